What follows belongs to an exercise in optimizing a design on an open flow for small area, a short achievable clock period and few clock cycles per item; a production flow would make more cautious choices.
Where RTL was checked, it was by simulation tests only, not by an equivalence proof against the original.
Order is by start time. A run may have started before the one above it ended, and the first run may already hold edits.
Some runs may be left out. An edit can pass the tests and still lose a function that they never use.
No functional check of the RTL was part of runs 2, 6, 12, 13 and 16 to 18.
Power is estimated from default activity; no workload was simulated.

==> flow/design.v <==
package mtdtmf_pkg;
	localparam int SINE_TABLE_DEPTH = 256;
	localparam int PHASE_WIDTH      = 16;
	localparam int COUNT_WIDTH      = 16;
	localparam int ADDR_W           = $clog2(SINE_TABLE_DEPTH);
	localparam int SAMPLE_W         = 17;
	localparam int CHAR_W           = 8;
	localparam int CFG_INDEX_W      = 3;
	localparam int CFG_DATA_W       = 64;
	localparam logic [COUNT_WIDTH-1:0] COUNT_MAX = '1;
	localparam logic [CFG_INDEX_W-1:0] REG_LOW_STEPS  = 3'd0;
	localparam logic [CFG_INDEX_W-1:0] REG_HIGH_STEPS = 3'd1;
	localparam logic [CFG_INDEX_W-1:0] REG_AMPLITUDE  = 3'd2;
	localparam logic [CFG_INDEX_W-1:0] REG_TONE_LEN   = 3'd3;
	localparam logic [CFG_INDEX_W-1:0] REG_SHORT_GAP  = 3'd4;
	localparam logic [CFG_INDEX_W-1:0] REG_LETTER_GAP = 3'd5;
	localparam logic [14:0] AMPLITUDE_RST  = 15'd16384;
	localparam logic [15:0] TONE_LEN_RST   = 16'd4000;
	localparam logic [15:0] SHORT_GAP_RST  = 16'd400;
	localparam logic [15:0] LETTER_GAP_RST = 16'd4000;
	typedef struct packed {
		logic [47:0] low_steps;
		logic [63:0] high_steps;
		logic [14:0] amplitude;
		logic [15:0] tone_len;
		logic [15:0] short_gap;
		logic [15:0] letter_gap;
	} cfg_t;
	typedef struct packed {
		logic signed [SAMPLE_W-1:0] sum;
		logic                       active;
		logic                       done;
		logic                       rejected;
	} seq_res_t;
	function automatic logic signed [15:0] sine_rom(input logic [ADDR_W-1:0] addr);
		case (addr)
			8'd0: sine_rom = 16'h0000;
			8'd1: sine_rom = 16'h0324;
			8'd2: sine_rom = 16'h0647;
			8'd3: sine_rom = 16'h096a;
			8'd4: sine_rom = 16'h0c8b;
			8'd5: sine_rom = 16'h0fab;
			8'd6: sine_rom = 16'h12c8;
			8'd7: sine_rom = 16'h15e2;
			8'd8: sine_rom = 16'h18f9;
			8'd9: sine_rom = 16'h1c0b;
			8'd10: sine_rom = 16'h1f1a;
			8'd11: sine_rom = 16'h2224;
			8'd12: sine_rom = 16'h2529;
			8'd13: sine_rom = 16'h2827;
			8'd14: sine_rom = 16'h2b20;
			8'd15: sine_rom = 16'h2e12;
			8'd16: sine_rom = 16'h30fd;
			8'd17: sine_rom = 16'h33e1;
			8'd18: sine_rom = 16'h36bd;
			8'd19: sine_rom = 16'h3990;
			8'd20: sine_rom = 16'h3c5a;
			8'd21: sine_rom = 16'h3f1b;
			8'd22: sine_rom = 16'h41d2;
			8'd23: sine_rom = 16'h447f;
			8'd24: sine_rom = 16'h4722;
			8'd25: sine_rom = 16'h49ba;
			8'd26: sine_rom = 16'h4c46;
			8'd27: sine_rom = 16'h4ec7;
			8'd28: sine_rom = 16'h513b;
			8'd29: sine_rom = 16'h53a3;
			8'd30: sine_rom = 16'h55fe;
			8'd31: sine_rom = 16'h584c;
			8'd32: sine_rom = 16'h5a8c;
			8'd33: sine_rom = 16'h5cbe;
			8'd34: sine_rom = 16'h5ee2;
			8'd35: sine_rom = 16'h60f7;
			8'd36: sine_rom = 16'h62fe;
			8'd37: sine_rom = 16'h64f4;
			8'd38: sine_rom = 16'h66dc;
			8'd39: sine_rom = 16'h68b3;
			8'd40: sine_rom = 16'h6a7a;
			8'd41: sine_rom = 16'h6c31;
			8'd42: sine_rom = 16'h6dd7;
			8'd43: sine_rom = 16'h6f6c;
			8'd44: sine_rom = 16'h70ef;
			8'd45: sine_rom = 16'h7261;
			8'd46: sine_rom = 16'h73c2;
			8'd47: sine_rom = 16'h7511;
			8'd48: sine_rom = 16'h764d;
			8'd49: sine_rom = 16'h7777;
			8'd50: sine_rom = 16'h788f;
			8'd51: sine_rom = 16'h7993;
			8'd52: sine_rom = 16'h7a86;
			8'd53: sine_rom = 16'h7b65;
			8'd54: sine_rom = 16'h7c31;
			8'd55: sine_rom = 16'h7cea;
			8'd56: sine_rom = 16'h7d90;
			8'd57: sine_rom = 16'h7e22;
			8'd58: sine_rom = 16'h7ea1;
			8'd59: sine_rom = 16'h7f0c;
			8'd60: sine_rom = 16'h7f64;
			8'd61: sine_rom = 16'h7fa8;
			8'd62: sine_rom = 16'h7fd9;
			8'd63: sine_rom = 16'h7ff7;
			8'd64: sine_rom = 16'h7fff;
			8'd65: sine_rom = 16'h7ff7;
			8'd66: sine_rom = 16'h7fd9;
			8'd67: sine_rom = 16'h7fa8;
			8'd68: sine_rom = 16'h7f64;
			8'd69: sine_rom = 16'h7f0c;
			8'd70: sine_rom = 16'h7ea1;
			8'd71: sine_rom = 16'h7e22;
			8'd72: sine_rom = 16'h7d90;
			8'd73: sine_rom = 16'h7cea;
			8'd74: sine_rom = 16'h7c31;
			8'd75: sine_rom = 16'h7b65;
			8'd76: sine_rom = 16'h7a86;
			8'd77: sine_rom = 16'h7993;
			8'd78: sine_rom = 16'h788f;
			8'd79: sine_rom = 16'h7777;
			8'd80: sine_rom = 16'h764d;
			8'd81: sine_rom = 16'h7511;
			8'd82: sine_rom = 16'h73c2;
			8'd83: sine_rom = 16'h7261;
			8'd84: sine_rom = 16'h70ef;
			8'd85: sine_rom = 16'h6f6c;
			8'd86: sine_rom = 16'h6dd7;
			8'd87: sine_rom = 16'h6c31;
			8'd88: sine_rom = 16'h6a7a;
			8'd89: sine_rom = 16'h68b3;
			8'd90: sine_rom = 16'h66dc;
			8'd91: sine_rom = 16'h64f4;
			8'd92: sine_rom = 16'h62fe;
			8'd93: sine_rom = 16'h60f7;
			8'd94: sine_rom = 16'h5ee2;
			8'd95: sine_rom = 16'h5cbe;
			8'd96: sine_rom = 16'h5a8c;
			8'd97: sine_rom = 16'h584c;
			8'd98: sine_rom = 16'h55fe;
			8'd99: sine_rom = 16'h53a3;
			8'd100: sine_rom = 16'h513b;
			8'd101: sine_rom = 16'h4ec7;
			8'd102: sine_rom = 16'h4c46;
			8'd103: sine_rom = 16'h49ba;
			8'd104: sine_rom = 16'h4722;
			8'd105: sine_rom = 16'h447f;
			8'd106: sine_rom = 16'h41d2;
			8'd107: sine_rom = 16'h3f1b;
			8'd108: sine_rom = 16'h3c5a;
			8'd109: sine_rom = 16'h3990;
			8'd110: sine_rom = 16'h36bd;
			8'd111: sine_rom = 16'h33e1;
			8'd112: sine_rom = 16'h30fd;
			8'd113: sine_rom = 16'h2e12;
			8'd114: sine_rom = 16'h2b20;
			8'd115: sine_rom = 16'h2827;
			8'd116: sine_rom = 16'h2529;
			8'd117: sine_rom = 16'h2224;
			8'd118: sine_rom = 16'h1f1a;
			8'd119: sine_rom = 16'h1c0b;
			8'd120: sine_rom = 16'h18f9;
			8'd121: sine_rom = 16'h15e2;
			8'd122: sine_rom = 16'h12c8;
			8'd123: sine_rom = 16'h0fab;
			8'd124: sine_rom = 16'h0c8b;
			8'd125: sine_rom = 16'h096a;
			8'd126: sine_rom = 16'h0647;
			8'd127: sine_rom = 16'h0324;
			8'd128: sine_rom = 16'h0000;
			8'd129: sine_rom = 16'hfcdc;
			8'd130: sine_rom = 16'hf9b9;
			8'd131: sine_rom = 16'hf696;
			8'd132: sine_rom = 16'hf375;
			8'd133: sine_rom = 16'hf055;
			8'd134: sine_rom = 16'hed38;
			8'd135: sine_rom = 16'hea1e;
			8'd136: sine_rom = 16'he707;
			8'd137: sine_rom = 16'he3f5;
			8'd138: sine_rom = 16'he0e6;
			8'd139: sine_rom = 16'hdddc;
			8'd140: sine_rom = 16'hdad7;
			8'd141: sine_rom = 16'hd7d9;
			8'd142: sine_rom = 16'hd4e0;
			8'd143: sine_rom = 16'hd1ee;
			8'd144: sine_rom = 16'hcf03;
			8'd145: sine_rom = 16'hcc1f;
			8'd146: sine_rom = 16'hc943;
			8'd147: sine_rom = 16'hc670;
			8'd148: sine_rom = 16'hc3a6;
			8'd149: sine_rom = 16'hc0e5;
			8'd150: sine_rom = 16'hbe2e;
			8'd151: sine_rom = 16'hbb81;
			8'd152: sine_rom = 16'hb8de;
			8'd153: sine_rom = 16'hb646;
			8'd154: sine_rom = 16'hb3ba;
			8'd155: sine_rom = 16'hb139;
			8'd156: sine_rom = 16'haec5;
			8'd157: sine_rom = 16'hac5d;
			8'd158: sine_rom = 16'haa02;
			8'd159: sine_rom = 16'ha7b4;
			8'd160: sine_rom = 16'ha574;
			8'd161: sine_rom = 16'ha342;
			8'd162: sine_rom = 16'ha11e;
			8'd163: sine_rom = 16'h9f09;
			8'd164: sine_rom = 16'h9d02;
			8'd165: sine_rom = 16'h9b0c;
			8'd166: sine_rom = 16'h9924;
			8'd167: sine_rom = 16'h974d;
			8'd168: sine_rom = 16'h9586;
			8'd169: sine_rom = 16'h93cf;
			8'd170: sine_rom = 16'h9229;
			8'd171: sine_rom = 16'h9094;
			8'd172: sine_rom = 16'h8f11;
			8'd173: sine_rom = 16'h8d9f;
			8'd174: sine_rom = 16'h8c3e;
			8'd175: sine_rom = 16'h8aef;
			8'd176: sine_rom = 16'h89b3;
			8'd177: sine_rom = 16'h8889;
			8'd178: sine_rom = 16'h8771;
			8'd179: sine_rom = 16'h866d;
			8'd180: sine_rom = 16'h857a;
			8'd181: sine_rom = 16'h849b;
			8'd182: sine_rom = 16'h83cf;
			8'd183: sine_rom = 16'h8316;
			8'd184: sine_rom = 16'h8270;
			8'd185: sine_rom = 16'h81de;
			8'd186: sine_rom = 16'h815f;
			8'd187: sine_rom = 16'h80f4;
			8'd188: sine_rom = 16'h809c;
			8'd189: sine_rom = 16'h8058;
			8'd190: sine_rom = 16'h8027;
			8'd191: sine_rom = 16'h8009;
			8'd192: sine_rom = 16'h8001;
			8'd193: sine_rom = 16'h8009;
			8'd194: sine_rom = 16'h8027;
			8'd195: sine_rom = 16'h8058;
			8'd196: sine_rom = 16'h809c;
			8'd197: sine_rom = 16'h80f4;
			8'd198: sine_rom = 16'h815f;
			8'd199: sine_rom = 16'h81de;
			8'd200: sine_rom = 16'h8270;
			8'd201: sine_rom = 16'h8316;
			8'd202: sine_rom = 16'h83cf;
			8'd203: sine_rom = 16'h849b;
			8'd204: sine_rom = 16'h857a;
			8'd205: sine_rom = 16'h866d;
			8'd206: sine_rom = 16'h8771;
			8'd207: sine_rom = 16'h8889;
			8'd208: sine_rom = 16'h89b3;
			8'd209: sine_rom = 16'h8aef;
			8'd210: sine_rom = 16'h8c3e;
			8'd211: sine_rom = 16'h8d9f;
			8'd212: sine_rom = 16'h8f11;
			8'd213: sine_rom = 16'h9094;
			8'd214: sine_rom = 16'h9229;
			8'd215: sine_rom = 16'h93cf;
			8'd216: sine_rom = 16'h9586;
			8'd217: sine_rom = 16'h974d;
			8'd218: sine_rom = 16'h9924;
			8'd219: sine_rom = 16'h9b0c;
			8'd220: sine_rom = 16'h9d02;
			8'd221: sine_rom = 16'h9f09;
			8'd222: sine_rom = 16'ha11e;
			8'd223: sine_rom = 16'ha342;
			8'd224: sine_rom = 16'ha574;
			8'd225: sine_rom = 16'ha7b4;
			8'd226: sine_rom = 16'haa02;
			8'd227: sine_rom = 16'hac5d;
			8'd228: sine_rom = 16'haec5;
			8'd229: sine_rom = 16'hb139;
			8'd230: sine_rom = 16'hb3ba;
			8'd231: sine_rom = 16'hb646;
			8'd232: sine_rom = 16'hb8de;
			8'd233: sine_rom = 16'hbb81;
			8'd234: sine_rom = 16'hbe2e;
			8'd235: sine_rom = 16'hc0e5;
			8'd236: sine_rom = 16'hc3a6;
			8'd237: sine_rom = 16'hc670;
			8'd238: sine_rom = 16'hc943;
			8'd239: sine_rom = 16'hcc1f;
			8'd240: sine_rom = 16'hcf03;
			8'd241: sine_rom = 16'hd1ee;
			8'd242: sine_rom = 16'hd4e0;
			8'd243: sine_rom = 16'hd7d9;
			8'd244: sine_rom = 16'hdad7;
			8'd245: sine_rom = 16'hdddc;
			8'd246: sine_rom = 16'he0e6;
			8'd247: sine_rom = 16'he3f5;
			8'd248: sine_rom = 16'he707;
			8'd249: sine_rom = 16'hea1e;
			8'd250: sine_rom = 16'hed38;
			8'd251: sine_rom = 16'hf055;
			8'd252: sine_rom = 16'hf375;
			8'd253: sine_rom = 16'hf696;
			8'd254: sine_rom = 16'hf9b9;
			8'd255: sine_rom = 16'hfcdc;
			default: sine_rom = 16'h0000;
		endcase
	endfunction
	function automatic logic [COUNT_WIDTH-1:0] sat_len(input logic [15:0] len);
		logic [23:0] wide;
		wide = 24'(len);
		if (wide > 24'(COUNT_MAX)) begin
			sat_len = COUNT_MAX;
		end else begin
			sat_len = COUNT_WIDTH'(wide);
		end
	endfunction
endpackage
module mtdtmf_seq (
	input  logic              clk,
	input  logic              arst_n,
	input  logic              fire,
	input  logic              action,
	input  logic [mtdtmf_pkg::CHAR_W-1:0] char_code,
	input  mtdtmf_pkg::cfg_t              cfg,
	output mtdtmf_pkg::seq_res_t          res
);
	typedef enum logic [1:0] {
		KIND_IDLE,
		KIND_TONE,
		KIND_SHORT,
		KIND_LETTER
	} kind_t;
	kind_t                  kind_q, kind_d;
	logic [3:0]             key_q, key_d;
	logic [2:0]             presses_q, presses_d;
	logic [mtdtmf_pkg::COUNT_WIDTH-1:0] count_q, count_d;
	logic [mtdtmf_pkg::PHASE_WIDTH-1:0] low_phase_q, low_phase_d;
	logic [mtdtmf_pkg::PHASE_WIDTH-1:0] high_phase_q, high_phase_d;
	logic [3:0]             map_key;
	logic [2:0]             map_presses;
	logic [1:0]             lo_sel;
	logic [1:0]             hi_sel;
	logic [mtdtmf_pkg::PHASE_WIDTH-1:0] lo_step;
	logic [mtdtmf_pkg::PHASE_WIDTH-1:0] hi_step;
	logic [mtdtmf_pkg::ADDR_W-1:0]      lo_addr;
	logic [mtdtmf_pkg::ADDR_W-1:0]      hi_addr;
	logic signed [mtdtmf_pkg::SAMPLE_W-1:0] sine_sum;
	logic [mtdtmf_pkg::COUNT_WIDTH-1:0] count_inc;
	logic [mtdtmf_pkg::COUNT_WIDTH-1:0] tone_len;
	logic [mtdtmf_pkg::COUNT_WIDTH-1:0] short_len;
	logic [mtdtmf_pkg::COUNT_WIDTH-1:0] letter_len;
	logic [2:0]             presses_dec;
	always_comb begin
		map_key     = 4'd0;
		map_presses = 3'd0;
		if (char_code >= "1" && char_code <= "9") begin
			map_key     = 4'(char_code - "1");
			map_presses = 3'd1;
		end else if (char_code == "0") begin
			map_key     = 4'd10;
			map_presses = 3'd1;
		end else if (char_code >= "a" && char_code <= "c") begin
			map_key     = 4'd1;
			map_presses = 3'(char_code - "a" + 8'd2);
		end else if (char_code >= "d" && char_code <= "f") begin
			map_key     = 4'd2;
			map_presses = 3'(char_code - "d" + 8'd2);
		end else if (char_code >= "g" && char_code <= "i") begin
			map_key     = 4'd3;
			map_presses = 3'(char_code - "g" + 8'd2);
		end else if (char_code >= "j" && char_code <= "l") begin
			map_key     = 4'd4;
			map_presses = 3'(char_code - "j" + 8'd2);
		end else if (char_code >= "m" && char_code <= "o") begin
			map_key     = 4'd5;
			map_presses = 3'(char_code - "m" + 8'd2);
		end else if (char_code >= "p" && char_code <= "r") begin
			map_key     = 4'd6;
			map_presses = 3'(char_code - "p" + 8'd2);
		end else if (char_code == "s") begin
			map_key     = 4'd6;
			map_presses = 3'd5;
		end else if (char_code >= "t" && char_code <= "v") begin
			map_key     = 4'd7;
			map_presses = 3'(char_code - "t" + 8'd2);
		end else if (char_code >= "w" && char_code <= "y") begin
			map_key     = 4'd8;
			map_presses = 3'(char_code - "w" + 8'd2);
		end else if (char_code == "z") begin
			map_key     = 4'd8;
			map_presses = 3'd5;
		end else if (char_code == ".") begin
			map_key     = 4'd9;
			map_presses = 3'd2;
		end else if (char_code == "!") begin
			map_key     = 4'd9;
			map_presses = 3'd3;
		end else if (char_code == "?") begin
			map_key     = 4'd9;
			map_presses = 3'd4;
		end else if (char_code == "#") begin
			map_key     = 4'd9;
			map_presses = 3'd1;
		end else if (char_code == " ") begin
			map_key     = 4'd10;
			map_presses = 3'd2;
		end
	end
	always_comb begin
		case (key_q)
			4'd0, 4'd11: begin lo_sel = 2'd0; hi_sel = 2'd0; end
			4'd1, 4'd12: begin lo_sel = 2'd1; hi_sel = 2'd0; end
			4'd2, 4'd13: begin lo_sel = 2'd2; hi_sel = 2'd0; end
			4'd3, 4'd14: begin lo_sel = 2'd0; hi_sel = 2'd1; end
			4'd4, 4'd15: begin lo_sel = 2'd1; hi_sel = 2'd1; end
			4'd5:        begin lo_sel = 2'd2; hi_sel = 2'd1; end
			4'd6:        begin lo_sel = 2'd0; hi_sel = 2'd2; end
			4'd7:        begin lo_sel = 2'd1; hi_sel = 2'd2; end
			4'd8:        begin lo_sel = 2'd2; hi_sel = 2'd2; end
			4'd9:        begin lo_sel = 2'd0; hi_sel = 2'd3; end
			4'd10:       begin lo_sel = 2'd1; hi_sel = 2'd3; end
			default:     begin lo_sel = 2'd0; hi_sel = 2'd0; end
		endcase
	end
	assign lo_step = cfg.low_steps[{lo_sel, 4'b0000} +: mtdtmf_pkg::PHASE_WIDTH];
	assign hi_step = cfg.high_steps[{hi_sel, 4'b0000} +: mtdtmf_pkg::PHASE_WIDTH];
	assign lo_addr = mtdtmf_pkg::ADDR_W'(((mtdtmf_pkg::PHASE_WIDTH + mtdtmf_pkg::ADDR_W)'(low_phase_q) * mtdtmf_pkg::SINE_TABLE_DEPTH)
		>> mtdtmf_pkg::PHASE_WIDTH);
	assign hi_addr = mtdtmf_pkg::ADDR_W'(((mtdtmf_pkg::PHASE_WIDTH + mtdtmf_pkg::ADDR_W)'(high_phase_q) * mtdtmf_pkg::SINE_TABLE_DEPTH)
		>> mtdtmf_pkg::PHASE_WIDTH);
	assign sine_sum = mtdtmf_pkg::SAMPLE_W'(mtdtmf_pkg::sine_rom(lo_addr)) + mtdtmf_pkg::SAMPLE_W'(mtdtmf_pkg::sine_rom(hi_addr));
	assign count_inc   = count_q + 1'b1;
	assign short_len   = mtdtmf_pkg::sat_len(cfg.short_gap);
	assign letter_len  = mtdtmf_pkg::sat_len(cfg.letter_gap);
	assign tone_len    = (mtdtmf_pkg::sat_len(cfg.tone_len) == '0) ? mtdtmf_pkg::COUNT_WIDTH'(1) : mtdtmf_pkg::sat_len(cfg.tone_len);
	assign presses_dec = (presses_q != 3'd0) ? presses_q - 3'd1 : 3'd0;
	always_comb begin
		kind_d       = kind_q;
		key_d        = key_q;
		presses_d    = presses_q;
		count_d      = count_q;
		low_phase_d  = low_phase_q;
		high_phase_d = high_phase_q;
		res          = '0;
		if (!action) begin
			if (kind_q != KIND_IDLE || map_presses == 3'd0) begin
				res.rejected = 1'b1;
			end else begin
				key_d        = map_key;
				presses_d    = map_presses;
				kind_d       = KIND_TONE;
				count_d      = '0;
				low_phase_d  = '0;
				high_phase_d = '0;
			end
			res.active = (kind_d != KIND_IDLE);
		end else begin
			case (kind_q)
				KIND_TONE: begin
					res.sum      = sine_sum;
					res.active   = 1'b1;
					low_phase_d  = low_phase_q + lo_step;
					high_phase_d = high_phase_q + hi_step;
					count_d      = count_inc;
					if (count_inc >= tone_len) begin
						presses_d = presses_dec;
						count_d   = '0;
						if (presses_dec != 3'd0) begin
							if (short_len == '0) begin
								low_phase_d  = '0;
								high_phase_d = '0;
							end else begin
								kind_d = KIND_SHORT;
							end
						end else if (letter_len == '0) begin
							kind_d   = KIND_IDLE;
							res.done = 1'b1;
						end else begin
							kind_d = KIND_LETTER;
						end
					end
				end
				KIND_SHORT: begin
					res.active = 1'b1;
					count_d    = count_inc;
					if (count_inc >= short_len) begin
						kind_d       = KIND_TONE;
						count_d      = '0;
						low_phase_d  = '0;
						high_phase_d = '0;
					end
				end
				KIND_LETTER: begin
					res.active = 1'b1;
					count_d    = count_inc;
					if (count_inc >= letter_len) begin
						kind_d   = KIND_IDLE;
						count_d  = '0;
						res.done = 1'b1;
					end
				end
				default: begin
				end
			endcase
		end
	end
	always_ff @(posedge clk or negedge arst_n) begin
		if (!arst_n) begin
			kind_q       <= KIND_IDLE;
			key_q        <= '0;
			presses_q    <= '0;
			count_q      <= '0;
			low_phase_q  <= '0;
			high_phase_q <= '0;
		end else if (fire) begin
			kind_q       <= kind_d;
			key_q        <= key_d;
			presses_q    <= presses_d;
			count_q      <= count_d;
			low_phase_q  <= low_phase_d;
			high_phase_q <= high_phase_d;
		end
	end
endmodule
module multitap_dtmf_tone_generator (
	input  logic                   clk,
	input  logic                   arst_n,
	input  logic                   s_tvalid,
	output logic                   s_tready,
	input  logic [7:0]             s_tdata,    
	input  logic                   s_tuser,    
	output logic                   m_tvalid,
	input  logic                   m_tready,
	output logic [23:0]            m_tdata,    
	output logic                   m_tlast,    
	input  logic                   cfg_valid,
	output logic                   cfg_ready,
	input  logic [mtdtmf_pkg::CFG_INDEX_W-1:0] cfg_index,
	input  logic [mtdtmf_pkg::CFG_DATA_W-1:0]  cfg_data
);
	mtdtmf_pkg::cfg_t                cfg_q;
	logic                valid_s1;
	logic                action_s1;
	logic [mtdtmf_pkg::CHAR_W-1:0]   char_s1;
	logic                valid_s2;
	mtdtmf_pkg::seq_res_t            res_s2;
	mtdtmf_pkg::seq_res_t            seq_res;
	logic                m_valid_q;
	logic signed [mtdtmf_pkg::SAMPLE_W-1:0] sample_q;
	logic                active_q;
	logic                done_q;
	logic                rejected_q;
	logic                out_free;
	logic                s2_ready;
	logic                s1_ready;
	logic                fire;
	logic [mtdtmf_pkg::SAMPLE_W-1:0] mag;
	logic [32:0]         prod;
	logic [mtdtmf_pkg::SAMPLE_W-1:0] scaled;
	logic signed [mtdtmf_pkg::SAMPLE_W-1:0] sample_d;
	assign cfg_ready = 1'b1;
	always_ff @(posedge clk or negedge arst_n) begin
		if (!arst_n) begin
			cfg_q.low_steps  <= '0;
			cfg_q.high_steps <= '0;
			cfg_q.amplitude  <= mtdtmf_pkg::AMPLITUDE_RST;
			cfg_q.tone_len   <= mtdtmf_pkg::TONE_LEN_RST;
			cfg_q.short_gap  <= mtdtmf_pkg::SHORT_GAP_RST;
			cfg_q.letter_gap <= mtdtmf_pkg::LETTER_GAP_RST;
		end else if (cfg_valid && cfg_ready) begin
			case (cfg_index)
				mtdtmf_pkg::REG_LOW_STEPS:  cfg_q.low_steps  <= cfg_data[47:0];
				mtdtmf_pkg::REG_HIGH_STEPS: cfg_q.high_steps <= cfg_data;
				mtdtmf_pkg::REG_AMPLITUDE:  cfg_q.amplitude  <= cfg_data[14:0];
				mtdtmf_pkg::REG_TONE_LEN:   cfg_q.tone_len   <= cfg_data[15:0];
				mtdtmf_pkg::REG_SHORT_GAP:  cfg_q.short_gap  <= cfg_data[15:0];
				mtdtmf_pkg::REG_LETTER_GAP: cfg_q.letter_gap <= cfg_data[15:0];
				default: begin
				end
			endcase
		end
	end
	assign out_free = !m_valid_q || m_tready;
	assign s2_ready = !valid_s2 || out_free;
	assign s1_ready = !valid_s1 || s2_ready;
	assign s_tready = s1_ready;
	assign fire     = valid_s1 && s2_ready;
	always_ff @(posedge clk or negedge arst_n) begin
		if (!arst_n) begin
			valid_s1 <= 1'b0;
		end else if (s1_ready) begin
			valid_s1 <= s_tvalid;
		end
	end
	always_ff @(posedge clk) begin
		if (s_tvalid && s1_ready) begin
			action_s1 <= s_tuser;
			char_s1   <= s_tdata;
		end
	end
	mtdtmf_seq u_seq (
		.clk       (clk),
		.arst_n    (arst_n),
		.fire      (fire),
		.action    (action_s1),
		.char_code (char_s1),
		.cfg       (cfg_q),
		.res       (seq_res)
	);
	always_ff @(posedge clk or negedge arst_n) begin
		if (!arst_n) begin
			valid_s2 <= 1'b0;
		end else if (s2_ready) begin
			valid_s2 <= valid_s1;
		end
	end
	always_ff @(posedge clk) begin
		if (fire) begin
			res_s2 <= seq_res;
		end
	end
	assign mag      = res_s2.sum[mtdtmf_pkg::SAMPLE_W-1] ? mtdtmf_pkg::SAMPLE_W'(-res_s2.sum) : mtdtmf_pkg::SAMPLE_W'(res_s2.sum);
	assign prod     = 33'(cfg_q.amplitude) * 33'(mag) + 33'd16384;
	assign scaled   = prod[15 +: mtdtmf_pkg::SAMPLE_W];
	assign sample_d = res_s2.sum[mtdtmf_pkg::SAMPLE_W-1] ? -$signed(scaled) : $signed(scaled);
	always_ff @(posedge clk or negedge arst_n) begin
		if (!arst_n) begin
			m_valid_q <= 1'b0;
		end else if (out_free) begin
			m_valid_q <= valid_s2;
		end
	end
	always_ff @(posedge clk) begin
		if (valid_s2 && out_free) begin
			sample_q   <= sample_d;
			active_q   <= res_s2.active;
			done_q     <= res_s2.done;
			rejected_q <= res_s2.rejected;
		end
	end
	assign m_tvalid = m_valid_q;
	assign m_tdata  = {5'd0, rejected_q, active_q, sample_q};
	assign m_tlast  = done_q;
endmodule
==> flow/run.sh <==
#!/bin/bash
# synth_recipe.tcl (not shown) runs the flow's synth.tcl, then flattens the netlist and writes it again
# the make line also repeats each setting of config.mk as NAME=value (left out here)
make -C /OpenROAD-flow-scripts/flow DESIGN_CONFIG=/design/flow/config.mk WORK_HOME=/design/flow/orfs CLKGATE_MAP_FILE= SYNTH_SCRIPT=/design/flow/synth_recipe.tcl finish
==> flow/config.mk <==
export PLATFORM = sky130hd
export DESIGN_NAME = multitap_dtmf_tone_generator
export DESIGN_NICKNAME = multitap_dtmf_tone_generator
export VERILOG_FILES = /design/flow/design.v
export SDC_FILE = /design/flow/constraint.sdc
export NUM_CORES = 4
export LEC_CHECK = 0
export CAP_MARGIN = 20
export CORE_MARGIN = 2
export CORE_UTILIZATION = 40
export SLEW_MARGIN = 20
==> flow/constraint.sdc <==
create_clock -name core_clock -period 9.0 [get_ports {clk}]
set_input_delay 1.8000 -clock core_clock [delete_from_list [all_inputs] [get_ports {clk}]]
set_output_delay 1.8000 -clock core_clock [all_outputs]
set_load 0.01 [all_outputs]
==> run summary, run 1 <==
- After Yosys synthesis, XOR and XNOR cells account for 2.63% of the synthesized area.
- The layout has between 8000 and 9000 filler cells.
- The die is 293 um wide.
- The number of antenna violations at the first check in global routing is 5.
- Routability-driven placement finished with a final weighted congestion of 1.04.
- The tightest min-delay check is of the reg2reg type.
- The worst max-slew margin expressed relative to the limit is 28.0%.
- Setup violations remaining at the end of the flow were counted as 0.
- Setup repair after global routing left no endpoint under its margin.
- Summing over every cut layer, the via total after detailed routing is 30300.
- The fraction of registers with async set or reset after synthesis is around 83%.
- The final hold violation count is 0.
- In this run the worst path has a maximum fanout of 8.
- The floorplan has 105 rows.
- The largest individual stage delay along the critical path comes from the cell sky130_fd_sc_hd__fa_1.
- The Yosys step of the flow raised 2 warnings.
- The cell count after synthesis is 3954.
- The clock latency reported for the late side of the worst-skew pair is around 560 ps.
- Entering global routing, the biggest net connects 129 pins.
- The number of nets in the final layout is 4436.
- The run finished with no timing, DRC or antenna violations.
- The area enclosed by the die boundary is 0.0857 sq mm.
- The count of buffers inserted at the top-level ports is 102.
- STA classifies the critical path startpoint as a flip-flop.
- The detailed router finished its first iteration with 3549 violations.
- Of the total synthesized cell area, the portion taken by AND, OR, NAND and NOR gates is 17.2%.
- After detailed routing, the average wire length per cell comes to 22.1 um.
- The share of the cycle needed by the critical path after routing is 93.1%.
- The peak per-stage delay on the critical path is 540 ps.
- The overall die height is 293 um.
- For the finished layout, the period the worst path requires is 8380 ps.
- The initial utilization of the core area, before any placement, comes to just over 40%.
- The register area share after synthesis is between 20 and 25%.
- The floorplan core area is 0.0822 sq mm.
- The cell seen most often among critical-path stages is sky130_fd_sc_hd__fa_1.
- In the global route stage, overall resource usage came out at 25.2%.
- Data on the critical path arrives at its endpoint at 8670 ps.
- The endpoint kind of the worst setup timing path is a flip-flop.
- The first global-routing pass estimated 171000 um of wire.
- The worst hold path begins at res_s2[0].
- The cell area that synthesis handed to floorplanning was 0.0333 sq mm.
- The average instance in the mapped netlist occupies 8.43 sq um.
- The clock sink count is 284.
- The startpoint of the most critical setup path is res_s2[5].
- TritonCTS built the clock tree.
- The total length of routed wires is 110000 um.
- The remaining antenna violation count after routing is 0.
- The share of the synthesized area in compound gates (AO/OA/AOI/OAI) is 20.2%.
- Synthesis inferred 284 register bits.
- The origin of the critical flop-to-flop path is res_s2[5].
- The number of clock buffers added by TritonCTS is 35.
- The number of buffers on the longest clock path is 3.
- The root buffer cell chosen for the clock tree is sky130_fd_sc_hd__clkbuf_16.
- The number of different library cells in the post-synthesis netlist is 99.
- In the routed layout, each cell is associated on average with a via count of roughly 6.1.
- Before antenna repair, the detailed router went through 8 iterations.
- The total overflow left after global routing is 0.
- The post-synthesis mux area share is 8.73%.
- Based on the critical path, the design can be clocked at up to 119 MHz.
- The clock-pin slew reported for the worst setup and hold paths after clock tree synthesis is approximately 60 ps.
- The half-perimeter wire length after detailed placement is 80600 um.
- The number of pins with negative max-slew slack in the final report is 0.
- The library cell used most frequently in the layout, excluding fill and tap cells, is sky130_fd_sc_hd__nand2_1.
- Between clock sinks in the finished design, the worst skew comes to 34.1 ps.
- The synthesized netlist devotes between 20% and 30% of its cell area to adder and majority cells.
- For the pin with the worst max-slew slack, the measured transition is 1080 ps.
- The layout cell share with drive strength beyond 1 is between 10% and 20%.
- The start-to-end type of the worst setup path is reg2reg.
- Leaving out fill and tap cells, the most frequent cells in the layout are sky130_fd_sc_hd__nand2_1, sky130_fd_sc_hd__inv_1, sky130_fd_sc_hd__o21ai_0, sky130_fd_sc_hd__ha_1, sky130_fd_sc_hd__nor2_1.
- The remaining design rule violation count is 0.
- The synthesis-to-layout area growth is 9.18%.
- The via count of the first global-routing pass is 29000.
- After routing, the total negative slack on setup checks comes to 0 ps.
- The tool flagged a number of max-cap violations equal to 0.
- The largest family of logic cells by synthesized area is adder cells.
- The required time at the endpoint of the critical path is 9290 ps.
- The top flip-flop cell by instance count after synthesis is sky130_fd_sc_hd__dfrtp_1.
- The H-tree depth is 2.
- around 110 I/O pins were placed.
- The number of buffers inserted by post-CTS setup repair is 0.
- The number of synthesized flops with an enable pin is 49.
worst paths after layout:
kind	end	slack, ps	depth (start not counted)
max in group asynchronous	u_seq.high_phase_q[12]	6400	2
max reg2reg	sample_q[15]	620	28
min in group asynchronous	cfg_q[32]	1280	1
min	rejected_q	430	0
max	sample_q[15]	620	28
min reg2reg	rejected_q	430	0
registers in the layout (all words and copies together), names as in the netlist, 2 cells and up:
signal	count
u_seq.high_phase_q	16
u_seq.presses_q	3
u_seq.key_q	4
sample_q	17
u_seq.low_phase_q	16
cfg_q	175
u_seq.count_q	16
u_seq.kind_q	2
char_s1	8
res_s2	20
metal layers:
layer	track usage [%]	vias to the layer above	part of all wire, %
met2	40.0	1397	46
li1	-	13800	-
met1	35.0	14800	43
met3	3.82	294	7.8
met5	0	-	0.046
met4	8.64	8	3.4
cells by family (layout without fill, tap and decap cells):
family | Yosys count | in the layout
xor gates and xnor gates | 100 | 100
adders and majority gates | 467 | 467
AOI/OAI and AO/OA | 1035 | 1035
buffers and inverters | 614 | 569
muxes | 235 | 235
other | 2 | 7
and+or+nand+nor | 1217 | 1217
DFF | 284 | 284
layout make-up:
class	instances	area [sq um]	share of cell area, %
clock buffer	50	1000	2.76
inverter	336	1260	3.47
antenna	1	2.50	0.00688
timing repair buffer	171	1580	4.33
clock inverter	12	163	0.447
multi-input combinational	3060	23700	65.0
tap	1070	1340	3.68
sequential	284	7390	20.3
synthesized netlist by cell type, types with 31 or more instances:
library cell / n / area share (%)
sky130_fd_sc_hd__o21ai_0: 282 / 4.2
sky130_fd_sc_hd__a211oi_1: 50 / 1.1
sky130_fd_sc_hd__nand2_1: 452 / 5.1
sky130_fd_sc_hd__dfrtp_1: 219 / 16
sky130_fd_sc_hd__o211ai_1: 51 / 1.1
sky130_fd_sc_hd__mux2i_1: 31 / 0.93
sky130_fd_sc_hd__mux2_2: 171 / 5.8
sky130_fd_sc_hd__nor3_1: 88 / 1.3
sky130_fd_sc_hd__nand3_1: 88 / 1.3
sky130_fd_sc_hd__o31ai_1: 40 / 0.90
sky130_fd_sc_hd__buf_1: 37 / 0.42
sky130_fd_sc_hd__xnor2_1: 67 / 1.8
sky130_fd_sc_hd__a21o_1: 42 / 0.95
sky130_fd_sc_hd__inv_1: 330 / 3.7
sky130_fd_sc_hd__clkbuf_1: 214 / 2.4
sky130_fd_sc_hd__ha_1: 271 / 10
sky130_fd_sc_hd__and2_1: 123 / 2.3
sky130_fd_sc_hd__nor2_1: 257 / 2.9
sky130_fd_sc_hd__nand2b_1: 36 / 0.68
sky130_fd_sc_hd__nor2b_1: 47 / 0.88
sky130_fd_sc_hd__a21oi_1: 255 / 3.8
sky130_fd_sc_hd__a31oi_1: 45 / 0.84
sky130_fd_sc_hd__xor2_1: 33 / 0.87
sky130_fd_sc_hd__fa_1: 196 / 12
sky130_fd_sc_hd__edfxtp_1: 49 / 4.4
stage by stage:
step	instances	instance area, sq um	setup slack, ps	hold WS, ps	util (%)
floorplan	3958	33400	1180	400	-
global placement	4920	35200	507	409	42.8
detailed placement	4920	35200	398	417	42.8
CTS	4982	36300	401	433	44.2
global route	4983	36400	27.7	437	44.3
finish	4984	36400	619	431	44.3
critical path, delay by kind of cell (launching register included):
kind                     cells  cell delay [ps]
AND/OR/NAND/NOR              9             1580
XOR/XNOR                     2              370
adder cells (fa/ha/maj)      7             3440
buffers and inverters        4              380
AO/OA/AOI/OAI                6             1880
flip-flops                   1              460
repair_timing:
item	4_1_cts	5_1_grt
gates resized for setup	0	3
hold buffers	0	0
endpoints found under the setup margin	0	3
Testbench counts, summed over its fixed seeds: cycles 76,941, items 76,773.
Power of run 1 is left out: the tool's default activity adds up to more than one toggle a clock period on the data nets, which glitch-free logic cannot reach.
==> run 2: changes to the inputs <==
==> flow/design.v (replaced) <==
package mtdtmf_pkg;
	localparam int PHASE_WIDTH = 16;
	localparam int COUNT_WIDTH = 16;
	localparam int SAMPLE_W    = 17;
	localparam int CHAR_W      = 8;
	localparam int CFG_INDEX_W = 3;
	localparam int CFG_DATA_W  = 64;
	localparam logic [14:0] AMPLITUDE_RST  = 15'd16384;
	localparam logic [15:0] TONE_LEN_RST   = 16'd4000;
	localparam logic [15:0] SHORT_GAP_RST  = 16'd400;
	localparam logic [15:0] LETTER_GAP_RST = 16'd4000;
	function automatic logic [14:0] sine_q(input logic [6:0] idx);
		case (idx)
			7'd0: sine_q = 15'd0;
			7'd1: sine_q = 15'd804;
			7'd2: sine_q = 15'd1607;
			7'd3: sine_q = 15'd2410;
			7'd4: sine_q = 15'd3211;
			7'd5: sine_q = 15'd4011;
			7'd6: sine_q = 15'd4808;
			7'd7: sine_q = 15'd5602;
			7'd8: sine_q = 15'd6393;
			7'd9: sine_q = 15'd7179;
			7'd10: sine_q = 15'd7962;
			7'd11: sine_q = 15'd8740;
			7'd12: sine_q = 15'd9513;
			7'd13: sine_q = 15'd10279;
			7'd14: sine_q = 15'd11040;
			7'd15: sine_q = 15'd11794;
			7'd16: sine_q = 15'd12541;
			7'd17: sine_q = 15'd13281;
			7'd18: sine_q = 15'd14013;
			7'd19: sine_q = 15'd14736;
			7'd20: sine_q = 15'd15450;
			7'd21: sine_q = 15'd16155;
			7'd22: sine_q = 15'd16850;
			7'd23: sine_q = 15'd17535;
			7'd24: sine_q = 15'd18210;
			7'd25: sine_q = 15'd18874;
			7'd26: sine_q = 15'd19526;
			7'd27: sine_q = 15'd20167;
			7'd28: sine_q = 15'd20795;
			7'd29: sine_q = 15'd21411;
			7'd30: sine_q = 15'd22014;
			7'd31: sine_q = 15'd22604;
			7'd32: sine_q = 15'd23180;
			7'd33: sine_q = 15'd23742;
			7'd34: sine_q = 15'd24290;
			7'd35: sine_q = 15'd24823;
			7'd36: sine_q = 15'd25342;
			7'd37: sine_q = 15'd25844;
			7'd38: sine_q = 15'd26332;
			7'd39: sine_q = 15'd26803;
			7'd40: sine_q = 15'd27258;
			7'd41: sine_q = 15'd27697;
			7'd42: sine_q = 15'd28119;
			7'd43: sine_q = 15'd28524;
			7'd44: sine_q = 15'd28911;
			7'd45: sine_q = 15'd29281;
			7'd46: sine_q = 15'd29634;
			7'd47: sine_q = 15'd29969;
			7'd48: sine_q = 15'd30285;
			7'd49: sine_q = 15'd30583;
			7'd50: sine_q = 15'd30863;
			7'd51: sine_q = 15'd31123;
			7'd52: sine_q = 15'd31366;
			7'd53: sine_q = 15'd31589;
			7'd54: sine_q = 15'd31793;
			7'd55: sine_q = 15'd31978;
			7'd56: sine_q = 15'd32144;
			7'd57: sine_q = 15'd32290;
			7'd58: sine_q = 15'd32417;
			7'd59: sine_q = 15'd32524;
			7'd60: sine_q = 15'd32612;
			7'd61: sine_q = 15'd32680;
			7'd62: sine_q = 15'd32729;
			7'd63: sine_q = 15'd32759;
			7'd64: sine_q = 15'd32767;
			default: sine_q = 15'd0;
		endcase
	endfunction
	function automatic logic [16:0] sine17(input logic [7:0] addr);
		logic [6:0]  idx;
		logic [16:0] mag;
		idx = addr[6] ? (7'd64 - {1'b0, addr[5:0]}) : {1'b0, addr[5:0]};
		mag = {2'b00, sine_q(idx)};
		sine17 = addr[7] ? (17'd0 - mag) : mag;
	endfunction
endpackage
module mtdtmf_seq (
	input  logic        clk,
	input  logic        arst_n,
	input  logic        fire,
	input  logic        action,
	input  logic [7:0]  char_code,
	input  logic [47:0] low_steps,
	input  logic [63:0] high_steps,
	input  logic [15:0] tone_len_cfg,
	input  logic [15:0] short_gap,
	input  logic [15:0] letter_gap,
	output logic [16:0] res_sum,
	output logic        res_active,
	output logic        res_done,
	output logic        res_rejected
);
	localparam logic [1:0] KIND_IDLE   = 2'd0;
	localparam logic [1:0] KIND_TONE   = 2'd1;
	localparam logic [1:0] KIND_SHORT  = 2'd2;
	localparam logic [1:0] KIND_LETTER = 2'd3;
	logic [1:0]  kind_q, kind_d;
	logic [3:0]  key_q, key_d;
	logic [2:0]  presses_q, presses_d;
	logic [15:0] count_q, count_d;
	logic [15:0] low_phase_q, low_phase_d;
	logic [15:0] high_phase_q, high_phase_d;
	logic [3:0]  map_key;
	logic [2:0]  map_presses;
	logic [1:0]  lo_sel, hi_sel;
	logic [15:0] lo_step, hi_step;
	logic [15:0] count_inc;
	logic [15:0] tone_len;
	logic [2:0]  presses_dec;
	logic [16:0] sine_sum;
	always_comb begin
		map_key     = 4'd0;
		map_presses = 3'd0;
		if (char_code >= "1" && char_code <= "9") begin
			map_key     = 4'(char_code - "1");
			map_presses = 3'd1;
		end else if (char_code == "0") begin
			map_key     = 4'd10;
			map_presses = 3'd1;
		end else if (char_code >= "a" && char_code <= "c") begin
			map_key     = 4'd1;
			map_presses = 3'(char_code - "a" + 8'd2);
		end else if (char_code >= "d" && char_code <= "f") begin
			map_key     = 4'd2;
			map_presses = 3'(char_code - "d" + 8'd2);
		end else if (char_code >= "g" && char_code <= "i") begin
			map_key     = 4'd3;
			map_presses = 3'(char_code - "g" + 8'd2);
		end else if (char_code >= "j" && char_code <= "l") begin
			map_key     = 4'd4;
			map_presses = 3'(char_code - "j" + 8'd2);
		end else if (char_code >= "m" && char_code <= "o") begin
			map_key     = 4'd5;
			map_presses = 3'(char_code - "m" + 8'd2);
		end else if (char_code >= "p" && char_code <= "r") begin
			map_key     = 4'd6;
			map_presses = 3'(char_code - "p" + 8'd2);
		end else if (char_code == "s") begin
			map_key     = 4'd6;
			map_presses = 3'd5;
		end else if (char_code >= "t" && char_code <= "v") begin
			map_key     = 4'd7;
			map_presses = 3'(char_code - "t" + 8'd2);
		end else if (char_code >= "w" && char_code <= "y") begin
			map_key     = 4'd8;
			map_presses = 3'(char_code - "w" + 8'd2);
		end else if (char_code == "z") begin
			map_key     = 4'd8;
			map_presses = 3'd5;
		end else if (char_code == ".") begin
			map_key     = 4'd9;
			map_presses = 3'd2;
		end else if (char_code == "!") begin
			map_key     = 4'd9;
			map_presses = 3'd3;
		end else if (char_code == "?") begin
			map_key     = 4'd9;
			map_presses = 3'd4;
		end else if (char_code == "#") begin
			map_key     = 4'd9;
			map_presses = 3'd1;
		end else if (char_code == " ") begin
			map_key     = 4'd10;
			map_presses = 3'd2;
		end
	end
	always_comb begin
		case (key_q)
			4'd0:    begin lo_sel = 2'd0; hi_sel = 2'd0; end
			4'd1:    begin lo_sel = 2'd1; hi_sel = 2'd0; end
			4'd2:    begin lo_sel = 2'd2; hi_sel = 2'd0; end
			4'd3:    begin lo_sel = 2'd0; hi_sel = 2'd1; end
			4'd4:    begin lo_sel = 2'd1; hi_sel = 2'd1; end
			4'd5:    begin lo_sel = 2'd2; hi_sel = 2'd1; end
			4'd6:    begin lo_sel = 2'd0; hi_sel = 2'd2; end
			4'd7:    begin lo_sel = 2'd1; hi_sel = 2'd2; end
			4'd8:    begin lo_sel = 2'd2; hi_sel = 2'd2; end
			4'd9:    begin lo_sel = 2'd0; hi_sel = 2'd3; end
			4'd10:   begin lo_sel = 2'd1; hi_sel = 2'd3; end
			default: begin lo_sel = 2'bxx; hi_sel = 2'bxx; end
		endcase
	end
	assign lo_step = (lo_sel == 2'd0) ? low_steps[15:0] : (lo_sel == 2'd1) ? low_steps[31:16] : low_steps[47:32];
	assign hi_step = high_steps[{hi_sel, 4'b0000} +: 16];
	assign sine_sum    = mtdtmf_pkg::sine17(low_phase_q[15:8]) + mtdtmf_pkg::sine17(high_phase_q[15:8]);
	assign count_inc   = count_q + 16'd1;
	assign tone_len    = (tone_len_cfg == 16'd0) ? 16'd1 : tone_len_cfg;
	assign presses_dec = presses_q - 3'd1;
	always_comb begin
		kind_d       = kind_q;
		key_d        = key_q;
		presses_d    = presses_q;
		count_d      = count_q;
		low_phase_d  = low_phase_q;
		high_phase_d = high_phase_q;
		res_sum      = 17'd0;
		res_active   = 1'b0;
		res_done     = 1'b0;
		res_rejected = 1'b0;
		if (!action) begin
			if (kind_q != KIND_IDLE || map_presses == 3'd0) begin
				res_rejected = 1'b1;
				res_active   = (kind_q != KIND_IDLE);
			end else begin
				key_d        = map_key;
				presses_d    = map_presses;
				kind_d       = KIND_TONE;
				count_d      = '0;
				low_phase_d  = '0;
				high_phase_d = '0;
				res_active   = 1'b1;
			end
		end else begin
			case (kind_q)
				KIND_TONE: begin
					res_sum      = sine_sum;
					res_active   = 1'b1;
					low_phase_d  = low_phase_q + lo_step;
					high_phase_d = high_phase_q + hi_step;
					count_d      = count_inc;
					if (count_inc >= tone_len) begin
						presses_d = presses_dec;
						count_d   = '0;
						if (presses_dec != 3'd0) begin
							if (short_gap == '0) begin
								low_phase_d  = '0;
								high_phase_d = '0;
							end else begin
								kind_d = KIND_SHORT;
							end
						end else if (letter_gap == '0) begin
							kind_d   = KIND_IDLE;
							res_done = 1'b1;
						end else begin
							kind_d = KIND_LETTER;
						end
					end
				end
				KIND_SHORT: begin
					res_active = 1'b1;
					count_d    = count_inc;
					if (count_inc >= short_gap) begin
						kind_d       = KIND_TONE;
						count_d      = '0;
						low_phase_d  = '0;
						high_phase_d = '0;
					end
				end
				KIND_LETTER: begin
					res_active = 1'b1;
					count_d    = count_inc;
					if (count_inc >= letter_gap) begin
						kind_d   = KIND_IDLE;
						count_d  = '0;
						res_done = 1'b1;
					end
				end
				default: begin
				end
			endcase
		end
	end
	always_ff @(posedge clk or negedge arst_n) begin
		if (!arst_n) begin
			kind_q <= KIND_IDLE;
		end else if (fire) begin
			kind_q <= kind_d;
		end
	end
	always_ff @(posedge clk) begin
		if (fire) begin
			key_q        <= key_d;
			presses_q    <= presses_d;
			count_q      <= count_d;
			low_phase_q  <= low_phase_d;
			high_phase_q <= high_phase_d;
		end
	end
endmodule
module multitap_dtmf_tone_generator (
	input  logic        clk,
	input  logic        arst_n,
	input  logic        s_tvalid,
	output logic        s_tready,
	input  logic [7:0]  s_tdata,    
	input  logic        s_tuser,    
	output logic        m_tvalid,
	input  logic        m_tready,
	output logic [23:0] m_tdata,    
	output logic        m_tlast,    
	input  logic        cfg_valid,
	output logic        cfg_ready,
	input  logic [2:0]  cfg_index,
	input  logic [63:0] cfg_data
);
	logic [47:0] low_steps_q;
	logic [63:0] high_steps_q;
	logic [14:0] amplitude_q;
	logic [15:0] tone_len_q;
	logic [15:0] short_gap_q;
	logic [15:0] letter_gap_q;
	logic        skid_v;
	logic [8:0]  skid_d;
	logic        in_v;
	logic [8:0]  in_d;
	logic        v2;
	logic [16:0] sum2;
	logic        act2, done2, rej2;
	logic        vo;
	logic [16:0] sample_q;
	logic        act_q, done_q, rej_q;
	logic        out_free, r2_free, fire;
	logic [16:0] seq_sum;
	logic        seq_act, seq_done, seq_rej;
	logic [32:0] prod;
	assign cfg_ready = 1'b1;
	always_ff @(posedge clk) begin
		if (!arst_n) begin
			low_steps_q  <= '0;
			high_steps_q <= '0;
			amplitude_q  <= 15'd16384;
			tone_len_q   <= 16'd4000;
			short_gap_q  <= 16'd400;
			letter_gap_q <= 16'd4000;
		end else if (cfg_valid) begin
			case (cfg_index)
				3'd0: low_steps_q  <= cfg_data[47:0];
				3'd1: high_steps_q <= cfg_data;
				3'd2: amplitude_q  <= cfg_data[14:0];
				3'd3: tone_len_q   <= cfg_data[15:0];
				3'd4: short_gap_q  <= cfg_data[15:0];
				3'd5: letter_gap_q <= cfg_data[15:0];
				default: begin
				end
			endcase
		end
	end
	assign out_free = !vo || m_tready;
	assign r2_free  = !v2 || out_free;
	assign in_v     = skid_v || s_tvalid;
	assign in_d     = skid_v ? skid_d : {s_tuser, s_tdata};
	assign fire     = in_v && r2_free;
	assign s_tready = !skid_v;
	always_ff @(posedge clk or negedge arst_n) begin
		if (!arst_n) begin
			skid_v <= 1'b0;
		end else if (fire) begin
			skid_v <= 1'b0;
		end else if (s_tvalid) begin
			skid_v <= 1'b1;
		end
	end
	always_ff @(posedge clk) begin
		if (!skid_v) begin
			skid_d <= {s_tuser, s_tdata};
		end
	end
	mtdtmf_seq u_seq (
		.clk          (clk),
		.arst_n       (arst_n),
		.fire         (fire),
		.action       (in_d[8]),
		.char_code    (in_d[7:0]),
		.low_steps    (low_steps_q),
		.high_steps   (high_steps_q),
		.tone_len_cfg (tone_len_q),
		.short_gap    (short_gap_q),
		.letter_gap   (letter_gap_q),
		.res_sum      (seq_sum),
		.res_active   (seq_act),
		.res_done     (seq_done),
		.res_rejected (seq_rej)
	);
	always_ff @(posedge clk or negedge arst_n) begin
		if (!arst_n) begin
			v2 <= 1'b0;
		end else if (r2_free) begin
			v2 <= fire;
		end
	end
	always_ff @(posedge clk) begin
		if (fire) begin
			sum2  <= seq_sum;
			act2  <= seq_act;
			done2 <= seq_done;
			rej2  <= seq_rej;
		end
	end
	assign prod = $signed({18'd0, amplitude_q}) * $signed({{16{sum2[16]}}, sum2})
		+ 33'd16384 - {32'd0, sum2[16]};
	always_ff @(posedge clk or negedge arst_n) begin
		if (!arst_n) begin
			vo <= 1'b0;
		end else if (out_free) begin
			vo <= v2;
		end
	end
	always_ff @(posedge clk) begin
		if (v2 && out_free) begin
			sample_q <= prod[31:15];
			act_q    <= act2;
			done_q   <= done2;
			rej_q    <= rej2;
		end
	end
	assign m_tvalid = vo;
	assign m_tdata  = {5'd0, rej_q, act_q, sample_q};
	assign m_tlast  = done_q;
endmodule
--- a/flow/config.mk
+++ b/flow/config.mk
@@ -5,7 +5,9 @@
 export SDC_FILE = /design/flow/constraint.sdc
 export NUM_CORES = 4
 export LEC_CHECK = 0
+export ABC_CLOCK_PERIOD_IN_PS = 4000
 export CAP_MARGIN = 20
 export CORE_MARGIN = 2
-export CORE_UTILIZATION = 40
+export CORE_UTILIZATION = 50
+export SETUP_SLACK_MARGIN = 4.5
 export SLEW_MARGIN = 20
==> run summary, run 2 <==
- The worst voltage drop across the vdd grid is 0.000306 V.
- RSZ-0062 raised after global routing: yes (was no).
- The routing usage on met3 came to 3.54% (was 3.82%).
- The via count of the first global-routing pass is 25700 (was 29000).
- The global-route congestion overflow total is 0 (unchanged).
- For this design the static power due to leakage is about 0.015 uW.
- The worst max-slew margin expressed relative to the limit is 27.1% (was 28.0%).
- The met2 capacity usage during global routing is 46.1% (was 40.0%).
- The cell count after synthesis is 3499 (was 3954).
- The routed length per instance is 19.8 um (was 22.1 um).
- The half-perimeter wire length after detailed placement is 62200 um (was 80600 um).
- The clock-pin slew reported for the worst setup and hold paths after clock tree synthesis came to 60 ps (about the same).
- The synthesis-to-layout area growth is 19.0% (was 9.18%).
- The most common cell after layout, fill and taps aside was sky130_fd_sc_hd__nand2_1 (unchanged).
- The count of hold buffers inserted by post-cts repair is 0 (unchanged).
- The remaining antenna violation count after routing came to 0 (unchanged).
- The total placed cells including tap cells came to 4215 (was 4920).
- The endpoint kind of the worst setup timing path is a flip-flop (unchanged).
- The total length of routed wires is 88600 um (was 110000 um).
- The highest net fanout along the worst path is 4 (was 8).
- The share of the cycle needed by the critical path after routing is 70.1% (was 93.1%).
- The number of buffers on the longest clock path is 3 (unchanged).
- The H-tree depth is 2 (unchanged).
- The register area share after synthesis is 22.3% (was 22.1%).
- The maximum clock skew at final layout is 26.6 ps (was 34.1 ps).
- The maximum clock frequency is 158 MHz (was 119 MHz).
- The count of buffers inserted at the top-level ports was 102 (unchanged).
- Most area-consuming cells after synthesis: sky130_fd_sc_hd__fa_1, sky130_fd_sc_hd__dfxtp_1, sky130_fd_sc_hd__edfxtp_1 (was sky130_fd_sc_hd__dfrtp_1, sky130_fd_sc_hd__fa_1, sky130_fd_sc_hd__ha_1).
- The number of placement rows came to 90 (was 105).
- The most common cell in the netlist is sky130_fd_sc_hd__nand2_1 (unchanged).
- The start-to-end type of the worst setup path is reg2reg (unchanged).
- The layer with the highest usage after global routing is met2 (unchanged).
- The first-pass GRT wire length was 140000 um (was 171000 um).
- The area enclosed by the die boundary is 0.0623 sq mm (was 0.0857 sq mm).
- The share of the synthesized area in the top cell type was 18.6% (was 16.4%).
- Top flop regs: high_steps_q: 64 flops, low_steps_q: 48 flops (was cfg_q: 175 flops, res_s2: 20 flops, sample_q: 17 flops).
- The fraction of registers with async set or reset after synthesis came to 1.74% (was 82.7%).
- The kind of start point of the critical path is a flip-flop (unchanged).
- The placer congestion estimate is 0.918 (was 1.04).
- The data arrival time of the worst path is 6590 ps (was 8670 ps).
- Top library cells by usage in the layout, fill and taps aside: sky130_fd_sc_hd__nand2_1, sky130_fd_sc_hd__inv_1, sky130_fd_sc_hd__fa_1, sky130_fd_sc_hd__buf_4, sky130_fd_sc_hd__ha_1 (was sky130_fd_sc_hd__nand2_1, sky130_fd_sc_hd__inv_1, sky130_fd_sc_hd__o21ai_0, sky130_fd_sc_hd__ha_1, sky130_fd_sc_hd__nor2_1).
- The number of antenna violations at the first check in global routing came to 0 (was 5).
- The clock sink count is 288 (was 284).
- The required time at the endpoint of the critical path came to 9280 ps (was 9290 ps).
- The clock buffer count from CTS came to 35 (unchanged).
- The overall die height is 250 um (was 293 um).
- The final hold violation count is 0 (unchanged).
- The number of nets in the final layout came to 4234 (was 4436).
- The synthesized area is 0.0302 sq mm (was 0.0333 sq mm).
- The number of maximum-capacitance constraint violations came to 0 (unchanged).
- The most flop-heavy register was high_steps_q (was cfg_q).
- The root buffer cell was sky130_fd_sc_hd__clkbuf_16 (unchanged).
- The vias per cell is 5.77 (was 6.08).
- The initial standard-cell utilization of the core came to 50.3% (was 40.5%).
- The number of pins with negative max-slew slack in the final report is 0 (unchanged).
- The count of boundary I/O pins is 109 (unchanged).
- Run status: timing/DRC/antenna clean (unchanged).
- The initial detailed-routing violation count is 2537 (was 3549).
- The remaining design rule violation count is 0 (unchanged).
- Synth cell count leaders: sky130_fd_sc_hd__nand2_1, sky130_fd_sc_hd__inv_1, sky130_fd_sc_hd__fa_1 (was sky130_fd_sc_hd__nand2_1, sky130_fd_sc_hd__inv_1, sky130_fd_sc_hd__o21ai_0).
- The clock latency reported for the late side of the worst-skew pair came to 560 ps (about the same).
- The routed via count is 25800 (was 30300).
- The number of setup violations in the final report is 0 (unchanged).
- The number of synthesized flops with an enable pin is 95 (was 49).
- The number of storage elements in the synthesis netlist came to 288 (was 284).
- The post-layout minimum cycle time is 6310 ps (was 8380 ps).
- The actual slew at the worst max-slew pin is 1090 ps (was 1080 ps).
- The number of warnings issued by yosys is 2 (unchanged).
- The number of detailed-routing iterations run before antenna repair is 7 (was 8).
- The horizontal extent of the die is 250 um (was 293 um).
- For this design the ratio of total power to cell area is around 290 mW/mm^2.
- The average footprint of a synthesized cell is 8.62 sq um (was 8.43 sq um).
- The cell type contributing the most total cell area after synthesis is sky130_fd_sc_hd__fa_1 (was sky130_fd_sc_hd__dfrtp_1).
- The largest net degree at the start of global routing is 114 (was 129).
- The number of different library cells in the post-synthesis netlist is 111 (was 99).
- The sum of negative setup slack is 0 ps (unchanged).
- The non-filler instance count after layout is 4476 (was 4984).
- The class of the tightest hold or removal check is reg2reg (unchanged).
- The global-route usage over all layers came to 27.9% (was 25.2%).
- The TritonCTS clock tree is built (unchanged).
- The layout cell share with drive strength beyond 1 is 16.0% (was 10.5%).
- The global routing met1 resource utilization is 39.0% (was 35.0%).
- The top flip-flop cell by instance count after synthesis is sky130_fd_sc_hd__dfxtp_1 (was sky130_fd_sc_hd__dfrtp_1).
- The floorplan core area was 0.0600 sq mm (was 0.0822 sq mm).
- The number of flip-flops in the largest register is 64 (was 175).
-- run 2: routing by layer --
metal,vias up,wire length (um)
met5,-,0
met4,0,2250
met3,160,5620
met2,924,41200
met1,12700,39500
li1,12000,-
-- run 2: final timing paths --
kind	from	endpoint	slack, ps	cells after the start
setup / recovery	sum2[4]	sample_q[16]	2690	25
hold reg to reg	rej2	rej_q	430	0
setup reg to reg	sum2[4]	sample_q[16]	2690	25
hold / removal	rej2	rej_q	430	0
min in group asynchronous	arst_n	vo	1250	1
max in group asynchronous	arst_n	u_seq.kind_q[1]	7300	1
-- run 2: area by class of cell --
type,instances,area [sq um]
Antenna cell,1,2.50
Clock buffer,48,1040
Clock inverter,15,156
Fill cell,5250,24100
Inverter,437,1690
Multi-Input combinational cell,2580,22300
Sequential cell,288,6770
Tap cell,782,978
Timing Repair Buffer,322,2900
Timing Repair inverter,3,15.0
-- run 2: where the power goes --
part | internal [uW] | leakage, uW | switching, uW
registers | 1650 | 0.00250 | 161
clock network | 849 | 0.000581 | 617
logic | 3230 | 0.0122 | 3970
-- run 2: worst max-delay path: stages (launching register included) --
cell,delay [ps]
sky130_fd_sc_hd__edfxtp_1,500
sky130_fd_sc_hd__buf_6,170
sky130_fd_sc_hd__and2_4,150
sky130_fd_sc_hd__fa_1,530
sky130_fd_sc_hd__inv_1,50
sky130_fd_sc_hd__fa_2,430
sky130_fd_sc_hd__fa_2,540
sky130_fd_sc_hd__inv_2,40
sky130_fd_sc_hd__fa_2,390
sky130_fd_sc_hd__fa_1,520
sky130_fd_sc_hd__inv_2,40
sky130_fd_sc_hd__fa_1,490
sky130_fd_sc_hd__inv_2,50
sky130_fd_sc_hd__ha_4,210
sky130_fd_sc_hd__a21o_1,170
sky130_fd_sc_hd__a21o_1,170
sky130_fd_sc_hd__a211o_1,290
sky130_fd_sc_hd__a21oi_4,200
sky130_fd_sc_hd__nor3_4,70
sky130_fd_sc_hd__o31ai_4,240
sky130_fd_sc_hd__o21ai_2,140
sky130_fd_sc_hd__a31oi_4,230
sky130_fd_sc_hd__buf_6,130
sky130_fd_sc_hd__o21ai_2,60
sky130_fd_sc_hd__nor2_1,130
sky130_fd_sc_hd__xnor2_1,80
-- run 2: stage by stage --
step	utilization (%)	cell area (sq um)	hold slack, ps	power [uW]	setup WS [ps]
after floorplan	-	30700	400	6170	2920
after global placement	53.2	31900	416	7380	2190
after detailed placement	53.2	31900	419	7540	2070
after CTS	58.4	35100	430	10000	2650
after global routing	59.8	35900	425	11300	2500
final	59.8	35900	427	10500	2690
-- run 2: repair_timing --
item | CTS | global route
gates cloned | 7 | 2
pin swaps | 77 | 79
hold endpoints to repair | 0 | 0
resized for setup | 195 | 94
setup buffers | 136 | 51
setup endpoints to repair | 104 | 96
-- run 2: cell families (layout without fill, tap and decap cells) --
| kind of cell | after synthesis | count (layout) | synth area share [%] |
|---|---|---|---|
| mux | 82 | 82 | 3.75 |
| simple gates | 1158 | 1159 | 17.7 |
| buf+inv | 639 | 825 | 8.37 |
| fa+ha+maj | 488 | 488 | 27.2 |
| xor+xnor | 120 | 123 | 3.84 |
| flops | 288 | 288 | 22.3 |
| compound gates | 722 | 722 | 16.8 |
| other cells | 2 | 7 | 0.0249 |
==> run 3: changes to the inputs <==
--- a/flow/design.v
+++ b/flow/design.v
@@ -325,7 +325,13 @@
 	logic        out_free, r2_free, fire;
 	logic [16:0] seq_sum;
 	logic        seq_act, seq_done, seq_rej;
-	logic [32:0] prod;
+	logic        v3;
+	logic [16:0] sum3;
+	logic [16:0] xh3;
+	logic        act3, done3, rej3;
+	logic        r3_free;
+	logic [25:0] xlo;
+	logic [24:0] yhi;
 	assign cfg_ready = 1'b1;
 	always_ff @(posedge clk) begin
 		if (!arst_n) begin
@@ -349,7 +355,8 @@
 		end
 	end
 	assign out_free = !vo || m_tready;
-	assign r2_free  = !v2 || out_free;
+	assign r3_free  = !v3 || out_free;
+	assign r2_free  = !v2 || r3_free;
 	assign in_v     = skid_v || s_tvalid;
 	assign in_d     = skid_v ? skid_d : {s_tuser, s_tdata};
 	assign fire     = in_v && r2_free;
@@ -399,21 +406,37 @@
 			rej2  <= seq_rej;
 		end
 	end
-	assign prod = $signed({18'd0, amplitude_q}) * $signed({{16{sum2[16]}}, sum2})
-		+ 33'd16384 - {32'd0, sum2[16]};
+	assign xlo = $signed(sum2) * $signed({1'b0, amplitude_q[7:0]}) + 26'sd16384 - $signed({25'd0, sum2[16]});
+	always_ff @(posedge clk or negedge arst_n) begin
+		if (!arst_n) begin
+			v3 <= 1'b0;
+		end else if (r3_free) begin
+			v3 <= v2;
+		end
+	end
+	always_ff @(posedge clk) begin
+		if (v2 && r3_free) begin
+			sum3  <= sum2;
+			xh3   <= xlo[24:8];
+			act3  <= act2;
+			done3 <= done2;
+			rej3  <= rej2;
+		end
+	end
+	assign yhi = $signed(sum3) * $signed({1'b0, amplitude_q[14:8]}) + $signed(xh3);
 	always_ff @(posedge clk or negedge arst_n) begin
 		if (!arst_n) begin
 			vo <= 1'b0;
 		end else if (out_free) begin
-			vo <= v2;
+			vo <= v3;
 		end
 	end
 	always_ff @(posedge clk) begin
-		if (v2 && out_free) begin
-			sample_q <= prod[31:15];
-			act_q    <= act2;
-			done_q   <= done2;
-			rej_q    <= rej2;
+		if (v3 && out_free) begin
+			sample_q <= yhi[23:7];
+			act_q    <= act3;
+			done_q   <= done3;
+			rej_q    <= rej3;
 		end
 	end
 	assign m_tvalid = vo;
--- a/flow/config.mk
+++ b/flow/config.mk
@@ -5,9 +5,9 @@
 export SDC_FILE = /design/flow/constraint.sdc
 export NUM_CORES = 4
 export LEC_CHECK = 0
-export ABC_CLOCK_PERIOD_IN_PS = 4000
+export ABC_CLOCK_PERIOD_IN_PS = 3500
 export CAP_MARGIN = 20
 export CORE_MARGIN = 2
 export CORE_UTILIZATION = 50
-export SETUP_SLACK_MARGIN = 4.5
+export SETUP_SLACK_MARGIN = 5
 export SLEW_MARGIN = 20
==> run summary, run 3 <==
- The peak per-stage delay on the critical path is 540 ps (about the same).
- The highest net fanout along the worst path is 8 (was 4).
- Counting stages on the worst path, the most repeated cell is sky130_fd_sc_hd__fa_1.
- The required time at the endpoint of the critical path is 9340 ps (was 9280 ps).
- The layout cell share with drive strength beyond 1 is 17.5% (was 16.0%).
- The maximum clock frequency is 173 MHz (was 158 MHz).
- The maximum clock skew at final layout is 42.5 ps (was 26.6 ps).
- The synthesized area is 0.0306 sq mm (was 0.0302 sq mm).
- The area enclosed by the die boundary was 0.0632 sq mm (was 0.0623 sq mm).
- The data arrival time of the worst path is 6130 ps (was 6590 ps).
- The initial standard-cell utilization of the core is 50.6% (was 50.3%).
- The number of storage elements in the synthesis netlist is 326 (was 288).
- The sum of negative setup slack was 0 ps (unchanged).
- The number of buffers on the longest clock path is 3 (unchanged).
- The final hold violation count is 0 (unchanged).
- Walking the worst path, the cells encountered are and2_1, fa_1, fa_1, inv_1, fa_1, inv_1, fa_1, fa_1, ha_1, and4_1, a21oi_1, o21ai_2, o211a_1, o21a_1, o21a_1, or3_4, a31oi_4, xnor2_1.
- The remaining design rule violation count is 0 (unchanged).
- The H-tree depth is 2 (unchanged).
- The number of synthesized flops with an enable pin is 132 (was 95).
- The floorplan core area is 0.0605 sq mm (was 0.0600 sq mm).
- The total placed cells including tap cells is 4248 (was 4215).
- The sum of buffers and inverters on the critical path is 2 (was 6).
- The placer congestion estimate is 0.869 (was 0.918).
- Most area-consuming cells after synthesis: sky130_fd_sc_hd__fa_1, sky130_fd_sc_hd__edfxtp_1, sky130_fd_sc_hd__dfxtp_1 (was sky130_fd_sc_hd__fa_1, sky130_fd_sc_hd__dfxtp_1, sky130_fd_sc_hd__edfxtp_1).
- The clock buffer count from CTS is 40 (was 35).
- The number of nets in the final layout is 4269 (was 4234).
- The start-to-end type of the worst setup path is reg2reg (unchanged).
- The actual slew at the worst max-slew pin was 982 ps (was 1090 ps).
- The routed via count was 26000 (was 25800).
- The count of buffers inserted at the top-level ports came to 102 (unchanged).
- The overall power after layout was 10200 uW (was 10500 uW).
- The remaining antenna violation count after routing was 0 (unchanged).
- The number of pins with negative max-slew slack in the final report is 0 (unchanged).
- The share of the cycle needed by the critical path after routing came to 64.4% (was 70.1%).
- The first-pass GRT wire length is 140000 um (about the same).
- The routed length per instance is 19.3 um (was 19.8 um).
- The vias per cell is 5.72 (was 5.77).
- The root buffer cell is sky130_fd_sc_hd__clkbuf_16 (unchanged).
- The post-layout minimum cycle time is 5790 ps (was 6310 ps).
- The cell count after synthesis was 3514 (was 3499).
- The non-filler instance count after layout was 4537 (was 4476).
- The clock latency reported for the late side of the worst-skew pair came to 590 ps (was 560 ps).
- The via count of the first global-routing pass came to 26100 (was 25700).
- The fraction of registers with async set or reset after synthesis is 1.84% (was 1.74%).
- The kind of start point of the critical path is a flip-flop (unchanged).
- The number of flip-flops in the largest register was 64 (unchanged).
- Top library cells by usage in the layout, fill and taps aside: sky130_fd_sc_hd__nand2_1, sky130_fd_sc_hd__inv_1, sky130_fd_sc_hd__fa_1, sky130_fd_sc_hd__ha_1, sky130_fd_sc_hd__nor2_1 (was sky130_fd_sc_hd__nand2_1, sky130_fd_sc_hd__inv_1, sky130_fd_sc_hd__fa_1, sky130_fd_sc_hd__buf_4, sky130_fd_sc_hd__ha_1).
- The count of inserted antenna diode cells is 0 (was 1).
- The register area share after synthesis is 25.7% (was 22.3%).
- The top cell family by delay on the critical path is adder cells (unchanged).
- The count of boundary I/O pins is 109 (unchanged).
- The half-perimeter wire length after detailed placement came to 60900 um (was 62200 um).
- The number of setup violations in the final report is 0 (unchanged).
- Top flop regs: high_steps_q: 64 flops, low_steps_q: 48 flops (unchanged).
- The most flop-heavy register is high_steps_q (unchanged).
- The number of filler cells placed in the layout is 5176 (was 5250).
- The clock-pin slew reported for the worst setup and hold paths after clock tree synthesis came to 60 ps (about the same).
- The worst voltage drop across the vdd grid is 0.000236 V (was 0.000306 V).
- The number of detailed-routing iterations run before antenna repair is 6 (was 7).
- The number of placement rows is 90 (unchanged).
- The TritonCTS clock tree is built (unchanged).
- The total length of routed wires was 87700 um (was 88600 um).
- The synthesis-to-layout area growth is 21.6% (was 19.0%).
- The number of different library cells in the post-synthesis netlist is 113 (was 111).
- The global-route usage over all layers is 27.6% (was 27.9%).
- The number of maximum-capacitance constraint violations was 0 (unchanged).
- The cell type contributing the most total cell area after synthesis is sky130_fd_sc_hd__fa_1 (unchanged).
- The initial detailed-routing violation count was 1649 (was 2537).
- The cell at the slowest stage of the critical path is sky130_fd_sc_hd__fa_1 (was sky130_fd_sc_hd__fa_2).
- The endpoint kind of the worst setup timing path is a flip-flop (unchanged).
- The horizontal extent of the die came to 251 um (was 250 um).
- The worst max-slew margin expressed relative to the limit is 34.3% (was 27.1%).
- The leakage power summed over all cells is 0.0155 uW (was 0.0152 uW).
- The share of the synthesized area in the top cell type is 15.4% (was 18.6%).
- The overall die height is 251 um (was 250 um).
- Synth cell count leaders: sky130_fd_sc_hd__nand2_1, sky130_fd_sc_hd__inv_1, sky130_fd_sc_hd__fa_1 (unchanged).
- The post-route worst hold slack was 423 ps (was 427 ps).
- RSZ-0062 raised after global routing: yes (unchanged).
- The average footprint of a synthesized cell was 8.71 sq um (was 8.62 sq um).
- The top flip-flop cell by instance count after synthesis is sky130_fd_sc_hd__dfxtp_1 (unchanged).
- The most common cell after layout, fill and taps aside is sky130_fd_sc_hd__nand2_1 (unchanged).
- The global-route congestion overflow total is 0 (unchanged).
- The number of warnings issued by yosys is 2 (unchanged).
- The class of the tightest hold or removal check is reg2reg (unchanged).
- The number of antenna violations at the first check in global routing is 1 (was 0).
- The largest net degree at the start of global routing is 96 (was 114).
- The clock sink count is 326 (was 288).
- The most common cell in the netlist is sky130_fd_sc_hd__nand2_1 (unchanged).
- Run status: timing/DRC/antenna clean (unchanged).
- The power density over the cells is 274 mW/mm^2 (was 292 mW/mm^2).
[run 3: cell count changes after synthesis, sizes merged, moves of 14 or more]
cell    change
nor2       +39
inv        -48
nor3       +30
mux2i      -17
and2       +35
edfxtp     +37
fa         -45
clkbuf     -14
ha         +23
[run 3: worst reg2reg max path, cell delays in order, from the launching register on]
cell and delay [ps]:
sky130_fd_sc_hd__edfxtp_1 520, sky130_fd_sc_hd__and2_1 240, sky130_fd_sc_hd__fa_1 500, sky130_fd_sc_hd__fa_1 490, sky130_fd_sc_hd__inv_1 50, sky130_fd_sc_hd__fa_1 540
sky130_fd_sc_hd__inv_1 60, sky130_fd_sc_hd__fa_1 500, sky130_fd_sc_hd__fa_1 500, sky130_fd_sc_hd__ha_1 370, sky130_fd_sc_hd__and4_1 220, sky130_fd_sc_hd__a21oi_1 200
sky130_fd_sc_hd__o21ai_2 110, sky130_fd_sc_hd__o211a_1 230, sky130_fd_sc_hd__o21a_1 180, sky130_fd_sc_hd__o21a_1 200, sky130_fd_sc_hd__or3_4 340, sky130_fd_sc_hd__a31oi_4 190
sky130_fd_sc_hd__xnor2_1 90
[run 3: cell type report]
cell class	count	area [sq um]	area share [%]
Clock buffer	51	1060	2.85
Clock inverter	22	345	0.928
Inverter	389	1500	4.03
Multi-Input combinational cell	2626	22200	59.7
Sequential cell	326	7910	21.2
Tap cell	782	978	2.63
Timing Repair Buffer	339	3200	8.60
Timing Repair inverter	2	8.76	0.0235
[run 3: cell families after synthesis]
logic type / count (synthesis) / share of synthesized area (%)
flip-flops: 326 / 25.7
XOR/XNOR: 120 / 3.63
AO/OA/AOI/OAI: 714 / 16.4
multiplexers: 63 / 2.94
AND/OR/NAND/NOR: 1257 / 19.1
other: 2 / 0.0245
adder cells (fa/ha/maj): 464 / 24.7
buffers and inverters: 568 / 7.39
[run 3: power breakdown]
| group | internal [uW] | switching (uW) | leakage, uW |
|---|---|---|---|
| clock network | 1020 | 703 | 0.000668 |
| registers | 1880 | 228 | 0.00288 |
| logic | 2990 | 3380 | 0.0120 |
| total | 5900 | 4310 | 0.0155 |
[run 3: repair_timing]
item                       4_1_cts  5_1_grt
resized for setup              215      157
hold buffers                     0        0
pin swaps                       92      109
setup buffers                  141       67
gates cloned                     8        0
setup endpoints to repair      168      146
[run 3: final timing paths]
kind / start / endpoint / slack [ps] / cells past startpoint
max: sum2[10] / xh3[16] / 3210 / 18
max in group asynchronous: arst_n / u_seq.kind_q[0] / 7230 / 1
min: rej2 / rej3 / 420 / 0
min reg2reg: rej2 / rej3 / 420 / 0
max reg2reg: sum2[10] / xh3[16] / 3210 / 18
min in group asynchronous: arst_n / vo / 1260 / 1
[run 3: per-stage QoR]
step,cell area [sq um],setup slack [ps],util [%]
floorplan,31200,3510,-
global placement,32500,1920,53.7
detailed placement,32500,1860,53.8
CTS,36000,3040,59.6
global route,37200,2980,61.5
finish,37200,3210,61.5
[run 3: per-layer routing]
layer  GRT usage, %  share of wire [%]  vias to the layer above
met4           7.31                2.7                        0
met2           46.6                 48                      750
met1           37.6                 44                    12800
met5              0                  0                        -
met3           3.29                5.0                      153
li1               -                  -                    12300
Testbench counts for the RTL of run 3, summed over its fixed seeds: cycles 76,941, items 76,773.
==> run 4: changes to the inputs <==
--- a/flow/config.mk
+++ b/flow/config.mk
@@ -5,9 +5,7 @@
 export SDC_FILE = /design/flow/constraint.sdc
 export NUM_CORES = 4
 export LEC_CHECK = 0
-export ABC_CLOCK_PERIOD_IN_PS = 3500
 export CAP_MARGIN = 20
 export CORE_MARGIN = 2
 export CORE_UTILIZATION = 50
-export SETUP_SLACK_MARGIN = 5
 export SLEW_MARGIN = 20
==> run summary, run 4 <==
- Run status: timing/DRC/antenna clean (unchanged).
- The adder-cell share of the synthesized area is 24.7% (unchanged).
- The most flop-heavy register is high_steps_q (unchanged).
- The number of different library cells in the post-synthesis netlist is 113 (unchanged).
- The share of the cycle needed by the critical path after routing is 85.4% (was 64.4%).
- The number of flip-flops in the largest register is 64 (unchanged).
- The first-pass GRT wire length is 133000 um (was 140000 um).
- The post-layout minimum cycle time is 7690 ps (was 5790 ps).
- The number of antenna violations at the first check in global routing is 0 (was 1).
- The routed via count is 24600 (was 26000).
- The pre-CTS setup slack is 1430 ps (was 1860 ps).
- The initial detailed-routing violation count is 1750 (was 1649).
- Top library cells by usage in the layout, fill and taps aside: sky130_fd_sc_hd__nand2_1, sky130_fd_sc_hd__inv_1, sky130_fd_sc_hd__fa_1, sky130_fd_sc_hd__ha_1, sky130_fd_sc_hd__nor2_1 (unchanged).
- The most common cell after layout, fill and taps aside was sky130_fd_sc_hd__nand2_1 (unchanged).
- The class of the tightest hold or removal check is reg2reg (unchanged).
- The hold-critical path depth came to 0 (unchanged).
- The cell type contributing the most total cell area after synthesis was sky130_fd_sc_hd__fa_1 (unchanged).
- The origin of the critical flop-to-flop path is u_seq.high_phase_q[8] (was sum2[10]).
- The actual slew at the worst max-slew pin came to 1060 ps (was 982 ps).
- The average footprint of a synthesized cell is 8.71 sq um (unchanged).
- The cell count after synthesis was 3514 (unchanged).
- The power density over the cells is 243 mW/mm^2 (was 274 mW/mm^2).
- Most area-consuming cells after synthesis: sky130_fd_sc_hd__fa_1, sky130_fd_sc_hd__edfxtp_1, sky130_fd_sc_hd__dfxtp_1 (unchanged).
- The via count of the first global-routing pass came to 24900 (was 26100).
- The post-route worst setup slack is 1310 ps (was 3210 ps).
- The count of inserted antenna diode cells is 0 (unchanged).
- The start-to-end type of the worst setup path is reg2reg (unchanged).
- The origin of the worst min-delay path is rej2 (unchanged).
- The count of boundary I/O pins is 109 (unchanged).
- The clock latency reported for the late side of the worst-skew pair is 580 ps (was 590 ps).
- The largest net degree at the start of global routing is 116 (was 96).
- The synthesis-to-layout area growth is 9.28% (was 21.6%).
- The floorplan core area is 0.0605 sq mm (unchanged).
- The terminating pin of the worst hold path is rej3 (unchanged).
- The leakage power summed over all cells is 0.0140 uW (was 0.0155 uW).
- The number of resized instances in the post-cts repair step is 0 (was 215).
- The number of storage elements in the synthesis netlist is 326 (unchanged).
- The half-perimeter wire length after detailed placement is 61600 um (was 60900 um).
- The xor-xnor portion of the synthesized cell area came to 3.63% (unchanged).
- The kind of start point of the critical path was a flip-flop (unchanged).
- The sum of negative setup slack is 0 ps (unchanged).
- The remaining design rule violation count is 0 (unchanged).
- The number of filler cells placed in the layout is 5530 (was 5176).
- The fraction of registers with async set or reset after synthesis is 1.84% (unchanged).
- The worst reg2reg path depth was 25 (was 18).
- RSZ-0062 raised after global routing: no (was yes).
- The top flip-flop cell by instance count after synthesis is sky130_fd_sc_hd__dfxtp_1 (unchanged).
- The clock buffer count from CTS is 39 (was 40).
- The horizontal extent of the die is 251 um (unchanged).
- The worst max-slew margin expressed relative to the limit is 29.5% (was 34.3%).
- The total length of routed wires is 81000 um (was 87700 um).
- The number of pins with negative max-slew slack in the final report is 0 (unchanged).
- The routed length per instance is 18.7 um (was 19.3 um).
- The number of buffers inserted by post-CTS setup repair was 0 (was 141).
- The remaining antenna violation count after routing was 0 (unchanged).
- The post-synthesis mux area share was 2.94% (unchanged).
- The global-route congestion overflow total came to 0 (unchanged).
- The area enclosed by the die boundary is 0.0632 sq mm (unchanged).
- The clock-pin slew reported for the worst setup and hold paths after clock tree synthesis is 60 ps (about the same).
- The capturing point of the worst reg2reg path is sum2[16] (was xh3[16]).
- The number of placement rows is 90 (unchanged).
- Synth cell count leaders: sky130_fd_sc_hd__nand2_1, sky130_fd_sc_hd__inv_1, sky130_fd_sc_hd__fa_1 (unchanged).
- The synthesized-area fraction occupied by and/or/nand/nor cells is 19.1% (unchanged).
- The largest family of logic cells by synthesized area is adder cells (unchanged).
- The count of hold buffers inserted by post-cts repair was 0 (unchanged).
- The number of synthesized flops with an enable pin is 132 (unchanged).
- The number of detailed-routing iterations run before antenna repair is 6 (unchanged).
- The maximum clock frequency is 130 MHz (was 173 MHz).
- The synthesized area is 0.0306 sq mm (unchanged).
- The number of nets in the final layout is 4057 (was 4269).
- The maximum clock skew at final layout came to 29.3 ps (was 42.5 ps).
- The data arrival time of the worst path is 8110 ps (was 6130 ps).
- The required time at the endpoint of the critical path came to 9420 ps (was 9340 ps).
- The initial standard-cell utilization of the core was 50.6% (unchanged).
- The flop-to-flop setup slack is 1310 ps (was 3210 ps).
- The share of the synthesized area in compound gates (AO/OA/AOI/OAI) is 16.4% (unchanged).
- The placer congestion estimate is 0.892 (was 0.869).
- The number of buffers on the longest clock path came to 3 (unchanged).
- The TritonCTS clock tree is built (unchanged).
- The root buffer cell was sky130_fd_sc_hd__clkbuf_16 (unchanged).
- The number of setup violations in the final report is 0 (unchanged).
- The overall die height came to 251 um (unchanged).
- Top flop regs: high_steps_q: 64 flops, low_steps_q: 48 flops (unchanged).
- The vias per cell is 5.69 (was 5.72).
- The most common cell in the netlist is sky130_fd_sc_hd__nand2_1 (unchanged).
- The clock sink count is 326 (unchanged).
- The global-route usage over all layers is 26.1% (was 27.6%).
- The register area share after synthesis was 25.7% (unchanged).
- The endpoint kind of the worst setup timing path was a flip-flop (unchanged).
- The worst voltage drop across the vdd grid came to 0.000156 V (was 0.000236 V).
- The count of buffers inserted at the top-level ports came to 102 (unchanged).
- The highest net fanout along the worst path is 35 (was 8).
- The number of maximum-capacitance constraint violations is 0 (unchanged).
- The final hold violation count is 0 (unchanged).
- The number of warnings issued by yosys is 2 (unchanged).
- The layout cell share with drive strength beyond 1 is 5.45% (was 17.5%).
- The share of the synthesized area in the top cell type came to 15.4% (unchanged).
- The H-tree depth came to 2 (unchanged).
## run 4: cell counts after synthesis
Identical to the previous run, type by type.
## run 4: how the worst max path moves through the flow
stage                                  to  depth (start not counted)                  start
global route                     sum2[16]                         25  u_seq.high_phase_q[8]
detailed placement               sum2[16]                         25  u_seq.high_phase_q[8]
floorplan           u_seq.high_phase_q[0]                         14             s_tdata[0]
CTS                              sum2[16]                         25  u_seq.high_phase_q[8]
finish                           sum2[16]                         25  u_seq.high_phase_q[8]
global placement                 sum2[16]                         25  u_seq.high_phase_q[8]
## run 4: through the flow
| stage | instances | power (uW) | util (%) | instance area, sq um | hold WS (ps) |
|---|---|---|---|---|---|
| 5_1_grt | 4325 | 8820 | 55.3 | 33400 | 426 |
| 3_3_place_gp | 4251 | 6430 | 53.0 | 32100 | 405 |
| 6_report | 4325 | 8140 | 55.3 | 33400 | 422 |
| 3_5_place_dp | 4252 | 6490 | 53.1 | 32100 | 405 |
| 2_1_floorplan | 3518 | 5350 | - | 30600 | 400 |
| 4_1_cts | 4324 | 8170 | 55.3 | 33400 | 421 |
## run 4: cell families (layout without fill, tap and decap cells)
group,Yosys count,after routing
AO/OA/AOI/OAI,714,714
XOR/XNOR,120,120
adder cells (fa/ha/maj),464,464
buffers and inverters,568,593
flip-flops,326,326
multiplexers,63,63
other,2,6
AND/OR/NAND/NOR,1257,1257
## run 4: where the power goes
part | switching (uW) | internal [uW]
combinational | 2570 | 1780
sequential | 267 | 1880
clock | 692 | 947
total | 3520 | 4610
## run 4: critical path, stage by stage (launching register included)
cell and delay [ps]:
sky130_fd_sc_hd__edfxtp_1 610, sky130_fd_sc_hd__clkinv_1 280, sky130_fd_sc_hd__ha_1 560, sky130_fd_sc_hd__nor2b_2 160
sky130_fd_sc_hd__xnor2_4 770, sky130_fd_sc_hd__inv_2 390, sky130_fd_sc_hd__and2_1 310, sky130_fd_sc_hd__o211ai_1 80
sky130_fd_sc_hd__o31ai_1 90, sky130_fd_sc_hd__o32ai_1 520, sky130_fd_sc_hd__inv_1 90, sky130_fd_sc_hd__ha_1 280
sky130_fd_sc_hd__nand2_1 60, sky130_fd_sc_hd__o21ai_0 160, sky130_fd_sc_hd__fa_1 510, sky130_fd_sc_hd__a21oi_1 150
sky130_fd_sc_hd__o21bai_1 110, sky130_fd_sc_hd__a21o_1 190, sky130_fd_sc_hd__a21o_1 190, sky130_fd_sc_hd__a21oi_1 180
sky130_fd_sc_hd__o21ai_0 130, sky130_fd_sc_hd__a2111oi_0 690, sky130_fd_sc_hd__o311ai_0 320, sky130_fd_sc_hd__a2111oi_0 460
sky130_fd_sc_hd__a21oi_1 80, sky130_fd_sc_hd__nor2_1 90
## run 4: per-layer routing
layer | global-route usage (%) | routed length [um]
met5 | 0 | 0
met4 | 5.60 | 1580
met3 | 2.94 | 3790
met2 | 43.8 | 38500
met1 | 36.4 | 37100
## run 4: final cells by class
class | instances | area [sq um] | share of cell area [%]
Sequential cell | 326 | 7880 | 23.6
Clock buffer | 54 | 1120 | 3.36
Multi-Input combinational cell | 2624 | 20500 | 61.4
Clock inverter | 18 | 215 | 0.644
Inverter | 389 | 1460 | 4.37
Tap cell | 782 | 978 | 2.93
Timing Repair Buffer | 132 | 1250 | 3.73
==> run 5: changes to the inputs <==
--- a/flow/config.mk
+++ b/flow/config.mk
@@ -5,6 +5,7 @@
 export SDC_FILE = /design/flow/constraint.sdc
 export NUM_CORES = 4
 export LEC_CHECK = 0
+export ABC_AREA = 1
 export CAP_MARGIN = 20
 export CORE_MARGIN = 2
 export CORE_UTILIZATION = 50
==> run summary, run 5 <==
- The number of nets in the final layout is 4495 (was 4057).
- The hold-critical path depth is 0 (unchanged).
- The number of detailed-routing iterations run before antenna repair is 6 (unchanged).
- The clock buffer count from CTS is 40 (was 39).
- The initial standard-cell utilization of the core came to 50.6% (about the same).
- The number of resized instances in the post-cts repair step was 0 (unchanged).
- The synthesis-to-layout area growth is 9.35% (was 9.28%).
- The origin of the critical flop-to-flop path is u_seq.low_phase_q[8] (was u_seq.high_phase_q[8]).
- The initial detailed-routing violation count is 1829 (was 1750).
- The cell count after synthesis was 3932 (was 3514).
- The adder-cell share of the synthesized area is 25.3% (was 24.7%).
- The root buffer cell is sky130_fd_sc_hd__clkbuf_16 (unchanged).
- The most common cell in the netlist is sky130_fd_sc_hd__inv_1 (was sky130_fd_sc_hd__nand2_1).
- The number of setup violations in the final report is 0 (unchanged).
- The most flop-heavy register is high_steps_q (unchanged).
- The clock sink count was 326 (unchanged).
- The terminating pin of the worst hold path is act_q (was rej3).
- The cell at the slowest stage of the critical path is sky130_fd_sc_hd__edfxtp_1 (was sky130_fd_sc_hd__xnor2_4).
- The leakage power summed over all cells is 0.0166 uW (was 0.0140 uW).
- The power density over the cells is 323 mW/mm^2 (was 243 mW/mm^2).
- The flop-to-flop setup slack is 2600 ps (was 1310 ps).
- The post-route worst setup slack is 2600 ps (was 1310 ps).
- The required time at the endpoint of the critical path is 9410 ps (was 9420 ps).
- The total length of routed wires is 81400 um (was 81000 um).
- The highest net fanout along the worst path is 17 (was 35).
- The actual slew at the worst max-slew pin is 1070 ps (was 1060 ps).
- The number of flip-flops in the largest register is 64 (unchanged).
- The placer congestion estimate is 0.948 (was 0.892).
- The clock-pin slew reported for the worst setup and hold paths after clock tree synthesis came to 50 ps (was 60 ps).
- The xor-xnor portion of the synthesized cell area is 3.34% (was 3.63%).
- The floorplan core area is 0.0590 sq mm (was 0.0605 sq mm).
- The power share of the sequential group came to 22.6% (was 26.4%).
- The number of synthesized flops with an enable pin was 132 (unchanged).
- The routed via count is 24900 (was 24600).
- The first-pass GRT wire length came to 133000 um (about the same).
- The area enclosed by the die boundary is 0.0617 sq mm (was 0.0632 sq mm).
- The number of maximum-capacitance constraint violations is 0 (unchanged).
- The remaining design rule violation count was 0 (unchanged).
- The clock latency reported for the late side of the worst-skew pair came to 580 ps (about the same).
- The count of hold buffers inserted by post-cts repair came to 0 (unchanged).
- The synthesized-area fraction occupied by and/or/nand/nor cells is 19.8% (was 19.1%).
- The worst max-slew margin expressed relative to the limit is 28.7% (was 29.5%).
- The number of antenna violations at the first check in global routing was 1 (was 0).
- The class of the tightest hold or removal check is reg2reg (unchanged).
- The share of the synthesized area in compound gates (AO/OA/AOI/OAI) is 12.9% (was 16.4%).
- The most common cell after layout, fill and taps aside is sky130_fd_sc_hd__inv_1 (was sky130_fd_sc_hd__nand2_1).
- The maximum clock skew at final layout is 24.9 ps (was 29.3 ps).
- The largest net degree at the start of global routing is 108 (was 116).
- The cell type contributing the most total cell area after synthesis is sky130_fd_sc_hd__fa_1 (unchanged).
- The relative contribution of combinational cells to total power is 62.6% (was 53.4%).
- The routed length per instance is 17.1 um (was 18.7 um).
- The maximum clock frequency is 156 MHz (was 130 MHz).
- Most area-consuming cells after synthesis: sky130_fd_sc_hd__fa_1, sky130_fd_sc_hd__edfxtp_1, sky130_fd_sc_hd__dfxtp_1 (unchanged).
- Top flop regs: high_steps_q: 64 flops, low_steps_q: 48 flops (unchanged).
- The number of warnings issued by yosys is 2 (unchanged).
- The share of the synthesized area in the top cell type is 15.8% (was 15.4%).
- The layout cell share with drive strength beyond 1 came to 4.85% (was 5.45%).
- The peak per-stage delay on the critical path is 600 ps (was 770 ps).
- The average footprint of a synthesized cell is 7.60 sq um (was 8.71 sq um).
- The number of buffers on the longest clock path was 3 (unchanged).
- The via count of the first global-routing pass is 24500 (was 24900).
- The kind of start point of the critical path is a flip-flop (unchanged).
- The number of different library cells in the post-synthesis netlist is 65 (was 113).
- The global-route usage over all layers is 26.6% (was 26.1%).
- The sum of negative setup slack was 0 ps (unchanged).
- The endpoint kind of the worst setup timing path was a flip-flop (unchanged).
- The pre-CTS setup slack is 2720 ps (was 1430 ps).
- The post-layout minimum cycle time is 6400 ps (was 7690 ps).
- Run status: timing/DRC/antenna clean (unchanged).
- The synthesized area is 0.0299 sq mm (was 0.0306 sq mm).
- Synth cell count leaders: sky130_fd_sc_hd__inv_1, sky130_fd_sc_hd__nand2_1, sky130_fd_sc_hd__nor2_1 (was sky130_fd_sc_hd__nand2_1, sky130_fd_sc_hd__inv_1, sky130_fd_sc_hd__fa_1).
- The vias per cell came to 5.23 (was 5.69).
- The fraction of registers with async set or reset after synthesis was 1.84% (unchanged).
- The share of the cycle needed by the critical path after routing is 71.1% (was 85.4%).
- The final hold violation count is 0 (unchanged).
- The internal power of the cells is 5340 uW (was 4610 uW).
- The worst voltage drop across the vdd grid is 0.000259 V (was 0.000156 V).
- The count of boundary I/O pins is 109 (unchanged).
- The share of total power in the clock network is 14.8% (was 20.1%).
- The data arrival time of the worst path is 6810 ps (was 8110 ps).
- The number of placement rows is 89 (was 90).
- The start-to-end type of the worst setup path was reg2reg (unchanged).
- The H-tree depth was 2 (unchanged).
- The origin of the worst min-delay path is act3 (was rej2).
- The number of storage elements in the synthesis netlist was 326 (unchanged).
- The capturing point of the worst reg2reg path is sum2[15] (was sum2[16]).
- The count of buffers inserted at the top-level ports is 102 (unchanged).
- The global-route congestion overflow total is 0 (unchanged).
- The half-perimeter wire length after detailed placement is 61600 um (about the same).
- The horizontal extent of the die is 248 um (was 251 um).
- The worst reg2reg path depth was 33 (was 25).
- The fraction of power spent switching nets is 49.4% (was 43.3%).
- RSZ-0062 raised after global routing: no (unchanged).
- The remaining antenna violation count after routing is 0 (unchanged).
- The switching power summed over all nets is 5200 uW (was 3520 uW).
- The top flip-flop cell by instance count after synthesis is sky130_fd_sc_hd__dfxtp_1 (unchanged).
- The number of pins with negative max-slew slack in the final report is 0 (unchanged).
- Top library cells by usage in the layout, fill and taps aside: sky130_fd_sc_hd__inv_1, sky130_fd_sc_hd__nand2_1, sky130_fd_sc_hd__nor2_1, sky130_fd_sc_hd__o21ai_0, sky130_fd_sc_hd__fa_1 (was sky130_fd_sc_hd__nand2_1, sky130_fd_sc_hd__inv_1, sky130_fd_sc_hd__fa_1, sky130_fd_sc_hd__ha_1, sky130_fd_sc_hd__nor2_1).
- The overall die height was 248 um (was 251 um).
- The TritonCTS clock tree is built (unchanged).
- The register area share after synthesis came to 26.4% (was 25.7%).
- The post-synthesis mux area share was 0% (was 2.94%).
- The cell seen most often among critical-path stages is sky130_fd_sc_hd__nand2_1 (was sky130_fd_sc_hd__a21oi_1).
- The largest family of logic cells by synthesized area was adder cells (unchanged).
- The number of buffers inserted by post-CTS setup repair is 0 (unchanged).
[run 5: critical path, delay by kind of cell (launching register included)]
kind	cells	cell delay, ps
adder cells (fa/ha/maj)	3	860
AND/OR/NAND/NOR	9	1290
flip-flops	1	600
buffers and inverters	7	850
AO/OA/AOI/OAI	13	2450
XOR/XNOR	1	170
[run 5: cell type report]
class,instances,area (sq um)
fillers,5742,26400
multi-input cells,2675,18400
flip-flops and latches,326,7880
inverters,775,2920
repair buffers,132,1240
clock buffers,60,1150
well taps,773,967
clock inverters,12,108
diodes,1,2.50
[run 5: logic make-up (layout without fill, tap and decap cells)]
logic type | after synthesis | count (layout)
buffers and inverters | 935 | 979
flip-flops | 326 | 326
adder cells (fa/ha/maj) | 464 | 464
AND/OR/NAND/NOR | 1405 | 1405
AO/OA/AOI/OAI | 689 | 689
other | 2 | 7
XOR/XNOR | 111 | 111
[run 5: worst max-delay path by stage]
| stage | start | endpoint | slack, ps | cells after the start |
|---|---|---|---|---|
| 4_1_cts | u_seq.low_phase_q[8] | sum2[15] | 2700 | 33 |
| 2_1_floorplan | s_tdata[0] | u_seq.high_phase_q[0] | 3230 | 22 |
| 3_5_place_dp | u_seq.low_phase_q[8] | sum2[15] | 2720 | 33 |
| 5_1_grt | u_seq.low_phase_q[8] | sum2[15] | 1950 | 33 |
| 6_report | u_seq.low_phase_q[8] | sum2[15] | 2600 | 33 |
| 3_3_place_gp | u_seq.low_phase_q[8] | sum2[15] | 2790 | 33 |
[run 5: metal layers]
| metal | track usage (%) | up-vias | routed length [um] |
|---|---|---|---|
| li1 | - | 12400 | - |
| met2 | 43.4 | 639 | 37300 |
| met4 | 9.32 | 0 | 2850 |
| met5 | 0 | - | 0 |
| met1 | 36.4 | 11600 | 37000 |
| met3 | 3.19 | 150 | 4190 |
[run 5: stage by stage]
step | instance area, sq um | util, % | power, uW | std cells | hold slack (ps)
after floorplan | 29900 | - | 7270 | 3936 | 400
after global placement | 31400 | 53.2 | 8980 | 4681 | 402
after detailed placement | 31400 | 53.2 | 8970 | 4681 | 414
after CTS | 32700 | 55.3 | 10600 | 4753 | 419
after global routing | 32700 | 55.3 | 11600 | 4753 | 427
final | 32700 | 55.3 | 10500 | 4754 | 421
[run 5: power by group through the flow]
stage / Clock [uW] / Combinational, uW / Sequential, uW
after floorplan: 0 / 5050 / 2220
after global placement: 0 / 6570 / 2410
after detailed placement: 0 / 6570 / 2410
after CTS: 1600 / 6610 / 2380
after global routing: 1660 / 7550 / 2410
final: 1560 / 6600 / 2380
==> run 6: changes to the inputs <==
--- a/flow/design.v
+++ b/flow/design.v
@@ -79,12 +79,8 @@
 			default: sine_q = 15'd0;
 		endcase
 	endfunction
-	function automatic logic [16:0] sine17(input logic [7:0] addr);
-		logic [6:0]  idx;
-		logic [16:0] mag;
-		idx = addr[6] ? (7'd64 - {1'b0, addr[5:0]}) : {1'b0, addr[5:0]};
-		mag = {2'b00, sine_q(idx)};
-		sine17 = addr[7] ? (17'd0 - mag) : mag;
+	function automatic logic [6:0] sine_idx(input logic [6:0] addr);
+		sine_idx = addr[6] ? (7'd64 - {1'b0, addr[5:0]}) : {1'b0, addr[5:0]};
 	endfunction
 endpackage
 module mtdtmf_seq (
@@ -98,7 +94,10 @@
 	input  logic [15:0] tone_len_cfg,
 	input  logic [15:0] short_gap,
 	input  logic [15:0] letter_gap,
-	output logic [16:0] res_sum,
+	output logic [6:0]  res_lo_idx,
+	output logic        res_lo_neg,
+	output logic [6:0]  res_hi_idx,
+	output logic        res_hi_neg,
 	output logic        res_active,
 	output logic        res_done,
 	output logic        res_rejected
@@ -120,7 +119,6 @@
 	logic [15:0] count_inc;
 	logic [15:0] tone_len;
 	logic [2:0]  presses_dec;
-	logic [16:0] sine_sum;
 	always_comb begin
 		map_key     = 4'd0;
 		map_presses = 3'd0;
@@ -195,7 +193,6 @@
 	end
 	assign lo_step = (lo_sel == 2'd0) ? low_steps[15:0] : (lo_sel == 2'd1) ? low_steps[31:16] : low_steps[47:32];
 	assign hi_step = high_steps[{hi_sel, 4'b0000} +: 16];
-	assign sine_sum    = mtdtmf_pkg::sine17(low_phase_q[15:8]) + mtdtmf_pkg::sine17(high_phase_q[15:8]);
 	assign count_inc   = count_q + 16'd1;
 	assign tone_len    = (tone_len_cfg == 16'd0) ? 16'd1 : tone_len_cfg;
 	assign presses_dec = presses_q - 3'd1;
@@ -206,7 +203,10 @@
 		count_d      = count_q;
 		low_phase_d  = low_phase_q;
 		high_phase_d = high_phase_q;
-		res_sum      = 17'd0;
+		res_lo_idx   = 7'd0;
+		res_lo_neg   = 1'b0;
+		res_hi_idx   = 7'd0;
+		res_hi_neg   = 1'b0;
 		res_active   = 1'b0;
 		res_done     = 1'b0;
 		res_rejected = 1'b0;
@@ -226,7 +226,10 @@
 		end else begin
 			case (kind_q)
 				KIND_TONE: begin
-					res_sum      = sine_sum;
+					res_lo_idx   = mtdtmf_pkg::sine_idx(low_phase_q[14:8]);
+					res_lo_neg   = low_phase_q[15];
+					res_hi_idx   = mtdtmf_pkg::sine_idx(high_phase_q[14:8]);
+					res_hi_neg   = high_phase_q[15];
 					res_active   = 1'b1;
 					low_phase_d  = low_phase_q + lo_step;
 					high_phase_d = high_phase_q + hi_step;
@@ -316,22 +319,27 @@
 	logic [8:0]  skid_d;
 	logic        in_v;
 	logic [8:0]  in_d;
+	logic        adv, fire;
+	logic [6:0]  seq_lo_idx, seq_hi_idx;
+	logic        seq_lo_neg, seq_hi_neg;
+	logic        seq_act, seq_done, seq_rej;
 	logic        v2;
-	logic [16:0] sum2;
+	logic [6:0]  lo_idx2, hi_idx2;
+	logic        lo_neg2, hi_neg2;
 	logic        act2, done2, rej2;
-	logic        vo;
-	logic [16:0] sample_q;
-	logic        act_q, done_q, rej_q;
-	logic        out_free, r2_free, fire;
-	logic [16:0] seq_sum;
-	logic        seq_act, seq_done, seq_rej;
+	logic [16:0] lo_val, hi_val, sum_d;
 	logic        v3;
 	logic [16:0] sum3;
-	logic [16:0] xh3;
 	logic        act3, done3, rej3;
-	logic        r3_free;
 	logic [25:0] xlo;
+	logic        v4;
+	logic [16:0] sum4;
+	logic [16:0] xh4;
+	logic        act4, done4, rej4;
 	logic [24:0] yhi;
+	logic        vo;
+	logic [16:0] sample_q;
+	logic        act_q, done_q, rej_q;
 	assign cfg_ready = 1'b1;
 	always_ff @(posedge clk) begin
 		if (!arst_n) begin
@@ -354,12 +362,10 @@
 			endcase
 		end
 	end
-	assign out_free = !vo || m_tready;
-	assign r3_free  = !v3 || out_free;
-	assign r2_free  = !v2 || r3_free;
+	assign adv      = !vo || m_tready;
 	assign in_v     = skid_v || s_tvalid;
 	assign in_d     = skid_v ? skid_d : {s_tuser, s_tdata};
-	assign fire     = in_v && r2_free;
+	assign fire     = in_v && adv;
 	assign s_tready = !skid_v;
 	always_ff @(posedge clk or negedge arst_n) begin
 		if (!arst_n) begin
@@ -386,7 +392,10 @@
 		.tone_len_cfg (tone_len_q),
 		.short_gap    (short_gap_q),
 		.letter_gap   (letter_gap_q),
-		.res_sum      (seq_sum),
+		.res_lo_idx   (seq_lo_idx),
+		.res_lo_neg   (seq_lo_neg),
+		.res_hi_idx   (seq_hi_idx),
+		.res_hi_neg   (seq_hi_neg),
 		.res_active   (seq_act),
 		.res_done     (seq_done),
 		.res_rejected (seq_rej)
@@ -394,49 +403,55 @@
 	always_ff @(posedge clk or negedge arst_n) begin
 		if (!arst_n) begin
 			v2 <= 1'b0;
-		end else if (r2_free) begin
-			v2 <= fire;
+			v3 <= 1'b0;
+			v4 <= 1'b0;
+			vo <= 1'b0;
+		end else if (adv) begin
+			v2 <= in_v;
+			v3 <= v2;
+			v4 <= v3;
+			vo <= v4;
 		end
 	end
 	always_ff @(posedge clk) begin
-		if (fire) begin
-			sum2  <= seq_sum;
-			act2  <= seq_act;
-			done2 <= seq_done;
-			rej2  <= seq_rej;
-		end
-	end
-	assign xlo = $signed(sum2) * $signed({1'b0, amplitude_q[7:0]}) + 26'sd16384 - $signed({25'd0, sum2[16]});
-	always_ff @(posedge clk or negedge arst_n) begin
-		if (!arst_n) begin
-			v3 <= 1'b0;
-		end else if (r3_free) begin
-			v3 <= v2;
+		if (adv) begin
+			lo_idx2 <= seq_lo_idx;
+			lo_neg2 <= seq_lo_neg;
+			hi_idx2 <= seq_hi_idx;
+			hi_neg2 <= seq_hi_neg;
+			act2    <= seq_act;
+			done2   <= seq_done;
+			rej2    <= seq_rej;
 		end
 	end
+	assign lo_val = {2'b00, mtdtmf_pkg::sine_q(lo_idx2)} ^ {17{lo_neg2}};
+	assign hi_val = {2'b00, mtdtmf_pkg::sine_q(hi_idx2)} ^ {17{hi_neg2}};
+	assign sum_d  = lo_val + hi_val + {15'd0, lo_neg2 & hi_neg2, lo_neg2 ^ hi_neg2};
 	always_ff @(posedge clk) begin
-		if (v2 && r3_free) begin
-			sum3  <= sum2;
-			xh3   <= xlo[24:8];
+		if (adv) begin
+			sum3  <= sum_d;
 			act3  <= act2;
 			done3 <= done2;
 			rej3  <= rej2;
 		end
 	end
-	assign yhi = $signed(sum3) * $signed({1'b0, amplitude_q[14:8]}) + $signed(xh3);
-	always_ff @(posedge clk or negedge arst_n) begin
-		if (!arst_n) begin
-			vo <= 1'b0;
-		end else if (out_free) begin
-			vo <= v3;
+	assign xlo = $signed(sum3) * $signed({1'b0, amplitude_q[7:0]}) + 26'sd16384 - $signed({25'd0, sum3[16]});
+	always_ff @(posedge clk) begin
+		if (adv) begin
+			sum4  <= sum3;
+			xh4   <= xlo[24:8];
+			act4  <= act3;
+			done4 <= done3;
+			rej4  <= rej3;
 		end
 	end
+	assign yhi = $signed(sum4) * $signed({1'b0, amplitude_q[14:8]}) + $signed(xh4);
 	always_ff @(posedge clk) begin
-		if (v3 && out_free) begin
+		if (adv) begin
 			sample_q <= yhi[23:7];
-			act_q    <= act3;
-			done_q   <= done3;
-			rej_q    <= rej3;
+			act_q    <= act4;
+			done_q   <= done4;
+			rej_q    <= rej4;
 		end
 	end
 	assign m_tvalid = vo;
--- a/flow/config.mk
+++ b/flow/config.mk
@@ -9,4 +9,5 @@
 export CAP_MARGIN = 20
 export CORE_MARGIN = 2
 export CORE_UTILIZATION = 50
+export SETUP_SLACK_MARGIN = 4
 export SLEW_MARGIN = 20
==> run summary, run 6 <==
- Run status: timing/DRC/antenna clean (unchanged).
- The clock-pin slew reported for the worst setup and hold paths after clock tree synthesis is 60 ps (was 50 ps).
- The horizontal extent of the die is 250 um (was 248 um).
- The vias per cell came to 5.25 (was 5.23).
- The share of the cycle needed by the critical path after routing is 61.2% (was 71.1%).
- The root buffer cell is sky130_fd_sc_hd__clkbuf_16 (unchanged).
- The global-route congestion overflow total came to 0 (unchanged).
- The cell type contributing the most total cell area after synthesis is sky130_fd_sc_hd__fa_1 (unchanged).
- The number of nets in the final layout was 4582 (was 4495).
- The layout cell share with drive strength beyond 1 is 7.37% (was 4.85%).
- The clock sink count came to 346 (was 326).
- The maximum clock skew at final layout was 20.9 ps (was 24.9 ps).
- The sum of negative setup slack is 0 ps (unchanged).
- The number of setup violations in the final report came to 0 (unchanged).
- The post-route worst setup slack is 3490 ps (was 2600 ps).
- The overall die height is 250 um (was 248 um).
- The number of maximum-capacitance constraint violations is 0 (unchanged).
- The number of filler cells placed in the layout was 5745 (was 5742).
- Synth cell count leaders: sky130_fd_sc_hd__inv_1, sky130_fd_sc_hd__nand2_1, sky130_fd_sc_hd__nor2_1 (unchanged).
- The count of inserted antenna diode cells was 0 (was 1).
- The routed via count was 25300 (was 24900).
- The number of antenna violations at the first check in global routing is 0 (was 1).
- The TritonCTS clock tree is built (unchanged).
- The placer congestion estimate is 0.935 (was 0.948).
- The synthesized area is 0.0304 sq mm (was 0.0299 sq mm).
- The first-pass GRT wire length was 132000 um (was 133000 um).
- The count of buffers inserted at the top-level ports is 102 (unchanged).
- The half-perimeter wire length after detailed placement came to 59900 um (was 61600 um).
- The clock buffer count from CTS was 42 (was 40).
- The most flop-heavy register is high_steps_q (unchanged).
- The initial detailed-routing violation count is 1857 (was 1829).
- The highest net fanout along the worst path is 5 (was 17).
- The remaining design rule violation count was 0 (unchanged).
- Most area-consuming cells after synthesis: sky130_fd_sc_hd__fa_1, sky130_fd_sc_hd__edfxtp_1, sky130_fd_sc_hd__dfxtp_1 (unchanged).
- The clock latency reported for the late side of the worst-skew pair came to 590 ps (was 580 ps).
- The number of synthesized flops with an enable pin is 151 (was 132).
- The area enclosed by the die boundary is 0.0627 sq mm (was 0.0617 sq mm).
- The fraction of registers with async set or reset after synthesis was 2.02% (was 1.84%).
- The count of boundary I/O pins is 109 (unchanged).
- The top flip-flop cell by instance count after synthesis is sky130_fd_sc_hd__dfxtp_1 (unchanged).
- The number of flip-flops in the largest register came to 64 (unchanged).
- The sum of buffers and inverters on the critical path is 5 (was 7).
- RSZ-0062 raised after global routing: yes (was no).
- The utilization after layout was 56.9% (was 55.3%).
- The maximum clock frequency came to 181 MHz (was 156 MHz).
- The number of storage elements in the synthesis netlist was 346 (was 326).
- The final hold violation count is 0 (unchanged).
- The number of detailed-routing iterations run before antenna repair was 7 (was 6).
- The number of warnings issued by yosys came to 2 (unchanged).
- The number of buffers on the longest clock path is 3 (unchanged).
- The cell count after synthesis is 3926 (was 3932).
- The share of the synthesized area in the top cell type is 15.6% (was 15.8%).
- The multi-input logic area came to 0.0188 sq mm (was 0.0184 sq mm).
- The floorplan core area is 0.0602 sq mm (was 0.0590 sq mm).
- The register cell area after layout is 0.00852 sq mm (was 0.00788 sq mm).
- The average footprint of a synthesized cell is 7.74 sq um (was 7.60 sq um).
- The remaining antenna violation count after routing is 0 (unchanged).
- The required time at the endpoint of the critical path was 9330 ps (was 9410 ps).
- The kind of start point of the critical path is a flip-flop (unchanged).
- The top cell family by delay on the critical path is adder cells (was compound AO/OA/AOI/OAI gates).
- The pre-CTS setup slack is 3080 ps (was 2720 ps).
- The peak per-stage delay on the critical path is 580 ps (was 600 ps).
- The class of the tightest hold or removal check is reg2reg (unchanged).
- The synthesis-to-layout area growth is 12.9% (was 9.35%).
- Walking the worst path, the cells encountered are buf_6, buf_6, nand2_4, fa_2, inv_2, fa_1, fa_1, fa_1, fa_2, ha_4, nand2_4, nor3_4, nand2_1, o211ai_1, a21o_1, a21o_1, a21oi_4, buf_4, buf_6, o21ai_4, a21oi_2, xor2_1.
- Top flop regs: high_steps_q: 64 flops, low_steps_q: 48 flops (unchanged).
- The via count of the first global-routing pass was 25100 (was 24500).
- The cell at the slowest stage of the critical path is sky130_fd_sc_hd__fa_1 (was sky130_fd_sc_hd__edfxtp_1).
- The post-layout minimum cycle time is 5510 ps (was 6400 ps).
- The initial standard-cell utilization of the core came to 50.4% (was 50.6%).
- The count of hold buffers inserted by post-cts repair is 0 (unchanged).
- The largest net degree at the start of global routing is 124 (was 108).
- The routed length per instance is 16.8 um (was 17.1 um).
- The number of placement rows is 90 (was 89).
- The total length of routed wires was 81000 um (was 81400 um).
- The number of pins with negative max-slew slack in the final report is 0 (unchanged).
- The register area share after synthesis came to 27.9% (was 26.4%).
- The number of different library cells in the post-synthesis netlist was 62 (was 65).
- The start-to-end type of the worst setup path is reg2reg (unchanged).
- The actual slew at the worst max-slew pin is 1050 ps (was 1070 ps).
- The worst max-slew margin expressed relative to the limit was 30.1% (was 28.7%).
- The global-route usage over all layers is 26.0% (was 26.6%).
- The endpoint kind of the worst setup timing path was a flip-flop (unchanged).
- Top library cells by usage in the layout, fill and taps aside: sky130_fd_sc_hd__inv_1, sky130_fd_sc_hd__nand2_1, sky130_fd_sc_hd__nor2_1, sky130_fd_sc_hd__o21ai_0, sky130_fd_sc_hd__ha_1 (was sky130_fd_sc_hd__inv_1, sky130_fd_sc_hd__nand2_1, sky130_fd_sc_hd__nor2_1, sky130_fd_sc_hd__o21ai_0, sky130_fd_sc_hd__fa_1).
- The most common cell in the netlist is sky130_fd_sc_hd__inv_1 (unchanged).
- The most common cell after layout, fill and taps aside was sky130_fd_sc_hd__inv_1 (unchanged).
- The data arrival time of the worst path came to 5840 ps (was 6810 ps).
- The H-tree depth came to 2 (unchanged).
==> run 6: changes by cell type after synthesis, moves of 16 or more <==
cell and delta:
sky130_fd_sc_hd__buf_2 -16, sky130_fd_sc_hd__clkbuf_1 +28, sky130_fd_sc_hd__edfxtp_1 +19, sky130_fd_sc_hd__ha_1 +23, sky130_fd_sc_hd__nand3_1 -35, sky130_fd_sc_hd__o211ai_1 +16
==> run 6: cell families after synthesis <==
family                   count (synthesis)  share of synthesized area, %
AND/OR/NAND/NOR                       1354                          18.2
flip-flops                             346                          27.9
other                                    2                        0.0247
buffers and inverters                  918                          11.5
AO/OA/AOI/OAI                          696                          12.9
adder cells (fa/ha/maj)                489                          26.0
XOR/XNOR                               121                          3.49
==> run 6: layout make-up <==
type / instances / share of cell area [%]
inverters: 754 / 8.36
multi-input cells: 2666 / 54.8
flip-flops and latches: 346 / 24.8
clock buffers: 65 / 3.50
clock inverters: 12 / 0.412
repair buffers: 202 / 5.28
well taps: 782 / 2.85
==> run 6: timing repair <==
action,in CTS,in global routing
setup buffers,37,40
pin swaps,29,39
resized for setup,41,81
endpoints found under the setup margin,43,79
hold endpoints to repair,0,0
==> run 6: final timing paths <==
kind,start,slack [ps],cells past startpoint,endpoint
min,act3,420,0,act4
max reg2reg,sum3[5],3490,22,xh4[13]
max in group asynchronous,arst_n,7410,1,u_seq.kind_q[1]
min in group asynchronous,arst_n,1190,1,skid_v
min reg2reg,act3,420,0,act4
max,sum3[5],3490,22,xh4[13]
==> run 6: worst register-to-register path, stage by stage, from the launching register on <==
cell	delay [ps]
sky130_fd_sc_hd__edfxtp_1	420
sky130_fd_sc_hd__buf_6	150
sky130_fd_sc_hd__buf_6	110
sky130_fd_sc_hd__nand2_4	50
sky130_fd_sc_hd__fa_2	540
sky130_fd_sc_hd__inv_2	40
sky130_fd_sc_hd__fa_1	450
sky130_fd_sc_hd__fa_1	500
sky130_fd_sc_hd__fa_1	580
sky130_fd_sc_hd__fa_2	460
sky130_fd_sc_hd__ha_4	300
sky130_fd_sc_hd__nand2_4	50
sky130_fd_sc_hd__nor3_4	190
sky130_fd_sc_hd__nand2_1	70
sky130_fd_sc_hd__o211ai_1	270
sky130_fd_sc_hd__a21o_1	200
sky130_fd_sc_hd__a21o_1	200
sky130_fd_sc_hd__a21oi_4	90
sky130_fd_sc_hd__buf_4	140
sky130_fd_sc_hd__buf_6	110
sky130_fd_sc_hd__o21ai_4	140
sky130_fd_sc_hd__a21oi_2	70
sky130_fd_sc_hd__xor2_1	140
==> run 6: through the flow <==
step / hold WS [ps] / cell area [sq um] / std cells
4_1_cts: 421 / 33700 / 4787
5_1_grt: 425 / 34300 / 4827
2_1_floorplan: 400 / 30500 / 3930
6_report: 419 / 34300 / 4827
3_3_place_gp: 404 / 32000 / 4673
3_5_place_dp: 406 / 32000 / 4673
==> run 6: per-layer routing <==
layer / wire length [um] / vias up / track usage (%)
li1: - / 12600 / -
met1: 36500 / 11900 / 34.8
met2: 37900 / 724 / 44.1
met3: 4450 / 130 / 3.41
met4: 2180 / 0 / 7.32
met5: 0 / - / 0
Power of run 6 is not shown: the default activity estimate is doubtful for this run.
==> run 7: changes to the inputs <==
--- a/flow/design.v
+++ b/flow/design.v
@@ -91,12 +91,14 @@
 	input  logic [7:0]  char_code,
 	input  logic [47:0] low_steps,
 	input  logic [63:0] high_steps,
-	input  logic [15:0] tone_len_cfg,
-	input  logic [15:0] short_gap,
-	input  logic [15:0] letter_gap,
-	output logic [6:0]  res_lo_idx,
+	input  logic [15:0] tone_last,     
+	input  logic [15:0] short_last,    
+	input  logic        short_zero,    
+	input  logic [15:0] letter_last,   
+	input  logic        letter_zero,   
+	output logic [14:0] res_lo_val,    
 	output logic        res_lo_neg,
-	output logic [6:0]  res_hi_idx,
+	output logic [14:0] res_hi_val,
 	output logic        res_hi_neg,
 	output logic        res_active,
 	output logic        res_done,
@@ -117,8 +119,11 @@
 	logic [1:0]  lo_sel, hi_sel;
 	logic [15:0] lo_step, hi_step;
 	logic [15:0] count_inc;
-	logic [15:0] tone_len;
+	logic [15:0] seg_last;
+	logic        seg_end;
 	logic [2:0]  presses_dec;
+	logic        tone_sample;
+	logic [6:0]  lo_idx, hi_idx;
 	always_comb begin
 		map_key     = 4'd0;
 		map_presses = 3'd0;
@@ -194,19 +199,29 @@
 	assign lo_step = (lo_sel == 2'd0) ? low_steps[15:0] : (lo_sel == 2'd1) ? low_steps[31:16] : low_steps[47:32];
 	assign hi_step = high_steps[{hi_sel, 4'b0000} +: 16];
 	assign count_inc   = count_q + 16'd1;
-	assign tone_len    = (tone_len_cfg == 16'd0) ? 16'd1 : tone_len_cfg;
 	assign presses_dec = presses_q - 3'd1;
 	always_comb begin
+		case (kind_q)
+			KIND_SHORT:  seg_last = short_last;
+			KIND_LETTER: seg_last = letter_last;
+			default:     seg_last = tone_last;
+		endcase
+	end
+	assign seg_end = (count_q >= seg_last);
+	assign tone_sample = action && (kind_q == KIND_TONE);
+	assign lo_idx      = tone_sample ? mtdtmf_pkg::sine_idx(low_phase_q[14:8]) : 7'd0;
+	assign hi_idx      = tone_sample ? mtdtmf_pkg::sine_idx(high_phase_q[14:8]) : 7'd0;
+	assign res_lo_neg  = tone_sample && low_phase_q[15];
+	assign res_hi_neg  = tone_sample && high_phase_q[15];
+	assign res_lo_val  = mtdtmf_pkg::sine_q(lo_idx) ^ {15{res_lo_neg}};
+	assign res_hi_val  = mtdtmf_pkg::sine_q(hi_idx) ^ {15{res_hi_neg}};
+	always_comb begin
 		kind_d       = kind_q;
 		key_d        = key_q;
 		presses_d    = presses_q;
 		count_d      = count_q;
 		low_phase_d  = low_phase_q;
 		high_phase_d = high_phase_q;
-		res_lo_idx   = 7'd0;
-		res_lo_neg   = 1'b0;
-		res_hi_idx   = 7'd0;
-		res_hi_neg   = 1'b0;
 		res_active   = 1'b0;
 		res_done     = 1'b0;
 		res_rejected = 1'b0;
@@ -226,25 +241,21 @@
 		end else begin
 			case (kind_q)
 				KIND_TONE: begin
-					res_lo_idx   = mtdtmf_pkg::sine_idx(low_phase_q[14:8]);
-					res_lo_neg   = low_phase_q[15];
-					res_hi_idx   = mtdtmf_pkg::sine_idx(high_phase_q[14:8]);
-					res_hi_neg   = high_phase_q[15];
 					res_active   = 1'b1;
 					low_phase_d  = low_phase_q + lo_step;
 					high_phase_d = high_phase_q + hi_step;
 					count_d      = count_inc;
-					if (count_inc >= tone_len) begin
+					if (seg_end) begin
 						presses_d = presses_dec;
 						count_d   = '0;
 						if (presses_dec != 3'd0) begin
-							if (short_gap == '0) begin
+							if (short_zero) begin
 								low_phase_d  = '0;
 								high_phase_d = '0;
 							end else begin
 								kind_d = KIND_SHORT;
 							end
-						end else if (letter_gap == '0) begin
+						end else if (letter_zero) begin
 							kind_d   = KIND_IDLE;
 							res_done = 1'b1;
 						end else begin
@@ -255,7 +266,7 @@
 				KIND_SHORT: begin
 					res_active = 1'b1;
 					count_d    = count_inc;
-					if (count_inc >= short_gap) begin
+					if (seg_end) begin
 						kind_d       = KIND_TONE;
 						count_d      = '0;
 						low_phase_d  = '0;
@@ -265,7 +276,7 @@
 				KIND_LETTER: begin
 					res_active = 1'b1;
 					count_d    = count_inc;
-					if (count_inc >= letter_gap) begin
+					if (seg_end) begin
 						kind_d   = KIND_IDLE;
 						count_d  = '0;
 						res_done = 1'b1;
@@ -293,6 +304,468 @@
 		end
 	end
 endmodule
+module mtdtmf_mul_lo (input logic [14:0] a, input logic [16:0] s, output logic [15:0] xh);
+	wire p1 = (a[0] & s[8]) ^ (a[1] & s[7]);
+	wire p2 = (a[0] & s[8]) & (a[1] & s[7]);
+	wire p3 = (a[1] & s[8]) ^ (a[2] & s[7]) ^ (a[3] & s[6]);
+	wire p4 = ((a[1] & s[8]) & (a[2] & s[7])) | ((a[1] & s[8]) & (a[3] & s[6])) | ((a[2] & s[7]) & (a[3] & s[6]));
+	wire p5 = (a[2] & s[8]) ^ (a[3] & s[7]) ^ (a[4] & s[6]);
+	wire p6 = ((a[2] & s[8]) & (a[3] & s[7])) | ((a[2] & s[8]) & (a[4] & s[6])) | ((a[3] & s[7]) & (a[4] & s[6]));
+	wire p7 = (a[3] & s[8]) ^ (a[4] & s[7]) ^ (a[5] & s[6]);
+	wire p8 = ((a[3] & s[8]) & (a[4] & s[7])) | ((a[3] & s[8]) & (a[5] & s[6])) | ((a[4] & s[7]) & (a[5] & s[6]));
+	wire p9 = (a[4] & s[8]) ^ (a[5] & s[7]) ^ (a[6] & s[6]);
+	wire p10 = ((a[4] & s[8]) & (a[5] & s[7])) | ((a[4] & s[8]) & (a[6] & s[6])) | ((a[5] & s[7]) & (a[6] & s[6]));
+	wire p11 = (a[5] & s[8]) ^ (a[6] & s[7]) ^ (a[7] & s[6]);
+	wire p12 = ((a[5] & s[8]) & (a[6] & s[7])) | ((a[5] & s[8]) & (a[7] & s[6])) | ((a[6] & s[7]) & (a[7] & s[6]));
+	wire p13 = (a[6] & s[8]) ^ (a[7] & s[7]) ^ (a[8] & s[6]);
+	wire p14 = ((a[6] & s[8]) & (a[7] & s[7])) | ((a[6] & s[8]) & (a[8] & s[6])) | ((a[7] & s[7]) & (a[8] & s[6]));
+	wire p15 = (a[0] & s[5]) ^ (a[1] & s[4]);
+	wire p16 = (a[0] & s[5]) & (a[1] & s[4]);
+	wire p17 = (a[0] & s[6]) ^ (a[1] & s[5]) ^ (a[2] & s[4]);
+	wire p18 = ((a[0] & s[6]) & (a[1] & s[5])) | ((a[0] & s[6]) & (a[2] & s[4])) | ((a[1] & s[5]) & (a[2] & s[4]));
+	wire p19 = (a[3] & s[3]) ^ (a[4] & s[2]);
+	wire p20 = (a[3] & s[3]) & (a[4] & s[2]);
+	wire p21 = (a[0] & s[7]) ^ (a[1] & s[6]) ^ (a[2] & s[5]);
+	wire p22 = ((a[0] & s[7]) & (a[1] & s[6])) | ((a[0] & s[7]) & (a[2] & s[5])) | ((a[1] & s[6]) & (a[2] & s[5]));
+	wire p23 = (a[3] & s[4]) ^ (a[4] & s[3]) ^ (a[5] & s[2]);
+	wire p24 = ((a[3] & s[4]) & (a[4] & s[3])) | ((a[3] & s[4]) & (a[5] & s[2])) | ((a[4] & s[3]) & (a[5] & s[2]));
+	wire p25 = (a[6] & s[1]) ^ (a[7] & s[0]);
+	wire p26 = (a[6] & s[1]) & (a[7] & s[0]);
+	wire p27 = p1 ^ (a[2] & s[6]) ^ (a[3] & s[5]);
+	wire p28 = (p1 & (a[2] & s[6])) | (p1 & (a[3] & s[5])) | ((a[2] & s[6]) & (a[3] & s[5]));
+	wire p29 = (a[4] & s[4]) ^ (a[5] & s[3]) ^ (a[6] & s[2]);
+	wire p30 = ((a[4] & s[4]) & (a[5] & s[3])) | ((a[4] & s[4]) & (a[6] & s[2])) | ((a[5] & s[3]) & (a[6] & s[2]));
+	wire p31 = (a[7] & s[1]) ^ (a[8] & s[0]) ^ s[16];
+	wire p32 = ((a[7] & s[1]) & (a[8] & s[0])) | ((a[7] & s[1]) & s[16]) | ((a[8] & s[0]) & s[16]);
+	wire p33 = p2 ^ p3 ^ (a[4] & s[5]);
+	wire p34 = (p2 & p3) | (p2 & (a[4] & s[5])) | (p3 & (a[4] & s[5]));
+	wire p35 = (a[5] & s[4]) ^ (a[6] & s[3]) ^ (a[7] & s[2]);
+	wire p36 = ((a[5] & s[4]) & (a[6] & s[3])) | ((a[5] & s[4]) & (a[7] & s[2])) | ((a[6] & s[3]) & (a[7] & s[2]));
+	wire p37 = (a[8] & s[1]) ^ (a[9] & s[0]) ^ s[16];
+	wire p38 = ((a[8] & s[1]) & (a[9] & s[0])) | ((a[8] & s[1]) & s[16]) | ((a[9] & s[0]) & s[16]);
+	wire p39 = p4 ^ p5 ^ (a[5] & s[5]);
+	wire p40 = (p4 & p5) | (p4 & (a[5] & s[5])) | (p5 & (a[5] & s[5]));
+	wire p41 = (a[6] & s[4]) ^ (a[7] & s[3]) ^ (a[8] & s[2]);
+	wire p42 = ((a[6] & s[4]) & (a[7] & s[3])) | ((a[6] & s[4]) & (a[8] & s[2])) | ((a[7] & s[3]) & (a[8] & s[2]));
+	wire p43 = (a[9] & s[1]) ^ (a[10] & s[0]) ^ s[16];
+	wire p44 = ((a[9] & s[1]) & (a[10] & s[0])) | ((a[9] & s[1]) & s[16]) | ((a[10] & s[0]) & s[16]);
+	wire p45 = p6 ^ p7 ^ (a[6] & s[5]);
+	wire p46 = (p6 & p7) | (p6 & (a[6] & s[5])) | (p7 & (a[6] & s[5]));
+	wire p47 = (a[7] & s[4]) ^ (a[8] & s[3]) ^ (a[9] & s[2]);
+	wire p48 = ((a[7] & s[4]) & (a[8] & s[3])) | ((a[7] & s[4]) & (a[9] & s[2])) | ((a[8] & s[3]) & (a[9] & s[2]));
+	wire p49 = (a[10] & s[1]) ^ (a[11] & s[0]) ^ s[16];
+	wire p50 = ((a[10] & s[1]) & (a[11] & s[0])) | ((a[10] & s[1]) & s[16]) | ((a[11] & s[0]) & s[16]);
+	wire p51 = p8 ^ p9 ^ (a[7] & s[5]);
+	wire p52 = (p8 & p9) | (p8 & (a[7] & s[5])) | (p9 & (a[7] & s[5]));
+	wire p53 = (a[8] & s[4]) ^ (a[9] & s[3]) ^ (a[10] & s[2]);
+	wire p54 = ((a[8] & s[4]) & (a[9] & s[3])) | ((a[8] & s[4]) & (a[10] & s[2])) | ((a[9] & s[3]) & (a[10] & s[2]));
+	wire p55 = (a[11] & s[1]) ^ (a[12] & s[0]) ^ s[16];
+	wire p56 = ((a[11] & s[1]) & (a[12] & s[0])) | ((a[11] & s[1]) & s[16]) | ((a[12] & s[0]) & s[16]);
+	wire p57 = p10 ^ p11 ^ (a[8] & s[5]);
+	wire p58 = (p10 & p11) | (p10 & (a[8] & s[5])) | (p11 & (a[8] & s[5]));
+	wire p59 = (a[9] & s[4]) ^ (a[10] & s[3]) ^ (a[11] & s[2]);
+	wire p60 = ((a[9] & s[4]) & (a[10] & s[3])) | ((a[9] & s[4]) & (a[11] & s[2])) | ((a[10] & s[3]) & (a[11] & s[2]));
+	wire p61 = (a[12] & s[1]) ^ (a[13] & s[0]) ^ s[16];
+	wire p62 = ((a[12] & s[1]) & (a[13] & s[0])) | ((a[12] & s[1]) & s[16]) | ((a[13] & s[0]) & s[16]);
+	wire p63 = p12 ^ p13 ^ (a[9] & s[5]);
+	wire p64 = (p12 & p13) | (p12 & (a[9] & s[5])) | (p13 & (a[9] & s[5]));
+	wire p65 = (a[10] & s[4]) ^ (a[11] & s[3]) ^ (a[12] & s[2]);
+	wire p66 = ((a[10] & s[4]) & (a[11] & s[3])) | ((a[10] & s[4]) & (a[12] & s[2])) | ((a[11] & s[3]) & (a[12] & s[2]));
+	wire p67 = (a[13] & s[1]) ^ (a[14] & s[0]) ^ ~s[16];
+	wire p68 = ((a[13] & s[1]) & (a[14] & s[0])) | ((a[13] & s[1]) & ~s[16]) | ((a[14] & s[0]) & ~s[16]);
+	wire p69 = p14 ^ (a[7] & s[8]) ^ (a[8] & s[7]);
+	wire p70 = (p14 & (a[7] & s[8])) | (p14 & (a[8] & s[7])) | ((a[7] & s[8]) & (a[8] & s[7]));
+	wire p71 = (a[9] & s[6]) ^ (a[10] & s[5]) ^ (a[11] & s[4]);
+	wire p72 = ((a[9] & s[6]) & (a[10] & s[5])) | ((a[9] & s[6]) & (a[11] & s[4])) | ((a[10] & s[5]) & (a[11] & s[4]));
+	wire p73 = (a[12] & s[3]) ^ (a[13] & s[2]) ^ (a[14] & s[1]);
+	wire p74 = ((a[12] & s[3]) & (a[13] & s[2])) | ((a[12] & s[3]) & (a[14] & s[1])) | ((a[13] & s[2]) & (a[14] & s[1]));
+	wire p75 = (a[8] & s[8]) ^ (a[9] & s[7]) ^ (a[10] & s[6]);
+	wire p76 = ((a[8] & s[8]) & (a[9] & s[7])) | ((a[8] & s[8]) & (a[10] & s[6])) | ((a[9] & s[7]) & (a[10] & s[6]));
+	wire p77 = (a[11] & s[5]) ^ (a[12] & s[4]) ^ (a[13] & s[3]);
+	wire p78 = ((a[11] & s[5]) & (a[12] & s[4])) | ((a[11] & s[5]) & (a[13] & s[3])) | ((a[12] & s[4]) & (a[13] & s[3]));
+	wire p79 = (a[9] & s[8]) ^ (a[10] & s[7]) ^ (a[11] & s[6]);
+	wire p80 = ((a[9] & s[8]) & (a[10] & s[7])) | ((a[9] & s[8]) & (a[11] & s[6])) | ((a[10] & s[7]) & (a[11] & s[6]));
+	wire p81 = (a[0] & s[3]) ^ (a[1] & s[2]);
+	wire p82 = (a[0] & s[3]) & (a[1] & s[2]);
+	wire p83 = (a[0] & s[4]) ^ (a[1] & s[3]) ^ (a[2] & s[2]);
+	wire p84 = ((a[0] & s[4]) & (a[1] & s[3])) | ((a[0] & s[4]) & (a[2] & s[2])) | ((a[1] & s[3]) & (a[2] & s[2]));
+	wire p85 = (a[3] & s[1]) ^ (a[4] & s[0]);
+	wire p86 = (a[3] & s[1]) & (a[4] & s[0]);
+	wire p87 = p15 ^ (a[2] & s[3]) ^ (a[3] & s[2]);
+	wire p88 = (p15 & (a[2] & s[3])) | (p15 & (a[3] & s[2])) | ((a[2] & s[3]) & (a[3] & s[2]));
+	wire p89 = (a[4] & s[1]) ^ (a[5] & s[0]) ^ s[16];
+	wire p90 = ((a[4] & s[1]) & (a[5] & s[0])) | ((a[4] & s[1]) & s[16]) | ((a[5] & s[0]) & s[16]);
+	wire p91 = p16 ^ p17 ^ p19;
+	wire p92 = (p16 & p17) | (p16 & p19) | (p17 & p19);
+	wire p93 = (a[5] & s[1]) ^ (a[6] & s[0]) ^ s[16];
+	wire p94 = ((a[5] & s[1]) & (a[6] & s[0])) | ((a[5] & s[1]) & s[16]) | ((a[6] & s[0]) & s[16]);
+	wire p95 = p18 ^ p20 ^ p21;
+	wire p96 = (p18 & p20) | (p18 & p21) | (p20 & p21);
+	wire p97 = p23 ^ p25 ^ s[16];
+	wire p98 = (p23 & p25) | (p23 & s[16]) | (p25 & s[16]);
+	wire p99 = p22 ^ p24 ^ p26;
+	wire p100 = (p22 & p24) | (p22 & p26) | (p24 & p26);
+	wire p101 = p27 ^ p29 ^ p31;
+	wire p102 = (p27 & p29) | (p27 & p31) | (p29 & p31);
+	wire p103 = p28 ^ p30 ^ p32;
+	wire p104 = (p28 & p30) | (p28 & p32) | (p30 & p32);
+	wire p105 = p33 ^ p35 ^ p37;
+	wire p106 = (p33 & p35) | (p33 & p37) | (p35 & p37);
+	wire p107 = p34 ^ p36 ^ p38;
+	wire p108 = (p34 & p36) | (p34 & p38) | (p36 & p38);
+	wire p109 = p39 ^ p41 ^ p43;
+	wire p110 = (p39 & p41) | (p39 & p43) | (p41 & p43);
+	wire p111 = p40 ^ p42 ^ p44;
+	wire p112 = (p40 & p42) | (p40 & p44) | (p42 & p44);
+	wire p113 = p45 ^ p47 ^ p49;
+	wire p114 = (p45 & p47) | (p45 & p49) | (p47 & p49);
+	wire p115 = p46 ^ p48 ^ p50;
+	wire p116 = (p46 & p48) | (p46 & p50) | (p48 & p50);
+	wire p117 = p51 ^ p53 ^ p55;
+	wire p118 = (p51 & p53) | (p51 & p55) | (p53 & p55);
+	wire p119 = p52 ^ p54 ^ p56;
+	wire p120 = (p52 & p54) | (p52 & p56) | (p54 & p56);
+	wire p121 = p57 ^ p59 ^ p61;
+	wire p122 = (p57 & p59) | (p57 & p61) | (p59 & p61);
+	wire p123 = p58 ^ p60 ^ p62;
+	wire p124 = (p58 & p60) | (p58 & p62) | (p60 & p62);
+	wire p125 = p63 ^ p65 ^ p67;
+	wire p126 = (p63 & p65) | (p63 & p67) | (p65 & p67);
+	wire p127 = p64 ^ p66 ^ p68;
+	wire p128 = (p64 & p66) | (p64 & p68) | (p66 & p68);
+	wire p129 = p69 ^ p71 ^ p73;
+	wire p130 = (p69 & p71) | (p69 & p73) | (p71 & p73);
+	wire p131 = p70 ^ p72 ^ p74;
+	wire p132 = (p70 & p72) | (p70 & p74) | (p72 & p74);
+	wire p133 = p75 ^ p77 ^ (a[14] & s[2]);
+	wire p134 = (p75 & p77) | (p75 & (a[14] & s[2])) | (p77 & (a[14] & s[2]));
+	wire p135 = p76 ^ p78 ^ p79;
+	wire p136 = (p76 & p78) | (p76 & p79) | (p78 & p79);
+	wire p137 = (a[12] & s[5]) ^ (a[13] & s[4]) ^ (a[14] & s[3]);
+	wire p138 = ((a[12] & s[5]) & (a[13] & s[4])) | ((a[12] & s[5]) & (a[14] & s[3])) | ((a[13] & s[4]) & (a[14] & s[3]));
+	wire p139 = p80 ^ (a[10] & s[8]) ^ (a[11] & s[7]);
+	wire p140 = (p80 & (a[10] & s[8])) | (p80 & (a[11] & s[7])) | ((a[10] & s[8]) & (a[11] & s[7]));
+	wire p141 = (a[12] & s[6]) ^ (a[13] & s[5]) ^ (a[14] & s[4]);
+	wire p142 = ((a[12] & s[6]) & (a[13] & s[5])) | ((a[12] & s[6]) & (a[14] & s[4])) | ((a[13] & s[5]) & (a[14] & s[4]));
+	wire p143 = (a[11] & s[8]) ^ (a[12] & s[7]) ^ (a[13] & s[6]);
+	wire p144 = ((a[11] & s[8]) & (a[12] & s[7])) | ((a[11] & s[8]) & (a[13] & s[6])) | ((a[12] & s[7]) & (a[13] & s[6]));
+	wire p145 = (a[0] & s[2]) ^ (a[1] & s[1]);
+	wire p146 = (a[0] & s[2]) & (a[1] & s[1]);
+	wire p147 = p81 ^ (a[2] & s[1]) ^ (a[3] & s[0]);
+	wire p148 = (p81 & (a[2] & s[1])) | (p81 & (a[3] & s[0])) | ((a[2] & s[1]) & (a[3] & s[0]));
+	wire p149 = p82 ^ p83 ^ p85;
+	wire p150 = (p82 & p83) | (p82 & p85) | (p83 & p85);
+	wire p151 = p84 ^ p86 ^ p87;
+	wire p152 = (p84 & p86) | (p84 & p87) | (p86 & p87);
+	wire p153 = p88 ^ p90 ^ p91;
+	wire p154 = (p88 & p90) | (p88 & p91) | (p90 & p91);
+	wire p155 = p92 ^ p94 ^ p95;
+	wire p156 = (p92 & p94) | (p92 & p95) | (p94 & p95);
+	wire p157 = p96 ^ p98 ^ p99;
+	wire p158 = (p96 & p98) | (p96 & p99) | (p98 & p99);
+	wire p159 = p100 ^ p102 ^ p103;
+	wire p160 = (p100 & p102) | (p100 & p103) | (p102 & p103);
+	wire p161 = p104 ^ p106 ^ p107;
+	wire p162 = (p104 & p106) | (p104 & p107) | (p106 & p107);
+	wire p163 = p108 ^ p110 ^ p111;
+	wire p164 = (p108 & p110) | (p108 & p111) | (p110 & p111);
+	wire p165 = p112 ^ p114 ^ p115;
+	wire p166 = (p112 & p114) | (p112 & p115) | (p114 & p115);
+	wire p167 = p116 ^ p118 ^ p119;
+	wire p168 = (p116 & p118) | (p116 & p119) | (p118 & p119);
+	wire p169 = p120 ^ p122 ^ p123;
+	wire p170 = (p120 & p122) | (p120 & p123) | (p122 & p123);
+	wire p171 = p124 ^ p126 ^ p127;
+	wire p172 = (p124 & p126) | (p124 & p127) | (p126 & p127);
+	wire p173 = p128 ^ p130 ^ p131;
+	wire p174 = (p128 & p130) | (p128 & p131) | (p130 & p131);
+	wire p175 = p132 ^ p134 ^ p135;
+	wire p176 = (p132 & p134) | (p132 & p135) | (p134 & p135);
+	wire p177 = p136 ^ p138 ^ p139;
+	wire p178 = (p136 & p138) | (p136 & p139) | (p138 & p139);
+	wire p179 = p140 ^ p142 ^ p143;
+	wire p180 = (p140 & p142) | (p140 & p143) | (p142 & p143);
+	wire p181 = p144 ^ (a[12] & s[8]) ^ (a[13] & s[7]);
+	wire p182 = (p144 & (a[12] & s[8])) | (p144 & (a[13] & s[7])) | ((a[12] & s[8]) & (a[13] & s[7]));
+	wire p183 = (a[0] & s[1]) ^ (a[1] & s[0]);
+	wire p184 = (a[0] & s[1]) & (a[1] & s[0]);
+	wire p185 = p145 ^ (a[2] & s[0]) ^ s[16];
+	wire p186 = (p145 & (a[2] & s[0])) | (p145 & s[16]) | ((a[2] & s[0]) & s[16]);
+	wire p187 = p146 ^ p147 ^ s[16];
+	wire p188 = (p146 & p147) | (p146 & s[16]) | (p147 & s[16]);
+	wire p189 = p148 ^ p149 ^ s[16];
+	wire p190 = (p148 & p149) | (p148 & s[16]) | (p149 & s[16]);
+	wire p191 = p150 ^ p151 ^ p89;
+	wire p192 = (p150 & p151) | (p150 & p89) | (p151 & p89);
+	wire p193 = p152 ^ p153 ^ p93;
+	wire p194 = (p152 & p153) | (p152 & p93) | (p153 & p93);
+	wire p195 = p154 ^ p155 ^ p97;
+	wire p196 = (p154 & p155) | (p154 & p97) | (p155 & p97);
+	wire p197 = p156 ^ p157 ^ p101;
+	wire p198 = (p156 & p157) | (p156 & p101) | (p157 & p101);
+	wire p199 = p158 ^ p159 ^ p105;
+	wire p200 = (p158 & p159) | (p158 & p105) | (p159 & p105);
+	wire p201 = p160 ^ p161 ^ p109;
+	wire p202 = (p160 & p161) | (p160 & p109) | (p161 & p109);
+	wire p203 = p162 ^ p163 ^ p113;
+	wire p204 = (p162 & p163) | (p162 & p113) | (p163 & p113);
+	wire p205 = p164 ^ p165 ^ p117;
+	wire p206 = (p164 & p165) | (p164 & p117) | (p165 & p117);
+	wire p207 = p166 ^ p167 ^ p121;
+	wire p208 = (p166 & p167) | (p166 & p121) | (p167 & p121);
+	wire p209 = p168 ^ p169 ^ p125;
+	wire p210 = (p168 & p169) | (p168 & p125) | (p169 & p125);
+	wire p211 = p170 ^ p171 ^ p129;
+	wire p212 = (p170 & p171) | (p170 & p129) | (p171 & p129);
+	wire p213 = p172 ^ p173 ^ p133;
+	wire p214 = (p172 & p173) | (p172 & p133) | (p173 & p133);
+	wire p215 = p174 ^ p175 ^ p137;
+	wire p216 = (p174 & p175) | (p174 & p137) | (p175 & p137);
+	wire p217 = p176 ^ p177 ^ p141;
+	wire p218 = (p176 & p177) | (p176 & p141) | (p177 & p141);
+	wire p219 = p178 ^ p179 ^ (a[14] & s[5]);
+	wire p220 = (p178 & p179) | (p178 & (a[14] & s[5])) | (p179 & (a[14] & s[5]));
+	wire p221 = p180 ^ p181 ^ (a[14] & s[6]);
+	wire p222 = (p180 & p181) | (p180 & (a[14] & s[6])) | (p181 & (a[14] & s[6]));
+	wire p223 = p182 ^ (a[13] & s[8]) ^ (a[14] & s[7]);
+	wire p224 = (p182 & (a[13] & s[8])) | (p182 & (a[14] & s[7])) | ((a[13] & s[8]) & (a[14] & s[7]));
+	wire [24:0] ra = {1'b0,1'b0,p224,p222,p220,p218,p216,p214,p212,p210,p208,p206,p204,p202,p200,p198,p196,p194,p192,p190,p188,p186,p184,p183,(a[0] & s[0])};
+	wire [24:0] rb = {1'b0,1'b0,(a[14] & s[8]),p223,p221,p219,p217,p215,p213,p211,p209,p207,p205,p203,p201,p199,p197,p195,p193,p191,p189,p187,p185,s[16],s[16]};
+	wire [24:0] x = ra + rb;
+	assign xh = x[24:9];
+endmodule
+module mtdtmf_mul_hi (input logic [14:0] a, input logic [16:0] s, input logic [15:0] xh, output logic [16:0] y);
+	wire q1 = ~(a[0] & s[16]) ^ (a[1] & s[15]);
+	wire q2 = ~(a[0] & s[16]) & (a[1] & s[15]);
+	wire q3 = ~(a[1] & s[16]) ^ (a[2] & s[15]);
+	wire q4 = ~(a[1] & s[16]) & (a[2] & s[15]);
+	wire q5 = ~(a[2] & s[16]) ^ (a[3] & s[15]);
+	wire q6 = ~(a[2] & s[16]) & (a[3] & s[15]);
+	wire q7 = ~(a[3] & s[16]) ^ (a[4] & s[15]);
+	wire q8 = ~(a[3] & s[16]) & (a[4] & s[15]);
+	wire q9 = ~(a[4] & s[16]) ^ (a[5] & s[15]);
+	wire q10 = ~(a[4] & s[16]) & (a[5] & s[15]);
+	wire q11 = ~(a[5] & s[16]) ^ (a[6] & s[15]);
+	wire q12 = ~(a[5] & s[16]) & (a[6] & s[15]);
+	wire q13 = ~(a[6] & s[16]) ^ (a[7] & s[15]);
+	wire q14 = ~(a[6] & s[16]) & (a[7] & s[15]);
+	wire q15 = ~(a[7] & s[16]) ^ (a[8] & s[15]);
+	wire q16 = ~(a[7] & s[16]) & (a[8] & s[15]);
+	wire q17 = (a[0] & s[14]) ^ (a[1] & s[13]);
+	wire q18 = (a[0] & s[14]) & (a[1] & s[13]);
+	wire q19 = (a[0] & s[15]) ^ (a[1] & s[14]) ^ (a[2] & s[13]);
+	wire q20 = ((a[0] & s[15]) & (a[1] & s[14])) | ((a[0] & s[15]) & (a[2] & s[13])) | ((a[1] & s[14]) & (a[2] & s[13]));
+	wire q21 = (a[3] & s[12]) ^ (a[4] & s[11]);
+	wire q22 = (a[3] & s[12]) & (a[4] & s[11]);
+	wire q23 = q1 ^ (a[2] & s[14]) ^ (a[3] & s[13]);
+	wire q24 = (q1 & (a[2] & s[14])) | (q1 & (a[3] & s[13])) | ((a[2] & s[14]) & (a[3] & s[13]));
+	wire q25 = (a[4] & s[12]) ^ (a[5] & s[11]) ^ (a[6] & s[10]);
+	wire q26 = ((a[4] & s[12]) & (a[5] & s[11])) | ((a[4] & s[12]) & (a[6] & s[10])) | ((a[5] & s[11]) & (a[6] & s[10]));
+	wire q27 = (a[7] & s[9]) ^ xh[7];
+	wire q28 = (a[7] & s[9]) & xh[7];
+	wire q29 = q2 ^ q3 ^ (a[3] & s[14]);
+	wire q30 = (q2 & q3) | (q2 & (a[3] & s[14])) | (q3 & (a[3] & s[14]));
+	wire q31 = (a[4] & s[13]) ^ (a[5] & s[12]) ^ (a[6] & s[11]);
+	wire q32 = ((a[4] & s[13]) & (a[5] & s[12])) | ((a[4] & s[13]) & (a[6] & s[11])) | ((a[5] & s[12]) & (a[6] & s[11]));
+	wire q33 = (a[7] & s[10]) ^ (a[8] & s[9]) ^ xh[8];
+	wire q34 = ((a[7] & s[10]) & (a[8] & s[9])) | ((a[7] & s[10]) & xh[8]) | ((a[8] & s[9]) & xh[8]);
+	wire q35 = q4 ^ q5 ^ (a[4] & s[14]);
+	wire q36 = (q4 & q5) | (q4 & (a[4] & s[14])) | (q5 & (a[4] & s[14]));
+	wire q37 = (a[5] & s[13]) ^ (a[6] & s[12]) ^ (a[7] & s[11]);
+	wire q38 = ((a[5] & s[13]) & (a[6] & s[12])) | ((a[5] & s[13]) & (a[7] & s[11])) | ((a[6] & s[12]) & (a[7] & s[11]));
+	wire q39 = (a[8] & s[10]) ^ (a[9] & s[9]) ^ xh[9];
+	wire q40 = ((a[8] & s[10]) & (a[9] & s[9])) | ((a[8] & s[10]) & xh[9]) | ((a[9] & s[9]) & xh[9]);
+	wire q41 = q6 ^ q7 ^ (a[5] & s[14]);
+	wire q42 = (q6 & q7) | (q6 & (a[5] & s[14])) | (q7 & (a[5] & s[14]));
+	wire q43 = (a[6] & s[13]) ^ (a[7] & s[12]) ^ (a[8] & s[11]);
+	wire q44 = ((a[6] & s[13]) & (a[7] & s[12])) | ((a[6] & s[13]) & (a[8] & s[11])) | ((a[7] & s[12]) & (a[8] & s[11]));
+	wire q45 = (a[9] & s[10]) ^ (a[10] & s[9]) ^ xh[10];
+	wire q46 = ((a[9] & s[10]) & (a[10] & s[9])) | ((a[9] & s[10]) & xh[10]) | ((a[10] & s[9]) & xh[10]);
+	wire q47 = q8 ^ q9 ^ (a[6] & s[14]);
+	wire q48 = (q8 & q9) | (q8 & (a[6] & s[14])) | (q9 & (a[6] & s[14]));
+	wire q49 = (a[7] & s[13]) ^ (a[8] & s[12]) ^ (a[9] & s[11]);
+	wire q50 = ((a[7] & s[13]) & (a[8] & s[12])) | ((a[7] & s[13]) & (a[9] & s[11])) | ((a[8] & s[12]) & (a[9] & s[11]));
+	wire q51 = (a[10] & s[10]) ^ (a[11] & s[9]) ^ xh[11];
+	wire q52 = ((a[10] & s[10]) & (a[11] & s[9])) | ((a[10] & s[10]) & xh[11]) | ((a[11] & s[9]) & xh[11]);
+	wire q53 = q10 ^ q11 ^ (a[7] & s[14]);
+	wire q54 = (q10 & q11) | (q10 & (a[7] & s[14])) | (q11 & (a[7] & s[14]));
+	wire q55 = (a[8] & s[13]) ^ (a[9] & s[12]) ^ (a[10] & s[11]);
+	wire q56 = ((a[8] & s[13]) & (a[9] & s[12])) | ((a[8] & s[13]) & (a[10] & s[11])) | ((a[9] & s[12]) & (a[10] & s[11]));
+	wire q57 = (a[11] & s[10]) ^ (a[12] & s[9]) ^ xh[12];
+	wire q58 = ((a[11] & s[10]) & (a[12] & s[9])) | ((a[11] & s[10]) & xh[12]) | ((a[12] & s[9]) & xh[12]);
+	wire q59 = q12 ^ q13 ^ (a[8] & s[14]);
+	wire q60 = (q12 & q13) | (q12 & (a[8] & s[14])) | (q13 & (a[8] & s[14]));
+	wire q61 = (a[9] & s[13]) ^ (a[10] & s[12]) ^ (a[11] & s[11]);
+	wire q62 = ((a[9] & s[13]) & (a[10] & s[12])) | ((a[9] & s[13]) & (a[11] & s[11])) | ((a[10] & s[12]) & (a[11] & s[11]));
+	wire q63 = (a[12] & s[10]) ^ (a[13] & s[9]) ^ xh[13];
+	wire q64 = ((a[12] & s[10]) & (a[13] & s[9])) | ((a[12] & s[10]) & xh[13]) | ((a[13] & s[9]) & xh[13]);
+	wire q65 = q14 ^ q15 ^ (a[9] & s[14]);
+	wire q66 = (q14 & q15) | (q14 & (a[9] & s[14])) | (q15 & (a[9] & s[14]));
+	wire q67 = (a[10] & s[13]) ^ (a[11] & s[12]) ^ (a[12] & s[11]);
+	wire q68 = ((a[10] & s[13]) & (a[11] & s[12])) | ((a[10] & s[13]) & (a[12] & s[11])) | ((a[11] & s[12]) & (a[12] & s[11]));
+	wire q69 = (a[13] & s[10]) ^ (a[14] & s[9]) ^ xh[14];
+	wire q70 = ((a[13] & s[10]) & (a[14] & s[9])) | ((a[13] & s[10]) & xh[14]) | ((a[14] & s[9]) & xh[14]);
+	wire q71 = q16 ^ ~(a[8] & s[16]) ^ (a[9] & s[15]);
+	wire q72 = (q16 & ~(a[8] & s[16])) | (q16 & (a[9] & s[15])) | (~(a[8] & s[16]) & (a[9] & s[15]));
+	wire q73 = (a[10] & s[14]) ^ (a[11] & s[13]) ^ (a[12] & s[12]);
+	wire q74 = ((a[10] & s[14]) & (a[11] & s[13])) | ((a[10] & s[14]) & (a[12] & s[12])) | ((a[11] & s[13]) & (a[12] & s[12]));
+	wire q75 = (a[13] & s[11]) ^ (a[14] & s[10]) ^ xh[15];
+	wire q76 = ((a[13] & s[11]) & (a[14] & s[10])) | ((a[13] & s[11]) & xh[15]) | ((a[14] & s[10]) & xh[15]);
+	wire q77 = ~(a[9] & s[16]) ^ (a[10] & s[15]) ^ (a[11] & s[14]);
+	wire q78 = (~(a[9] & s[16]) & (a[10] & s[15])) | (~(a[9] & s[16]) & (a[11] & s[14])) | ((a[10] & s[15]) & (a[11] & s[14]));
+	wire q79 = (a[12] & s[13]) ^ (a[13] & s[12]);
+	wire q80 = (a[12] & s[13]) & (a[13] & s[12]);
+	wire q81 = ~(a[10] & s[16]) ^ (a[11] & s[15]);
+	wire q82 = ~(a[10] & s[16]) & (a[11] & s[15]);
+	wire q83 = (a[0] & s[12]) ^ (a[1] & s[11]);
+	wire q84 = (a[0] & s[12]) & (a[1] & s[11]);
+	wire q85 = (a[0] & s[13]) ^ (a[1] & s[12]) ^ (a[2] & s[11]);
+	wire q86 = ((a[0] & s[13]) & (a[1] & s[12])) | ((a[0] & s[13]) & (a[2] & s[11])) | ((a[1] & s[12]) & (a[2] & s[11]));
+	wire q87 = (a[3] & s[10]) ^ (a[4] & s[9]);
+	wire q88 = (a[3] & s[10]) & (a[4] & s[9]);
+	wire q89 = q17 ^ (a[2] & s[12]) ^ (a[3] & s[11]);
+	wire q90 = (q17 & (a[2] & s[12])) | (q17 & (a[3] & s[11])) | ((a[2] & s[12]) & (a[3] & s[11]));
+	wire q91 = (a[4] & s[10]) ^ (a[5] & s[9]) ^ xh[5];
+	wire q92 = ((a[4] & s[10]) & (a[5] & s[9])) | ((a[4] & s[10]) & xh[5]) | ((a[5] & s[9]) & xh[5]);
+	wire q93 = q18 ^ q19 ^ q21;
+	wire q94 = (q18 & q19) | (q18 & q21) | (q19 & q21);
+	wire q95 = (a[5] & s[10]) ^ (a[6] & s[9]) ^ xh[6];
+	wire q96 = ((a[5] & s[10]) & (a[6] & s[9])) | ((a[5] & s[10]) & xh[6]) | ((a[6] & s[9]) & xh[6]);
+	wire q97 = q20 ^ q22 ^ q23;
+	wire q98 = (q20 & q22) | (q20 & q23) | (q22 & q23);
+	wire q99 = q25 ^ q27 ^ 1'b1;
+	wire q100 = (q25 & q27) | (q25 & 1'b1) | (q27 & 1'b1);
+	wire q101 = q24 ^ q26 ^ q28;
+	wire q102 = (q24 & q26) | (q24 & q28) | (q26 & q28);
+	wire q103 = q29 ^ q31 ^ q33;
+	wire q104 = (q29 & q31) | (q29 & q33) | (q31 & q33);
+	wire q105 = q30 ^ q32 ^ q34;
+	wire q106 = (q30 & q32) | (q30 & q34) | (q32 & q34);
+	wire q107 = q35 ^ q37 ^ q39;
+	wire q108 = (q35 & q37) | (q35 & q39) | (q37 & q39);
+	wire q109 = q36 ^ q38 ^ q40;
+	wire q110 = (q36 & q38) | (q36 & q40) | (q38 & q40);
+	wire q111 = q41 ^ q43 ^ q45;
+	wire q112 = (q41 & q43) | (q41 & q45) | (q43 & q45);
+	wire q113 = q42 ^ q44 ^ q46;
+	wire q114 = (q42 & q44) | (q42 & q46) | (q44 & q46);
+	wire q115 = q47 ^ q49 ^ q51;
+	wire q116 = (q47 & q49) | (q47 & q51) | (q49 & q51);
+	wire q117 = q48 ^ q50 ^ q52;
+	wire q118 = (q48 & q50) | (q48 & q52) | (q50 & q52);
+	wire q119 = q53 ^ q55 ^ q57;
+	wire q120 = (q53 & q55) | (q53 & q57) | (q55 & q57);
+	wire q121 = q54 ^ q56 ^ q58;
+	wire q122 = (q54 & q56) | (q54 & q58) | (q56 & q58);
+	wire q123 = q59 ^ q61 ^ q63;
+	wire q124 = (q59 & q61) | (q59 & q63) | (q61 & q63);
+	wire q125 = q60 ^ q62 ^ q64;
+	wire q126 = (q60 & q62) | (q60 & q64) | (q62 & q64);
+	wire q127 = q65 ^ q67 ^ q69;
+	wire q128 = (q65 & q67) | (q65 & q69) | (q67 & q69);
+	wire q129 = q66 ^ q68 ^ q70;
+	wire q130 = (q66 & q68) | (q66 & q70) | (q68 & q70);
+	wire q131 = q71 ^ q73 ^ q75;
+	wire q132 = (q71 & q73) | (q71 & q75) | (q73 & q75);
+	wire q133 = q72 ^ q74 ^ q76;
+	wire q134 = (q72 & q74) | (q72 & q76) | (q74 & q76);
+	wire q135 = q77 ^ q79 ^ (a[14] & s[11]);
+	wire q136 = (q77 & q79) | (q77 & (a[14] & s[11])) | (q79 & (a[14] & s[11]));
+	wire q137 = q78 ^ q80 ^ q81;
+	wire q138 = (q78 & q80) | (q78 & q81) | (q80 & q81);
+	wire q139 = (a[12] & s[14]) ^ (a[13] & s[13]) ^ (a[14] & s[12]);
+	wire q140 = ((a[12] & s[14]) & (a[13] & s[13])) | ((a[12] & s[14]) & (a[14] & s[12])) | ((a[13] & s[13]) & (a[14] & s[12]));
+	wire q141 = q82 ^ ~(a[11] & s[16]) ^ (a[12] & s[15]);
+	wire q142 = (q82 & ~(a[11] & s[16])) | (q82 & (a[12] & s[15])) | (~(a[11] & s[16]) & (a[12] & s[15]));
+	wire q143 = (a[13] & s[14]) ^ (a[14] & s[13]);
+	wire q144 = (a[13] & s[14]) & (a[14] & s[13]);
+	wire q145 = ~(a[12] & s[16]) ^ (a[13] & s[15]);
+	wire q146 = ~(a[12] & s[16]) & (a[13] & s[15]);
+	wire q147 = (a[0] & s[11]) ^ (a[1] & s[10]);
+	wire q148 = (a[0] & s[11]) & (a[1] & s[10]);
+	wire q149 = q83 ^ (a[2] & s[10]) ^ (a[3] & s[9]);
+	wire q150 = (q83 & (a[2] & s[10])) | (q83 & (a[3] & s[9])) | ((a[2] & s[10]) & (a[3] & s[9]));
+	wire q151 = q84 ^ q85 ^ q87;
+	wire q152 = (q84 & q85) | (q84 & q87) | (q85 & q87);
+	wire q153 = q86 ^ q88 ^ q89;
+	wire q154 = (q86 & q88) | (q86 & q89) | (q88 & q89);
+	wire q155 = q90 ^ q92 ^ q93;
+	wire q156 = (q90 & q92) | (q90 & q93) | (q92 & q93);
+	wire q157 = q94 ^ q96 ^ q97;
+	wire q158 = (q94 & q96) | (q94 & q97) | (q96 & q97);
+	wire q159 = q98 ^ q100 ^ q101;
+	wire q160 = (q98 & q100) | (q98 & q101) | (q100 & q101);
+	wire q161 = q102 ^ q104 ^ q105;
+	wire q162 = (q102 & q104) | (q102 & q105) | (q104 & q105);
+	wire q163 = q106 ^ q108 ^ q109;
+	wire q164 = (q106 & q108) | (q106 & q109) | (q108 & q109);
+	wire q165 = q110 ^ q112 ^ q113;
+	wire q166 = (q110 & q112) | (q110 & q113) | (q112 & q113);
+	wire q167 = q114 ^ q116 ^ q117;
+	wire q168 = (q114 & q116) | (q114 & q117) | (q116 & q117);
+	wire q169 = q118 ^ q120 ^ q121;
+	wire q170 = (q118 & q120) | (q118 & q121) | (q120 & q121);
+	wire q171 = q122 ^ q124 ^ q125;
+	wire q172 = (q122 & q124) | (q122 & q125) | (q124 & q125);
+	wire q173 = q126 ^ q128 ^ q129;
+	wire q174 = (q126 & q128) | (q126 & q129) | (q128 & q129);
+	wire q175 = q130 ^ q132 ^ q133;
+	wire q176 = (q130 & q132) | (q130 & q133) | (q132 & q133);
+	wire q177 = q134 ^ q136 ^ q137;
+	wire q178 = (q134 & q136) | (q134 & q137) | (q136 & q137);
+	wire q179 = q138 ^ q140 ^ q141;
+	wire q180 = (q138 & q140) | (q138 & q141) | (q140 & q141);
+	wire q181 = q142 ^ q144 ^ q145;
+	wire q182 = (q142 & q144) | (q142 & q145) | (q144 & q145);
+	wire q183 = q146 ^ ~(a[13] & s[16]);
+	wire q184 = q146 & ~(a[13] & s[16]);
+	wire q185 = (a[0] & s[10]) ^ (a[1] & s[9]);
+	wire q186 = (a[0] & s[10]) & (a[1] & s[9]);
+	wire q187 = q147 ^ (a[2] & s[9]) ^ xh[2];
+	wire q188 = (q147 & (a[2] & s[9])) | (q147 & xh[2]) | ((a[2] & s[9]) & xh[2]);
+	wire q189 = q148 ^ q149 ^ xh[3];
+	wire q190 = (q148 & q149) | (q148 & xh[3]) | (q149 & xh[3]);
+	wire q191 = q150 ^ q151 ^ xh[4];
+	wire q192 = (q150 & q151) | (q150 & xh[4]) | (q151 & xh[4]);
+	wire q193 = q152 ^ q153 ^ q91;
+	wire q194 = (q152 & q153) | (q152 & q91) | (q153 & q91);
+	wire q195 = q154 ^ q155 ^ q95;
+	wire q196 = (q154 & q155) | (q154 & q95) | (q155 & q95);
+	wire q197 = q156 ^ q157 ^ q99;
+	wire q198 = (q156 & q157) | (q156 & q99) | (q157 & q99);
+	wire q199 = q158 ^ q159 ^ q103;
+	wire q200 = (q158 & q159) | (q158 & q103) | (q159 & q103);
+	wire q201 = q160 ^ q161 ^ q107;
+	wire q202 = (q160 & q161) | (q160 & q107) | (q161 & q107);
+	wire q203 = q162 ^ q163 ^ q111;
+	wire q204 = (q162 & q163) | (q162 & q111) | (q163 & q111);
+	wire q205 = q164 ^ q165 ^ q115;
+	wire q206 = (q164 & q165) | (q164 & q115) | (q165 & q115);
+	wire q207 = q166 ^ q167 ^ q119;
+	wire q208 = (q166 & q167) | (q166 & q119) | (q167 & q119);
+	wire q209 = q168 ^ q169 ^ q123;
+	wire q210 = (q168 & q169) | (q168 & q123) | (q169 & q123);
+	wire q211 = q170 ^ q171 ^ q127;
+	wire q212 = (q170 & q171) | (q170 & q127) | (q171 & q127);
+	wire q213 = q172 ^ q173 ^ q131;
+	wire q214 = (q172 & q173) | (q172 & q131) | (q173 & q131);
+	wire q215 = q174 ^ q175 ^ q135;
+	wire q216 = (q174 & q175) | (q174 & q135) | (q175 & q135);
+	wire q217 = q176 ^ q177 ^ q139;
+	wire q218 = (q176 & q177) | (q176 & q139) | (q177 & q139);
+	wire q219 = q178 ^ q179 ^ q143;
+	wire q220 = (q178 & q179) | (q178 & q143) | (q179 & q143);
+	wire q221 = q180 ^ q181 ^ (a[14] & s[14]);
+	wire q222 = (q180 & q181) | (q180 & (a[14] & s[14])) | (q181 & (a[14] & s[14]));
+	wire q223 = q182 ^ q183 ^ (a[14] & s[15]);
+	wire q224 = (q182 & q183) | (q182 & (a[14] & s[15])) | (q183 & (a[14] & s[15]));
+	wire q225 = q184 ^ ~(a[14] & s[16]);
+	wire q226 = q184 & ~(a[14] & s[16]);
+	wire [22:0] ra = {q226,q224,q222,q220,q218,q216,q214,q212,q210,q208,q206,q204,q202,q200,q198,q196,q194,q192,q190,q188,q186,q185,(a[0] & s[9])};
+	wire [22:0] rb = {1'b1,q225,q223,q221,q219,q217,q215,q213,q211,q209,q207,q205,q203,q201,q199,q197,q195,q193,q191,q189,q187,xh[1],xh[0]};
+	wire [22:0] z = ra + rb;
+	assign y = z[22:6];
+endmodule
 module multitap_dtmf_tone_generator (
 	input  logic        clk,
 	input  logic        arst_n,
@@ -312,67 +785,81 @@
 	logic [47:0] low_steps_q;
 	logic [63:0] high_steps_q;
 	logic [14:0] amplitude_q;
-	logic [15:0] tone_len_q;
-	logic [15:0] short_gap_q;
-	logic [15:0] letter_gap_q;
+	logic [15:0] tone_last_q;
+	logic [15:0] short_last_q;
+	logic        short_zero_q;
+	logic [15:0] letter_last_q;
+	logic        letter_zero_q;
+	logic [15:0] len_last;
+	logic        len_zero;
 	logic        skid_v;
 	logic [8:0]  skid_d;
-	logic        in_v;
-	logic [8:0]  in_d;
+	logic        v1;
+	logic [8:0]  d1;
 	logic        adv, fire;
-	logic [6:0]  seq_lo_idx, seq_hi_idx;
+	logic [14:0] seq_lo_val, seq_hi_val;
 	logic        seq_lo_neg, seq_hi_neg;
 	logic        seq_act, seq_done, seq_rej;
 	logic        v2;
-	logic [6:0]  lo_idx2, hi_idx2;
+	logic [14:0] lo_val2, hi_val2;
 	logic        lo_neg2, hi_neg2;
 	logic        act2, done2, rej2;
-	logic [16:0] lo_val, hi_val, sum_d;
+	logic [16:0] sum_d;
 	logic        v3;
 	logic [16:0] sum3;
 	logic        act3, done3, rej3;
-	logic [25:0] xlo;
+	logic [15:0] xh_d;
 	logic        v4;
-	logic [16:0] sum4;
-	logic [16:0] xh4;
+	logic [7:0]  sh4;
+	logic [15:0] xh4;
 	logic        act4, done4, rej4;
-	logic [24:0] yhi;
+	logic [16:0] sample_d;
 	logic        vo;
 	logic [16:0] sample_q;
 	logic        act_q, done_q, rej_q;
 	assign cfg_ready = 1'b1;
+	assign len_zero = (cfg_data[15:0] == 16'd0);
+	assign len_last = len_zero ? 16'd0 : cfg_data[15:0] - 16'd1;
 	always_ff @(posedge clk) begin
 		if (!arst_n) begin
-			low_steps_q  <= '0;
-			high_steps_q <= '0;
-			amplitude_q  <= 15'd16384;
-			tone_len_q   <= 16'd4000;
-			short_gap_q  <= 16'd400;
-			letter_gap_q <= 16'd4000;
+			low_steps_q   <= '0;
+			high_steps_q  <= '0;
+			amplitude_q   <= 15'd16384;
+			tone_last_q   <= 16'd3999;
+			short_last_q  <= 16'd399;
+			short_zero_q  <= 1'b0;
+			letter_last_q <= 16'd3999;
+			letter_zero_q <= 1'b0;
 		end else if (cfg_valid) begin
 			case (cfg_index)
 				3'd0: low_steps_q  <= cfg_data[47:0];
 				3'd1: high_steps_q <= cfg_data;
 				3'd2: amplitude_q  <= cfg_data[14:0];
-				3'd3: tone_len_q   <= cfg_data[15:0];
-				3'd4: short_gap_q  <= cfg_data[15:0];
-				3'd5: letter_gap_q <= cfg_data[15:0];
+				3'd3: tone_last_q  <= len_last;
+				3'd4: begin
+					short_last_q <= len_last;
+					short_zero_q <= len_zero;
+				end
+				3'd5: begin
+					letter_last_q <= len_last;
+					letter_zero_q <= len_zero;
+				end
 				default: begin
 				end
 			endcase
 		end
 	end
 	assign adv      = !vo || m_tready;
-	assign in_v     = skid_v || s_tvalid;
-	assign in_d     = skid_v ? skid_d : {s_tuser, s_tdata};
-	assign fire     = in_v && adv;
+	assign fire     = v1 && adv;
 	assign s_tready = !skid_v;
 	always_ff @(posedge clk or negedge arst_n) begin
 		if (!arst_n) begin
 			skid_v <= 1'b0;
-		end else if (fire) begin
+			v1     <= 1'b0;
+		end else if (adv) begin
 			skid_v <= 1'b0;
-		end else if (s_tvalid) begin
+			v1     <= skid_v || s_tvalid;
+		end else if (s_tvalid && !skid_v) begin
 			skid_v <= 1'b1;
 		end
 	end
@@ -380,21 +867,26 @@
 		if (!skid_v) begin
 			skid_d <= {s_tuser, s_tdata};
 		end
+		if (adv) begin
+			d1 <= skid_v ? skid_d : {s_tuser, s_tdata};
+		end
 	end
 	mtdtmf_seq u_seq (
 		.clk          (clk),
 		.arst_n       (arst_n),
 		.fire         (fire),
-		.action       (in_d[8]),
-		.char_code    (in_d[7:0]),
+		.action       (d1[8]),
+		.char_code    (d1[7:0]),
 		.low_steps    (low_steps_q),
 		.high_steps   (high_steps_q),
-		.tone_len_cfg (tone_len_q),
-		.short_gap    (short_gap_q),
-		.letter_gap   (letter_gap_q),
-		.res_lo_idx   (seq_lo_idx),
+		.tone_last    (tone_last_q),
+		.short_last   (short_last_q),
+		.short_zero   (short_zero_q),
+		.letter_last  (letter_last_q),
+		.letter_zero  (letter_zero_q),
+		.res_lo_val   (seq_lo_val),
 		.res_lo_neg   (seq_lo_neg),
-		.res_hi_idx   (seq_hi_idx),
+		.res_hi_val   (seq_hi_val),
 		.res_hi_neg   (seq_hi_neg),
 		.res_active   (seq_act),
 		.res_done     (seq_done),
@@ -407,7 +899,7 @@
 			v4 <= 1'b0;
 			vo <= 1'b0;
 		end else if (adv) begin
-			v2 <= in_v;
+			v2 <= v1;
 			v3 <= v2;
 			v4 <= v3;
 			vo <= v4;
@@ -415,18 +907,17 @@
 	end
 	always_ff @(posedge clk) begin
 		if (adv) begin
-			lo_idx2 <= seq_lo_idx;
+			lo_val2 <= seq_lo_val;
 			lo_neg2 <= seq_lo_neg;
-			hi_idx2 <= seq_hi_idx;
+			hi_val2 <= seq_hi_val;
 			hi_neg2 <= seq_hi_neg;
 			act2    <= seq_act;
 			done2   <= seq_done;
 			rej2    <= seq_rej;
 		end
 	end
-	assign lo_val = {2'b00, mtdtmf_pkg::sine_q(lo_idx2)} ^ {17{lo_neg2}};
-	assign hi_val = {2'b00, mtdtmf_pkg::sine_q(hi_idx2)} ^ {17{hi_neg2}};
-	assign sum_d  = lo_val + hi_val + {15'd0, lo_neg2 & hi_neg2, lo_neg2 ^ hi_neg2};
+	assign sum_d = {{2{lo_neg2}}, lo_val2} + {{2{hi_neg2}}, hi_val2}
+		+ {15'd0, lo_neg2 & hi_neg2, lo_neg2 ^ hi_neg2};
 	always_ff @(posedge clk) begin
 		if (adv) begin
 			sum3  <= sum_d;
@@ -435,20 +926,29 @@
 			rej3  <= rej2;
 		end
 	end
-	assign xlo = $signed(sum3) * $signed({1'b0, amplitude_q[7:0]}) + 26'sd16384 - $signed({25'd0, sum3[16]});
+	mtdtmf_mul_lo u_mul_lo (
+		.a  (amplitude_q),
+		.s  (sum3),
+		.xh (xh_d)
+	);
 	always_ff @(posedge clk) begin
 		if (adv) begin
-			sum4  <= sum3;
-			xh4   <= xlo[24:8];
+			sh4   <= sum3[16:9];
+			xh4   <= xh_d;
 			act4  <= act3;
 			done4 <= done3;
 			rej4  <= rej3;
 		end
 	end
-	assign yhi = $signed(sum4) * $signed({1'b0, amplitude_q[14:8]}) + $signed(xh4);
+	mtdtmf_mul_hi u_mul_hi (
+		.a  (amplitude_q),
+		.s  ({sh4, 9'd0}),
+		.xh (xh4),
+		.y  (sample_d)
+	);
 	always_ff @(posedge clk) begin
 		if (adv) begin
-			sample_q <= yhi[23:7];
+			sample_q <= sample_d;
 			act_q    <= act4;
 			done_q   <= done4;
 			rej_q    <= rej4;
--- a/flow/config.mk
+++ b/flow/config.mk
@@ -9,5 +9,5 @@
 export CAP_MARGIN = 20
 export CORE_MARGIN = 2
 export CORE_UTILIZATION = 50
-export SETUP_SLACK_MARGIN = 4
+export SETUP_SLACK_MARGIN = 5.0
 export SLEW_MARGIN = 20
==> run summary, run 7 <==
- The initial standard-cell utilization of the core was 50.3% (was 50.4%).
- The count of inserted antenna diode cells was 0 (unchanged).
- The worst max-slew margin expressed relative to the limit came to 29.7% (was 30.1%).
- Top library cells by usage in the layout, fill and taps aside: sky130_fd_sc_hd__nand2_1, sky130_fd_sc_hd__inv_1, sky130_fd_sc_hd__nor2_1, sky130_fd_sc_hd__o21ai_0, sky130_fd_sc_hd__a21oi_1 (was sky130_fd_sc_hd__inv_1, sky130_fd_sc_hd__nand2_1, sky130_fd_sc_hd__nor2_1, sky130_fd_sc_hd__o21ai_0, sky130_fd_sc_hd__ha_1).
- The count of hold buffers inserted by post-cts repair was 0 (unchanged).
- The actual slew at the worst max-slew pin came to 1050 ps (about the same).
- The number of different library cells in the post-synthesis netlist was 69 (was 62).
- The maximum clock skew at final layout was 35.4 ps (was 20.9 ps).
- The routed via count is 24800 (was 25300).
- The cell type contributing the most total cell area after synthesis is sky130_fd_sc_hd__edfxtp_1 (was sky130_fd_sc_hd__fa_1).
- The post-route cell area is 0.0337 sq mm (was 0.0343 sq mm).
- The met2 capacity usage during global routing is 44.1% (about the same).
- The number of buffers on the longest clock path came to 3 (unchanged).
- The number of storage elements in the synthesis netlist came to 363 (was 346).
- The share of the cycle needed by the critical path after routing is 52.0% (was 61.2%).
- Cell internal power was estimated by the tool at 6610 uW.
- Cell breakdown of the critical path: buf_6, nand2_2, inv_2, ha_4, inv_2, fa_2, fa_1, inv_2, fa_2, fa_2, ha_4, nand2_4, nor2_4, nand2_2, o211ai_1, a31oi_2, o21ai_2, nand2_1, o211ai_1, nand2_1, o311ai_2, xor2_1 (was buf_6, buf_6, nand2_4, fa_2, inv_2, fa_1, fa_1, fa_1, fa_2, ha_4, nand2_4, nor3_4, nand2_1, o211ai_1, a21o_1, a21o_1, a21oi_4, buf_4, buf_6, o21ai_4, a21oi_2, xor2_1).
- The global-route usage over all layers is 27.7% (was 26.0%).
- The top flip-flop cell by instance count after synthesis is sky130_fd_sc_hd__dfxtp_1 (unchanged).
- The horizontal extent of the die is 244 um (was 250 um).
- The class of the tightest hold or removal check was reg2reg (unchanged).
- The routing usage on met3 is 3.68% (was 3.41%).
- The final hold violation count is 0 (unchanged).
- The kind of start point of the critical path is a flip-flop (unchanged).
- The synthesized area came to 0.0288 sq mm (was 0.0304 sq mm).
- The multi-input logic area was 0.0177 sq mm (was 0.0188 sq mm).
- The most common cell after layout, fill and taps aside was sky130_fd_sc_hd__nand2_1 (was sky130_fd_sc_hd__inv_1).
- The power density over the cells is 357 mW/mm^2.
- The routed length per instance came to 18.1 um (was 16.8 um).
- In this run, the clock network consumes between 10% and 20% of the power.
- The cell count after synthesis is 3663 (was 3926).
- The clock sink count is 363 (was 346).
- The data arrival time of the worst path is 5010 ps (was 5840 ps).
- The via count of the first global-routing pass is 24300 (was 25100).
- Registers are responsible for 23.7% of the overall power.
- RSZ-0062 raised after global routing: yes (unchanged).
- The vias per cell is 5.41 (was 5.25).
- Most area-consuming cells after synthesis: sky130_fd_sc_hd__edfxtp_1, sky130_fd_sc_hd__fa_1, sky130_fd_sc_hd__dfxtp_1 (was sky130_fd_sc_hd__fa_1, sky130_fd_sc_hd__edfxtp_1, sky130_fd_sc_hd__dfxtp_1).
- The average footprint of a synthesized cell is 7.87 sq um (was 7.74 sq um).
- The root buffer cell is sky130_fd_sc_hd__clkbuf_16 (unchanged).
- The TritonCTS clock tree is built (unchanged).
- The endpoint kind of the worst setup timing path is a flip-flop (unchanged).
- The clock-pin slew reported for the worst setup and hold paths after clock tree synthesis is 70 ps (was 60 ps).
- The placer congestion estimate is 0.928 (was 0.935).
- The number of antenna violations at the first check in global routing is 1 (was 0).
- The peak per-stage delay on the critical path is 570 ps (was 580 ps).
- The global-route congestion overflow total came to 0 (unchanged).
- The remaining design rule violation count is 0 (unchanged).
- The post-route worst setup slack came to 4320 ps (was 3490 ps).
- The number of setup violations in the final report is 0 (unchanged).
- The layout cell share with drive strength beyond 1 is 12.3% (was 7.37%).
- The pre-CTS setup slack is 3900 ps (was 3080 ps).
- The half-perimeter wire length after detailed placement is 59500 um (was 59900 um).
- The number of synthesized flops with an enable pin came to 165 (was 151).
- The sum of negative setup slack was 0 ps (unchanged).
- The number of placement rows is 88 (was 90).
- The cell at the slowest stage of the critical path is sky130_fd_sc_hd__fa_2 (was sky130_fd_sc_hd__fa_1).
- The floorplan core area was 0.0574 sq mm (was 0.0602 sq mm).
- The number of filler cells placed in the layout came to 5212 (was 5745).
- The worst voltage drop across the vdd grid is just under 0.0005 V.
- Summed over all cells, the static leakage comes to 0.0159 uW.
- The clock latency reported for the late side of the worst-skew pair is 600 ps (was 590 ps).
- The total length of routed wires is 83000 um (was 81000 um).
- The number of maximum-capacitance constraint violations is 0 (unchanged).
- For this design the total switching power over the nets is 5430 uW.
- The most common cell in the netlist is sky130_fd_sc_hd__nand2_1 (was sky130_fd_sc_hd__inv_1).
- The synthesis-to-layout area growth is 16.7% (was 12.9%).
- Top flop regs: high_steps_q: 64 flops, low_steps_q: 48 flops (unchanged).
- The most flop-heavy register is high_steps_q (unchanged).
- The count of buffers inserted at the top-level ports came to 102 (unchanged).
- The H-tree depth was 2 (unchanged).
- The start-to-end type of the worst setup path is reg2reg (unchanged).
- The clock buffer count from CTS is 44 (was 42).
- The area enclosed by the die boundary came to 0.0596 sq mm (was 0.0627 sq mm).
- The layer with the highest usage after global routing is met2 (unchanged).
- The count of boundary I/O pins is 109 (unchanged).
- The maximum clock frequency is 214 MHz (was 181 MHz).
- Run status: timing/DRC/antenna clean (unchanged).
- The top cell family by delay on the critical path is adder cells (unchanged).
- The instance area after placement is 0.0308 sq mm (was 0.0320 sq mm).
- The fraction of power spent switching nets is 45.1%.
- The first-pass GRT wire length came to 132000 um (about the same).
- The fraction of registers with async set or reset after synthesis is 2.20% (was 2.02%).
- The number of detailed-routing iterations run before antenna repair is 5 (was 7).
- The number of nets in the final layout was 4247 (was 4582).
- The remaining antenna violation count after routing is 0 (unchanged).
- The relative contribution of combinational cells to total power is between 60% and 70%.
- The overall die height is 244 um (was 250 um).
- The largest net degree at the start of global routing came to 99 (was 124).
- The number of pins with negative max-slew slack in the final report is 0 (unchanged).
- The sum of buffers and inverters on the critical path is 4 (was 5).
- The register cell area after layout came to 0.00899 sq mm (was 0.00852 sq mm).
- The global routing met1 resource utilization is 39.6% (was 34.8%).
- Synth cell count leaders: sky130_fd_sc_hd__nand2_1, sky130_fd_sc_hd__inv_1, sky130_fd_sc_hd__nor2_1 (was sky130_fd_sc_hd__inv_1, sky130_fd_sc_hd__nand2_1, sky130_fd_sc_hd__nor2_1).
- The initial detailed-routing violation count is 1780 (was 1857).
- The register area share after synthesis is 31.1% (was 27.9%).
- The share of the synthesized area in the top cell type is 17.2% (was 15.6%).
- The required time at the endpoint of the critical path was 9330 ps (about the same).
- The utilization after layout came to 58.7% (was 56.9%).
- The highest net fanout along the worst path is 3 (was 5).
- The number of warnings issued by yosys is 2 (unchanged).
- The number of flip-flops in the largest register is 64 (unchanged).
- The post-layout minimum cycle time is 4680 ps (was 5510 ps).
## run 7: worst register-to-register path: cells and delay by family (launching register included)
family	cells	cell delay, ps
compound gates	5	680
xor+xnor	1	170
fa+ha+maj	6	2440
buf+inv	4	290
flops	1	420
simple gates	6	430
## run 7: path summary, 6_finish.rpt
kind                       slack, ps            to      from  depth (start not counted)
min                              410        sh4[1]  sum3[10]                          0
max reg2reg                     4320  sample_q[15]    sh4[6]                         22
min in group asynchronous       1220            v2    arst_n                          1
max in group asynchronous       6470            v1    arst_n                          2
min reg2reg                      410        sh4[1]  sum3[10]                          0
max                             4320  sample_q[15]    sh4[6]                         22
## run 7: cell type report
type | instances | share of cell area (%)
inverters | 638 | 7.23
well taps | 765 | 2.84
flip-flops and latches | 363 | 26.7
multi-input cells | 2503 | 52.5
repair buffers | 224 | 6.21
clock inverters | 21 | 0.926
clock buffers | 61 | 3.61
## run 7: kinds of logic after synthesis
logic type                 after synthesis  synth area share [%]
AOI/OAI and AO/OA                      743                  14.5
xor gates and xnor gates               108                  3.28
adders and majority gates              392                  22.2
buffers and inverters                  802                  10.7
DFF                                    363                  31.1
other                                    2                0.0260
and+or+nand+nor                       1253                  18.2
## run 7: layer usage
| metal | vias up | part of all wire, % |
|---|---|---|
| met5 | - | 0.016 |
| met4 | 2 | 2.8 |
| met3 | 152 | 5.9 |
| met2 | 747 | 45 |
| met1 | 11900 | 46 |
| li1 | 12000 | - |
## run 7: stage by stage
stage / hold slack, ps / power [uW] / instances
floorplan: 400 / 7490 / 3667
global placement: 401 / 9000 / 4399
detailed placement: 405 / 9120 / 4399
CTS: 399 / 11500 / 4543
global route: 409 / 13000 / 4575
finish: 405 / 12000 / 4575
## run 7: what timing repair did
item	in CTS	in global routing
resized for setup	79	94
pin swaps	53	52
endpoints found under the setup margin	124	160
gates cloned	0	1
setup buffers	62	31
## run 7: power by group through the flow
stage | clock network (uW) | registers [uW] | logic [uW]
floorplan | 0 | 2730 | 4760
global placement | 0 | 2990 | 6010
detailed placement | 0 | 3000 | 6110
CTS | 1900 | 2860 | 6720
global route | 1960 | 2900 | 8150
finish | 1860 | 2850 | 7320
Testbench counts for the RTL of run 7, summed over its fixed seeds: cycles 76,989, items 76,773.
==> run 8: changes to the inputs <==
--- a/flow/config.mk
+++ b/flow/config.mk
@@ -9,5 +9,5 @@
 export CAP_MARGIN = 20
 export CORE_MARGIN = 2
 export CORE_UTILIZATION = 50
-export SETUP_SLACK_MARGIN = 5.0
+export SETUP_SLACK_MARGIN = 4.5
 export SLEW_MARGIN = 20
==> run summary, run 8 <==
- Run status: timing/DRC/antenna clean (unchanged).
- The count of boundary I/O pins came to 109 (unchanged).
- The hold-critical path depth is 0 (unchanged).
- The horizontal extent of the die was 244 um (unchanged).
- The placer congestion estimate came to 0.918 (was 0.928).
- The number of different library cells in the post-synthesis netlist came to 69 (unchanged).
- Cell breakdown of the critical path: nand2_1, inv_2, ha_4, inv_2, fa_2, fa_1, inv_2, fa_2, fa_1, ha_4, nand2_4, nor2_4, nand2_2, o211ai_1, a31oi_2, o21ai_2, nand2_1, o211ai_1, nand2_1, o311ai_2, xor2_1 (was buf_6, nand2_2, inv_2, ha_4, inv_2, fa_2, fa_1, inv_2, fa_2, fa_2, ha_4, nand2_4, nor2_4, nand2_2, o211ai_1, a31oi_2, o21ai_2, nand2_1, o211ai_1, nand2_1, o311ai_2, xor2_1).
- The overall power after layout is 11900 uW (was 12000 uW).
- The sum of negative setup slack is 0 ps (unchanged).
- The synthesized area was 0.0288 sq mm (unchanged).
- The most flop-heavy register was high_steps_q (unchanged).
- The clock buffer count from CTS came to 42 (was 44).
- The largest net degree at the start of global routing came to 98 (was 99).
- The origin of the critical flop-to-flop path is sh4[6] (unchanged).
- The start-to-end type of the worst setup path is reg2reg (unchanged).
- The half-perimeter wire length after detailed placement is 59200 um (was 59500 um).
- The total length of routed wires is 82100 um (was 83000 um).
- The leakage power summed over all cells was 0.0158 uW (was 0.0159 uW).
- The clock latency reported for the late side of the worst-skew pair was 570 ps (was 600 ps).
- The global routing met1 resource utilization is 38.2% (was 39.6%).
- The power density over the cells is 355 mW/mm^2 (was 357 mW/mm^2).
- The number of detailed-routing iterations run before antenna repair came to 5 (unchanged).
- The number of antenna violations at the first check in global routing is 0 (was 1).
- The remaining design rule violation count is 0 (unchanged).
- The worst max-slew margin expressed relative to the limit is 33.2% (was 29.7%).
- The top cell family by delay on the critical path is adder cells (unchanged).
- Most area-consuming cells after synthesis: sky130_fd_sc_hd__edfxtp_1, sky130_fd_sc_hd__fa_1, sky130_fd_sc_hd__dfxtp_1 (unchanged).
- The number of maximum-capacitance constraint violations is 0 (unchanged).
- The maximum clock skew at final layout is 23.3 ps (was 35.4 ps).
- The most common cell after layout, fill and taps aside is sky130_fd_sc_hd__nand2_1 (unchanged).
- The clock-pin slew reported for the worst setup and hold paths after clock tree synthesis came to 60 ps (was 70 ps).
- The share of the synthesized area in the top cell type is 17.2% (unchanged).
- The post-layout minimum cycle time was 4700 ps (was 4680 ps).
- The initial detailed-routing violation count is 1956 (was 1780).
- The worst voltage drop across the vdd grid is 0.000380 V (was 0.000496 V).
- The share of the synthesized area in compound gates (AO/OA/AOI/OAI) is 14.5% (unchanged).
- The number of filler cells placed in the layout came to 5204 (was 5212).
- The layer with the highest usage after global routing is met2 (unchanged).
- The layout cell share with drive strength beyond 1 is 11.5% (was 12.3%).
- The count of inserted antenna diode cells is 0 (unchanged).
- RSZ-0062 raised after global routing: yes (unchanged).
- The clock sink count is 363 (unchanged).
- The sum of buffers and inverters on the critical path came to 3 (was 4).
- The maximum clock frequency is 213 MHz (was 214 MHz).
- The flop-to-flop setup slack is 4300 ps (was 4320 ps).
- The actual slew at the worst max-slew pin was 994 ps (was 1050 ps).
- The top flip-flop cell by instance count after synthesis was sky130_fd_sc_hd__dfxtp_1 (unchanged).
- The cell type contributing the most total cell area after synthesis is sky130_fd_sc_hd__edfxtp_1 (unchanged).
- The number of storage elements in the synthesis netlist is 363 (unchanged).
- The terminating pin of the worst hold path is rej_q (was sh4[1]).
- The H-tree depth came to 2 (unchanged).
- The largest family of logic cells by synthesized area is adder cells (unchanged).
- The post-route cell area is 0.0334 sq mm (was 0.0337 sq mm).
- The count of hold buffers inserted by post-cts repair is 0 (unchanged).
- The peak per-stage delay on the critical path is 570 ps (about the same).
- The fraction of registers with async set or reset after synthesis came to 2.20% (unchanged).
- The number of buffers on the longest clock path is 3 (unchanged).
- The area enclosed by the die boundary was 0.0596 sq mm (unchanged).
- The remaining antenna violation count after routing is 0 (unchanged).
- The number of placement rows is 88 (unchanged).
- The routing usage on met3 was 3.82% (was 3.68%).
- The xor-xnor portion of the synthesized cell area came to 3.28% (unchanged).
- The data arrival time of the worst path is 5010 ps (about the same).
- The cell at the slowest stage of the critical path is sky130_fd_sc_hd__fa_1 (was sky130_fd_sc_hd__fa_2).
- The kind of start point of the critical path is a flip-flop (unchanged).
- The overall die height is 244 um (unchanged).
- The number of flip-flops in the largest register was 64 (unchanged).
- The most common cell in the netlist is sky130_fd_sc_hd__nand2_1 (unchanged).
- The routed length per instance is 18.0 um (was 18.1 um).
- The worst reg2reg path depth is 21 (was 22).
- The origin of the worst min-delay path was rej4 (was sum3[10]).
- The post-route worst hold slack is 412 ps (was 405 ps).
- The global-route usage over all layers was 27.2% (was 27.7%).
- The initial standard-cell utilization of the core is 50.3% (unchanged).
- The via count of the first global-routing pass is 24000 (was 24300).
- The highest net fanout along the worst path was 5 (was 3).
- The endpoint kind of the worst setup timing path is a flip-flop (unchanged).
- The share of the cycle needed by the critical path after routing was 52.2% (was 52.0%).
- The global-route congestion overflow total came to 0 (unchanged).
- The number of nets in the final layout is 4243 (was 4247).
- The vias per cell came to 5.39 (was 5.41).
- The met2 capacity usage during global routing was 43.6% (was 44.1%).
- Synth cell count leaders: sky130_fd_sc_hd__nand2_1, sky130_fd_sc_hd__inv_1, sky130_fd_sc_hd__nor2_1 (unchanged).
- The number of pins with negative max-slew slack in the final report is 0 (unchanged).
- The routed via count is 24600 (was 24800).
- The first-pass GRT wire length is 130000 um (was 132000 um).
- The cell count after synthesis was 3663 (unchanged).
- The average footprint of a synthesized cell is 7.87 sq um (unchanged).
- The final hold violation count is 0 (unchanged).
- The number of setup violations in the final report came to 0 (unchanged).
- The count of buffers inserted at the top-level ports is 102 (unchanged).
- The class of the tightest hold or removal check is reg2reg (unchanged).
- The floorplan core area is 0.0574 sq mm (unchanged).
- The adder-cell share of the synthesized area is 22.2% (unchanged).
- The instance area after placement came to 0.0305 sq mm (was 0.0308 sq mm).
- The synthesized-area fraction occupied by and/or/nand/nor cells is 18.2% (unchanged).
- The number of warnings issued by yosys is 2 (unchanged).
- The capturing point of the worst reg2reg path is sample_q[15] (unchanged).
- The synthesis-to-layout area growth came to 15.7% (was 16.7%).
- The post-synthesis mux area share came to 0% (unchanged).
- The root buffer cell is sky130_fd_sc_hd__clkbuf_16 (unchanged).
- The number of synthesized flops with an enable pin is 165 (unchanged).
- The register area share after synthesis is 31.1% (unchanged).
- The required time at the endpoint of the critical path was 9310 ps (was 9330 ps).
- The TritonCTS clock tree was built (unchanged).
- Top flop regs: high_steps_q: 64 flops, low_steps_q: 48 flops (unchanged).
- Top library cells by usage in the layout, fill and taps aside: sky130_fd_sc_hd__nand2_1, sky130_fd_sc_hd__inv_1, sky130_fd_sc_hd__nor2_1, sky130_fd_sc_hd__o21ai_0, sky130_fd_sc_hd__a21oi_1 (unchanged).
## run 8: logic make-up (layout without fill, tap and decap cells)
family | count (synthesis) | after routing
simple gates | 1253 | 1253
fa+ha+maj | 392 | 392
other cells | 2 | 6
flops | 363 | 363
xor+xnor | 108 | 108
compound gates | 743 | 743
buf+inv | 802 | 938
## run 8: worst register-to-register path, stage by stage (launching register included)
cell and delay, ps:
sky130_fd_sc_hd__edfxtp_1 480, sky130_fd_sc_hd__nand2_1 120, sky130_fd_sc_hd__inv_2 50, sky130_fd_sc_hd__ha_4 260, sky130_fd_sc_hd__inv_2 40, sky130_fd_sc_hd__fa_2 530
sky130_fd_sc_hd__fa_1 430, sky130_fd_sc_hd__inv_2 70, sky130_fd_sc_hd__fa_2 440, sky130_fd_sc_hd__fa_1 570, sky130_fd_sc_hd__ha_4 230, sky130_fd_sc_hd__nand2_4 70
sky130_fd_sc_hd__nor2_4 40, sky130_fd_sc_hd__nand2_2 50, sky130_fd_sc_hd__o211ai_1 110, sky130_fd_sc_hd__a31oi_2 260, sky130_fd_sc_hd__o21ai_2 120, sky130_fd_sc_hd__nand2_1 70
sky130_fd_sc_hd__o211ai_1 110, sky130_fd_sc_hd__nand2_1 110, sky130_fd_sc_hd__o311ai_2 100, sky130_fd_sc_hd__xor2_1 180
## run 8: area by class of cell
type                            instances  area [sq um]  area share [%]
Multi-Input combinational cell       2502         17500            52.5
Clock buffer                           64          1320            3.94
Timing Repair Buffer                  223          2000            5.99
Sequential cell                       363          8990            26.9
Inverter                              638          2410            7.24
Tap cell                              765           957            2.87
Clock inverter                         13           158           0.472
## run 8: metal layers
layer | wire length [um] | up-vias
li1 | - | 12000
met1 | 37700 | 11800
met2 | 37400 | 733
met3 | 4880 | 118
met4 | 2170 | 0
met5 | 0 | -
## run 8: worst max path at each step
stage                     cells past startpoint            to           start
final                                        21  sample_q[15]          sh4[6]
after global placement                       16       xh4[13]  amplitude_q[0]
after detailed placement                     16       xh4[13]  amplitude_q[0]
after global routing                         20  sample_q[15]          sh4[6]
after CTS                                    21  sample_q[15]          sh4[6]
after floorplan                              18  sample_q[16]          sh4[6]
## run 8: what timing repair did
item | 4_1_cts | 5_1_grt
setup endpoints to repair | 28 | 78
gates resized for setup | 93 | 86
setup buffers | 66 | 26
pin swaps | 55 | 85
## run 8: report_power, final
part           total, uW  switching (uW)  leakage, uW  internal [uW]
registers           2830             342      0.00332           2480
logic               7230            4290       0.0118           2940
clock network       1800             701     0.000720           1100
total              11900            5330       0.0158           6530
## run 8: through the flow
step                setup slack [ps]  util, %  cells
global placement                3880     53.2   4398
CTS                             4330     57.3   4541
finish                          4300     58.2   4568
floorplan                       4460        -   3667
global route                    4130     58.2   4568
detailed placement              3770     53.2   4398
==> run 9: changes to the inputs <==
--- a/flow/config.mk
+++ b/flow/config.mk
@@ -9,5 +9,6 @@
 export CAP_MARGIN = 20
 export CORE_MARGIN = 2
 export CORE_UTILIZATION = 50
-export SETUP_SLACK_MARGIN = 4.5
+export SETUP_SLACK_MARGIN = 5
 export SLEW_MARGIN = 20
+export TNS_END_PERCENT = 5
==> run summary, run 9 <==
- Run status: timing/DRC/antenna clean (unchanged).
- The overall power after layout is 11500 uW (was 11900 uW).
- The number of maximum-capacitance constraint violations was 0 (unchanged).
- The root buffer cell is sky130_fd_sc_hd__clkbuf_16 (unchanged).
- The top flip-flop cell by instance count after synthesis is sky130_fd_sc_hd__dfxtp_1 (unchanged).
- The share of the synthesized area in the top cell type is 17.2% (unchanged).
- The routed via count is 24500 (was 24600).
- The sum of buffers and inverters on the critical path was 6 (was 3).
- The global-route usage over all layers came to 27.6% (was 27.2%).
- The H-tree depth is 2 (unchanged).
- The total length of routed wires is 82000 um (was 82100 um).
- The floorplan core area is 0.0574 sq mm (unchanged).
- The clock buffer count from CTS was 42 (unchanged).
- The highest net fanout along the worst path is 3 (was 5).
- The maximum clock skew at final layout was 19.8 ps (was 23.3 ps).
- Synth cell count leaders: sky130_fd_sc_hd__nand2_1, sky130_fd_sc_hd__inv_1, sky130_fd_sc_hd__nor2_1 (unchanged).
- The number of filler cells placed in the layout came to 5195 (was 5204).
- The worst voltage drop across the vdd grid is 0.000377 V (was 0.000380 V).
- The required time at the endpoint of the critical path is 9320 ps (was 9310 ps).
- The start-to-end type of the worst setup path is reg2reg (unchanged).
- The number of detailed-routing iterations run before antenna repair came to 5 (unchanged).
- The endpoint kind of the worst setup timing path is a flip-flop (unchanged).
- The number of nets in the final layout is 4222 (was 4243).
- The count of buffers inserted at the top-level ports is 102 (unchanged).
- The clock-pin slew reported for the worst setup and hold paths after clock tree synthesis is 60 ps (about the same).
- The area enclosed by the die boundary is 0.0596 sq mm (unchanged).
- The post-route cell area is 0.0331 sq mm (was 0.0334 sq mm).
- The synthesized area is 0.0288 sq mm (unchanged).
- The remaining antenna violation count after routing is 0 (unchanged).
- The average footprint of a synthesized cell is 7.87 sq um (unchanged).
- RSZ-0062 raised after global routing: yes (unchanged).
- The number of antenna violations at the first check in global routing is 1 (was 0).
- The layout cell share with drive strength beyond 1 is 10.4% (was 11.5%).
- The number of placement rows is 88 (unchanged).
- The largest net degree at the start of global routing was 128 (was 98).
- The leakage power summed over all cells is 0.0157 uW (was 0.0158 uW).
- The initial detailed-routing violation count is 1822 (was 1956).
- The clock latency reported for the late side of the worst-skew pair was 590 ps (was 570 ps).
- The initial standard-cell utilization of the core is 50.3% (unchanged).
- The sum of negative setup slack is 0 ps (unchanged).
- The number of storage elements in the synthesis netlist is 363 (unchanged).
- The cell count after synthesis came to 3663 (unchanged).
- The class of the tightest hold or removal check was reg2reg (unchanged).
- The actual slew at the worst max-slew pin is 1060 ps (was 994 ps).
- The TritonCTS clock tree was built (unchanged).
- The first-pass GRT wire length came to 132000 um (was 130000 um).
- Cell breakdown of the critical path: buf_6, nand2_1, inv_1, fa_1, inv_1, fa_1, inv_1, fa_2, fa_1, ha_1, nand2_1, o21ai_2, a21oi_2, buf_4, o21ai_4, a21oi_2, nor3_1, nor2_1, buf_4, xnor2_1 (was nand2_1, inv_2, ha_4, inv_2, fa_2, fa_1, inv_2, fa_2, fa_1, ha_4, nand2_4, nor2_4, nand2_2, o211ai_1, a31oi_2, o21ai_2, nand2_1, o211ai_1, nand2_1, o311ai_2, xor2_1).
- The overall die height came to 244 um (unchanged).
- Top flop regs: high_steps_q: 64 flops, low_steps_q: 48 flops (unchanged).
- The number of different library cells in the post-synthesis netlist is 69 (unchanged).
- The global-route congestion overflow total is 0 (unchanged).
- The most common cell in the netlist is sky130_fd_sc_hd__nand2_1 (unchanged).
- The number of flip-flops in the largest register is 64 (unchanged).
- The kind of start point of the critical path was a flip-flop (unchanged).
- The count of hold buffers inserted by post-cts repair was 0 (unchanged).
- The power density over the cells is 348 mW/mm^2 (was 355 mW/mm^2).
- The most common cell after layout, fill and taps aside is sky130_fd_sc_hd__nand2_1 (unchanged).
- The post-route worst hold slack is 419 ps (was 412 ps).
- The share of the cycle needed by the critical path after routing is 52.2% (about the same).
- The remaining design rule violation count came to 0 (unchanged).
- The post-route worst setup slack is 4300 ps (about the same).
- The instance area after placement is 0.0308 sq mm (was 0.0305 sq mm).
- The cell type contributing the most total cell area after synthesis is sky130_fd_sc_hd__edfxtp_1 (unchanged).
- The horizontal extent of the die is 244 um (unchanged).
- The number of buffers on the longest clock path is 3 (unchanged).
- The final hold violation count is 0 (unchanged).
- The via count of the first global-routing pass was 24300 (was 24000).
- The worst max-slew margin expressed relative to the limit was 28.5% (was 33.2%).
- The maximum clock frequency is 213 MHz (about the same).
- The count of boundary I/O pins came to 109 (unchanged).
- The peak per-stage delay on the critical path came to 540 ps (was 570 ps).
- The register area share after synthesis was 31.1% (unchanged).
- Most area-consuming cells after synthesis: sky130_fd_sc_hd__edfxtp_1, sky130_fd_sc_hd__fa_1, sky130_fd_sc_hd__dfxtp_1 (unchanged).
- The fraction of registers with async set or reset after synthesis is 2.20% (unchanged).
- The vias per cell is 5.40 (was 5.39).
- The half-perimeter wire length after detailed placement is 60300 um (was 59200 um).
- The data arrival time of the worst path was 5010 ps (about the same).
- The placer congestion estimate came to 0.939 (was 0.918).
- The number of setup violations in the final report was 0 (unchanged).
- The number of synthesized flops with an enable pin came to 165 (unchanged).
- The synthesis-to-layout area growth was 14.9% (was 15.7%).
- The clock sink count is 363 (unchanged).
- The number of pins with negative max-slew slack in the final report is 0 (unchanged).
- The cell at the slowest stage of the critical path is sky130_fd_sc_hd__fa_1 (unchanged).
- The most flop-heavy register is high_steps_q (unchanged).
- The routed length per instance is 18.0 um (about the same).
- The top cell family by delay on the critical path is adder cells (unchanged).
- The pre-CTS setup slack is 3930 ps (was 3770 ps).
- Top library cells by usage in the layout, fill and taps aside: sky130_fd_sc_hd__nand2_1, sky130_fd_sc_hd__inv_1, sky130_fd_sc_hd__nor2_1, sky130_fd_sc_hd__o21ai_0, sky130_fd_sc_hd__a21oi_1 (unchanged).
- The number of warnings issued by yosys is 2 (unchanged).
- The post-layout minimum cycle time is 4700 ps (about the same).
## run 9: cell counts after synthesis
No cell type changed its count.
## run 9: power breakdown
group	internal [uW]	switching (uW)	leakage (uW)	total, uW
Clock	1100	725	0.000721	1820
Combinational	2710	4170	0.0117	6880
Sequential	2480	345	0.00332	2830
## run 9: path summary, 6_finish.rpt
| path | depth (start not counted) | to | start | slack (ps) |
|---|---|---|---|---|
| max in group asynchronous | 2 | skid_v | arst_n | 7050 |
| min in group asynchronous | 1 | vo | arst_n | 1130 |
| setup reg to reg | 20 | xh4[9] | sum3[6] | 4300 |
| setup / recovery | 20 | xh4[9] | sum3[6] | 4300 |
| hold / removal | 0 | sh4[3] | sum3[12] | 420 |
| hold reg to reg | 0 | sh4[3] | sum3[12] | 420 |
## run 9: per-layer routing
metal | global-route usage [%] | vias to the layer above | share of wire [%]
met5 | 0 | - | 0
met4 | 7.48 | 0 | 2.6
met3 | 3.73 | 117 | 5.6
met2 | 44.0 | 718 | 45
met1 | 39.4 | 11800 | 47
li1 | - | 11900 | -
## run 9: worst register-to-register path: stages, from the launching register on
cell and delay, ps:
sky130_fd_sc_hd__edfxtp_1 470, sky130_fd_sc_hd__buf_6 170, sky130_fd_sc_hd__nand2_1 60, sky130_fd_sc_hd__inv_1 50, sky130_fd_sc_hd__fa_1 540, sky130_fd_sc_hd__inv_1 60
sky130_fd_sc_hd__fa_1 490, sky130_fd_sc_hd__inv_1 50, sky130_fd_sc_hd__fa_2 520, sky130_fd_sc_hd__fa_1 420, sky130_fd_sc_hd__ha_1 310, sky130_fd_sc_hd__nand2_1 70
sky130_fd_sc_hd__o21ai_2 170, sky130_fd_sc_hd__a21oi_2 70, sky130_fd_sc_hd__buf_4 160, sky130_fd_sc_hd__o21ai_4 170, sky130_fd_sc_hd__a21oi_2 100, sky130_fd_sc_hd__nor3_1 190
sky130_fd_sc_hd__nor2_1 100, sky130_fd_sc_hd__buf_4 140, sky130_fd_sc_hd__xnor2_1 120
## run 9: layout make-up
type	count	area (sq um)	area share, %
diodes	1	2.50	0.00756
inverters	638	2410	7.28
well taps	765	957	2.89
multi-input cells	2502	17400	52.6
clock inverters	22	302	0.910
flip-flops and latches	363	9000	27.2
clock buffers	55	1170	3.54
repair buffers	202	1850	5.57
## run 9: timing repair
| item | CTS | global route |
|---|---|---|
| gates resized for setup | 43 | 46 |
| setup buffers | 52 | 21 |
| pin swaps | 35 | 34 |
| setup endpoints to repair | 126 | 197 |
## run 9: metrics by stage
| step | std cells | util [%] |
|---|---|---|
| final | 4548 | 57.7 |
| after global routing | 4547 | 57.7 |
| after CTS | 4525 | 57.2 |
| after detailed placement | 4396 | 53.6 |
| after global placement | 4396 | 53.6 |
| after floorplan | 3667 | - |
## run 9: logic make-up after synthesis
family,after synthesis,share of synthesized area [%]
other,2,0.0260
AOI/OAI and AO/OA,743,14.5
xor gates and xnor gates,108,3.28
buffers and inverters,802,10.7
and+or+nand+nor,1253,18.2
DFF,363,31.1
adders and majority gates,392,22.2
==> run 10: changes to the inputs <==
--- a/flow/config.mk
+++ b/flow/config.mk
@@ -9,6 +9,6 @@
 export CAP_MARGIN = 20
 export CORE_MARGIN = 2
 export CORE_UTILIZATION = 50
-export SETUP_SLACK_MARGIN = 5
+export SETUP_SLACK_MARGIN = 4.2
 export SLEW_MARGIN = 20
 export TNS_END_PERCENT = 5
==> run summary, run 10 <==
- Run status: timing/DRC/antenna clean (unchanged).
- The worst max-slew margin expressed relative to the limit was 31.2% (was 28.5%).
- The met3 layer wire length in the routed design is 4980 um (was 4560 um).
- The synthesized area was 0.0288 sq mm (unchanged).
- The clock sink count is 363 (unchanged).
- The count of boundary I/O pins is 109 (unchanged).
- The met1 routed wirelength after detailed routing came to 37200 um (was 38300 um).
- The post-route worst hold slack came to 412 ps (was 419 ps).
- The top cell family by delay on the critical path is adder cells (unchanged).
- The class of the tightest hold or removal check was reg2reg (unchanged).
- The remaining design rule violation count is 0 (unchanged).
- The vias per cell is 5.40 (about the same).
- The maximum clock skew at final layout was 26.9 ps (was 19.8 ps).
- The initial standard-cell utilization of the core came to 50.3% (unchanged).
- The power density over the cells is 341 mW/mm^2 (was 348 mW/mm^2).
- The via count of the first global-routing pass was 23800 (was 24300).
- Most area-consuming cells after synthesis: sky130_fd_sc_hd__edfxtp_1, sky130_fd_sc_hd__fa_1, sky130_fd_sc_hd__dfxtp_1 (unchanged).
- The final hold violation count is 0 (unchanged).
- The H-tree depth is 2 (unchanged).
- Cell breakdown of the critical path: buf_6, nand2_1, inv_1, fa_1, inv_1, fa_1, inv_1, fa_1, inv_1, fa_1, inv_1, fa_1, ha_4, nand2_1, o21ai_2, nand3_1, nand2_2, nand3_1, nand2_2, a21o_1, xor2_1 (was buf_6, nand2_1, inv_1, fa_1, inv_1, fa_1, inv_1, fa_2, fa_1, ha_1, nand2_1, o21ai_2, a21oi_2, buf_4, o21ai_4, a21oi_2, nor3_1, nor2_1, buf_4, xnor2_1).
- The synthesis-to-layout area growth is 12.6% (was 14.9%).
- The share of the cycle needed by the critical path after routing was 52.8% (was 52.2%).
- The kind of start point of the critical path is a flip-flop (unchanged).
- The TritonCTS clock tree is built (unchanged).
- The overall die height is 244 um (unchanged).
- The startpoint of the most critical setup path is sum3[6] (unchanged).
- The area enclosed by the die boundary came to 0.0596 sq mm (unchanged).
- The global-route congestion overflow total is 0 (unchanged).
- The count of inserted antenna diode cells was 0 (was 1).
- The instance area after placement is 0.0304 sq mm (was 0.0308 sq mm).
- The number of antenna violations at the first check in global routing is 0 (was 1).
- The root buffer cell is sky130_fd_sc_hd__clkbuf_16 (unchanged).
- The share of the synthesized area in the top cell type is 17.2% (unchanged).
- The most common cell after layout, fill and taps aside was sky130_fd_sc_hd__nand2_1 (unchanged).
- The floorplan core area is 0.0574 sq mm (unchanged).
- The total length of routed wires is 81100 um (was 82000 um).
- The layout cell share with drive strength beyond 1 was 8.10% (was 10.4%).
- The number of storage elements in the synthesis netlist is 363 (unchanged).
- The number of filler cells placed in the layout is 5233 (was 5195).
- The most flop-heavy register is high_steps_q (unchanged).
- The cell at the slowest stage of the critical path is sky130_fd_sc_hd__edfxtp_1 (was sky130_fd_sc_hd__fa_1).
- Top flop regs: high_steps_q: 64 flops, low_steps_q: 48 flops (unchanged).
- The topmost layer with routed signal wires is met4 (unchanged).
- The routed via count is 24400 (was 24500).
- The number of warnings issued by yosys is 2 (unchanged).
- The routed length per instance is 18.0 um (about the same).
- The sum of buffers and inverters on the critical path came to 6 (unchanged).
- The number of pins with negative max-slew slack in the final report was 0 (unchanged).
- The clock buffer count from CTS is 42 (unchanged).
- The average footprint of a synthesized cell is 7.87 sq um (unchanged).
- The sum of negative setup slack is 0 ps (unchanged).
- The origin of the worst min-delay path is act2 (was sum3[12]).
- The horizontal extent of the die is 244 um (unchanged).
- The number of nets in the final layout is 4191 (was 4222).
- The non-filler instance count after layout is 4517 (was 4548).
- The placer congestion estimate came to 0.921 (was 0.939).
- The initial detailed-routing violation count is 1994 (was 1822).
- The half-perimeter wire length after detailed placement is 59800 um (was 60300 um).
- The endpoint kind of the worst setup timing path is a flip-flop (unchanged).
- The first-pass GRT wire length is 129000 um (was 132000 um).
- The top flip-flop cell by instance count after synthesis is sky130_fd_sc_hd__dfxtp_1 (unchanged).
- The number of placement rows is 88 (unchanged).
- The most common cell in the netlist was sky130_fd_sc_hd__nand2_1 (unchanged).
- Synth cell count leaders: sky130_fd_sc_hd__nand2_1, sky130_fd_sc_hd__inv_1, sky130_fd_sc_hd__nor2_1 (unchanged).
- The maximum clock frequency was 211 MHz (was 213 MHz).
- The utilization after layout was 56.6% (was 57.7%).
- The actual slew at the worst max-slew pin came to 1030 ps (was 1060 ps).
- The number of maximum-capacitance constraint violations is 0 (unchanged).
- The post-route cell area came to 0.0325 sq mm (was 0.0331 sq mm).
- The count of buffers inserted at the top-level ports came to 102 (unchanged).
- The clock latency reported for the late side of the worst-skew pair came to 600 ps (was 590 ps).
- The highest net fanout along the worst path came to 5 (was 3).
- The cell type contributing the most total cell area after synthesis is sky130_fd_sc_hd__edfxtp_1 (unchanged).
- RSZ-0062 raised after global routing: yes (unchanged).
- The global-route usage over all layers is 27.2% (was 27.6%).
- The largest net degree at the start of global routing was 117 (was 128).
- The total placed cells including tap cells came to 4396 (unchanged).
- The routed length on met2 came to 36700 um (was 37000 um).
- The fraction of registers with async set or reset after synthesis was 2.20% (unchanged).
- The number of synthesized flops with an enable pin came to 165 (unchanged).
- The number of setup violations in the final report is 0 (unchanged).
- The remaining antenna violation count after routing is 0 (unchanged).
- The data arrival time of the worst path is 5070 ps (was 5010 ps).
- The clock-pin slew reported for the worst setup and hold paths after clock tree synthesis is 60 ps (about the same).
- The peak per-stage delay on the critical path came to 510 ps (was 540 ps).
- The register area share after synthesis is 31.1% (unchanged).
- The required time at the endpoint of the critical path came to 9320 ps (about the same).
- The start-to-end type of the worst setup path is reg2reg (unchanged).
- The leakage power summed over all cells is 0.0155 uW (was 0.0157 uW).
- The post-layout minimum cycle time was 4750 ps (was 4700 ps).
- The worst voltage drop across the vdd grid is 0.000352 V (was 0.000377 V).
- The number of buffers on the longest clock path is 3 (unchanged).
- The number of flip-flops in the largest register is 64 (unchanged).
- Top library cells by usage in the layout, fill and taps aside: sky130_fd_sc_hd__nand2_1, sky130_fd_sc_hd__inv_1, sky130_fd_sc_hd__nor2_1, sky130_fd_sc_hd__o21ai_0, sky130_fd_sc_hd__a21oi_1 (unchanged).
- The number of detailed-routing iterations run before antenna repair is 6 (was 5).
- The number of different library cells in the post-synthesis netlist is 69 (unchanged).
- The cell count after synthesis is 3663 (unchanged).
- The origin of the critical flop-to-flop path was sum3[6] (unchanged).
## run 10: metal layers
| metal | vias up | global-route usage [%] |
|---|---|---|
| met5 | - | 0 |
| met4 | 0 | 7.73 |
| met3 | 132 | 4.17 |
| met2 | 727 | 42.9 |
| met1 | 11700 | 38.7 |
| li1 | 11900 | - |
## run 10: worst paths after layout
path                            endpoint  slack [ps]  cells past startpoint
worst max-delay path             xh4[10]        4250                     21
worst min-delay path                act3         410                      0
worst max register to register   xh4[10]        4250                     21
worst min register to register      act3         410                      0
max in group asynchronous             vo        6490                      2
min in group asynchronous             v3        1150                      1
## run 10: area by class of cell
| cell class | count | area [sq um] | share of cell area [%] |
|---|---|---|---|
| Clock buffer | 59 | 1180 | 3.62 |
| Timing Repair Buffer | 171 | 1570 | 4.84 |
| Sequential cell | 363 | 8990 | 27.7 |
| Inverter | 638 | 2410 | 7.41 |
| Multi-Input combinational cell | 2502 | 17200 | 52.8 |
| Tap cell | 765 | 957 | 2.95 |
| Clock inverter | 19 | 211 | 0.651 |
## run 10: power by group
group          internal [uW]  switching [uW]  total, uW
registers               2480             389       2870
logic                   2510            3970       6490
clock network            986             736       1720
## run 10: cells by family after synthesis
group | after synthesis | synth area share, %
flops | 363 | 31.1
compound gates | 743 | 14.5
buf+inv | 802 | 10.7
simple gates | 1253 | 18.2
fa+ha+maj | 392 | 22.2
xor+xnor | 108 | 3.28
other cells | 2 | 0.0260
## run 10: per-stage QoR
stage,setup slack (ps),total power (uW)
floorplan,4130,7110
global placement,3850,8640
detailed placement,3740,8750
CTS,4170,10700
global route,4060,12000
finish,4250,11100
## run 10: timing repair
item / 4_1_cts / 5_1_grt
pin swaps: 2 / 32
hold buffers: 0 / 0
setup buffers: 16 / 27
gates resized for setup: 35 / 61
setup endpoints to repair: 20 / 25
==> run 11: changes to the inputs <==
--- a/flow/config.mk
+++ b/flow/config.mk
@@ -9,6 +9,6 @@
 export CAP_MARGIN = 20
 export CORE_MARGIN = 2
 export CORE_UTILIZATION = 50
-export SETUP_SLACK_MARGIN = 4.2
+export SETUP_SLACK_MARGIN = 3.5
 export SLEW_MARGIN = 20
 export TNS_END_PERCENT = 5
==> run summary, run 11 <==
- The TritonCTS clock tree is built (unchanged).
- The final hold violation count was 0 (unchanged).
- The top cell family by delay on the critical path is adder cells (unchanged).
- The endpoint kind of the worst setup timing path is a flip-flop (unchanged).
- The share of the cycle needed by the critical path after routing is 58.6% (was 52.8%).
- The number of setup violations in the final report came to 0 (unchanged).
- The number of synthesized flops with an enable pin is 165 (unchanged).
- Top library cells by usage in the layout, fill and taps aside: sky130_fd_sc_hd__nand2_1, sky130_fd_sc_hd__inv_1, sky130_fd_sc_hd__nor2_1, sky130_fd_sc_hd__o21ai_0, sky130_fd_sc_hd__a21oi_1 (unchanged).
- The initial standard-cell utilization of the core is 50.3% (unchanged).
- The number of warnings issued by yosys was 2 (unchanged).
- The number of pins with negative max-slew slack in the final report came to 0 (unchanged).
- The clock latency reported for the late side of the worst-skew pair is 600 ps (about the same).
- The routed via count is 24000 (was 24400).
- The sum of buffers and inverters on the critical path came to 3 (was 6).
- The overall power after layout came to 10500 uW (was 11100 uW).
- The overall die height came to 244 um (unchanged).
- The top flip-flop cell by instance count after synthesis is sky130_fd_sc_hd__dfxtp_1 (unchanged).
- The post-route cell area came to 0.0318 sq mm (was 0.0325 sq mm).
- The global-route usage over all layers is 26.9% (was 27.2%).
- The leakage power summed over all cells came to 0.0153 uW (was 0.0155 uW).
- The count of hold buffers inserted by post-cts repair is 0 (unchanged).
- The remaining design rule violation count is 0 (unchanged).
- The non-filler instance count after layout is 4477 (was 4517).
- The worst reg2reg path depth is 21 (unchanged).
- RSZ-0062 raised after global routing: yes (unchanged).
- The number of different library cells in the post-synthesis netlist is 69 (unchanged).
- The hold-critical path depth was 0 (unchanged).
- The actual slew at the worst max-slew pin is 1000 ps (was 1030 ps).
- The vias per cell is 5.37 (was 5.40).
- The kind of start point of the critical path is a flip-flop (unchanged).
- Cell breakdown of the critical path: nand2_1, inv_1, ha_1, inv_1, fa_1, fa_1, inv_1, fa_1, fa_1, ha_1, nand2_1, nor2_1, nand2_1, o211ai_1, a31oi_1, o21ai_0, nand2_1, o211ai_1, nand2_1, o311ai_0, xor2_1 (was buf_6, nand2_1, inv_1, fa_1, inv_1, fa_1, inv_1, fa_1, inv_1, fa_1, inv_1, fa_1, ha_4, nand2_1, o21ai_2, nand3_1, nand2_2, nand3_1, nand2_2, a21o_1, xor2_1).
- Synth cell count leaders: sky130_fd_sc_hd__nand2_1, sky130_fd_sc_hd__inv_1, sky130_fd_sc_hd__nor2_1 (unchanged).
- The number of placement rows is 88 (unchanged).
- The maximum clock skew at final layout is 36.6 ps (was 26.9 ps).
- The register area share after synthesis was 31.1% (unchanged).
- The routed length per instance came to 17.8 um (was 18.0 um).
- The clock buffer count from CTS came to 43 (was 42).
- The number of antenna violations at the first check in global routing is 0 (unchanged).
- The required time at the endpoint of the critical path is 9320 ps (about the same).
- The number of buffers on the longest clock path was 3 (unchanged).
- The remaining antenna violation count after routing is 0 (unchanged).
- The number of storage elements in the synthesis netlist came to 363 (unchanged).
- The synthesized area was 0.0288 sq mm (unchanged).
- The post-route worst setup slack came to 3720 ps (was 4250 ps).
- The cell count after synthesis is 3663 (unchanged).
- The peak per-stage delay on the critical path was 620 ps (was 510 ps).
- The layout cell share with drive strength beyond 1 is 5.31% (was 8.10%).
- The flop-to-flop setup slack is 3720 ps (was 4250 ps).
- The placer congestion estimate was 0.925 (was 0.921).
- The number of flip-flops in the largest register is 64 (unchanged).
- The cell seen most often among critical-path stages is sky130_fd_sc_hd__nand2_1.
- The number of nets in the final layout came to 4152 (was 4191).
- The global-route congestion overflow total came to 0 (unchanged).
- The cell type contributing the most total cell area after synthesis was sky130_fd_sc_hd__edfxtp_1 (unchanged).
- The highest net fanout along the worst path is 15 (was 5).
- The most common cell after layout, fill and taps aside is sky130_fd_sc_hd__nand2_1 (unchanged).
- The total placed cells including tap cells came to 4395 (was 4396).
- The share of the synthesized area in the top cell type is 17.2% (unchanged).
- The clock-pin slew reported for the worst setup and hold paths after clock tree synthesis is 60 ps (about the same).
- The H-tree depth is 2 (unchanged).
- The via count of the first global-routing pass came to 23700 (was 23800).
- The worst voltage drop across the vdd grid was 0.000251 V (was 0.000352 V).
- The floorplan core area was 0.0574 sq mm (unchanged).
- The count of inserted antenna diode cells is 0 (unchanged).
- The largest net degree at the start of global routing was 106 (was 117).
- The half-perimeter wire length after detailed placement was 59400 um (was 59800 um).
- Top flop regs: high_steps_q: 64 flops, low_steps_q: 48 flops (unchanged).
- The clock sink count was 363 (unchanged).
- The maximum clock frequency was 190 MHz (was 211 MHz).
- The capturing point of the worst reg2reg path is sample_q[15] (was xh4[10]).
- The start-to-end type of the worst setup path was reg2reg (unchanged).
- The cell at the slowest stage of the critical path is sky130_fd_sc_hd__edfxtp_1 (unchanged).
- The fraction of registers with async set or reset after synthesis is 2.20% (unchanged).
- The origin of the critical flop-to-flop path is sh4[6] (was sum3[6]).
- The most flop-heavy register is high_steps_q (unchanged).
- Run status: timing/DRC/antenna clean (unchanged).
- The synthesis-to-layout area growth came to 10.3% (was 12.6%).
- The count of boundary I/O pins is 109 (unchanged).
- The data arrival time of the worst path is 5600 ps (was 5070 ps).
- The class of the tightest hold or removal check is reg2reg (unchanged).
- The power density over the cells was 331 mW/mm^2 (was 341 mW/mm^2).
- The post-layout minimum cycle time came to 5280 ps (was 4750 ps).
- The origin of the worst min-delay path is act2 (unchanged).
- The count of buffers inserted at the top-level ports is 102 (unchanged).
- The area enclosed by the die boundary was 0.0596 sq mm (unchanged).
- The total length of routed wires was 79600 um (was 81100 um).
- The number of detailed-routing iterations run before antenna repair came to 5 (was 6).
- The initial detailed-routing violation count came to 1787 (was 1994).
- The sum of negative setup slack is 0 ps (unchanged).
- The worst max-slew margin expressed relative to the limit was 33.2% (was 31.2%).
- The terminating pin of the worst hold path is act3 (unchanged).
- The number of maximum-capacitance constraint violations is 0 (unchanged).
- The pre-CTS setup slack was 3610 ps (was 3740 ps).
- The instance area after placement is 0.0304 sq mm (about the same).
- Most area-consuming cells after synthesis: sky130_fd_sc_hd__edfxtp_1, sky130_fd_sc_hd__fa_1, sky130_fd_sc_hd__dfxtp_1 (unchanged).
- The average footprint of a synthesized cell was 7.87 sq um (unchanged).
- The root buffer cell is sky130_fd_sc_hd__clkbuf_16 (unchanged).
- The most common cell in the netlist is sky130_fd_sc_hd__nand2_1 (unchanged).
- The first-pass GRT wire length was 128000 um (was 129000 um).
- The horizontal extent of the die is 244 um (unchanged).
[run 11: how the worst max path moves through the flow]
stage,start,end,slack [ps],depth (start not counted)
after global placement,amplitude_q[6],sample_q[16],3790,17
after global routing,sum3[5],xh4[13],3480,18
after detailed placement,amplitude_q[5],sample_q[16],3610,16
after floorplan,amplitude_q[4],sample_q[16],4050,18
after CTS,amplitude_q[5],sample_q[16],3610,16
final,sh4[6],sample_q[15],3720,21
[run 11: kinds of logic (layout without fill, tap and decap cells)]
group	count (synthesis)	in the layout	synth area share (%)
adders and majority gates	392	392	22.2
and+or+nand+nor	1253	1253	18.2
DFF	363	363	31.1
xor gates and xnor gates	108	108	3.28
AOI/OAI and AO/OA	743	743	14.5
buffers and inverters	802	847	10.7
other	2	6	0.0260
[run 11: repair_timing]
action / 4_1_cts / 5_1_grt
gates resized for setup: 0 / 8
setup buffers: 0 / 4
setup endpoints to repair: 0 / 6
hold endpoints to repair: 0 / 0
[run 11: routing by layer]
metal | part of all wire (%) | global-route usage, % | routed length [um] | up-vias
met1 | 47 | 38.8 | 37400 | 11500
met2 | 45 | 43.0 | 36200 | 683
li1 | - | - | - | 11800
met4 | 2.2 | 6.92 | 1750 | 0
met3 | 5.4 | 3.16 | 4280 | 103
met5 | 0 | 0 | 0 | -
[run 11: area by class of cell]
type                            count  area (sq um)
Clock buffer                       56          1180
Tap cell                          765           957
Inverter                          638          2400
Fill cell                        5430         25500
Multi-Input combinational cell   2502         16900
Timing Repair Buffer              131          1240
Clock inverter                     22           220
Sequential cell                   363          8970
[run 11: through the flow]
stage / hold WS, ps / utilization, %
2_1_floorplan: 400 / -
3_3_place_gp: 400 / 53.0
3_5_place_dp: 406 / 53.0
4_1_cts: 419 / 55.4
5_1_grt: 422 / 55.5
6_report: 419 / 55.5
[run 11: where the power goes]
group	total (uW)	internal [uW]	switching (uW)
combinational	5860	2170	3690
sequential	2960	2490	475
clock	1710	989	726
==> run 12: changes to the inputs <==
==> flow/design.v (replaced) <==
package mtdtmf_pkg;
	localparam int PHASE_WIDTH = 16;
	localparam int COUNT_WIDTH = 16;
	localparam int SAMPLE_W    = 17;
	localparam int CHAR_W      = 8;
	localparam int CFG_INDEX_W = 3;
	localparam int CFG_DATA_W  = 64;
	localparam logic [14:0] AMPLITUDE_RST  = 15'd16384;
	localparam logic [15:0] TONE_LEN_RST   = 16'd4000;
	localparam logic [15:0] SHORT_GAP_RST  = 16'd400;
	localparam logic [15:0] LETTER_GAP_RST = 16'd4000;
	function automatic logic [14:0] sine_q(input logic [6:0] idx);
		case (idx)
			7'd0: sine_q = 15'd0;
			7'd1: sine_q = 15'd804;
			7'd2: sine_q = 15'd1607;
			7'd3: sine_q = 15'd2410;
			7'd4: sine_q = 15'd3211;
			7'd5: sine_q = 15'd4011;
			7'd6: sine_q = 15'd4808;
			7'd7: sine_q = 15'd5602;
			7'd8: sine_q = 15'd6393;
			7'd9: sine_q = 15'd7179;
			7'd10: sine_q = 15'd7962;
			7'd11: sine_q = 15'd8740;
			7'd12: sine_q = 15'd9513;
			7'd13: sine_q = 15'd10279;
			7'd14: sine_q = 15'd11040;
			7'd15: sine_q = 15'd11794;
			7'd16: sine_q = 15'd12541;
			7'd17: sine_q = 15'd13281;
			7'd18: sine_q = 15'd14013;
			7'd19: sine_q = 15'd14736;
			7'd20: sine_q = 15'd15450;
			7'd21: sine_q = 15'd16155;
			7'd22: sine_q = 15'd16850;
			7'd23: sine_q = 15'd17535;
			7'd24: sine_q = 15'd18210;
			7'd25: sine_q = 15'd18874;
			7'd26: sine_q = 15'd19526;
			7'd27: sine_q = 15'd20167;
			7'd28: sine_q = 15'd20795;
			7'd29: sine_q = 15'd21411;
			7'd30: sine_q = 15'd22014;
			7'd31: sine_q = 15'd22604;
			7'd32: sine_q = 15'd23180;
			7'd33: sine_q = 15'd23742;
			7'd34: sine_q = 15'd24290;
			7'd35: sine_q = 15'd24823;
			7'd36: sine_q = 15'd25342;
			7'd37: sine_q = 15'd25844;
			7'd38: sine_q = 15'd26332;
			7'd39: sine_q = 15'd26803;
			7'd40: sine_q = 15'd27258;
			7'd41: sine_q = 15'd27697;
			7'd42: sine_q = 15'd28119;
			7'd43: sine_q = 15'd28524;
			7'd44: sine_q = 15'd28911;
			7'd45: sine_q = 15'd29281;
			7'd46: sine_q = 15'd29634;
			7'd47: sine_q = 15'd29969;
			7'd48: sine_q = 15'd30285;
			7'd49: sine_q = 15'd30583;
			7'd50: sine_q = 15'd30863;
			7'd51: sine_q = 15'd31123;
			7'd52: sine_q = 15'd31366;
			7'd53: sine_q = 15'd31589;
			7'd54: sine_q = 15'd31793;
			7'd55: sine_q = 15'd31978;
			7'd56: sine_q = 15'd32144;
			7'd57: sine_q = 15'd32290;
			7'd58: sine_q = 15'd32417;
			7'd59: sine_q = 15'd32524;
			7'd60: sine_q = 15'd32612;
			7'd61: sine_q = 15'd32680;
			7'd62: sine_q = 15'd32729;
			7'd63: sine_q = 15'd32759;
			7'd64: sine_q = 15'd32767;
			default: sine_q = 15'd0;
		endcase
	endfunction
	function automatic logic [6:0] sine_idx(input logic [6:0] addr);
		sine_idx = addr[6] ? (7'd64 - {1'b0, addr[5:0]}) : {1'b0, addr[5:0]};
	endfunction
endpackage
module mtdtmf_seq (
	input  logic        clk,
	input  logic        arst_n,
	input  logic        fire,
	input  logic        action,
	input  logic [7:0]  char_code,
	input  logic [47:0] low_steps,
	input  logic [63:0] high_steps,
	input  logic [15:0] tone_last,     
	input  logic [15:0] short_last,    
	input  logic        short_zero,    
	input  logic [15:0] letter_last,   
	input  logic        letter_zero,   
	output logic [14:0] res_lo_val,    
	output logic        res_lo_neg,
	output logic [14:0] res_hi_val,
	output logic        res_hi_neg,
	output logic        res_active,
	output logic        res_done,
	output logic        res_rejected
);
	localparam logic [1:0] KIND_IDLE   = 2'd0;
	localparam logic [1:0] KIND_TONE   = 2'd1;
	localparam logic [1:0] KIND_SHORT  = 2'd2;
	localparam logic [1:0] KIND_LETTER = 2'd3;
	logic [1:0]  kind_q, kind_d;
	logic [3:0]  key_q, key_d;
	logic [2:0]  presses_q, presses_d;
	logic [15:0] count_q, count_d;
	logic [15:0] low_phase_q, low_phase_d;
	logic [15:0] high_phase_q, high_phase_d;
	logic [3:0]  map_key;
	logic [2:0]  map_presses;
	logic [1:0]  lo_sel, hi_sel;
	logic [15:0] lo_step, hi_step;
	logic [15:0] count_inc;
	logic [15:0] seg_last;
	logic        seg_end;
	logic [2:0]  presses_dec;
	logic        tone_sample;
	logic [6:0]  lo_idx, hi_idx;
	always_comb begin
		map_key     = 4'd0;
		map_presses = 3'd0;
		if (char_code >= "1" && char_code <= "9") begin
			map_key     = 4'(char_code - "1");
			map_presses = 3'd1;
		end else if (char_code == "0") begin
			map_key     = 4'd10;
			map_presses = 3'd1;
		end else if (char_code >= "a" && char_code <= "c") begin
			map_key     = 4'd1;
			map_presses = 3'(char_code - "a" + 8'd2);
		end else if (char_code >= "d" && char_code <= "f") begin
			map_key     = 4'd2;
			map_presses = 3'(char_code - "d" + 8'd2);
		end else if (char_code >= "g" && char_code <= "i") begin
			map_key     = 4'd3;
			map_presses = 3'(char_code - "g" + 8'd2);
		end else if (char_code >= "j" && char_code <= "l") begin
			map_key     = 4'd4;
			map_presses = 3'(char_code - "j" + 8'd2);
		end else if (char_code >= "m" && char_code <= "o") begin
			map_key     = 4'd5;
			map_presses = 3'(char_code - "m" + 8'd2);
		end else if (char_code >= "p" && char_code <= "r") begin
			map_key     = 4'd6;
			map_presses = 3'(char_code - "p" + 8'd2);
		end else if (char_code == "s") begin
			map_key     = 4'd6;
			map_presses = 3'd5;
		end else if (char_code >= "t" && char_code <= "v") begin
			map_key     = 4'd7;
			map_presses = 3'(char_code - "t" + 8'd2);
		end else if (char_code >= "w" && char_code <= "y") begin
			map_key     = 4'd8;
			map_presses = 3'(char_code - "w" + 8'd2);
		end else if (char_code == "z") begin
			map_key     = 4'd8;
			map_presses = 3'd5;
		end else if (char_code == ".") begin
			map_key     = 4'd9;
			map_presses = 3'd2;
		end else if (char_code == "!") begin
			map_key     = 4'd9;
			map_presses = 3'd3;
		end else if (char_code == "?") begin
			map_key     = 4'd9;
			map_presses = 3'd4;
		end else if (char_code == "#") begin
			map_key     = 4'd9;
			map_presses = 3'd1;
		end else if (char_code == " ") begin
			map_key     = 4'd10;
			map_presses = 3'd2;
		end
	end
	always_comb begin
		case (key_q)
			4'd0:    begin lo_sel = 2'd0; hi_sel = 2'd0; end
			4'd1:    begin lo_sel = 2'd1; hi_sel = 2'd0; end
			4'd2:    begin lo_sel = 2'd2; hi_sel = 2'd0; end
			4'd3:    begin lo_sel = 2'd0; hi_sel = 2'd1; end
			4'd4:    begin lo_sel = 2'd1; hi_sel = 2'd1; end
			4'd5:    begin lo_sel = 2'd2; hi_sel = 2'd1; end
			4'd6:    begin lo_sel = 2'd0; hi_sel = 2'd2; end
			4'd7:    begin lo_sel = 2'd1; hi_sel = 2'd2; end
			4'd8:    begin lo_sel = 2'd2; hi_sel = 2'd2; end
			4'd9:    begin lo_sel = 2'd0; hi_sel = 2'd3; end
			4'd10:   begin lo_sel = 2'd1; hi_sel = 2'd3; end
			default: begin lo_sel = 2'bxx; hi_sel = 2'bxx; end
		endcase
	end
	assign lo_step = (lo_sel == 2'd0) ? low_steps[15:0] : (lo_sel == 2'd1) ? low_steps[31:16] : low_steps[47:32];
	assign hi_step = high_steps[{hi_sel, 4'b0000} +: 16];
	assign count_inc   = count_q + 16'd1;
	assign presses_dec = presses_q - 3'd1;
	always_comb begin
		case (kind_q)
			KIND_SHORT:  seg_last = short_last;
			KIND_LETTER: seg_last = letter_last;
			default:     seg_last = tone_last;
		endcase
	end
	assign seg_end = (count_q >= seg_last);
	assign tone_sample = action && (kind_q == KIND_TONE);
	assign lo_idx      = tone_sample ? mtdtmf_pkg::sine_idx(low_phase_q[14:8]) : 7'd0;
	assign hi_idx      = tone_sample ? mtdtmf_pkg::sine_idx(high_phase_q[14:8]) : 7'd0;
	assign res_lo_neg  = tone_sample && low_phase_q[15];
	assign res_hi_neg  = tone_sample && high_phase_q[15];
	assign res_lo_val  = mtdtmf_pkg::sine_q(lo_idx) ^ {15{res_lo_neg}};
	assign res_hi_val  = mtdtmf_pkg::sine_q(hi_idx) ^ {15{res_hi_neg}};
	always_comb begin
		kind_d       = kind_q;
		key_d        = key_q;
		presses_d    = presses_q;
		count_d      = count_q;
		low_phase_d  = low_phase_q;
		high_phase_d = high_phase_q;
		res_active   = 1'b0;
		res_done     = 1'b0;
		res_rejected = 1'b0;
		if (!action) begin
			if (kind_q != KIND_IDLE || map_presses == 3'd0) begin
				res_rejected = 1'b1;
				res_active   = (kind_q != KIND_IDLE);
			end else begin
				key_d        = map_key;
				presses_d    = map_presses;
				kind_d       = KIND_TONE;
				count_d      = '0;
				low_phase_d  = '0;
				high_phase_d = '0;
				res_active   = 1'b1;
			end
		end else begin
			case (kind_q)
				KIND_TONE: begin
					res_active   = 1'b1;
					low_phase_d  = low_phase_q + lo_step;
					high_phase_d = high_phase_q + hi_step;
					count_d      = count_inc;
					if (seg_end) begin
						presses_d = presses_dec;
						count_d   = '0;
						if (presses_dec != 3'd0) begin
							if (short_zero) begin
								low_phase_d  = '0;
								high_phase_d = '0;
							end else begin
								kind_d = KIND_SHORT;
							end
						end else if (letter_zero) begin
							kind_d   = KIND_IDLE;
							res_done = 1'b1;
						end else begin
							kind_d = KIND_LETTER;
						end
					end
				end
				KIND_SHORT: begin
					res_active = 1'b1;
					count_d    = count_inc;
					if (seg_end) begin
						kind_d       = KIND_TONE;
						count_d      = '0;
						low_phase_d  = '0;
						high_phase_d = '0;
					end
				end
				KIND_LETTER: begin
					res_active = 1'b1;
					count_d    = count_inc;
					if (seg_end) begin
						kind_d   = KIND_IDLE;
						count_d  = '0;
						res_done = 1'b1;
					end
				end
				default: begin
				end
			endcase
		end
	end
	always_ff @(posedge clk or negedge arst_n) begin
		if (!arst_n) begin
			kind_q <= KIND_IDLE;
		end else if (fire) begin
			kind_q <= kind_d;
		end
	end
	always_ff @(posedge clk) begin
		if (fire) begin
			key_q        <= key_d;
			presses_q    <= presses_d;
			count_q      <= count_d;
			low_phase_q  <= low_phase_d;
			high_phase_q <= high_phase_d;
		end
	end
endmodule
module mtdtmf_mul_lo (input logic [14:0] a, input logic [16:0] s, output logic [15:0] ha, output logic [15:0] hb, output logic hc);
	wire p1 = (a[0] & s[8]) ^ (a[1] & s[7]);
	wire p2 = (a[0] & s[8]) & (a[1] & s[7]);
	wire p3 = (a[0] & s[9]) ^ (a[1] & s[8]) ^ (a[2] & s[7]);
	wire p4 = ((a[0] & s[9]) & (a[1] & s[8])) | ((a[0] & s[9]) & (a[2] & s[7])) | ((a[1] & s[8]) & (a[2] & s[7]));
	wire p5 = (a[3] & s[6]) ^ (a[4] & s[5]);
	wire p6 = (a[3] & s[6]) & (a[4] & s[5]);
	wire p7 = (a[0] & s[10]) ^ (a[1] & s[9]) ^ (a[2] & s[8]);
	wire p8 = ((a[0] & s[10]) & (a[1] & s[9])) | ((a[0] & s[10]) & (a[2] & s[8])) | ((a[1] & s[9]) & (a[2] & s[8]));
	wire p9 = (a[3] & s[7]) ^ (a[4] & s[6]) ^ (a[5] & s[5]);
	wire p10 = ((a[3] & s[7]) & (a[4] & s[6])) | ((a[3] & s[7]) & (a[5] & s[5])) | ((a[4] & s[6]) & (a[5] & s[5]));
	wire p11 = (a[6] & s[4]) ^ (a[7] & s[3]);
	wire p12 = (a[6] & s[4]) & (a[7] & s[3]);
	wire p13 = (a[0] & s[11]) ^ (a[1] & s[10]) ^ (a[2] & s[9]);
	wire p14 = ((a[0] & s[11]) & (a[1] & s[10])) | ((a[0] & s[11]) & (a[2] & s[9])) | ((a[1] & s[10]) & (a[2] & s[9]));
	wire p15 = (a[3] & s[8]) ^ (a[4] & s[7]) ^ (a[5] & s[6]);
	wire p16 = ((a[3] & s[8]) & (a[4] & s[7])) | ((a[3] & s[8]) & (a[5] & s[6])) | ((a[4] & s[7]) & (a[5] & s[6]));
	wire p17 = (a[6] & s[5]) ^ (a[7] & s[4]) ^ (a[8] & s[3]);
	wire p18 = ((a[6] & s[5]) & (a[7] & s[4])) | ((a[6] & s[5]) & (a[8] & s[3])) | ((a[7] & s[4]) & (a[8] & s[3]));
	wire p19 = (a[9] & s[2]) ^ (a[10] & s[1]);
	wire p20 = (a[9] & s[2]) & (a[10] & s[1]);
	wire p21 = (a[1] & s[11]) ^ (a[2] & s[10]) ^ (a[3] & s[9]);
	wire p22 = ((a[1] & s[11]) & (a[2] & s[10])) | ((a[1] & s[11]) & (a[3] & s[9])) | ((a[2] & s[10]) & (a[3] & s[9]));
	wire p23 = (a[4] & s[8]) ^ (a[5] & s[7]) ^ (a[6] & s[6]);
	wire p24 = ((a[4] & s[8]) & (a[5] & s[7])) | ((a[4] & s[8]) & (a[6] & s[6])) | ((a[5] & s[7]) & (a[6] & s[6]));
	wire p25 = (a[7] & s[5]) ^ (a[8] & s[4]) ^ (a[9] & s[3]);
	wire p26 = ((a[7] & s[5]) & (a[8] & s[4])) | ((a[7] & s[5]) & (a[9] & s[3])) | ((a[8] & s[4]) & (a[9] & s[3]));
	wire p27 = (a[10] & s[2]) ^ (a[11] & s[1]) ^ (a[12] & s[0]);
	wire p28 = ((a[10] & s[2]) & (a[11] & s[1])) | ((a[10] & s[2]) & (a[12] & s[0])) | ((a[11] & s[1]) & (a[12] & s[0]));
	wire p29 = (a[2] & s[11]) ^ (a[3] & s[10]) ^ (a[4] & s[9]);
	wire p30 = ((a[2] & s[11]) & (a[3] & s[10])) | ((a[2] & s[11]) & (a[4] & s[9])) | ((a[3] & s[10]) & (a[4] & s[9]));
	wire p31 = (a[5] & s[8]) ^ (a[6] & s[7]) ^ (a[7] & s[6]);
	wire p32 = ((a[5] & s[8]) & (a[6] & s[7])) | ((a[5] & s[8]) & (a[7] & s[6])) | ((a[6] & s[7]) & (a[7] & s[6]));
	wire p33 = (a[8] & s[5]) ^ (a[9] & s[4]) ^ (a[10] & s[3]);
	wire p34 = ((a[8] & s[5]) & (a[9] & s[4])) | ((a[8] & s[5]) & (a[10] & s[3])) | ((a[9] & s[4]) & (a[10] & s[3]));
	wire p35 = (a[11] & s[2]) ^ (a[12] & s[1]) ^ (a[13] & s[0]);
	wire p36 = ((a[11] & s[2]) & (a[12] & s[1])) | ((a[11] & s[2]) & (a[13] & s[0])) | ((a[12] & s[1]) & (a[13] & s[0]));
	wire p37 = (a[3] & s[11]) ^ (a[4] & s[10]) ^ (a[5] & s[9]);
	wire p38 = ((a[3] & s[11]) & (a[4] & s[10])) | ((a[3] & s[11]) & (a[5] & s[9])) | ((a[4] & s[10]) & (a[5] & s[9]));
	wire p39 = (a[6] & s[8]) ^ (a[7] & s[7]) ^ (a[8] & s[6]);
	wire p40 = ((a[6] & s[8]) & (a[7] & s[7])) | ((a[6] & s[8]) & (a[8] & s[6])) | ((a[7] & s[7]) & (a[8] & s[6]));
	wire p41 = (a[9] & s[5]) ^ (a[10] & s[4]) ^ (a[11] & s[3]);
	wire p42 = ((a[9] & s[5]) & (a[10] & s[4])) | ((a[9] & s[5]) & (a[11] & s[3])) | ((a[10] & s[4]) & (a[11] & s[3]));
	wire p43 = (a[12] & s[2]) ^ (a[13] & s[1]) ^ (a[14] & s[0]);
	wire p44 = ((a[12] & s[2]) & (a[13] & s[1])) | ((a[12] & s[2]) & (a[14] & s[0])) | ((a[13] & s[1]) & (a[14] & s[0]));
	wire p45 = (a[4] & s[11]) ^ (a[5] & s[10]) ^ (a[6] & s[9]);
	wire p46 = ((a[4] & s[11]) & (a[5] & s[10])) | ((a[4] & s[11]) & (a[6] & s[9])) | ((a[5] & s[10]) & (a[6] & s[9]));
	wire p47 = (a[7] & s[8]) ^ (a[8] & s[7]) ^ (a[9] & s[6]);
	wire p48 = ((a[7] & s[8]) & (a[8] & s[7])) | ((a[7] & s[8]) & (a[9] & s[6])) | ((a[8] & s[7]) & (a[9] & s[6]));
	wire p49 = (a[10] & s[5]) ^ (a[11] & s[4]) ^ (a[12] & s[3]);
	wire p50 = ((a[10] & s[5]) & (a[11] & s[4])) | ((a[10] & s[5]) & (a[12] & s[3])) | ((a[11] & s[4]) & (a[12] & s[3]));
	wire p51 = (a[5] & s[11]) ^ (a[6] & s[10]) ^ (a[7] & s[9]);
	wire p52 = ((a[5] & s[11]) & (a[6] & s[10])) | ((a[5] & s[11]) & (a[7] & s[9])) | ((a[6] & s[10]) & (a[7] & s[9]));
	wire p53 = (a[8] & s[8]) ^ (a[9] & s[7]) ^ (a[10] & s[6]);
	wire p54 = ((a[8] & s[8]) & (a[9] & s[7])) | ((a[8] & s[8]) & (a[10] & s[6])) | ((a[9] & s[7]) & (a[10] & s[6]));
	wire p55 = (a[6] & s[11]) ^ (a[7] & s[10]) ^ (a[8] & s[9]);
	wire p56 = ((a[6] & s[11]) & (a[7] & s[10])) | ((a[6] & s[11]) & (a[8] & s[9])) | ((a[7] & s[10]) & (a[8] & s[9]));
	wire p57 = (a[0] & s[5]) ^ (a[1] & s[4]);
	wire p58 = (a[0] & s[5]) & (a[1] & s[4]);
	wire p59 = (a[0] & s[6]) ^ (a[1] & s[5]) ^ (a[2] & s[4]);
	wire p60 = ((a[0] & s[6]) & (a[1] & s[5])) | ((a[0] & s[6]) & (a[2] & s[4])) | ((a[1] & s[5]) & (a[2] & s[4]));
	wire p61 = (a[3] & s[3]) ^ (a[4] & s[2]);
	wire p62 = (a[3] & s[3]) & (a[4] & s[2]);
	wire p63 = (a[0] & s[7]) ^ (a[1] & s[6]) ^ (a[2] & s[5]);
	wire p64 = ((a[0] & s[7]) & (a[1] & s[6])) | ((a[0] & s[7]) & (a[2] & s[5])) | ((a[1] & s[6]) & (a[2] & s[5]));
	wire p65 = (a[3] & s[4]) ^ (a[4] & s[3]) ^ (a[5] & s[2]);
	wire p66 = ((a[3] & s[4]) & (a[4] & s[3])) | ((a[3] & s[4]) & (a[5] & s[2])) | ((a[4] & s[3]) & (a[5] & s[2]));
	wire p67 = (a[6] & s[1]) ^ (a[7] & s[0]);
	wire p68 = (a[6] & s[1]) & (a[7] & s[0]);
	wire p69 = p1 ^ (a[2] & s[6]) ^ (a[3] & s[5]);
	wire p70 = (p1 & (a[2] & s[6])) | (p1 & (a[3] & s[5])) | ((a[2] & s[6]) & (a[3] & s[5]));
	wire p71 = (a[4] & s[4]) ^ (a[5] & s[3]) ^ (a[6] & s[2]);
	wire p72 = ((a[4] & s[4]) & (a[5] & s[3])) | ((a[4] & s[4]) & (a[6] & s[2])) | ((a[5] & s[3]) & (a[6] & s[2]));
	wire p73 = (a[7] & s[1]) ^ (a[8] & s[0]) ^ s[16];
	wire p74 = ((a[7] & s[1]) & (a[8] & s[0])) | ((a[7] & s[1]) & s[16]) | ((a[8] & s[0]) & s[16]);
	wire p75 = p2 ^ p3 ^ p5;
	wire p76 = (p2 & p3) | (p2 & p5) | (p3 & p5);
	wire p77 = (a[5] & s[4]) ^ (a[6] & s[3]) ^ (a[7] & s[2]);
	wire p78 = ((a[5] & s[4]) & (a[6] & s[3])) | ((a[5] & s[4]) & (a[7] & s[2])) | ((a[6] & s[3]) & (a[7] & s[2]));
	wire p79 = (a[8] & s[1]) ^ (a[9] & s[0]) ^ s[16];
	wire p80 = ((a[8] & s[1]) & (a[9] & s[0])) | ((a[8] & s[1]) & s[16]) | ((a[9] & s[0]) & s[16]);
	wire p81 = p4 ^ p6 ^ p7;
	wire p82 = (p4 & p6) | (p4 & p7) | (p6 & p7);
	wire p83 = p9 ^ p11 ^ (a[8] & s[2]);
	wire p84 = (p9 & p11) | (p9 & (a[8] & s[2])) | (p11 & (a[8] & s[2]));
	wire p85 = (a[9] & s[1]) ^ (a[10] & s[0]) ^ s[16];
	wire p86 = ((a[9] & s[1]) & (a[10] & s[0])) | ((a[9] & s[1]) & s[16]) | ((a[10] & s[0]) & s[16]);
	wire p87 = p8 ^ p10 ^ p12;
	wire p88 = (p8 & p10) | (p8 & p12) | (p10 & p12);
	wire p89 = p13 ^ p15 ^ p17;
	wire p90 = (p13 & p15) | (p13 & p17) | (p15 & p17);
	wire p91 = p19 ^ (a[11] & s[0]) ^ s[16];
	wire p92 = (p19 & (a[11] & s[0])) | (p19 & s[16]) | ((a[11] & s[0]) & s[16]);
	wire p93 = p14 ^ p16 ^ p18;
	wire p94 = (p14 & p16) | (p14 & p18) | (p16 & p18);
	wire p95 = p20 ^ p21 ^ p23;
	wire p96 = (p20 & p21) | (p20 & p23) | (p21 & p23);
	wire p97 = p25 ^ p27 ^ s[16];
	wire p98 = (p25 & p27) | (p25 & s[16]) | (p27 & s[16]);
	wire p99 = p22 ^ p24 ^ p26;
	wire p100 = (p22 & p24) | (p22 & p26) | (p24 & p26);
	wire p101 = p28 ^ p29 ^ p31;
	wire p102 = (p28 & p29) | (p28 & p31) | (p29 & p31);
	wire p103 = p33 ^ p35 ^ s[16];
	wire p104 = (p33 & p35) | (p33 & s[16]) | (p35 & s[16]);
	wire p105 = p30 ^ p32 ^ p34;
	wire p106 = (p30 & p32) | (p30 & p34) | (p32 & p34);
	wire p107 = p36 ^ p37 ^ p39;
	wire p108 = (p36 & p37) | (p36 & p39) | (p37 & p39);
	wire p109 = p41 ^ p43 ^ ~s[16];
	wire p110 = (p41 & p43) | (p41 & ~s[16]) | (p43 & ~s[16]);
	wire p111 = p38 ^ p40 ^ p42;
	wire p112 = (p38 & p40) | (p38 & p42) | (p40 & p42);
	wire p113 = p44 ^ p45 ^ p47;
	wire p114 = (p44 & p45) | (p44 & p47) | (p45 & p47);
	wire p115 = p49 ^ (a[13] & s[2]) ^ (a[14] & s[1]);
	wire p116 = (p49 & (a[13] & s[2])) | (p49 & (a[14] & s[1])) | ((a[13] & s[2]) & (a[14] & s[1]));
	wire p117 = p46 ^ p48 ^ p50;
	wire p118 = (p46 & p48) | (p46 & p50) | (p48 & p50);
	wire p119 = p51 ^ p53 ^ (a[11] & s[5]);
	wire p120 = (p51 & p53) | (p51 & (a[11] & s[5])) | (p53 & (a[11] & s[5]));
	wire p121 = (a[12] & s[4]) ^ (a[13] & s[3]) ^ (a[14] & s[2]);
	wire p122 = ((a[12] & s[4]) & (a[13] & s[3])) | ((a[12] & s[4]) & (a[14] & s[2])) | ((a[13] & s[3]) & (a[14] & s[2]));
	wire p123 = p52 ^ p54 ^ p55;
	wire p124 = (p52 & p54) | (p52 & p55) | (p54 & p55);
	wire p125 = (a[9] & s[8]) ^ (a[10] & s[7]) ^ (a[11] & s[6]);
	wire p126 = ((a[9] & s[8]) & (a[10] & s[7])) | ((a[9] & s[8]) & (a[11] & s[6])) | ((a[10] & s[7]) & (a[11] & s[6]));
	wire p127 = (a[12] & s[5]) ^ (a[13] & s[4]) ^ (a[14] & s[3]);
	wire p128 = ((a[12] & s[5]) & (a[13] & s[4])) | ((a[12] & s[5]) & (a[14] & s[3])) | ((a[13] & s[4]) & (a[14] & s[3]));
	wire p129 = p56 ^ (a[7] & s[11]) ^ (a[8] & s[10]);
	wire p130 = (p56 & (a[7] & s[11])) | (p56 & (a[8] & s[10])) | ((a[7] & s[11]) & (a[8] & s[10]));
	wire p131 = (a[9] & s[9]) ^ (a[10] & s[8]) ^ (a[11] & s[7]);
	wire p132 = ((a[9] & s[9]) & (a[10] & s[8])) | ((a[9] & s[9]) & (a[11] & s[7])) | ((a[10] & s[8]) & (a[11] & s[7]));
	wire p133 = (a[12] & s[6]) ^ (a[13] & s[5]) ^ (a[14] & s[4]);
	wire p134 = ((a[12] & s[6]) & (a[13] & s[5])) | ((a[12] & s[6]) & (a[14] & s[4])) | ((a[13] & s[5]) & (a[14] & s[4]));
	wire p135 = (a[8] & s[11]) ^ (a[9] & s[10]) ^ (a[10] & s[9]);
	wire p136 = ((a[8] & s[11]) & (a[9] & s[10])) | ((a[8] & s[11]) & (a[10] & s[9])) | ((a[9] & s[10]) & (a[10] & s[9]));
	wire p137 = (a[11] & s[8]) ^ (a[12] & s[7]) ^ (a[13] & s[6]);
	wire p138 = ((a[11] & s[8]) & (a[12] & s[7])) | ((a[11] & s[8]) & (a[13] & s[6])) | ((a[12] & s[7]) & (a[13] & s[6]));
	wire p139 = (a[9] & s[11]) ^ (a[10] & s[10]) ^ (a[11] & s[9]);
	wire p140 = ((a[9] & s[11]) & (a[10] & s[10])) | ((a[9] & s[11]) & (a[11] & s[9])) | ((a[10] & s[10]) & (a[11] & s[9]));
	wire p141 = (a[0] & s[3]) ^ (a[1] & s[2]);
	wire p142 = (a[0] & s[3]) & (a[1] & s[2]);
	wire p143 = (a[0] & s[4]) ^ (a[1] & s[3]) ^ (a[2] & s[2]);
	wire p144 = ((a[0] & s[4]) & (a[1] & s[3])) | ((a[0] & s[4]) & (a[2] & s[2])) | ((a[1] & s[3]) & (a[2] & s[2]));
	wire p145 = (a[3] & s[1]) ^ (a[4] & s[0]);
	wire p146 = (a[3] & s[1]) & (a[4] & s[0]);
	wire p147 = p57 ^ (a[2] & s[3]) ^ (a[3] & s[2]);
	wire p148 = (p57 & (a[2] & s[3])) | (p57 & (a[3] & s[2])) | ((a[2] & s[3]) & (a[3] & s[2]));
	wire p149 = (a[4] & s[1]) ^ (a[5] & s[0]) ^ s[16];
	wire p150 = ((a[4] & s[1]) & (a[5] & s[0])) | ((a[4] & s[1]) & s[16]) | ((a[5] & s[0]) & s[16]);
	wire p151 = p58 ^ p59 ^ p61;
	wire p152 = (p58 & p59) | (p58 & p61) | (p59 & p61);
	wire p153 = (a[5] & s[1]) ^ (a[6] & s[0]) ^ s[16];
	wire p154 = ((a[5] & s[1]) & (a[6] & s[0])) | ((a[5] & s[1]) & s[16]) | ((a[6] & s[0]) & s[16]);
	wire p155 = p60 ^ p62 ^ p63;
	wire p156 = (p60 & p62) | (p60 & p63) | (p62 & p63);
	wire p157 = p65 ^ p67 ^ s[16];
	wire p158 = (p65 & p67) | (p65 & s[16]) | (p67 & s[16]);
	wire p159 = p64 ^ p66 ^ p68;
	wire p160 = (p64 & p66) | (p64 & p68) | (p66 & p68);
	wire p161 = p69 ^ p71 ^ p73;
	wire p162 = (p69 & p71) | (p69 & p73) | (p71 & p73);
	wire p163 = p70 ^ p72 ^ p74;
	wire p164 = (p70 & p72) | (p70 & p74) | (p72 & p74);
	wire p165 = p75 ^ p77 ^ p79;
	wire p166 = (p75 & p77) | (p75 & p79) | (p77 & p79);
	wire p167 = p76 ^ p78 ^ p80;
	wire p168 = (p76 & p78) | (p76 & p80) | (p78 & p80);
	wire p169 = p81 ^ p83 ^ p85;
	wire p170 = (p81 & p83) | (p81 & p85) | (p83 & p85);
	wire p171 = p82 ^ p84 ^ p86;
	wire p172 = (p82 & p84) | (p82 & p86) | (p84 & p86);
	wire p173 = p87 ^ p89 ^ p91;
	wire p174 = (p87 & p89) | (p87 & p91) | (p89 & p91);
	wire p175 = p88 ^ p90 ^ p92;
	wire p176 = (p88 & p90) | (p88 & p92) | (p90 & p92);
	wire p177 = p93 ^ p95 ^ p97;
	wire p178 = (p93 & p95) | (p93 & p97) | (p95 & p97);
	wire p179 = p94 ^ p96 ^ p98;
	wire p180 = (p94 & p96) | (p94 & p98) | (p96 & p98);
	wire p181 = p99 ^ p101 ^ p103;
	wire p182 = (p99 & p101) | (p99 & p103) | (p101 & p103);
	wire p183 = p100 ^ p102 ^ p104;
	wire p184 = (p100 & p102) | (p100 & p104) | (p102 & p104);
	wire p185 = p105 ^ p107 ^ p109;
	wire p186 = (p105 & p107) | (p105 & p109) | (p107 & p109);
	wire p187 = p106 ^ p108 ^ p110;
	wire p188 = (p106 & p108) | (p106 & p110) | (p108 & p110);
	wire p189 = p111 ^ p113 ^ p115;
	wire p190 = (p111 & p113) | (p111 & p115) | (p113 & p115);
	wire p191 = p112 ^ p114 ^ p116;
	wire p192 = (p112 & p114) | (p112 & p116) | (p114 & p116);
	wire p193 = p117 ^ p119 ^ p121;
	wire p194 = (p117 & p119) | (p117 & p121) | (p119 & p121);
	wire p195 = p118 ^ p120 ^ p122;
	wire p196 = (p118 & p120) | (p118 & p122) | (p120 & p122);
	wire p197 = p123 ^ p125 ^ p127;
	wire p198 = (p123 & p125) | (p123 & p127) | (p125 & p127);
	wire p199 = p124 ^ p126 ^ p128;
	wire p200 = (p124 & p126) | (p124 & p128) | (p126 & p128);
	wire p201 = p129 ^ p131 ^ p133;
	wire p202 = (p129 & p131) | (p129 & p133) | (p131 & p133);
	wire p203 = p130 ^ p132 ^ p134;
	wire p204 = (p130 & p132) | (p130 & p134) | (p132 & p134);
	wire p205 = p135 ^ p137 ^ (a[14] & s[5]);
	wire p206 = (p135 & p137) | (p135 & (a[14] & s[5])) | (p137 & (a[14] & s[5]));
	wire p207 = p136 ^ p138 ^ p139;
	wire p208 = (p136 & p138) | (p136 & p139) | (p138 & p139);
	wire p209 = (a[12] & s[8]) ^ (a[13] & s[7]) ^ (a[14] & s[6]);
	wire p210 = ((a[12] & s[8]) & (a[13] & s[7])) | ((a[12] & s[8]) & (a[14] & s[6])) | ((a[13] & s[7]) & (a[14] & s[6]));
	wire p211 = p140 ^ (a[10] & s[11]) ^ (a[11] & s[10]);
	wire p212 = (p140 & (a[10] & s[11])) | (p140 & (a[11] & s[10])) | ((a[10] & s[11]) & (a[11] & s[10]));
	wire p213 = (a[12] & s[9]) ^ (a[13] & s[8]) ^ (a[14] & s[7]);
	wire p214 = ((a[12] & s[9]) & (a[13] & s[8])) | ((a[12] & s[9]) & (a[14] & s[7])) | ((a[13] & s[8]) & (a[14] & s[7]));
	wire p215 = (a[11] & s[11]) ^ (a[12] & s[10]) ^ (a[13] & s[9]);
	wire p216 = ((a[11] & s[11]) & (a[12] & s[10])) | ((a[11] & s[11]) & (a[13] & s[9])) | ((a[12] & s[10]) & (a[13] & s[9]));
	wire p217 = (a[0] & s[2]) ^ (a[1] & s[1]);
	wire p218 = (a[0] & s[2]) & (a[1] & s[1]);
	wire p219 = p141 ^ (a[2] & s[1]) ^ (a[3] & s[0]);
	wire p220 = (p141 & (a[2] & s[1])) | (p141 & (a[3] & s[0])) | ((a[2] & s[1]) & (a[3] & s[0]));
	wire p221 = p142 ^ p143 ^ p145;
	wire p222 = (p142 & p143) | (p142 & p145) | (p143 & p145);
	wire p223 = p144 ^ p146 ^ p147;
	wire p224 = (p144 & p146) | (p144 & p147) | (p146 & p147);
	wire p225 = p148 ^ p150 ^ p151;
	wire p226 = (p148 & p150) | (p148 & p151) | (p150 & p151);
	wire p227 = p152 ^ p154 ^ p155;
	wire p228 = (p152 & p154) | (p152 & p155) | (p154 & p155);
	wire p229 = p156 ^ p158 ^ p159;
	wire p230 = (p156 & p158) | (p156 & p159) | (p158 & p159);
	wire p231 = p160 ^ p162 ^ p163;
	wire p232 = (p160 & p162) | (p160 & p163) | (p162 & p163);
	wire p233 = p164 ^ p166 ^ p167;
	wire p234 = (p164 & p166) | (p164 & p167) | (p166 & p167);
	wire p235 = p168 ^ p170 ^ p171;
	wire p236 = (p168 & p170) | (p168 & p171) | (p170 & p171);
	wire p237 = p172 ^ p174 ^ p175;
	wire p238 = (p172 & p174) | (p172 & p175) | (p174 & p175);
	wire p239 = p176 ^ p178 ^ p179;
	wire p240 = (p176 & p178) | (p176 & p179) | (p178 & p179);
	wire p241 = p180 ^ p182 ^ p183;
	wire p242 = (p180 & p182) | (p180 & p183) | (p182 & p183);
	wire p243 = p184 ^ p186 ^ p187;
	wire p244 = (p184 & p186) | (p184 & p187) | (p186 & p187);
	wire p245 = p188 ^ p190 ^ p191;
	wire p246 = (p188 & p190) | (p188 & p191) | (p190 & p191);
	wire p247 = p192 ^ p194 ^ p195;
	wire p248 = (p192 & p194) | (p192 & p195) | (p194 & p195);
	wire p249 = p196 ^ p198 ^ p199;
	wire p250 = (p196 & p198) | (p196 & p199) | (p198 & p199);
	wire p251 = p200 ^ p202 ^ p203;
	wire p252 = (p200 & p202) | (p200 & p203) | (p202 & p203);
	wire p253 = p204 ^ p206 ^ p207;
	wire p254 = (p204 & p206) | (p204 & p207) | (p206 & p207);
	wire p255 = p208 ^ p210 ^ p211;
	wire p256 = (p208 & p210) | (p208 & p211) | (p210 & p211);
	wire p257 = p212 ^ p214 ^ p215;
	wire p258 = (p212 & p214) | (p212 & p215) | (p214 & p215);
	wire p259 = p216 ^ (a[12] & s[11]) ^ (a[13] & s[10]);
	wire p260 = (p216 & (a[12] & s[11])) | (p216 & (a[13] & s[10])) | ((a[12] & s[11]) & (a[13] & s[10]));
	wire p261 = (a[0] & s[1]) ^ (a[1] & s[0]);
	wire p262 = (a[0] & s[1]) & (a[1] & s[0]);
	wire p263 = p217 ^ (a[2] & s[0]) ^ s[16];
	wire p264 = (p217 & (a[2] & s[0])) | (p217 & s[16]) | ((a[2] & s[0]) & s[16]);
	wire p265 = p218 ^ p219 ^ s[16];
	wire p266 = (p218 & p219) | (p218 & s[16]) | (p219 & s[16]);
	wire p267 = p220 ^ p221 ^ s[16];
	wire p268 = (p220 & p221) | (p220 & s[16]) | (p221 & s[16]);
	wire p269 = p222 ^ p223 ^ p149;
	wire p270 = (p222 & p223) | (p222 & p149) | (p223 & p149);
	wire p271 = p224 ^ p225 ^ p153;
	wire p272 = (p224 & p225) | (p224 & p153) | (p225 & p153);
	wire p273 = p226 ^ p227 ^ p157;
	wire p274 = (p226 & p227) | (p226 & p157) | (p227 & p157);
	wire p275 = p228 ^ p229 ^ p161;
	wire p276 = (p228 & p229) | (p228 & p161) | (p229 & p161);
	wire p277 = p230 ^ p231 ^ p165;
	wire p278 = (p230 & p231) | (p230 & p165) | (p231 & p165);
	wire p279 = p232 ^ p233 ^ p169;
	wire p280 = (p232 & p233) | (p232 & p169) | (p233 & p169);
	wire p281 = p234 ^ p235 ^ p173;
	wire p282 = (p234 & p235) | (p234 & p173) | (p235 & p173);
	wire p283 = p236 ^ p237 ^ p177;
	wire p284 = (p236 & p237) | (p236 & p177) | (p237 & p177);
	wire p285 = p238 ^ p239 ^ p181;
	wire p286 = (p238 & p239) | (p238 & p181) | (p239 & p181);
	wire p287 = p240 ^ p241 ^ p185;
	wire p288 = (p240 & p241) | (p240 & p185) | (p241 & p185);
	wire p289 = p242 ^ p243 ^ p189;
	wire p290 = (p242 & p243) | (p242 & p189) | (p243 & p189);
	wire p291 = p244 ^ p245 ^ p193;
	wire p292 = (p244 & p245) | (p244 & p193) | (p245 & p193);
	wire p293 = p246 ^ p247 ^ p197;
	wire p294 = (p246 & p247) | (p246 & p197) | (p247 & p197);
	wire p295 = p248 ^ p249 ^ p201;
	wire p296 = (p248 & p249) | (p248 & p201) | (p249 & p201);
	wire p297 = p250 ^ p251 ^ p205;
	wire p298 = (p250 & p251) | (p250 & p205) | (p251 & p205);
	wire p299 = p252 ^ p253 ^ p209;
	wire p300 = (p252 & p253) | (p252 & p209) | (p253 & p209);
	wire p301 = p254 ^ p255 ^ p213;
	wire p302 = (p254 & p255) | (p254 & p213) | (p255 & p213);
	wire p303 = p256 ^ p257 ^ (a[14] & s[8]);
	wire p304 = (p256 & p257) | (p256 & (a[14] & s[8])) | (p257 & (a[14] & s[8]));
	wire p305 = p258 ^ p259 ^ (a[14] & s[9]);
	wire p306 = (p258 & p259) | (p258 & (a[14] & s[9])) | (p259 & (a[14] & s[9]));
	wire p307 = p260 ^ (a[13] & s[11]) ^ (a[14] & s[10]);
	wire p308 = (p260 & (a[13] & s[11])) | (p260 & (a[14] & s[10])) | ((a[13] & s[11]) & (a[14] & s[10]));
	wire [12:0] lsum = {1'b0, {p280,p278,p276,p274,p272,p270,p268,p266,p264,p262,p261,(a[0] & s[0])}} + {1'b0, {p281,p279,p277,p275,p273,p271,p269,p267,p265,p263,s[16],s[16]}};
	assign ha = {1'b0,1'b0,p308,p306,p304,p302,p300,p298,p296,p294,p292,p290,p288,p286,p284,p282};
	assign hb = {1'b0,1'b0,(a[14] & s[11]),p307,p305,p303,p301,p299,p297,p295,p293,p291,p289,p287,p285,p283};
	assign hc = lsum[12];
endmodule
module mtdtmf_mul_hi (input logic [14:0] a, input logic [16:0] s, input logic [15:0] ha, input logic [15:0] hb, input logic hc, output logic [16:0] y);
	wire q1 = ~(a[0] & s[16]) ^ (a[1] & s[15]) ^ (a[2] & s[14]);
	wire q2 = (~(a[0] & s[16]) & (a[1] & s[15])) | (~(a[0] & s[16]) & (a[2] & s[14])) | ((a[1] & s[15]) & (a[2] & s[14]));
	wire q3 = ~(a[1] & s[16]) ^ (a[2] & s[15]) ^ (a[3] & s[14]);
	wire q4 = (~(a[1] & s[16]) & (a[2] & s[15])) | (~(a[1] & s[16]) & (a[3] & s[14])) | ((a[2] & s[15]) & (a[3] & s[14]));
	wire q5 = ~(a[2] & s[16]) ^ (a[3] & s[15]) ^ (a[4] & s[14]);
	wire q6 = (~(a[2] & s[16]) & (a[3] & s[15])) | (~(a[2] & s[16]) & (a[4] & s[14])) | ((a[3] & s[15]) & (a[4] & s[14]));
	wire q7 = ~(a[3] & s[16]) ^ (a[4] & s[15]) ^ (a[5] & s[14]);
	wire q8 = (~(a[3] & s[16]) & (a[4] & s[15])) | (~(a[3] & s[16]) & (a[5] & s[14])) | ((a[4] & s[15]) & (a[5] & s[14]));
	wire q9 = ~(a[4] & s[16]) ^ (a[5] & s[15]) ^ (a[6] & s[14]);
	wire q10 = (~(a[4] & s[16]) & (a[5] & s[15])) | (~(a[4] & s[16]) & (a[6] & s[14])) | ((a[5] & s[15]) & (a[6] & s[14]));
	wire q11 = ~(a[5] & s[16]) ^ (a[6] & s[15]) ^ (a[7] & s[14]);
	wire q12 = (~(a[5] & s[16]) & (a[6] & s[15])) | (~(a[5] & s[16]) & (a[7] & s[14])) | ((a[6] & s[15]) & (a[7] & s[14]));
	wire q13 = ~(a[6] & s[16]) ^ (a[7] & s[15]) ^ (a[8] & s[14]);
	wire q14 = (~(a[6] & s[16]) & (a[7] & s[15])) | (~(a[6] & s[16]) & (a[8] & s[14])) | ((a[7] & s[15]) & (a[8] & s[14]));
	wire q15 = ~(a[7] & s[16]) ^ (a[8] & s[15]) ^ (a[9] & s[14]);
	wire q16 = (~(a[7] & s[16]) & (a[8] & s[15])) | (~(a[7] & s[16]) & (a[9] & s[14])) | ((a[8] & s[15]) & (a[9] & s[14]));
	wire q17 = ~(a[8] & s[16]) ^ (a[9] & s[15]) ^ (a[10] & s[14]);
	wire q18 = (~(a[8] & s[16]) & (a[9] & s[15])) | (~(a[8] & s[16]) & (a[10] & s[14])) | ((a[9] & s[15]) & (a[10] & s[14]));
	wire q19 = ~(a[9] & s[16]) ^ (a[10] & s[15]) ^ (a[11] & s[14]);
	wire q20 = (~(a[9] & s[16]) & (a[10] & s[15])) | (~(a[9] & s[16]) & (a[11] & s[14])) | ((a[10] & s[15]) & (a[11] & s[14]));
	wire q21 = ~(a[10] & s[16]) ^ (a[11] & s[15]) ^ (a[12] & s[14]);
	wire q22 = (~(a[10] & s[16]) & (a[11] & s[15])) | (~(a[10] & s[16]) & (a[12] & s[14])) | ((a[11] & s[15]) & (a[12] & s[14]));
	wire q23 = ~(a[11] & s[16]) ^ (a[12] & s[15]);
	wire q24 = ~(a[11] & s[16]) & (a[12] & s[15]);
	wire q25 = (a[0] & s[14]) ^ (a[1] & s[13]);
	wire q26 = (a[0] & s[14]) & (a[1] & s[13]);
	wire q27 = (a[0] & s[15]) ^ (a[1] & s[14]) ^ (a[2] & s[13]);
	wire q28 = ((a[0] & s[15]) & (a[1] & s[14])) | ((a[0] & s[15]) & (a[2] & s[13])) | ((a[1] & s[14]) & (a[2] & s[13]));
	wire q29 = (a[3] & s[12]) ^ ha[3];
	wire q30 = (a[3] & s[12]) & ha[3];
	wire q31 = q1 ^ (a[3] & s[13]) ^ (a[4] & s[12]);
	wire q32 = (q1 & (a[3] & s[13])) | (q1 & (a[4] & s[12])) | ((a[3] & s[13]) & (a[4] & s[12]));
	wire q33 = ha[4] ^ hb[4] ^ 1'b1;
	wire q34 = (ha[4] & hb[4]) | (ha[4] & 1'b1) | (hb[4] & 1'b1);
	wire q35 = q2 ^ q3 ^ (a[4] & s[13]);
	wire q36 = (q2 & q3) | (q2 & (a[4] & s[13])) | (q3 & (a[4] & s[13]));
	wire q37 = (a[5] & s[12]) ^ ha[5] ^ hb[5];
	wire q38 = ((a[5] & s[12]) & ha[5]) | ((a[5] & s[12]) & hb[5]) | (ha[5] & hb[5]);
	wire q39 = q4 ^ q5 ^ (a[5] & s[13]);
	wire q40 = (q4 & q5) | (q4 & (a[5] & s[13])) | (q5 & (a[5] & s[13]));
	wire q41 = (a[6] & s[12]) ^ ha[6] ^ hb[6];
	wire q42 = ((a[6] & s[12]) & ha[6]) | ((a[6] & s[12]) & hb[6]) | (ha[6] & hb[6]);
	wire q43 = q6 ^ q7 ^ (a[6] & s[13]);
	wire q44 = (q6 & q7) | (q6 & (a[6] & s[13])) | (q7 & (a[6] & s[13]));
	wire q45 = (a[7] & s[12]) ^ ha[7] ^ hb[7];
	wire q46 = ((a[7] & s[12]) & ha[7]) | ((a[7] & s[12]) & hb[7]) | (ha[7] & hb[7]);
	wire q47 = q8 ^ q9 ^ (a[7] & s[13]);
	wire q48 = (q8 & q9) | (q8 & (a[7] & s[13])) | (q9 & (a[7] & s[13]));
	wire q49 = (a[8] & s[12]) ^ ha[8] ^ hb[8];
	wire q50 = ((a[8] & s[12]) & ha[8]) | ((a[8] & s[12]) & hb[8]) | (ha[8] & hb[8]);
	wire q51 = q10 ^ q11 ^ (a[8] & s[13]);
	wire q52 = (q10 & q11) | (q10 & (a[8] & s[13])) | (q11 & (a[8] & s[13]));
	wire q53 = (a[9] & s[12]) ^ ha[9] ^ hb[9];
	wire q54 = ((a[9] & s[12]) & ha[9]) | ((a[9] & s[12]) & hb[9]) | (ha[9] & hb[9]);
	wire q55 = q12 ^ q13 ^ (a[9] & s[13]);
	wire q56 = (q12 & q13) | (q12 & (a[9] & s[13])) | (q13 & (a[9] & s[13]));
	wire q57 = (a[10] & s[12]) ^ ha[10] ^ hb[10];
	wire q58 = ((a[10] & s[12]) & ha[10]) | ((a[10] & s[12]) & hb[10]) | (ha[10] & hb[10]);
	wire q59 = q14 ^ q15 ^ (a[10] & s[13]);
	wire q60 = (q14 & q15) | (q14 & (a[10] & s[13])) | (q15 & (a[10] & s[13]));
	wire q61 = (a[11] & s[12]) ^ ha[11] ^ hb[11];
	wire q62 = ((a[11] & s[12]) & ha[11]) | ((a[11] & s[12]) & hb[11]) | (ha[11] & hb[11]);
	wire q63 = q16 ^ q17 ^ (a[11] & s[13]);
	wire q64 = (q16 & q17) | (q16 & (a[11] & s[13])) | (q17 & (a[11] & s[13]));
	wire q65 = (a[12] & s[12]) ^ ha[12] ^ hb[12];
	wire q66 = ((a[12] & s[12]) & ha[12]) | ((a[12] & s[12]) & hb[12]) | (ha[12] & hb[12]);
	wire q67 = q18 ^ q19 ^ (a[12] & s[13]);
	wire q68 = (q18 & q19) | (q18 & (a[12] & s[13])) | (q19 & (a[12] & s[13]));
	wire q69 = (a[13] & s[12]) ^ ha[13] ^ hb[13];
	wire q70 = ((a[13] & s[12]) & ha[13]) | ((a[13] & s[12]) & hb[13]) | (ha[13] & hb[13]);
	wire q71 = q20 ^ q21 ^ (a[13] & s[13]);
	wire q72 = (q20 & q21) | (q20 & (a[13] & s[13])) | (q21 & (a[13] & s[13]));
	wire q73 = (a[14] & s[12]) ^ ha[14] ^ hb[14];
	wire q74 = ((a[14] & s[12]) & ha[14]) | ((a[14] & s[12]) & hb[14]) | (ha[14] & hb[14]);
	wire q75 = q22 ^ q23 ^ (a[13] & s[14]);
	wire q76 = (q22 & q23) | (q22 & (a[13] & s[14])) | (q23 & (a[13] & s[14]));
	wire q77 = (a[14] & s[13]) ^ ha[15] ^ hb[15];
	wire q78 = ((a[14] & s[13]) & ha[15]) | ((a[14] & s[13]) & hb[15]) | (ha[15] & hb[15]);
	wire q79 = q24 ^ ~(a[12] & s[16]) ^ (a[13] & s[15]);
	wire q80 = (q24 & ~(a[12] & s[16])) | (q24 & (a[13] & s[15])) | (~(a[12] & s[16]) & (a[13] & s[15]));
	wire q81 = (a[0] & s[12]) ^ ha[0];
	wire q82 = (a[0] & s[12]) & ha[0];
	wire q83 = (a[0] & s[13]) ^ (a[1] & s[12]) ^ ha[1];
	wire q84 = ((a[0] & s[13]) & (a[1] & s[12])) | ((a[0] & s[13]) & ha[1]) | ((a[1] & s[12]) & ha[1]);
	wire q85 = q25 ^ (a[2] & s[12]) ^ ha[2];
	wire q86 = (q25 & (a[2] & s[12])) | (q25 & ha[2]) | ((a[2] & s[12]) & ha[2]);
	wire q87 = q26 ^ q27 ^ q29;
	wire q88 = (q26 & q27) | (q26 & q29) | (q27 & q29);
	wire q89 = q28 ^ q30 ^ q31;
	wire q90 = (q28 & q30) | (q28 & q31) | (q30 & q31);
	wire q91 = q32 ^ q34 ^ q35;
	wire q92 = (q32 & q34) | (q32 & q35) | (q34 & q35);
	wire q93 = q36 ^ q38 ^ q39;
	wire q94 = (q36 & q38) | (q36 & q39) | (q38 & q39);
	wire q95 = q40 ^ q42 ^ q43;
	wire q96 = (q40 & q42) | (q40 & q43) | (q42 & q43);
	wire q97 = q44 ^ q46 ^ q47;
	wire q98 = (q44 & q46) | (q44 & q47) | (q46 & q47);
	wire q99 = q48 ^ q50 ^ q51;
	wire q100 = (q48 & q50) | (q48 & q51) | (q50 & q51);
	wire q101 = q52 ^ q54 ^ q55;
	wire q102 = (q52 & q54) | (q52 & q55) | (q54 & q55);
	wire q103 = q56 ^ q58 ^ q59;
	wire q104 = (q56 & q58) | (q56 & q59) | (q58 & q59);
	wire q105 = q60 ^ q62 ^ q63;
	wire q106 = (q60 & q62) | (q60 & q63) | (q62 & q63);
	wire q107 = q64 ^ q66 ^ q67;
	wire q108 = (q64 & q66) | (q64 & q67) | (q66 & q67);
	wire q109 = q68 ^ q70 ^ q71;
	wire q110 = (q68 & q70) | (q68 & q71) | (q70 & q71);
	wire q111 = q72 ^ q74 ^ q75;
	wire q112 = (q72 & q74) | (q72 & q75) | (q74 & q75);
	wire q113 = q76 ^ q78 ^ q79;
	wire q114 = (q76 & q78) | (q76 & q79) | (q78 & q79);
	wire q115 = q80 ^ ~(a[13] & s[16]);
	wire q116 = q80 & ~(a[13] & s[16]);
	wire q117 = q81 ^ hb[0];
	wire q118 = q81 & hb[0];
	wire q119 = q82 ^ q83 ^ hb[1];
	wire q120 = (q82 & q83) | (q82 & hb[1]) | (q83 & hb[1]);
	wire q121 = q84 ^ q85 ^ hb[2];
	wire q122 = (q84 & q85) | (q84 & hb[2]) | (q85 & hb[2]);
	wire q123 = q86 ^ q87 ^ hb[3];
	wire q124 = (q86 & q87) | (q86 & hb[3]) | (q87 & hb[3]);
	wire q125 = q88 ^ q89 ^ q33;
	wire q126 = (q88 & q89) | (q88 & q33) | (q89 & q33);
	wire q127 = q90 ^ q91 ^ q37;
	wire q128 = (q90 & q91) | (q90 & q37) | (q91 & q37);
	wire q129 = q92 ^ q93 ^ q41;
	wire q130 = (q92 & q93) | (q92 & q41) | (q93 & q41);
	wire q131 = q94 ^ q95 ^ q45;
	wire q132 = (q94 & q95) | (q94 & q45) | (q95 & q45);
	wire q133 = q96 ^ q97 ^ q49;
	wire q134 = (q96 & q97) | (q96 & q49) | (q97 & q49);
	wire q135 = q98 ^ q99 ^ q53;
	wire q136 = (q98 & q99) | (q98 & q53) | (q99 & q53);
	wire q137 = q100 ^ q101 ^ q57;
	wire q138 = (q100 & q101) | (q100 & q57) | (q101 & q57);
	wire q139 = q102 ^ q103 ^ q61;
	wire q140 = (q102 & q103) | (q102 & q61) | (q103 & q61);
	wire q141 = q104 ^ q105 ^ q65;
	wire q142 = (q104 & q105) | (q104 & q65) | (q105 & q65);
	wire q143 = q106 ^ q107 ^ q69;
	wire q144 = (q106 & q107) | (q106 & q69) | (q107 & q69);
	wire q145 = q108 ^ q109 ^ q73;
	wire q146 = (q108 & q109) | (q108 & q73) | (q109 & q73);
	wire q147 = q110 ^ q111 ^ q77;
	wire q148 = (q110 & q111) | (q110 & q77) | (q111 & q77);
	wire q149 = q112 ^ q113 ^ (a[14] & s[14]);
	wire q150 = (q112 & q113) | (q112 & (a[14] & s[14])) | (q113 & (a[14] & s[14]));
	wire q151 = q114 ^ q115 ^ (a[14] & s[15]);
	wire q152 = (q114 & q115) | (q114 & (a[14] & s[15])) | (q115 & (a[14] & s[15]));
	wire q153 = q116 ^ ~(a[14] & s[16]);
	wire q154 = q116 & ~(a[14] & s[16]);
	wire [19:0] ra = {q154,q152,q150,q148,q146,q144,q142,q140,q138,q136,q134,q132,q130,q128,q126,q124,q122,q120,q118,q117};
	wire [19:0] rb = {1'b1,q153,q151,q149,q147,q145,q143,q141,q139,q137,q135,q133,q131,q129,q127,q125,q123,q121,q119,hc};
	wire [19:0] z = ra + rb;
	assign y = z[19:3];
endmodule
module multitap_dtmf_tone_generator (
	input  logic        clk,
	input  logic        arst_n,
	input  logic        s_tvalid,
	output logic        s_tready,
	input  logic [7:0]  s_tdata,    
	input  logic        s_tuser,    
	output logic        m_tvalid,
	input  logic        m_tready,
	output logic [23:0] m_tdata,    
	output logic        m_tlast,    
	input  logic        cfg_valid,
	output logic        cfg_ready,
	input  logic [2:0]  cfg_index,
	input  logic [63:0] cfg_data
);
	logic [47:0] low_steps_q;
	logic [63:0] high_steps_q;
	logic [14:0] amplitude_q;
	logic [15:0] tone_last_q;
	logic [15:0] short_last_q;
	logic        short_zero_q;
	logic [15:0] letter_last_q;
	logic        letter_zero_q;
	logic [15:0] len_last;
	logic        len_zero;
	logic        skid_v;
	logic [8:0]  skid_d;
	logic        v1;
	logic [8:0]  d1;
	logic        adv, fire;
	logic [14:0] seq_lo_val, seq_hi_val;
	logic        seq_lo_neg, seq_hi_neg;
	logic        seq_act, seq_done, seq_rej;
	logic        v2;
	logic [14:0] lo_val2, hi_val2;
	logic        lo_neg2, hi_neg2;
	logic        act2, done2, rej2;
	logic [16:0] sum_d;
	logic        v3;
	logic [16:0] sum3;
	logic        act3, done3, rej3;
	logic [15:0] ha_d, hb_d;
	logic        hc_d;
	logic        v4;
	logic [4:0]  sh4;
	logic [15:0] ha4, hb4;
	logic        hc4;
	logic        act4, done4, rej4;
	logic [16:0] sample_d;
	logic        vo;
	logic [16:0] sample_q;
	logic        act_q, done_q, rej_q;
	assign cfg_ready = 1'b1;
	assign len_zero = (cfg_data[15:0] == 16'd0);
	assign len_last = len_zero ? 16'd0 : cfg_data[15:0] - 16'd1;
	always_ff @(posedge clk) begin
		if (!arst_n) begin
			low_steps_q   <= '0;
			high_steps_q  <= '0;
			amplitude_q   <= 15'd16384;
			tone_last_q   <= 16'd3999;
			short_last_q  <= 16'd399;
			short_zero_q  <= 1'b0;
			letter_last_q <= 16'd3999;
			letter_zero_q <= 1'b0;
		end else if (cfg_valid) begin
			case (cfg_index)
				3'd0: low_steps_q  <= cfg_data[47:0];
				3'd1: high_steps_q <= cfg_data;
				3'd2: amplitude_q  <= cfg_data[14:0];
				3'd3: tone_last_q  <= len_last;
				3'd4: begin
					short_last_q <= len_last;
					short_zero_q <= len_zero;
				end
				3'd5: begin
					letter_last_q <= len_last;
					letter_zero_q <= len_zero;
				end
				default: begin
				end
			endcase
		end
	end
	assign adv      = !vo || m_tready;
	assign fire     = v1 && adv;
	assign s_tready = !skid_v;
	always_ff @(posedge clk or negedge arst_n) begin
		if (!arst_n) begin
			skid_v <= 1'b0;
			v1     <= 1'b0;
		end else if (adv) begin
			skid_v <= 1'b0;
			v1     <= skid_v || s_tvalid;
		end else if (s_tvalid && !skid_v) begin
			skid_v <= 1'b1;
		end
	end
	always_ff @(posedge clk) begin
		if (!skid_v) begin
			skid_d <= {s_tuser, s_tdata};
		end
		if (adv) begin
			d1 <= skid_v ? skid_d : {s_tuser, s_tdata};
		end
	end
	mtdtmf_seq u_seq (
		.clk          (clk),
		.arst_n       (arst_n),
		.fire         (fire),
		.action       (d1[8]),
		.char_code    (d1[7:0]),
		.low_steps    (low_steps_q),
		.high_steps   (high_steps_q),
		.tone_last    (tone_last_q),
		.short_last   (short_last_q),
		.short_zero   (short_zero_q),
		.letter_last  (letter_last_q),
		.letter_zero  (letter_zero_q),
		.res_lo_val   (seq_lo_val),
		.res_lo_neg   (seq_lo_neg),
		.res_hi_val   (seq_hi_val),
		.res_hi_neg   (seq_hi_neg),
		.res_active   (seq_act),
		.res_done     (seq_done),
		.res_rejected (seq_rej)
	);
	always_ff @(posedge clk or negedge arst_n) begin
		if (!arst_n) begin
			v2 <= 1'b0;
			v3 <= 1'b0;
			v4 <= 1'b0;
			vo <= 1'b0;
		end else if (adv) begin
			v2 <= v1;
			v3 <= v2;
			v4 <= v3;
			vo <= v4;
		end
	end
	always_ff @(posedge clk) begin
		if (adv) begin
			lo_val2 <= seq_lo_val;
			lo_neg2 <= seq_lo_neg;
			hi_val2 <= seq_hi_val;
			hi_neg2 <= seq_hi_neg;
			act2    <= seq_act;
			done2   <= seq_done;
			rej2    <= seq_rej;
		end
	end
	assign sum_d = {{2{lo_neg2}}, lo_val2} + {{2{hi_neg2}}, hi_val2}
		+ {15'd0, lo_neg2 & hi_neg2, lo_neg2 ^ hi_neg2};
	always_ff @(posedge clk) begin
		if (adv) begin
			sum3  <= sum_d;
			act3  <= act2;
			done3 <= done2;
			rej3  <= rej2;
		end
	end
	mtdtmf_mul_lo u_mul_lo (
		.a  (amplitude_q),
		.s  (sum3),
		.ha (ha_d),
		.hb (hb_d),
		.hc (hc_d)
	);
	always_ff @(posedge clk) begin
		if (adv) begin
			sh4   <= sum3[16:12];
			ha4   <= ha_d;
			hb4   <= hb_d;
			hc4   <= hc_d;
			act4  <= act3;
			done4 <= done3;
			rej4  <= rej3;
		end
	end
	mtdtmf_mul_hi u_mul_hi (
		.a  (amplitude_q),
		.s  ({sh4, 12'd0}),
		.ha (ha4),
		.hb (hb4),
		.hc (hc4),
		.y  (sample_d)
	);
	always_ff @(posedge clk) begin
		if (adv) begin
			sample_q <= sample_d;
			act_q    <= act4;
			done_q   <= done4;
			rej_q    <= rej4;
		end
	end
	assign m_tvalid = vo;
	assign m_tdata  = {5'd0, rej_q, act_q, sample_q};
	assign m_tlast  = done_q;
endmodule
--- a/flow/config.mk
+++ b/flow/config.mk
@@ -9,6 +9,6 @@
 export CAP_MARGIN = 20
 export CORE_MARGIN = 2
 export CORE_UTILIZATION = 50
-export SETUP_SLACK_MARGIN = 3.5
+export SETUP_SLACK_MARGIN = 4.5
 export SLEW_MARGIN = 20
 export TNS_END_PERCENT = 5
==> run summary, run 12 <==
- The number of flip-flops in the largest register is 64 (unchanged).
- The count of inserted antenna diode cells is 0 (unchanged).
- The switching power summed over all nets was 4800 uW (was 4890 uW).
- The required time at the endpoint of the critical path is 9310 ps (was 9320 ps).
- The clock-pin slew reported for the worst setup and hold paths after clock tree synthesis was 60 ps (about the same).
- Run status: timing/DRC/antenna clean (unchanged).
- The remaining antenna violation count after routing was 0 (unchanged).
- The pre-CTS setup slack is 3800 ps (was 3610 ps).
- The initial detailed-routing violation count was 1810 (was 1787).
- The cell count after synthesis is 3569 (was 3663).
- The final hold violation count came to 0 (unchanged).
- The cell at the slowest stage of the critical path is sky130_fd_sc_hd__fa_1 (was sky130_fd_sc_hd__edfxtp_1).
- The clock sink count came to 374 (was 363).
- The root buffer cell is sky130_fd_sc_hd__clkbuf_16 (unchanged).
- The most flop-heavy register was high_steps_q (unchanged).
- The number of synthesized flops with an enable pin is 176 (was 165).
- The peak per-stage delay on the critical path was 560 ps (was 620 ps).
- The global-route congestion overflow total was 0 (unchanged).
- The share of total power in the clock network is 17.9% (was 16.3%).
- The synthesis-to-layout area growth was 12.3% (was 10.3%).
- The relative contribution of combinational cells to total power came to 54.2% (was 55.6%).
- The number of setup violations in the final report is 0 (unchanged).
- The number of detailed-routing iterations run before antenna repair is 6 (was 5).
- The remaining design rule violation count came to 0 (unchanged).
- The share of the cycle needed by the critical path after routing was 50.8% (was 58.6%).
- The count of buffers inserted at the top-level ports was 102 (unchanged).
- The cell type contributing the most total cell area after synthesis is sky130_fd_sc_hd__edfxtp_1 (unchanged).
- The origin of the worst min-delay path was sum3[12] (was act2).
- The number of filler cells placed in the layout is 5207 (was 5430).
- The number of maximum-capacitance constraint violations is 0 (unchanged).
- The maximum clock frequency is 219 MHz (was 190 MHz).
- The routed length per instance came to 17.9 um (was 17.8 um).
- Top library cells by usage in the layout, fill and taps aside: sky130_fd_sc_hd__nand2_1, sky130_fd_sc_hd__inv_1, sky130_fd_sc_hd__nor2_1, sky130_fd_sc_hd__o21ai_0, sky130_fd_sc_hd__a21oi_1 (unchanged).
- The leakage power summed over all cells is 0.0154 uW (was 0.0153 uW).
- The post-route worst setup slack was 4430 ps (was 3720 ps).
- The count of hold buffers inserted by post-cts repair is 0 (unchanged).
- The horizontal extent of the die was 243 um (was 244 um).
- The kind of start point of the critical path was a flip-flop (unchanged).
- The number of warnings issued by yosys is 2 (unchanged).
- The layout cell share with drive strength beyond 1 was 6.67% (was 5.31%).
- The power density over the cells is 340 mW/mm^2 (was 331 mW/mm^2).
- The via count of the first global-routing pass is 23700 (about the same).
- The fraction of registers with async set or reset after synthesis is 2.14% (was 2.20%).
- The global-route usage over all layers is 26.8% (was 26.9%).
- The hold-critical path depth was 0 (unchanged).
- The most common cell after layout, fill and taps aside is sky130_fd_sc_hd__nand2_1 (unchanged).
- The vias per cell is 5.46 (was 5.37).
- The data arrival time of the worst path is 4890 ps (was 5600 ps).
- The clock latency reported for the late side of the worst-skew pair came to 600 ps (about the same).
- The origin of the critical flop-to-flop path is sh4[2] (was sh4[6]).
- The share of the synthesized area in the top cell type is 18.5% (was 17.2%).
- The cell seen most often among critical-path stages was sky130_fd_sc_hd__nand2_2 (was sky130_fd_sc_hd__nand2_1).
- The first-pass GRT wire length is 127000 um (was 128000 um).
- The worst reg2reg path depth is 21 (unchanged).
- The placer congestion estimate is 0.915 (was 0.925).
- The top cell family by delay on the critical path is adder cells (unchanged).
- The count of boundary I/O pins is 109 (unchanged).
- The register area share after synthesis is 32.5% (was 31.1%).
- Most area-consuming cells after synthesis: sky130_fd_sc_hd__edfxtp_1, sky130_fd_sc_hd__fa_1, sky130_fd_sc_hd__dfxtp_1 (unchanged).
- The worst voltage drop across the vdd grid is 0.000329 V (was 0.000251 V).
- The internal power of the cells is 6120 uW (was 5650 uW).
- The terminating pin of the worst hold path is sh4[0] (was act3).
- The clock buffer count from CTS came to 45 (was 43).
- The fraction of power spent switching nets is 43.9% (was 46.4%).
- The post-layout minimum cycle time is 4570 ps (was 5280 ps).
- The class of the tightest hold or removal check was reg2reg (unchanged).
- The initial standard-cell utilization of the core came to 50.6% (was 50.3%).
- The H-tree depth is 2 (unchanged).
- The actual slew at the worst max-slew pin was 1060 ps (was 1000 ps).
- The routed via count is 24000 (about the same).
- Cell breakdown of the critical path: buf_6, buf_6, nand2_1, inv_2, fa_1, fa_1, fa_1, fa_1, ha_4, a21oi_2, nor2_1, a211oi_2, o21ai_4, nand3_2, nand2_2, nand2_2, nand2_2, nand2_2, nand2_2, a21oi_2, xor2_1 (was nand2_1, inv_1, ha_1, inv_1, fa_1, fa_1, inv_1, fa_1, fa_1, ha_1, nand2_1, nor2_1, nand2_1, o211ai_1, a31oi_1, o21ai_0, nand2_1, o211ai_1, nand2_1, o311ai_0, xor2_1).
- RSZ-0062 raised after global routing: yes (unchanged).
- The highest net fanout along the worst path came to 8 (was 15).
- The number of buffers on the longest clock path is 3 (unchanged).
- The TritonCTS clock tree was built (unchanged).
- The number of placement rows is 87 (was 88).
- The total length of routed wires is 78700 um (was 79600 um).
- The capturing point of the worst reg2reg path was sample_q[16] (was sample_q[15]).
- Synth cell count leaders: sky130_fd_sc_hd__nand2_1, sky130_fd_sc_hd__inv_1, sky130_fd_sc_hd__nor2_1 (unchanged).
- The maximum clock skew at final layout came to 32.1 ps (was 36.6 ps).
- The average footprint of a synthesized cell is 8.00 sq um (was 7.87 sq um).
- The flop-to-flop setup slack came to 4430 ps (was 3720 ps).
- The half-perimeter wire length after detailed placement is 57500 um (was 59400 um).
- The most common cell in the netlist is sky130_fd_sc_hd__nand2_1 (unchanged).
- The number of storage elements in the synthesis netlist came to 374 (was 363).
- The area enclosed by the die boundary was 0.0590 sq mm (was 0.0596 sq mm).
- The floorplan core area is 0.0564 sq mm (was 0.0574 sq mm).
- The number of nets in the final layout is 4069 (was 4152).
- The number of different library cells in the post-synthesis netlist is 61 (was 69).
- The top flip-flop cell by instance count after synthesis is sky130_fd_sc_hd__dfxtp_1 (unchanged).
- The sum of buffers and inverters on the critical path is 3 (unchanged).
- The sum of negative setup slack is 0 ps (unchanged).
- The synthesized area is 0.0286 sq mm (was 0.0288 sq mm).
- The endpoint kind of the worst setup timing path is a flip-flop (unchanged).
- The power share of the sequential group is 27.9% (was 28.1%).
- The number of antenna violations at the first check in global routing was 1 (was 0).
- The worst max-slew margin expressed relative to the limit is 29.2% (was 33.2%).
- Top flop regs: high_steps_q: 64 flops, low_steps_q: 48 flops (unchanged).
- The overall die height came to 243 um (was 244 um).
- The number of pins with negative max-slew slack in the final report is 0 (unchanged).
- The largest net degree at the start of global routing is 114 (was 106).
- The start-to-end type of the worst setup path is reg2reg (unchanged).
[run 12: cell types whose count changed after synthesis, moves of 7 or more]
cell                       delta
sky130_fd_sc_hd__inv_1       -29
sky130_fd_sc_hd__nand3_1      -7
sky130_fd_sc_hd__nand2_2      -9
sky130_fd_sc_hd__a21oi_1     -18
sky130_fd_sc_hd__buf_2        +9
sky130_fd_sc_hd__o21ai_0     -20
sky130_fd_sc_hd__edfxtp_1    +11
sky130_fd_sc_hd__fa_1        +14
sky130_fd_sc_hd__ha_1        -24
sky130_fd_sc_hd__xor2_1      -14
[run 12: stage by stage]
stage	hold WS (ps)	cells	total power, uW	area [sq um]	utilization [%]
finish	416	4399	10900	32100	56.9
global route	422	4399	11900	32100	56.9
CTS	417	4390	10600	31900	56.6
detailed placement	405	4299	8530	30200	53.5
global placement	401	4299	8420	30200	53.5
floorplan	400	3573	6970	28600	-
[run 12: metal layers]
layer	global-route usage [%]	part of all wire (%)	vias to the layer above	routed length, um
li1	-	-	11500	-
met1	36.9	44	11600	34600
met2	43.8	47	784	37000
met3	3.69	6.1	144	4820
met4	8.66	3.0	2	2340
met5	0	0.017	-	13
[run 12: worst register-to-register path, delay by kind of cell (launching register included)]
| kind | cells | cell delay, ps |
|---|---|---|
| flops | 1 | 510 |
| buf+inv | 3 | 370 |
| fa+ha+maj | 5 | 2210 |
| simple gates | 8 | 510 |
| xor+xnor | 1 | 80 |
| compound gates | 4 | 630 |
[run 12: logic make-up after synthesis]
kind of cell / after synthesis / synth area share (%)
adders and majority gates: 382 / 22.3
DFF: 374 / 32.5
xor gates and xnor gates: 92 / 2.82
AOI/OAI and AO/OA: 710 / 14.1
buffers and inverters: 777 / 10.4
other: 2 / 0.0263
and+or+nand+nor: 1232 / 17.8
[run 12: how the worst max path moves through the flow]
stage / slack (ps) / end / depth (start not counted) / startpoint
2_1_floorplan: 4270 / sample_q[16] / 22 / amplitude_q[0]
4_1_cts: 4310 / sample_q[16] / 23 / amplitude_q[0]
3_3_place_gp: 3820 / sample_q[16] / 23 / amplitude_q[2]
6_report: 4430 / sample_q[16] / 21 / sh4[2]
3_5_place_dp: 3800 / sample_q[16] / 21 / amplitude_q[2]
5_1_grt: 4220 / sample_q[16] / 20 / sh4[2]
[run 12: power by group through the flow]
| stage | Combinational [uW] | Clock (uW) | Sequential, uW |
|---|---|---|---|
| final | 5920 | 1950 | 3040 |
| after global routing | 6690 | 2060 | 3100 |
| after CTS | 5590 | 1990 | 3040 |
| after detailed placement | 5440 | 0 | 3090 |
| after global placement | 5350 | 0 | 3070 |
| after floorplan | 4130 | 0 | 2840 |
[run 12: area by class of cell]
cell class	instances	area (sq um)	share of cell area, %
flip-flops and latches	374	9300	29.0
clock buffers	71	1480	4.61
well taps	756	946	2.95
clock inverters	13	178	0.554
repair buffers	155	1430	4.45
repair inverters	1	5.00	0.0156
inverters	607	2290	7.13
multi-input cells	2422	16500	51.3
[run 12: repair_timing]
| item | 4_1_cts | 5_1_grt |
|---|---|---|
| cloned | 0 | 1 |
| endpoints found under the setup margin | 25 | 30 |
| setup buffers | 7 | 8 |
| pin swaps | 0 | 19 |
| gates resized for setup | 11 | 23 |
==> run 13: changes to the inputs <==
--- a/flow/config.mk
+++ b/flow/config.mk
@@ -9,6 +9,6 @@
 export CAP_MARGIN = 20
 export CORE_MARGIN = 2
 export CORE_UTILIZATION = 50
-export SETUP_SLACK_MARGIN = 4.5
+export SETUP_SLACK_MARGIN = 4.8
 export SLEW_MARGIN = 20
 export TNS_END_PERCENT = 5
==> run summary, run 13 <==
- Run status: timing/DRC/antenna clean (unchanged).
- The final hold violation count is 0 (unchanged).
- The cell type contributing the most total cell area after synthesis is sky130_fd_sc_hd__edfxtp_1 (unchanged).
- The root buffer cell is sky130_fd_sc_hd__clkbuf_16 (unchanged).
- The initial standard-cell utilization of the core is 50.6% (unchanged).
- The clock-pin slew reported for the worst setup and hold paths after clock tree synthesis is 60 ps (about the same).
- The clock buffer count from CTS is 44 (was 45).
- The sum of negative setup slack came to 0 ps (unchanged).
- The post-layout minimum cycle time came to 4450 ps (was 4570 ps).
- The number of filler cells placed in the layout is 5297 (was 5207).
- The top flip-flop cell by instance count after synthesis is sky130_fd_sc_hd__dfxtp_1 (unchanged).
- The number of setup violations in the final report is 0 (unchanged).
- The maximum clock frequency is 225 MHz (was 219 MHz).
- The power density over the cells is 337 mW/mm^2 (was 340 mW/mm^2).
- The half-perimeter wire length after detailed placement is 57300 um (was 57500 um).
- The remaining antenna violation count after routing is 0 (unchanged).
- The initial detailed-routing violation count is 1910 (was 1810).
- The remaining design rule violation count came to 0 (unchanged).
- The switching power summed over all nets is 4800 uW (about the same).
- The share of total power in the clock network is 16.6% (was 17.9%).
- The most common cell after layout, fill and taps aside is sky130_fd_sc_hd__nand2_1 (unchanged).
- The share of the synthesized area in the top cell type came to 18.5% (unchanged).
- The clock sink count is 374 (unchanged).
- The horizontal extent of the die is 243 um (unchanged).
- The number of different library cells in the post-synthesis netlist came to 61 (unchanged).
- The actual slew at the worst max-slew pin is 1020 ps (was 1060 ps).
- The leakage power summed over all cells came to 0.0154 uW (about the same).
- The average footprint of a synthesized cell is 8.00 sq um (unchanged).
- The routed length per instance was 17.8 um (was 17.9 um).
- The number of flip-flops in the largest register is 64 (unchanged).
- The placer congestion estimate is 0.950 (was 0.915).
- The worst voltage drop across the vdd grid is 0.000330 V (was 0.000329 V).
- The total placed cells including tap cells was 4301 (was 4299).
- The total length of routed wires is 78600 um (was 78700 um).
- The data arrival time of the worst path is 4780 ps (was 4890 ps).
- The cell count after synthesis is 3569 (unchanged).
- The first-pass GRT wire length is 127000 um (about the same).
- The overall die height is 243 um (unchanged).
- The largest net degree at the start of global routing is 114 (unchanged).
- The number of detailed-routing iterations run before antenna repair is 6 (unchanged).
- The routed via count is 23800 (was 24000).
- The count of inserted antenna diode cells is 0 (unchanged).
- The number of synthesized flops with an enable pin came to 176 (unchanged).
- The endpoint kind of the worst setup timing path is a flip-flop (unchanged).
- The number of maximum-capacitance constraint violations is 0 (unchanged).
- Top flop regs: high_steps_q: 64 flops, low_steps_q: 48 flops (unchanged).
- The internal power of the cells is 6020 uW (was 6120 uW).
- The count of buffers inserted at the top-level ports is 102 (unchanged).
- The start-to-end type of the worst setup path is reg2reg (unchanged).
- The count of hold buffers inserted by post-cts repair came to 0 (unchanged).
- The via count of the first global-routing pass is 23800 (was 23700).
- The number of nets in the final layout was 4084 (was 4069).
- Synth cell count leaders: sky130_fd_sc_hd__nand2_1, sky130_fd_sc_hd__inv_1, sky130_fd_sc_hd__nor2_1 (unchanged).
- The count of boundary I/O pins was 109 (unchanged).
- The TritonCTS clock tree is built (unchanged).
- The share of the cycle needed by the critical path after routing is 49.5% (was 50.8%).
- The class of the tightest hold or removal check was reg2reg (unchanged).
- The area enclosed by the die boundary came to 0.0590 sq mm (unchanged).
- The highest net fanout along the worst path was 6 (was 8).
- The vias per cell is 5.39 (was 5.46).
- Top library cells by usage in the layout, fill and taps aside: sky130_fd_sc_hd__nand2_1, sky130_fd_sc_hd__inv_1, sky130_fd_sc_hd__nor2_1, sky130_fd_sc_hd__o21ai_0, sky130_fd_sc_hd__a21oi_1 (unchanged).
- The maximum clock skew at final layout is 44.3 ps (was 32.1 ps).
- The H-tree depth is 2 (unchanged).
- The number of antenna violations at the first check in global routing was 0 (was 1).
- The fraction of registers with async set or reset after synthesis is 2.14% (unchanged).
- RSZ-0062 raised after global routing: yes (unchanged).
- The number of pins with negative max-slew slack in the final report is 0 (unchanged).
- The power share of the sequential group came to 28.0% (was 27.9%).
- Most area-consuming cells after synthesis: sky130_fd_sc_hd__edfxtp_1, sky130_fd_sc_hd__fa_1, sky130_fd_sc_hd__dfxtp_1 (unchanged).
- The number of storage elements in the synthesis netlist came to 374 (unchanged).
- The post-route worst hold slack is 414 ps (was 416 ps).
- The required time at the endpoint of the critical path is 9330 ps (was 9310 ps).
- The synthesized area was 0.0286 sq mm (unchanged).
- The floorplan core area is 0.0564 sq mm (unchanged).
- The number of placement rows is 87 (unchanged).
- The global-route congestion overflow total was 0 (unchanged).
- The most common cell in the netlist is sky130_fd_sc_hd__nand2_1 (unchanged).
- The layout cell share with drive strength beyond 1 is 6.92% (was 6.67%).
- The non-filler instance count after layout is 4412 (was 4399).
- The number of warnings issued by yosys came to 2 (unchanged).
- The relative contribution of combinational cells to total power was 55.4% (was 54.2%).
- The kind of start point of the critical path is a flip-flop (unchanged).
- The clock latency reported for the late side of the worst-skew pair was 600 ps (about the same).
- The most flop-heavy register is high_steps_q (unchanged).
- The global-route usage over all layers is 26.8% (about the same).
- The overall power after layout was 10800 uW (was 10900 uW).
- The number of buffers on the longest clock path came to 3 (unchanged).
- The register area share after synthesis was 32.5% (unchanged).
- The worst max-slew margin expressed relative to the limit is 32.2% (was 29.2%).
- The fraction of power spent switching nets is 44.4% (was 43.9%).
- The synthesis-to-layout area growth is 12.3% (about the same).
[run 13: timing repair]
item	4_1_cts	5_1_grt
endpoints found under the hold margin	0	0
resized for setup	22	19
setup buffers	20	10
pin swaps	14	15
endpoints found under the setup margin	34	123
[run 13: metrics by stage]
stage                     utilization (%)  instance area (sq um)  setup slack, ps
after floorplan                         -                  28700             4590
after detailed placement             53.6                  30200             4130
after global routing                 56.9                  32100             4340
final                                56.9                  32100             4550
after global placement               53.6                  30200             4200
after CTS                            56.6                  31900             4500
[run 13: worst paths after layout]
check | to | startpoint | slack (ps) | cells after the start
min in group asynchronous | v1 | arst_n | 1160 | 1
max | sample_q[12] | sh4[2] | 4550 | 18
max reg2reg | sample_q[12] | sh4[2] | 4550 | 18
max in group asynchronous | skid_v | arst_n | 6540 | 2
min | sh4[0] | sum3[12] | 410 | 0
min reg2reg | sh4[0] | sum3[12] | 410 | 0
[run 13: kinds of logic (layout without fill, tap and decap cells)]
| logic type | Yosys count | count (layout) | synth area share [%] |
|---|---|---|---|
| simple gates | 1232 | 1232 | 17.8 |
| buf+inv | 777 | 860 | 10.4 |
| xor+xnor | 92 | 92 | 2.82 |
| other cells | 2 | 6 | 0.0263 |
| compound gates | 710 | 710 | 14.1 |
| flops | 374 | 374 | 32.5 |
| fa+ha+maj | 382 | 382 | 22.3 |
[run 13: layout make-up]
class	instances	area, sq um	area share, %
multi-input combinational	2422	16500	51.4
sequential	374	9300	29.0
inverter	607	2290	7.15
timing repair buffer	172	1580	4.91
clock buffer	64	1270	3.96
tap	756	946	2.95
clock inverter	17	194	0.605
[run 13: critical path, cell delays in order, from the launching register on]
cell,delay (ps)
sky130_fd_sc_hd__edfxtp_1,510
sky130_fd_sc_hd__buf_6,190
sky130_fd_sc_hd__nand2_1,60
sky130_fd_sc_hd__inv_1,50
sky130_fd_sc_hd__fa_1,460
sky130_fd_sc_hd__fa_1,530
sky130_fd_sc_hd__fa_1,430
sky130_fd_sc_hd__fa_1,570
sky130_fd_sc_hd__ha_4,220
sky130_fd_sc_hd__a21oi_1,140
sky130_fd_sc_hd__nor2_1,60
sky130_fd_sc_hd__a211oi_2,230
sky130_fd_sc_hd__o21ai_4,110
sky130_fd_sc_hd__nand3_2,80
sky130_fd_sc_hd__nand2_2,60
sky130_fd_sc_hd__buf_4,130
sky130_fd_sc_hd__buf_4,120
sky130_fd_sc_hd__buf_4,120
sky130_fd_sc_hd__xor2_1,130
[run 13: layer usage]
| metal | track usage (%) | part of all wire (%) | vias to the layer above | wire length, um |
|---|---|---|---|---|
| met3 | 3.38 | 5.4 | 104 | 4280 |
| met2 | 44.5 | 47 | 701 | 37200 |
| met5 | 0 | 0 | - | 0 |
| met1 | 37.3 | 45 | 11400 | 35500 |
| li1 | - | - | 11600 | - |
| met4 | 6.42 | 2.1 | 0 | 1680 |
[run 13: power by group through the flow]
stage	clock (uW)	sequential [uW]	combinational [uW]
after floorplan	0	2840	4200
after global placement	0	3060	5410
after detailed placement	0	3080	5520
after CTS	1840	3020	5840
after global routing	1910	3080	6790
final	1800	3030	6000
==> run 14: changes to the inputs <==
--- a/flow/design.v
+++ b/flow/design.v
@@ -96,6 +96,7 @@
 	input  logic        short_zero,    
 	input  logic [15:0] letter_last,   
 	input  logic        letter_zero,   
+	output logic        res_tone,      
 	output logic [14:0] res_lo_val,    
 	output logic        res_lo_neg,
 	output logic [14:0] res_hi_val,
@@ -122,7 +123,6 @@
 	logic [15:0] seg_last;
 	logic        seg_end;
 	logic [2:0]  presses_dec;
-	logic        tone_sample;
 	logic [6:0]  lo_idx, hi_idx;
 	always_comb begin
 		map_key     = 4'd0;
@@ -208,11 +208,11 @@
 		endcase
 	end
 	assign seg_end = (count_q >= seg_last);
-	assign tone_sample = action && (kind_q == KIND_TONE);
-	assign lo_idx      = tone_sample ? mtdtmf_pkg::sine_idx(low_phase_q[14:8]) : 7'd0;
-	assign hi_idx      = tone_sample ? mtdtmf_pkg::sine_idx(high_phase_q[14:8]) : 7'd0;
-	assign res_lo_neg  = tone_sample && low_phase_q[15];
-	assign res_hi_neg  = tone_sample && high_phase_q[15];
+	assign res_tone    = action && (kind_q == KIND_TONE);
+	assign lo_idx      = mtdtmf_pkg::sine_idx(low_phase_q[14:8]);
+	assign hi_idx      = mtdtmf_pkg::sine_idx(high_phase_q[14:8]);
+	assign res_lo_neg  = low_phase_q[15];
+	assign res_hi_neg  = high_phase_q[15];
 	assign res_lo_val  = mtdtmf_pkg::sine_q(lo_idx) ^ {15{res_lo_neg}};
 	assign res_hi_val  = mtdtmf_pkg::sine_q(hi_idx) ^ {15{res_hi_neg}};
 	always_comb begin
@@ -805,18 +805,21 @@
 	logic [15:0] len_last;
 	logic        len_zero;
 	logic        skid_v;
+	logic        in_ready;
 	logic [8:0]  skid_d;
 	logic        v1;
 	logic [8:0]  d1;
 	logic        adv, fire;
+	logic        seq_tone;
 	logic [14:0] seq_lo_val, seq_hi_val;
 	logic        seq_lo_neg, seq_hi_neg;
 	logic        seq_act, seq_done, seq_rej;
 	logic        v2;
+	logic        tone2;
 	logic [14:0] lo_val2, hi_val2;
 	logic        lo_neg2, hi_neg2;
 	logic        act2, done2, rej2;
-	logic [16:0] sum_d;
+	logic [16:0] sum_raw, sum_d;
 	logic        v3;
 	logic [16:0] sum3;
 	logic        act3, done3, rej3;
@@ -865,16 +868,19 @@
 	end
 	assign adv      = !vo || m_tready;
 	assign fire     = v1 && adv;
-	assign s_tready = !skid_v;
+	assign s_tready = in_ready;
 	always_ff @(posedge clk or negedge arst_n) begin
 		if (!arst_n) begin
-			skid_v <= 1'b0;
-			v1     <= 1'b0;
+			skid_v   <= 1'b0;
+			in_ready <= 1'b1;
+			v1       <= 1'b0;
 		end else if (adv) begin
-			skid_v <= 1'b0;
-			v1     <= skid_v || s_tvalid;
+			skid_v   <= 1'b0;
+			in_ready <= 1'b1;
+			v1       <= skid_v || s_tvalid;
 		end else if (s_tvalid && !skid_v) begin
-			skid_v <= 1'b1;
+			skid_v   <= 1'b1;
+			in_ready <= 1'b0;
 		end
 	end
 	always_ff @(posedge clk) begin
@@ -898,6 +904,7 @@
 		.short_zero   (short_zero_q),
 		.letter_last  (letter_last_q),
 		.letter_zero  (letter_zero_q),
+		.res_tone     (seq_tone),
 		.res_lo_val   (seq_lo_val),
 		.res_lo_neg   (seq_lo_neg),
 		.res_hi_val   (seq_hi_val),
@@ -921,6 +928,7 @@
 	end
 	always_ff @(posedge clk) begin
 		if (adv) begin
+			tone2   <= seq_tone;
 			lo_val2 <= seq_lo_val;
 			lo_neg2 <= seq_lo_neg;
 			hi_val2 <= seq_hi_val;
@@ -930,8 +938,9 @@
 			rej2    <= seq_rej;
 		end
 	end
-	assign sum_d = {{2{lo_neg2}}, lo_val2} + {{2{hi_neg2}}, hi_val2}
+	assign sum_raw = {{2{lo_neg2}}, lo_val2} + {{2{hi_neg2}}, hi_val2}
 		+ {15'd0, lo_neg2 & hi_neg2, lo_neg2 ^ hi_neg2};
+	assign sum_d   = tone2 ? sum_raw : 17'd0;
 	always_ff @(posedge clk) begin
 		if (adv) begin
 			sum3  <= sum_d;
--- a/flow/config.mk
+++ b/flow/config.mk
@@ -9,6 +9,6 @@
 export CAP_MARGIN = 20
 export CORE_MARGIN = 2
 export CORE_UTILIZATION = 50
-export SETUP_SLACK_MARGIN = 4.8
+export SETUP_SLACK_MARGIN = 5.0
 export SLEW_MARGIN = 20
 export TNS_END_PERCENT = 5
==> run summary, run 14 <==
- The endpoint kind of the worst setup timing path is a flip-flop (unchanged).
- The global-route congestion overflow total was 0 (unchanged).
- The peak per-stage delay on the critical path is 580 ps (was 570 ps).
- The post-route worst hold slack is 404 ps (was 414 ps).
- The most common cell in the netlist was sky130_fd_sc_hd__nand2_1 (unchanged).
- The number of nets in the final layout came to 4109 (was 4084).
- The first-pass GRT wire length is 131000 um (was 127000 um).
- The number of antenna violations at the first check in global routing is 6 (was 0).
- The number of detailed-routing iterations run before antenna repair was 6 (unchanged).
- The required time at the endpoint of the critical path is 9330 ps (about the same).
- The TritonCTS clock tree is built (unchanged).
- The worst max-slew margin expressed relative to the limit is 29.0% (was 32.2%).
- The initial standard-cell utilization of the core is 50.7% (was 50.6%).
- The number of buffers on the longest clock path is 3 (unchanged).
- The register area share after synthesis is 32.5% (about the same).
- The top flip-flop cell by instance count after synthesis is sky130_fd_sc_hd__dfxtp_1 (unchanged).
- The post-layout minimum cycle time is 4410 ps (was 4450 ps).
- The leakage power summed over all cells came to 0.0157 uW (was 0.0154 uW).
- The number of setup violations in the final report was 0 (unchanged).
- The routed length per instance is 18.3 um (was 17.8 um).
- The placer congestion estimate is 0.912 (was 0.950).
- The clock buffer count from CTS came to 45 (was 44).
- Most area-consuming cells after synthesis: sky130_fd_sc_hd__edfxtp_1, sky130_fd_sc_hd__fa_1, sky130_fd_sc_hd__dfxtp_1 (unchanged).
- The average footprint of a synthesized cell is 8.00 sq um (about the same).
- The number of filler cells placed in the layout is 5308 (was 5297).
- The synthesis-to-layout area growth was 12.9% (was 12.3%).
- The number of warnings issued by yosys is 2 (unchanged).
- The fraction of registers with async set or reset after synthesis is 2.39% (was 2.14%).
- The number of maximum-capacitance constraint violations is 0 (unchanged).
- The layout cell share with drive strength beyond 1 is 7.68% (was 6.92%).
- The total length of routed wires is 81200 um (was 78600 um).
- The number of synthesized flops with an enable pin came to 177 (was 176).
- The cell type contributing the most total cell area after synthesis is sky130_fd_sc_hd__edfxtp_1 (unchanged).
- The largest net degree at the start of global routing is 132 (was 114).
- The number of placement rows is 87 (unchanged).
- The vias per cell is 5.43 (was 5.39).
- The most common cell after layout, fill and taps aside is sky130_fd_sc_hd__nand2_1 (unchanged).
- The worst voltage drop across the vdd grid is 0.000324 V (was 0.000330 V).
- The clock-pin slew reported for the worst setup and hold paths after clock tree synthesis came to 60 ps (about the same).
- The start-to-end type of the worst setup path is reg2reg (unchanged).
- The kind of start point of the critical path was a flip-flop (unchanged).
- The maximum clock frequency is 227 MHz (was 225 MHz).
- The synthesized area is 0.0287 sq mm (was 0.0286 sq mm).
- The top cell family by delay on the critical path is adder cells (unchanged).
- The highest net fanout along the worst path is 9 (was 6).
- The utilization after layout is 57.3% (was 56.9%).
- The multi-input logic area came to 0.0166 sq mm (was 0.0165 sq mm).
- The via count of the first global-routing pass was 24400 (was 23800).
- The clock latency reported for the late side of the worst-skew pair came to 600 ps (about the same).
- RSZ-0062 raised after global routing: yes (unchanged).
- The actual slew at the worst max-slew pin is 1060 ps (was 1020 ps).
- The number of storage elements in the synthesis netlist is 376 (was 374).
- The global-route usage over all layers was 27.6% (was 26.8%).
- The horizontal extent of the die is 244 um (was 243 um).
- The sum of negative setup slack is 0 ps (unchanged).
- The root buffer cell is sky130_fd_sc_hd__clkbuf_16 (unchanged).
- The initial detailed-routing violation count is 2045 (was 1910).
- The routed via count is 24100 (was 23800).
- Top flop regs: high_steps_q: 64 flops, low_steps_q: 48 flops (unchanged).
- The maximum clock skew at final layout was 28.8 ps (was 44.3 ps).
- The register cell area after layout came to 0.00938 sq mm (was 0.00930 sq mm).
- Synth cell count leaders: sky130_fd_sc_hd__nand2_1, sky130_fd_sc_hd__inv_1, sky130_fd_sc_hd__nor2_1 (unchanged).
- The number of flip-flops in the largest register was 64 (unchanged).
- The remaining design rule violation count is 0 (unchanged).
- The post-route cell area is 0.0324 sq mm (was 0.0321 sq mm).
- The final hold violation count is 0 (unchanged).
- The power density over the cells was 383 mW/mm^2 (was 337 mW/mm^2).
- The floorplan core area is 0.0566 sq mm (was 0.0564 sq mm).
- The share of the cycle needed by the critical path after routing is 49.0% (was 49.5%).
- The remaining antenna violation count after routing is 0 (unchanged).
- The count of boundary I/O pins was 109 (unchanged).
- Top library cells by usage in the layout, fill and taps aside: sky130_fd_sc_hd__nand2_1, sky130_fd_sc_hd__inv_1, sky130_fd_sc_hd__nor2_1, sky130_fd_sc_hd__o21ai_0, sky130_fd_sc_hd__a21oi_1 (unchanged).
- The overall die height is 244 um (was 243 um).
- Run status: timing/DRC/antenna clean (unchanged).
- The area enclosed by the die boundary is 0.0594 sq mm (was 0.0590 sq mm).
- The number of different library cells in the post-synthesis netlist is 62 (was 61).
- The count of buffers inserted at the top-level ports is 102 (unchanged).
- The half-perimeter wire length after detailed placement is 59300 um (was 57300 um).
- The cell at the slowest stage of the critical path is sky130_fd_sc_hd__fa_2 (was sky130_fd_sc_hd__fa_1).
- The most flop-heavy register is high_steps_q (unchanged).
- The H-tree depth is 2 (unchanged).
- The clock sink count was 376 (was 374).
- The instance area after placement is 0.0305 sq mm (was 0.0302 sq mm).
- The sum of buffers and inverters on the critical path is 3 (was 5).
- The class of the tightest hold or removal check is reg2reg (unchanged).
- The number of pins with negative max-slew slack in the final report is 0 (unchanged).
- Cell breakdown of the critical path: buf_6, buf_4, nand2_1, inv_1, fa_2, fa_2, fa_1, fa_1, ha_4, nand2_1, nor2_2, nand3_2, o2111ai_4, nand3_2, nand2_2, a31oi_4, o21ai_2, a21oi_2, xor2_1 (was buf_6, nand2_1, inv_1, fa_1, fa_1, fa_1, fa_1, ha_4, a21oi_1, nor2_1, a211oi_2, o21ai_4, nand3_2, nand2_2, buf_4, buf_4, buf_4, xor2_1).
- The count of hold buffers inserted by post-cts repair is 0 (unchanged).
- The cell count after synthesis is 3591 (was 3569).
- The data arrival time of the worst path is 4750 ps (was 4780 ps).
- The share of the synthesized area in the top cell type is 18.5% (about the same).
==> run 14: cell types whose count changed in the layout (fill, tap and decap cells not counted), sizes merged, moves of 9 or more <==
cell	previous run	this run
nand2	661	651
inv	604	626
nor2	376	385
nor3	46	56
o21ai	300	315
==> run 14: path summary, 6_finish.rpt <==
kind                                         to  slack (ps)  cells after the start     start
max in group asynchronous       u_seq.kind_q[1]        7580                      1    arst_n
worst min register to register           sh4[0]         400                      0  sum3[12]
worst max-delay path               sample_q[16]        4590                     19    sh4[3]
min in group asynchronous                skid_v        1110                      1    arst_n
worst max register to register     sample_q[16]        4590                     19    sh4[3]
worst min-delay path                     sh4[0]         400                      0  sum3[12]
==> run 14: cells by family after synthesis <==
group	after synthesis	synth area share, %
AND/OR/NAND/NOR	1237	18.0
buffers and inverters	796	10.6
AO/OA/AOI/OAI	719	14.2
adder cells (fa/ha/maj)	379	22.1
flip-flops	376	32.5
XOR/XNOR	82	2.55
other	2	0.0262
==> run 14: power breakdown <==
part	internal, uW	switching [uW]	leakage (uW)
sequential	2600	441	0.00346
combinational	2830	4680	0.0115
clock	1090	780	0.000730
==> run 14: layout make-up <==
type                    instances  area share [%]
well taps                     756            2.92
clock inverters                19           0.664
flip-flops and latches        376            28.9
clock buffers                  64            3.97
repair buffers                169            4.85
inverters                     633            7.39
multi-input cells            2423            51.2
diodes                          4          0.0309
repair inverters                1          0.0154
==> run 14: what timing repair did <==
action	CTS	global route
pin swaps	11	13
cloned	0	1
setup buffers	23	10
resized for setup	23	29
endpoints found under the setup margin	95	197
==> run 14: layer usage <==
layer / global-route usage (%) / vias to the layer above / part of all wire [%]
li1: - / 11600 / -
met1: 38.6 / 11700 / 45
met2: 45.0 / 663 / 47
met3: 3.54 / 120 / 5.5
met4: 7.91 / 0 / 2.6
met5: 0 / - / 0
==> run 14: through the flow <==
stage               power, uW  instances  worst slack, ps
floorplan                8190       3595             4770
CTS                     12300       4430             4640
global placement        10100       4324             4300
detailed placement      10200       4324             4230
global route            13500       4445             4380
finish                  12400       4445             4590
Testbench counts for the RTL of run 14, summed over its fixed seeds: cycles 76,989, items 76,773.
==> run 15: changes to the inputs <==
--- a/flow/config.mk
+++ b/flow/config.mk
@@ -9,6 +9,6 @@
 export CAP_MARGIN = 20
 export CORE_MARGIN = 2
 export CORE_UTILIZATION = 50
-export SETUP_SLACK_MARGIN = 5.0
+export SETUP_SLACK_MARGIN = 4.8
 export SLEW_MARGIN = 20
 export TNS_END_PERCENT = 5
==> run summary, run 15 <==
- The adder-cell share of the synthesized area is 22.1% (unchanged).
- The synthesis-to-layout area growth was 12.6% (was 12.9%).
- The global-route usage over all layers is 26.9% (was 27.6%).
- The remaining antenna violation count after routing came to 0 (unchanged).
- The TritonCTS clock tree was built (unchanged).
- Top library cells by usage in the layout, fill and taps aside: sky130_fd_sc_hd__nand2_1, sky130_fd_sc_hd__inv_1, sky130_fd_sc_hd__nor2_1, sky130_fd_sc_hd__o21ai_0, sky130_fd_sc_hd__a21oi_1 (unchanged).
- The most flop-heavy register was high_steps_q (unchanged).
- The power density over the cells is 380 mW/mm^2 (was 383 mW/mm^2).
- The number of setup violations in the final report was 0 (unchanged).
- The layout cell share with drive strength beyond 1 is 7.18% (was 7.68%).
- The number of placement rows came to 87 (unchanged).
- The cell type contributing the most total cell area after synthesis is sky130_fd_sc_hd__edfxtp_1 (unchanged).
- The H-tree depth is 2 (unchanged).
- The global-route congestion overflow total came to 0 (unchanged).
- The number of flip-flops in the largest register is 64 (unchanged).
- The sum of negative setup slack is 0 ps (unchanged).
- The via count of the first global-routing pass is 23900 (was 24400).
- The leakage power summed over all cells was 0.0156 uW (was 0.0157 uW).
- The maximum clock frequency is 228 MHz (was 227 MHz).
- The share of the cycle needed by the critical path after routing is 48.8% (was 49.0%).
- The share of the synthesized area in compound gates (AO/OA/AOI/OAI) came to 14.2% (unchanged).
- The root buffer cell is sky130_fd_sc_hd__clkbuf_16 (unchanged).
- The most common cell after layout, fill and taps aside was sky130_fd_sc_hd__nand2_1 (unchanged).
- The overall die height is 244 um (unchanged).
- The placer congestion estimate was 0.942 (was 0.912).
- The largest net degree at the start of global routing is 82 (was 132).
- The floorplan core area is 0.0566 sq mm (unchanged).
- The remaining design rule violation count was 0 (unchanged).
- The origin of the critical flop-to-flop path is amplitude_q[5] (was sh4[3]).
- The first-pass GRT wire length is 128000 um (was 131000 um).
- The kind of start point of the critical path is a flip-flop (unchanged).
- The share of the synthesized area in the top cell type was 18.5% (unchanged).
- The clock latency reported for the late side of the worst-skew pair is 610 ps (was 600 ps).
- The cell that appears most often on the critical path is sky130_fd_sc_hd__fa_1.
- Top flop regs: high_steps_q: 64 flops, low_steps_q: 48 flops (unchanged).
- The startpoint of the most critical setup path is amplitude_q[5] (was sh4[3]).
- Cell breakdown of the critical path: buf_12, nand2_1, fa_1, fa_1, fa_1, fa_1, ha_4, nand2_1, nor2_2, nand3_1, o2111ai_2, nand3_1, nand2_2, a31oi_4, o21ai_2, a21oi_2, xor2_1 (was buf_6, buf_4, nand2_1, inv_1, fa_2, fa_2, fa_1, fa_1, ha_4, nand2_1, nor2_2, nand3_2, o2111ai_4, nand3_2, nand2_2, a31oi_4, o21ai_2, a21oi_2, xor2_1).
- The number of different library cells in the post-synthesis netlist was 62 (unchanged).
- The start-to-end type of the worst setup path is reg2reg (unchanged).
- The flop-to-flop setup slack was 4610 ps (was 4590 ps).
- The peak per-stage delay on the critical path is 540 ps (was 580 ps).
- The required time at the endpoint of the critical path is 9340 ps (was 9330 ps).
- The routed length per instance came to 18.0 um (was 18.3 um).
- The hold-critical path depth came to 0 (unchanged).
- The worst reg2reg path depth was 17 (was 19).
- Synth cell count leaders: sky130_fd_sc_hd__nand2_1, sky130_fd_sc_hd__inv_1, sky130_fd_sc_hd__nor2_1 (unchanged).
- The class of the tightest hold or removal check is reg2reg (unchanged).
- The routed via count is 24100 (about the same).
- The post-route cell area is 0.0323 sq mm (was 0.0324 sq mm).
- The worst max-slew margin expressed relative to the limit is 30.3% (was 29.0%).
- The worst voltage drop across the vdd grid is 0.000446 V (was 0.000324 V).
- The overall power after layout is 12300 uW (was 12400 uW).
- The capturing point of the worst reg2reg path is sample_q[16] (unchanged).
- The count of boundary I/O pins is 109 (unchanged).
- The data arrival time of the worst path is 4730 ps (was 4750 ps).
- The area enclosed by the die boundary is 0.0594 sq mm (unchanged).
- The vias per cell is 5.44 (was 5.43).
- The number of warnings issued by yosys is 2 (unchanged).
- The initial detailed-routing violation count is 1964 (was 2045).
- The xor-xnor portion of the synthesized cell area came to 2.55% (unchanged).
- The total length of routed wires is 79900 um (was 81200 um).
- The origin of the worst min-delay path is act3 (was sum3[12]).
- The synthesized-area fraction occupied by and/or/nand/nor cells is 18.0% (unchanged).
- The count of hold buffers inserted by post-cts repair is 0 (unchanged).
- The count of buffers inserted at the top-level ports came to 102 (unchanged).
- The final hold violation count is 0 (unchanged).
- Most area-consuming cells after synthesis: sky130_fd_sc_hd__edfxtp_1, sky130_fd_sc_hd__fa_1, sky130_fd_sc_hd__dfxtp_1 (unchanged).
- The endpoint kind of the worst setup timing path is a flip-flop (unchanged).
- The register area share after synthesis is 32.5% (unchanged).
- The most common cell in the netlist is sky130_fd_sc_hd__nand2_1 (unchanged).
- The clock sink count is 376 (unchanged).
- The terminating pin of the worst hold path is act4 (was sh4[0]).
- The post-layout minimum cycle time came to 4390 ps (was 4410 ps).
- The instance area after placement came to 0.0305 sq mm (about the same).
- The number of antenna violations at the first check in global routing is 4 (was 6).
- The horizontal extent of the die is 244 um (unchanged).
- The post-synthesis mux area share was 0% (unchanged).
- The maximum clock skew at final layout is 36.4 ps (was 28.8 ps).
- The cell count after synthesis is 3591 (unchanged).
- The number of nets in the final layout came to 4102 (was 4109).
- The number of synthesized flops with an enable pin came to 177 (unchanged).
- The number of maximum-capacitance constraint violations is 0 (unchanged).
- The highest net fanout along the worst path was 18 (was 9).
- The number of detailed-routing iterations run before antenna repair came to 6 (unchanged).
- The fraction of registers with async set or reset after synthesis is 2.39% (unchanged).
- The number of storage elements in the synthesis netlist is 376 (unchanged).
- The top flip-flop cell by instance count after synthesis is sky130_fd_sc_hd__dfxtp_1 (unchanged).
- The actual slew at the worst max-slew pin is 1040 ps (was 1060 ps).
- The half-perimeter wire length after detailed placement is 58400 um (was 59300 um).
- The number of filler cells placed in the layout came to 5243 (was 5308).
- The cell at the slowest stage of the critical path was sky130_fd_sc_hd__fa_1 (was sky130_fd_sc_hd__fa_2).
- The initial standard-cell utilization of the core is 50.7% (unchanged).
- The number of pins with negative max-slew slack in the final report is 0 (unchanged).
- The average footprint of a synthesized cell came to 8.00 sq um (unchanged).
- The clock-pin slew reported for the worst setup and hold paths after clock tree synthesis is 60 ps (about the same).
- RSZ-0062 raised after global routing: yes (unchanged).
- The synthesized area is 0.0287 sq mm (unchanged).
- The largest family of logic cells by synthesized area is adder cells (unchanged).
- The clock buffer count from CTS was 44 (was 45).
- The number of buffers on the longest clock path is 3 (unchanged).
- Run status: timing/DRC/antenna clean (unchanged).
-- run 15: cell counts after synthesis --
Identical to the previous run, type by type.
-- run 15: critical path, delay by kind of cell (launching register included) --
kind | cells | cell delay [ps]
xor+xnor | 1 | 140
simple gates | 6 | 610
buf+inv | 1 | 170
flops | 1 | 370
fa+ha+maj | 5 | 2320
compound gates | 4 | 490
-- run 15: routing by layer --
| layer | vias up | part of all wire [%] | GRT usage, % |
|---|---|---|---|
| met2 | 779 | 47 | 43.6 |
| met4 | 0 | 2.2 | 7.25 |
| li1 | 11600 | - | - |
| met3 | 127 | 6.3 | 3.59 |
| met1 | 11600 | 45 | 37.9 |
| met5 | - | 0 | 0 |
-- run 15: worst max path at each step --
| stage | endpoint | slack (ps) | depth (start not counted) |
|---|---|---|---|
| finish | sample_q[16] | 4610 | 17 |
| global route | sample_q[16] | 4430 | 18 |
| CTS | sample_q[16] | 4630 | 18 |
| detailed placement | sample_q[16] | 4180 | 16 |
| global placement | sample_q[16] | 4280 | 16 |
| floorplan | sample_q[16] | 4770 | 18 |
-- run 15: area by class of cell --
class                           instances  area (sq um)  share of cell area [%]
Multi-Input combinational cell       2423         16600                    51.3
Sequential cell                       376          9370                    29.0
Inverter                              633          2390                    7.38
Timing Repair Buffer                  164          1560                    4.82
Clock buffer                           52          1150                    3.56
Tap cell                              756           946                    2.92
Clock inverter                         29           333                    1.03
Antenna cell                            4          10.0                  0.0309
-- run 15: per-stage QoR --
step,instances,utilization [%],setup WS [ps],hold WS [ps]
after floorplan,3595,-,4770,400
after global placement,4323,53.8,4280,402
after detailed placement,4323,53.9,4180,406
after CTS,4417,56.7,4630,420
after global routing,4437,57.1,4430,424
final,4437,57.1,4610,419
-- run 15: cells by family after synthesis --
group                    Yosys count
buffers and inverters            796
flip-flops                       376
other                              2
adder cells (fa/ha/maj)          379
AND/OR/NAND/NOR                 1237
AO/OA/AOI/OAI                    719
XOR/XNOR                          82
-- run 15: power by group --
group / total, uW / internal [uW] / switching, uW
logic: 7470 / 2790 / 4680
registers: 2970 / 2590 / 373
clock network: 1840 / 1070 / 774
total: 12300 / 6450 / 5820
-- run 15: what timing repair did --
action                                  in CTS  in global routing
setup buffers                               13                 16
gates resized for setup                     18                 17
pin swaps                                    6                  7
endpoints found under the setup margin      18                105
==> run 16: changes to the inputs <==
--- a/flow/design.v
+++ b/flow/design.v
@@ -120,7 +120,7 @@
 	logic [1:0]  lo_sel, hi_sel;
 	logic [15:0] lo_step, hi_step;
 	logic [15:0] count_inc;
-	logic [15:0] seg_last;
+	logic [15:0] seg_last, seg_last_q;
 	logic        seg_end;
 	logic [2:0]  presses_dec;
 	logic [6:0]  lo_idx, hi_idx;
@@ -201,13 +201,16 @@
 	assign count_inc   = count_q + 16'd1;
 	assign presses_dec = presses_q - 3'd1;
 	always_comb begin
-		case (kind_q)
+		case (fire ? kind_d : kind_q)
 			KIND_SHORT:  seg_last = short_last;
 			KIND_LETTER: seg_last = letter_last;
 			default:     seg_last = tone_last;
 		endcase
 	end
-	assign seg_end = (count_q >= seg_last);
+	always_ff @(posedge clk) begin
+		seg_last_q <= seg_last;
+	end
+	assign seg_end = (count_q >= seg_last_q);
 	assign res_tone    = action && (kind_q == KIND_TONE);
 	assign lo_idx      = mtdtmf_pkg::sine_idx(low_phase_q[14:8]);
 	assign hi_idx      = mtdtmf_pkg::sine_idx(high_phase_q[14:8]);
--- a/flow/config.mk
+++ b/flow/config.mk
@@ -9,6 +9,6 @@
 export CAP_MARGIN = 20
 export CORE_MARGIN = 2
 export CORE_UTILIZATION = 50
-export SETUP_SLACK_MARGIN = 4.8
+export SETUP_SLACK_MARGIN = 5.0
 export SLEW_MARGIN = 20
 export TNS_END_PERCENT = 5
==> run summary, run 16 <==
- The number of different library cells in the post-synthesis netlist is 66 (was 62).
- The fraction of registers with async set or reset after synthesis is 2.30% (was 2.39%).
- The post-route worst setup slack is 4360 ps (was 4610 ps).
- The number of nets in the final layout came to 4204 (was 4102).
- The most common cell in the netlist is sky130_fd_sc_hd__nand2_1 (unchanged).
- The number of setup violations in the final report is 0 (unchanged).
- The cell type contributing the most total cell area after synthesis is sky130_fd_sc_hd__edfxtp_1 (unchanged).
- The class of the tightest hold or removal check is reg2reg (unchanged).
- The number of antenna violations at the first check in global routing was 0 (was 4).
- The number of storage elements in the synthesis netlist is 392 (was 376).
- The final hold violation count was 0 (unchanged).
- The clock latency reported for the late side of the worst-skew pair is 600 ps (was 610 ps).
- The share of the synthesized area in the top cell type is 18.2% (was 18.5%).
- The start-to-end type of the worst setup path is reg2reg (unchanged).
- The number of flip-flops in the largest register is 64 (unchanged).
- The cell count after synthesis came to 3698 (was 3591).
- The clock-pin slew reported for the worst setup and hold paths after clock tree synthesis was 60 ps (about the same).
- The count of buffers inserted at the top-level ports is 102 (unchanged).
- The multi-input logic area is 0.0166 sq mm (about the same).
- The initial detailed-routing violation count is 2131 (was 1964).
- The overall die height is 246 um (was 244 um).
- Synth cell count leaders: sky130_fd_sc_hd__nand2_1, sky130_fd_sc_hd__inv_1, sky130_fd_sc_hd__nor2_1 (unchanged).
- The routed length per instance is 17.8 um (was 18.0 um).
- The number of synthesized flops with an enable pin was 177 (unchanged).
- The via count of the first global-routing pass is 24300 (was 23900).
- The required time at the endpoint of the critical path came to 9350 ps (was 9340 ps).
- Top flop regs: high_steps_q: 64 flops, low_steps_q: 48 flops (unchanged).
- The clock sink count is 392 (was 376).
- The top flip-flop cell by instance count after synthesis is sky130_fd_sc_hd__dfxtp_1 (unchanged).
- The highest net fanout along the worst path came to 18 (unchanged).
- The data arrival time of the worst path is 4990 ps (was 4730 ps).
- The register area share after synthesis is 33.1% (was 32.5%).
- The floorplan core area was 0.0578 sq mm (was 0.0566 sq mm).
- The power density over the cells is 374 mW/mm^2 (was 380 mW/mm^2).
- The count of inserted antenna diode cells is 0 (was 4).
- The average footprint of a synthesized cell is 7.91 sq um (was 8.00 sq um).
- The most flop-heavy register is high_steps_q (unchanged).
- The maximum clock skew at final layout is 25.1 ps (was 36.4 ps).
- The horizontal extent of the die is 246 um (was 244 um).
- The leakage power summed over all cells is 0.0159 uW (was 0.0156 uW).
- The pre-CTS setup slack was 3980 ps (was 4180 ps).
- The first-pass GRT wire length came to 130000 um (was 128000 um).
- The largest net degree at the start of global routing is 127 (was 82).
- The routed via count is 24600 (was 24100).
- The initial standard-cell utilization of the core is 50.6% (was 50.7%).
- The post-layout minimum cycle time is 4640 ps (was 4390 ps).
- The synthesized area is 0.0292 sq mm (was 0.0287 sq mm).
- The synthesis-to-layout area growth is 11.9% (was 12.6%).
- The placer congestion estimate came to 0.916 (was 0.942).
- The worst voltage drop across the vdd grid was 0.000287 V (was 0.000446 V).
- The worst max-slew margin expressed relative to the limit is 27.2% (was 30.3%).
- Top library cells by usage in the layout, fill and taps aside: sky130_fd_sc_hd__nand2_1, sky130_fd_sc_hd__inv_1, sky130_fd_sc_hd__nor2_1, sky130_fd_sc_hd__o21ai_0, sky130_fd_sc_hd__a21oi_1 (unchanged).
- The layout cell share with drive strength beyond 1 is 5.90% (was 7.18%).
- The clock buffer count from CTS came to 44 (unchanged).
- The number of pins with negative max-slew slack in the final report is 0 (unchanged).
- The actual slew at the worst max-slew pin is 1090 ps (was 1040 ps).
- Most area-consuming cells after synthesis: sky130_fd_sc_hd__edfxtp_1, sky130_fd_sc_hd__fa_1, sky130_fd_sc_hd__dfxtp_1 (unchanged).
- The number of placement rows came to 88 (was 87).
- The global-route usage over all layers is 27.0% (was 26.9%).
- The number of maximum-capacitance constraint violations is 0 (unchanged).
- The vias per cell is 5.42 (was 5.44).
- The maximum clock frequency is 215 MHz (was 228 MHz).
- The remaining antenna violation count after routing is 0 (unchanged).
- The sum of negative setup slack is 0 ps (unchanged).
- The share of the cycle needed by the critical path after routing is 51.6% (was 48.8%).
- The most common cell after layout, fill and taps aside is sky130_fd_sc_hd__nand2_1 (unchanged).
- The register cell area after layout was 0.00968 sq mm (was 0.00937 sq mm).
- The number of filler cells placed in the layout is 5325 (was 5243).
- The half-perimeter wire length after detailed placement was 58200 um (was 58400 um).
- The number of buffers on the longest clock path is 3 (unchanged).
- RSZ-0062 raised after global routing: yes (unchanged).
- The number of warnings issued by yosys was 2 (unchanged).
- The total length of routed wires is 80800 um (was 79900 um).
- Run status: timing/DRC/antenna clean (unchanged).
- The kind of start point of the critical path is a flip-flop (unchanged).
- The H-tree depth is 2 (unchanged).
- The TritonCTS clock tree is built (unchanged).
- The area enclosed by the die boundary is 0.0604 sq mm (was 0.0594 sq mm).
- The count of hold buffers inserted by post-cts repair is 0 (unchanged).
- The number of detailed-routing iterations run before antenna repair is 6 (unchanged).
- The global-route congestion overflow total was 0 (unchanged).
- The root buffer cell is sky130_fd_sc_hd__clkbuf_16 (unchanged).
- The endpoint kind of the worst setup timing path is a flip-flop (unchanged).
- The remaining design rule violation count is 0 (unchanged).
- The count of boundary I/O pins is 109 (unchanged).
-- run 16: worst paths after layout --
kind                                 from      endpoint  slack (ps)  depth (start not counted)
setup / recovery           amplitude_q[2]  sample_q[10]        4360                         21
hold / removal                       act4         act_q         420                          0
setup reg to reg           amplitude_q[2]  sample_q[10]        4360                         21
hold reg to reg                      act4         act_q         420                          0
max in group asynchronous          arst_n      in_ready        7550                          1
min in group asynchronous          arst_n            v2        1130                          1
-- run 16: cell families (layout without fill, tap and decap cells) --
logic type,count (synthesis),after routing,share of synthesized area [%]
compound gates,695,695,13.1
other cells,2,6,0.0257
simple gates,1321,1321,18.7
fa+ha+maj,379,379,21.7
xor+xnor,87,87,2.66
mux,1,1,0.0342
buf+inv,821,898,10.8
flops,392,392,33.1
-- run 16: routing by layer --
layer  wire (um)  vias to the layer above  track usage [%]
li1            -                    11900                -
met1       36500                    11700             38.6
met2       36500                      877             42.7
met3        5310                      154             3.22
met4        2350                        0             8.47
met5           0                        -                0
-- run 16: critical path, cell delays in order (launching register included) --
cell                      delay, ps
sky130_fd_sc_hd__dfxtp_4        490
sky130_fd_sc_hd__nand2_1         80
sky130_fd_sc_hd__inv_1           90
sky130_fd_sc_hd__fa_2           450
sky130_fd_sc_hd__fa_2           550
sky130_fd_sc_hd__fa_2           440
sky130_fd_sc_hd__fa_2           550
sky130_fd_sc_hd__ha_4           200
sky130_fd_sc_hd__nand2_1        110
sky130_fd_sc_hd__nor2_2          60
sky130_fd_sc_hd__a21oi_2        170
sky130_fd_sc_hd__inv_1           70
sky130_fd_sc_hd__a21oi_2        150
sky130_fd_sc_hd__inv_1           70
sky130_fd_sc_hd__a21oi_2        160
sky130_fd_sc_hd__o21ai_2         90
sky130_fd_sc_hd__nand2_1         80
sky130_fd_sc_hd__nand2_2         90
sky130_fd_sc_hd__a21oi_4        210
sky130_fd_sc_hd__inv_1           70
sky130_fd_sc_hd__a21oi_2        130
sky130_fd_sc_hd__xnor2_1         80
-- run 16: repair_timing --
item                                    4_1_cts  5_1_grt
setup buffers                                 7       12
gates cloned                                  0        2
pin swaps                                     1       13
resized for setup                             9       22
endpoints found under the hold margin         0        0
endpoints found under the setup margin       39      195
-- run 16: power breakdown --
part	leakage (uW)	internal, uW	switching, uW
combinational	0.0116	2690	4620
clock	0.000728	1080	783
sequential	0.00359	2680	387
total	0.0159	6440	5790
-- run 16: area by class of cell --
| class | count | share of cell area, % |
|---|---|---|
| Clock buffer | 57 | 3.81 |
| Timing Repair Buffer | 161 | 4.47 |
| Inverter | 654 | 7.56 |
| Sequential cell | 392 | 29.6 |
| Clock inverter | 24 | 0.761 |
| Tap cell | 765 | 2.93 |
| Timing Repair inverter | 2 | 0.0306 |
| Multi-Input combinational cell | 2489 | 50.8 |
-- run 16: through the flow --
stage | hold slack [ps] | area (sq um) | power (uW) | cells | util [%]
floorplan | 400 | 29400 | 8120 | 3702 | -
global placement | 408 | 31000 | 9950 | 4442 | 53.5
detailed placement | 405 | 31000 | 10000 | 4442 | 53.5
CTS | 420 | 32500 | 12000 | 4530 | 56.3
global route | 420 | 32700 | 13300 | 4544 | 56.6
finish | 419 | 32700 | 12200 | 4544 | 56.6
==> run 17: changes to the inputs <==
--- a/flow/design.v
+++ b/flow/design.v
@@ -82,6 +82,14 @@
 	function automatic logic [6:0] sine_idx(input logic [6:0] addr);
 		sine_idx = addr[6] ? (7'd64 - {1'b0, addr[5:0]}) : {1'b0, addr[5:0]};
 	endfunction
+	function automatic logic [15:0] add16(input logic [15:0] a, input logic [15:0] b);
+		logic [8:0] lo;
+		logic [7:0] hi0, hi1;
+		lo    = {1'b0, a[7:0]} + {1'b0, b[7:0]};
+		hi0   = a[15:8] + b[15:8];
+		hi1   = a[15:8] + b[15:8] + 8'd1;
+		add16 = {lo[8] ? hi1 : hi0, lo[7:0]};
+	endfunction
 endpackage
 module mtdtmf_seq (
 	input  logic        clk,
@@ -110,14 +118,16 @@
 	localparam logic [1:0] KIND_SHORT  = 2'd2;
 	localparam logic [1:0] KIND_LETTER = 2'd3;
 	logic [1:0]  kind_q, kind_d;
-	logic [3:0]  key_q, key_d;
+	logic [2:0]  lo_oh_q, lo_oh_d;    
+	logic [3:0]  hi_oh_q, hi_oh_d;    
 	logic [2:0]  presses_q, presses_d;
 	logic [15:0] count_q, count_d;
 	logic [15:0] low_phase_q, low_phase_d;
 	logic [15:0] high_phase_q, high_phase_d;
 	logic [3:0]  map_key;
 	logic [2:0]  map_presses;
-	logic [1:0]  lo_sel, hi_sel;
+	logic [2:0]  map_lo_oh;
+	logic [3:0]  map_hi_oh;
 	logic [15:0] lo_step, hi_step;
 	logic [15:0] count_inc;
 	logic [15:0] seg_last, seg_last_q;
@@ -181,23 +191,24 @@
 		end
 	end
 	always_comb begin
-		case (key_q)
-			4'd0:    begin lo_sel = 2'd0; hi_sel = 2'd0; end
-			4'd1:    begin lo_sel = 2'd1; hi_sel = 2'd0; end
-			4'd2:    begin lo_sel = 2'd2; hi_sel = 2'd0; end
-			4'd3:    begin lo_sel = 2'd0; hi_sel = 2'd1; end
-			4'd4:    begin lo_sel = 2'd1; hi_sel = 2'd1; end
-			4'd5:    begin lo_sel = 2'd2; hi_sel = 2'd1; end
-			4'd6:    begin lo_sel = 2'd0; hi_sel = 2'd2; end
-			4'd7:    begin lo_sel = 2'd1; hi_sel = 2'd2; end
-			4'd8:    begin lo_sel = 2'd2; hi_sel = 2'd2; end
-			4'd9:    begin lo_sel = 2'd0; hi_sel = 2'd3; end
-			4'd10:   begin lo_sel = 2'd1; hi_sel = 2'd3; end
-			default: begin lo_sel = 2'bxx; hi_sel = 2'bxx; end
+		case (map_key)
+			4'd0:    begin map_lo_oh = 3'b001; map_hi_oh = 4'b0001; end
+			4'd1:    begin map_lo_oh = 3'b010; map_hi_oh = 4'b0001; end
+			4'd2:    begin map_lo_oh = 3'b100; map_hi_oh = 4'b0001; end
+			4'd3:    begin map_lo_oh = 3'b001; map_hi_oh = 4'b0010; end
+			4'd4:    begin map_lo_oh = 3'b010; map_hi_oh = 4'b0010; end
+			4'd5:    begin map_lo_oh = 3'b100; map_hi_oh = 4'b0010; end
+			4'd6:    begin map_lo_oh = 3'b001; map_hi_oh = 4'b0100; end
+			4'd7:    begin map_lo_oh = 3'b010; map_hi_oh = 4'b0100; end
+			4'd8:    begin map_lo_oh = 3'b100; map_hi_oh = 4'b0100; end
+			4'd9:    begin map_lo_oh = 3'b001; map_hi_oh = 4'b1000; end
+			default: begin map_lo_oh = 3'b010; map_hi_oh = 4'b1000; end
 		endcase
 	end
-	assign lo_step = (lo_sel == 2'd0) ? low_steps[15:0] : (lo_sel == 2'd1) ? low_steps[31:16] : low_steps[47:32];
-	assign hi_step = high_steps[{hi_sel, 4'b0000} +: 16];
+	assign lo_step = ({16{lo_oh_q[0]}} & low_steps[15:0]) | ({16{lo_oh_q[1]}} & low_steps[31:16])
+		| ({16{lo_oh_q[2]}} & low_steps[47:32]);
+	assign hi_step = ({16{hi_oh_q[0]}} & high_steps[15:0]) | ({16{hi_oh_q[1]}} & high_steps[31:16])
+		| ({16{hi_oh_q[2]}} & high_steps[47:32]) | ({16{hi_oh_q[3]}} & high_steps[63:48]);
 	assign count_inc   = count_q + 16'd1;
 	assign presses_dec = presses_q - 3'd1;
 	always_comb begin
@@ -220,7 +231,8 @@
 	assign res_hi_val  = mtdtmf_pkg::sine_q(hi_idx) ^ {15{res_hi_neg}};
 	always_comb begin
 		kind_d       = kind_q;
-		key_d        = key_q;
+		lo_oh_d      = lo_oh_q;
+		hi_oh_d      = hi_oh_q;
 		presses_d    = presses_q;
 		count_d      = count_q;
 		low_phase_d  = low_phase_q;
@@ -233,7 +245,8 @@
 				res_rejected = 1'b1;
 				res_active   = (kind_q != KIND_IDLE);
 			end else begin
-				key_d        = map_key;
+				lo_oh_d      = map_lo_oh;
+				hi_oh_d      = map_hi_oh;
 				presses_d    = map_presses;
 				kind_d       = KIND_TONE;
 				count_d      = '0;
@@ -245,8 +258,8 @@
 			case (kind_q)
 				KIND_TONE: begin
 					res_active   = 1'b1;
-					low_phase_d  = low_phase_q + lo_step;
-					high_phase_d = high_phase_q + hi_step;
+					low_phase_d  = mtdtmf_pkg::add16(low_phase_q, lo_step);
+					high_phase_d = mtdtmf_pkg::add16(high_phase_q, hi_step);
 					count_d      = count_inc;
 					if (seg_end) begin
 						presses_d = presses_dec;
@@ -299,7 +312,8 @@
 	end
 	always_ff @(posedge clk) begin
 		if (fire) begin
-			key_q        <= key_d;
+			lo_oh_q      <= lo_oh_d;
+			hi_oh_q      <= hi_oh_d;
 			presses_q    <= presses_d;
 			count_q      <= count_d;
 			low_phase_q  <= low_phase_d;
==> run summary, run 17 <==
- The non-filler instance count after layout is 4534 (was 4544).
- The clock-pin slew reported for the worst setup and hold paths after clock tree synthesis came to 60 ps (about the same).
- The share of total power in the clock network is 17.0% (was 15.2%).
- The synthesized area is 0.0293 sq mm (was 0.0292 sq mm).
- The most flop-heavy register was high_steps_q (unchanged).
- The fraction of registers with async set or reset after synthesis was 2.30% (about the same).
- The number of filler cells placed in the layout was 5338 (was 5325).
- The number of storage elements in the synthesis netlist is 391 (was 392).
- The number of pins with negative max-slew slack in the final report is 0 (unchanged).
- The maximum clock frequency is 211 MHz (was 215 MHz).
- The number of synthesized flops with an enable pin came to 180 (was 177).
- The internal power of the cells was 6030 uW (was 6440 uW).
- The clock latency reported for the late side of the worst-skew pair came to 600 ps (about the same).
- The initial detailed-routing violation count was 2189 (was 2131).
- The required time at the endpoint of the critical path is 9430 ps (was 9350 ps).
- The initial standard-cell utilization of the core is 50.8% (was 50.6%).
- The number of setup violations in the final report is 0 (unchanged).
- The area enclosed by the die boundary came to 0.0606 sq mm (was 0.0604 sq mm).
- The remaining antenna violation count after routing is 0 (unchanged).
- The number of different library cells in the post-synthesis netlist came to 71 (was 66).
- The first-pass GRT wire length came to 131000 um (was 130000 um).
- The worst voltage drop across the vdd grid is 0.000334 V (was 0.000287 V).
- Top flop regs: high_steps_q: 64 flops, low_steps_q: 48 flops (unchanged).
- The vias per cell is 5.42 (about the same).
- The H-tree depth is 2 (unchanged).
- The cell type contributing the most total cell area after synthesis is sky130_fd_sc_hd__edfxtp_1 (unchanged).
- The start-to-end type of the worst setup path is reg2reg (unchanged).
- The routed via count was 24600 (about the same).
- The overall die height came to 246 um (about the same).
- The global-route congestion overflow total is 0 (unchanged).
- The share of the cycle needed by the critical path after routing is 52.6% (was 51.6%).
- The maximum clock skew at final layout is 27.3 ps (was 25.1 ps).
- The flop-to-flop setup slack is 4270 ps (was 4360 ps).
- The data arrival time of the worst path came to 5160 ps (was 4990 ps).
- The number of maximum-capacitance constraint violations is 0 (unchanged).
- The global-route usage over all layers came to 27.3% (was 27.0%).
- The sum of negative setup slack is 0 ps (unchanged).
- The post-route worst setup slack is 4270 ps (was 4360 ps).
- The most common cell after layout, fill and taps aside is sky130_fd_sc_hd__nand2_1 (unchanged).
- The clock sink count is 391 (was 392).
- The number of flip-flops in the largest register is 64 (unchanged).
- The half-perimeter wire length after detailed placement is 58900 um (was 58200 um).
- The switching power summed over all nets came to 5010 uW (was 5790 uW).
- The number of warnings issued by yosys is 2 (unchanged).
- The relative contribution of combinational cells to total power is 55.9% (was 59.7%).
- The layout cell share with drive strength beyond 1 is 6.98% (was 5.90%).
- The actual slew at the worst max-slew pin is 1060 ps (was 1090 ps).
- The power share of the sequential group is 27.1% (was 25.0%).
- The count of buffers inserted at the top-level ports is 102 (unchanged).
- Top library cells by usage in the layout, fill and taps aside: sky130_fd_sc_hd__nand2_1, sky130_fd_sc_hd__inv_1, sky130_fd_sc_hd__nor2_1, sky130_fd_sc_hd__o21ai_0, sky130_fd_sc_hd__fa_1 (was sky130_fd_sc_hd__nand2_1, sky130_fd_sc_hd__inv_1, sky130_fd_sc_hd__nor2_1, sky130_fd_sc_hd__o21ai_0, sky130_fd_sc_hd__a21oi_1).
- Synth cell count leaders: sky130_fd_sc_hd__nand2_1, sky130_fd_sc_hd__inv_1, sky130_fd_sc_hd__nor2_1 (unchanged).
- The top flip-flop cell by instance count after synthesis is sky130_fd_sc_hd__dfxtp_1 (unchanged).
- The highest net fanout along the worst path was 4 (was 18).
- The number of placement rows is 88 (unchanged).
- The total placed cells including tap cells is 4415 (was 4442).
- The pre-CTS setup slack was 3920 ps (was 3980 ps).
- The most common cell in the netlist was sky130_fd_sc_hd__nand2_1 (unchanged).
- The number of buffers on the longest clock path is 3 (unchanged).
- The via count of the first global-routing pass is 24400 (was 24300).
- The clock buffer count from CTS was 46 (was 44).
- The number of nets in the final layout was 4191 (was 4204).
- The horizontal extent of the die is 246 um (about the same).
- The fraction of power spent switching nets is 45.3% (was 47.3%).
- The TritonCTS clock tree was built (unchanged).
- RSZ-0062 raised after global routing: yes (unchanged).
- The count of boundary I/O pins is 109 (unchanged).
- The floorplan core area is 0.0578 sq mm (unchanged).
- Run status: timing/DRC/antenna clean (unchanged).
- The class of the tightest hold or removal check is reg2reg (unchanged).
- The synthesis-to-layout area growth is 12.3% (was 11.9%).
- The register area share after synthesis was 33.0% (was 33.1%).
- The root buffer cell is sky130_fd_sc_hd__clkbuf_16 (unchanged).
- The post-layout minimum cycle time was 4730 ps (was 4640 ps).
- The kind of start point of the critical path is a flip-flop (unchanged).
- The endpoint kind of the worst setup timing path is a flip-flop (unchanged).
- Most area-consuming cells after synthesis: sky130_fd_sc_hd__edfxtp_1, sky130_fd_sc_hd__fa_1, sky130_fd_sc_hd__dfxtp_1 (unchanged).
- The number of antenna violations at the first check in global routing came to 3 (was 0).
- The cell count after synthesis is 3678 (was 3698).
- The total length of routed wires is 81900 um (was 80800 um).
- The routed length per instance is 18.1 um (was 17.8 um).
- The remaining design rule violation count came to 0 (unchanged).
- The largest net degree at the start of global routing is 128 (was 127).
- The average footprint of a synthesized cell is 7.98 sq um (was 7.91 sq um).
- The number of detailed-routing iterations run before antenna repair came to 6 (unchanged).
- The placer congestion estimate was 0.915 (was 0.916).
- The worst max-slew margin expressed relative to the limit is 28.9% (was 27.2%).
- The power density over the cells is 335 mW/mm^2 (was 374 mW/mm^2).
- The share of the synthesized area in the top cell type is 18.4% (was 18.2%).
- The count of hold buffers inserted by post-cts repair was 0 (unchanged).
- The leakage power summed over all cells came to 0.0160 uW (was 0.0159 uW).
- The final hold violation count is 0 (unchanged).
==> run 17: changes by cell type in the layout (fill, tap and decap cells not counted), moves of 6 or more <==
cell / before / now
sky130_fd_sc_hd__nand2_1: 654 / 741
sky130_fd_sc_hd__nor2_1: 409 / 355
sky130_fd_sc_hd__o21ai_0: 327 / 292
sky130_fd_sc_hd__inv_1: 627 / 594
sky130_fd_sc_hd__nand3_2: 4 / 22
sky130_fd_sc_hd__o22ai_1: 19 / 3
sky130_fd_sc_hd__a211oi_1: 20 / 7
sky130_fd_sc_hd__nand4_1: 38 / 48
sky130_fd_sc_hd__a21oi_1: 215 / 207
sky130_fd_sc_hd__xnor2_1: 15 / 21
sky130_fd_sc_hd__xor2_1: 69 / 75
==> run 17: stage by stage <==
step | power, uW | cell area, sq um | hold WS, ps | util [%]
global placement | 8580 | 31000 | 402 | 53.6
finish | 11000 | 33000 | 412 | 57.0
floorplan | 7060 | 29500 | 400 | -
CTS | 10600 | 32600 | 412 | 56.5
detailed placement | 8650 | 31000 | 406 | 53.6
global route | 11900 | 33000 | 418 | 57.0
==> run 17: critical path, stage by stage, from the launching register on <==
cell	delay (ps)
sky130_fd_sc_hd__edfxtp_1	500
sky130_fd_sc_hd__nand2_1	120
sky130_fd_sc_hd__inv_2	40
sky130_fd_sc_hd__fa_1	530
sky130_fd_sc_hd__fa_1	450
sky130_fd_sc_hd__fa_1	580
sky130_fd_sc_hd__fa_1	470
sky130_fd_sc_hd__ha_4	290
sky130_fd_sc_hd__a21oi_4	120
sky130_fd_sc_hd__o21ai_2	80
sky130_fd_sc_hd__a21oi_2	140
sky130_fd_sc_hd__inv_1	70
sky130_fd_sc_hd__a21oi_2	170
sky130_fd_sc_hd__inv_2	70
sky130_fd_sc_hd__a21oi_4	170
sky130_fd_sc_hd__o21ai_2	100
sky130_fd_sc_hd__a21o_1	200
sky130_fd_sc_hd__nand3_2	80
sky130_fd_sc_hd__nand2_2	70
sky130_fd_sc_hd__a21oi_2	130
sky130_fd_sc_hd__xor2_1	190
==> run 17: power by group through the flow <==
stage / combinational (uW) / clock, uW / sequential [uW]
2_1_floorplan: 4190 / 0 / 2860
3_3_place_gp: 5550 / 0 / 3020
3_5_place_dp: 5610 / 0 / 3040
4_1_cts: 5710 / 1920 / 2990
5_1_grt: 6900 / 1990 / 3040
6_report: 6170 / 1880 / 2990
==> run 17: routing by layer <==
| metal | track usage, % | wire length, um |
|---|---|---|
| met2 | 45.9 | 39300 |
| met3 | 3.64 | 4990 |
| met4 | 7.09 | 1900 |
| met1 | 37.2 | 35800 |
| met5 | 0 | 0 |
==> run 17: final timing paths <==
path | end | start | cells past startpoint
max | sample_q[14] | sh4[2] | 20
min | done_q | done4 | 0
max reg2reg | sample_q[14] | sh4[2] | 20
min reg2reg | done_q | done4 | 0
max in group asynchronous | in_ready | arst_n | 1
min in group asynchronous | skid_v | arst_n | 1
==> run 17: cells by family (layout without fill, tap and decap cells) <==
group                      count (synthesis)  count (layout)  share of synthesized area (%)
adders and majority gates                381             381                           21.8
AOI/OAI and AO/OA                        629             629                           11.8
xor gates and xnor gates                  96              96                           2.87
DFF                                      391             391                           33.0
and+or+nand+nor                         1390            1390                           20.2
other                                      2               9                         0.0256
buffers and inverters                    788             872                           10.3
muxes                                      1               1                         0.0341
==> run 17: layout make-up <==
| class | count | area, sq um | area share [%] |
|---|---|---|---|
| timing repair buffer | 169 | 1550 | 4.70 |
| inverter | 617 | 2330 | 7.06 |
| clock inverter | 21 | 190 | 0.577 |
| antenna | 3 | 7.51 | 0.0228 |
| timing repair inverter | 1 | 7.51 | 0.0228 |
| tap | 765 | 957 | 2.90 |
| multi-input combinational | 2503 | 16900 | 51.2 |
| sequential | 391 | 9690 | 29.4 |
| clock buffer | 64 | 1340 | 4.07 |
==> run 17: repair_timing <==
| action | 4_1_cts | 5_1_grt |
|---|---|---|
| setup buffers | 9 | 20 |
| gates cloned | 0 | 1 |
| setup endpoints to repair | 33 | 115 |
| gates resized for setup | 10 | 30 |
| pin swaps | 8 | 21 |
==> run 18: changes to the inputs <==
--- a/flow/config.mk
+++ b/flow/config.mk
@@ -9,6 +9,6 @@
 export CAP_MARGIN = 20
 export CORE_MARGIN = 2
 export CORE_UTILIZATION = 50
-export SETUP_SLACK_MARGIN = 5.0
+export SETUP_SLACK_MARGIN = 4.8
 export SLEW_MARGIN = 20
 export TNS_END_PERCENT = 5
==> run summary, run 18 <==
- The actual slew at the worst max-slew pin was 1070 ps (was 1060 ps).
- The leakage power summed over all cells is 0.0159 uW (was 0.0160 uW).
- The vias per cell is 5.44 (was 5.42).
- The post-layout minimum cycle time is 4690 ps (was 4730 ps).
- The hold-critical path depth is 0 (unchanged).
- The sum of negative setup slack was 0 ps (unchanged).
- The layout cell share with drive strength beyond 1 came to 6.36% (was 6.98%).
- The fraction of power spent switching nets is 45.5% (was 45.3%).
- The horizontal extent of the die is 246 um (unchanged).
- Synth cell count leaders: sky130_fd_sc_hd__nand2_1, sky130_fd_sc_hd__inv_1, sky130_fd_sc_hd__nor2_1 (unchanged).
- The number of pins with negative max-slew slack in the final report came to 0 (unchanged).
- The final hold violation count came to 0 (unchanged).
- The floorplan core area was 0.0578 sq mm (unchanged).
- The most common cell after layout, fill and taps aside is sky130_fd_sc_hd__nand2_1 (unchanged).
- The share of the cycle needed by the critical path after routing is 52.2% (was 52.6%).
- The count of hold buffers inserted by post-cts repair is 0 (unchanged).
- The data arrival time of the worst path was 5130 ps (was 5160 ps).
- The number of placement rows is 88 (unchanged).
- The total placed cells including tap cells came to 4415 (unchanged).
- The number of nets in the final layout came to 4182 (was 4191).
- The met2 capacity usage during global routing is 45.9% (unchanged).
- The number of buffers on the longest clock path is 3 (unchanged).
- The pre-CTS setup slack is 3920 ps (unchanged).
- The startpoint of the most critical setup path is sh4[2] (unchanged).
- The global-route usage over all layers was 27.3% (unchanged).
- The clock buffer count from CTS was 46 (unchanged).
- The initial standard-cell utilization of the core is 50.8% (unchanged).
- The number of filler cells placed in the layout is 5354 (was 5338).
- The count of boundary I/O pins is 109 (unchanged).
- The worst max-slew margin expressed relative to the limit came to 28.2% (was 28.9%).
- RSZ-0062 raised after global routing: yes (unchanged).
- The synthesis-to-layout area growth is 11.7% (was 12.3%).
- The H-tree depth is 2 (unchanged).
- The initial detailed-routing violation count came to 2250 (was 2189).
- The global-route congestion overflow total was 0 (unchanged).
- The remaining design rule violation count came to 0 (unchanged).
- Run status: timing/DRC/antenna clean (unchanged).
- The clock latency reported for the late side of the worst-skew pair is 600 ps (about the same).
- The cell count after synthesis is 3678 (unchanged).
- The multi-input logic area came to 0.0168 sq mm (was 0.0169 sq mm).
- The highest net fanout along the worst path came to 4 (unchanged).
- The share of total power in the clock network came to 17.4% (was 17.0%).
- The most common cell in the netlist is sky130_fd_sc_hd__nand2_1 (unchanged).
- The average footprint of a synthesized cell is 7.98 sq um (unchanged).
- The layer with the highest usage after global routing is met2 (unchanged).
- The worst voltage drop across the vdd grid is 0.000322 V (was 0.000334 V).
- The number of setup violations in the final report is 0 (unchanged).
- Cell breakdown of the critical path: nand2_1, inv_2, fa_1, fa_1, fa_1, fa_1, ha_4, a21oi_4, o21ai_2, a21oi_2, inv_1, a21oi_2, inv_2, a21oi_4, o21ai_2, a21o_1, nand3_2, nand2_2, a21oi_2, xor2_1 (unchanged).
- The routed length per instance is 18.0 um (was 18.1 um).
- The largest net degree at the start of global routing came to 128 (unchanged).
- The origin of the worst min-delay path is done4 (unchanged).
- The post-route worst hold slack came to 412 ps (about the same).
- The routed via count is 24600 (about the same).
- The class of the tightest hold or removal check is reg2reg (unchanged).
- The maximum clock frequency came to 213 MHz (was 211 MHz).
- The internal power of the cells is 5870 uW (was 6030 uW).
- The cell at the slowest stage of the critical path is sky130_fd_sc_hd__fa_1 (unchanged).
- The power density over the cells came to 329 mW/mm^2 (was 335 mW/mm^2).
- The total length of routed wires is 81600 um (was 81900 um).
- The number of flip-flops in the largest register is 64 (unchanged).
- The placer congestion estimate came to 0.915 (unchanged).
- The global routing met1 resource utilization is 37.2% (unchanged).
- The non-filler instance count after layout was 4525 (was 4534).
- The remaining antenna violation count after routing was 0 (unchanged).
- The area enclosed by the die boundary is 0.0606 sq mm (unchanged).
- The half-perimeter wire length after detailed placement is 58900 um (unchanged).
- The number of detailed-routing iterations run before antenna repair is 6 (unchanged).
- The register area share after synthesis came to 33.0% (unchanged).
- The number of different library cells in the post-synthesis netlist is 71 (unchanged).
- Top flop regs: high_steps_q: 64 flops, low_steps_q: 48 flops (unchanged).
- The first-pass GRT wire length was 131000 um (unchanged).
- The cell seen most often among critical-path stages is sky130_fd_sc_hd__fa_1 (unchanged).
- The overall die height is 246 um (unchanged).
- Most area-consuming cells after synthesis: sky130_fd_sc_hd__edfxtp_1, sky130_fd_sc_hd__fa_1, sky130_fd_sc_hd__dfxtp_1 (unchanged).
- The worst reg2reg path depth is 20 (unchanged).
- The clock-pin slew reported for the worst setup and hold paths after clock tree synthesis is 60 ps (about the same).
- The power share of the sequential group is 27.7% (was 27.1%).
- The via count of the first global-routing pass is 24400 (unchanged).
- The TritonCTS clock tree is built (unchanged).
- The required time at the endpoint of the critical path came to 9430 ps (about the same).
- The peak per-stage delay on the critical path is 580 ps (about the same).
- The relative contribution of combinational cells to total power came to 54.8% (was 55.9%).
- The number of maximum-capacitance constraint violations is 0 (unchanged).
- The fraction of registers with async set or reset after synthesis is 2.30% (unchanged).
- The number of synthesized flops with an enable pin came to 180 (unchanged).
- The share of the synthesized area in the top cell type is 18.4% (unchanged).
- The start-to-end type of the worst setup path is reg2reg (unchanged).
- The routing usage on met3 is 3.64% (unchanged).
- The cell type contributing the most total cell area after synthesis is sky130_fd_sc_hd__edfxtp_1 (unchanged).
- The number of antenna violations at the first check in global routing is 3 (unchanged).
- The origin of the critical flop-to-flop path is sh4[2] (unchanged).
- The maximum clock skew at final layout came to 25.0 ps (was 27.3 ps).
- The kind of start point of the critical path is a flip-flop (unchanged).
- The switching power summed over all nets is 4900 uW (was 5010 uW).
- The most flop-heavy register was high_steps_q (unchanged).
- The post-route worst setup slack is 4310 ps (was 4270 ps).
- The synthesized area is 0.0293 sq mm (unchanged).
- The top flip-flop cell by instance count after synthesis is sky130_fd_sc_hd__dfxtp_1 (unchanged).
- The register cell area after layout is 0.00969 sq mm (unchanged).
- The root buffer cell is sky130_fd_sc_hd__clkbuf_16 (unchanged).
- Top library cells by usage in the layout, fill and taps aside: sky130_fd_sc_hd__nand2_1, sky130_fd_sc_hd__inv_1, sky130_fd_sc_hd__nor2_1, sky130_fd_sc_hd__o21ai_0 (was sky130_fd_sc_hd__nand2_1, sky130_fd_sc_hd__inv_1, sky130_fd_sc_hd__nor2_1, sky130_fd_sc_hd__o21ai_0, sky130_fd_sc_hd__fa_1).
- The clock sink count is 391 (unchanged).
- The number of warnings issued by yosys is 2 (unchanged).
- The number of storage elements in the synthesis netlist came to 391 (unchanged).
- The endpoint kind of the worst setup timing path is a flip-flop (unchanged).
- The count of buffers inserted at the top-level ports is 102 (unchanged).
[run 18: kinds of logic (layout without fill, tap and decap cells)]
group / Yosys count / count (layout) / synth area share [%]
fa+ha+maj: 381 / 381 / 21.8
other cells: 2 / 9 / 0.0256
simple gates: 1390 / 1390 / 20.2
compound gates: 629 / 629 / 11.8
xor+xnor: 96 / 96 / 2.87
buf+inv: 788 / 863 / 10.3
mux: 1 / 1 / 0.0341
flops: 391 / 391 / 33.0
[run 18: power by group through the flow]
stage | combinational [uW] | sequential, uW | clock (uW)
floorplan | 4190 | 2860 | 0
global placement | 5550 | 3020 | 0
detailed placement | 5610 | 3040 | 0
CTS | 5710 | 2990 | 1920
global route | 6640 | 3040 | 1990
finish | 5900 | 2990 | 1880
[run 18: area by class of cell]
class / count / area share [%]
antenna: 3 / 0.0229
clock buffer: 64 / 4.10
clock inverter: 21 / 0.580
inverter: 617 / 7.08
multi-input combinational: 2503 / 51.2
sequential: 391 / 29.6
tap: 765 / 2.92
timing repair buffer: 161 / 4.52
[run 18: repair_timing]
item,CTS,global route
setup buffers,9,12
gates resized for setup,10,6
endpoints found under the setup margin,15,43
pin swaps,8,12
[run 18: routing by layer]
| layer | share of wire [%] | up-vias |
|---|---|---|
| met5 | 0 | - |
| met4 | 2.3 | 0 |
| li1 | - | 11800 |
| met2 | 48 | 851 |
| met1 | 43 | 11800 |
| met3 | 6.5 | 120 |
[run 18: stage by stage]
step / cell area, sq um / util, % / power [uW]
2_1_floorplan: 29500 / - / 7060
3_3_place_gp: 31000 / 53.6 / 8580
3_5_place_dp: 31000 / 53.6 / 8650
4_1_cts: 32600 / 56.5 / 10600
5_1_grt: 32800 / 56.7 / 11700
6_report: 32800 / 56.7 / 10800
[run 18: worst max-delay path: cells and delay by family (launching register included)]
kind | cells | cell delay, ps
AO/OA/AOI/OAI | 8 | 1120
XOR/XNOR | 1 | 180
buffers and inverters | 3 | 180
flip-flops | 1 | 490
AND/OR/NAND/NOR | 3 | 250
adder cells (fa/ha/maj) | 5 | 2320
[run 18: worst paths after layout]
path                            slack (ps)            to
min in group asynchronous             1110        skid_v
worst min-delay path                   410        done_q
worst min register to register         410        done_q
worst max register to register        4310  sample_q[14]
worst max-delay path                  4310  sample_q[14]
max in group asynchronous             7580      in_ready
==> run 19: changes to the inputs <==
==> flow/design.v: back to that of run 14 <==
--- a/flow/config.mk
+++ b/flow/config.mk
@@ -5,7 +5,6 @@
 export SDC_FILE = /design/flow/constraint.sdc
 export NUM_CORES = 4
 export LEC_CHECK = 0
-export ABC_AREA = 1
 export CAP_MARGIN = 20
 export CORE_MARGIN = 2
 export CORE_UTILIZATION = 50
==> run summary, run 19 <==
- Run status: timing/DRC/antenna clean (unchanged).
- The top flip-flop cell by instance count after synthesis is sky130_fd_sc_hd__dfxtp_1 (unchanged).
- The number of warnings issued by yosys is 2 (unchanged).
- The maximum clock frequency is 207 MHz (was 213 MHz).
- The cell type contributing the most total cell area after synthesis is sky130_fd_sc_hd__edfxtp_1 (unchanged).
- The internal power of the cells was 5780 uW (was 5870 uW).
- The largest net degree at the start of global routing came to 105 (was 128).
- The most common cell in the netlist is sky130_fd_sc_hd__nand2_1 (unchanged).
- The routed length per instance was 19.2 um (was 18.0 um).
- The count of buffers inserted at the top-level ports was 102 (unchanged).
- The instance area after placement is 0.0307 sq mm (was 0.0310 sq mm).
- The number of flip-flops in the largest register was 64 (unchanged).
- The count of inserted antenna diode cells was 0 (was 3).
- The most common cell after layout, fill and taps aside is sky130_fd_sc_hd__nand2_1 (unchanged).
- The leakage power summed over all cells is 0.0133 uW (was 0.0159 uW).
- The clock latency reported for the late side of the worst-skew pair is 590 ps (was 600 ps).
- The root buffer cell was sky130_fd_sc_hd__clkbuf_16 (unchanged).
- The share of the cycle needed by the critical path after routing is 53.7% (was 52.2%).
- Most area-consuming cells after synthesis: sky130_fd_sc_hd__edfxtp_1, sky130_fd_sc_hd__fa_1, sky130_fd_sc_hd__dfxtp_1 (unchanged).
- The area enclosed by the die boundary came to 0.0598 sq mm (was 0.0606 sq mm).
- The H-tree depth came to 2 (unchanged).
- The cell seen most often among critical-path stages is sky130_fd_sc_hd__fa_1 (unchanged).
- The post-route cell area is 0.0324 sq mm (was 0.0328 sq mm).
- The global-route congestion overflow total was 0 (unchanged).
- The share of the synthesized area in the top cell type is 18.4% (about the same).
- The post-route worst setup slack came to 4160 ps (was 4310 ps).
- The utilization after layout is 56.4% (was 56.7%).
- The relative contribution of combinational cells to total power is 53.6% (was 54.8%).
- The actual slew at the worst max-slew pin is 1110 ps (was 1070 ps).
- The initial standard-cell utilization of the core is 50.4% (was 50.8%).
- The required time at the endpoint of the critical path is 9330 ps (was 9430 ps).
- The global-route usage over all layers is 25.9% (was 27.3%).
- The number of antenna violations at the first check in global routing is 1 (was 3).
- The number of different library cells in the post-synthesis netlist came to 95 (was 71).
- The number of pins with negative max-slew slack in the final report came to 0 (unchanged).
- The clock sink count came to 376 (was 391).
- The first-pass GRT wire length is 124000 um (was 131000 um).
- The peak per-stage delay on the critical path is 550 ps (was 580 ps).
- Cell breakdown of the critical path: buf_4, and2_1, fa_1, fa_1, fa_1, fa_1, ha_1, a2111oi_4, o31a_1, o31a_1, a21boi_2, nand4_1, a21boi_2, o41a_1, a21oi_2, xor2_1 (was nand2_1, inv_2, fa_1, fa_1, fa_1, fa_1, ha_4, a21oi_4, o21ai_2, a21oi_2, inv_1, a21oi_2, inv_2, a21oi_4, o21ai_2, a21o_1, nand3_2, nand2_2, a21oi_2, xor2_1).
- The clock buffer count from CTS is 45 (was 46).
- The synthesized area is 0.0289 sq mm (was 0.0293 sq mm).
- The layout cell share with drive strength beyond 1 was 7.29% (was 6.36%).
- The number of setup violations in the final report is 0 (unchanged).
- The data arrival time of the worst path is 5170 ps (was 5130 ps).
- The average footprint of a synthesized cell came to 9.21 sq um (was 7.98 sq um).
- The share of total power in the clock network is 18.1% (was 17.4%).
- The total length of routed wires is 76400 um (was 81600 um).
- The number of detailed-routing iterations run before antenna repair is 6 (unchanged).
- The power density over the cells came to 312 mW/mm^2 (was 329 mW/mm^2).
- The horizontal extent of the die is 245 um (was 246 um).
- The count of boundary I/O pins is 109 (unchanged).
- RSZ-0062 raised after global routing: yes (unchanged).
- The routed via count is 22500 (was 24600).
- Top flop regs: high_steps_q: 64 flops, low_steps_q: 48 flops (unchanged).
- The cell at the slowest stage of the critical path was sky130_fd_sc_hd__fa_1 (unchanged).
- The vias per cell was 5.65 (was 5.44).
- The clock-pin slew reported for the worst setup and hold paths after clock tree synthesis came to 60 ps (about the same).
- The final hold violation count was 0 (unchanged).
- Top library cells by usage in the layout, fill and taps aside: sky130_fd_sc_hd__nand2_1, sky130_fd_sc_hd__inv_1, sky130_fd_sc_hd__fa_1, sky130_fd_sc_hd__and2_1, sky130_fd_sc_hd__dfxtp_1 (was sky130_fd_sc_hd__nand2_1, sky130_fd_sc_hd__inv_1, sky130_fd_sc_hd__nor2_1, sky130_fd_sc_hd__o21ai_0).
- The overall die height is 245 um (was 246 um).
- The post-route worst hold slack came to 415 ps (was 412 ps).
- The number of storage elements in the synthesis netlist was 376 (was 391).
- The fraction of registers with async set or reset after synthesis came to 2.39% (was 2.30%).
- The power share of the sequential group was 28.2% (was 27.7%).
- Synth cell count leaders: sky130_fd_sc_hd__nand2_1, sky130_fd_sc_hd__inv_1, sky130_fd_sc_hd__fa_1 (was sky130_fd_sc_hd__nand2_1, sky130_fd_sc_hd__inv_1, sky130_fd_sc_hd__nor2_1).
- The floorplan core area was 0.0575 sq mm (was 0.0578 sq mm).
- The synthesis-to-layout area growth is 11.9% (was 11.7%).
- The TritonCTS clock tree is built (unchanged).
- The number of nets in the final layout came to 3633 (was 4182).
- The number of maximum-capacitance constraint violations came to 0 (unchanged).
- The number of synthesized flops with an enable pin was 177 (was 180).
- The sum of negative setup slack was 0 ps (unchanged).
- The via count of the first global-routing pass is 22600 (was 24400).
- The highest net fanout along the worst path was 6 (was 4).
- The fraction of power spent switching nets is 42.9% (was 45.5%).
- The maximum clock skew at final layout is 19.9 ps (was 25.0 ps).
- The initial detailed-routing violation count is 1584 (was 2250).
- The placer congestion estimate was 0.885 (was 0.915).
- The half-perimeter wire length after detailed placement is 54100 um (was 58900 um).
- The start-to-end type of the worst setup path is reg2reg (unchanged).
- The register area share after synthesis was 32.3% (was 33.0%).
- The cell count after synthesis is 3143 (was 3678).
- The remaining antenna violation count after routing is 0 (unchanged).
- The number of placement rows is 88 (unchanged).
- The kind of start point of the critical path is a flip-flop (unchanged).
- The endpoint kind of the worst setup timing path is a flip-flop (unchanged).
- The number of buffers on the longest clock path is 3 (unchanged).
- The class of the tightest hold or removal check is reg2reg (unchanged).
- The switching power summed over all nets is 4350 uW (was 4900 uW).
- The worst voltage drop across the vdd grid is 0.000284 V (was 0.000322 V).
- The post-layout minimum cycle time is 4840 ps (was 4690 ps).
- The remaining design rule violation count is 0 (unchanged).
- The worst max-slew margin expressed relative to the limit came to 26.2% (was 28.2%).
- The most flop-heavy register is high_steps_q (unchanged).
- The pre-CTS setup slack came to 3660 ps (was 3920 ps).
## run 19: cells by family (layout without fill, tap and decap cells)
family | Yosys count | count (layout) | share of synthesized area, %
buf+inv | 415 | 477 | 5.53
simple gates | 1134 | 1134 | 18.3
xor+xnor | 122 | 122 | 3.69
compound gates | 637 | 637 | 14.8
mux | 78 | 78 | 3.53
flops | 376 | 376 | 32.3
fa+ha+maj | 379 | 379 | 21.9
other cells | 2 | 6 | 0.0259
## run 19: metrics by stage
stage | instances | power [uW]
final | 3974 | 10100
after global routing | 3974 | 11000
after CTS | 3964 | 10100
after detailed placement | 3874 | 8120
after global placement | 3874 | 8050
after floorplan | 3147 | 6630
## run 19: worst paths after layout
| check | startpoint | to | slack [ps] | depth (start not counted) |
|---|---|---|---|---|
| min in group asynchronous | arst_n | v1 | 1270 | 1 |
| max reg2reg | sh4[2] | sample_q[16] | 4160 | 16 |
| min reg2reg | done2 | done3 | 410 | 0 |
| min | done2 | done3 | 410 | 0 |
| max | sh4[2] | sample_q[16] | 4160 | 16 |
| max in group asynchronous | arst_n | skid_v | 6350 | 2 |
## run 19: per-layer routing
layer  global-route usage, %  share of wire [%]  vias to the layer above
li1                        -                  -                    10700
met1                    36.9                 47                    11000
met5                       0                  0                        -
met4                    6.28                2.2                        0
met3                    3.38                5.2                      106
met2                    41.9                 46                      620
## run 19: layout make-up
cell class                 count  area, sq um
timing repair buffer         167         1550
sequential                   376         9360
clock inverter                24          251
inverter                     227          852
tap                          765          957
clock buffer                  59         1210
fill                        5194        25100
multi-input combinational   2356        18200
## run 19: worst max-delay path: cells and delay by family, from the launching register on
family          cells  cell delay, ps
fa+ha+maj           5            2200
compound gates      7            1340
flops               1             490
simple gates        2             270
buf+inv             1             200
xor+xnor            1              70
## run 19: timing repair
action | 4_1_cts | 5_1_grt
hold buffers | 0 | 0
setup buffers | 7 | 8
pin swaps | 5 | 5
setup endpoints to repair | 107 | 136
gates resized for setup | 7 | 19
## run 19: power groups by stage
stage / Sequential [uW] / Clock, uW / Combinational (uW)
global route: 2910 / 1940 / 6100
finish: 2860 / 1830 / 5430
floorplan: 2690 / 0 / 3930
CTS: 2870 / 1890 / 5300
detailed placement: 2910 / 0 / 5210
global placement: 2900 / 0 / 5150
Testbench counts for the RTL of run 19, summed over its fixed seeds: cycles 76,989, items 76,773.
==> run 20: changes to the inputs <==
--- a/flow/config.mk
+++ b/flow/config.mk
@@ -5,9 +5,10 @@
 export SDC_FILE = /design/flow/constraint.sdc
 export NUM_CORES = 4
 export LEC_CHECK = 0
+export ABC_AREA = 1
 export CAP_MARGIN = 20
 export CORE_MARGIN = 2
-export CORE_UTILIZATION = 50
+export CORE_UTILIZATION = 70
 export SETUP_SLACK_MARGIN = 4.8
 export SLEW_MARGIN = 20
 export TNS_END_PERCENT = 5
==> run summary, run 20 <==
- Run status: timing/DRC/antenna clean (unchanged).
- The total length of routed wires is 83100 um (was 76400 um).
- Most area-consuming cells after synthesis: sky130_fd_sc_hd__edfxtp_1, sky130_fd_sc_hd__fa_1, sky130_fd_sc_hd__dfxtp_1 (unchanged).
- The number of warnings issued by yosys is 2 (unchanged).
- The count of hold buffers inserted by post-cts repair is 0 (unchanged).
- The root buffer cell is sky130_fd_sc_hd__clkbuf_16 (unchanged).
- The remaining antenna violation count after routing is 0 (unchanged).
- The flop-to-flop setup slack is 4390 ps (was 4160 ps).
- The most common cell in the netlist is sky130_fd_sc_hd__nand2_1 (unchanged).
- The sum of buffers and inverters on the critical path came to 2 (was 1).
- The register cell area after layout was 0.00939 sq mm (was 0.00936 sq mm).
- The class of the tightest hold or removal check is reg2reg (unchanged).
- The data arrival time of the worst path came to 4940 ps (was 5170 ps).
- The number of nets in the final layout is 4084 (was 3633).
- The number of detailed-routing iterations run before antenna repair is 6 (unchanged).
- The overall die height was 207 um (was 245 um).
- The maximum clock skew at final layout is 25.4 ps (was 19.9 ps).
- The remaining design rule violation count is 0 (unchanged).
- The capturing point of the worst reg2reg path is sample_q[16] (unchanged).
- The share of the cycle needed by the critical path after routing was 51.2% (was 53.7%).
- The maximum clock frequency was 217 MHz (was 207 MHz).
- The global-route usage over all layers is 39.1% (was 25.9%).
- The required time at the endpoint of the critical path is 9330 ps (about the same).
- The initial detailed-routing violation count is 3037 (was 1584).
- The clock sink count is 376 (unchanged).
- The routed via count is 25600 (was 22500).
- The terminating pin of the worst hold path is act_q (was done3).
- The kind of start point of the critical path is a flip-flop (unchanged).
- The number of setup violations in the final report is 0 (unchanged).
- The endpoint kind of the worst setup timing path is a flip-flop (unchanged).
- The largest net degree at the start of global routing is 121 (was 105).
- The most common cell after layout, fill and taps aside is sky130_fd_sc_hd__nand2_1 (unchanged).
- The global-route congestion overflow total is 0 (unchanged).
- The worst reg2reg path depth is 18 (was 16).
- The via count of the first global-routing pass is 25700 (was 22600).
- The half-perimeter wire length after detailed placement is 57600 um (was 54100 um).
- The number of flip-flops in the largest register was 64 (unchanged).
- The post-layout minimum cycle time is 4610 ps (was 4840 ps).
- The initial standard-cell utilization of the core is 70.7% (was 50.4%).
- The routed length per instance is 19.8 um (was 19.2 um).
- The cell seen most often among critical-path stages is sky130_fd_sc_hd__fa_1 (unchanged).
- The final hold violation count is 0 (unchanged).
- The fraction of registers with async set or reset after synthesis is 2.39% (unchanged).
- The cell type contributing the most total cell area after synthesis is sky130_fd_sc_hd__edfxtp_1 (unchanged).
- The number of buffers on the longest clock path is 3 (unchanged).
- The floorplan core area was 0.0406 sq mm (was 0.0575 sq mm).
- The synthesized area is 0.0287 sq mm (was 0.0289 sq mm).
- The hold-critical path depth is 0 (unchanged).
- The peak per-stage delay on the critical path came to 600 ps (was 550 ps).
- The vias per cell is 6.11 (was 5.65).
- The number of maximum-capacitance constraint violations is 0 (unchanged).
- The utilization after layout is 78.2% (was 56.4%).
- The number of storage elements in the synthesis netlist came to 376 (unchanged).
- The top flip-flop cell by instance count after synthesis was sky130_fd_sc_hd__dfxtp_1 (unchanged).
- The register area share after synthesis is 32.5% (was 32.3%).
- The number of different library cells in the post-synthesis netlist is 62 (was 95).
- The placer congestion estimate is 0.937 (was 0.885).
- RSZ-0062 raised after global routing: yes (unchanged).
- The cell at the slowest stage of the critical path was sky130_fd_sc_hd__fa_1 (unchanged).
- The horizontal extent of the die is 207 um (was 245 um).
- The number of filler cells placed in the layout is 2599 (was 5194).
- The clock-pin slew reported for the worst setup and hold paths after clock tree synthesis was 60 ps (about the same).
- The cell count after synthesis is 3591 (was 3143).
- The clock latency reported for the late side of the worst-skew pair was 590 ps (about the same).
- The area enclosed by the die boundary is 0.0427 sq mm (was 0.0598 sq mm).
- The origin of the critical flop-to-flop path is sh4[3] (was sh4[2]).
- The H-tree depth is 2 (unchanged).
- The origin of the worst min-delay path is act4 (was done2).
- The sum of negative setup slack is 0 ps (unchanged).
- The number of placement rows came to 74 (was 88).
- Synth cell count leaders: sky130_fd_sc_hd__nand2_1, sky130_fd_sc_hd__inv_1, sky130_fd_sc_hd__nor2_1 (was sky130_fd_sc_hd__nand2_1, sky130_fd_sc_hd__inv_1, sky130_fd_sc_hd__fa_1).
- The top cell family by delay on the critical path is adder cells (unchanged).
- The multi-input logic area is 0.0166 sq mm (was 0.0182 sq mm).
- Cell breakdown of the critical path: buf_6, nand2_1, inv_1, fa_1, fa_1, fa_1, fa_1, ha_4, nand2_1, o21ai_1, nand2_1, o2111ai_2, nand3_1, nand2_2, a31oi_4, o21ai_4, a21oi_2, xor2_1 (was buf_4, and2_1, fa_1, fa_1, fa_1, fa_1, ha_1, a2111oi_4, o31a_1, o31a_1, a21boi_2, nand4_1, a21boi_2, o41a_1, a21oi_2, xor2_1).
- The highest net fanout along the worst path is 10 (was 6).
- The worst max-slew margin expressed relative to the limit was 36.5% (was 26.2%).
- The most flop-heavy register is high_steps_q (unchanged).
- The number of antenna violations at the first check in global routing is 0 (was 1).
- Top library cells by usage in the layout, fill and taps aside: sky130_fd_sc_hd__nand2_1, sky130_fd_sc_hd__inv_1, sky130_fd_sc_hd__nor2_1, sky130_fd_sc_hd__o21ai_0, sky130_fd_sc_hd__a21oi_1 (was sky130_fd_sc_hd__nand2_1, sky130_fd_sc_hd__inv_1, sky130_fd_sc_hd__fa_1, sky130_fd_sc_hd__and2_1, sky130_fd_sc_hd__dfxtp_1).
- The number of synthesized flops with an enable pin was 177 (unchanged).
- The count of buffers inserted at the top-level ports was 102 (unchanged).
- The count of boundary I/O pins is 109 (unchanged).
- The synthesis-to-layout area growth is 10.7% (was 11.9%).
- The TritonCTS clock tree is built (unchanged).
- The start-to-end type of the worst setup path is reg2reg (unchanged).
- The first-pass GRT wire length is 131000 um (was 124000 um).
- The layout cell share with drive strength beyond 1 is 7.06% (was 7.29%).
- The number of pins with negative max-slew slack in the final report came to 0 (unchanged).
- The actual slew at the worst max-slew pin is 945 ps (was 1110 ps).
- The average footprint of a synthesized cell was 8.00 sq um (was 9.21 sq um).
- Top flop regs: high_steps_q: 64 flops, low_steps_q: 48 flops (unchanged).
- The clock buffer count from CTS is 40 (was 45).
- The share of the synthesized area in the top cell type came to 18.5% (was 18.4%).
## run 20: stage by stage
stage	area, sq um	hold slack [ps]	worst slack [ps]	instances
after floorplan	29000	400	4770	3595
after global placement	30100	403	4300	4089
after detailed placement	30100	405	4170	4089
after CTS	31700	420	4600	4184
after global routing	31800	422	4260	4188
final	31800	419	4390	4189
## run 20: worst reg2reg max path: cells and delay by family, from the launching register on
kind            cells  cell delay [ps]
xor+xnor            1              140
flops               1              390
compound gates      5              670
buf+inv             2              270
simple gates        5              530
fa+ha+maj           5             2360
## run 20: worst max-delay path by stage
stage                   startpoint  cells past startpoint           end  slack, ps
floorplan           amplitude_q[4]                     18  sample_q[16]       4770
global placement    amplitude_q[3]                     16  sample_q[16]       4300
detailed placement  amplitude_q[3]                     16  sample_q[16]       4170
CTS                         sh4[2]                     18  sample_q[16]       4600
global route        amplitude_q[3]                     16  sample_q[16]       4260
finish                      sh4[3]                     18  sample_q[16]       4390
## run 20: layer usage
layer	vias to the layer above	part of all wire (%)	GRT usage, %
met5	-	0	0
met1	12000	37	49.3
met4	0	5.6	20.8
li1	11600	-	-
met2	1622	47	64.4
met3	383	11	7.41
## run 20: cells by family after synthesis
family,synth area share (%)
AO/OA/AOI/OAI,14.2
other,0.0262
buffers and inverters,10.6
adder cells (fa/ha/maj),22.1
XOR/XNOR,2.55
flip-flops,32.5
AND/OR/NAND/NOR,18.0
## run 20: final cells by class
| cell class | instances | area share, % |
|---|---|---|
| Timing Repair inverter | 1 | 0.0157 |
| Antenna cell | 1 | 0.00787 |
| Inverter | 633 | 7.51 |
| Clock buffer | 53 | 3.50 |
| Tap cell | 532 | 2.09 |
| Timing Repair Buffer | 149 | 4.43 |
| Clock inverter | 21 | 0.614 |
| Sequential cell | 376 | 29.5 |
| Multi-Input combinational cell | 2423 | 52.3 |
## run 20: timing repair
action,4_1_cts,5_1_grt
resized for setup,31,17
hold endpoints to repair,0,0
gates cloned,0,1
setup buffers,21,2
setup endpoints to repair,77,111
pin swaps,5,6
Power of run 20 is not shown: the default activity estimate is doubtful for this run.
==> run 21: changes to the inputs <==
--- a/flow/config.mk
+++ b/flow/config.mk
@@ -8,7 +8,8 @@
 export ABC_AREA = 1
 export CAP_MARGIN = 20
 export CORE_MARGIN = 2
-export CORE_UTILIZATION = 70
+export CORE_UTILIZATION = 60
+export PLACE_DENSITY = 0.75
 export SETUP_SLACK_MARGIN = 4.8
 export SLEW_MARGIN = 20
 export TNS_END_PERCENT = 5
==> run summary, run 21 <==
- The layer with the highest usage after global routing is met2 (unchanged).
- The kind of start point of the critical path is a flip-flop (unchanged).
- The first-pass GRT wire length is 125000 um (was 131000 um).
- The remaining antenna violation count after routing came to 0 (unchanged).
- Synth cell count leaders: sky130_fd_sc_hd__nand2_1, sky130_fd_sc_hd__inv_1, sky130_fd_sc_hd__nor2_1 (unchanged).
- The count of inserted antenna diode cells is 0 (was 1).
- The post-layout minimum cycle time is 4500 ps (was 4610 ps).
- The overall die height is 223 um (was 207 um).
- The horizontal extent of the die is 223 um (was 207 um).
- The start-to-end type of the worst setup path is reg2reg (unchanged).
- The number of setup violations in the final report is 0 (unchanged).
- The most flop-heavy register is high_steps_q (unchanged).
- The endpoint kind of the worst setup timing path was a flip-flop (unchanged).
- The initial standard-cell utilization of the core was 60.5% (was 70.7%).
- The clock-pin slew reported for the worst setup and hold paths after clock tree synthesis came to 60 ps (about the same).
- The number of nets in the final layout is 4100 (was 4084).
- The TritonCTS clock tree is built (unchanged).
- RSZ-0062 raised after global routing: yes (unchanged).
- The number of synthesized flops with an enable pin is 177 (unchanged).
- The via count of the first global-routing pass is 24100 (was 25700).
- The floorplan core area came to 0.0474 sq mm (was 0.0406 sq mm).
- The initial detailed-routing violation count came to 2511 (was 3037).
- The count of buffers inserted at the top-level ports came to 102 (unchanged).
- The placer congestion estimate is 0.935 (was 0.937).
- The layout cell share with drive strength beyond 1 came to 7.54% (was 7.06%).
- The highest net fanout along the worst path is 5 (was 10).
- The flop-to-flop setup slack was 4500 ps (was 4390 ps).
- The vias per cell was 5.67 (was 6.11).
- The maximum clock frequency came to 222 MHz (was 217 MHz).
- The H-tree depth is 2 (unchanged).
- The clock latency reported for the late side of the worst-skew pair is 610 ps (was 590 ps).
- The routed length per instance is 18.1 um (was 19.8 um).
- The global-route congestion overflow total is 0 (unchanged).
- The worst max-slew margin expressed relative to the limit came to 31.3% (was 36.5%).
- The cell type contributing the most total cell area after synthesis is sky130_fd_sc_hd__edfxtp_1 (unchanged).
- The sum of buffers and inverters on the critical path is 2 (unchanged).
- Cell breakdown of the critical path: buf_6, nand2_1, inv_1, fa_1, fa_2, fa_1, fa_1, ha_4, a21o_1, a21o_1, a21o_1, a21oi_2, o21ai_2, nand3_2, nand2_1, xor2_1 (was buf_6, nand2_1, inv_1, fa_1, fa_1, fa_1, fa_1, ha_4, nand2_1, o21ai_1, nand2_1, o2111ai_2, nand3_1, nand2_2, a31oi_4, o21ai_4, a21oi_2, xor2_1).
- The non-filler instance count after layout is 4290 (was 4189).
- The number of pins with negative max-slew slack in the final report is 0 (unchanged).
- The most common cell in the netlist is sky130_fd_sc_hd__nand2_1 (unchanged).
- The number of placement rows is 80 (was 74).
- The post-route worst hold slack is 418 ps (was 419 ps).
- The number of warnings issued by yosys is 2 (unchanged).
- The synthesis-to-layout area growth is 12.0% (was 10.7%).
- The utilization after layout is 67.8% (was 78.2%).
- The synthesized area is 0.0287 sq mm (unchanged).
- The area enclosed by the die boundary is 0.0496 sq mm (was 0.0427 sq mm).
- The global routing met1 resource utilization was 42.5% (was 49.3%).
- The number of detailed-routing iterations run before antenna repair came to 6 (unchanged).
- The final hold violation count came to 0 (unchanged).
- The number of antenna violations at the first check in global routing was 1 (was 0).
- The met2 capacity usage during global routing came to 52.7% (was 64.4%).
- The required time at the endpoint of the critical path is 9360 ps (was 9330 ps).
- The sum of negative setup slack came to 0 ps (unchanged).
- The cell count after synthesis is 3591 (unchanged).
- The number of flip-flops in the largest register is 64 (unchanged).
- The class of the tightest hold or removal check was reg2reg (unchanged).
- The routing usage on met3 is 3.82% (was 7.41%).
- The maximum clock skew at final layout is 23.4 ps (was 25.4 ps).
- The peak per-stage delay on the critical path is 570 ps (was 600 ps).
- The count of hold buffers inserted by post-cts repair is 0 (unchanged).
- The share of the cycle needed by the critical path after routing came to 50.0% (was 51.2%).
- Most area-consuming cells after synthesis: sky130_fd_sc_hd__edfxtp_1, sky130_fd_sc_hd__fa_1, sky130_fd_sc_hd__dfxtp_1 (unchanged).
- The number of maximum-capacitance constraint violations is 0 (unchanged).
- The cell at the slowest stage of the critical path is sky130_fd_sc_hd__fa_2 (was sky130_fd_sc_hd__fa_1).
- The number of buffers on the longest clock path is 3 (unchanged).
- The half-perimeter wire length after detailed placement is 56100 um (was 57600 um).
- The fraction of registers with async set or reset after synthesis was 2.39% (unchanged).
- The top cell family by delay on the critical path is adder cells (unchanged).
- The most common cell after layout, fill and taps aside is sky130_fd_sc_hd__nand2_1 (unchanged).
- The total length of routed wires was 77600 um (was 83100 um).
- Run status: timing/DRC/antenna clean (unchanged).
- The root buffer cell is sky130_fd_sc_hd__clkbuf_16 (unchanged).
- The top flip-flop cell by instance count after synthesis is sky130_fd_sc_hd__dfxtp_1 (unchanged).
- The share of the synthesized area in the top cell type was 18.5% (unchanged).
- The number of different library cells in the post-synthesis netlist is 62 (unchanged).
- The number of storage elements in the synthesis netlist is 376 (unchanged).
- The remaining design rule violation count is 0 (unchanged).
- The actual slew at the worst max-slew pin is 1030 ps (was 945 ps).
- The clock buffer count from CTS was 43 (was 40).
- The routed via count is 24300 (was 25600).
- The average footprint of a synthesized cell came to 8.00 sq um (unchanged).
- Top library cells by usage in the layout, fill and taps aside: sky130_fd_sc_hd__nand2_1, sky130_fd_sc_hd__inv_1, sky130_fd_sc_hd__nor2_1, sky130_fd_sc_hd__o21ai_0, sky130_fd_sc_hd__a21oi_1 (unchanged).
- The register area share after synthesis came to 32.5% (unchanged).
- The clock sink count is 376 (unchanged).
- The count of boundary I/O pins is 109 (unchanged).
- The data arrival time of the worst path came to 4850 ps (was 4940 ps).
- The global-route usage over all layers came to 31.3% (was 39.1%).
- The total placed cells including tap cells is 4182 (was 4089).
- The largest net degree at the start of global routing was 116 (was 121).
- Top flop regs: high_steps_q: 64 flops, low_steps_q: 48 flops (unchanged).
[run 21: cells by family after synthesis]
| group | Yosys count | share of synthesized area, % |
|---|---|---|
| and+or+nand+nor | 1237 | 18.0 |
| buffers and inverters | 796 | 10.6 |
| DFF | 376 | 32.5 |
| AOI/OAI and AO/OA | 719 | 14.2 |
| other | 2 | 0.0262 |
| adders and majority gates | 379 | 22.1 |
| xor gates and xnor gates | 82 | 2.55 |
[run 21: path summary, 6_finish.rpt]
kind / from / to / cells past startpoint
min: act2 / act3 / 0
min in group asynchronous: arst_n / vo / 1
max in group asynchronous: arst_n / v1 / 2
max reg2reg: sh4[2] / sample_q[14] / 16
min reg2reg: act2 / act3 / 0
max: sh4[2] / sample_q[14] / 16
[run 21: metal layers]
| layer | part of all wire [%] | up-vias |
|---|---|---|
| li1 | - | 11600 |
| met1 | 43 | 11600 |
| met2 | 48 | 939 |
| met3 | 6.5 | 150 |
| met4 | 2.8 | 0 |
| met5 | 0 | - |
[run 21: layout make-up]
type	instances	area, sq um
tap	615	769
fill	3873	15300
sequential	376	9380
timing repair buffer	163	1500
clock inverter	18	219
inverter	633	2390
clock buffer	62	1260
multi-input combinational	2423	16700
[run 21: what timing repair did]
action,4_1_cts,5_1_grt
setup endpoints to repair,27,108
resized for setup,28,27
gates cloned,0,0
setup buffers,16,12
hold endpoints to repair,0,0
pin swaps,10,29
[run 21: metrics by stage]
stage | worst slack [ps] | area [sq um]
6_report | 4500 | 32200
5_1_grt | 4350 | 32200
4_1_cts | 4630 | 32000
3_5_place_dp | 4150 | 30300
3_3_place_gp | 4380 | 30300
2_1_floorplan | 4770 | 29000
[run 21: worst reg2reg max path: cells and delay by family, from the launching register on]
kind | cells | cell delay (ps)
AND/OR/NAND/NOR | 3 | 220
XOR/XNOR | 1 | 160
AO/OA/AOI/OAI | 5 | 980
adder cells (fa/ha/maj) | 5 | 2270
flip-flops | 1 | 420
buffers and inverters | 2 | 210
Power of run 21 is not shown: the default activity estimate is doubtful for this run.
==> run 22: changes to the inputs <==
--- a/flow/config.mk
+++ b/flow/config.mk
@@ -9,7 +9,6 @@
 export CAP_MARGIN = 20
 export CORE_MARGIN = 2
 export CORE_UTILIZATION = 60
-export PLACE_DENSITY = 0.75
 export SETUP_SLACK_MARGIN = 4.8
 export SLEW_MARGIN = 20
 export TNS_END_PERCENT = 5
==> run summary, run 22 <==
- The data arrival time of the worst path is 4770 ps (was 4850 ps).
- The flop-to-flop setup slack was 4580 ps (was 4500 ps).
- The kind of start point of the critical path is a flip-flop (unchanged).
- The origin of the critical flop-to-flop path is sh4[2] (unchanged).
- The required time at the endpoint of the critical path was 9350 ps (was 9360 ps).
- The root buffer cell is sky130_fd_sc_hd__clkbuf_16 (unchanged).
- The number of flip-flops in the largest register is 64 (unchanged).
- The overall die height is 223 um (unchanged).
- The highest net fanout along the worst path was 15 (was 5).
- The number of setup violations in the final report is 0 (unchanged).
- The count of buffers inserted at the top-level ports was 102 (unchanged).
- The sum of buffers and inverters on the critical path was 3 (was 2).
- The cell at the slowest stage of the critical path is sky130_fd_sc_hd__fa_1 (was sky130_fd_sc_hd__fa_2).
- The maximum clock skew at final layout is 31.5 ps (was 23.4 ps).
- The number of warnings issued by yosys is 2 (unchanged).
- The sum of negative setup slack is 0 ps (unchanged).
- The clock-pin slew reported for the worst setup and hold paths after clock tree synthesis was 60 ps (about the same).
- The most common cell in the netlist is sky130_fd_sc_hd__nand2_1 (unchanged).
- The remaining antenna violation count after routing is 0 (unchanged).
- The floorplan core area was 0.0474 sq mm (unchanged).
- The register cell area after layout is 0.00938 sq mm (about the same).
- The largest net degree at the start of global routing is 127 (was 116).
- The start-to-end type of the worst setup path is reg2reg (unchanged).
- The number of antenna violations at the first check in global routing is 0 (was 1).
- Top flop regs: high_steps_q: 64 flops, low_steps_q: 48 flops (unchanged).
- The most flop-heavy register is high_steps_q (unchanged).
- Synth cell count leaders: sky130_fd_sc_hd__nand2_1, sky130_fd_sc_hd__inv_1, sky130_fd_sc_hd__nor2_1 (unchanged).
- The final hold violation count is 0 (unchanged).
- The count of hold buffers inserted by post-cts repair is 0 (unchanged).
- The endpoint of the most critical setup path was sample_q[15] (was sample_q[14]).
- The actual slew at the worst max-slew pin is 1080 ps (was 1030 ps).
- The layout cell share with drive strength beyond 1 came to 6.65% (was 7.54%).
- The initial standard-cell utilization of the core is 60.5% (unchanged).
- The global-route usage over all layers came to 31.6% (was 31.3%).
- The most common cell after layout, fill and taps aside is sky130_fd_sc_hd__nand2_1 (unchanged).
- The routed via count is 24400 (was 24300).
- The maximum clock frequency was 226 MHz (was 222 MHz).
- The critical path depth in cells was 18 (was 16).
- The number of storage elements in the synthesis netlist is 376 (unchanged).
- The clock latency reported for the late side of the worst-skew pair is 590 ps (was 610 ps).
- The number of synthesized flops with an enable pin is 177 (unchanged).
- The horizontal extent of the die is 223 um (unchanged).
- Run status: timing/DRC/antenna clean (unchanged).
- Most area-consuming cells after synthesis: sky130_fd_sc_hd__edfxtp_1, sky130_fd_sc_hd__fa_1, sky130_fd_sc_hd__dfxtp_1 (unchanged).
- The initial detailed-routing violation count is 2329 (was 2511).
- Cell breakdown of the critical path: buf_12, nand2_1, inv_1, fa_1, fa_1, fa_1, fa_1, ha_4, a21oi_2, o21ai_2, nand2_1, o2111ai_2, nand3_1, nand2_2, a31oi_4, o21ai_2, buf_4, xor2_1 (was buf_6, nand2_1, inv_1, fa_1, fa_2, fa_1, fa_1, ha_4, a21o_1, a21o_1, a21o_1, a21oi_2, o21ai_2, nand3_2, nand2_1, xor2_1).
- The via count of the first global-routing pass is 24400 (was 24100).
- The number of nets in the final layout came to 4081 (was 4100).
- The register area share after synthesis was 32.5% (unchanged).
- The peak per-stage delay on the critical path is 550 ps (was 570 ps).
- The placer congestion estimate was 0.903 (was 0.935).
- The number of buffers on the longest clock path is 3 (unchanged).
- RSZ-0062 raised after global routing: yes (unchanged).
- The routed length per instance is 18.0 um (was 18.1 um).
- The global-route congestion overflow total is 0 (unchanged).
- The fraction of registers with async set or reset after synthesis is 2.39% (unchanged).
- The cell count after synthesis came to 3591 (unchanged).
- The synthesis-to-layout area growth is 10.9% (was 12.0%).
- The worst max-slew margin expressed relative to the limit was 28.3% (was 31.3%).
- The post-layout minimum cycle time is 4420 ps (was 4500 ps).
- The endpoint kind of the worst setup timing path is a flip-flop (unchanged).
- The share of the synthesized area in the top cell type came to 18.5% (unchanged).
- The cell type contributing the most total cell area after synthesis is sky130_fd_sc_hd__edfxtp_1 (unchanged).
- The capturing point of the worst reg2reg path is sample_q[15] (was sample_q[14]).
- The half-perimeter wire length after detailed placement is 56800 um (was 56100 um).
- The worst reg2reg path depth is 18 (was 16).
- The number of placement rows was 80 (unchanged).
- The top cell family by delay on the critical path is adder cells (unchanged).
- The first-pass GRT wire length is 126000 um (was 125000 um).
- The clock buffer count from CTS is 43 (unchanged).
- The total length of routed wires was 76800 um (was 77600 um).
- The count of inserted antenna diode cells is 0 (unchanged).
- The vias per cell is 5.70 (was 5.67).
- The startpoint of the most critical setup path is sh4[2] (unchanged).
- The remaining design rule violation count is 0 (unchanged).
- The synthesized area is 0.0287 sq mm (unchanged).
- The clock sink count was 376 (unchanged).
- Top library cells by usage in the layout, fill and taps aside: sky130_fd_sc_hd__nand2_1, sky130_fd_sc_hd__inv_1, sky130_fd_sc_hd__nor2_1, sky130_fd_sc_hd__o21ai_0, sky130_fd_sc_hd__a21oi_1 (unchanged).
- The H-tree depth is 2 (unchanged).
- The number of filler cells placed in the layout came to 3920 (was 3873).
- The average footprint of a synthesized cell is 8.00 sq um (unchanged).
- The class of the tightest hold or removal check is reg2reg (unchanged).
- The number of different library cells in the post-synthesis netlist is 62 (unchanged).
- The count of boundary I/O pins is 109 (unchanged).
- The share of the cycle needed by the critical path after routing is 49.1% (was 50.0%).
- The utilization after layout is 67.2% (was 67.8%).
- The top flip-flop cell by instance count after synthesis is sky130_fd_sc_hd__dfxtp_1 (unchanged).
- The TritonCTS clock tree is built (unchanged).
- The area enclosed by the die boundary is 0.0496 sq mm (unchanged).
- The multi-input logic area was 0.0166 sq mm (was 0.0167 sq mm).
- The cell seen most often among critical-path stages is sky130_fd_sc_hd__fa_1.
- The number of detailed-routing iterations run before antenna repair is 6 (unchanged).
- The number of maximum-capacitance constraint violations was 0 (unchanged).
- The number of pins with negative max-slew slack in the final report was 0 (unchanged).
==> run 22: worst min-delay path by stage <==
stage          startpoint     end  slack, ps  cells past startpoint
2_1_floorplan        act2    act3        400                      0
3_3_place_gp     sum3[13]  sh4[1]        400                      0
3_5_place_dp        done3   done4        400                      0
4_1_cts             done2   done3        420                      0
5_1_grt              act4   act_q        420                      0
6_report         sum3[14]  sh4[2]        420                      0
==> run 22: layer usage <==
layer	GRT usage [%]	vias to the layer above	part of all wire, %
met1	42.2	11700	42
li1	-	11600	-
met5	0	-	0
met2	52.4	886	48
met4	11.9	0	3.8
met3	4.26	183	6.6
==> run 22: what timing repair did <==
item	CTS	global route
setup endpoints to repair	13	49
pin swaps	1	5
cloned	0	0
resized for setup	23	4
setup buffers	7	5
endpoints found under the hold margin	0	0
==> run 22: cell type report <==
type	count	share of cell area (%)
inverters	633	7.48
multi-input cells	2423	52.0
clock inverters	18	0.503
well taps	615	2.42
flip-flops and latches	376	29.4
repair buffers	144	4.30
clock buffers	60	3.87
==> run 22: kinds of logic (layout without fill, tap and decap cells) <==
logic type,Yosys count,count (layout),share of synthesized area [%]
other cells,2,6,0.0262
xor+xnor,82,82,2.55
flops,376,376,32.5
fa+ha+maj,379,379,22.1
simple gates,1237,1237,18.0
compound gates,719,719,14.2
buf+inv,796,855,10.6
==> run 22: worst register-to-register path, cell delays in order, from the launching register on <==
cell                        delay (ps)
sky130_fd_sc_hd__edfxtp_1          420
sky130_fd_sc_hd__buf_12            170
sky130_fd_sc_hd__nand2_1            70
sky130_fd_sc_hd__inv_1              50
sky130_fd_sc_hd__fa_1              450
sky130_fd_sc_hd__fa_1              530
sky130_fd_sc_hd__fa_1              440
sky130_fd_sc_hd__fa_1              550
sky130_fd_sc_hd__ha_4              240
sky130_fd_sc_hd__a21oi_2           160
sky130_fd_sc_hd__o21ai_2            70
sky130_fd_sc_hd__nand2_1            90
sky130_fd_sc_hd__o2111ai_2         150
sky130_fd_sc_hd__nand3_1           120
sky130_fd_sc_hd__nand2_2            90
sky130_fd_sc_hd__a31oi_4           210
sky130_fd_sc_hd__o21ai_2            90
sky130_fd_sc_hd__buf_4             140
sky130_fd_sc_hd__xor2_1            130
==> run 22: stage by stage <==
stage	hold WS [ps]	setup WS, ps	std cells	instance area [sq um]
after global placement	402	4290	4179	30300
final	415	4580	4269	31900
after detailed placement	405	4210	4179	30300
after CTS	419	4620	4264	31800
after floorplan	400	4770	3595	29000
after global routing	425	4450	4269	31900
Power of run 22 is not shown: the default activity estimate is doubtful for this run.
==> run 23: changes to the inputs <==
==> flow/design.v (replaced) <==
package mtdtmf_pkg;
	localparam int PHASE_WIDTH = 16;
	localparam int COUNT_WIDTH = 16;
	localparam int SAMPLE_W    = 17;
	localparam int CHAR_W      = 8;
	localparam int CFG_INDEX_W = 3;
	localparam int CFG_DATA_W  = 64;
	localparam logic [14:0] AMPLITUDE_RST  = 15'd16384;
	localparam logic [15:0] TONE_LEN_RST   = 16'd4000;
	localparam logic [15:0] SHORT_GAP_RST  = 16'd400;
	localparam logic [15:0] LETTER_GAP_RST = 16'd4000;
	function automatic logic [14:0] sine_q(input logic [6:0] idx);
		case (idx)
			7'd0: sine_q = 15'd0;
			7'd1: sine_q = 15'd804;
			7'd2: sine_q = 15'd1607;
			7'd3: sine_q = 15'd2410;
			7'd4: sine_q = 15'd3211;
			7'd5: sine_q = 15'd4011;
			7'd6: sine_q = 15'd4808;
			7'd7: sine_q = 15'd5602;
			7'd8: sine_q = 15'd6393;
			7'd9: sine_q = 15'd7179;
			7'd10: sine_q = 15'd7962;
			7'd11: sine_q = 15'd8740;
			7'd12: sine_q = 15'd9513;
			7'd13: sine_q = 15'd10279;
			7'd14: sine_q = 15'd11040;
			7'd15: sine_q = 15'd11794;
			7'd16: sine_q = 15'd12541;
			7'd17: sine_q = 15'd13281;
			7'd18: sine_q = 15'd14013;
			7'd19: sine_q = 15'd14736;
			7'd20: sine_q = 15'd15450;
			7'd21: sine_q = 15'd16155;
			7'd22: sine_q = 15'd16850;
			7'd23: sine_q = 15'd17535;
			7'd24: sine_q = 15'd18210;
			7'd25: sine_q = 15'd18874;
			7'd26: sine_q = 15'd19526;
			7'd27: sine_q = 15'd20167;
			7'd28: sine_q = 15'd20795;
			7'd29: sine_q = 15'd21411;
			7'd30: sine_q = 15'd22014;
			7'd31: sine_q = 15'd22604;
			7'd32: sine_q = 15'd23180;
			7'd33: sine_q = 15'd23742;
			7'd34: sine_q = 15'd24290;
			7'd35: sine_q = 15'd24823;
			7'd36: sine_q = 15'd25342;
			7'd37: sine_q = 15'd25844;
			7'd38: sine_q = 15'd26332;
			7'd39: sine_q = 15'd26803;
			7'd40: sine_q = 15'd27258;
			7'd41: sine_q = 15'd27697;
			7'd42: sine_q = 15'd28119;
			7'd43: sine_q = 15'd28524;
			7'd44: sine_q = 15'd28911;
			7'd45: sine_q = 15'd29281;
			7'd46: sine_q = 15'd29634;
			7'd47: sine_q = 15'd29969;
			7'd48: sine_q = 15'd30285;
			7'd49: sine_q = 15'd30583;
			7'd50: sine_q = 15'd30863;
			7'd51: sine_q = 15'd31123;
			7'd52: sine_q = 15'd31366;
			7'd53: sine_q = 15'd31589;
			7'd54: sine_q = 15'd31793;
			7'd55: sine_q = 15'd31978;
			7'd56: sine_q = 15'd32144;
			7'd57: sine_q = 15'd32290;
			7'd58: sine_q = 15'd32417;
			7'd59: sine_q = 15'd32524;
			7'd60: sine_q = 15'd32612;
			7'd61: sine_q = 15'd32680;
			7'd62: sine_q = 15'd32729;
			7'd63: sine_q = 15'd32759;
			7'd64: sine_q = 15'd32767;
			default: sine_q = 15'd0;
		endcase
	endfunction
	function automatic logic [6:0] sine_idx(input logic [6:0] addr);
		sine_idx = addr[6] ? (7'd64 - {1'b0, addr[5:0]}) : {1'b0, addr[5:0]};
	endfunction
endpackage
module mtdtmf_seq (
	input  logic        clk,
	input  logic        arst_n,
	input  logic        fire,
	input  logic        action,
	input  logic [7:0]  char_code,
	input  logic [47:0] low_steps,
	input  logic [63:0] high_steps,
	input  logic [15:0] tone_last,     
	input  logic [15:0] short_last,    
	input  logic        short_zero,    
	input  logic [15:0] letter_last,   
	input  logic        letter_zero,   
	output logic        res_tone,      
	output logic [14:0] res_lo_val,    
	output logic        res_lo_neg,
	output logic [14:0] res_hi_val,
	output logic        res_hi_neg,
	output logic        res_active,
	output logic        res_done,
	output logic        res_rejected
);
	localparam logic [1:0] KIND_IDLE   = 2'd0;
	localparam logic [1:0] KIND_TONE   = 2'd1;
	localparam logic [1:0] KIND_SHORT  = 2'd2;
	localparam logic [1:0] KIND_LETTER = 2'd3;
	logic [1:0]  kind_q, kind_d;
	logic [3:0]  key_q, key_d;
	logic [2:0]  presses_q, presses_d;
	logic [15:0] count_q, count_d;
	logic [15:0] low_phase_q, low_phase_d;
	logic [15:0] high_phase_q, high_phase_d;
	logic [3:0]  map_key;
	logic [2:0]  map_presses;
	logic [1:0]  lo_sel, hi_sel;
	logic [15:0] lo_step, hi_step;
	logic [15:0] count_inc;
	logic [15:0] seg_last;
	logic        seg_end;
	logic [2:0]  presses_dec;
	logic [6:0]  lo_idx, hi_idx;
	always_comb begin
		map_key     = 4'd0;
		map_presses = 3'd0;
		if (char_code >= "1" && char_code <= "9") begin
			map_key     = 4'(char_code - "1");
			map_presses = 3'd1;
		end else if (char_code == "0") begin
			map_key     = 4'd10;
			map_presses = 3'd1;
		end else if (char_code >= "a" && char_code <= "c") begin
			map_key     = 4'd1;
			map_presses = 3'(char_code - "a" + 8'd2);
		end else if (char_code >= "d" && char_code <= "f") begin
			map_key     = 4'd2;
			map_presses = 3'(char_code - "d" + 8'd2);
		end else if (char_code >= "g" && char_code <= "i") begin
			map_key     = 4'd3;
			map_presses = 3'(char_code - "g" + 8'd2);
		end else if (char_code >= "j" && char_code <= "l") begin
			map_key     = 4'd4;
			map_presses = 3'(char_code - "j" + 8'd2);
		end else if (char_code >= "m" && char_code <= "o") begin
			map_key     = 4'd5;
			map_presses = 3'(char_code - "m" + 8'd2);
		end else if (char_code >= "p" && char_code <= "r") begin
			map_key     = 4'd6;
			map_presses = 3'(char_code - "p" + 8'd2);
		end else if (char_code == "s") begin
			map_key     = 4'd6;
			map_presses = 3'd5;
		end else if (char_code >= "t" && char_code <= "v") begin
			map_key     = 4'd7;
			map_presses = 3'(char_code - "t" + 8'd2);
		end else if (char_code >= "w" && char_code <= "y") begin
			map_key     = 4'd8;
			map_presses = 3'(char_code - "w" + 8'd2);
		end else if (char_code == "z") begin
			map_key     = 4'd8;
			map_presses = 3'd5;
		end else if (char_code == ".") begin
			map_key     = 4'd9;
			map_presses = 3'd2;
		end else if (char_code == "!") begin
			map_key     = 4'd9;
			map_presses = 3'd3;
		end else if (char_code == "?") begin
			map_key     = 4'd9;
			map_presses = 3'd4;
		end else if (char_code == "#") begin
			map_key     = 4'd9;
			map_presses = 3'd1;
		end else if (char_code == " ") begin
			map_key     = 4'd10;
			map_presses = 3'd2;
		end
	end
	always_comb begin
		case (key_q)
			4'd0:    begin lo_sel = 2'd0; hi_sel = 2'd0; end
			4'd1:    begin lo_sel = 2'd1; hi_sel = 2'd0; end
			4'd2:    begin lo_sel = 2'd2; hi_sel = 2'd0; end
			4'd3:    begin lo_sel = 2'd0; hi_sel = 2'd1; end
			4'd4:    begin lo_sel = 2'd1; hi_sel = 2'd1; end
			4'd5:    begin lo_sel = 2'd2; hi_sel = 2'd1; end
			4'd6:    begin lo_sel = 2'd0; hi_sel = 2'd2; end
			4'd7:    begin lo_sel = 2'd1; hi_sel = 2'd2; end
			4'd8:    begin lo_sel = 2'd2; hi_sel = 2'd2; end
			4'd9:    begin lo_sel = 2'd0; hi_sel = 2'd3; end
			4'd10:   begin lo_sel = 2'd1; hi_sel = 2'd3; end
			default: begin lo_sel = 2'bxx; hi_sel = 2'bxx; end
		endcase
	end
	assign lo_step = (lo_sel == 2'd0) ? low_steps[15:0] : (lo_sel == 2'd1) ? low_steps[31:16] : low_steps[47:32];
	assign hi_step = high_steps[{hi_sel, 4'b0000} +: 16];
	assign count_inc   = count_q + 16'd1;
	assign presses_dec = presses_q - 3'd1;
	always_comb begin
		case (kind_q)
			KIND_SHORT:  seg_last = short_last;
			KIND_LETTER: seg_last = letter_last;
			default:     seg_last = tone_last;
		endcase
	end
	assign seg_end = (count_q >= seg_last);
	assign res_tone    = action && (kind_q == KIND_TONE);
	assign lo_idx      = mtdtmf_pkg::sine_idx(low_phase_q[14:8]);
	assign hi_idx      = mtdtmf_pkg::sine_idx(high_phase_q[14:8]);
	assign res_lo_neg  = low_phase_q[15];
	assign res_hi_neg  = high_phase_q[15];
	assign res_lo_val  = mtdtmf_pkg::sine_q(lo_idx) ^ {15{res_lo_neg}};
	assign res_hi_val  = mtdtmf_pkg::sine_q(hi_idx) ^ {15{res_hi_neg}};
	always_comb begin
		kind_d       = kind_q;
		key_d        = key_q;
		presses_d    = presses_q;
		count_d      = count_q;
		low_phase_d  = low_phase_q;
		high_phase_d = high_phase_q;
		res_active   = 1'b0;
		res_done     = 1'b0;
		res_rejected = 1'b0;
		if (!action) begin
			if (kind_q != KIND_IDLE || map_presses == 3'd0) begin
				res_rejected = 1'b1;
				res_active   = (kind_q != KIND_IDLE);
			end else begin
				key_d        = map_key;
				presses_d    = map_presses;
				kind_d       = KIND_TONE;
				count_d      = '0;
				low_phase_d  = '0;
				high_phase_d = '0;
				res_active   = 1'b1;
			end
		end else begin
			case (kind_q)
				KIND_TONE: begin
					res_active   = 1'b1;
					low_phase_d  = low_phase_q + lo_step;
					high_phase_d = high_phase_q + hi_step;
					count_d      = count_inc;
					if (seg_end) begin
						presses_d = presses_dec;
						count_d   = '0;
						if (presses_dec != 3'd0) begin
							if (short_zero) begin
								low_phase_d  = '0;
								high_phase_d = '0;
							end else begin
								kind_d = KIND_SHORT;
							end
						end else if (letter_zero) begin
							kind_d   = KIND_IDLE;
							res_done = 1'b1;
						end else begin
							kind_d = KIND_LETTER;
						end
					end
				end
				KIND_SHORT: begin
					res_active = 1'b1;
					count_d    = count_inc;
					if (seg_end) begin
						kind_d       = KIND_TONE;
						count_d      = '0;
						low_phase_d  = '0;
						high_phase_d = '0;
					end
				end
				KIND_LETTER: begin
					res_active = 1'b1;
					count_d    = count_inc;
					if (seg_end) begin
						kind_d   = KIND_IDLE;
						count_d  = '0;
						res_done = 1'b1;
					end
				end
				default: begin
				end
			endcase
		end
	end
	always_ff @(posedge clk or negedge arst_n) begin
		if (!arst_n) begin
			kind_q <= KIND_IDLE;
		end else if (fire) begin
			kind_q <= kind_d;
		end
	end
	always_ff @(posedge clk) begin
		if (fire) begin
			key_q        <= key_d;
			presses_q    <= presses_d;
			count_q      <= count_d;
			low_phase_q  <= low_phase_d;
			high_phase_q <= high_phase_d;
		end
	end
endmodule
module mtdtmf_mul_lo (input logic [14:0] a, input logic [16:0] s, output logic [19:0] ha, output logic [19:0] hb, output logic hc);
	wire p1 = (a[0] & s[8]) ^ (a[1] & s[7]);
	wire p2 = (a[0] & s[8]) & (a[1] & s[7]);
	wire p3 = (a[0] & s[9]) ^ (a[1] & s[8]) ^ (a[2] & s[7]);
	wire p4 = ((a[0] & s[9]) & (a[1] & s[8])) | ((a[0] & s[9]) & (a[2] & s[7])) | ((a[1] & s[8]) & (a[2] & s[7]));
	wire p5 = (a[3] & s[6]) ^ (a[4] & s[5]);
	wire p6 = (a[3] & s[6]) & (a[4] & s[5]);
	wire p7 = (a[0] & s[10]) ^ (a[1] & s[9]) ^ (a[2] & s[8]);
	wire p8 = ((a[0] & s[10]) & (a[1] & s[9])) | ((a[0] & s[10]) & (a[2] & s[8])) | ((a[1] & s[9]) & (a[2] & s[8]));
	wire p9 = (a[3] & s[7]) ^ (a[4] & s[6]) ^ (a[5] & s[5]);
	wire p10 = ((a[3] & s[7]) & (a[4] & s[6])) | ((a[3] & s[7]) & (a[5] & s[5])) | ((a[4] & s[6]) & (a[5] & s[5]));
	wire p11 = (a[6] & s[4]) ^ (a[7] & s[3]);
	wire p12 = (a[6] & s[4]) & (a[7] & s[3]);
	wire p13 = (a[0] & s[11]) ^ (a[1] & s[10]) ^ (a[2] & s[9]);
	wire p14 = ((a[0] & s[11]) & (a[1] & s[10])) | ((a[0] & s[11]) & (a[2] & s[9])) | ((a[1] & s[10]) & (a[2] & s[9]));
	wire p15 = (a[3] & s[8]) ^ (a[4] & s[7]) ^ (a[5] & s[6]);
	wire p16 = ((a[3] & s[8]) & (a[4] & s[7])) | ((a[3] & s[8]) & (a[5] & s[6])) | ((a[4] & s[7]) & (a[5] & s[6]));
	wire p17 = (a[6] & s[5]) ^ (a[7] & s[4]) ^ (a[8] & s[3]);
	wire p18 = ((a[6] & s[5]) & (a[7] & s[4])) | ((a[6] & s[5]) & (a[8] & s[3])) | ((a[7] & s[4]) & (a[8] & s[3]));
	wire p19 = (a[9] & s[2]) ^ (a[10] & s[1]);
	wire p20 = (a[9] & s[2]) & (a[10] & s[1]);
	wire p21 = (a[1] & s[11]) ^ (a[2] & s[10]) ^ (a[3] & s[9]);
	wire p22 = ((a[1] & s[11]) & (a[2] & s[10])) | ((a[1] & s[11]) & (a[3] & s[9])) | ((a[2] & s[10]) & (a[3] & s[9]));
	wire p23 = (a[4] & s[8]) ^ (a[5] & s[7]) ^ (a[6] & s[6]);
	wire p24 = ((a[4] & s[8]) & (a[5] & s[7])) | ((a[4] & s[8]) & (a[6] & s[6])) | ((a[5] & s[7]) & (a[6] & s[6]));
	wire p25 = (a[7] & s[5]) ^ (a[8] & s[4]) ^ (a[9] & s[3]);
	wire p26 = ((a[7] & s[5]) & (a[8] & s[4])) | ((a[7] & s[5]) & (a[9] & s[3])) | ((a[8] & s[4]) & (a[9] & s[3]));
	wire p27 = (a[10] & s[2]) ^ (a[11] & s[1]) ^ (a[12] & s[0]);
	wire p28 = ((a[10] & s[2]) & (a[11] & s[1])) | ((a[10] & s[2]) & (a[12] & s[0])) | ((a[11] & s[1]) & (a[12] & s[0]));
	wire p29 = (a[2] & s[11]) ^ (a[3] & s[10]) ^ (a[4] & s[9]);
	wire p30 = ((a[2] & s[11]) & (a[3] & s[10])) | ((a[2] & s[11]) & (a[4] & s[9])) | ((a[3] & s[10]) & (a[4] & s[9]));
	wire p31 = (a[5] & s[8]) ^ (a[6] & s[7]) ^ (a[7] & s[6]);
	wire p32 = ((a[5] & s[8]) & (a[6] & s[7])) | ((a[5] & s[8]) & (a[7] & s[6])) | ((a[6] & s[7]) & (a[7] & s[6]));
	wire p33 = (a[8] & s[5]) ^ (a[9] & s[4]) ^ (a[10] & s[3]);
	wire p34 = ((a[8] & s[5]) & (a[9] & s[4])) | ((a[8] & s[5]) & (a[10] & s[3])) | ((a[9] & s[4]) & (a[10] & s[3]));
	wire p35 = (a[11] & s[2]) ^ (a[12] & s[1]) ^ (a[13] & s[0]);
	wire p36 = ((a[11] & s[2]) & (a[12] & s[1])) | ((a[11] & s[2]) & (a[13] & s[0])) | ((a[12] & s[1]) & (a[13] & s[0]));
	wire p37 = (a[3] & s[11]) ^ (a[4] & s[10]) ^ (a[5] & s[9]);
	wire p38 = ((a[3] & s[11]) & (a[4] & s[10])) | ((a[3] & s[11]) & (a[5] & s[9])) | ((a[4] & s[10]) & (a[5] & s[9]));
	wire p39 = (a[6] & s[8]) ^ (a[7] & s[7]) ^ (a[8] & s[6]);
	wire p40 = ((a[6] & s[8]) & (a[7] & s[7])) | ((a[6] & s[8]) & (a[8] & s[6])) | ((a[7] & s[7]) & (a[8] & s[6]));
	wire p41 = (a[9] & s[5]) ^ (a[10] & s[4]) ^ (a[11] & s[3]);
	wire p42 = ((a[9] & s[5]) & (a[10] & s[4])) | ((a[9] & s[5]) & (a[11] & s[3])) | ((a[10] & s[4]) & (a[11] & s[3]));
	wire p43 = (a[12] & s[2]) ^ (a[13] & s[1]) ^ (a[14] & s[0]);
	wire p44 = ((a[12] & s[2]) & (a[13] & s[1])) | ((a[12] & s[2]) & (a[14] & s[0])) | ((a[13] & s[1]) & (a[14] & s[0]));
	wire p45 = (a[4] & s[11]) ^ (a[5] & s[10]) ^ (a[6] & s[9]);
	wire p46 = ((a[4] & s[11]) & (a[5] & s[10])) | ((a[4] & s[11]) & (a[6] & s[9])) | ((a[5] & s[10]) & (a[6] & s[9]));
	wire p47 = (a[7] & s[8]) ^ (a[8] & s[7]) ^ (a[9] & s[6]);
	wire p48 = ((a[7] & s[8]) & (a[8] & s[7])) | ((a[7] & s[8]) & (a[9] & s[6])) | ((a[8] & s[7]) & (a[9] & s[6]));
	wire p49 = (a[10] & s[5]) ^ (a[11] & s[4]) ^ (a[12] & s[3]);
	wire p50 = ((a[10] & s[5]) & (a[11] & s[4])) | ((a[10] & s[5]) & (a[12] & s[3])) | ((a[11] & s[4]) & (a[12] & s[3]));
	wire p51 = ~(a[0] & s[16]) ^ (a[5] & s[11]) ^ (a[6] & s[10]);
	wire p52 = (~(a[0] & s[16]) & (a[5] & s[11])) | (~(a[0] & s[16]) & (a[6] & s[10])) | ((a[5] & s[11]) & (a[6] & s[10]));
	wire p53 = (a[7] & s[9]) ^ (a[8] & s[8]) ^ (a[9] & s[7]);
	wire p54 = ((a[7] & s[9]) & (a[8] & s[8])) | ((a[7] & s[9]) & (a[9] & s[7])) | ((a[8] & s[8]) & (a[9] & s[7]));
	wire p55 = (a[10] & s[6]) ^ (a[11] & s[5]) ^ (a[12] & s[4]);
	wire p56 = ((a[10] & s[6]) & (a[11] & s[5])) | ((a[10] & s[6]) & (a[12] & s[4])) | ((a[11] & s[5]) & (a[12] & s[4]));
	wire p57 = ~(a[1] & s[16]) ^ (a[6] & s[11]) ^ (a[7] & s[10]);
	wire p58 = (~(a[1] & s[16]) & (a[6] & s[11])) | (~(a[1] & s[16]) & (a[7] & s[10])) | ((a[6] & s[11]) & (a[7] & s[10]));
	wire p59 = (a[8] & s[9]) ^ (a[9] & s[8]) ^ (a[10] & s[7]);
	wire p60 = ((a[8] & s[9]) & (a[9] & s[8])) | ((a[8] & s[9]) & (a[10] & s[7])) | ((a[9] & s[8]) & (a[10] & s[7]));
	wire p61 = ~(a[2] & s[16]) ^ (a[7] & s[11]) ^ (a[8] & s[10]);
	wire p62 = (~(a[2] & s[16]) & (a[7] & s[11])) | (~(a[2] & s[16]) & (a[8] & s[10])) | ((a[7] & s[11]) & (a[8] & s[10]));
	wire p63 = (a[0] & s[5]) ^ (a[1] & s[4]);
	wire p64 = (a[0] & s[5]) & (a[1] & s[4]);
	wire p65 = (a[0] & s[6]) ^ (a[1] & s[5]) ^ (a[2] & s[4]);
	wire p66 = ((a[0] & s[6]) & (a[1] & s[5])) | ((a[0] & s[6]) & (a[2] & s[4])) | ((a[1] & s[5]) & (a[2] & s[4]));
	wire p67 = (a[3] & s[3]) ^ (a[4] & s[2]);
	wire p68 = (a[3] & s[3]) & (a[4] & s[2]);
	wire p69 = (a[0] & s[7]) ^ (a[1] & s[6]) ^ (a[2] & s[5]);
	wire p70 = ((a[0] & s[7]) & (a[1] & s[6])) | ((a[0] & s[7]) & (a[2] & s[5])) | ((a[1] & s[6]) & (a[2] & s[5]));
	wire p71 = (a[3] & s[4]) ^ (a[4] & s[3]) ^ (a[5] & s[2]);
	wire p72 = ((a[3] & s[4]) & (a[4] & s[3])) | ((a[3] & s[4]) & (a[5] & s[2])) | ((a[4] & s[3]) & (a[5] & s[2]));
	wire p73 = (a[6] & s[1]) ^ (a[7] & s[0]);
	wire p74 = (a[6] & s[1]) & (a[7] & s[0]);
	wire p75 = p1 ^ (a[2] & s[6]) ^ (a[3] & s[5]);
	wire p76 = (p1 & (a[2] & s[6])) | (p1 & (a[3] & s[5])) | ((a[2] & s[6]) & (a[3] & s[5]));
	wire p77 = (a[4] & s[4]) ^ (a[5] & s[3]) ^ (a[6] & s[2]);
	wire p78 = ((a[4] & s[4]) & (a[5] & s[3])) | ((a[4] & s[4]) & (a[6] & s[2])) | ((a[5] & s[3]) & (a[6] & s[2]));
	wire p79 = (a[7] & s[1]) ^ (a[8] & s[0]) ^ s[16];
	wire p80 = ((a[7] & s[1]) & (a[8] & s[0])) | ((a[7] & s[1]) & s[16]) | ((a[8] & s[0]) & s[16]);
	wire p81 = p2 ^ p3 ^ p5;
	wire p82 = (p2 & p3) | (p2 & p5) | (p3 & p5);
	wire p83 = (a[5] & s[4]) ^ (a[6] & s[3]) ^ (a[7] & s[2]);
	wire p84 = ((a[5] & s[4]) & (a[6] & s[3])) | ((a[5] & s[4]) & (a[7] & s[2])) | ((a[6] & s[3]) & (a[7] & s[2]));
	wire p85 = (a[8] & s[1]) ^ (a[9] & s[0]) ^ s[16];
	wire p86 = ((a[8] & s[1]) & (a[9] & s[0])) | ((a[8] & s[1]) & s[16]) | ((a[9] & s[0]) & s[16]);
	wire p87 = p4 ^ p6 ^ p7;
	wire p88 = (p4 & p6) | (p4 & p7) | (p6 & p7);
	wire p89 = p9 ^ p11 ^ (a[8] & s[2]);
	wire p90 = (p9 & p11) | (p9 & (a[8] & s[2])) | (p11 & (a[8] & s[2]));
	wire p91 = (a[9] & s[1]) ^ (a[10] & s[0]) ^ s[16];
	wire p92 = ((a[9] & s[1]) & (a[10] & s[0])) | ((a[9] & s[1]) & s[16]) | ((a[10] & s[0]) & s[16]);
	wire p93 = p8 ^ p10 ^ p12;
	wire p94 = (p8 & p10) | (p8 & p12) | (p10 & p12);
	wire p95 = p13 ^ p15 ^ p17;
	wire p96 = (p13 & p15) | (p13 & p17) | (p15 & p17);
	wire p97 = p19 ^ (a[11] & s[0]) ^ s[16];
	wire p98 = (p19 & (a[11] & s[0])) | (p19 & s[16]) | ((a[11] & s[0]) & s[16]);
	wire p99 = p14 ^ p16 ^ p18;
	wire p100 = (p14 & p16) | (p14 & p18) | (p16 & p18);
	wire p101 = p20 ^ p21 ^ p23;
	wire p102 = (p20 & p21) | (p20 & p23) | (p21 & p23);
	wire p103 = p25 ^ p27 ^ s[16];
	wire p104 = (p25 & p27) | (p25 & s[16]) | (p27 & s[16]);
	wire p105 = p22 ^ p24 ^ p26;
	wire p106 = (p22 & p24) | (p22 & p26) | (p24 & p26);
	wire p107 = p28 ^ p29 ^ p31;
	wire p108 = (p28 & p29) | (p28 & p31) | (p29 & p31);
	wire p109 = p33 ^ p35 ^ s[16];
	wire p110 = (p33 & p35) | (p33 & s[16]) | (p35 & s[16]);
	wire p111 = p30 ^ p32 ^ p34;
	wire p112 = (p30 & p32) | (p30 & p34) | (p32 & p34);
	wire p113 = p36 ^ p37 ^ p39;
	wire p114 = (p36 & p37) | (p36 & p39) | (p37 & p39);
	wire p115 = p41 ^ p43 ^ ~s[16];
	wire p116 = (p41 & p43) | (p41 & ~s[16]) | (p43 & ~s[16]);
	wire p117 = p38 ^ p40 ^ p42;
	wire p118 = (p38 & p40) | (p38 & p42) | (p40 & p42);
	wire p119 = p44 ^ p45 ^ p47;
	wire p120 = (p44 & p45) | (p44 & p47) | (p45 & p47);
	wire p121 = p49 ^ (a[13] & s[2]) ^ (a[14] & s[1]);
	wire p122 = (p49 & (a[13] & s[2])) | (p49 & (a[14] & s[1])) | ((a[13] & s[2]) & (a[14] & s[1]));
	wire p123 = p46 ^ p48 ^ p50;
	wire p124 = (p46 & p48) | (p46 & p50) | (p48 & p50);
	wire p125 = p51 ^ p53 ^ p55;
	wire p126 = (p51 & p53) | (p51 & p55) | (p53 & p55);
	wire p127 = (a[13] & s[3]) ^ (a[14] & s[2]) ^ 1'b1;
	wire p128 = ((a[13] & s[3]) & (a[14] & s[2])) | ((a[13] & s[3]) & 1'b1) | ((a[14] & s[2]) & 1'b1);
	wire p129 = p52 ^ p54 ^ p56;
	wire p130 = (p52 & p54) | (p52 & p56) | (p54 & p56);
	wire p131 = p57 ^ p59 ^ (a[11] & s[6]);
	wire p132 = (p57 & p59) | (p57 & (a[11] & s[6])) | (p59 & (a[11] & s[6]));
	wire p133 = (a[12] & s[5]) ^ (a[13] & s[4]) ^ (a[14] & s[3]);
	wire p134 = ((a[12] & s[5]) & (a[13] & s[4])) | ((a[12] & s[5]) & (a[14] & s[3])) | ((a[13] & s[4]) & (a[14] & s[3]));
	wire p135 = p58 ^ p60 ^ p61;
	wire p136 = (p58 & p60) | (p58 & p61) | (p60 & p61);
	wire p137 = (a[9] & s[9]) ^ (a[10] & s[8]) ^ (a[11] & s[7]);
	wire p138 = ((a[9] & s[9]) & (a[10] & s[8])) | ((a[9] & s[9]) & (a[11] & s[7])) | ((a[10] & s[8]) & (a[11] & s[7]));
	wire p139 = (a[12] & s[6]) ^ (a[13] & s[5]) ^ (a[14] & s[4]);
	wire p140 = ((a[12] & s[6]) & (a[13] & s[5])) | ((a[12] & s[6]) & (a[14] & s[4])) | ((a[13] & s[5]) & (a[14] & s[4]));
	wire p141 = p62 ^ ~(a[3] & s[16]) ^ (a[8] & s[11]);
	wire p142 = (p62 & ~(a[3] & s[16])) | (p62 & (a[8] & s[11])) | (~(a[3] & s[16]) & (a[8] & s[11]));
	wire p143 = (a[9] & s[10]) ^ (a[10] & s[9]) ^ (a[11] & s[8]);
	wire p144 = ((a[9] & s[10]) & (a[10] & s[9])) | ((a[9] & s[10]) & (a[11] & s[8])) | ((a[10] & s[9]) & (a[11] & s[8]));
	wire p145 = (a[12] & s[7]) ^ (a[13] & s[6]) ^ (a[14] & s[5]);
	wire p146 = ((a[12] & s[7]) & (a[13] & s[6])) | ((a[12] & s[7]) & (a[14] & s[5])) | ((a[13] & s[6]) & (a[14] & s[5]));
	wire p147 = ~(a[4] & s[16]) ^ (a[9] & s[11]) ^ (a[10] & s[10]);
	wire p148 = (~(a[4] & s[16]) & (a[9] & s[11])) | (~(a[4] & s[16]) & (a[10] & s[10])) | ((a[9] & s[11]) & (a[10] & s[10]));
	wire p149 = (a[11] & s[9]) ^ (a[12] & s[8]) ^ (a[13] & s[7]);
	wire p150 = ((a[11] & s[9]) & (a[12] & s[8])) | ((a[11] & s[9]) & (a[13] & s[7])) | ((a[12] & s[8]) & (a[13] & s[7]));
	wire p151 = ~(a[5] & s[16]) ^ (a[10] & s[11]) ^ (a[11] & s[10]);
	wire p152 = (~(a[5] & s[16]) & (a[10] & s[11])) | (~(a[5] & s[16]) & (a[11] & s[10])) | ((a[10] & s[11]) & (a[11] & s[10]));
	wire p153 = (a[0] & s[3]) ^ (a[1] & s[2]);
	wire p154 = (a[0] & s[3]) & (a[1] & s[2]);
	wire p155 = (a[0] & s[4]) ^ (a[1] & s[3]) ^ (a[2] & s[2]);
	wire p156 = ((a[0] & s[4]) & (a[1] & s[3])) | ((a[0] & s[4]) & (a[2] & s[2])) | ((a[1] & s[3]) & (a[2] & s[2]));
	wire p157 = (a[3] & s[1]) ^ (a[4] & s[0]);
	wire p158 = (a[3] & s[1]) & (a[4] & s[0]);
	wire p159 = p63 ^ (a[2] & s[3]) ^ (a[3] & s[2]);
	wire p160 = (p63 & (a[2] & s[3])) | (p63 & (a[3] & s[2])) | ((a[2] & s[3]) & (a[3] & s[2]));
	wire p161 = (a[4] & s[1]) ^ (a[5] & s[0]) ^ s[16];
	wire p162 = ((a[4] & s[1]) & (a[5] & s[0])) | ((a[4] & s[1]) & s[16]) | ((a[5] & s[0]) & s[16]);
	wire p163 = p64 ^ p65 ^ p67;
	wire p164 = (p64 & p65) | (p64 & p67) | (p65 & p67);
	wire p165 = (a[5] & s[1]) ^ (a[6] & s[0]) ^ s[16];
	wire p166 = ((a[5] & s[1]) & (a[6] & s[0])) | ((a[5] & s[1]) & s[16]) | ((a[6] & s[0]) & s[16]);
	wire p167 = p66 ^ p68 ^ p69;
	wire p168 = (p66 & p68) | (p66 & p69) | (p68 & p69);
	wire p169 = p71 ^ p73 ^ s[16];
	wire p170 = (p71 & p73) | (p71 & s[16]) | (p73 & s[16]);
	wire p171 = p70 ^ p72 ^ p74;
	wire p172 = (p70 & p72) | (p70 & p74) | (p72 & p74);
	wire p173 = p75 ^ p77 ^ p79;
	wire p174 = (p75 & p77) | (p75 & p79) | (p77 & p79);
	wire p175 = p76 ^ p78 ^ p80;
	wire p176 = (p76 & p78) | (p76 & p80) | (p78 & p80);
	wire p177 = p81 ^ p83 ^ p85;
	wire p178 = (p81 & p83) | (p81 & p85) | (p83 & p85);
	wire p179 = p82 ^ p84 ^ p86;
	wire p180 = (p82 & p84) | (p82 & p86) | (p84 & p86);
	wire p181 = p87 ^ p89 ^ p91;
	wire p182 = (p87 & p89) | (p87 & p91) | (p89 & p91);
	wire p183 = p88 ^ p90 ^ p92;
	wire p184 = (p88 & p90) | (p88 & p92) | (p90 & p92);
	wire p185 = p93 ^ p95 ^ p97;
	wire p186 = (p93 & p95) | (p93 & p97) | (p95 & p97);
	wire p187 = p94 ^ p96 ^ p98;
	wire p188 = (p94 & p96) | (p94 & p98) | (p96 & p98);
	wire p189 = p99 ^ p101 ^ p103;
	wire p190 = (p99 & p101) | (p99 & p103) | (p101 & p103);
	wire p191 = p100 ^ p102 ^ p104;
	wire p192 = (p100 & p102) | (p100 & p104) | (p102 & p104);
	wire p193 = p105 ^ p107 ^ p109;
	wire p194 = (p105 & p107) | (p105 & p109) | (p107 & p109);
	wire p195 = p106 ^ p108 ^ p110;
	wire p196 = (p106 & p108) | (p106 & p110) | (p108 & p110);
	wire p197 = p111 ^ p113 ^ p115;
	wire p198 = (p111 & p113) | (p111 & p115) | (p113 & p115);
	wire p199 = p112 ^ p114 ^ p116;
	wire p200 = (p112 & p114) | (p112 & p116) | (p114 & p116);
	wire p201 = p117 ^ p119 ^ p121;
	wire p202 = (p117 & p119) | (p117 & p121) | (p119 & p121);
	wire p203 = p118 ^ p120 ^ p122;
	wire p204 = (p118 & p120) | (p118 & p122) | (p120 & p122);
	wire p205 = p123 ^ p125 ^ p127;
	wire p206 = (p123 & p125) | (p123 & p127) | (p125 & p127);
	wire p207 = p124 ^ p126 ^ p128;
	wire p208 = (p124 & p126) | (p124 & p128) | (p126 & p128);
	wire p209 = p129 ^ p131 ^ p133;
	wire p210 = (p129 & p131) | (p129 & p133) | (p131 & p133);
	wire p211 = p130 ^ p132 ^ p134;
	wire p212 = (p130 & p132) | (p130 & p134) | (p132 & p134);
	wire p213 = p135 ^ p137 ^ p139;
	wire p214 = (p135 & p137) | (p135 & p139) | (p137 & p139);
	wire p215 = p136 ^ p138 ^ p140;
	wire p216 = (p136 & p138) | (p136 & p140) | (p138 & p140);
	wire p217 = p141 ^ p143 ^ p145;
	wire p218 = (p141 & p143) | (p141 & p145) | (p143 & p145);
	wire p219 = p142 ^ p144 ^ p146;
	wire p220 = (p142 & p144) | (p142 & p146) | (p144 & p146);
	wire p221 = p147 ^ p149 ^ (a[14] & s[6]);
	wire p222 = (p147 & p149) | (p147 & (a[14] & s[6])) | (p149 & (a[14] & s[6]));
	wire p223 = p148 ^ p150 ^ p151;
	wire p224 = (p148 & p150) | (p148 & p151) | (p150 & p151);
	wire p225 = (a[12] & s[9]) ^ (a[13] & s[8]) ^ (a[14] & s[7]);
	wire p226 = ((a[12] & s[9]) & (a[13] & s[8])) | ((a[12] & s[9]) & (a[14] & s[7])) | ((a[13] & s[8]) & (a[14] & s[7]));
	wire p227 = p152 ^ ~(a[6] & s[16]) ^ (a[11] & s[11]);
	wire p228 = (p152 & ~(a[6] & s[16])) | (p152 & (a[11] & s[11])) | (~(a[6] & s[16]) & (a[11] & s[11]));
	wire p229 = (a[12] & s[10]) ^ (a[13] & s[9]) ^ (a[14] & s[8]);
	wire p230 = ((a[12] & s[10]) & (a[13] & s[9])) | ((a[12] & s[10]) & (a[14] & s[8])) | ((a[13] & s[9]) & (a[14] & s[8]));
	wire p231 = ~(a[7] & s[16]) ^ (a[12] & s[11]) ^ (a[13] & s[10]);
	wire p232 = (~(a[7] & s[16]) & (a[12] & s[11])) | (~(a[7] & s[16]) & (a[13] & s[10])) | ((a[12] & s[11]) & (a[13] & s[10]));
	wire p233 = (a[0] & s[2]) ^ (a[1] & s[1]);
	wire p234 = (a[0] & s[2]) & (a[1] & s[1]);
	wire p235 = p153 ^ (a[2] & s[1]) ^ (a[3] & s[0]);
	wire p236 = (p153 & (a[2] & s[1])) | (p153 & (a[3] & s[0])) | ((a[2] & s[1]) & (a[3] & s[0]));
	wire p237 = p154 ^ p155 ^ p157;
	wire p238 = (p154 & p155) | (p154 & p157) | (p155 & p157);
	wire p239 = p156 ^ p158 ^ p159;
	wire p240 = (p156 & p158) | (p156 & p159) | (p158 & p159);
	wire p241 = p160 ^ p162 ^ p163;
	wire p242 = (p160 & p162) | (p160 & p163) | (p162 & p163);
	wire p243 = p164 ^ p166 ^ p167;
	wire p244 = (p164 & p166) | (p164 & p167) | (p166 & p167);
	wire p245 = p168 ^ p170 ^ p171;
	wire p246 = (p168 & p170) | (p168 & p171) | (p170 & p171);
	wire p247 = p172 ^ p174 ^ p175;
	wire p248 = (p172 & p174) | (p172 & p175) | (p174 & p175);
	wire p249 = p176 ^ p178 ^ p179;
	wire p250 = (p176 & p178) | (p176 & p179) | (p178 & p179);
	wire p251 = p180 ^ p182 ^ p183;
	wire p252 = (p180 & p182) | (p180 & p183) | (p182 & p183);
	wire p253 = p184 ^ p186 ^ p187;
	wire p254 = (p184 & p186) | (p184 & p187) | (p186 & p187);
	wire p255 = p188 ^ p190 ^ p191;
	wire p256 = (p188 & p190) | (p188 & p191) | (p190 & p191);
	wire p257 = p192 ^ p194 ^ p195;
	wire p258 = (p192 & p194) | (p192 & p195) | (p194 & p195);
	wire p259 = p196 ^ p198 ^ p199;
	wire p260 = (p196 & p198) | (p196 & p199) | (p198 & p199);
	wire p261 = p200 ^ p202 ^ p203;
	wire p262 = (p200 & p202) | (p200 & p203) | (p202 & p203);
	wire p263 = p204 ^ p206 ^ p207;
	wire p264 = (p204 & p206) | (p204 & p207) | (p206 & p207);
	wire p265 = p208 ^ p210 ^ p211;
	wire p266 = (p208 & p210) | (p208 & p211) | (p210 & p211);
	wire p267 = p212 ^ p214 ^ p215;
	wire p268 = (p212 & p214) | (p212 & p215) | (p214 & p215);
	wire p269 = p216 ^ p218 ^ p219;
	wire p270 = (p216 & p218) | (p216 & p219) | (p218 & p219);
	wire p271 = p220 ^ p222 ^ p223;
	wire p272 = (p220 & p222) | (p220 & p223) | (p222 & p223);
	wire p273 = p224 ^ p226 ^ p227;
	wire p274 = (p224 & p226) | (p224 & p227) | (p226 & p227);
	wire p275 = p228 ^ p230 ^ p231;
	wire p276 = (p228 & p230) | (p228 & p231) | (p230 & p231);
	wire p277 = p232 ^ ~(a[8] & s[16]) ^ (a[13] & s[11]);
	wire p278 = (p232 & ~(a[8] & s[16])) | (p232 & (a[13] & s[11])) | (~(a[8] & s[16]) & (a[13] & s[11]));
	wire p279 = (a[0] & s[1]) ^ (a[1] & s[0]);
	wire p280 = (a[0] & s[1]) & (a[1] & s[0]);
	wire p281 = p233 ^ (a[2] & s[0]) ^ s[16];
	wire p282 = (p233 & (a[2] & s[0])) | (p233 & s[16]) | ((a[2] & s[0]) & s[16]);
	wire p283 = p234 ^ p235 ^ s[16];
	wire p284 = (p234 & p235) | (p234 & s[16]) | (p235 & s[16]);
	wire p285 = p236 ^ p237 ^ s[16];
	wire p286 = (p236 & p237) | (p236 & s[16]) | (p237 & s[16]);
	wire p287 = p238 ^ p239 ^ p161;
	wire p288 = (p238 & p239) | (p238 & p161) | (p239 & p161);
	wire p289 = p240 ^ p241 ^ p165;
	wire p290 = (p240 & p241) | (p240 & p165) | (p241 & p165);
	wire p291 = p242 ^ p243 ^ p169;
	wire p292 = (p242 & p243) | (p242 & p169) | (p243 & p169);
	wire p293 = p244 ^ p245 ^ p173;
	wire p294 = (p244 & p245) | (p244 & p173) | (p245 & p173);
	wire p295 = p246 ^ p247 ^ p177;
	wire p296 = (p246 & p247) | (p246 & p177) | (p247 & p177);
	wire p297 = p248 ^ p249 ^ p181;
	wire p298 = (p248 & p249) | (p248 & p181) | (p249 & p181);
	wire p299 = p250 ^ p251 ^ p185;
	wire p300 = (p250 & p251) | (p250 & p185) | (p251 & p185);
	wire p301 = p252 ^ p253 ^ p189;
	wire p302 = (p252 & p253) | (p252 & p189) | (p253 & p189);
	wire p303 = p254 ^ p255 ^ p193;
	wire p304 = (p254 & p255) | (p254 & p193) | (p255 & p193);
	wire p305 = p256 ^ p257 ^ p197;
	wire p306 = (p256 & p257) | (p256 & p197) | (p257 & p197);
	wire p307 = p258 ^ p259 ^ p201;
	wire p308 = (p258 & p259) | (p258 & p201) | (p259 & p201);
	wire p309 = p260 ^ p261 ^ p205;
	wire p310 = (p260 & p261) | (p260 & p205) | (p261 & p205);
	wire p311 = p262 ^ p263 ^ p209;
	wire p312 = (p262 & p263) | (p262 & p209) | (p263 & p209);
	wire p313 = p264 ^ p265 ^ p213;
	wire p314 = (p264 & p265) | (p264 & p213) | (p265 & p213);
	wire p315 = p266 ^ p267 ^ p217;
	wire p316 = (p266 & p267) | (p266 & p217) | (p267 & p217);
	wire p317 = p268 ^ p269 ^ p221;
	wire p318 = (p268 & p269) | (p268 & p221) | (p269 & p221);
	wire p319 = p270 ^ p271 ^ p225;
	wire p320 = (p270 & p271) | (p270 & p225) | (p271 & p225);
	wire p321 = p272 ^ p273 ^ p229;
	wire p322 = (p272 & p273) | (p272 & p229) | (p273 & p229);
	wire p323 = p274 ^ p275 ^ (a[14] & s[9]);
	wire p324 = (p274 & p275) | (p274 & (a[14] & s[9])) | (p275 & (a[14] & s[9]));
	wire p325 = p276 ^ p277 ^ (a[14] & s[10]);
	wire p326 = (p276 & p277) | (p276 & (a[14] & s[10])) | (p277 & (a[14] & s[10]));
	wire p327 = p278 ^ ~(a[9] & s[16]) ^ (a[14] & s[11]);
	wire p328 = (p278 & ~(a[9] & s[16])) | (p278 & (a[14] & s[11])) | (~(a[9] & s[16]) & (a[14] & s[11]));
	wire [12:0] lsum = {1'b0, {p298,p296,p294,p292,p290,p288,p286,p284,p282,p280,p279,(a[0] & s[0])}} + {1'b0, {p299,p297,p295,p293,p291,p289,p287,p285,p283,p281,s[16],s[16]}};
	assign ha = {1'b1,~(a[14] & s[16]),~(a[13] & s[16]),~(a[12] & s[16]),~(a[11] & s[16]),p328,p326,p324,p322,p320,p318,p316,p314,p312,p310,p308,p306,p304,p302,p300};
	assign hb = {1'b0,1'b0,1'b0,1'b0,1'b0,~(a[10] & s[16]),p327,p325,p323,p321,p319,p317,p315,p313,p311,p309,p307,p305,p303,p301};
	assign hc = lsum[12];
endmodule
module mtdtmf_mul_hi (input logic [14:0] a, input logic [16:0] s, input logic [19:0] ha, input logic [19:0] hb, input logic hc, output logic [16:0] y);
	wire q1 = (a[0] & s[14]) ^ (a[1] & s[13]);
	wire q2 = (a[0] & s[14]) & (a[1] & s[13]);
	wire q3 = (a[0] & s[15]) ^ (a[1] & s[14]) ^ (a[2] & s[13]);
	wire q4 = ((a[0] & s[15]) & (a[1] & s[14])) | ((a[0] & s[15]) & (a[2] & s[13])) | ((a[1] & s[14]) & (a[2] & s[13]));
	wire q5 = (a[3] & s[12]) ^ ha[3];
	wire q6 = (a[3] & s[12]) & ha[3];
	wire q7 = (a[1] & s[15]) ^ (a[2] & s[14]) ^ (a[3] & s[13]);
	wire q8 = ((a[1] & s[15]) & (a[2] & s[14])) | ((a[1] & s[15]) & (a[3] & s[13])) | ((a[2] & s[14]) & (a[3] & s[13]));
	wire q9 = (a[4] & s[12]) ^ ha[4] ^ hb[4];
	wire q10 = ((a[4] & s[12]) & ha[4]) | ((a[4] & s[12]) & hb[4]) | (ha[4] & hb[4]);
	wire q11 = (a[2] & s[15]) ^ (a[3] & s[14]) ^ (a[4] & s[13]);
	wire q12 = ((a[2] & s[15]) & (a[3] & s[14])) | ((a[2] & s[15]) & (a[4] & s[13])) | ((a[3] & s[14]) & (a[4] & s[13]));
	wire q13 = (a[5] & s[12]) ^ ha[5] ^ hb[5];
	wire q14 = ((a[5] & s[12]) & ha[5]) | ((a[5] & s[12]) & hb[5]) | (ha[5] & hb[5]);
	wire q15 = (a[3] & s[15]) ^ (a[4] & s[14]) ^ (a[5] & s[13]);
	wire q16 = ((a[3] & s[15]) & (a[4] & s[14])) | ((a[3] & s[15]) & (a[5] & s[13])) | ((a[4] & s[14]) & (a[5] & s[13]));
	wire q17 = (a[6] & s[12]) ^ ha[6] ^ hb[6];
	wire q18 = ((a[6] & s[12]) & ha[6]) | ((a[6] & s[12]) & hb[6]) | (ha[6] & hb[6]);
	wire q19 = (a[4] & s[15]) ^ (a[5] & s[14]) ^ (a[6] & s[13]);
	wire q20 = ((a[4] & s[15]) & (a[5] & s[14])) | ((a[4] & s[15]) & (a[6] & s[13])) | ((a[5] & s[14]) & (a[6] & s[13]));
	wire q21 = (a[7] & s[12]) ^ ha[7] ^ hb[7];
	wire q22 = ((a[7] & s[12]) & ha[7]) | ((a[7] & s[12]) & hb[7]) | (ha[7] & hb[7]);
	wire q23 = (a[5] & s[15]) ^ (a[6] & s[14]) ^ (a[7] & s[13]);
	wire q24 = ((a[5] & s[15]) & (a[6] & s[14])) | ((a[5] & s[15]) & (a[7] & s[13])) | ((a[6] & s[14]) & (a[7] & s[13]));
	wire q25 = (a[8] & s[12]) ^ ha[8] ^ hb[8];
	wire q26 = ((a[8] & s[12]) & ha[8]) | ((a[8] & s[12]) & hb[8]) | (ha[8] & hb[8]);
	wire q27 = (a[6] & s[15]) ^ (a[7] & s[14]) ^ (a[8] & s[13]);
	wire q28 = ((a[6] & s[15]) & (a[7] & s[14])) | ((a[6] & s[15]) & (a[8] & s[13])) | ((a[7] & s[14]) & (a[8] & s[13]));
	wire q29 = (a[9] & s[12]) ^ ha[9] ^ hb[9];
	wire q30 = ((a[9] & s[12]) & ha[9]) | ((a[9] & s[12]) & hb[9]) | (ha[9] & hb[9]);
	wire q31 = (a[7] & s[15]) ^ (a[8] & s[14]) ^ (a[9] & s[13]);
	wire q32 = ((a[7] & s[15]) & (a[8] & s[14])) | ((a[7] & s[15]) & (a[9] & s[13])) | ((a[8] & s[14]) & (a[9] & s[13]));
	wire q33 = (a[10] & s[12]) ^ ha[10] ^ hb[10];
	wire q34 = ((a[10] & s[12]) & ha[10]) | ((a[10] & s[12]) & hb[10]) | (ha[10] & hb[10]);
	wire q35 = (a[8] & s[15]) ^ (a[9] & s[14]) ^ (a[10] & s[13]);
	wire q36 = ((a[8] & s[15]) & (a[9] & s[14])) | ((a[8] & s[15]) & (a[10] & s[13])) | ((a[9] & s[14]) & (a[10] & s[13]));
	wire q37 = (a[11] & s[12]) ^ ha[11] ^ hb[11];
	wire q38 = ((a[11] & s[12]) & ha[11]) | ((a[11] & s[12]) & hb[11]) | (ha[11] & hb[11]);
	wire q39 = (a[9] & s[15]) ^ (a[10] & s[14]) ^ (a[11] & s[13]);
	wire q40 = ((a[9] & s[15]) & (a[10] & s[14])) | ((a[9] & s[15]) & (a[11] & s[13])) | ((a[10] & s[14]) & (a[11] & s[13]));
	wire q41 = (a[12] & s[12]) ^ ha[12] ^ hb[12];
	wire q42 = ((a[12] & s[12]) & ha[12]) | ((a[12] & s[12]) & hb[12]) | (ha[12] & hb[12]);
	wire q43 = (a[10] & s[15]) ^ (a[11] & s[14]) ^ (a[12] & s[13]);
	wire q44 = ((a[10] & s[15]) & (a[11] & s[14])) | ((a[10] & s[15]) & (a[12] & s[13])) | ((a[11] & s[14]) & (a[12] & s[13]));
	wire q45 = (a[13] & s[12]) ^ ha[13] ^ hb[13];
	wire q46 = ((a[13] & s[12]) & ha[13]) | ((a[13] & s[12]) & hb[13]) | (ha[13] & hb[13]);
	wire q47 = (a[11] & s[15]) ^ (a[12] & s[14]) ^ (a[13] & s[13]);
	wire q48 = ((a[11] & s[15]) & (a[12] & s[14])) | ((a[11] & s[15]) & (a[13] & s[13])) | ((a[12] & s[14]) & (a[13] & s[13]));
	wire q49 = (a[14] & s[12]) ^ ha[14] ^ hb[14];
	wire q50 = ((a[14] & s[12]) & ha[14]) | ((a[14] & s[12]) & hb[14]) | (ha[14] & hb[14]);
	wire q51 = (a[12] & s[15]) ^ (a[13] & s[14]) ^ (a[14] & s[13]);
	wire q52 = ((a[12] & s[15]) & (a[13] & s[14])) | ((a[12] & s[15]) & (a[14] & s[13])) | ((a[13] & s[14]) & (a[14] & s[13]));
	wire q53 = ha[15] ^ hb[15];
	wire q54 = ha[15] & hb[15];
	wire q55 = (a[13] & s[15]) ^ (a[14] & s[14]) ^ ha[16];
	wire q56 = ((a[13] & s[15]) & (a[14] & s[14])) | ((a[13] & s[15]) & ha[16]) | ((a[14] & s[14]) & ha[16]);
	wire q57 = (a[0] & s[12]) ^ ha[0];
	wire q58 = (a[0] & s[12]) & ha[0];
	wire q59 = (a[0] & s[13]) ^ (a[1] & s[12]) ^ ha[1];
	wire q60 = ((a[0] & s[13]) & (a[1] & s[12])) | ((a[0] & s[13]) & ha[1]) | ((a[1] & s[12]) & ha[1]);
	wire q61 = q1 ^ (a[2] & s[12]) ^ ha[2];
	wire q62 = (q1 & (a[2] & s[12])) | (q1 & ha[2]) | ((a[2] & s[12]) & ha[2]);
	wire q63 = q2 ^ q3 ^ q5;
	wire q64 = (q2 & q3) | (q2 & q5) | (q3 & q5);
	wire q65 = q4 ^ q6 ^ q7;
	wire q66 = (q4 & q6) | (q4 & q7) | (q6 & q7);
	wire q67 = q8 ^ q10 ^ q11;
	wire q68 = (q8 & q10) | (q8 & q11) | (q10 & q11);
	wire q69 = q12 ^ q14 ^ q15;
	wire q70 = (q12 & q14) | (q12 & q15) | (q14 & q15);
	wire q71 = q16 ^ q18 ^ q19;
	wire q72 = (q16 & q18) | (q16 & q19) | (q18 & q19);
	wire q73 = q20 ^ q22 ^ q23;
	wire q74 = (q20 & q22) | (q20 & q23) | (q22 & q23);
	wire q75 = q24 ^ q26 ^ q27;
	wire q76 = (q24 & q26) | (q24 & q27) | (q26 & q27);
	wire q77 = q28 ^ q30 ^ q31;
	wire q78 = (q28 & q30) | (q28 & q31) | (q30 & q31);
	wire q79 = q32 ^ q34 ^ q35;
	wire q80 = (q32 & q34) | (q32 & q35) | (q34 & q35);
	wire q81 = q36 ^ q38 ^ q39;
	wire q82 = (q36 & q38) | (q36 & q39) | (q38 & q39);
	wire q83 = q40 ^ q42 ^ q43;
	wire q84 = (q40 & q42) | (q40 & q43) | (q42 & q43);
	wire q85 = q44 ^ q46 ^ q47;
	wire q86 = (q44 & q46) | (q44 & q47) | (q46 & q47);
	wire q87 = q48 ^ q50 ^ q51;
	wire q88 = (q48 & q50) | (q48 & q51) | (q50 & q51);
	wire q89 = q52 ^ q54 ^ q55;
	wire q90 = (q52 & q54) | (q52 & q55) | (q54 & q55);
	wire q91 = q56 ^ (a[14] & s[15]) ^ ha[17];
	wire q92 = (q56 & (a[14] & s[15])) | (q56 & ha[17]) | ((a[14] & s[15]) & ha[17]);
	wire q93 = q57 ^ hb[0];
	wire q94 = q57 & hb[0];
	wire q95 = q58 ^ q59 ^ hb[1];
	wire q96 = (q58 & q59) | (q58 & hb[1]) | (q59 & hb[1]);
	wire q97 = q60 ^ q61 ^ hb[2];
	wire q98 = (q60 & q61) | (q60 & hb[2]) | (q61 & hb[2]);
	wire q99 = q62 ^ q63 ^ hb[3];
	wire q100 = (q62 & q63) | (q62 & hb[3]) | (q63 & hb[3]);
	wire q101 = q64 ^ q65 ^ q9;
	wire q102 = (q64 & q65) | (q64 & q9) | (q65 & q9);
	wire q103 = q66 ^ q67 ^ q13;
	wire q104 = (q66 & q67) | (q66 & q13) | (q67 & q13);
	wire q105 = q68 ^ q69 ^ q17;
	wire q106 = (q68 & q69) | (q68 & q17) | (q69 & q17);
	wire q107 = q70 ^ q71 ^ q21;
	wire q108 = (q70 & q71) | (q70 & q21) | (q71 & q21);
	wire q109 = q72 ^ q73 ^ q25;
	wire q110 = (q72 & q73) | (q72 & q25) | (q73 & q25);
	wire q111 = q74 ^ q75 ^ q29;
	wire q112 = (q74 & q75) | (q74 & q29) | (q75 & q29);
	wire q113 = q76 ^ q77 ^ q33;
	wire q114 = (q76 & q77) | (q76 & q33) | (q77 & q33);
	wire q115 = q78 ^ q79 ^ q37;
	wire q116 = (q78 & q79) | (q78 & q37) | (q79 & q37);
	wire q117 = q80 ^ q81 ^ q41;
	wire q118 = (q80 & q81) | (q80 & q41) | (q81 & q41);
	wire q119 = q82 ^ q83 ^ q45;
	wire q120 = (q82 & q83) | (q82 & q45) | (q83 & q45);
	wire q121 = q84 ^ q85 ^ q49;
	wire q122 = (q84 & q85) | (q84 & q49) | (q85 & q49);
	wire q123 = q86 ^ q87 ^ q53;
	wire q124 = (q86 & q87) | (q86 & q53) | (q87 & q53);
	wire q125 = q88 ^ q89 ^ hb[16];
	wire q126 = (q88 & q89) | (q88 & hb[16]) | (q89 & hb[16]);
	wire q127 = q90 ^ q91 ^ hb[17];
	wire q128 = (q90 & q91) | (q90 & hb[17]) | (q91 & hb[17]);
	wire q129 = q92 ^ ha[18] ^ hb[18];
	wire q130 = (q92 & ha[18]) | (q92 & hb[18]) | (ha[18] & hb[18]);
	wire q131 = ha[19] ^ hb[19];
	wire q132 = ha[19] & hb[19];
	wire [19:0] ra = {q130,q128,q126,q124,q122,q120,q118,q116,q114,q112,q110,q108,q106,q104,q102,q100,q98,q96,q94,q93};
	wire [19:0] rb = {q131,q129,q127,q125,q123,q121,q119,q117,q115,q113,q111,q109,q107,q105,q103,q101,q99,q97,q95,hc};
	wire [19:0] z = ra + rb;
	assign y = z[19:3];
endmodule
module multitap_dtmf_tone_generator (
	input  logic        clk,
	input  logic        arst_n,
	input  logic        s_tvalid,
	output logic        s_tready,
	input  logic [7:0]  s_tdata,    
	input  logic        s_tuser,    
	output logic        m_tvalid,
	input  logic        m_tready,
	output logic [23:0] m_tdata,    
	output logic        m_tlast,    
	input  logic        cfg_valid,
	output logic        cfg_ready,
	input  logic [2:0]  cfg_index,
	input  logic [63:0] cfg_data
);
	logic [47:0] low_steps_q;
	logic [63:0] high_steps_q;
	logic [14:0] amplitude_q;
	logic [15:0] tone_last_q;
	logic [15:0] short_last_q;
	logic        short_zero_q;
	logic [15:0] letter_last_q;
	logic        letter_zero_q;
	logic [15:0] len_last;
	logic        len_zero;
	logic        skid_v;
	logic        in_ready;
	logic [8:0]  skid_d;
	logic        v1;
	logic [8:0]  d1;
	logic        adv, fire;
	logic        seq_tone;
	logic [14:0] seq_lo_val, seq_hi_val;
	logic        seq_lo_neg, seq_hi_neg;
	logic        seq_act, seq_done, seq_rej;
	logic        v2;
	logic        tone2;
	logic [14:0] lo_val2, hi_val2;
	logic        lo_neg2, hi_neg2;
	logic        act2, done2, rej2;
	logic [16:0] sum_raw, sum_d;
	logic        v3;
	logic [16:0] sum3;
	logic        act3, done3, rej3;
	logic [19:0] ha_d, hb_d;
	logic        hc_d;
	logic        v4;
	logic [3:0]  sh4;
	logic [19:0] ha4, hb4;
	logic        hc4;
	logic        act4, done4, rej4;
	logic [16:0] sample_d;
	logic        vo;
	logic [16:0] sample_q;
	logic        act_q, done_q, rej_q;
	assign cfg_ready = 1'b1;
	assign len_zero = (cfg_data[15:0] == 16'd0);
	assign len_last = len_zero ? 16'd0 : cfg_data[15:0] - 16'd1;
	always_ff @(posedge clk) begin
		if (!arst_n) begin
			low_steps_q   <= '0;
			high_steps_q  <= '0;
			amplitude_q   <= 15'd16384;
			tone_last_q   <= 16'd3999;
			short_last_q  <= 16'd399;
			short_zero_q  <= 1'b0;
			letter_last_q <= 16'd3999;
			letter_zero_q <= 1'b0;
		end else if (cfg_valid) begin
			case (cfg_index)
				3'd0: low_steps_q  <= cfg_data[47:0];
				3'd1: high_steps_q <= cfg_data;
				3'd2: amplitude_q  <= cfg_data[14:0];
				3'd3: tone_last_q  <= len_last;
				3'd4: begin
					short_last_q <= len_last;
					short_zero_q <= len_zero;
				end
				3'd5: begin
					letter_last_q <= len_last;
					letter_zero_q <= len_zero;
				end
				default: begin
				end
			endcase
		end
	end
	assign adv      = !vo || m_tready;
	assign fire     = v1 && adv;
	assign s_tready = in_ready;
	always_ff @(posedge clk or negedge arst_n) begin
		if (!arst_n) begin
			skid_v   <= 1'b0;
			in_ready <= 1'b1;
			v1       <= 1'b0;
		end else if (adv) begin
			skid_v   <= 1'b0;
			in_ready <= 1'b1;
			v1       <= skid_v || s_tvalid;
		end else if (s_tvalid && !skid_v) begin
			skid_v   <= 1'b1;
			in_ready <= 1'b0;
		end
	end
	always_ff @(posedge clk) begin
		if (!skid_v) begin
			skid_d <= {s_tuser, s_tdata};
		end
		if (adv) begin
			d1 <= skid_v ? skid_d : {s_tuser, s_tdata};
		end
	end
	mtdtmf_seq u_seq (
		.clk          (clk),
		.arst_n       (arst_n),
		.fire         (fire),
		.action       (d1[8]),
		.char_code    (d1[7:0]),
		.low_steps    (low_steps_q),
		.high_steps   (high_steps_q),
		.tone_last    (tone_last_q),
		.short_last   (short_last_q),
		.short_zero   (short_zero_q),
		.letter_last  (letter_last_q),
		.letter_zero  (letter_zero_q),
		.res_tone     (seq_tone),
		.res_lo_val   (seq_lo_val),
		.res_lo_neg   (seq_lo_neg),
		.res_hi_val   (seq_hi_val),
		.res_hi_neg   (seq_hi_neg),
		.res_active   (seq_act),
		.res_done     (seq_done),
		.res_rejected (seq_rej)
	);
	always_ff @(posedge clk or negedge arst_n) begin
		if (!arst_n) begin
			v2 <= 1'b0;
			v3 <= 1'b0;
			v4 <= 1'b0;
			vo <= 1'b0;
		end else if (adv) begin
			v2 <= v1;
			v3 <= v2;
			v4 <= v3;
			vo <= v4;
		end
	end
	always_ff @(posedge clk) begin
		if (adv) begin
			tone2   <= seq_tone;
			lo_val2 <= seq_lo_val;
			lo_neg2 <= seq_lo_neg;
			hi_val2 <= seq_hi_val;
			hi_neg2 <= seq_hi_neg;
			act2    <= seq_act;
			done2   <= seq_done;
			rej2    <= seq_rej;
		end
	end
	assign sum_raw = {{2{lo_neg2}}, lo_val2} + {{2{hi_neg2}}, hi_val2}
		+ {15'd0, lo_neg2 & hi_neg2, lo_neg2 ^ hi_neg2};
	assign sum_d   = tone2 ? sum_raw : 17'd0;
	always_ff @(posedge clk) begin
		if (adv) begin
			sum3  <= sum_d;
			act3  <= act2;
			done3 <= done2;
			rej3  <= rej2;
		end
	end
	mtdtmf_mul_lo u_mul_lo (
		.a  (amplitude_q),
		.s  (sum3),
		.ha (ha_d),
		.hb (hb_d),
		.hc (hc_d)
	);
	always_ff @(posedge clk) begin
		if (adv) begin
			sh4   <= sum3[15:12];
			ha4   <= ha_d;
			hb4   <= hb_d;
			hc4   <= hc_d;
			act4  <= act3;
			done4 <= done3;
			rej4  <= rej3;
		end
	end
	mtdtmf_mul_hi u_mul_hi (
		.a  (amplitude_q),
		.s  ({1'b0, sh4, 12'd0}),
		.ha (ha4),
		.hb (hb4),
		.hc (hc4),
		.y  (sample_d)
	);
	always_ff @(posedge clk) begin
		if (adv) begin
			sample_q <= sample_d;
			act_q    <= act4;
			done_q   <= done4;
			rej_q    <= rej4;
		end
	end
	assign m_tvalid = vo;
	assign m_tdata  = {5'd0, rej_q, act_q, sample_q};
	assign m_tlast  = done_q;
endmodule
==> run summary, run 23 <==
- Run status: timing/DRC/antenna clean (unchanged).
- The register area share after synthesis was 33.2% (was 32.5%).
- The worst reg2reg path depth is 16 (was 18).
- The data arrival time of the worst path is 4640 ps (was 4770 ps).
- The maximum clock skew at final layout was 12.2 ps (was 31.5 ps).
- The horizontal extent of the die is 222 um (was 223 um).
- The clock buffer count from CTS is 43 (unchanged).
- The number of pins with negative max-slew slack in the final report is 0 (unchanged).
- Top library cells by usage in the layout, fill and taps aside: sky130_fd_sc_hd__nand2_1, sky130_fd_sc_hd__inv_1, sky130_fd_sc_hd__nor2_1, sky130_fd_sc_hd__o21ai_0, sky130_fd_sc_hd__a21oi_1 (unchanged).
- The share of the cycle needed by the critical path after routing is 48.0% (was 49.1%).
- The global-route congestion overflow total is 0 (unchanged).
- The via count of the first global-routing pass came to 23900 (was 24400).
- The share of the synthesized area in the top cell type is 19.1% (was 18.5%).
- The post-layout minimum cycle time came to 4320 ps (was 4420 ps).
- The required time at the endpoint of the critical path came to 9320 ps (was 9350 ps).
- The half-perimeter wire length after detailed placement is 54900 um (was 56800 um).
- The number of filler cells placed in the layout was 3850 (was 3920).
- The routed via count came to 24200 (was 24400).
- The design draws between 10000 and 15000 uW.
- The final hold violation count is 0 (unchanged).
- The floorplan core area is 0.0468 sq mm (was 0.0474 sq mm).
- The pre-CTS setup slack was 4530 ps (was 4210 ps).
- The area enclosed by the die boundary is 0.0494 sq mm (was 0.0496 sq mm).
- The remaining antenna violation count after routing is 0 (unchanged).
- The fraction of registers with async set or reset after synthesis was 2.36% (was 2.39%).
- The global-route usage over all layers was 31.4% (was 31.6%).
- The number of maximum-capacitance constraint violations is 0 (unchanged).
- The top flip-flop cell by instance count after synthesis is sky130_fd_sc_hd__dfxtp_1 (unchanged).
- The most common cell in the netlist is sky130_fd_sc_hd__nand2_1 (unchanged).
- The first-pass GRT wire length was 124000 um (was 126000 um).
- The average footprint of a synthesized cell is 8.02 sq um (was 8.00 sq um).
- The number of buffers on the longest clock path came to 3 (unchanged).
- The largest net degree at the start of global routing was 117 (was 127).
- The layout cell share with drive strength beyond 1 came to 5.28% (was 6.65%).
- The post-route worst setup slack is 4680 ps (was 4580 ps).
- The placer congestion estimate is 0.929 (was 0.903).
- The most flop-heavy register is high_steps_q (unchanged).
- The synthesis-to-layout area growth is 11.0% (was 10.9%).
- RSZ-0062 raised after global routing: yes (unchanged).
- The count of buffers inserted at the top-level ports is 102 (unchanged).
- The number of warnings issued by yosys is 2 (unchanged).
- The maximum clock frequency is 231 MHz (was 226 MHz).
- The terminating pin of the worst hold path was act3 (was sh4[2]).
- The most common cell after layout, fill and taps aside is sky130_fd_sc_hd__nand2_1 (unchanged).
- The number of antenna violations at the first check in global routing came to 1 (was 0).
- The overall die height is 222 um (was 223 um).
- The non-filler instance count after layout is 4245 (was 4269).
- The power density over the cells is ~370 mW/mm^2.
- The number of placement rows is 79 (was 80).
- The remaining design rule violation count was 0 (unchanged).
- Top flop regs: high_steps_q: 64 flops, low_steps_q: 48 flops, ha4: 19 flops (was high_steps_q: 64 flops, low_steps_q: 48 flops).
- The highest net fanout along the worst path was 12 (was 15).
- The initial standard-cell utilization of the core came to 61.2% (was 60.5%).
- The endpoint kind of the worst setup timing path is a flip-flop (unchanged).
- The number of nets in the final layout was 4063 (was 4081).
- The cell count after synthesis is 3564 (was 3591).
- The start-to-end type of the worst setup path is reg2reg (unchanged).
- The root buffer cell is sky130_fd_sc_hd__clkbuf_16 (unchanged).
- The clock sink count was 381 (was 376).
- The clock-pin slew reported for the worst setup and hold paths after clock tree synthesis is 60 ps (about the same).
- The hold-critical path depth was 0 (unchanged).
- The worst max-slew margin expressed relative to the limit was 31.4% (was 28.3%).
- The vias per cell is 5.71 (was 5.70).
- The count of boundary I/O pins came to 109 (unchanged).
- The worst voltage drop across the vdd grid is 0.000212 V.
- The kind of start point of the critical path is a flip-flop (unchanged).
- Synth cell count leaders: sky130_fd_sc_hd__nand2_1, sky130_fd_sc_hd__inv_1, sky130_fd_sc_hd__nor2_1 (unchanged).
- The flop-to-flop setup slack came to 4680 ps (was 4580 ps).
- The leakage power summed over all cells is roughly 0.015 uW.
- The number of detailed-routing iterations run before antenna repair came to 6 (unchanged).
- The clock latency reported for the late side of the worst-skew pair is 580 ps (was 590 ps).
- The utilization after layout came to 67.9% (was 67.2%).
- The actual slew at the worst max-slew pin is 1030 ps (was 1080 ps).
- The total placed cells including tap cells was 4146 (was 4179).
- The capturing point of the worst reg2reg path is sample_q[15] (unchanged).
- The number of storage elements in the synthesis netlist is 381 (was 376).
- The number of setup violations in the final report came to 0 (unchanged).
- The sum of negative setup slack was 0 ps (unchanged).
- The origin of the critical flop-to-flop path was amplitude_q[6] (was sh4[2]).
- The total length of routed wires is 76900 um (was 76800 um).
- The number of flip-flops in the largest register came to 64 (unchanged).
- The H-tree depth came to 2 (unchanged).
- The TritonCTS clock tree is built (unchanged).
- The initial detailed-routing violation count is 2443 (was 2329).
- The cell type contributing the most total cell area after synthesis is sky130_fd_sc_hd__edfxtp_1 (unchanged).
- The number of different library cells in the post-synthesis netlist is 65 (was 62).
- The routed length per instance is 18.1 um (was 18.0 um).
- The number of synthesized flops with an enable pin is 182 (was 177).
- The origin of the worst min-delay path was act2 (was sum3[14]).
- The synthesized area came to 0.0286 sq mm (was 0.0287 sq mm).
- Most area-consuming cells after synthesis: sky130_fd_sc_hd__edfxtp_1, sky130_fd_sc_hd__fa_1, sky130_fd_sc_hd__dfxtp_1 (unchanged).
- The class of the tightest hold or removal check is reg2reg (unchanged).
[run 23: cell types whose count changed after synthesis, sizes merged, moves of 5 or more]
cell | previous run | this run
edfxtp | 177 | 182
a211oi | 18 | 11
nand4 | 14 | 22
a21oi | 240 | 225
inv | 628 | 597
a31oi | 15 | 8
o22ai | 20 | 38
o221ai | 24 | 17
nand2 | 651 | 629
nor2 | 385 | 422
o21bai | 16 | 11
nor3 | 56 | 37
[run 23: per-stage QoR]
stage | hold slack [ps] | cell area, sq um
after detailed placement | 405 | 30000
after CTS | 419 | 31600
after global routing | 423 | 31700
after floorplan | 400 | 28600
after global placement | 404 | 30000
final | 418 | 31700
[run 23: worst max path at each step]
stage / slack (ps) / endpoint / startpoint
CTS: 4690 / u_seq.low_phase_q[8] / u_seq.kind_q[1]
global route: 4550 / hc4 / sum3[5]
finish: 4680 / sample_q[15] / amplitude_q[6]
global placement: 4620 / high_steps_q[43] / cfg_index[0]
floorplan: 4710 / act2 / m_tready
detailed placement: 4530 / high_steps_q[46] / cfg_valid
[run 23: where the power goes]
group | internal (uW) | leakage [uW] | switching (uW)
clock | 1110 | 0.000721 | 720
sequential | 2620 | 0.00349 | 408
combinational | 2430 | 0.0113 | 4330
total | 6160 | 0.0155 | 5460
[run 23: layout make-up]
cell class / instances / area, sq um / share of cell area, %
sequential: 381 / 9510 / 30.0
timing repair inverter: 1 / 5.00 / 0.0158
tap: 607 / 759 / 2.39
multi-input combinational: 2418 / 16300 / 51.2
timing repair buffer: 154 / 1440 / 4.53
inverter: 605 / 2290 / 7.21
antenna: 1 / 2.50 / 0.00789
clock buffer: 64 / 1260 / 3.96
clock inverter: 14 / 215 / 0.678
[run 23: critical path: stages (launching register included)]
cell,delay (ps)
sky130_fd_sc_hd__dfxtp_1,460
sky130_fd_sc_hd__buf_4,290
sky130_fd_sc_hd__nand2_1,110
sky130_fd_sc_hd__fa_1,540
sky130_fd_sc_hd__inv_1,50
sky130_fd_sc_hd__fa_1,460
sky130_fd_sc_hd__fa_1,470
sky130_fd_sc_hd__ha_1,400
sky130_fd_sc_hd__nand2_1,90
sky130_fd_sc_hd__nor2_1,150
sky130_fd_sc_hd__nand3_1,100
sky130_fd_sc_hd__o2111ai_1,170
sky130_fd_sc_hd__nand3_1,160
sky130_fd_sc_hd__nand2_1,160
sky130_fd_sc_hd__nand3_1,110
sky130_fd_sc_hd__o21ai_0,210
sky130_fd_sc_hd__xor2_1,100
[run 23: kinds of logic (layout without fill, tap and decap cells)]
logic type	Yosys count	in the layout	share of synthesized area, %
AO/OA/AOI/OAI	706	707	13.9
XOR/XNOR	86	86	2.66
adder cells (fa/ha/maj)	378	378	22.1
buffers and inverters	770	838	10.3
flip-flops	381	381	33.2
other	2	7	0.0263
AND/OR/NAND/NOR	1241	1241	17.7
[run 23: repair_timing]
item                       CTS  global route
setup buffers               13             5
gates resized for setup      8             9
pin swaps                    1             1
gates cloned                 1             1
setup endpoints to repair   46           111
hold buffers                 0             0
[run 23: metal layers]
metal	up-vias	wire (um)	track usage, %
met1	11500	32300	42.6
li1	11500	-	-
met3	194	6120	4.93
met2	1037	35400	50.7
met5	-	0	0
met4	0	2990	12.2
Testbench counts for the RTL of run 23, summed over its fixed seeds: cycles 76,989, items 76,773.
==> run 24: changes to the inputs <==
--- a/flow/config.mk
+++ b/flow/config.mk
@@ -9,6 +9,6 @@
 export CAP_MARGIN = 20
 export CORE_MARGIN = 2
 export CORE_UTILIZATION = 60
-export SETUP_SLACK_MARGIN = 4.8
+export SETUP_SLACK_MARGIN = 5.0
 export SLEW_MARGIN = 20
 export TNS_END_PERCENT = 5
==> run summary, run 24 <==
- The half-perimeter wire length after detailed placement was 54900 um (unchanged).
- Top flop regs: high_steps_q: 64 flops, low_steps_q: 48 flops, ha4: 19 flops (unchanged).
- The maximum clock skew at final layout came to 12.6 ps (was 12.2 ps).
- The count of boundary I/O pins is 109 (unchanged).
- The largest net degree at the start of global routing is 117 (unchanged).
- Top library cells by usage in the layout, fill and taps aside: sky130_fd_sc_hd__nand2_1, sky130_fd_sc_hd__inv_1, sky130_fd_sc_hd__nor2_1, sky130_fd_sc_hd__o21ai_0, sky130_fd_sc_hd__a21oi_1 (unchanged).
- The share of the cycle needed by the critical path after routing is 46.4% (was 48.0%).
- The instance area after placement is 0.0300 sq mm (unchanged).
- The kind of start point of the critical path is a flip-flop (unchanged).
- The data arrival time of the worst path is 4500 ps (was 4640 ps).
- Run status: timing/DRC/antenna clean (unchanged).
- The pre-CTS setup slack is 4530 ps (unchanged).
- The remaining antenna violation count after routing was 0 (unchanged).
- The routed via count came to 24600 (was 24200).
- The class of the tightest hold or removal check was reg2reg (unchanged).
- The most flop-heavy register is high_steps_q (unchanged).
- The global-route congestion overflow total is 0 (unchanged).
- The number of placement rows is 79 (unchanged).
- The initial standard-cell utilization of the core is 61.2% (unchanged).
- The post-route cell area is 0.0320 sq mm (was 0.0317 sq mm).
- The origin of the critical flop-to-flop path is amplitude_q[7] (was amplitude_q[6]).
- The initial detailed-routing violation count is 2502 (was 2443).
- The number of setup violations in the final report is 0 (unchanged).
- The clock latency reported for the late side of the worst-skew pair is 580 ps (about the same).
- The startpoint of the most critical setup path was amplitude_q[7] (was amplitude_q[6]).
- The post-route worst setup slack is 4820 ps (was 4680 ps).
- The top flip-flop cell by instance count after synthesis is sky130_fd_sc_hd__dfxtp_1 (unchanged).
- Synth cell count leaders: sky130_fd_sc_hd__nand2_1, sky130_fd_sc_hd__inv_1, sky130_fd_sc_hd__nor2_1 (unchanged).
- The root buffer cell is sky130_fd_sc_hd__clkbuf_16 (unchanged).
- The leakage power summed over all cells is 0.0156 uW (was 0.0155 uW).
- The cell type contributing the most total cell area after synthesis is sky130_fd_sc_hd__edfxtp_1 (unchanged).
- The global-route usage over all layers is 31.6% (was 31.4%).
- The number of maximum-capacitance constraint violations is 0 (unchanged).
- The number of buffers on the longest clock path is 3 (unchanged).
- The number of detailed-routing iterations run before antenna repair was 8 (was 6).
- The final hold violation count came to 0 (unchanged).
- The remaining design rule violation count is 0 (unchanged).
- The highest net fanout along the worst path is 18 (was 12).
- The first-pass GRT wire length was 125000 um (was 124000 um).
- The utilization after layout is 68.5% (was 67.9%).
- The clock buffer count from CTS was 43 (unchanged).
- The floorplan core area came to 0.0468 sq mm (unchanged).
- The worst voltage drop across the vdd grid is 0.000212 V (about the same).
- The vias per cell came to 5.76 (was 5.71).
- The required time at the endpoint of the critical path came to 9320 ps (about the same).
- The cell count after synthesis was 3564 (unchanged).
- The layout cell share with drive strength beyond 1 is 6.43% (was 5.28%).
- The number of synthesized flops with an enable pin is 182 (unchanged).
- The synthesis-to-layout area growth is 12.1% (was 11.0%).
- The number of different library cells in the post-synthesis netlist is 65 (unchanged).
- The most common cell in the netlist is sky130_fd_sc_hd__nand2_1 (unchanged).
- The origin of the worst min-delay path is act2 (unchanged).
- The total length of routed wires came to 78000 um (was 76900 um).
- The routed length per instance is 18.3 um (was 18.1 um).
- The most common cell after layout, fill and taps aside is sky130_fd_sc_hd__nand2_1 (unchanged).
- The overall die height is 222 um (unchanged).
- The synthesized area is 0.0286 sq mm (unchanged).
- The endpoint kind of the worst setup timing path is a flip-flop (unchanged).
- The count of buffers inserted at the top-level ports is 102 (unchanged).
- The worst reg2reg path depth came to 16 (unchanged).
- The post-layout minimum cycle time is 4180 ps (was 4320 ps).
- The maximum clock frequency is 239 MHz (was 231 MHz).
- The via count of the first global-routing pass is 24000 (was 23900).
- The number of nets in the final layout is 4081 (was 4063).
- The power density over the cells was 371 mW/mm^2 (was 366 mW/mm^2).
- The fraction of registers with async set or reset after synthesis came to 2.36% (unchanged).
- The number of warnings issued by yosys came to 2 (unchanged).
- The sum of negative setup slack came to 0 ps (unchanged).
- The number of storage elements in the synthesis netlist is 381 (unchanged).
- The clock sink count was 381 (unchanged).
- The post-route worst hold slack is 418 ps (about the same).
- The endpoint of the most critical setup path is sample_q[15] (unchanged).
- The TritonCTS clock tree is built (unchanged).
- The number of flip-flops in the largest register is 64 (unchanged).
- The share of the synthesized area in the top cell type was 19.1% (unchanged).
- The placer congestion estimate is 0.929 (unchanged).
- RSZ-0062 raised after global routing: yes (unchanged).
- The start-to-end type of the worst setup path is reg2reg (unchanged).
- The register area share after synthesis is 33.2% (unchanged).
- The flop-to-flop setup slack is 4820 ps (was 4680 ps).
- The capturing point of the worst reg2reg path is sample_q[15] (unchanged).
- The worst max-slew margin expressed relative to the limit is 32.8% (was 31.4%).
- The horizontal extent of the die was 222 um (unchanged).
- Most area-consuming cells after synthesis: sky130_fd_sc_hd__edfxtp_1, sky130_fd_sc_hd__fa_1, sky130_fd_sc_hd__dfxtp_1 (unchanged).
- The clock-pin slew reported for the worst setup and hold paths after clock tree synthesis came to 60 ps (about the same).
- The number of pins with negative max-slew slack in the final report is 0 (unchanged).
- The number of antenna violations at the first check in global routing was 1 (unchanged).
- The average footprint of a synthesized cell came to 8.02 sq um (unchanged).
- The H-tree depth is 2 (unchanged).
- The actual slew at the worst max-slew pin is 999 ps (was 1030 ps).
- The area enclosed by the die boundary was 0.0494 sq mm (unchanged).
run 24: cell counts after synthesis:
No cell type changed its count.
run 24: worst min-delay path by stage:
stage | end | slack [ps] | depth (start not counted)
after CTS | act3 | 420 | 0
after global routing | sh4[1] | 430 | 0
after floorplan | act3 | 400 | 0
after detailed placement | act3 | 400 | 0
final | act3 | 420 | 0
after global placement | done_q | 400 | 0
run 24: what timing repair did:
action,4_1_cts,5_1_grt
hold buffers,0,0
setup buffers,21,15
resized for setup,26,32
pin swaps,1,2
gates cloned,2,0
endpoints found under the setup margin,98,162
run 24: worst max-delay path: stages, from the launching register on:
cell	delay (ps)
sky130_fd_sc_hd__dfxtp_1	300
sky130_fd_sc_hd__buf_4	280
sky130_fd_sc_hd__nand2_1	130
sky130_fd_sc_hd__fa_1	550
sky130_fd_sc_hd__inv_1	50
sky130_fd_sc_hd__fa_1	460
sky130_fd_sc_hd__fa_1	470
sky130_fd_sc_hd__ha_1	380
sky130_fd_sc_hd__nand2_1	100
sky130_fd_sc_hd__nor2_1	170
sky130_fd_sc_hd__nand3_1	110
sky130_fd_sc_hd__o2111ai_1	160
sky130_fd_sc_hd__nand3_1	160
sky130_fd_sc_hd__nand2_1	160
sky130_fd_sc_hd__nand3_1	110
sky130_fd_sc_hd__o21ai_0	220
sky130_fd_sc_hd__xor2_1	100
run 24: kinds of logic (layout without fill, tap and decap cells):
family	count (synthesis)	count (layout)	share of synthesized area (%)
xor gates and xnor gates	86	86	2.66
buffers and inverters	770	856	10.3
DFF	381	381	33.2
AOI/OAI and AO/OA	706	707	13.9
adders and majority gates	378	378	22.1
other	2	7	0.0263
and+or+nand+nor	1241	1241	17.7
run 24: per-stage QoR:
step / cells / total power (uW)
final: 4263 / 11900
after global routing: 4263 / 12800
after CTS: 4247 / 11600
after detailed placement: 4146 / 9510
after global placement: 4146 / 9340
after floorplan: 3568 / 7730
run 24: power by group:
group	total [uW]	switching [uW]	internal [uW]
combinational	7040	4460	2580
sequential	3010	392	2620
clock	1830	722	1110
total	11900	5570	6300
run 24: routing by layer:
metal  vias up  track usage (%)  part of all wire, %
li1      11500                -                    -
met1     11700             43.1                   42
met2      1077             51.1                   46
met3       217             4.84                  8.0
met4         0             12.5                  4.1
met5         -                0                    0
run 24: cell type report:
type / count / area, sq um
Sequential cell: 381 / 9520
Clock inverter: 14 / 215
Timing Repair inverter: 1 / 5.00
Tap cell: 607 / 759
Inverter: 605 / 2300
Timing Repair Buffer: 172 / 1610
Clock buffer: 64 / 1260
Multi-Input combinational cell: 2418 / 16400
Fill cell: 3789 / 14700
Antenna cell: 1 / 2.50

==> separate check: timing with driven ports <==
In the flow no input, the clock included, has a driving cell. The finished layouts below were timed again as built, in two steps.
Step 1 (the two cells are an assumption about what drives the block):
set clk [get_ports {clk}]
set_driving_cell -lib_cell sky130_fd_sc_hd__clkbuf_16 $clk
set_driving_cell -lib_cell sky130_fd_sc_hd__buf_2 [delete_from_list [all_inputs] $clk]
Step 2 moves the port delays by t, midway between the first and last clock arrival at a register: inputs arrive t later, outputs are due t later. That takes back most of the time a late clock gives input paths.
a / b / c = no drivers / after step 1 / after step 2; a / b = the first two.
run | shift t [ns] | setup WS [ns] | hold WS [ns] | worst slew at a driven data input, ns
run 1 | 0.592 | 0.619 / 0.619 / 0.619 | 0.431 / 0.431 / 0.431 | 0.16
run 2 | 0.606 | 2.690 / 2.690 / 2.690 | 0.427 / 0.427 / 0.427 | 0.07
run 3 | 0.637 | 3.207 / 3.207 / 3.207 | 0.423 / 0.423 / 0.423 | 0.06
run 4 | 0.637 | 1.312 / 1.312 / 1.312 | 0.422 / 0.422 / 0.422 | 0.08
run 5 | 0.625 | 2.597 / 2.597 / 2.597 | 0.421 / 0.421 / 0.421 | 0.07
run 6 | 0.649 | 3.489 / 3.489 / 3.489 | 0.419 / 0.419 / 0.419 | 0.05
run 7 | 0.641 | 4.317 / 4.317 / 4.317 | 0.405 / 0.405 / 0.405 | 0.09
run 8 | 0.625 | 4.300 / 4.300 / 4.287 | 0.412 / 0.412 / 0.412 | 0.04
run 9 | 0.640 | 4.304 / 4.304 / 4.304 | 0.419 / 0.419 / 0.419 | 0.09
run 10 | 0.641 | 4.251 / 4.251 / 4.251 | 0.412 / 0.412 / 0.412 | 0.06
run 11 | 0.645 | 3.723 / 3.723 / 3.723 | 0.419 / 0.419 / 0.419 | 0.07
run 12 | 0.641 | 4.430 / 4.430 / 4.340 | 0.416 / 0.416 / 0.416 | 0.07
run 13 | 0.643 | 4.549 / 4.549 / 4.485 | 0.414 / 0.414 / 0.414 | 0.09
run 14 | 0.643 | 4.586 / 4.586 / 4.515 | 0.404 / 0.404 / 0.404 | 0.09
run 15 | 0.653 | 4.611 / 4.611 / 4.479 | 0.419 / 0.419 / 0.419 | 0.09
run 16 | 0.653 | 4.359 / 4.359 / 4.359 | 0.419 / 0.419 / 0.419 | 0.07
run 17 | 0.653 | 4.266 / 4.266 / 4.266 | 0.412 / 0.412 / 0.412 | 0.09
run 18 | 0.652 | 4.306 / 4.306 / 4.306 | 0.412 / 0.412 / 0.412 | 0.09
run 19 | 0.641 | 4.164 / 4.164 / 3.742 | 0.415 / 0.415 / 0.415 | 0.07
run 20 | 0.639 | 4.392 / 4.392 / 4.242 | 0.419 / 0.419 / 0.419 | 0.05
run 21 | 0.651 | 4.504 / 4.504 / 4.499 | 0.418 / 0.418 / 0.418 | 0.05
run 22 | 0.634 | 4.580 / 4.580 / 4.489 | 0.415 / 0.415 / 0.415 | 0.04
run 23 | 0.632 | 4.678 / 4.678 / 4.417 | 0.418 / 0.418 / 0.418 | 0.07
run 24 | 0.633 | 4.820 / 4.820 / 4.440 | 0.418 / 0.418 / 0.418 | 0.07
After both steps every run listed still meets setup and hold. For run 19, which loses most, drivers alone change the setup slack by 0.000 ns; drivers and shift together by -0.422 ns.
